From an optimization exercise on the open Yosys and OpenROAD flow, aimed at small area and a short achievable clock period; shortcuts taken in it are not production practice. In this exercise RTL edits were held to simulation tests only and were not proved equivalent to the original. The runs stand in the order in which they began. Some may have run side by side, so a run need not build on the results above it, and the first need not be the original design. Some runs may be left out. An edit can pass the tests and still lose a function that they never use.

==> design/flow/config.mk <==
export PLATFORM = sky130hd
export DESIGN_NAME = servo_frontend
export DESIGN_NICKNAME = servo_frontend
export VERILOG_FILES = /design/flow/design.v
export SDC_FILE = /design/flow/constraint.sdc
export NUM_CORES = 4
export LEC_CHECK = 0
export CAP_MARGIN = 20
export CORE_MARGIN = 2
export CORE_UTILIZATION = 40
export SLEW_MARGIN = 20
==> design/flow/constraint.sdc <==
create_clock -name core_clock -period 11.5 [get_ports {clk1}]
set_input_delay 2.3000 -clock core_clock [delete_from_list [all_inputs] [get_ports {clk1}]]
set_output_delay 2.3000 -clock core_clock [all_outputs]
set_load 0.01 [all_outputs]
==> design/flow/design.v <==
`timescale 1ns/100ps
`default_nettype none
package servo_pkg;
	localparam int ADC_W = 16;
	localparam int SIG_W = 24;
	localparam int COEF_W = 18;
	localparam int COEF_FRAC = 16;
	localparam int ADC_SAMPLE_W = 1 + 2 * ADC_W;
	localparam int FILT_OUT_W = 1 + 3 * SIG_W;
	localparam int IIR_COEF_W = 1 + 3 * COEF_W;
	localparam int DAC_DATA_W = 20;
	localparam logic [3:0] DAC_HDR = 4'b0011;
	localparam int DAC_FRAME_W = 4 + DAC_DATA_W;
	localparam int SCK_HALF = 2;
	localparam int DAC_CREDITS = 2;
	localparam int DAC_WORD_W = 1 + SIG_W;
	localparam int SPI_W = 3;
endpackage
`default_nettype wire
`timescale 1ns/100ps
`default_nettype none
package config_pkg;
	localparam int CFG_W = 128;
	localparam int COEF_W = 18;
	localparam int CHAN_CFG_W = 1 + 3 * COEF_W + 2;
	localparam int CH_PDN  = 0;
	localparam int CH_GAIN = 1;
	localparam int CH_COEF = 2;
	localparam int CFG_PAD_W = CFG_W - 2 * CHAN_CFG_W;
	localparam int AFE_W = 4;
endpackage
`default_nettype wire
`timescale 1ns/100ps
`default_nettype none
module config_capture (
	input  logic                         clk1,
	input  logic                         i_rst_n,
	input  logic [config_pkg::CFG_W-1:0] i_cfg,
	output logic [config_pkg::CFG_W-1:0] o_cfg,
	output logic [config_pkg::AFE_W-1:0] o_afe
);
	logic [config_pkg::CFG_W-1:0] cfg_q;
	logic [1:0]                   afe_gainx10_q;
	logic [1:0]                   afe_nshdn_q;
	always_ff @(posedge clk1) begin
		if (!i_rst_n) begin
			cfg_q <= '0;
		end else begin
			cfg_q <= i_cfg;
		end
	end
	always_ff @(posedge clk1) begin
		if (!i_rst_n) begin
			afe_gainx10_q <= '0;
			afe_nshdn_q   <= '0;
		end else begin
			for (int i = 0; i < 2; i++) begin
				afe_gainx10_q[i] <= cfg_q[i*config_pkg::CHAN_CFG_W + config_pkg::CH_GAIN];
				afe_nshdn_q[i]   <= ~cfg_q[i*config_pkg::CHAN_CFG_W + config_pkg::CH_PDN];
			end
		end
	end
	assign o_cfg = cfg_q;
	assign o_afe = {afe_gainx10_q, afe_nshdn_q};
endmodule
`default_nettype wire
`timescale 1ns/100ps
`default_nettype none
module iir_first_order (
	input  logic                               clk1,
	input  logic                               i_rst_n,
	input  logic [servo_pkg::IIR_COEF_W-1:0]   i_coef,
	input  logic                               i_valid,
	input  logic signed [servo_pkg::ADC_W-1:0] i_x,
	output logic                               o_valid,
	output logic signed [servo_pkg::SIG_W-1:0] o_y
);
	localparam int ACC_W = servo_pkg::COEF_W + servo_pkg::SIG_W + 2;
	logic                                coef_on;
	logic signed [servo_pkg::COEF_W-1:0] coef_a1;
	logic signed [servo_pkg::COEF_W-1:0] coef_b0;
	logic signed [servo_pkg::COEF_W-1:0] coef_b1;
	logic signed [servo_pkg::SIG_W-1:0] x_w;
	logic signed [servo_pkg::SIG_W-1:0] x_prev;
	logic                               v_s1;
	logic signed [ACC_W-1:0]            ff_s1;
	logic signed [servo_pkg::SIG_W-1:0] x_s1;
	logic signed [ACC_W-1:0]            acc;
	logic signed [servo_pkg::SIG_W-1:0] y_new;
	logic signed [servo_pkg::SIG_W-1:0] y_prev;
	logic                               v_s2;
	assign {coef_on, coef_a1, coef_b0, coef_b1} = i_coef;
	assign x_w = {i_x, {(servo_pkg::SIG_W - servo_pkg::ADC_W){1'b0}}};
	always_ff @(posedge clk1) begin
		if (!i_rst_n) begin
			x_prev <= '0;
			v_s1   <= 1'b0;
		end else begin
			v_s1 <= i_valid;
			if (i_valid) begin
				x_prev <= x_w;
			end
		end
	end
	always_ff @(posedge clk1) begin
		if (i_valid) begin
			ff_s1 <= coef_b0 * x_w + coef_b1 * x_prev;
			x_s1  <= x_w;
		end
	end
	always_comb begin
		acc   = ff_s1 + coef_a1 * y_prev;
		y_new = coef_on ? acc[servo_pkg::COEF_FRAC +: servo_pkg::SIG_W] : x_s1;
	end
	always_ff @(posedge clk1) begin
		if (!i_rst_n) begin
			y_prev <= '0;
			v_s2   <= 1'b0;
		end else begin
			v_s2 <= v_s1;
			if (v_s1) begin
				y_prev <= y_new;
			end
		end
	end
	assign o_valid = v_s2;
	assign o_y     = y_prev;
endmodule
`default_nettype wire
`timescale 1ns/100ps
`default_nettype none
module adc_path (
	input  logic                   clk1,
	input  logic                   i_rst_n,
	input  logic [config_pkg::CFG_W-1:0]        i_cfg,
	input  logic [servo_pkg::ADC_SAMPLE_W-1:0]  i_adc,
	output logic [servo_pkg::FILT_OUT_W-1:0]    o_filt
);
	logic signed [servo_pkg::ADC_W-1:0] x [2];
	logic signed [servo_pkg::SIG_W-1:0] y [2];
	logic                               y_valid [2];
	logic                               filt_valid;
	logic signed [servo_pkg::SIG_W-1:0] ch0_q;
	logic signed [servo_pkg::SIG_W-1:0] ch1_q;
	logic signed [servo_pkg::SIG_W-1:0] diff_q;
	logic                                adc_valid;
	assign adc_valid = i_adc[2*servo_pkg::ADC_W];
	assign x[0] = i_adc[servo_pkg::ADC_W +: servo_pkg::ADC_W];
	assign x[1] = i_adc[0 +: servo_pkg::ADC_W];
	generate
		for (genvar g = 0; g < 2; g++) begin : g_chan
			iir_first_order u_iir (
				.clk1    (clk1),
				.i_rst_n (i_rst_n),
				.i_coef  (i_cfg[g*config_pkg::CHAN_CFG_W + config_pkg::CH_COEF +: servo_pkg::IIR_COEF_W]),
				.i_valid (adc_valid),
				.i_x     (x[g]),
				.o_valid (y_valid[g]),
				.o_y     (y[g])
			);
		end
	endgenerate
	always_ff @(posedge clk1) begin
		if (!i_rst_n) begin
			filt_valid <= 1'b0;
		end else begin
			filt_valid <= y_valid[0];
		end
	end
	always_ff @(posedge clk1) begin
		if (y_valid[0]) begin
			ch0_q  <= y[0];
			ch1_q  <= y[1];
			diff_q <= y[0] - y[1];
		end
	end
	assign o_filt = {filt_valid, ch0_q, ch1_q, diff_q};
endmodule
`default_nettype wire
`timescale 1ns/100ps
`default_nettype none
module dac_spi_serializer (
	input  logic                 clk1,
	input  logic                 i_rst_n,
	input  logic [servo_pkg::DAC_WORD_W-1:0] i_dac,
	output logic                             o_credit,
	output logic [servo_pkg::SPI_W-1:0]      o_spi,
	output logic                             o_ldac_n
);
	localparam int PTR_W  = (servo_pkg::DAC_CREDITS > 1) ? $clog2(servo_pkg::DAC_CREDITS) : 1;
	localparam int FILL_W = $clog2(servo_pkg::DAC_CREDITS + 1);
	localparam int HALF_W = (servo_pkg::SCK_HALF > 1) ? $clog2(servo_pkg::SCK_HALF) : 1;
	localparam int BIT_W  = $clog2(servo_pkg::DAC_FRAME_W);
	localparam logic [1:0] ST_IDLE  = 2'd0;
	localparam logic [1:0] ST_SHIFT = 2'd1;
	localparam logic [1:0] ST_LOAD  = 2'd2;
	logic [servo_pkg::DAC_DATA_W-1:0]  buf_mem [servo_pkg::DAC_CREDITS];
	logic [PTR_W-1:0]                  wr_ptr;
	logic [PTR_W-1:0]                  rd_ptr;
	logic [FILL_W-1:0]                 fill;
	logic                              push;
	logic                              pop;
	logic [1:0]                        state;
	logic [servo_pkg::DAC_FRAME_W-1:0] shreg;
	logic [HALF_W-1:0]                 half_cnt;
	logic [BIT_W-1:0]                  bit_cnt;
	logic                              half_end;
	logic                              cs_n_q;
	logic                              sck_q;
	logic                              ldac_n_q;
	logic                              credit_q;
	assign push     = i_dac[servo_pkg::SIG_W];
	assign pop      = (state == ST_IDLE) && (fill != '0);
	assign half_end = (half_cnt == HALF_W'(servo_pkg::SCK_HALF - 1));
	always_ff @(posedge clk1) begin
		if (push) begin
			buf_mem[wr_ptr] <= i_dac[servo_pkg::SIG_W-1 -: servo_pkg::DAC_DATA_W];
		end
	end
	always_ff @(posedge clk1) begin
		if (!i_rst_n) begin
			wr_ptr <= '0;
			rd_ptr <= '0;
			fill   <= '0;
		end else begin
			if (push) begin
				wr_ptr <= (wr_ptr == PTR_W'(servo_pkg::DAC_CREDITS - 1)) ? '0 : wr_ptr + 1'b1;
			end
			if (pop) begin
				rd_ptr <= (rd_ptr == PTR_W'(servo_pkg::DAC_CREDITS - 1)) ? '0 : rd_ptr + 1'b1;
			end
			case ({push, pop})
				2'b10:   fill <= fill + 1'b1;
				2'b01:   fill <= fill - 1'b1;
				default: fill <= fill;
			endcase
		end
	end
	always_ff @(posedge clk1) begin
		if (!i_rst_n) begin
			state    <= ST_IDLE;
			shreg    <= '0;
			half_cnt <= '0;
			bit_cnt  <= '0;
			cs_n_q   <= 1'b1;
			sck_q    <= 1'b0;
			ldac_n_q <= 1'b1;
			credit_q <= 1'b0;
		end else begin
			credit_q <= 1'b0;
			ldac_n_q <= 1'b1;
			case (state)
				ST_IDLE: begin
					if (pop) begin
						shreg    <= {servo_pkg::DAC_HDR, buf_mem[rd_ptr]};
						credit_q <= 1'b1;
						cs_n_q   <= 1'b0;
						sck_q    <= 1'b0;
						half_cnt <= '0;
						bit_cnt  <= '0;
						state    <= ST_SHIFT;
					end
				end
				ST_SHIFT: begin
					if (!half_end) begin
						half_cnt <= half_cnt + 1'b1;
					end else begin
						half_cnt <= '0;
						if (!sck_q) begin
							sck_q <= 1'b1;
						end else begin
							sck_q <= 1'b0;
							if (bit_cnt == BIT_W'(servo_pkg::DAC_FRAME_W - 1)) begin
								cs_n_q <= 1'b1;
								state  <= ST_LOAD;
							end else begin
								bit_cnt <= bit_cnt + 1'b1;
								shreg   <= {shreg[servo_pkg::DAC_FRAME_W-2:0], 1'b0};
							end
						end
					end
				end
				ST_LOAD: begin
					ldac_n_q <= 1'b0;
					state    <= ST_IDLE;
				end
				default: state <= ST_IDLE;
			endcase
		end
	end
	assign o_spi      = {cs_n_q, sck_q, shreg[servo_pkg::DAC_FRAME_W-1]};
	assign o_ldac_n   = ldac_n_q;
	assign o_credit   = credit_q;
endmodule
`default_nettype wire
`timescale 1ns/100ps
`default_nettype none
module servo_frontend (
	input  logic         clk1,
	input  logic         i_rst_n,
	input  logic [127:0] i_cfg,
	input  logic [32:0]  i_adc,
	input  logic [24:0]  i_dac,
	output logic [3:0]   o_afe,
	output logic [72:0]  o_filt,
	output logic [2:0]   o_spi,
	output logic         o_ldac_n,
	output logic         o_dac_credit
);
	logic [config_pkg::CFG_W-1:0] cfg_q;
	config_capture u_config_capture (
		.clk1    (clk1),
		.i_rst_n (i_rst_n),
		.i_cfg   (i_cfg),
		.o_cfg   (cfg_q),
		.o_afe   (o_afe)
	);
	adc_path u_adc_path (
		.clk1    (clk1),
		.i_rst_n (i_rst_n),
		.i_cfg   (cfg_q),
		.i_adc   (i_adc),
		.o_filt  (o_filt)
	);
	dac_spi_serializer u_dac_spi_serializer (
		.clk1     (clk1),
		.i_rst_n  (i_rst_n),
		.i_dac    (i_dac),
		.o_credit (o_dac_credit),
		.o_spi    (o_spi),
		.o_ldac_n (o_ldac_n)
	);
endmodule
`default_nettype wire
==> design/flow/run.sh <==
#!/bin/bash
# synth_recipe.tcl (not shown) runs the flow's synth.tcl, then flattens the netlist and writes it again
# the make line also repeats each setting of config.mk as NAME=value (left out here)
make -C /OpenROAD-flow-scripts/flow DESIGN_CONFIG=/design/flow/config.mk WORK_HOME=/design/flow/orfs CLKGATE_MAP_FILE= SYNTH_SCRIPT=/design/flow/synth_recipe.tcl finish
==> qor.txt, run 1 <==
Outcome: complete, no violations
Rows: 173
Routed Antenna Nets: 0
Nets@finish: 12174
Post-synth EDFFs: 208
Post-Route Utilization: 43.7%
Crit path to: u_adc_path.g_chan[1].u_iir.ff_s1[37]$_DFFE_PP_
Yosys top cell by area: fa_1
Most frequent cells in the layout: inv_1, fa_1, nand2_1
Core box area: 222000 µm²
Clock Latency Late Sink: 720 ps
CTS tree: built
Initial antenna violation count: 11
Slowest Stage Delay on Critical Path: 810 ps
Fin Setup TNS: 0 ps
Commonest register cell after synthesis: dfxtp_1
Pre-Repair DR Iteration Count: 6
Pre-CTS setup slack: 626 ps
Gr usage total: 20.8%
Vias in the first global route: 68258
Vias per cell: 4.95
Hold Fails Final Rpt: 0
Post-synthesis cell type count: 84
CP startpoint: i_adc[5]
Pins Over Slew Limit: 0
WP depth: 27
Max Clock Freq: 97.8 MHz
RSZ-0062 raised after global routing: no
Fin crit period: 10230 ps
GPL Wtd Cong: 0.879
Crit path required time: 11950 ps
Worst slew pin tran: 1160 ps
Synth warn: 8
Maxcap violations: 0
Hold_buf cts: 0
CP max FO: 11
Via count: 61374
Die height: 477 µm
Final setup viols: 0
Die Width: 477 µm
Crit-path leading delay family: adder cells
Post-Syn Area: 89400 µm²
Async SR Flop Fraction: 0%
CP arrival: 10680 ps
PostCTS Resize Cnt: 0
Clk buf depth: 3
Critical path class: in -> reg
Number of H-tree levels: 2
Dominant cells by area after synthesis: fa_1, inv_1, ha_1
Reg clk slew, reported paths: 80 ps
Clock Sink Count: 450
Buf/Inv on CP: 3
#FFs+latches synth: 450
R2r startpoint: u_adc_path.g_chan[0].u_iir.x_prev[16]$_SDFFE_PN0P_
CP Capture Type: flip-flop
Commonest non-fill, non-tap cell in the layout: inv_1
Ratio of cells with drive above 1 in the final layout: 2.88%
Total Wirelength: 228000 µm
Avg Inst Size Synth: 9.57 µm²
Largest net degree at the start of global routing: 133
Seq/Total Area, Yosys: 12.4%
Ports: 270
Top cell by count, worst path: fa_1
Cells after Synth: 9339
Slew HR: 22.3%
Die area: 227000 µm²
DRC viols: 0
Postcts setup bufs: 0
Num CTS Buffers: 61
Post-detail-place hpwl: 184000 µm
Area Overhead vs Synth: 8.63%
R2R cell count: 30
First-pass GRT wire length: 375000 µm
Skew final: 29.6 ps
R2r setup slk: 2650 ps
Startpoint class of the critical path: primary input
Reg-to-Reg End: u_adc_path.g_chan[0].u_iir.ff_s1[39]$_DFFE_PP_
Count of buffers from port buffering: 251
Avg WL per Cell: 18.4 µm
Initial core utilization: 40.2%
CTS root buffer: clkbuf_16
Post-route setup slack: 1270 ps
GR Overflow Total: 0
Yosys top cell area share: 44.6%
DR iter-0 viols: 3411
Type of the most critical hold path: reg -> reg
Final period util: 88.9%
Worst path slowest cell: clkdlybuf4s50_1
[synthesized netlist by cell type, drive strengths merged (12+ instances only)]
master  number
and2       918
a21o        87
nor2b       95
xor2        77
o21ai      118
a211oi      32
dfxtp      242
a21oi      217
nand3       37
nand2     1256
o21a        23
nor2       168
ha         633
edfxtp     208
mux2i       73
or3         20
o21bai      21
nand4       12
nor3        42
o22ai       17
nand2b      86
inv       2132
and3        27
fa        1989
xnor2      253
a31oi       19
clkbuf     394
[flip-flops by register name (all words and copies together), names as in the netlist, 2 cells and up, named ones only]
register                        count
u_adc_path.ch0_q                   24
u_adc_path.ch1_q                   24
u_adc_path.diff_q                  24
u_adc_path.g_chan.u_iir.ff_s1      64
u_adc_path.g_chan.u_iir.x_prev     32
u_adc_path.g_chan.u_iir.x_s1       32
u_adc_path.g_chan.u_iir.y_prev     48
u_config_capture.afe_gainx10_q      2
u_config_capture.afe_nshdn_q        2
u_config_capture.cfg_q            114
u_dac_spi_serializer.bit_cnt        5
u_dac_spi_serializer.buf_mem       40
u_dac_spi_serializer.fill           2
u_dac_spi_serializer.shreg         24
u_dac_spi_serializer.state          2
[final cells by class]
class,count,area (µm²)
fillers,21526,125000
multi-input cells,6353,68800
flip-flops and latches,450,11100
inverters,2132,8000
well taps,2975,3720
repair buffers,366,3390
clock buffers,76,1680
clock inverters,39,430
diodes,3,7.51
[worst min-delay path by stage]
stage	startpoint	endpoint	slack, ps	cells past startpoint
after floorplan	u_config_capture.cfg_q[0]$_SDFF_PN0_	u_config_capture.afe_nshdn_q[0]$_SDFF_PN0_	370	1
after global placement	u_config_capture.cfg_q[57]$_SDFF_PN0_	u_config_capture.afe_nshdn_q[1]$_SDFF_PN0_	370	1
after detailed placement	u_config_capture.cfg_q[57]$_SDFF_PN0_	u_config_capture.afe_nshdn_q[1]$_SDFF_PN0_	380	1
after CTS	u_config_capture.cfg_q[0]$_SDFF_PN0_	u_config_capture.afe_nshdn_q[0]$_SDFF_PN0_	350	1
after global routing	u_config_capture.cfg_q[0]$_SDFF_PN0_	u_config_capture.afe_nshdn_q[0]$_SDFF_PN0_	370	1
final	u_config_capture.cfg_q[0]$_SDFF_PN0_	u_config_capture.afe_nshdn_q[0]$_SDFF_PN0_	360	1
[metal layers]
metal / track usage, % / share of wire (%)
met1: 28.2 / 44
met2: 35.2 / 48
met3: 2.35 / 4.9
met4: 5.77 / 3.0
met5: 0 / 0.024
[metrics by stage]
| step | instance area (µm²) | hold WS [ps] | std cells |
|---|---|---|---|
| after global placement | 95000 | 369 | 12276 |
| after floorplan | 89400 | 367 | 9339 |
| after detailed placement | 95000 | 381 | 12276 |
| after global routing | 97100 | 366 | 12391 |
| after CTS | 97100 | 348 | 12391 |
| final | 97100 | 358 | 12394 |
[logic make-up after synthesis]
group	after synthesis	share of synthesized area [%]
mux	74	0.830
simple gates	2688	14.8
fa+ha+maj	2622	53.4
flops	450	12.4
compound gates	638	4.65
buf+inv	2536	10.7
xor+xnor	331	3.26
Power of run 1 is not shown: the default activity estimate is doubtful for this run.
==> run 2: too many edits to list; what changed since run 1 <==
design/flow/design.v: 334 -> 2006 lines; modules unchanged: 2
  config_capture: edited, 31 -> 33 lines
  iir_first_order: edited, 60 -> 1711 lines, shown in part
  iir_fa: new, 10 lines
  iir_ha: new, 9 lines
  adc_path: edited, 47 -> 45 lines
  code outside the modules changed too, not shown
==> module config_capture, changes in run 2 <==
@@ -11,6 +11,8 @@
 	always_ff @(posedge clk1) begin
+		cfg_q <= i_cfg;
 		if (!i_rst_n) begin
-			cfg_q <= '0;
-		end else begin
-			cfg_q <= i_cfg;
+			for (int i = 0; i < 2; i++) begin
+				cfg_q[i*config_pkg::CHAN_CFG_W +: 2]       <= '0;
+				cfg_q[i*config_pkg::CHAN_CFG_W + 20 +: 18] <= '0;
+			end
 		end
==> module iir_first_order, changes in run 2, first 56 of 1715 lines <==
@@ -9,22 +9,1679 @@
 );
-	localparam int ACC_W = servo_pkg::COEF_W + servo_pkg::SIG_W + 2;
-	logic                                coef_on;
-	logic signed [servo_pkg::COEF_W-1:0] coef_a1;
-	logic signed [servo_pkg::COEF_W-1:0] coef_b0;
-	logic signed [servo_pkg::COEF_W-1:0] coef_b1;
-	logic signed [servo_pkg::SIG_W-1:0] x_w;
-	logic signed [servo_pkg::SIG_W-1:0] x_prev;
-	logic                               v_s1;
-	logic signed [ACC_W-1:0]            ff_s1;
-	logic signed [servo_pkg::SIG_W-1:0] x_s1;
-	logic signed [ACC_W-1:0]            acc;
-	logic signed [servo_pkg::SIG_W-1:0] y_new;
-	logic signed [servo_pkg::SIG_W-1:0] y_prev;
-	logic                               v_s2;
+	logic        coef_on;
+	logic [17:0] coef_a1;
+	logic [17:0] coef_b0;
+	logic [17:0] coef_b1;
+	logic [15:0] x_cur;
+	logic [31:0] p1;
+	logic [17:0] b0_r;
+	logic [23:0] y_prev;
+	logic [23:0] y_new;
+	logic        v_s1;
+	logic        v_s2;
 	assign {coef_on, coef_a1, coef_b0, coef_b1} = i_coef;
-	assign x_w = {i_x, {(servo_pkg::SIG_W - servo_pkg::ADC_W){1'b0}}};
+	logic xd_one0, xd_two0, xd_neg0;
+	logic xd_one1, xd_two1, xd_neg1;
+	logic xd_one2, xd_two2, xd_neg2;
+	logic xd_one3, xd_two3, xd_neg3;
+	logic xd_one4, xd_two4, xd_neg4;
+	logic xd_one5, xd_two5, xd_neg5;
+	logic xd_one6, xd_two6, xd_neg6;
+	logic xd_one7, xd_two7, xd_neg7;
+	logic [18:0] p1m_pp0;
+	logic [18:0] p1m_pp1;
+	logic [18:0] p1m_pp2;
+	logic [18:0] p1m_pp3;
+	logic [18:0] p1m_pp4;
+	logic [18:0] p1m_pp5;
+	logic [18:0] p1m_pp6;
+	logic [17:0] p1m_pp7;
+	logic p1t_hs0, p1t_hc0;
+	logic p1t_hs1, p1t_hc1;
+	logic p1t_s0, p1t_c0;
+	logic p1t_hs2, p1t_hc2;
+	logic p1t_s1, p1t_c1;
+	logic p1t_hs3, p1t_hc3;
+	logic p1t_s2, p1t_c2;
+	logic p1t_s3, p1t_c3;
+	logic p1t_hs4, p1t_hc4;
+	logic p1t_s4, p1t_c4;
+	logic p1t_s5, p1t_c5;
==> module iir_fa as of run 2 <==
module iir_fa (
	input  logic a,
	input  logic b,
	input  logic c,
	output logic s,
	output logic co
);
	assign s  = a ^ b ^ c;
	assign co = (a & b) | (a & c) | (b & c);
endmodule
==> module iir_ha as of run 2 <==
module iir_ha (
	input  logic a,
	input  logic b,
	output logic s,
	output logic co
);
	assign s  = a ^ b;
	assign co = a & b;
endmodule
==> module adc_path, changes in run 2 <==
@@ -39,7 +39,5 @@
 	always_ff @(posedge clk1) begin
-		if (y_valid[0]) begin
-			ch0_q  <= y[0];
-			ch1_q  <= y[1];
-			diff_q <= y[0] - y[1];
-		end
+		ch0_q  <= y[0];
+		ch1_q  <= y[1];
+		diff_q <= y[0] - y[1];
 	end
--- a/design/flow/config.mk
+++ b/design/flow/config.mk
@@ -7,2 +7,3 @@
 export LEC_CHECK = 0
+export ABC_AREA = 1
 export CAP_MARGIN = 20
@@ -11 +12,3 @@
 export SLEW_MARGIN = 20
+export SYNTH_HIERARCHICAL = 1
+export SYNTH_MINIMUM_KEEP_SIZE = 0
==> qor.txt, run 2 <==
Clock Sink Count: 455
Slowest Stage Delay on Critical Path: 960 ps
Die height: 395 µm
Ports: 270
Avg WL per Cell: 25.9 µm
Total Wirelength: 236000 µm
Top cell by count, worst path: fa_1
Initial antenna violation count: 13
CTS root buffer: clkbuf_16
CP max FO: 23
Hold Fails Final Rpt: 0
Most frequent cells in the layout: xor2_1, o22ai_1, nand2_1
Outcome: complete, no violations
Initial core utilization: 40.3%
Count of buffers from port buffering: 251
Critical path class: reg -> reg
Number of H-tree levels: 2
Biggest register: u_config_capture.cfg_q
Pins Over Slew Limit: 0
Fill count: 14960
Num CTS Buffers: 58
Synth warn: 14
CP Capture Type: flip-flop
Gr usage total: 29.5%
Fin crit period: 8560 ps
Clock Latency Late Sink: 710 ps
Skew final: 42.7 ps
Biggest regs: u_config_capture.cfg_q (114), u_adc_path.g_chan.u_iir.p1 (64), u_adc_path.g_chan.u_iir.y_prev (48)
Crit path required time: 12020 ps
DRC viols: 0
RSZ-0062 raised after global routing: no
Fin Setup TNS: 0 ps
Vias in the first global route: 55496
Type of the most critical hold path: reg -> reg
DR iter-0 viols: 5521
Clk buf depth: 3
Max Clock Freq: 117 MHz
Vias per cell: 5.92
Slew HR: 22.2%
Routed Antenna Nets: 0
Area Overhead vs Synth: 9.81%
Nets@finish: 8378
Pre-Repair DR Iteration Count: 6
Reg clk slew, reported paths: 60 ps
Startpoint class of the critical path: flip-flop
Max FFs per register: 114
Cells after Synth: 7058
Crit-path cells: buf_4 -> inv_2 -> o21ai_2 -> buf_4 -> o22ai_1 -> xor2_1 -> fa_1 -> fa_1 -> fa_1 -> fa_1 -> fa_1 -> fa_1 -> ha_1 -> a21oi_1 -> o21ai_0 -> a21oi_1 -> o21a_1 -> a21oi_1 -> o21ai_0 -> a21oi_1
Final period util: 74.4%
Via count: 53915
Die area: 156000 µm²
Ratio of cells with drive above 1 in the final layout: 5.28%
Commonest non-fill, non-tap cell in the layout: xor2_1
CTS tree: built
Hold_buf cts: 0
CP arrival: 9080 ps
Post-Syn Area: 61200 µm²
Maxcap violations: 0
Worst path slowest cell: o21ai_2
Worst slew pin tran: 1170 ps
PostCTS Resize Cnt: 0
Post-detail-place hpwl: 172000 µm
Largest net degree at the start of global routing: 53
Rows: 143
Final setup viols: 0
Die Width: 395 µm
First-pass GRT wire length: 352000 µm
Core box area: 152000 µm²
Hold WS: 323 ps
Postcts setup bufs: 0
Avg Inst Size Synth: 8.67 µm²
GPL Wtd Cong: 0.985
GR Overflow Total: 0
run 2: cell types whose count changed in the layout (fill, tap and decap cells not counted), sizes merged, moves of 100 or more:
| cell | delta |
|---|---|
| o21ai | +100 |
| fa | -1104 |
| and2 | -916 |
| inv | -1564 |
| nor2 | +223 |
| a21oi | +142 |
| xnor2 | -238 |
| nand3 | +127 |
| edfxtp | -168 |
| xor2 | +972 |
| ha | -350 |
| nand2 | -292 |
| dfxtp | +173 |
| o22ai | +942 |
run 2: metal layers:
metal	track usage (%)	part of all wire (%)	wire length, µm
met1	38.8	41	96800
met2	44.9	43	102000
met3	9.39	11	26700
met4	12.1	4.4	10400
met5	0	0.061	144
run 2: critical path: cells and delay by family, from the launching register on:
family | cells | cell delay (ps)
adder cells (fa/ha/maj) | 7 | 3530
flip-flops | 1 | 850
AO/OA/AOI/OAI | 9 | 2460
buffers and inverters | 3 | 1310
XOR/XNOR | 1 | 200
run 2: final timing paths:
| check | start | endpoint | slack (ps) | cells after the start |
|---|---|---|---|---|
| setup / recovery | u_adc_path.g_chan[0].u_iir.x_cur[9]$_SDFFE_PN0P_ | u_adc_path.g_chan[0].u_iir.y_prev[13]$_SDFFE_PN0P_ | 2940 | 20 |
| hold / removal | u_config_capture.cfg_q[30]$_SDFF_PN0_ | u_adc_path.g_chan[0].u_iir.b0_r[10]$_DFF_P_ | 320 | 0 |
| setup reg to reg | u_adc_path.g_chan[0].u_iir.x_cur[9]$_SDFFE_PN0P_ | u_adc_path.g_chan[0].u_iir.y_prev[13]$_SDFFE_PN0P_ | 2940 | 20 |
| hold reg to reg | u_config_capture.cfg_q[30]$_SDFF_PN0_ | u_adc_path.g_chan[0].u_iir.b0_r[10]$_DFF_P_ | 320 | 0 |
run 2: area by class of cell:
cell class,count,area (µm²),share of cell area [%]
well taps,2030,2540,3.78
clock buffers,72,1600,2.38
diodes,6,15.0,0.0224
clock inverters,35,425,0.633
repair buffers,366,3370,5.02
flip-flops and latches,455,9550,14.2
inverters,633,2380,3.55
multi-input cells,5508,47300,70.4
run 2: through the flow:
| step | setup slack [ps] | std cells | util, % | cell area (µm²) |
|---|---|---|---|---|
| 6_report | 2940 | 9105 | 44.2 | 67200 |
| 2_1_floorplan | 5780 | 7058 | - | 61200 |
| 3_3_place_gp | 3210 | 8992 | 42.9 | 65100 |
| 3_5_place_dp | 3220 | 8992 | 42.9 | 65100 |
| 5_1_grt | 2840 | 9099 | 44.2 | 67100 |
| 4_1_cts | 3180 | 9099 | 44.2 | 67100 |
Power of run 2 is left out: the tool's default activity adds up to more than one toggle a clock period on the data nets, which glitch-free logic cannot reach.
## Run 3: large edit since run 2, in outline
design/flow/design.v: 2006 -> 3269 lines; modules unchanged: 3
  config_capture: edited, 33 -> 50 lines
  iir_first_order: edited, 1711 -> 2363 lines, shown in part
  iir_cpa: new, 277 lines, not shown
  iir_sub24: new, 271 lines, not shown
  iir_bsel: new, 9 lines
  iir_bsel0: new, 7 lines
  iir_bx: new, 7 lines
  iir_bxn: new, 7 lines
  iir_fa1: new, 9 lines
  adc_path: edited, 45 -> 53 lines
  servo_frontend: edited, 36 -> 37 lines
  code outside the modules changed too, not shown
==> module config_capture, changes in run 3 <==
@@ -7,2 +7,6 @@
 );
+	logic [1:0]  gp_q [2];    
+	logic [17:0] b1_q [2];
+	logic [17:0] b0_q [2];
+	logic        on_q [2];
 	logic [config_pkg::CFG_W-1:0] cfg_q;
@@ -11,8 +15,21 @@
 	always_ff @(posedge clk1) begin
-		cfg_q <= i_cfg;
-		if (!i_rst_n) begin
-			for (int i = 0; i < 2; i++) begin
-				cfg_q[i*config_pkg::CHAN_CFG_W +: 2]       <= '0;
-				cfg_q[i*config_pkg::CHAN_CFG_W + 20 +: 18] <= '0;
+		for (int i = 0; i < 2; i++) begin
+			b1_q[i] <= i_cfg[i*config_pkg::CHAN_CFG_W + 2 +: 18];
+			on_q[i] <= i_cfg[i*config_pkg::CHAN_CFG_W + 56];
+			if (!i_rst_n) begin
+				gp_q[i] <= '0;
+				b0_q[i] <= '0;
+			end else begin
+				gp_q[i] <= i_cfg[i*config_pkg::CHAN_CFG_W +: 2];
+				b0_q[i] <= i_cfg[i*config_pkg::CHAN_CFG_W + 20 +: 18];
 			end
+		end
+	end
+	always_comb begin
+		cfg_q = '0;
+		for (int i = 0; i < 2; i++) begin
+			cfg_q[i*config_pkg::CHAN_CFG_W +: 2]       = gp_q[i];
+			cfg_q[i*config_pkg::CHAN_CFG_W + 2 +: 18]  = b1_q[i];
+			cfg_q[i*config_pkg::CHAN_CFG_W + 20 +: 18] = b0_q[i];
+			cfg_q[i*config_pkg::CHAN_CFG_W + 56]       = on_q[i];
 		end
==> module iir_first_order, changes in run 3, first 65 of 3563 lines <==
@@ -3,3 +3,4 @@
 	input  logic                               i_rst_n,
-	input  logic [servo_pkg::IIR_COEF_W-1:0]   i_coef,
+	input  logic [17:0]                        i_a1,
+	input  logic [36:0]                        i_coef,
 	input  logic                               i_valid,
@@ -10,190 +11,186 @@
 	logic        coef_on;
-	logic [17:0] coef_a1;
 	logic [17:0] coef_b0;
 	logic [17:0] coef_b1;
+	logic [8:0]  a1_none;
+	logic [8:0]  a1_ntwo;
+	logic [8:0]  a1_neg;
+	logic [8:0]  a1_one_d;
+	logic [8:0]  a1_two_d;
 	logic [15:0] x_cur;
-	logic [31:0] p1;
-	logic [17:0] b0_r;
+	logic [7:0]  x_none;
+	logic [7:0]  x_ntwo;
+	logic [7:0]  x_one_d;
+	logic [7:0]  x_two_d;
+	logic [31:0] p1_a;
+	logic [31:0] p1_b;
+	logic [31:0] p1_da;
+	logic [31:0] p1_db;
+	logic [17:0] b0_rn;
+	logic [17:0] b1_n;
+	logic [23:0] y_n;
 	logic [23:0] y_prev;
 	logic [23:0] y_new;
+	logic [23:0] acc_y;
 	logic        v_s1;
 	logic        v_s2;
-	assign {coef_on, coef_a1, coef_b0, coef_b1} = i_coef;
-	logic xd_one0, xd_two0, xd_neg0;
-	logic xd_one1, xd_two1, xd_neg1;
-	logic xd_one2, xd_two2, xd_neg2;
-	logic xd_one3, xd_two3, xd_neg3;
-	logic xd_one4, xd_two4, xd_neg4;
-	logic xd_one5, xd_two5, xd_neg5;
-	logic xd_one6, xd_two6, xd_neg6;
-	logic xd_one7, xd_two7, xd_neg7;
-	logic [18:0] p1m_pp0;
-	logic [18:0] p1m_pp1;
-	logic [18:0] p1m_pp2;
-	logic [18:0] p1m_pp3;
-	logic [18:0] p1m_pp4;
-	logic [18:0] p1m_pp5;
-	logic [18:0] p1m_pp6;
-	logic [17:0] p1m_pp7;
-	logic p1t_hs0, p1t_hc0;
-	logic p1t_hs1, p1t_hc1;
-	logic p1t_s0, p1t_c0;
-	logic p1t_hs2, p1t_hc2;
-	logic p1t_s1, p1t_c1;
-	logic p1t_hs3, p1t_hc3;
-	logic p1t_s2, p1t_c2;
-	logic p1t_s3, p1t_c3;
-	logic p1t_hs4, p1t_hc4;
-	logic p1t_s4, p1t_c4;
-	logic p1t_s5, p1t_c5;
-	logic p1t_hs5, p1t_hc5;
-	logic p1t_s6, p1t_c6;
==> module iir_bsel as of run 3 <==
module iir_bsel (
	input  logic none,
	input  logic ntwo,
	input  logic nm,
	input  logic nm1,
	output logic sel
);
	assign sel = ~((none | nm) & (ntwo | nm1));
endmodule
==> module iir_bsel0 as of run 3 <==
module iir_bsel0 (
	input  logic none,
	input  logic nm,
	output logic sel
);
	assign sel = ~(none | nm);
endmodule
==> module iir_bx as of run 3 <==
module iir_bx (
	input  logic sel,
	input  logic neg,
	output logic pp
);
	assign pp = sel ^ neg;
endmodule
==> module iir_bxn as of run 3 <==
module iir_bxn (
	input  logic sel,
	input  logic neg,
	output logic pp
);
	assign pp = ~(sel ^ neg);
endmodule
==> module iir_fa1 as of run 3 <==
module iir_fa1 (
	input  logic a,
	input  logic b,
	output logic s,
	output logic co
);
	assign s  = ~(a ^ b);
	assign co = a | b;
endmodule
==> module adc_path, changes in run 3 <==
@@ -3,2 +3,3 @@
 	input  logic                   i_rst_n,
+	input  logic [config_pkg::CFG_W-1:0]        i_cfg_raw,
 	input  logic [config_pkg::CFG_W-1:0]        i_cfg,
@@ -14,2 +15,3 @@
 	logic signed [servo_pkg::SIG_W-1:0] diff_q;
+	logic        [servo_pkg::SIG_W-1:0] diff_d;
 	logic                                adc_valid;
@@ -23,3 +25,4 @@
 				.i_rst_n (i_rst_n),
-				.i_coef  (i_cfg[g*config_pkg::CHAN_CFG_W + config_pkg::CH_COEF +: servo_pkg::IIR_COEF_W]),
+				.i_a1    (i_cfg_raw[g*config_pkg::CHAN_CFG_W + 38 +: 18]),
+				.i_coef  ({i_cfg[g*config_pkg::CHAN_CFG_W + 56], i_cfg[g*config_pkg::CHAN_CFG_W + 2 +: 36]}),
 				.i_valid (adc_valid),
@@ -38,2 +41,7 @@
 	end
+	iir_sub24 u_diff (
+		.a (y[0]),
+		.b (y[1]),
+		.d (diff_d)
+	);
 	always_ff @(posedge clk1) begin
@@ -41,3 +49,3 @@
 		ch1_q  <= y[1];
-		diff_q <= y[0] - y[1];
+		diff_q <= diff_d;
 	end
==> module servo_frontend, changes in run 3 <==
@@ -23,2 +23,3 @@
 		.i_rst_n (i_rst_n),
+		.i_cfg_raw (i_cfg),
 		.i_cfg   (cfg_q),
--- a/design/flow/config.mk
+++ b/design/flow/config.mk
@@ -7,3 +7,3 @@
 export LEC_CHECK = 0
-export ABC_AREA = 1
+export ABC_AREA = 0
 export CAP_MARGIN = 20
==> qor.txt, run 3 <==
CP max FO: 18
First-pass GRT wire length: 292000 µm
Largest net degree at the start of global routing: 83
Ports: 270
Routed met2 length: 84600 µm
Fin crit period: 7610 ps
Rows: 138
Max Clock Freq: 131 MHz
Initial core utilization: 40.2%
Hold Fails Final Rpt: 0
Final setup viols: 0
Count of buffers from port buffering: 251
Area Overhead vs Synth: 13.2%
Type of the most critical hold path: reg -> reg
Skew final: 32.8 ps
Synth warn: 18
Crit path required time: 12030 ps
Slew HR: 25.4%
Worst path slowest cell: inv_1
PostCTS Resize Cnt: 0
DR iter-0 viols: 4936
Total Wirelength: 193000 µm
Met1 WL: 77900 µm
CTS tree: built
Num CTS Buffers: 72
Pins Over Slew Limit: 0
Fill count: 13238
Avg WL per Cell: 26.4 µm
DRC viols: 0
Post-detail-place hpwl: 131000 µm
Crit-path leading delay family: adder cells
Most frequent cells in the layout: xor2_1, o22ai_1, fa_1
Highest Signal Layer: met5
Met3 wire len: 19500 µm
Avg Inst Size Synth: 11.3 µm²
GR Overflow Total: 0
DP Cell Count: 7166
Top cell by count, worst path: fa_1
CP arrival: 8140 ps
Gr usage total: 26.3%
Critical path class: reg -> reg
Number of H-tree levels: 3
Biggest regs: u_adc_path.g_chan.u_iir.p1_a (64), u_adc_path.g_chan.u_iir.p1_b (64), u_adc_path.g_chan.u_iir.y_prev (48)
Pre-Repair DR Iteration Count: 6
Commonest non-fill, non-tap cell in the layout: xor2_1
GPL Wtd Cong: 0.903
Clock Sink Count: 569
Postcts setup bufs: 0
Post-Layout Cell Count: 7298
Vias per cell: 6.06
Reg clk slew, reported paths: 60 ps
Post-Syn Area: 56800 µm²
Via count: 44219
Hold_buf cts: 0
Die Width: 381 µm
CP Capture Type: flip-flop
Core box area: 141000 µm²
Initial antenna violation count: 9
Maxcap violations: 0
Crit-path cells: inv_1 -> o22ai_1 -> xor2_1 -> fa_1 -> fa_1 -> fa_1 -> fa_1 -> fa_1 -> ha_1 -> o21a_1 -> nor2_1 -> nor2_1 -> a221o_1 -> ha_1 -> o211ai_1 -> a21oi_1 -> o211ai_1 -> a211oi_2 -> o32a_1 -> a21o_1 -> xor2_1 -> mux2i_1 -> a21oi_1
CTS root buffer: clkbuf_16
Worst slew pin tran: 1120 ps
Ratio of cells with drive above 1 in the final layout: 5.81%
Nets@finish: 6688
Clk buf depth: 3
Startpoint class of the critical path: flip-flop
Slowest Stage Delay on Critical Path: 740 ps
Outcome: complete, no violations
Hold WS: 353 ps
Fin Setup TNS: 0 ps
Final period util: 66.2%
Clock Latency Late Sink: 680 ps
Die height: 381 µm
Cells after Synth: 5027
Die area: 145000 µm²
Buf/Inv on CP: 1
Storage cell area: 11800 µm²
Routed Antenna Nets: 0
Multi-input gate area: 43300 µm²
RSZ-0062 raised after global routing: no
Vias in the first global route: 46737
## run 3: worst reg2reg max path, stage by stage (launching register included)
cell	delay, ps
dfxtp_1	370
inv_1	740
o22ai_1	240
xor2_1	210
fa_1	520
fa_1	520
fa_1	400
fa_1	520
fa_1	430
ha_1	290
o21a_1	200
nor2_1	80
nor2_1	50
a221o_1	380
ha_1	220
o211ai_1	280
a21oi_1	170
o211ai_1	670
a211oi_2	220
o32a_1	420
a21o_1	190
xor2_1	140
mux2i_1	140
a21oi_1	80
## run 3: metal layers
| metal | global-route usage, % | vias up |
|---|---|---|
| met1 | 35.5 | 22384 |
| met5 | 0 | - |
| met2 | 39.0 | 2735 |
| met4 | 13.4 | 8 |
| li1 | - | 18518 |
| met3 | 6.53 | 574 |
## run 3: final timing paths
check	slack [ps]	depth (start not counted)	end	startpoint
setup / recovery	3890	23	u_adc_path.g_chan[1].u_iir.y_prev[21]$_SDFFE_PN0P_	u_adc_path.g_chan[1].u_iir.y_prev[9]$_SDFFE_PN0P_
hold / removal	350	1	u_adc_path.g_chan[1].u_iir.b0_rn[11]$_DFF_P_	u_config_capture.b0_q[1][11]$_SDFF_PN0_
setup reg to reg	3890	23	u_adc_path.g_chan[1].u_iir.y_prev[21]$_SDFFE_PN0P_	u_adc_path.g_chan[1].u_iir.y_prev[9]$_SDFFE_PN0P_
hold reg to reg	350	1	u_adc_path.g_chan[1].u_iir.b0_rn[11]$_DFF_P_	u_config_capture.b0_q[1][11]$_SDFF_PN0_
## run 3: layout make-up
cell class	instances	area share, %
clock buffers	94	3.14
inverters	192	1.12
multi-input cells	4126	67.4
diodes	3	0.0117
clock inverters	35	0.758
well taps	1890	3.68
repair buffers	389	5.52
flip-flops and latches	569	18.4
## run 3: metrics by stage
step / setup WS, ps / utilization [%] / cell area, µm²
after CTS: 4040 / 45.5 / 64200
after global routing: 3590 / 45.5 / 64200
after global placement: 4070 / 43.7 / 61700
final: 3890 / 45.5 / 64200
after detailed placement: 4050 / 43.7 / 61700
after floorplan: 4800 / - / 56800
Power of run 3 is left out for the same reason.
==> run 4: changes to the inputs <==
--- a/design/flow/config.mk
+++ b/design/flow/config.mk
@@ -11,2 +11,3 @@
 export CORE_UTILIZATION = 40
+export SETUP_SLACK_MARGIN = 5
 export SLEW_MARGIN = 20
==> qor.txt, run 4 <==
Pre-Repair DR Iteration Count: 6
First-pass GRT wire length: 295000 µm
Rows: 138
Die area: 145000 µm²
Buf/Inv on CP: 3
CTS tree: built
Cells after Synth: 5027
GR Overflow Total: 0
Worst path slowest cell: fa_1
Number of H-tree levels: 3
Largest net degree at the start of global routing: 76
Post-detail-place hpwl: 130000 µm
Fin crit period: 6520 ps
Count of buffers from port buffering: 251
Initial core utilization: 40.2%
Final setup viols: 0
CP max FO: 5
Top cell by count, worst path: fa_1
Core box area: 141000 µm²
Post-Syn Area: 56800 µm²
Skew final: 23.5 ps
Die height: 381 µm
Crit path required time: 12040 ps
Most frequent cells in the layout: xor2_1, o22ai_1, fa_1
Ports: 270
Slowest Stage Delay on Critical Path: 520 ps
Synth warn: 18
DR iter-0 viols: 5132
Hold depth: 1
Maxcap violations: 0
Crit path to: u_adc_path.g_chan[0].u_iir.y_prev[21]$_SDFFE_PN0P_
Gr usage total: 26.6%
CTS root buffer: clkbuf_16
Outcome: complete, no violations
Fin Setup TNS: 0 ps
R2r setup slk: 4980 ps
Via count: 44749
Hold Fails Final Rpt: 0
Avg WL per Cell: 26.3 µm
RSZ-0062 raised after global routing: yes
Avg Inst Size Synth: 11.3 µm²
Nets@finish: 6798
GPL Wtd Cong: 0.908
Crit-path leading delay family: adder cells
Clk buf depth: 3
Type of the most critical hold path: reg -> reg
Reg clk slew, reported paths: 60 ps
Ratio of cells with drive above 1 in the final layout: 10.8%
Die Width: 381 µm
Hold_buf cts: 0
Post-route setup slack: 4980 ps
Pre-CTS setup slack: 3990 ps
Total Wirelength: 195000 µm
DRC viols: 0
Reg-to-Reg End: u_adc_path.g_chan[0].u_iir.y_prev[21]$_SDFFE_PN0P_
CP arrival: 7060 ps
CP startpoint: u_adc_path.g_chan[0].u_iir.y_prev[12]$_SDFFE_PN0P_
Initial antenna violation count: 6
Area Overhead vs Synth: 16.8%
Routed Antenna Nets: 0
R2R cell count: 25
Commonest non-fill, non-tap cell in the layout: xor2_1
Vias per cell: 6.04
Max Clock Freq: 153 MHz
Num CTS Buffers: 71
Startpoint class of the critical path: flip-flop
CP Capture Type: flip-flop
Fill count: 13060
Biggest regs: u_adc_path.g_chan.u_iir.p1_a (64), u_adc_path.g_chan.u_iir.p1_b (64), u_adc_path.g_chan.u_iir.y_prev (48)
Vias in the first global route: 47085
Final period util: 56.7%
Critical path class: reg -> reg
Clock Latency Late Sink: 690 ps
R2r startpoint: u_adc_path.g_chan[0].u_iir.y_prev[12]$_SDFFE_PN0P_
Worst slew pin tran: 1110 ps
WP depth: 25
Pins Over Slew Limit: 0
Clock Sink Count: 569
Slew HR: 25.9%
run 4: metal layers:
| layer | wire length [µm] | global-route usage (%) | share of wire (%) |
|---|---|---|---|
| met5 | 160 | 0 | 0.082 |
| met3 | 19400 | 6.13 | 9.9 |
| met1 | 79100 | 36.4 | 41 |
| met4 | 10600 | 13.2 | 5.4 |
| met2 | 85900 | 39.4 | 44 |
run 4: cell type report:
cell class,count,area [µm²],share of cell area [%]
multi-input combinational,4126,43900,66.1
sequential,569,12000,18.1
timing repair buffer,499,4860,7.32
tap,1890,2360,3.56
clock buffer,93,1980,2.98
inverter,192,837,1.26
clock inverter,35,452,0.681
antenna,3,7.51,0.0113
timing repair inverter,1,5.00,0.00754
run 4: worst register-to-register path: stages, from the launching register on:
cell        delay [ps]
dfxtp_4            360
clkinvlp_4         260
o22ai_2            260
xor2_1             220
fa_1               480
fa_1               520
fa_1               400
fa_1               510
fa_1               450
ha_1               290
o21a_1             120
nor2_1             100
nor2_1              50
a221o_1            380
ha_2               210
o211ai_1           200
buf_4              180
a21oi_4             60
o211ai_1           180
buf_4              200
a211oi_2           110
o32a_1             330
a21o_1             200
xor2_1             130
mux2i_1            130
a21oi_1             80
run 4: metrics by stage:
step | hold slack [ps] | util (%) | cells | area [µm²]
2_1_floorplan | 338 | - | 5027 | 56800
3_3_place_gp | 341 | 43.7 | 7165 | 61700
3_5_place_dp | 343 | 43.7 | 7165 | 61700
4_1_cts | 355 | 46.2 | 7382 | 65200
5_1_grt | 364 | 47.0 | 7405 | 66300
6_report | 352 | 47.0 | 7408 | 66300
run 4: worst min-delay path by stage:
stage,to,startpoint,slack (ps)
after global placement,u_adc_path.g_chan[1].u_iir.b0_rn[1]$_DFF_P_,u_config_capture.b0_q[1][1]$_SDFF_PN0_,340
after CTS,u_adc_path.g_chan[1].u_iir.b0_rn[17]$_DFF_P_,u_config_capture.b0_q[1][17]$_SDFF_PN0_,360
after global routing,u_adc_path.g_chan[0].u_iir.b0_rn[17]$_DFF_P_,u_config_capture.b0_q[0][17]$_SDFF_PN0_,360
after floorplan,u_adc_path.g_chan[0].u_iir.b0_rn[0]$_DFF_P_,u_config_capture.b0_q[0][0]$_SDFF_PN0_,340
final,u_adc_path.g_chan[1].u_iir.b0_rn[17]$_DFF_P_,u_config_capture.b0_q[1][17]$_SDFF_PN0_,350
after detailed placement,u_adc_path.g_chan[1].u_iir.b0_rn[12]$_DFF_P_,u_config_capture.b0_q[1][12]$_SDFF_PN0_,340
run 4: timing repair:
item,CTS,global route
gates cloned,1,1
pin swaps,12,44
setup buffers,88,22
endpoints found under the setup margin,35,32
resized for setup,116,200
Power of run 4 is left out for the same reason.
==> run 5: changes to the inputs <==
--- a/design/flow/design.v
+++ b/design/flow/design.v
@@ -2509,3 +2509,3 @@
 	logic pg_g132;
-	logic pg_g133;
+	logic pg_p133;
 	logic pg_g134;
@@ -2533,3 +2533,3 @@
 	logic pg_g156;
-	logic pg_g157;
+	logic pg_p157;
 	logic pg_g158;
@@ -2551,41 +2551,115 @@
 	logic pg_g174;
-	logic pg_g175;
+	logic pg_p175;
 	logic pg_g176;
-	logic pg_g177;
+	logic pg_p177;
 	logic pg_g178;
-	logic pg_g179;
+	logic pg_p179;
 	logic pg_g180;
-	logic pg_g181;
+	logic pg_p181;
 	logic pg_g182;
-	logic pg_g183;
+	logic pg_p183;
 	logic pg_g184;
-	logic pg_g185;
+	logic pg_p185;
 	logic pg_g186;
-	logic pg_g187;
+	logic pg_p187;
 	logic pg_g188;
-	logic pg_g189;
-	logic c_sum190;
-	logic c_sum191;
-	logic c_sum192;
-	logic c_sum193;
-	logic c_sum194;
-	logic c_sum195;
-	logic c_sum196;
-	logic c_sum197;
-	logic c_sum198;
-	logic c_sum199;
-	logic c_sum200;
-	logic c_sum201;
-	logic c_sum202;
-	logic c_sum203;
-	logic c_sum204;
-	logic c_sum205;
-	logic c_sum206;
-	logic c_sum207;
-	logic c_sum208;
-	logic c_sum209;
-	logic c_sum210;
-	logic c_sum211;
-	logic c_sum212;
-	logic c_sum213;
+	logic pg_p189;
+	logic pg_g190;
+	logic pg_p191;
+	logic pg_g192;
+	logic pg_p193;
+	logic pg_g194;
+	logic pg_p195;
+	logic pg_g196;
+	logic pg_g197;
+	logic pg_g198;
+	logic pg_g199;
+	logic pg_g200;
+	logic pg_p201;
+	logic pg_g202;
+	logic pg_p203;
+	logic pg_g204;
+	logic pg_p205;
+	logic pg_g206;
+	logic pg_p207;
+	logic pg_g208;
+	logic pg_p209;
+	logic pg_g210;
+	logic pg_p211;
+	logic pg_g212;
+	logic pg_p213;
+	logic pg_g214;
+	logic pg_p215;
+	logic pg_g216;
+	logic pg_p217;
+	logic pg_g218;
+	logic pg_p219;
+	logic pg_g220;
+	logic pg_p221;
+	logic pg_g222;
+	logic pg_p223;
+	logic pg_g224;
+	logic pg_p225;
+	logic pg_g226;
+	logic pg_p227;
+	logic pg_g228;
+	logic pg_p229;
+	logic pg_g230;
+	logic pg_p231;
+	logic pg_g232;
+	logic pg_g233;
+	logic pg_g234;
+	logic pg_g235;
+	logic pg_g236;
+	logic pg_g237;
+	logic pg_g238;
+	logic pg_g239;
+	logic pg_g240;
+	logic pg_p241;
+	logic pg_g242;
+	logic pg_p243;
+	logic pg_g244;
+	logic pg_p245;
+	logic pg_g246;
+	logic pg_p247;
+	logic pg_g248;
+	logic pg_p249;
+	logic pg_g250;
+	logic pg_p251;
+	logic pg_g252;
+	logic pg_p253;
+	logic pg_g254;
+	logic pg_p255;
+	logic pg_g256;
+	logic pg_g257;
+	logic pg_g258;
+	logic pg_g259;
+	logic pg_g260;
+	logic pg_g261;
+	logic pg_g262;
+	logic pg_g263;
+	logic c_sum264;
+	logic c_sum265;
+	logic c_sum266;
+	logic c_sum267;
+	logic c_sum268;
+	logic c_sum269;
+	logic c_sum270;
+	logic c_sum271;
+	logic c_sum272;
+	logic c_sum273;
+	logic c_sum274;
+	logic c_sum275;
+	logic c_sum276;
+	logic c_sum277;
+	logic c_sum278;
+	logic c_sum279;
+	logic c_sum280;
+	logic c_sum281;
+	logic c_sum282;
+	logic c_sum283;
+	logic c_sum284;
+	logic c_sum285;
+	logic c_sum286;
+	logic c_sum287;
 	assign pg_g79 = p[1] & g[0];
@@ -2621,107 +2695,181 @@
 	assign pg_g109 = g[16] | (p[16] & pg_g107);
-	assign pg_g110 = g[18] | (p[18] & g[17]);
-	assign pg_p111 = p[18] & p[17];
-	assign pg_g112 = g[20] | (p[20] & g[19]);
-	assign pg_p113 = p[20] & p[19];
-	assign pg_g114 = g[22] | (p[22] & g[21]);
-	assign pg_p115 = p[22] & p[21];
-	assign pg_g116 = g[24] | (p[24] & g[23]);
-	assign pg_p117 = p[24] & p[23];
-	assign pg_g118 = g[26] | (p[26] & g[25]);
-	assign pg_p119 = p[26] & p[25];
-	assign pg_g120 = g[28] | (p[28] & g[27]);
-	assign pg_p121 = p[28] & p[27];
-	assign pg_g122 = g[30] | (p[30] & g[29]);
-	assign pg_p123 = p[30] & p[29];
-	assign pg_g124 = g[32] | (p[32] & g[31]);
-	assign pg_p125 = p[32] & p[31];
-	assign pg_g126 = g[34] | (p[34] & g[33]);
-	assign pg_p127 = p[34] & p[33];
-	assign pg_g128 = g[36] | (p[36] & g[35]);
-	assign pg_p129 = p[36] & p[35];
-	assign pg_g130 = g[38] | (p[38] & g[37]);
-	assign pg_p131 = p[38] & p[37];
-	assign pg_g132 = g[17] | (p[17] & pg_g109);
-	assign pg_g133 = pg_g110 | (pg_p111 & pg_g109);
-	assign pg_g134 = g[21] | (p[21] & pg_g112);
-	assign pg_p135 = p[21] & pg_p113;
-	assign pg_g136 = pg_g114 | (pg_p115 & pg_g112);
-	assign pg_p137 = pg_p115 & pg_p113;
-	assign pg_g138 = g[25] | (p[25] & pg_g116);
-	assign pg_p139 = p[25] & pg_p117;
-	assign pg_g140 = pg_g118 | (pg_p119 & pg_g116);
-	assign pg_p141 = pg_p119 & pg_p117;
-	assign pg_g142 = g[29] | (p[29] & pg_g120);
-	assign pg_p143 = p[29] & pg_p121;
-	assign pg_g144 = pg_g122 | (pg_p123 & pg_g120);
-	assign pg_p145 = pg_p123 & pg_p121;
-	assign pg_g146 = g[33] | (p[33] & pg_g124);
-	assign pg_p147 = p[33] & pg_p125;
-	assign pg_g148 = pg_g126 | (pg_p127 & pg_g124);
-	assign pg_p149 = pg_p127 & pg_p125;
-	assign pg_g150 = g[37] | (p[37] & pg_g128);
-	assign pg_p151 = p[37] & pg_p129;
-	assign pg_g152 = pg_g130 | (pg_p131 & pg_g128);
-	assign pg_p153 = pg_p131 & pg_p129;
-	assign pg_g154 = g[19] | (p[19] & pg_g133);
-	assign pg_g155 = pg_g112 | (pg_p113 & pg_g133);
-	assign pg_g156 = pg_g134 | (pg_p135 & pg_g133);
-	assign pg_g157 = pg_g136 | (pg_p137 & pg_g133);
-	assign pg_g158 = g[27] | (p[27] & pg_g140);
-	assign pg_p159 = p[27] & pg_p141;
-	assign pg_g160 = pg_g120 | (pg_p121 & pg_g140);
-	assign pg_p161 = pg_p121 & pg_p141;
-	assign pg_g162 = pg_g142 | (pg_p143 & pg_g140);
-	assign pg_p163 = pg_p143 & pg_p141;
-	assign pg_g164 = pg_g144 | (pg_p145 & pg_g140);
-	assign pg_p165 = pg_p145 & pg_p141;
-	assign pg_g166 = g[35] | (p[35] & pg_g148);
-	assign pg_p167 = p[35] & pg_p149;
-	assign pg_g168 = pg_g128 | (pg_p129 & pg_g148);
-	assign pg_p169 = pg_p129 & pg_p149;
-	assign pg_g170 = pg_g150 | (pg_p151 & pg_g148);
-	assign pg_p171 = pg_p151 & pg_p149;
-	assign pg_g172 = pg_g152 | (pg_p153 & pg_g148);
-	assign pg_p173 = pg_p153 & pg_p149;
-	assign pg_g174 = g[23] | (p[23] & pg_g157);
-	assign pg_g175 = pg_g116 | (pg_p117 & pg_g157);
-	assign pg_g176 = pg_g138 | (pg_p139 & pg_g157);
-	assign pg_g177 = pg_g140 | (pg_p141 & pg_g157);
-	assign pg_g178 = pg_g158 | (pg_p159 & pg_g157);
-	assign pg_g179 = pg_g160 | (pg_p161 & pg_g157);
-	assign pg_g180 = pg_g162 | (pg_p163 & pg_g157);
-	assign pg_g181 = pg_g164 | (pg_p165 & pg_g157);
-	assign pg_g182 = g[31] | (p[31] & pg_g181);
-	assign pg_g183 = pg_g124 | (pg_p125 & pg_g181);
-	assign pg_g184 = pg_g146 | (pg_p147 & pg_g181);
-	assign pg_g185 = pg_g148 | (pg_p149 & pg_g181);
-	assign pg_g186 = pg_g166 | (pg_p167 & pg_g181);
-	assign pg_g187 = pg_g168 | (pg_p169 & pg_g181);
-	assign pg_g188 = pg_g170 | (pg_p171 & pg_g181);
-	assign pg_g189 = pg_g172 | (pg_p173 & pg_g181);
-	assign c_sum190 = p[16] ^ pg_g107;
-	assign c_sum191 = p[17] ^ pg_g109;
-	assign c_sum192 = p[18] ^ pg_g132;
-	assign c_sum193 = p[19] ^ pg_g133;
-	assign c_sum194 = p[20] ^ pg_g154;
-	assign c_sum195 = p[21] ^ pg_g155;
-	assign c_sum196 = p[22] ^ pg_g156;
-	assign c_sum197 = p[23] ^ pg_g157;
-	assign c_sum198 = p[24] ^ pg_g174;
-	assign c_sum199 = p[25] ^ pg_g175;
-	assign c_sum200 = p[26] ^ pg_g176;
-	assign c_sum201 = p[27] ^ pg_g177;
-	assign c_sum202 = p[28] ^ pg_g178;
-	assign c_sum203 = p[29] ^ pg_g179;
-	assign c_sum204 = p[30] ^ pg_g180;
-	assign c_sum205 = p[31] ^ pg_g181;
-	assign c_sum206 = p[32] ^ pg_g182;
-	assign c_sum207 = p[33] ^ pg_g183;
-	assign c_sum208 = p[34] ^ pg_g184;
-	assign c_sum209 = p[35] ^ pg_g185;
-	assign c_sum210 = p[36] ^ pg_g186;
-	assign c_sum211 = p[37] ^ pg_g187;
-	assign c_sum212 = p[38] ^ pg_g188;
-	assign c_sum213 = p[39] ^ pg_g189;
-	assign s = {c_sum213, c_sum212, c_sum211, c_sum210, c_sum209, c_sum208, c_sum207, c_sum206, c_sum205, c_sum204, c_sum203, c_sum202, c_sum201, c_sum200, c_sum199, c_sum198, c_sum197, c_sum196, c_sum195, c_sum194, c_sum193, c_sum192, c_sum191, c_sum190};
+	assign pg_g110 = g[17] | (p[17] & g[16]);
+	assign pg_p111 = p[17] & p[16];
+	assign pg_g112 = g[18] | (p[18] & g[17]);
+	assign pg_p113 = p[18] & p[17];
+	assign pg_g114 = g[19] | (p[19] & g[18]);
+	assign pg_p115 = p[19] & p[18];
+	assign pg_g116 = g[20] | (p[20] & g[19]);
+	assign pg_p117 = p[20] & p[19];
+	assign pg_g118 = g[21] | (p[21] & g[20]);
+	assign pg_p119 = p[21] & p[20];
+	assign pg_g120 = g[22] | (p[22] & g[21]);
+	assign pg_p121 = p[22] & p[21];
+	assign pg_g122 = g[23] | (p[23] & g[22]);
+	assign pg_p123 = p[23] & p[22];
+	assign pg_g124 = g[24] | (p[24] & g[23]);
+	assign pg_p125 = p[24] & p[23];
+	assign pg_g126 = g[25] | (p[25] & g[24]);
+	assign pg_p127 = p[25] & p[24];
+	assign pg_g128 = g[26] | (p[26] & g[25]);
+	assign pg_p129 = p[26] & p[25];
+	assign pg_g130 = g[27] | (p[27] & g[26]);
+	assign pg_p131 = p[27] & p[26];
+	assign pg_g132 = g[28] | (p[28] & g[27]);
+	assign pg_p133 = p[28] & p[27];
+	assign pg_g134 = g[29] | (p[29] & g[28]);
+	assign pg_p135 = p[29] & p[28];
+	assign pg_g136 = g[30] | (p[30] & g[29]);
+	assign pg_p137 = p[30] & p[29];
+	assign pg_g138 = g[31] | (p[31] & g[30]);
+	assign pg_p139 = p[31] & p[30];
+	assign pg_g140 = g[32] | (p[32] & g[31]);
+	assign pg_p141 = p[32] & p[31];
+	assign pg_g142 = g[33] | (p[33] & g[32]);
+	assign pg_p143 = p[33] & p[32];
+	assign pg_g144 = g[34] | (p[34] & g[33]);
+	assign pg_p145 = p[34] & p[33];
+	assign pg_g146 = g[35] | (p[35] & g[34]);
+	assign pg_p147 = p[35] & p[34];
+	assign pg_g148 = g[36] | (p[36] & g[35]);
+	assign pg_p149 = p[36] & p[35];
+	assign pg_g150 = g[37] | (p[37] & g[36]);
+	assign pg_p151 = p[37] & p[36];
+	assign pg_g152 = g[38] | (p[38] & g[37]);
+	assign pg_p153 = p[38] & p[37];
+	assign pg_g154 = pg_g110 | (pg_p111 & pg_g107);
+	assign pg_g155 = pg_g112 | (pg_p113 & pg_g109);
+	assign pg_g156 = pg_g114 | (pg_p115 & pg_g110);
+	assign pg_p157 = pg_p115 & pg_p111;
+	assign pg_g158 = pg_g116 | (pg_p117 & pg_g112);
+	assign pg_p159 = pg_p117 & pg_p113;
+	assign pg_g160 = pg_g118 | (pg_p119 & pg_g114);
+	assign pg_p161 = pg_p119 & pg_p115;
+	assign pg_g162 = pg_g120 | (pg_p121 & pg_g116);
+	assign pg_p163 = pg_p121 & pg_p117;
+	assign pg_g164 = pg_g122 | (pg_p123 & pg_g118);
+	assign pg_p165 = pg_p123 & pg_p119;
+	assign pg_g166 = pg_g124 | (pg_p125 & pg_g120);
+	assign pg_p167 = pg_p125 & pg_p121;
+	assign pg_g168 = pg_g126 | (pg_p127 & pg_g122);
+	assign pg_p169 = pg_p127 & pg_p123;
+	assign pg_g170 = pg_g128 | (pg_p129 & pg_g124);
+	assign pg_p171 = pg_p129 & pg_p125;
+	assign pg_g172 = pg_g130 | (pg_p131 & pg_g126);
+	assign pg_p173 = pg_p131 & pg_p127;
+	assign pg_g174 = pg_g132 | (pg_p133 & pg_g128);
+	assign pg_p175 = pg_p133 & pg_p129;
+	assign pg_g176 = pg_g134 | (pg_p135 & pg_g130);
+	assign pg_p177 = pg_p135 & pg_p131;
+	assign pg_g178 = pg_g136 | (pg_p137 & pg_g132);
+	assign pg_p179 = pg_p137 & pg_p133;
+	assign pg_g180 = pg_g138 | (pg_p139 & pg_g134);
+	assign pg_p181 = pg_p139 & pg_p135;
+	assign pg_g182 = pg_g140 | (pg_p141 & pg_g136);
+	assign pg_p183 = pg_p141 & pg_p137;
+	assign pg_g184 = pg_g142 | (pg_p143 & pg_g138);
+	assign pg_p185 = pg_p143 & pg_p139;
+	assign pg_g186 = pg_g144 | (pg_p145 & pg_g140);
+	assign pg_p187 = pg_p145 & pg_p141;
+	assign pg_g188 = pg_g146 | (pg_p147 & pg_g142);
+	assign pg_p189 = pg_p147 & pg_p143;
+	assign pg_g190 = pg_g148 | (pg_p149 & pg_g144);
+	assign pg_p191 = pg_p149 & pg_p145;
+	assign pg_g192 = pg_g150 | (pg_p151 & pg_g146);
+	assign pg_p193 = pg_p151 & pg_p147;
+	assign pg_g194 = pg_g152 | (pg_p153 & pg_g148);
+	assign pg_p195 = pg_p153 & pg_p149;
+	assign pg_g196 = pg_g156 | (pg_p157 & pg_g107);
+	assign pg_g197 = pg_g158 | (pg_p159 & pg_g109);
+	assign pg_g198 = pg_g160 | (pg_p161 & pg_g154);
+	assign pg_g199 = pg_g162 | (pg_p163 & pg_g155);
+	assign pg_g200 = pg_g164 | (pg_p165 & pg_g156);
+	assign pg_p201 = pg_p165 & pg_p157;
+	assign pg_g202 = pg_g166 | (pg_p167 & pg_g158);
+	assign pg_p203 = pg_p167 & pg_p159;
+	assign pg_g204 = pg_g168 | (pg_p169 & pg_g160);
+	assign pg_p205 = pg_p169 & pg_p161;
+	assign pg_g206 = pg_g170 | (pg_p171 & pg_g162);
+	assign pg_p207 = pg_p171 & pg_p163;
+	assign pg_g208 = pg_g172 | (pg_p173 & pg_g164);
+	assign pg_p209 = pg_p173 & pg_p165;
+	assign pg_g210 = pg_g174 | (pg_p175 & pg_g166);
+	assign pg_p211 = pg_p175 & pg_p167;
+	assign pg_g212 = pg_g176 | (pg_p177 & pg_g168);
+	assign pg_p213 = pg_p177 & pg_p169;
+	assign pg_g214 = pg_g178 | (pg_p179 & pg_g170);
+	assign pg_p215 = pg_p179 & pg_p171;
+	assign pg_g216 = pg_g180 | (pg_p181 & pg_g172);
+	assign pg_p217 = pg_p181 & pg_p173;
+	assign pg_g218 = pg_g182 | (pg_p183 & pg_g174);
+	assign pg_p219 = pg_p183 & pg_p175;
+	assign pg_g220 = pg_g184 | (pg_p185 & pg_g176);
+	assign pg_p221 = pg_p185 & pg_p177;
+	assign pg_g222 = pg_g186 | (pg_p187 & pg_g178);
+	assign pg_p223 = pg_p187 & pg_p179;
+	assign pg_g224 = pg_g188 | (pg_p189 & pg_g180);
+	assign pg_p225 = pg_p189 & pg_p181;
+	assign pg_g226 = pg_g190 | (pg_p191 & pg_g182);
+	assign pg_p227 = pg_p191 & pg_p183;
+	assign pg_g228 = pg_g192 | (pg_p193 & pg_g184);
+	assign pg_p229 = pg_p193 & pg_p185;
+	assign pg_g230 = pg_g194 | (pg_p195 & pg_g186);
+	assign pg_p231 = pg_p195 & pg_p187;
+	assign pg_g232 = pg_g200 | (pg_p201 & pg_g107);
+	assign pg_g233 = pg_g202 | (pg_p203 & pg_g109);
+	assign pg_g234 = pg_g204 | (pg_p205 & pg_g154);
+	assign pg_g235 = pg_g206 | (pg_p207 & pg_g155);
+	assign pg_g236 = pg_g208 | (pg_p209 & pg_g196);
+	assign pg_g237 = pg_g210 | (pg_p211 & pg_g197);
+	assign pg_g238 = pg_g212 | (pg_p213 & pg_g198);
+	assign pg_g239 = pg_g214 | (pg_p215 & pg_g199);
+	assign pg_g240 = pg_g216 | (pg_p217 & pg_g200);
+	assign pg_p241 = pg_p217 & pg_p201;
+	assign pg_g242 = pg_g218 | (pg_p219 & pg_g202);
+	assign pg_p243 = pg_p219 & pg_p203;
+	assign pg_g244 = pg_g220 | (pg_p221 & pg_g204);
+	assign pg_p245 = pg_p221 & pg_p205;
+	assign pg_g246 = pg_g222 | (pg_p223 & pg_g206);
+	assign pg_p247 = pg_p223 & pg_p207;
+	assign pg_g248 = pg_g224 | (pg_p225 & pg_g208);
+	assign pg_p249 = pg_p225 & pg_p209;
+	assign pg_g250 = pg_g226 | (pg_p227 & pg_g210);
+	assign pg_p251 = pg_p227 & pg_p211;
+	assign pg_g252 = pg_g228 | (pg_p229 & pg_g212);
+	assign pg_p253 = pg_p229 & pg_p213;
+	assign pg_g254 = pg_g230 | (pg_p231 & pg_g214);
+	assign pg_p255 = pg_p231 & pg_p215;
+	assign pg_g256 = pg_g240 | (pg_p241 & pg_g107);
+	assign pg_g257 = pg_g242 | (pg_p243 & pg_g109);
+	assign pg_g258 = pg_g244 | (pg_p245 & pg_g154);
+	assign pg_g259 = pg_g246 | (pg_p247 & pg_g155);
+	assign pg_g260 = pg_g248 | (pg_p249 & pg_g196);
+	assign pg_g261 = pg_g250 | (pg_p251 & pg_g197);
+	assign pg_g262 = pg_g252 | (pg_p253 & pg_g198);
+	assign pg_g263 = pg_g254 | (pg_p255 & pg_g199);
+	assign c_sum264 = p[16] ^ pg_g107;
+	assign c_sum265 = p[17] ^ pg_g109;
+	assign c_sum266 = p[18] ^ pg_g154;
+	assign c_sum267 = p[19] ^ pg_g155;
+	assign c_sum268 = p[20] ^ pg_g196;
+	assign c_sum269 = p[21] ^ pg_g197;
+	assign c_sum270 = p[22] ^ pg_g198;
+	assign c_sum271 = p[23] ^ pg_g199;
+	assign c_sum272 = p[24] ^ pg_g232;
+	assign c_sum273 = p[25] ^ pg_g233;
+	assign c_sum274 = p[26] ^ pg_g234;
+	assign c_sum275 = p[27] ^ pg_g235;
+	assign c_sum276 = p[28] ^ pg_g236;
+	assign c_sum277 = p[29] ^ pg_g237;
+	assign c_sum278 = p[30] ^ pg_g238;
+	assign c_sum279 = p[31] ^ pg_g239;
+	assign c_sum280 = p[32] ^ pg_g256;
+	assign c_sum281 = p[33] ^ pg_g257;
+	assign c_sum282 = p[34] ^ pg_g258;
+	assign c_sum283 = p[35] ^ pg_g259;
+	assign c_sum284 = p[36] ^ pg_g260;
+	assign c_sum285 = p[37] ^ pg_g261;
+	assign c_sum286 = p[38] ^ pg_g262;
+	assign c_sum287 = p[39] ^ pg_g263;
+	assign s = {c_sum287, c_sum286, c_sum285, c_sum284, c_sum283, c_sum282, c_sum281, c_sum280, c_sum279, c_sum278, c_sum277, c_sum276, c_sum275, c_sum274, c_sum273, c_sum272, c_sum271, c_sum270, c_sum269, c_sum268, c_sum267, c_sum266, c_sum265, c_sum264};
 endmodule
@@ -2734,265 +2882,265 @@
 	assign nb = ~b;
-	logic df_g214;
-	logic df_p215;
-	logic df_g216;
-	logic df_p217;
-	logic df_g218;
-	logic df_p219;
-	logic df_g220;
-	logic df_p221;
-	logic df_g222;
-	logic df_p223;
-	logic df_g224;
-	logic df_p225;
-	logic df_g226;
-	logic df_p227;
-	logic df_g228;
-	logic df_p229;
-	logic df_g230;
-	logic df_p231;
-	logic df_g232;
-	logic df_p233;
-	logic df_g234;
-	logic df_p235;
-	logic df_g236;
-	logic df_p237;
-	logic df_g238;
-	logic df_p239;
-	logic df_g240;
-	logic df_p241;
-	logic df_g242;
-	logic df_p243;
-	logic df_g244;
-	logic df_p245;
-	logic df_g246;
-	logic df_p247;
-	logic df_g248;
-	logic df_p249;
-	logic df_g250;
-	logic df_p251;
-	logic df_g252;
-	logic df_p253;
-	logic df_g254;
-	logic df_p255;
-	logic df_g256;
-	logic df_p257;
-	logic df_g258;
-	logic df_p259;
-	logic df_g260;
-	logic df_p261;
-	logic pg_g262;
-	logic pg_g263;
-	logic pg_p264;
-	logic pg_g265;
-	logic pg_p266;
-	logic pg_g267;
-	logic pg_p268;
-	logic pg_g269;
-	logic pg_p270;
-	logic pg_g271;
-	logic pg_p272;
-	logic pg_g273;
-	logic pg_p274;
-	logic pg_g275;
-	logic pg_p276;
-	logic pg_g277;
-	logic pg_p278;
-	logic pg_g279;
-	logic pg_p280;
-	logic pg_g281;
-	logic pg_p282;
-	logic pg_g283;
-	logic pg_p284;
-	logic pg_g285;
-	logic pg_g286;
-	logic pg_p287;
-	logic pg_g288;
-	logic pg_p289;
-	logic pg_g290;
-	logic pg_p291;
-	logic pg_g292;
-	logic pg_p293;
-	logic pg_g294;
-	logic pg_p295;
-	logic pg_g296;
-	logic pg_g297;
-	logic pg_p298;
-	logic pg_g299;
-	logic pg_p300;
-	logic pg_g301;
-	logic pg_g302;
-	logic pg_g303;
-	logic pg_g304;
-	logic pg_g305;
-	logic pg_g306;
-	logic pg_g307;
-	logic pg_g308;
-	logic pg_g309;
-	logic pg_g310;
-	logic pg_g311;
-	logic pg_g312;
-	logic pg_g313;
-	logic pg_g314;
-	logic pg_g315;
-	logic pg_g316;
-	logic pg_g317;
-	logic pg_g318;
-	logic pg_g319;
-	logic pg_g320;
-	logic df_sum321;
-	logic df_sum322;
-	logic df_sum323;
-	logic df_sum324;
-	logic df_sum325;
-	logic df_sum326;
-	logic df_sum327;
-	logic df_sum328;
-	logic df_sum329;
-	logic df_sum330;
-	logic df_sum331;
-	logic df_sum332;
-	logic df_sum333;
-	logic df_sum334;
-	logic df_sum335;
-	logic df_sum336;
-	logic df_sum337;
-	logic df_sum338;
-	logic df_sum339;
-	logic df_sum340;
-	logic df_sum341;
-	logic df_sum342;
-	logic df_sum343;
-	logic df_sum344;
-	assign df_g214 = a[0] & nb[0];
-	assign df_p215 = a[0] ^ nb[0];
-	assign df_g216 = a[1] & nb[1];
-	assign df_p217 = a[1] ^ nb[1];
-	assign df_g218 = a[2] & nb[2];
-	assign df_p219 = a[2] ^ nb[2];
-	assign df_g220 = a[3] & nb[3];
-	assign df_p221 = a[3] ^ nb[3];
-	assign df_g222 = a[4] & nb[4];
-	assign df_p223 = a[4] ^ nb[4];
-	assign df_g224 = a[5] & nb[5];
-	assign df_p225 = a[5] ^ nb[5];
-	assign df_g226 = a[6] & nb[6];
-	assign df_p227 = a[6] ^ nb[6];
-	assign df_g228 = a[7] & nb[7];
-	assign df_p229 = a[7] ^ nb[7];
-	assign df_g230 = a[8] & nb[8];
-	assign df_p231 = a[8] ^ nb[8];
-	assign df_g232 = a[9] & nb[9];
-	assign df_p233 = a[9] ^ nb[9];
-	assign df_g234 = a[10] & nb[10];
-	assign df_p235 = a[10] ^ nb[10];
-	assign df_g236 = a[11] & nb[11];
-	assign df_p237 = a[11] ^ nb[11];
-	assign df_g238 = a[12] & nb[12];
-	assign df_p239 = a[12] ^ nb[12];
-	assign df_g240 = a[13] & nb[13];
-	assign df_p241 = a[13] ^ nb[13];
-	assign df_g242 = a[14] & nb[14];
-	assign df_p243 = a[14] ^ nb[14];
-	assign df_g244 = a[15] & nb[15];
-	assign df_p245 = a[15] ^ nb[15];
-	assign df_g246 = a[16] & nb[16];
-	assign df_p247 = a[16] ^ nb[16];
-	assign df_g248 = a[17] & nb[17];
-	assign df_p249 = a[17] ^ nb[17];
-	assign df_g250 = a[18] & nb[18];
-	assign df_p251 = a[18] ^ nb[18];
-	assign df_g252 = a[19] & nb[19];
-	assign df_p253 = a[19] ^ nb[19];
-	assign df_g254 = a[20] & nb[20];
-	assign df_p255 = a[20] ^ nb[20];
-	assign df_g256 = a[21] & nb[21];
-	assign df_p257 = a[21] ^ nb[21];
-	assign df_g258 = a[22] & nb[22];
-	assign df_p259 = a[22] ^ nb[22];
-	assign df_g260 = a[23] & nb[23];
-	assign df_p261 = a[23] ^ nb[23];
-	assign pg_g262 = df_g214 | (df_p215 & 1'b1);
-	assign pg_g263 = df_g218 | (df_p219 & df_g216);
-	assign pg_p264 = df_p219 & df_p217;
-	assign pg_g265 = df_g222 | (df_p223 & df_g220);
-	assign pg_p266 = df_p223 & df_p221;
-	assign pg_g267 = df_g226 | (df_p227 & df_g224);
-	assign pg_p268 = df_p227 & df_p225;
-	assign pg_g269 = df_g230 | (df_p231 & df_g228);
-	assign pg_p270 = df_p231 & df_p229;
-	assign pg_g271 = df_g234 | (df_p235 & df_g232);
-	assign pg_p272 = df_p235 & df_p233;
-	assign pg_g273 = df_g238 | (df_p239 & df_g236);
-	assign pg_p274 = df_p239 & df_p237;
-	assign pg_g275 = df_g242 | (df_p243 & df_g240);
-	assign pg_p276 = df_p243 & df_p241;
-	assign pg_g277 = df_g246 | (df_p247 & df_g244);
-	assign pg_p278 = df_p247 & df_p245;
-	assign pg_g279 = df_g250 | (df_p251 & df_g248);
-	assign pg_p280 = df_p251 & df_p249;
-	assign pg_g281 = df_g254 | (df_p255 & df_g252);
-	assign pg_p282 = df_p255 & df_p253;
-	assign pg_g283 = df_g258 | (df_p259 & df_g256);
-	assign pg_p284 = df_p259 & df_p257;
-	assign pg_g285 = pg_g263 | (pg_p264 & pg_g262);
-	assign pg_g286 = pg_g267 | (pg_p268 & pg_g265);
-	assign pg_p287 = pg_p268 & pg_p266;
-	assign pg_g288 = pg_g271 | (pg_p272 & pg_g269);
-	assign pg_p289 = pg_p272 & pg_p270;
-	assign pg_g290 = pg_g275 | (pg_p276 & pg_g273);
-	assign pg_p291 = pg_p276 & pg_p274;
-	assign pg_g292 = pg_g279 | (pg_p280 & pg_g277);
-	assign pg_p293 = pg_p280 & pg_p278;
-	assign pg_g294 = pg_g283 | (pg_p284 & pg_g281);
-	assign pg_p295 = pg_p284 & pg_p282;
-	assign pg_g296 = pg_g286 | (pg_p287 & pg_g285);
-	assign pg_g297 = pg_g290 | (pg_p291 & pg_g288);
-	assign pg_p298 = pg_p291 & pg_p289;
-	assign pg_g299 = pg_g294 | (pg_p295 & pg_g292);
-	assign pg_p300 = pg_p295 & pg_p293;
-	assign pg_g301 = pg_g297 | (pg_p298 & pg_g296);
-	assign pg_g302 = pg_g299 | (pg_p300 & pg_g301);
-	assign pg_g303 = pg_g288 | (pg_p289 & pg_g296);
-	assign pg_g304 = pg_g292 | (pg_p293 & pg_g301);
-	assign pg_g305 = pg_g265 | (pg_p266 & pg_g285);
-	assign pg_g306 = pg_g269 | (pg_p270 & pg_g296);
-	assign pg_g307 = pg_g273 | (pg_p274 & pg_g303);
-	assign pg_g308 = pg_g277 | (pg_p278 & pg_g301);
-	assign pg_g309 = pg_g281 | (pg_p282 & pg_g304);
-	assign pg_g310 = df_g216 | (df_p217 & pg_g262);
-	assign pg_g311 = df_g220 | (df_p221 & pg_g285);
-	assign pg_g312 = df_g224 | (df_p225 & pg_g305);
-	assign pg_g313 = df_g228 | (df_p229 & pg_g296);
-	assign pg_g314 = df_g232 | (df_p233 & pg_g306);
-	assign pg_g315 = df_g236 | (df_p237 & pg_g303);
-	assign pg_g316 = df_g240 | (df_p241 & pg_g307);
-	assign pg_g317 = df_g244 | (df_p245 & pg_g301);
-	assign pg_g318 = df_g248 | (df_p249 & pg_g308);
-	assign pg_g319 = df_g252 | (df_p253 & pg_g304);
-	assign pg_g320 = df_g256 | (df_p257 & pg_g309);
-	assign df_sum321 = df_p215 ^ 1'b1;
-	assign df_sum322 = df_p217 ^ pg_g262;
-	assign df_sum323 = df_p219 ^ pg_g310;
-	assign df_sum324 = df_p221 ^ pg_g285;
-	assign df_sum325 = df_p223 ^ pg_g311;
-	assign df_sum326 = df_p225 ^ pg_g305;
-	assign df_sum327 = df_p227 ^ pg_g312;
-	assign df_sum328 = df_p229 ^ pg_g296;
-	assign df_sum329 = df_p231 ^ pg_g313;
-	assign df_sum330 = df_p233 ^ pg_g306;
-	assign df_sum331 = df_p235 ^ pg_g314;
-	assign df_sum332 = df_p237 ^ pg_g303;
-	assign df_sum333 = df_p239 ^ pg_g315;
-	assign df_sum334 = df_p241 ^ pg_g307;
-	assign df_sum335 = df_p243 ^ pg_g316;
-	assign df_sum336 = df_p245 ^ pg_g301;
-	assign df_sum337 = df_p247 ^ pg_g317;
-	assign df_sum338 = df_p249 ^ pg_g308;
-	assign df_sum339 = df_p251 ^ pg_g318;
-	assign df_sum340 = df_p253 ^ pg_g304;
-	assign df_sum341 = df_p255 ^ pg_g319;
-	assign df_sum342 = df_p257 ^ pg_g309;
-	assign df_sum343 = df_p259 ^ pg_g320;
-	assign df_sum344 = df_p261 ^ pg_g302;
-	assign d = {df_sum344, df_sum343, df_sum342, df_sum341, df_sum340, df_sum339, df_sum338, df_sum337, df_sum336, df_sum335, df_sum334, df_sum333, df_sum332, df_sum331, df_sum330, df_sum329, df_sum328, df_sum327, df_sum326, df_sum325, df_sum324, df_sum323, df_sum322, df_sum321};
+	logic df_g288;
+	logic df_p289;
+	logic df_g290;
+	logic df_p291;
+	logic df_g292;
+	logic df_p293;
+	logic df_g294;
+	logic df_p295;
+	logic df_g296;
+	logic df_p297;
+	logic df_g298;
+	logic df_p299;
+	logic df_g300;
+	logic df_p301;
+	logic df_g302;
+	logic df_p303;
+	logic df_g304;
+	logic df_p305;
+	logic df_g306;
+	logic df_p307;
+	logic df_g308;
+	logic df_p309;
+	logic df_g310;
+	logic df_p311;
+	logic df_g312;
+	logic df_p313;
+	logic df_g314;
+	logic df_p315;
+	logic df_g316;
+	logic df_p317;
+	logic df_g318;
+	logic df_p319;
+	logic df_g320;
+	logic df_p321;
+	logic df_g322;
+	logic df_p323;
+	logic df_g324;
+	logic df_p325;
+	logic df_g326;
+	logic df_p327;
+	logic df_g328;
+	logic df_p329;
+	logic df_g330;
+	logic df_p331;
+	logic df_g332;
+	logic df_p333;
+	logic df_g334;
+	logic df_p335;
+	logic pg_g336;
+	logic pg_g337;
+	logic pg_p338;
+	logic pg_g339;
+	logic pg_p340;
+	logic pg_g341;
+	logic pg_p342;
+	logic pg_g343;
+	logic pg_p344;
+	logic pg_g345;
+	logic pg_p346;
+	logic pg_g347;
+	logic pg_p348;
+	logic pg_g349;
+	logic pg_p350;
+	logic pg_g351;
+	logic pg_p352;
+	logic pg_g353;
+	logic pg_p354;
+	logic pg_g355;
+	logic pg_p356;
+	logic pg_g357;
+	logic pg_p358;
+	logic pg_g359;
+	logic pg_g360;
+	logic pg_p361;
+	logic pg_g362;
+	logic pg_p363;
+	logic pg_g364;
+	logic pg_p365;
+	logic pg_g366;
+	logic pg_p367;
+	logic pg_g368;
+	logic pg_p369;
+	logic pg_g370;
+	logic pg_g371;
+	logic pg_p372;
+	logic pg_g373;
+	logic pg_p374;
+	logic pg_g375;
+	logic pg_g376;
+	logic pg_g377;
+	logic pg_g378;
+	logic pg_g379;
+	logic pg_g380;
+	logic pg_g381;
+	logic pg_g382;
+	logic pg_g383;
+	logic pg_g384;
+	logic pg_g385;
+	logic pg_g386;
+	logic pg_g387;
+	logic pg_g388;
+	logic pg_g389;
+	logic pg_g390;
+	logic pg_g391;
+	logic pg_g392;
+	logic pg_g393;
+	logic pg_g394;
+	logic df_sum395;
+	logic df_sum396;
+	logic df_sum397;
+	logic df_sum398;
+	logic df_sum399;
+	logic df_sum400;
+	logic df_sum401;
+	logic df_sum402;
+	logic df_sum403;
+	logic df_sum404;
+	logic df_sum405;
+	logic df_sum406;
+	logic df_sum407;
+	logic df_sum408;
+	logic df_sum409;
+	logic df_sum410;
+	logic df_sum411;
+	logic df_sum412;
+	logic df_sum413;
+	logic df_sum414;
+	logic df_sum415;
+	logic df_sum416;
+	logic df_sum417;
+	logic df_sum418;
+	assign df_g288 = a[0] & nb[0];
+	assign df_p289 = a[0] ^ nb[0];
+	assign df_g290 = a[1] & nb[1];
+	assign df_p291 = a[1] ^ nb[1];
+	assign df_g292 = a[2] & nb[2];
+	assign df_p293 = a[2] ^ nb[2];
+	assign df_g294 = a[3] & nb[3];
+	assign df_p295 = a[3] ^ nb[3];
+	assign df_g296 = a[4] & nb[4];
+	assign df_p297 = a[4] ^ nb[4];
+	assign df_g298 = a[5] & nb[5];
+	assign df_p299 = a[5] ^ nb[5];
+	assign df_g300 = a[6] & nb[6];
+	assign df_p301 = a[6] ^ nb[6];
+	assign df_g302 = a[7] & nb[7];
+	assign df_p303 = a[7] ^ nb[7];
+	assign df_g304 = a[8] & nb[8];
+	assign df_p305 = a[8] ^ nb[8];
+	assign df_g306 = a[9] & nb[9];
+	assign df_p307 = a[9] ^ nb[9];
+	assign df_g308 = a[10] & nb[10];
+	assign df_p309 = a[10] ^ nb[10];
+	assign df_g310 = a[11] & nb[11];
+	assign df_p311 = a[11] ^ nb[11];
+	assign df_g312 = a[12] & nb[12];
+	assign df_p313 = a[12] ^ nb[12];
+	assign df_g314 = a[13] & nb[13];
+	assign df_p315 = a[13] ^ nb[13];
+	assign df_g316 = a[14] & nb[14];
+	assign df_p317 = a[14] ^ nb[14];
+	assign df_g318 = a[15] & nb[15];
+	assign df_p319 = a[15] ^ nb[15];
+	assign df_g320 = a[16] & nb[16];
+	assign df_p321 = a[16] ^ nb[16];
+	assign df_g322 = a[17] & nb[17];
+	assign df_p323 = a[17] ^ nb[17];
+	assign df_g324 = a[18] & nb[18];
+	assign df_p325 = a[18] ^ nb[18];
+	assign df_g326 = a[19] & nb[19];
+	assign df_p327 = a[19] ^ nb[19];
+	assign df_g328 = a[20] & nb[20];
+	assign df_p329 = a[20] ^ nb[20];
+	assign df_g330 = a[21] & nb[21];
+	assign df_p331 = a[21] ^ nb[21];
+	assign df_g332 = a[22] & nb[22];
+	assign df_p333 = a[22] ^ nb[22];
+	assign df_g334 = a[23] & nb[23];
+	assign df_p335 = a[23] ^ nb[23];
+	assign pg_g336 = df_g288 | (df_p289 & 1'b1);
+	assign pg_g337 = df_g292 | (df_p293 & df_g290);
+	assign pg_p338 = df_p293 & df_p291;
+	assign pg_g339 = df_g296 | (df_p297 & df_g294);
+	assign pg_p340 = df_p297 & df_p295;
+	assign pg_g341 = df_g300 | (df_p301 & df_g298);
+	assign pg_p342 = df_p301 & df_p299;
+	assign pg_g343 = df_g304 | (df_p305 & df_g302);
+	assign pg_p344 = df_p305 & df_p303;
+	assign pg_g345 = df_g308 | (df_p309 & df_g306);
+	assign pg_p346 = df_p309 & df_p307;
+	assign pg_g347 = df_g312 | (df_p313 & df_g310);
+	assign pg_p348 = df_p313 & df_p311;
+	assign pg_g349 = df_g316 | (df_p317 & df_g314);
+	assign pg_p350 = df_p317 & df_p315;
+	assign pg_g351 = df_g320 | (df_p321 & df_g318);
+	assign pg_p352 = df_p321 & df_p319;
+	assign pg_g353 = df_g324 | (df_p325 & df_g322);
+	assign pg_p354 = df_p325 & df_p323;
+	assign pg_g355 = df_g328 | (df_p329 & df_g326);
+	assign pg_p356 = df_p329 & df_p327;
+	assign pg_g357 = df_g332 | (df_p333 & df_g330);
+	assign pg_p358 = df_p333 & df_p331;
+	assign pg_g359 = pg_g337 | (pg_p338 & pg_g336);
+	assign pg_g360 = pg_g341 | (pg_p342 & pg_g339);
+	assign pg_p361 = pg_p342 & pg_p340;
+	assign pg_g362 = pg_g345 | (pg_p346 & pg_g343);
+	assign pg_p363 = pg_p346 & pg_p344;
+	assign pg_g364 = pg_g349 | (pg_p350 & pg_g347);
+	assign pg_p365 = pg_p350 & pg_p348;
+	assign pg_g366 = pg_g353 | (pg_p354 & pg_g351);
+	assign pg_p367 = pg_p354 & pg_p352;
+	assign pg_g368 = pg_g357 | (pg_p358 & pg_g355);
+	assign pg_p369 = pg_p358 & pg_p356;
+	assign pg_g370 = pg_g360 | (pg_p361 & pg_g359);
+	assign pg_g371 = pg_g364 | (pg_p365 & pg_g362);
+	assign pg_p372 = pg_p365 & pg_p363;
+	assign pg_g373 = pg_g368 | (pg_p369 & pg_g366);
+	assign pg_p374 = pg_p369 & pg_p367;
+	assign pg_g375 = pg_g371 | (pg_p372 & pg_g370);
+	assign pg_g376 = pg_g373 | (pg_p374 & pg_g375);
+	assign pg_g377 = pg_g362 | (pg_p363 & pg_g370);
+	assign pg_g378 = pg_g366 | (pg_p367 & pg_g375);
+	assign pg_g379 = pg_g339 | (pg_p340 & pg_g359);
+	assign pg_g380 = pg_g343 | (pg_p344 & pg_g370);
+	assign pg_g381 = pg_g347 | (pg_p348 & pg_g377);
+	assign pg_g382 = pg_g351 | (pg_p352 & pg_g375);
+	assign pg_g383 = pg_g355 | (pg_p356 & pg_g378);
+	assign pg_g384 = df_g290 | (df_p291 & pg_g336);
+	assign pg_g385 = df_g294 | (df_p295 & pg_g359);
+	assign pg_g386 = df_g298 | (df_p299 & pg_g379);
+	assign pg_g387 = df_g302 | (df_p303 & pg_g370);
+	assign pg_g388 = df_g306 | (df_p307 & pg_g380);
+	assign pg_g389 = df_g310 | (df_p311 & pg_g377);
+	assign pg_g390 = df_g314 | (df_p315 & pg_g381);
+	assign pg_g391 = df_g318 | (df_p319 & pg_g375);
+	assign pg_g392 = df_g322 | (df_p323 & pg_g382);
+	assign pg_g393 = df_g326 | (df_p327 & pg_g378);
+	assign pg_g394 = df_g330 | (df_p331 & pg_g383);
+	assign df_sum395 = df_p289 ^ 1'b1;
+	assign df_sum396 = df_p291 ^ pg_g336;
+	assign df_sum397 = df_p293 ^ pg_g384;
+	assign df_sum398 = df_p295 ^ pg_g359;
+	assign df_sum399 = df_p297 ^ pg_g385;
+	assign df_sum400 = df_p299 ^ pg_g379;
+	assign df_sum401 = df_p301 ^ pg_g386;
+	assign df_sum402 = df_p303 ^ pg_g370;
+	assign df_sum403 = df_p305 ^ pg_g387;
+	assign df_sum404 = df_p307 ^ pg_g380;
+	assign df_sum405 = df_p309 ^ pg_g388;
+	assign df_sum406 = df_p311 ^ pg_g377;
+	assign df_sum407 = df_p313 ^ pg_g389;
+	assign df_sum408 = df_p315 ^ pg_g381;
+	assign df_sum409 = df_p317 ^ pg_g390;
+	assign df_sum410 = df_p319 ^ pg_g375;
+	assign df_sum411 = df_p321 ^ pg_g391;
+	assign df_sum412 = df_p323 ^ pg_g382;
+	assign df_sum413 = df_p325 ^ pg_g392;
+	assign df_sum414 = df_p327 ^ pg_g378;
+	assign df_sum415 = df_p329 ^ pg_g393;
+	assign df_sum416 = df_p331 ^ pg_g383;
+	assign df_sum417 = df_p333 ^ pg_g394;
+	assign df_sum418 = df_p335 ^ pg_g376;
+	assign d = {df_sum418, df_sum417, df_sum416, df_sum415, df_sum414, df_sum413, df_sum412, df_sum411, df_sum410, df_sum409, df_sum408, df_sum407, df_sum406, df_sum405, df_sum404, df_sum403, df_sum402, df_sum401, df_sum400, df_sum399, df_sum398, df_sum397, df_sum396, df_sum395};
 endmodule
==> qor.txt, run 5 <==
Area Overhead vs Synth: 18.5%
Buf/Inv on CP: 1
Fin Setup TNS: 0 ps
CP Capture Type: flip-flop
Commonest non-fill, non-tap cell in the layout: xor2_1
Pre-Repair DR Iteration Count: 8
Crit-path cells: clkinvlp_4 -> o22ai_2 -> xor2_1 -> fa_1 -> fa_1 -> fa_2 -> fa_1 -> fa_1 -> ha_4 -> nand3_4 -> nor3_4 -> o31ai_1 -> or3b_4 -> ha_4 -> o211ai_1 -> a21oi_2 -> o21ai_2 -> a31oi_4 -> a41oi_4 -> or4b_1 -> nand4_1 -> mux2i_1 -> a21oi_1
Clock Latency Late Sink: 700 ps
Die height: 384 µm
Clock Sink Count: 569
DRC viols: 0
Initial core utilization: 40.3%
Hold_buf cts: 0
Hold Fails Final Rpt: 0
GR Overflow Total: 0
Num CTS Buffers: 74
Vias in the first global route: 49367
Most frequent cells in the layout: xor2_1, o22ai_1, fa_1
Post-detail-place hpwl: 135000 µm
Critical path class: reg -> reg
Biggest regs: u_adc_path.g_chan.u_iir.p1_a (64), u_adc_path.g_chan.u_iir.p1_b (64), u_adc_path.g_chan.u_iir.y_prev (48)
Die Width: 384 µm
Pre-CTS setup slack: 4000 ps
Die area: 147000 µm²
Gr usage total: 27.4%
Max Clock Freq: 154 MHz
Startpoint class of the critical path: flip-flop
Pins Over Slew Limit: 0
Maxcap violations: 0
Post-route setup slack: 4990 ps
GPL Wtd Cong: 0.909
Skew final: 35.2 ps
Type of the most critical hold path: reg -> reg
RSZ-0062 raised after global routing: yes
Avg WL per Cell: 27.1 µm
Total Wirelength: 207000 µm
DR iter-0 viols: 5402
Cells after Synth: 5197
Slowest Stage Delay on Critical Path: 530 ps
Crit-path leading delay family: adder cells
Reg clk slew, reported paths: 60 ps
Final period util: 56.6%
Number of H-tree levels: 3
Vias per cell: 6.20
Fill count: 13161
CP arrival: 7120 ps
Synth warn: 18
CTS root buffer: clkbuf_16
Ratio of cells with drive above 1 in the final layout: 12.9%
Routed Antenna Nets: 0
Worst slew pin tran: 1070 ps
Nets@finish: 7001
Avg Inst Size Synth: 11.1 µm²
Post-Syn Area: 57800 µm²
Post-Route Utilization: 47.7%
Rows: 139
Core box area: 143000 µm²
Crit path required time: 12110 ps
Fin crit period: 6510 ps
CP max FO: 4
Ports: 270
Worst path slowest cell: fa_1
Outcome: complete, no violations
Clk buf depth: 3
Top cell by count, worst path: fa_1
Via count: 47310
Slew HR: 29.0%
CTS tree: built
Initial antenna violation count: 6
First-pass GRT wire length: 307000 µm
Largest net degree at the start of global routing: 67
Final setup viols: 0
Count of buffers from port buffering: 251
[run 5: stage by stage]
step	area [µm²]	std cells	hold WS [ps]
2_1_floorplan	57800	5197	338
5_1_grt	68500	7633	362
3_5_place_dp	62600	7336	343
3_3_place_gp	62600	7336	346
4_1_cts	66700	7576	356
6_report	68500	7635	354
[run 5: path summary, 6_finish.rpt]
kind                                                           from                                                  to  slack, ps  cells after the start
setup / recovery  u_adc_path.g_chan[0].u_iir.y_prev[2]$_SDFFE_PN0P_  u_adc_path.g_chan[0].u_iir.y_prev[23]$_SDFFE_PN0P_       4990                     23
hold / removal               u_config_capture.b0_q[1][6]$_SDFF_PN0_         u_adc_path.g_chan[1].u_iir.b0_rn[6]$_DFF_P_        350                      1
setup reg to reg  u_adc_path.g_chan[0].u_iir.y_prev[2]$_SDFFE_PN0P_  u_adc_path.g_chan[0].u_iir.y_prev[23]$_SDFFE_PN0P_       4990                     23
hold reg to reg              u_config_capture.b0_q[1][6]$_SDFF_PN0_         u_adc_path.g_chan[1].u_iir.b0_rn[6]$_DFF_P_        350                      1
[run 5: layer usage]
metal  wire [µm]  part of all wire (%)  track usage (%)  vias up
met4       12500                   6.0             15.3        8
met5          46                 0.022                0        -
met3       21800                    11             6.79      695
met1       83100                    40             36.8    23883
met2       89700                    43             40.5     3223
li1            -                     -                -    19501
[run 5: what timing repair did]
| item | in CTS | in global routing |
|---|---|---|
| gates resized for setup | 193 | 257 |
| cloned | 1 | 1 |
| pin swaps | 20 | 77 |
| setup buffers | 104 | 56 |
| endpoints found under the setup margin | 35 | 27 |
[run 5: cell type report]
cell class              count  area, µm²  area share [%]
inverters                 206        920            1.34
multi-input cells        4274      45300            66.2
flip-flops and latches    569      12000            17.6
repair buffers            545       5280            7.71
repair inverters            1       5.00         0.00731
clock buffers              99       2090            3.05
well taps                1903       2380            3.48
clock inverters            36        455           0.665
diodes                      2       5.00         0.00731
[run 5: worst reg2reg max path, cell delays in order, from the launching register on]
cell        delay (ps)
dfxtp_4            390
clkinvlp_4         230
o22ai_2            230
xor2_1             220
fa_1               480
fa_1               530
fa_2               380
fa_1               490
fa_1               520
ha_4               300
nand3_4             70
nor3_4             230
o31ai_1            110
or3b_4             260
ha_4               130
o211ai_1           140
a21oi_2            260
o21ai_2            140
a31oi_4            320
a41oi_4            200
or4b_1             500
nand4_1            100
mux2i_1             70
a21oi_1            150
Power of run 5 is left out for the same reason.
==> run 6: changes to the inputs <==
--- a/design/flow/design.v
+++ b/design/flow/design.v
@@ -2509,157 +2509,91 @@
 	logic pg_g132;
-	logic pg_p133;
-	logic pg_g134;
-	logic pg_p135;
-	logic pg_g136;
-	logic pg_p137;
-	logic pg_g138;
-	logic pg_p139;
-	logic pg_g140;
-	logic pg_p141;
-	logic pg_g142;
-	logic pg_p143;
-	logic pg_g144;
-	logic pg_p145;
-	logic pg_g146;
-	logic pg_p147;
-	logic pg_g148;
-	logic pg_p149;
-	logic pg_g150;
-	logic pg_p151;
-	logic pg_g152;
-	logic pg_p153;
+	logic pg_g133;
+	logic pg_p134;
+	logic pg_g135;
+	logic pg_p136;
+	logic pg_g137;
+	logic pg_p138;
+	logic pg_g139;
+	logic pg_p140;
+	logic pg_g141;
+	logic pg_p142;
+	logic pg_g143;
+	logic pg_p144;
+	logic pg_g145;
+	logic pg_p146;
+	logic pg_g147;
+	logic pg_p148;
+	logic pg_g149;
+	logic pg_p150;
+	logic pg_g151;
+	logic pg_p152;
+	logic pg_g153;
 	logic pg_g154;
 	logic pg_g155;
-	logic pg_g156;
-	logic pg_p157;
-	logic pg_g158;
-	logic pg_p159;
-	logic pg_g160;
-	logic pg_p161;
-	logic pg_g162;
-	logic pg_p163;
-	logic pg_g164;
-	logic pg_p165;
-	logic pg_g166;
-	logic pg_p167;
-	logic pg_g168;
-	logic pg_p169;
-	logic pg_g170;
-	logic pg_p171;
+	logic pg_p156;
+	logic pg_g157;
+	logic pg_p158;
+	logic pg_g159;
+	logic pg_p160;
+	logic pg_g161;
+	logic pg_p162;
+	logic pg_g163;
+	logic pg_p164;
+	logic pg_g165;
+	logic pg_p166;
+	logic pg_g167;
+	logic pg_p168;
+	logic pg_g169;
+	logic pg_p170;
+	logic pg_g171;
 	logic pg_g172;
-	logic pg_p173;
+	logic pg_g173;
 	logic pg_g174;
-	logic pg_p175;
-	logic pg_g176;
-	logic pg_p177;
-	logic pg_g178;
-	logic pg_p179;
-	logic pg_g180;
-	logic pg_p181;
-	logic pg_g182;
-	logic pg_p183;
+	logic pg_g175;
+	logic pg_p176;
+	logic pg_g177;
+	logic pg_p178;
+	logic pg_g179;
+	logic pg_p180;
+	logic pg_g181;
+	logic pg_p182;
+	logic pg_g183;
 	logic pg_g184;
-	logic pg_p185;
+	logic pg_g185;
 	logic pg_g186;
-	logic pg_p187;
+	logic pg_g187;
 	logic pg_g188;
-	logic pg_p189;
+	logic pg_g189;
 	logic pg_g190;
-	logic pg_p191;
+	logic pg_g191;
 	logic pg_g192;
-	logic pg_p193;
+	logic pg_g193;
 	logic pg_g194;
-	logic pg_p195;
+	logic pg_g195;
 	logic pg_g196;
 	logic pg_g197;
-	logic pg_g198;
-	logic pg_g199;
-	logic pg_g200;
-	logic pg_p201;
-	logic pg_g202;
-	logic pg_p203;
-	logic pg_g204;
-	logic pg_p205;
-	logic pg_g206;
-	logic pg_p207;
-	logic pg_g208;
-	logic pg_p209;
-	logic pg_g210;
-	logic pg_p211;
-	logic pg_g212;
-	logic pg_p213;
-	logic pg_g214;
-	logic pg_p215;
-	logic pg_g216;
-	logic pg_p217;
-	logic pg_g218;
-	logic pg_p219;
-	logic pg_g220;
-	logic pg_p221;
-	logic pg_g222;
-	logic pg_p223;
-	logic pg_g224;
-	logic pg_p225;
-	logic pg_g226;
-	logic pg_p227;
-	logic pg_g228;
-	logic pg_p229;
-	logic pg_g230;
-	logic pg_p231;
-	logic pg_g232;
-	logic pg_g233;
-	logic pg_g234;
-	logic pg_g235;
-	logic pg_g236;
-	logic pg_g237;
-	logic pg_g238;
-	logic pg_g239;
-	logic pg_g240;
-	logic pg_p241;
-	logic pg_g242;
-	logic pg_p243;
-	logic pg_g244;
-	logic pg_p245;
-	logic pg_g246;
-	logic pg_p247;
-	logic pg_g248;
-	logic pg_p249;
-	logic pg_g250;
-	logic pg_p251;
-	logic pg_g252;
-	logic pg_p253;
-	logic pg_g254;
-	logic pg_p255;
-	logic pg_g256;
-	logic pg_g257;
-	logic pg_g258;
-	logic pg_g259;
-	logic pg_g260;
-	logic pg_g261;
-	logic pg_g262;
-	logic pg_g263;
-	logic c_sum264;
-	logic c_sum265;
-	logic c_sum266;
-	logic c_sum267;
-	logic c_sum268;
-	logic c_sum269;
-	logic c_sum270;
-	logic c_sum271;
-	logic c_sum272;
-	logic c_sum273;
-	logic c_sum274;
-	logic c_sum275;
-	logic c_sum276;
-	logic c_sum277;
-	logic c_sum278;
-	logic c_sum279;
-	logic c_sum280;
-	logic c_sum281;
-	logic c_sum282;
-	logic c_sum283;
-	logic c_sum284;
-	logic c_sum285;
-	logic c_sum286;
-	logic c_sum287;
+	logic c_sum198;
+	logic c_sum199;
+	logic c_sum200;
+	logic c_sum201;
+	logic c_sum202;
+	logic c_sum203;
+	logic c_sum204;
+	logic c_sum205;
+	logic c_sum206;
+	logic c_sum207;
+	logic c_sum208;
+	logic c_sum209;
+	logic c_sum210;
+	logic c_sum211;
+	logic c_sum212;
+	logic c_sum213;
+	logic c_sum214;
+	logic c_sum215;
+	logic c_sum216;
+	logic c_sum217;
+	logic c_sum218;
+	logic c_sum219;
+	logic c_sum220;
+	logic c_sum221;
 	assign pg_g79 = p[1] & g[0];
@@ -2695,181 +2629,115 @@
 	assign pg_g109 = g[16] | (p[16] & pg_g107);
-	assign pg_g110 = g[17] | (p[17] & g[16]);
-	assign pg_p111 = p[17] & p[16];
-	assign pg_g112 = g[18] | (p[18] & g[17]);
-	assign pg_p113 = p[18] & p[17];
-	assign pg_g114 = g[19] | (p[19] & g[18]);
-	assign pg_p115 = p[19] & p[18];
-	assign pg_g116 = g[20] | (p[20] & g[19]);
-	assign pg_p117 = p[20] & p[19];
-	assign pg_g118 = g[21] | (p[21] & g[20]);
-	assign pg_p119 = p[21] & p[20];
-	assign pg_g120 = g[22] | (p[22] & g[21]);
-	assign pg_p121 = p[22] & p[21];
-	assign pg_g122 = g[23] | (p[23] & g[22]);
-	assign pg_p123 = p[23] & p[22];
-	assign pg_g124 = g[24] | (p[24] & g[23]);
-	assign pg_p125 = p[24] & p[23];
-	assign pg_g126 = g[25] | (p[25] & g[24]);
-	assign pg_p127 = p[25] & p[24];
-	assign pg_g128 = g[26] | (p[26] & g[25]);
-	assign pg_p129 = p[26] & p[25];
-	assign pg_g130 = g[27] | (p[27] & g[26]);
-	assign pg_p131 = p[27] & p[26];
-	assign pg_g132 = g[28] | (p[28] & g[27]);
-	assign pg_p133 = p[28] & p[27];
-	assign pg_g134 = g[29] | (p[29] & g[28]);
-	assign pg_p135 = p[29] & p[28];
-	assign pg_g136 = g[30] | (p[30] & g[29]);
-	assign pg_p137 = p[30] & p[29];
-	assign pg_g138 = g[31] | (p[31] & g[30]);
-	assign pg_p139 = p[31] & p[30];
-	assign pg_g140 = g[32] | (p[32] & g[31]);
-	assign pg_p141 = p[32] & p[31];
-	assign pg_g142 = g[33] | (p[33] & g[32]);
-	assign pg_p143 = p[33] & p[32];
-	assign pg_g144 = g[34] | (p[34] & g[33]);
-	assign pg_p145 = p[34] & p[33];
-	assign pg_g146 = g[35] | (p[35] & g[34]);
-	assign pg_p147 = p[35] & p[34];
-	assign pg_g148 = g[36] | (p[36] & g[35]);
-	assign pg_p149 = p[36] & p[35];
-	assign pg_g150 = g[37] | (p[37] & g[36]);
-	assign pg_p151 = p[37] & p[36];
-	assign pg_g152 = g[38] | (p[38] & g[37]);
-	assign pg_p153 = p[38] & p[37];
-	assign pg_g154 = pg_g110 | (pg_p111 & pg_g107);
-	assign pg_g155 = pg_g112 | (pg_p113 & pg_g109);
-	assign pg_g156 = pg_g114 | (pg_p115 & pg_g110);
-	assign pg_p157 = pg_p115 & pg_p111;
-	assign pg_g158 = pg_g116 | (pg_p117 & pg_g112);
-	assign pg_p159 = pg_p117 & pg_p113;
-	assign pg_g160 = pg_g118 | (pg_p119 & pg_g114);
-	assign pg_p161 = pg_p119 & pg_p115;
-	assign pg_g162 = pg_g120 | (pg_p121 & pg_g116);
-	assign pg_p163 = pg_p121 & pg_p117;
-	assign pg_g164 = pg_g122 | (pg_p123 & pg_g118);
-	assign pg_p165 = pg_p123 & pg_p119;
-	assign pg_g166 = pg_g124 | (pg_p125 & pg_g120);
-	assign pg_p167 = pg_p125 & pg_p121;
-	assign pg_g168 = pg_g126 | (pg_p127 & pg_g122);
-	assign pg_p169 = pg_p127 & pg_p123;
-	assign pg_g170 = pg_g128 | (pg_p129 & pg_g124);
-	assign pg_p171 = pg_p129 & pg_p125;
-	assign pg_g172 = pg_g130 | (pg_p131 & pg_g126);
-	assign pg_p173 = pg_p131 & pg_p127;
-	assign pg_g174 = pg_g132 | (pg_p133 & pg_g128);
-	assign pg_p175 = pg_p133 & pg_p129;
-	assign pg_g176 = pg_g134 | (pg_p135 & pg_g130);
-	assign pg_p177 = pg_p135 & pg_p131;
-	assign pg_g178 = pg_g136 | (pg_p137 & pg_g132);
-	assign pg_p179 = pg_p137 & pg_p133;
-	assign pg_g180 = pg_g138 | (pg_p139 & pg_g134);
-	assign pg_p181 = pg_p139 & pg_p135;
-	assign pg_g182 = pg_g140 | (pg_p141 & pg_g136);
-	assign pg_p183 = pg_p141 & pg_p137;
-	assign pg_g184 = pg_g142 | (pg_p143 & pg_g138);
-	assign pg_p185 = pg_p143 & pg_p139;
-	assign pg_g186 = pg_g144 | (pg_p145 & pg_g140);
-	assign pg_p187 = pg_p145 & pg_p141;
-	assign pg_g188 = pg_g146 | (pg_p147 & pg_g142);
-	assign pg_p189 = pg_p147 & pg_p143;
-	assign pg_g190 = pg_g148 | (pg_p149 & pg_g144);
-	assign pg_p191 = pg_p149 & pg_p145;
-	assign pg_g192 = pg_g150 | (pg_p151 & pg_g146);
-	assign pg_p193 = pg_p151 & pg_p147;
-	assign pg_g194 = pg_g152 | (pg_p153 & pg_g148);
-	assign pg_p195 = pg_p153 & pg_p149;
-	assign pg_g196 = pg_g156 | (pg_p157 & pg_g107);
-	assign pg_g197 = pg_g158 | (pg_p159 & pg_g109);
-	assign pg_g198 = pg_g160 | (pg_p161 & pg_g154);
-	assign pg_g199 = pg_g162 | (pg_p163 & pg_g155);
-	assign pg_g200 = pg_g164 | (pg_p165 & pg_g156);
-	assign pg_p201 = pg_p165 & pg_p157;
-	assign pg_g202 = pg_g166 | (pg_p167 & pg_g158);
-	assign pg_p203 = pg_p167 & pg_p159;
-	assign pg_g204 = pg_g168 | (pg_p169 & pg_g160);
-	assign pg_p205 = pg_p169 & pg_p161;
-	assign pg_g206 = pg_g170 | (pg_p171 & pg_g162);
-	assign pg_p207 = pg_p171 & pg_p163;
-	assign pg_g208 = pg_g172 | (pg_p173 & pg_g164);
-	assign pg_p209 = pg_p173 & pg_p165;
-	assign pg_g210 = pg_g174 | (pg_p175 & pg_g166);
-	assign pg_p211 = pg_p175 & pg_p167;
-	assign pg_g212 = pg_g176 | (pg_p177 & pg_g168);
-	assign pg_p213 = pg_p177 & pg_p169;
-	assign pg_g214 = pg_g178 | (pg_p179 & pg_g170);
-	assign pg_p215 = pg_p179 & pg_p171;
-	assign pg_g216 = pg_g180 | (pg_p181 & pg_g172);
-	assign pg_p217 = pg_p181 & pg_p173;
-	assign pg_g218 = pg_g182 | (pg_p183 & pg_g174);
-	assign pg_p219 = pg_p183 & pg_p175;
-	assign pg_g220 = pg_g184 | (pg_p185 & pg_g176);
-	assign pg_p221 = pg_p185 & pg_p177;
-	assign pg_g222 = pg_g186 | (pg_p187 & pg_g178);
-	assign pg_p223 = pg_p187 & pg_p179;
-	assign pg_g224 = pg_g188 | (pg_p189 & pg_g180);
-	assign pg_p225 = pg_p189 & pg_p181;
-	assign pg_g226 = pg_g190 | (pg_p191 & pg_g182);
-	assign pg_p227 = pg_p191 & pg_p183;
-	assign pg_g228 = pg_g192 | (pg_p193 & pg_g184);
-	assign pg_p229 = pg_p193 & pg_p185;
-	assign pg_g230 = pg_g194 | (pg_p195 & pg_g186);
-	assign pg_p231 = pg_p195 & pg_p187;
-	assign pg_g232 = pg_g200 | (pg_p201 & pg_g107);
-	assign pg_g233 = pg_g202 | (pg_p203 & pg_g109);
-	assign pg_g234 = pg_g204 | (pg_p205 & pg_g154);
-	assign pg_g235 = pg_g206 | (pg_p207 & pg_g155);
-	assign pg_g236 = pg_g208 | (pg_p209 & pg_g196);
-	assign pg_g237 = pg_g210 | (pg_p211 & pg_g197);
-	assign pg_g238 = pg_g212 | (pg_p213 & pg_g198);
-	assign pg_g239 = pg_g214 | (pg_p215 & pg_g199);
-	assign pg_g240 = pg_g216 | (pg_p217 & pg_g200);
-	assign pg_p241 = pg_p217 & pg_p201;
-	assign pg_g242 = pg_g218 | (pg_p219 & pg_g202);
-	assign pg_p243 = pg_p219 & pg_p203;
-	assign pg_g244 = pg_g220 | (pg_p221 & pg_g204);
-	assign pg_p245 = pg_p221 & pg_p205;
-	assign pg_g246 = pg_g222 | (pg_p223 & pg_g206);
-	assign pg_p247 = pg_p223 & pg_p207;
-	assign pg_g248 = pg_g224 | (pg_p225 & pg_g208);
-	assign pg_p249 = pg_p225 & pg_p209;
-	assign pg_g250 = pg_g226 | (pg_p227 & pg_g210);
-	assign pg_p251 = pg_p227 & pg_p211;
-	assign pg_g252 = pg_g228 | (pg_p229 & pg_g212);
-	assign pg_p253 = pg_p229 & pg_p213;
-	assign pg_g254 = pg_g230 | (pg_p231 & pg_g214);
-	assign pg_p255 = pg_p231 & pg_p215;
-	assign pg_g256 = pg_g240 | (pg_p241 & pg_g107);
-	assign pg_g257 = pg_g242 | (pg_p243 & pg_g109);
-	assign pg_g258 = pg_g244 | (pg_p245 & pg_g154);
-	assign pg_g259 = pg_g246 | (pg_p247 & pg_g155);
-	assign pg_g260 = pg_g248 | (pg_p249 & pg_g196);
-	assign pg_g261 = pg_g250 | (pg_p251 & pg_g197);
-	assign pg_g262 = pg_g252 | (pg_p253 & pg_g198);
-	assign pg_g263 = pg_g254 | (pg_p255 & pg_g199);
-	assign c_sum264 = p[16] ^ pg_g107;
-	assign c_sum265 = p[17] ^ pg_g109;
-	assign c_sum266 = p[18] ^ pg_g154;
-	assign c_sum267 = p[19] ^ pg_g155;
-	assign c_sum268 = p[20] ^ pg_g196;
-	assign c_sum269 = p[21] ^ pg_g197;
-	assign c_sum270 = p[22] ^ pg_g198;
-	assign c_sum271 = p[23] ^ pg_g199;
-	assign c_sum272 = p[24] ^ pg_g232;
-	assign c_sum273 = p[25] ^ pg_g233;
-	assign c_sum274 = p[26] ^ pg_g234;
-	assign c_sum275 = p[27] ^ pg_g235;
-	assign c_sum276 = p[28] ^ pg_g236;
-	assign c_sum277 = p[29] ^ pg_g237;
-	assign c_sum278 = p[30] ^ pg_g238;
-	assign c_sum279 = p[31] ^ pg_g239;
-	assign c_sum280 = p[32] ^ pg_g256;
-	assign c_sum281 = p[33] ^ pg_g257;
-	assign c_sum282 = p[34] ^ pg_g258;
-	assign c_sum283 = p[35] ^ pg_g259;
-	assign c_sum284 = p[36] ^ pg_g260;
-	assign c_sum285 = p[37] ^ pg_g261;
-	assign c_sum286 = p[38] ^ pg_g262;
-	assign c_sum287 = p[39] ^ pg_g263;
-	assign s = {c_sum287, c_sum286, c_sum285, c_sum284, c_sum283, c_sum282, c_sum281, c_sum280, c_sum279, c_sum278, c_sum277, c_sum276, c_sum275, c_sum274, c_sum273, c_sum272, c_sum271, c_sum270, c_sum269, c_sum268, c_sum267, c_sum266, c_sum265, c_sum264};
+	assign pg_g110 = g[18] | (p[18] & g[17]);
+	assign pg_p111 = p[18] & p[17];
+	assign pg_g112 = g[20] | (p[20] & g[19]);
+	assign pg_p113 = p[20] & p[19];
+	assign pg_g114 = g[22] | (p[22] & g[21]);
+	assign pg_p115 = p[22] & p[21];
+	assign pg_g116 = g[24] | (p[24] & g[23]);
+	assign pg_p117 = p[24] & p[23];
+	assign pg_g118 = g[26] | (p[26] & g[25]);
+	assign pg_p119 = p[26] & p[25];
+	assign pg_g120 = g[28] | (p[28] & g[27]);
+	assign pg_p121 = p[28] & p[27];
+	assign pg_g122 = g[30] | (p[30] & g[29]);
+	assign pg_p123 = p[30] & p[29];
+	assign pg_g124 = g[32] | (p[32] & g[31]);
+	assign pg_p125 = p[32] & p[31];
+	assign pg_g126 = g[34] | (p[34] & g[33]);
+	assign pg_p127 = p[34] & p[33];
+	assign pg_g128 = g[36] | (p[36] & g[35]);
+	assign pg_p129 = p[36] & p[35];
+	assign pg_g130 = g[38] | (p[38] & g[37]);
+	assign pg_p131 = p[38] & p[37];
+	assign pg_g132 = pg_g110 | (pg_p111 & pg_g109);
+	assign pg_g133 = pg_g112 | (pg_p113 & pg_g110);
+	assign pg_p134 = pg_p113 & pg_p111;
+	assign pg_g135 = pg_g114 | (pg_p115 & pg_g112);
+	assign pg_p136 = pg_p115 & pg_p113;
+	assign pg_g137 = pg_g116 | (pg_p117 & pg_g114);
+	assign pg_p138 = pg_p117 & pg_p115;
+	assign pg_g139 = pg_g118 | (pg_p119 & pg_g116);
+	assign pg_p140 = pg_p119 & pg_p117;
+	assign pg_g141 = pg_g120 | (pg_p121 & pg_g118);
+	assign pg_p142 = pg_p121 & pg_p119;
+	assign pg_g143 = pg_g122 | (pg_p123 & pg_g120);
+	assign pg_p144 = pg_p123 & pg_p121;
+	assign pg_g145 = pg_g124 | (pg_p125 & pg_g122);
+	assign pg_p146 = pg_p125 & pg_p123;
+	assign pg_g147 = pg_g126 | (pg_p127 & pg_g124);
+	assign pg_p148 = pg_p127 & pg_p125;
+	assign pg_g149 = pg_g128 | (pg_p129 & pg_g126);
+	assign pg_p150 = pg_p129 & pg_p127;
+	assign pg_g151 = pg_g130 | (pg_p131 & pg_g128);
+	assign pg_p152 = pg_p131 & pg_p129;
+	assign pg_g153 = pg_g133 | (pg_p134 & pg_g109);
+	assign pg_g154 = pg_g135 | (pg_p136 & pg_g132);
+	assign pg_g155 = pg_g137 | (pg_p138 & pg_g133);
+	assign pg_p156 = pg_p138 & pg_p134;
+	assign pg_g157 = pg_g139 | (pg_p140 & pg_g135);
+	assign pg_p158 = pg_p140 & pg_p136;
+	assign pg_g159 = pg_g141 | (pg_p142 & pg_g137);
+	assign pg_p160 = pg_p142 & pg_p138;
+	assign pg_g161 = pg_g143 | (pg_p144 & pg_g139);
+	assign pg_p162 = pg_p144 & pg_p140;
+	assign pg_g163 = pg_g145 | (pg_p146 & pg_g141);
+	assign pg_p164 = pg_p146 & pg_p142;
+	assign pg_g165 = pg_g147 | (pg_p148 & pg_g143);
+	assign pg_p166 = pg_p148 & pg_p144;
+	assign pg_g167 = pg_g149 | (pg_p150 & pg_g145);
+	assign pg_p168 = pg_p150 & pg_p146;
+	assign pg_g169 = pg_g151 | (pg_p152 & pg_g147);
+	assign pg_p170 = pg_p152 & pg_p148;
+	assign pg_g171 = pg_g155 | (pg_p156 & pg_g109);
+	assign pg_g172 = pg_g157 | (pg_p158 & pg_g132);
+	assign pg_g173 = pg_g159 | (pg_p160 & pg_g153);
+	assign pg_g174 = pg_g161 | (pg_p162 & pg_g154);
+	assign pg_g175 = pg_g163 | (pg_p164 & pg_g155);
+	assign pg_p176 = pg_p164 & pg_p156;
+	assign pg_g177 = pg_g165 | (pg_p166 & pg_g157);
+	assign pg_p178 = pg_p166 & pg_p158;
+	assign pg_g179 = pg_g167 | (pg_p168 & pg_g159);
+	assign pg_p180 = pg_p168 & pg_p160;
+	assign pg_g181 = pg_g169 | (pg_p170 & pg_g161);
+	assign pg_p182 = pg_p170 & pg_p162;
+	assign pg_g183 = pg_g175 | (pg_p176 & pg_g109);
+	assign pg_g184 = pg_g177 | (pg_p178 & pg_g132);
+	assign pg_g185 = pg_g179 | (pg_p180 & pg_g153);
+	assign pg_g186 = pg_g181 | (pg_p182 & pg_g154);
+	assign pg_g187 = g[17] | (p[17] & pg_g109);
+	assign pg_g188 = g[19] | (p[19] & pg_g132);
+	assign pg_g189 = g[21] | (p[21] & pg_g153);
+	assign pg_g190 = g[23] | (p[23] & pg_g154);
+	assign pg_g191 = g[25] | (p[25] & pg_g171);
+	assign pg_g192 = g[27] | (p[27] & pg_g172);
+	assign pg_g193 = g[29] | (p[29] & pg_g173);
+	assign pg_g194 = g[31] | (p[31] & pg_g174);
+	assign pg_g195 = g[33] | (p[33] & pg_g183);
+	assign pg_g196 = g[35] | (p[35] & pg_g184);
+	assign pg_g197 = g[37] | (p[37] & pg_g185);
+	assign c_sum198 = p[16] ^ pg_g107;
+	assign c_sum199 = p[17] ^ pg_g109;
+	assign c_sum200 = p[18] ^ pg_g187;
+	assign c_sum201 = p[19] ^ pg_g132;
+	assign c_sum202 = p[20] ^ pg_g188;
+	assign c_sum203 = p[21] ^ pg_g153;
+	assign c_sum204 = p[22] ^ pg_g189;
+	assign c_sum205 = p[23] ^ pg_g154;
+	assign c_sum206 = p[24] ^ pg_g190;
+	assign c_sum207 = p[25] ^ pg_g171;
+	assign c_sum208 = p[26] ^ pg_g191;
+	assign c_sum209 = p[27] ^ pg_g172;
+	assign c_sum210 = p[28] ^ pg_g192;
+	assign c_sum211 = p[29] ^ pg_g173;
+	assign c_sum212 = p[30] ^ pg_g193;
+	assign c_sum213 = p[31] ^ pg_g174;
+	assign c_sum214 = p[32] ^ pg_g194;
+	assign c_sum215 = p[33] ^ pg_g183;
+	assign c_sum216 = p[34] ^ pg_g195;
+	assign c_sum217 = p[35] ^ pg_g184;
+	assign c_sum218 = p[36] ^ pg_g196;
+	assign c_sum219 = p[37] ^ pg_g185;
+	assign c_sum220 = p[38] ^ pg_g197;
+	assign c_sum221 = p[39] ^ pg_g186;
+	assign s = {c_sum221, c_sum220, c_sum219, c_sum218, c_sum217, c_sum216, c_sum215, c_sum214, c_sum213, c_sum212, c_sum211, c_sum210, c_sum209, c_sum208, c_sum207, c_sum206, c_sum205, c_sum204, c_sum203, c_sum202, c_sum201, c_sum200, c_sum199, c_sum198};
 endmodule
@@ -2882,265 +2750,265 @@
 	assign nb = ~b;
-	logic df_g288;
-	logic df_p289;
-	logic df_g290;
-	logic df_p291;
-	logic df_g292;
-	logic df_p293;
-	logic df_g294;
-	logic df_p295;
-	logic df_g296;
-	logic df_p297;
-	logic df_g298;
-	logic df_p299;
-	logic df_g300;
-	logic df_p301;
-	logic df_g302;
-	logic df_p303;
-	logic df_g304;
-	logic df_p305;
-	logic df_g306;
-	logic df_p307;
-	logic df_g308;
-	logic df_p309;
-	logic df_g310;
-	logic df_p311;
-	logic df_g312;
-	logic df_p313;
-	logic df_g314;
-	logic df_p315;
-	logic df_g316;
-	logic df_p317;
-	logic df_g318;
-	logic df_p319;
-	logic df_g320;
-	logic df_p321;
-	logic df_g322;
-	logic df_p323;
-	logic df_g324;
-	logic df_p325;
-	logic df_g326;
-	logic df_p327;
-	logic df_g328;
-	logic df_p329;
-	logic df_g330;
-	logic df_p331;
-	logic df_g332;
-	logic df_p333;
-	logic df_g334;
-	logic df_p335;
-	logic pg_g336;
-	logic pg_g337;
-	logic pg_p338;
-	logic pg_g339;
-	logic pg_p340;
-	logic pg_g341;
-	logic pg_p342;
-	logic pg_g343;
-	logic pg_p344;
-	logic pg_g345;
-	logic pg_p346;
-	logic pg_g347;
-	logic pg_p348;
-	logic pg_g349;
-	logic pg_p350;
-	logic pg_g351;
-	logic pg_p352;
-	logic pg_g353;
-	logic pg_p354;
-	logic pg_g355;
-	logic pg_p356;
-	logic pg_g357;
-	logic pg_p358;
-	logic pg_g359;
-	logic pg_g360;
-	logic pg_p361;
-	logic pg_g362;
-	logic pg_p363;
-	logic pg_g364;
-	logic pg_p365;
-	logic pg_g366;
-	logic pg_p367;
-	logic pg_g368;
-	logic pg_p369;
-	logic pg_g370;
-	logic pg_g371;
-	logic pg_p372;
-	logic pg_g373;
-	logic pg_p374;
-	logic pg_g375;
-	logic pg_g376;
-	logic pg_g377;
-	logic pg_g378;
-	logic pg_g379;
-	logic pg_g380;
-	logic pg_g381;
-	logic pg_g382;
-	logic pg_g383;
-	logic pg_g384;
-	logic pg_g385;
-	logic pg_g386;
-	logic pg_g387;
-	logic pg_g388;
-	logic pg_g389;
-	logic pg_g390;
-	logic pg_g391;
-	logic pg_g392;
-	logic pg_g393;
-	logic pg_g394;
-	logic df_sum395;
-	logic df_sum396;
-	logic df_sum397;
-	logic df_sum398;
-	logic df_sum399;
-	logic df_sum400;
-	logic df_sum401;
-	logic df_sum402;
-	logic df_sum403;
-	logic df_sum404;
-	logic df_sum405;
-	logic df_sum406;
-	logic df_sum407;
-	logic df_sum408;
-	logic df_sum409;
-	logic df_sum410;
-	logic df_sum411;
-	logic df_sum412;
-	logic df_sum413;
-	logic df_sum414;
-	logic df_sum415;
-	logic df_sum416;
-	logic df_sum417;
-	logic df_sum418;
-	assign df_g288 = a[0] & nb[0];
-	assign df_p289 = a[0] ^ nb[0];
-	assign df_g290 = a[1] & nb[1];
-	assign df_p291 = a[1] ^ nb[1];
-	assign df_g292 = a[2] & nb[2];
-	assign df_p293 = a[2] ^ nb[2];
-	assign df_g294 = a[3] & nb[3];
-	assign df_p295 = a[3] ^ nb[3];
-	assign df_g296 = a[4] & nb[4];
-	assign df_p297 = a[4] ^ nb[4];
-	assign df_g298 = a[5] & nb[5];
-	assign df_p299 = a[5] ^ nb[5];
-	assign df_g300 = a[6] & nb[6];
-	assign df_p301 = a[6] ^ nb[6];
-	assign df_g302 = a[7] & nb[7];
-	assign df_p303 = a[7] ^ nb[7];
-	assign df_g304 = a[8] & nb[8];
-	assign df_p305 = a[8] ^ nb[8];
-	assign df_g306 = a[9] & nb[9];
-	assign df_p307 = a[9] ^ nb[9];
-	assign df_g308 = a[10] & nb[10];
-	assign df_p309 = a[10] ^ nb[10];
-	assign df_g310 = a[11] & nb[11];
-	assign df_p311 = a[11] ^ nb[11];
-	assign df_g312 = a[12] & nb[12];
-	assign df_p313 = a[12] ^ nb[12];
-	assign df_g314 = a[13] & nb[13];
-	assign df_p315 = a[13] ^ nb[13];
-	assign df_g316 = a[14] & nb[14];
-	assign df_p317 = a[14] ^ nb[14];
-	assign df_g318 = a[15] & nb[15];
-	assign df_p319 = a[15] ^ nb[15];
-	assign df_g320 = a[16] & nb[16];
-	assign df_p321 = a[16] ^ nb[16];
-	assign df_g322 = a[17] & nb[17];
-	assign df_p323 = a[17] ^ nb[17];
-	assign df_g324 = a[18] & nb[18];
-	assign df_p325 = a[18] ^ nb[18];
-	assign df_g326 = a[19] & nb[19];
-	assign df_p327 = a[19] ^ nb[19];
-	assign df_g328 = a[20] & nb[20];
-	assign df_p329 = a[20] ^ nb[20];
-	assign df_g330 = a[21] & nb[21];
-	assign df_p331 = a[21] ^ nb[21];
-	assign df_g332 = a[22] & nb[22];
-	assign df_p333 = a[22] ^ nb[22];
-	assign df_g334 = a[23] & nb[23];
-	assign df_p335 = a[23] ^ nb[23];
-	assign pg_g336 = df_g288 | (df_p289 & 1'b1);
-	assign pg_g337 = df_g292 | (df_p293 & df_g290);
-	assign pg_p338 = df_p293 & df_p291;
-	assign pg_g339 = df_g296 | (df_p297 & df_g294);
-	assign pg_p340 = df_p297 & df_p295;
-	assign pg_g341 = df_g300 | (df_p301 & df_g298);
-	assign pg_p342 = df_p301 & df_p299;
-	assign pg_g343 = df_g304 | (df_p305 & df_g302);
-	assign pg_p344 = df_p305 & df_p303;
-	assign pg_g345 = df_g308 | (df_p309 & df_g306);
-	assign pg_p346 = df_p309 & df_p307;
-	assign pg_g347 = df_g312 | (df_p313 & df_g310);
-	assign pg_p348 = df_p313 & df_p311;
-	assign pg_g349 = df_g316 | (df_p317 & df_g314);
-	assign pg_p350 = df_p317 & df_p315;
-	assign pg_g351 = df_g320 | (df_p321 & df_g318);
-	assign pg_p352 = df_p321 & df_p319;
-	assign pg_g353 = df_g324 | (df_p325 & df_g322);
-	assign pg_p354 = df_p325 & df_p323;
-	assign pg_g355 = df_g328 | (df_p329 & df_g326);
-	assign pg_p356 = df_p329 & df_p327;
-	assign pg_g357 = df_g332 | (df_p333 & df_g330);
-	assign pg_p358 = df_p333 & df_p331;
-	assign pg_g359 = pg_g337 | (pg_p338 & pg_g336);
-	assign pg_g360 = pg_g341 | (pg_p342 & pg_g339);
-	assign pg_p361 = pg_p342 & pg_p340;
-	assign pg_g362 = pg_g345 | (pg_p346 & pg_g343);
-	assign pg_p363 = pg_p346 & pg_p344;
-	assign pg_g364 = pg_g349 | (pg_p350 & pg_g347);
-	assign pg_p365 = pg_p350 & pg_p348;
-	assign pg_g366 = pg_g353 | (pg_p354 & pg_g351);
-	assign pg_p367 = pg_p354 & pg_p352;
-	assign pg_g368 = pg_g357 | (pg_p358 & pg_g355);
-	assign pg_p369 = pg_p358 & pg_p356;
-	assign pg_g370 = pg_g360 | (pg_p361 & pg_g359);
-	assign pg_g371 = pg_g364 | (pg_p365 & pg_g362);
-	assign pg_p372 = pg_p365 & pg_p363;
-	assign pg_g373 = pg_g368 | (pg_p369 & pg_g366);
-	assign pg_p374 = pg_p369 & pg_p367;
-	assign pg_g375 = pg_g371 | (pg_p372 & pg_g370);
-	assign pg_g376 = pg_g373 | (pg_p374 & pg_g375);
-	assign pg_g377 = pg_g362 | (pg_p363 & pg_g370);
-	assign pg_g378 = pg_g366 | (pg_p367 & pg_g375);
-	assign pg_g379 = pg_g339 | (pg_p340 & pg_g359);
-	assign pg_g380 = pg_g343 | (pg_p344 & pg_g370);
-	assign pg_g381 = pg_g347 | (pg_p348 & pg_g377);
-	assign pg_g382 = pg_g351 | (pg_p352 & pg_g375);
-	assign pg_g383 = pg_g355 | (pg_p356 & pg_g378);
-	assign pg_g384 = df_g290 | (df_p291 & pg_g336);
-	assign pg_g385 = df_g294 | (df_p295 & pg_g359);
-	assign pg_g386 = df_g298 | (df_p299 & pg_g379);
-	assign pg_g387 = df_g302 | (df_p303 & pg_g370);
-	assign pg_g388 = df_g306 | (df_p307 & pg_g380);
-	assign pg_g389 = df_g310 | (df_p311 & pg_g377);
-	assign pg_g390 = df_g314 | (df_p315 & pg_g381);
-	assign pg_g391 = df_g318 | (df_p319 & pg_g375);
-	assign pg_g392 = df_g322 | (df_p323 & pg_g382);
-	assign pg_g393 = df_g326 | (df_p327 & pg_g378);
-	assign pg_g394 = df_g330 | (df_p331 & pg_g383);
-	assign df_sum395 = df_p289 ^ 1'b1;
-	assign df_sum396 = df_p291 ^ pg_g336;
-	assign df_sum397 = df_p293 ^ pg_g384;
-	assign df_sum398 = df_p295 ^ pg_g359;
-	assign df_sum399 = df_p297 ^ pg_g385;
-	assign df_sum400 = df_p299 ^ pg_g379;
-	assign df_sum401 = df_p301 ^ pg_g386;
-	assign df_sum402 = df_p303 ^ pg_g370;
-	assign df_sum403 = df_p305 ^ pg_g387;
-	assign df_sum404 = df_p307 ^ pg_g380;
-	assign df_sum405 = df_p309 ^ pg_g388;
-	assign df_sum406 = df_p311 ^ pg_g377;
-	assign df_sum407 = df_p313 ^ pg_g389;
-	assign df_sum408 = df_p315 ^ pg_g381;
-	assign df_sum409 = df_p317 ^ pg_g390;
-	assign df_sum410 = df_p319 ^ pg_g375;
-	assign df_sum411 = df_p321 ^ pg_g391;
-	assign df_sum412 = df_p323 ^ pg_g382;
-	assign df_sum413 = df_p325 ^ pg_g392;
-	assign df_sum414 = df_p327 ^ pg_g378;
-	assign df_sum415 = df_p329 ^ pg_g393;
-	assign df_sum416 = df_p331 ^ pg_g383;
-	assign df_sum417 = df_p333 ^ pg_g394;
-	assign df_sum418 = df_p335 ^ pg_g376;
-	assign d = {df_sum418, df_sum417, df_sum416, df_sum415, df_sum414, df_sum413, df_sum412, df_sum411, df_sum410, df_sum409, df_sum408, df_sum407, df_sum406, df_sum405, df_sum404, df_sum403, df_sum402, df_sum401, df_sum400, df_sum399, df_sum398, df_sum397, df_sum396, df_sum395};
+	logic df_g222;
+	logic df_p223;
+	logic df_g224;
+	logic df_p225;
+	logic df_g226;
+	logic df_p227;
+	logic df_g228;
+	logic df_p229;
+	logic df_g230;
+	logic df_p231;
+	logic df_g232;
+	logic df_p233;
+	logic df_g234;
+	logic df_p235;
+	logic df_g236;
+	logic df_p237;
+	logic df_g238;
+	logic df_p239;
+	logic df_g240;
+	logic df_p241;
+	logic df_g242;
+	logic df_p243;
+	logic df_g244;
+	logic df_p245;
+	logic df_g246;
+	logic df_p247;
+	logic df_g248;
+	logic df_p249;
+	logic df_g250;
+	logic df_p251;
+	logic df_g252;
+	logic df_p253;
+	logic df_g254;
+	logic df_p255;
+	logic df_g256;
+	logic df_p257;
+	logic df_g258;
+	logic df_p259;
+	logic df_g260;
+	logic df_p261;
+	logic df_g262;
+	logic df_p263;
+	logic df_g264;
+	logic df_p265;
+	logic df_g266;
+	logic df_p267;
+	logic df_g268;
+	logic df_p269;
+	logic pg_g270;
+	logic pg_g271;
+	logic pg_p272;
+	logic pg_g273;
+	logic pg_p274;
+	logic pg_g275;
+	logic pg_p276;
+	logic pg_g277;
+	logic pg_p278;
+	logic pg_g279;
+	logic pg_p280;
+	logic pg_g281;
+	logic pg_p282;
+	logic pg_g283;
+	logic pg_p284;
+	logic pg_g285;
+	logic pg_p286;
+	logic pg_g287;
+	logic pg_p288;
+	logic pg_g289;
+	logic pg_p290;
+	logic pg_g291;
+	logic pg_p292;
+	logic pg_g293;
+	logic pg_g294;
+	logic pg_p295;
+	logic pg_g296;
+	logic pg_p297;
+	logic pg_g298;
+	logic pg_p299;
+	logic pg_g300;
+	logic pg_p301;
+	logic pg_g302;
+	logic pg_p303;
+	logic pg_g304;
+	logic pg_g305;
+	logic pg_p306;
+	logic pg_g307;
+	logic pg_p308;
+	logic pg_g309;
+	logic pg_g310;
+	logic pg_g311;
+	logic pg_g312;
+	logic pg_g313;
+	logic pg_g314;
+	logic pg_g315;
+	logic pg_g316;
+	logic pg_g317;
+	logic pg_g318;
+	logic pg_g319;
+	logic pg_g320;
+	logic pg_g321;
+	logic pg_g322;
+	logic pg_g323;
+	logic pg_g324;
+	logic pg_g325;
+	logic pg_g326;
+	logic pg_g327;
+	logic pg_g328;
+	logic df_sum329;
+	logic df_sum330;
+	logic df_sum331;
+	logic df_sum332;
+	logic df_sum333;
+	logic df_sum334;
+	logic df_sum335;
+	logic df_sum336;
+	logic df_sum337;
+	logic df_sum338;
+	logic df_sum339;
+	logic df_sum340;
+	logic df_sum341;
+	logic df_sum342;
+	logic df_sum343;
+	logic df_sum344;
+	logic df_sum345;
+	logic df_sum346;
+	logic df_sum347;
+	logic df_sum348;
+	logic df_sum349;
+	logic df_sum350;
+	logic df_sum351;
+	logic df_sum352;
+	assign df_g222 = a[0] & nb[0];
+	assign df_p223 = a[0] ^ nb[0];
+	assign df_g224 = a[1] & nb[1];
+	assign df_p225 = a[1] ^ nb[1];
+	assign df_g226 = a[2] & nb[2];
+	assign df_p227 = a[2] ^ nb[2];
+	assign df_g228 = a[3] & nb[3];
+	assign df_p229 = a[3] ^ nb[3];
+	assign df_g230 = a[4] & nb[4];
+	assign df_p231 = a[4] ^ nb[4];
+	assign df_g232 = a[5] & nb[5];
+	assign df_p233 = a[5] ^ nb[5];
+	assign df_g234 = a[6] & nb[6];
+	assign df_p235 = a[6] ^ nb[6];
+	assign df_g236 = a[7] & nb[7];
+	assign df_p237 = a[7] ^ nb[7];
+	assign df_g238 = a[8] & nb[8];
+	assign df_p239 = a[8] ^ nb[8];
+	assign df_g240 = a[9] & nb[9];
+	assign df_p241 = a[9] ^ nb[9];
+	assign df_g242 = a[10] & nb[10];
+	assign df_p243 = a[10] ^ nb[10];
+	assign df_g244 = a[11] & nb[11];
+	assign df_p245 = a[11] ^ nb[11];
+	assign df_g246 = a[12] & nb[12];
+	assign df_p247 = a[12] ^ nb[12];
+	assign df_g248 = a[13] & nb[13];
+	assign df_p249 = a[13] ^ nb[13];
+	assign df_g250 = a[14] & nb[14];
+	assign df_p251 = a[14] ^ nb[14];
+	assign df_g252 = a[15] & nb[15];
+	assign df_p253 = a[15] ^ nb[15];
+	assign df_g254 = a[16] & nb[16];
+	assign df_p255 = a[16] ^ nb[16];
+	assign df_g256 = a[17] & nb[17];
+	assign df_p257 = a[17] ^ nb[17];
+	assign df_g258 = a[18] & nb[18];
+	assign df_p259 = a[18] ^ nb[18];
+	assign df_g260 = a[19] & nb[19];
+	assign df_p261 = a[19] ^ nb[19];
+	assign df_g262 = a[20] & nb[20];
+	assign df_p263 = a[20] ^ nb[20];
+	assign df_g264 = a[21] & nb[21];
+	assign df_p265 = a[21] ^ nb[21];
+	assign df_g266 = a[22] & nb[22];
+	assign df_p267 = a[22] ^ nb[22];
+	assign df_g268 = a[23] & nb[23];
+	assign df_p269 = a[23] ^ nb[23];
+	assign pg_g270 = df_g222 | (df_p223 & 1'b1);
+	assign pg_g271 = df_g226 | (df_p227 & df_g224);
+	assign pg_p272 = df_p227 & df_p225;
+	assign pg_g273 = df_g230 | (df_p231 & df_g228);
+	assign pg_p274 = df_p231 & df_p229;
+	assign pg_g275 = df_g234 | (df_p235 & df_g232);
+	assign pg_p276 = df_p235 & df_p233;
+	assign pg_g277 = df_g238 | (df_p239 & df_g236);
+	assign pg_p278 = df_p239 & df_p237;
+	assign pg_g279 = df_g242 | (df_p243 & df_g240);
+	assign pg_p280 = df_p243 & df_p241;
+	assign pg_g281 = df_g246 | (df_p247 & df_g244);
+	assign pg_p282 = df_p247 & df_p245;
+	assign pg_g283 = df_g250 | (df_p251 & df_g248);
+	assign pg_p284 = df_p251 & df_p249;
+	assign pg_g285 = df_g254 | (df_p255 & df_g252);
+	assign pg_p286 = df_p255 & df_p253;
+	assign pg_g287 = df_g258 | (df_p259 & df_g256);
+	assign pg_p288 = df_p259 & df_p257;
+	assign pg_g289 = df_g262 | (df_p263 & df_g260);
+	assign pg_p290 = df_p263 & df_p261;
+	assign pg_g291 = df_g266 | (df_p267 & df_g264);
+	assign pg_p292 = df_p267 & df_p265;
+	assign pg_g293 = pg_g271 | (pg_p272 & pg_g270);
+	assign pg_g294 = pg_g275 | (pg_p276 & pg_g273);
+	assign pg_p295 = pg_p276 & pg_p274;
+	assign pg_g296 = pg_g279 | (pg_p280 & pg_g277);
+	assign pg_p297 = pg_p280 & pg_p278;
+	assign pg_g298 = pg_g283 | (pg_p284 & pg_g281);
+	assign pg_p299 = pg_p284 & pg_p282;
+	assign pg_g300 = pg_g287 | (pg_p288 & pg_g285);
+	assign pg_p301 = pg_p288 & pg_p286;
+	assign pg_g302 = pg_g291 | (pg_p292 & pg_g289);
+	assign pg_p303 = pg_p292 & pg_p290;
+	assign pg_g304 = pg_g294 | (pg_p295 & pg_g293);
+	assign pg_g305 = pg_g298 | (pg_p299 & pg_g296);
+	assign pg_p306 = pg_p299 & pg_p297;
+	assign pg_g307 = pg_g302 | (pg_p303 & pg_g300);
+	assign pg_p308 = pg_p303 & pg_p301;
+	assign pg_g309 = pg_g305 | (pg_p306 & pg_g304);
+	assign pg_g310 = pg_g307 | (pg_p308 & pg_g309);
+	assign pg_g311 = pg_g296 | (pg_p297 & pg_g304);
+	assign pg_g312 = pg_g300 | (pg_p301 & pg_g309);
+	assign pg_g313 = pg_g273 | (pg_p274 & pg_g293);
+	assign pg_g314 = pg_g277 | (pg_p278 & pg_g304);
+	assign pg_g315 = pg_g281 | (pg_p282 & pg_g311);
+	assign pg_g316 = pg_g285 | (pg_p286 & pg_g309);
+	assign pg_g317 = pg_g289 | (pg_p290 & pg_g312);
+	assign pg_g318 = df_g224 | (df_p225 & pg_g270);
+	assign pg_g319 = df_g228 | (df_p229 & pg_g293);
+	assign pg_g320 = df_g232 | (df_p233 & pg_g313);
+	assign pg_g321 = df_g236 | (df_p237 & pg_g304);
+	assign pg_g322 = df_g240 | (df_p241 & pg_g314);
+	assign pg_g323 = df_g244 | (df_p245 & pg_g311);
+	assign pg_g324 = df_g248 | (df_p249 & pg_g315);
+	assign pg_g325 = df_g252 | (df_p253 & pg_g309);
+	assign pg_g326 = df_g256 | (df_p257 & pg_g316);
+	assign pg_g327 = df_g260 | (df_p261 & pg_g312);
+	assign pg_g328 = df_g264 | (df_p265 & pg_g317);
+	assign df_sum329 = df_p223 ^ 1'b1;
+	assign df_sum330 = df_p225 ^ pg_g270;
+	assign df_sum331 = df_p227 ^ pg_g318;
+	assign df_sum332 = df_p229 ^ pg_g293;
+	assign df_sum333 = df_p231 ^ pg_g319;
+	assign df_sum334 = df_p233 ^ pg_g313;
+	assign df_sum335 = df_p235 ^ pg_g320;
+	assign df_sum336 = df_p237 ^ pg_g304;
+	assign df_sum337 = df_p239 ^ pg_g321;
+	assign df_sum338 = df_p241 ^ pg_g314;
+	assign df_sum339 = df_p243 ^ pg_g322;
+	assign df_sum340 = df_p245 ^ pg_g311;
+	assign df_sum341 = df_p247 ^ pg_g323;
+	assign df_sum342 = df_p249 ^ pg_g315;
+	assign df_sum343 = df_p251 ^ pg_g324;
+	assign df_sum344 = df_p253 ^ pg_g309;
+	assign df_sum345 = df_p255 ^ pg_g325;
+	assign df_sum346 = df_p257 ^ pg_g316;
+	assign df_sum347 = df_p259 ^ pg_g326;
+	assign df_sum348 = df_p261 ^ pg_g312;
+	assign df_sum349 = df_p263 ^ pg_g327;
+	assign df_sum350 = df_p265 ^ pg_g317;
+	assign df_sum351 = df_p267 ^ pg_g328;
+	assign df_sum352 = df_p269 ^ pg_g310;
+	assign d = {df_sum352, df_sum351, df_sum350, df_sum349, df_sum348, df_sum347, df_sum346, df_sum345, df_sum344, df_sum343, df_sum342, df_sum341, df_sum340, df_sum339, df_sum338, df_sum337, df_sum336, df_sum335, df_sum334, df_sum333, df_sum332, df_sum331, df_sum330, df_sum329};
 endmodule
==> qor.txt, run 6 <==
CP max FO: 10
Max Clock Freq: 157 MHz
Clk buf depth: 3
Cells after Synth: 5043
CP arrival: 6940 ps
Total Wirelength: 195000 µm
ANT cells: 0
Pre-Repair DR Iteration Count: 7
Clock Latency Late Sink: 690 ps
GPL Wtd Cong: 0.900
Reg clk slew, reported paths: 60 ps
Post-detail-place hpwl: 131000 µm
CTS tree: built
Count of buffers from port buffering: 251
Avg WL per Cell: 26.2 µm
Ports: 270
Clock Sink Count: 569
Synth warn: 18
GR Overflow Total: 0
Area Overhead vs Synth: 16.7%
Via count: 45104
Worst slew pin tran: 1080 ps
Post-route setup slack: 5150 ps
Vias per cell: 6.06
R2r startpoint: u_adc_path.g_chan[0].u_iir.y_prev[10]$_SDFFE_PN0P_
CTS root buffer: clkbuf_16
Startpoint class of the critical path: flip-flop
Final setup viols: 0
Commonest non-fill, non-tap cell in the layout: xor2_1
Fill count: 12947
Number of H-tree levels: 3
Hold_buf cts: 0
Outcome: complete, no violations
Initial antenna violation count: 4
Crit path required time: 12090 ps
Hold Fails Final Rpt: 0
Min-Delay Startpoint: u_config_capture.b0_q[1][15]$_SDFF_PN0_
Post-Route Utilization: 46.9%
DR iter-0 viols: 5079
Vias in the first global route: 47764
Biggest regs: u_adc_path.g_chan.u_iir.p1_a (64), u_adc_path.g_chan.u_iir.p1_b (64), u_adc_path.g_chan.u_iir.y_prev (48)
Fin Setup TNS: 0 ps
Pre-CTS setup slack: 4490 ps
First-pass GRT wire length: 295000 µm
RSZ-0062 raised after global routing: yes
Rows: 138
Final period util: 55.3%
DRC viols: 0
Gr usage total: 26.5%
DP Cell Count: 7168
CP Capture Type: flip-flop
Core box area: 141000 µm²
Type of the most critical hold path: reg -> reg
Skew final: 41.9 ps
Pins Over Slew Limit: 0
Maxcap violations: 0
Die Width: 381 µm
CP startpoint: u_adc_path.g_chan[0].u_iir.y_prev[10]$_SDFFE_PN0P_
Initial core utilization: 40.2%
Num CTS Buffers: 71
Die height: 381 µm
Avg Inst Size Synth: 11.3 µm²
Fin crit period: 6350 ps
Slew HR: 27.8%
Critical path class: reg -> reg
Routed Antenna Nets: 0
Largest net degree at the start of global routing: 76
Ratio of cells with drive above 1 in the final layout: 10.9%
Post-Layout Cell Count: 7440
Post-Syn Area: 56900 µm²
Nets@finish: 6843
Die area: 145000 µm²
Most frequent cells in the layout: xor2_1, o22ai_1, fa_1
-- run 6: final timing paths --
path	end	slack, ps	cells after the start
worst min register to register	u_adc_path.g_chan[1].u_iir.b0_rn[15]$_DFF_P_	350	1
worst max register to register	u_adc_path.g_chan[0].u_iir.y_prev[22]$_SDFFE_PN0P_	5150	23
worst max-delay path	u_adc_path.g_chan[0].u_iir.y_prev[22]$_SDFFE_PN0P_	5150	23
worst min-delay path	u_adc_path.g_chan[1].u_iir.b0_rn[15]$_DFF_P_	350	1
-- run 6: layout make-up --
type                       instances  area (µm²)  share of cell area, %
inverter                         190         863                   1.30
timing repair buffer             515        4830                   7.27
clock inverter                    43         623                  0.939
clock buffer                      89        2030                   3.06
tap                             1890        2360                   3.56
sequential                       569       12000                   18.0
multi-input combinational       4144       43700                   65.8
-- run 6: stage by stage --
| step | hold WS, ps | area, µm² |
|---|---|---|
| final | 354 | 66400 |
| after global routing | 363 | 66400 |
| after CTS | 355 | 65600 |
| after global placement | 342 | 61700 |
| after floorplan | 338 | 56900 |
| after detailed placement | 343 | 61700 |
-- run 6: worst max-delay path, stage by stage, from the launching register on --
cell and delay (ps):
dfxtp_2 390, clkinvlp_4 230, buf_4 210, buf_12 140
o22ai_1 180, xor2_1 230, fa_1 490, fa_1 540
fa_1 460, fa_1 400, fa_1 510, fa_1 410
ha_1 350, a21oi_1 200, o21ai_1 170, nor2_4 290
a21oi_4 100, o211ai_1 170, nand2_1 80, ha_1 180
nor2_1 130, xnor2_1 150, mux2i_1 100, a21oi_1 160
-- run 6: timing repair --
action / 4_1_cts / 5_1_grt
endpoints found under the hold margin: 0 / 0
pin swaps: 1 / 60
setup buffers: 120 / 20
resized for setup: 65 / 159
setup endpoints to repair: 32 / 32
-- run 6: layer usage --
layer	wire length [µm]	up-vias	GRT usage (%)	share of wire (%)
li1	-	18833	-	-
met1	80000	22929	36.2	41
met2	85800	2771	39.4	44
met3	18400	565	5.54	9.4
met4	10500	6	13.8	5.4
met5	34	-	0	0.017
Power of run 6 is left out for the same reason.
--- run 7: outline of the changes from run 6 ---
design/flow/design.v: 3285 -> 3715 lines; modules unchanged: 11
  iir_first_order: edited, 2363 -> 3065 lines, shown in part
  iir_sub24: edited, 271 -> 271 lines, not shown
  iir_aoi21: new, 3 lines
  iir_oai21: new, 3 lines
  iir_nand2: new, 3 lines
  iir_nor2: new, 3 lines
  iir_inv: new, 3 lines
  iir_xor2: new, 3 lines
  iir_xnor2: new, 3 lines
  removed: iir_cpa
==> module iir_first_order, changes in run 7, first 62 of 3747 lines <==
@@ -18,7 +18,13 @@
 	logic [8:0]  a1_two_d;
+	logic [8:0]  b0_none;
+	logic [8:0]  b0_ntwo;
+	logic [8:0]  b1_none;
+	logic [8:0]  b1_ntwo;
 	logic [15:0] x_cur;
-	logic [7:0]  x_none;
-	logic [7:0]  x_ntwo;
-	logic [7:0]  x_one_d;
-	logic [7:0]  x_two_d;
+	logic [15:0] x_cur_n;
+	logic [15:0] x_in_n;
+	logic [31:0] ff0_a;
+	logic [31:0] ff0_b;
+	logic [31:0] ff0_da;
+	logic [31:0] ff0_db;
 	logic [31:0] p1_a;
@@ -27,6 +33,4 @@
 	logic [31:0] p1_db;
-	logic [17:0] b0_rn;
-	logic [17:0] b1_n;
-	logic [23:0] y_n;
 	logic [23:0] y_prev;
+	logic [23:0] y_n;
 	logic [23:0] y_new;
@@ -37,5 +41,7 @@
 	logic [18:0] a1_p;
-	logic [16:0] x_p;
+	logic [18:0] b0_p;
+	logic [18:0] b1_p;
 	assign a1_p = {i_a1, 1'b0};
-	assign x_p  = {i_x, 1'b0};
+	assign b0_p = {coef_b0, 1'b0};
+	assign b1_p = {coef_b1, 1'b0};
 	always_comb begin
@@ -45,7 +51,8 @@
 			              (~a1_p[2*j+2] & a1_p[2*j+1] & a1_p[2*j]);
-		end
-		for (int j = 0; j < 8; j++) begin
-			x_one_d[j] = x_p[2*j+1] ^ x_p[2*j];
-			x_two_d[j] = (x_p[2*j+2] & ~x_p[2*j+1] & ~x_p[2*j]) |
-			             (~x_p[2*j+2] & x_p[2*j+1] & x_p[2*j]);
+			b0_none[j]  = ~(b0_p[2*j+1] ^ b0_p[2*j]);
+			b0_ntwo[j]  = ~((b0_p[2*j+2] & ~b0_p[2*j+1] & ~b0_p[2*j]) |
+			                (~b0_p[2*j+2] & b0_p[2*j+1] & b0_p[2*j]));
+			b1_none[j]  = ~(b1_p[2*j+1] ^ b1_p[2*j]);
+			b1_ntwo[j]  = ~((b1_p[2*j+2] & ~b1_p[2*j+1] & ~b1_p[2*j]) |
+			                (~b1_p[2*j+2] & b1_p[2*j+1] & b1_p[2*j]));
 		end
@@ -59,2 +66,5 @@
 	end
+	assign x_in_n  = ~i_x;
+	assign x_cur_n = ~x_cur;
+	assign y_n     = ~y_prev;
 	logic [24:0] ay_pp0, ay_pp0_sel;
@@ -68,17 +78,11 @@
 	logic [23:0] ay_pp8, ay_pp8_sel;
-	logic [18:0] bx_pp0, bx_pp0_sel;
-	logic [18:0] bx_pp1, bx_pp1_sel;
-	logic [18:0] bx_pp2, bx_pp2_sel;
-	logic [18:0] bx_pp3, bx_pp3_sel;
==> module iir_aoi21 as of run 7 <==
module iir_aoi21 (input logic a1, input logic a2, input logic b, output logic y);
	assign y = ~(b | (a1 & a2));
endmodule
==> module iir_oai21 as of run 7 <==
module iir_oai21 (input logic a1, input logic a2, input logic b, output logic y);
	assign y = ~(b & (a1 | a2));
endmodule
==> module iir_nand2 as of run 7 <==
module iir_nand2 (input logic a, input logic b, output logic y);
	assign y = ~(a & b);
endmodule
==> module iir_nor2 as of run 7 <==
module iir_nor2 (input logic a, input logic b, output logic y);
	assign y = ~(a | b);
endmodule
==> module iir_inv as of run 7 <==
module iir_inv (input logic a, output logic y);
	assign y = ~a;
endmodule
==> module iir_xor2 as of run 7 <==
module iir_xor2 (input logic a, input logic b, output logic y);
	assign y = a ^ b;
endmodule
==> module iir_xnor2 as of run 7 <==
module iir_xnor2 (input logic a, input logic b, output logic y);
	assign y = ~(a ^ b);
endmodule
==> qor.txt, run 7 <==
Worst slew pin tran: 1140 ps
Clock Latency Late Sink: 710 ps
Die area: 155000 µm²
GPL Wtd Cong: 0.958
Reg clk slew, reported paths: 60 ps
Ratio of cells with drive above 1 in the final layout: 8.25%
Num CTS Buffers: 75
First-pass GRT wire length: 314000 µm
Crit-path cells: inv_1 -> o22ai_1 -> xor2_1 -> fa_1 -> fa_1 -> fa_1 -> fa_1 -> fa_1 -> ha_1 -> nand2_1 -> nor2_1 -> nand2_1 -> nor2_1 -> nand2_1 -> o21ai_1 -> xor2_1 -> mux2i_1 -> a21oi_1
Nets@finish: 7368
Met1 Use GR: 36.5%
CP arrival: 6880 ps
Ports: 270
Cells after Synth: 5599
Largest net degree at the start of global routing: 89
Area Overhead vs Synth: 13.6%
Pre-CTS setup slack: 5310 ps
Hold Fails Final Rpt: 0
Startpoint class of the critical path: flip-flop
Fin crit period: 6260 ps
Slowest Stage Delay on Critical Path: 630 ps
CTS root buffer: clkbuf_16
DRC viols: 0
Final setup viols: 0
Met3 global-route usage: 8.84%
Via count: 47748
CTS tree: built
GR Overflow Total: 0
Routed Antenna Nets: 0
Top cell by count, worst path: fa_1
Avg Inst Size Synth: 10.8 µm²
Initial antenna violation count: 7
Rows: 142
CP max FO: 18
Final period util: 54.4%
Clk buf depth: 3
Maxcap violations: 0
Die height: 393 µm
Crit path required time: 12120 ps
Total Wirelength: 208000 µm
DR iter-0 viols: 4769
Synth warn: 18
Avg WL per Cell: 25.7 µm
Hold_buf cts: 0
Die Width: 393 µm
Biggest regs: u_adc_path.g_chan.u_iir.ff0_a (64), u_adc_path.g_chan.u_iir.p1_a (64), u_adc_path.g_chan.u_iir.p1_b (62)
Pre-Repair DR Iteration Count: 6
CP Capture Type: flip-flop
Met2 usage: 39.2%
Number of H-tree levels: 3
Commonest non-fill, non-tap cell in the layout: xor2_1
Fin Setup TNS: 0 ps
Post-detail-place hpwl: 153000 µm
Critical path class: reg -> reg
Core box area: 150000 µm²
Initial core utilization: 40.4%
Max Clock Freq: 160 MHz
Vias in the first global route: 48999
Skew final: 29.1 ps
Vias per cell: 5.91
Slew HR: 23.7%
Type of the most critical hold path: reg -> reg
Post-Syn Area: 60700 µm²
RSZ-0062 raised after global routing: no
Worst path slowest cell: dfxtp_1
Most frequent cells in the layout: xor2_1, o22ai_1, fa_1
GR peak layer: met2
Count of buffers from port buffering: 251
Gr usage total: 26.3%
Clock Sink Count: 623
Post-route setup slack: 5240 ps
Outcome: complete, no violations
Pins Over Slew Limit: 0
==> run 7: cell count changes in the layout (fill, tap and decap cells not counted), sizes merged, moves of 34 or more <==
cell      delta
a21oi      +190
buf        -103
clkinvlp    -36
dfxtp       +54
inv        +101
nand2      +138
nand2b      -34
nor2       +118
o21ai      +130
xor2        +36
==> run 7: worst paths after layout <==
check | startpoint | to | slack [ps] | depth (start not counted)
max reg2reg | u_adc_path.g_chan[1].u_iir.y_prev[12]$_SDFFE_PN0P_ | u_adc_path.g_chan[1].u_iir.y_prev[18]$_SDFFE_PN0P_ | 5240 | 18
max | u_adc_path.g_chan[1].u_iir.y_prev[12]$_SDFFE_PN0P_ | u_adc_path.g_chan[1].u_iir.y_prev[18]$_SDFFE_PN0P_ | 5240 | 18
min | u_config_capture.gp_q[1][0]$_SDFF_PN0_ | u_config_capture.afe_nshdn_q[1]$_SDFF_PN0_ | 380 | 1
min reg2reg | u_config_capture.gp_q[1][0]$_SDFF_PN0_ | u_config_capture.afe_nshdn_q[1]$_SDFF_PN0_ | 380 | 1
==> run 7: stage by stage <==
stage	cell area [µm²]	util, %	hold slack, ps	cells
after floorplan	60700	-	360	5601
after global placement	66400	44.2	372	7943
after detailed placement	66400	44.2	380	7943
after CTS	68900	45.9	387	8076
after global routing	68900	45.9	401	8078
final	68900	45.9	383	8084
==> run 7: final cells by class <==
class | count | area [µm²]
Inverter | 256 | 965
Sequential cell | 623 | 12900
Tap cell | 2016 | 2520
Antenna cell | 6 | 15.0
Clock inverter | 41 | 470
Timing Repair Buffer | 410 | 3700
Fill cell | 14017 | 81200
Clock buffer | 92 | 1990
Multi-Input combinational cell | 4640 | 46400
==> run 7: critical path, delay by kind of cell (launching register included) <==
family / cells / cell delay (ps)
AO/OA/AOI/OAI: 3 / 800
multiplexers: 1 / 90
XOR/XNOR: 2 / 410
flip-flops: 1 / 630
buffers and inverters: 1 / 520
AND/OR/NAND/NOR: 5 / 790
adder cells (fa/ha/maj): 6 / 2930
==> run 7: what timing repair did <==
| item | in CTS | in global routing |
|---|---|---|
| setup buffers | 0 | 2 |
| endpoints found under the setup margin | 0 | 2 |
| resized for setup | 0 | 1 |
==> run 7: layer usage <==
layer  wire length, µm  vias to the layer above
met2             89600                     2691
li1                  -                    20579
met5                90                        -
met4              5050                       12
met3             25000                      380
met1             88400                    24086
Power of run 7 is left out for the same reason.
==> run 8: changes to the inputs <==
==> design/flow/flow/run.sh (new file) <==
#!/bin/bash
# Standard layout, with a tighter setup target for ORFS's timing repair
# (repair_timing -setup_margin): the clock period and constraints are the standard flow's.
set -euo pipefail
export SETUP_SLACK_MARGIN=6.5
bash standard.sh finish > standard.log 2>&1
==> design/flow/standard.sh (new file) <==
#!/bin/bash
# synth_recipe.tcl (not shown) runs the flow's synth.tcl, then flattens the netlist and writes it again
# the make line also repeats each setting of config.mk as NAME=value (left out here)
make -C /OpenROAD-flow-scripts/flow DESIGN_CONFIG=/design/flow/config.mk WORK_HOME=/design/flow/orfs CLKGATE_MAP_FILE= SYNTH_SCRIPT=/design/flow/synth_recipe.tcl "${@:-finish}"
--- a/design/flow/config.mk
+++ b/design/flow/config.mk
@@ -11,3 +11,2 @@
 export CORE_UTILIZATION = 40
-export SETUP_SLACK_MARGIN = 5
 export SLEW_MARGIN = 20
removed: design/flow/run.sh
==> qor.txt, run 8 <==
Largest net degree at the start of global routing: 73
Slowest Stage Delay on Critical Path: 560 ps
Routed Antenna Nets: 0
CP arrival: 5900 ps
Vias in the first global route: 51052
Num CTS Buffers: 76
Number of H-tree levels: 3
Reg-to-Reg End: u_adc_path.g_chan[0].u_iir.y_prev[16]$_SDFFE_PN0P_
Pre-CTS setup slack: 5370 ps
R2R cell count: 21
Hold Fails Final Rpt: 0
Die area: 155000 µm²
Initial core utilization: 40.4%
Die height: 393 µm
Storage cell area: 13100 µm²
Worst path slowest cell: fa_1
Critical path class: reg -> reg
Hold depth: 1
Commonest non-fill, non-tap cell in the layout: xor2_1
DR iter-0 viols: 4996
Area Overhead vs Synth: 25.2%
Startpoint class of the critical path: flip-flop
CTS root buffer: clkbuf_16
First-pass GRT wire length: 325000 µm
Clock Latency Late Sink: 700 ps
Synth warn: 18
Ports: 270
Clk buf depth: 3
Count of buffers from port buffering: 251
Worst slew pin tran: 1160 ps
R2r setup slk: 6160 ps
DRC viols: 0
Maxcap violations: 0
GPL Wtd Cong: 0.969
Clock Sink Count: 623
Core box area: 150000 µm²
Post-route setup slack: 6160 ps
CTS tree: built
Top cell by count, worst path: fa_1
Final period util: 46.4%
Rows: 142
Nets@finish: 7649
Ratio of cells with drive above 1 in the final layout: 22.5%
Crit-path leading delay family: adder cells
Max Clock Freq: 187 MHz
Die Width: 393 µm
Min-Delay Startpoint: u_config_capture.gp_q[0][0]$_SDFF_PN0_
CP Capture Type: flip-flop
Initial antenna violation count: 9
Avg WL per Cell: 26.0 µm
Outcome: complete, no violations
Biggest regs: u_adc_path.g_chan.u_iir.ff0_a (64), u_adc_path.g_chan.u_iir.p1_a (64), u_adc_path.g_chan.u_iir.p1_b (62)
Final setup viols: 0
R2r startpoint: u_adc_path.g_chan[0].u_iir.y_prev[11]$_SDFFE_PN0P_
Pins Over Slew Limit: 0
Via count: 49799
Pre-Repair DR Iteration Count: 8
Fin Setup TNS: 0 ps
Fill count: 13235
GR Overflow Total: 0
Cells after Synth: 5599
Crit-path cells: clkinvlp_4 -> buf_12 -> buf_16 -> o22ai_2 -> xor2_1 -> fa_1 -> fa_2 -> fa_2 -> fa_1 -> fa_1 -> ha_4 -> buf_4 -> nand2_4 -> o21ai_2 -> a21oi_2 -> o21ai_4 -> a21oi_2 -> inv_1 -> xor2_1 -> mux2i_1 -> a21oi_1
Crit path required time: 12060 ps
Reg clk slew, reported paths: 60 ps
Buf/Inv on CP: 5
Multi-input gate area: 49900 µm²
Fin crit period: 5340 ps
Type of the most critical hold path: reg -> reg
CP max FO: 4
Avg Inst Size Synth: 10.8 µm²
Post-detail-place hpwl: 152000 µm
Skew final: 40.5 ps
Total Wirelength: 217000 µm
Vias per cell: 5.95
Worst hold path endpoint: u_config_capture.afe_nshdn_q[0]$_SDFF_PN0_
Most frequent cells in the layout: xor2_1, o22ai_1, fa_1
Hold WS: 383 ps
RSZ-0062 raised after global routing: yes
Post-Syn Area: 60700 µm²
Gr usage total: 27.1%
Slew HR: 22.3%
==> run 8: cell type report <==
cell class	instances	area share, %
sequential	623	17.2
timing repair inverter	7	0.0593
timing repair buffer	683	8.59
tap	2016	3.32
inverter	256	1.60
multi-input combinational	4640	65.7
clock inverter	50	0.839
clock buffer	89	2.70
antenna	1	0.00330
==> run 8: stage by stage <==
stage	area, µm²	util (%)	instances
floorplan	60700	-	5601
global placement	66400	44.2	7929
detailed placement	66400	44.2	7929
CTS	74000	49.3	8322
global route	75900	50.6	8364
finish	75900	50.6	8365
==> run 8: routing by layer <==
layer	up-vias	part of all wire, %	track usage, %
li1	21129	-	-
met1	25074	41	36.8
met2	3078	43	40.5
met3	502	13	9.68
met4	16	3.1	8.04
met5	-	0.043	0
==> run 8: worst max path at each step <==
| stage | start | endpoint | depth (start not counted) |
|---|---|---|---|
| after global placement | u_adc_path.g_chan[0].u_iir.y_prev[9]$_SDFFE_PN0P_ | u_adc_path.g_chan[0].u_iir.y_prev[17]$_SDFFE_PN0P_ | 18 |
| after CTS | u_adc_path.g_chan[0].u_iir.y_prev[9]$_SDFFE_PN0P_ | u_adc_path.g_chan[0].u_iir.y_prev[17]$_SDFFE_PN0P_ | 19 |
| final | u_adc_path.g_chan[0].u_iir.y_prev[11]$_SDFFE_PN0P_ | u_adc_path.g_chan[0].u_iir.y_prev[16]$_SDFFE_PN0P_ | 21 |
| after global routing | u_adc_path.g_chan[0].u_iir.y_prev[7]$_SDFFE_PN0P_ | u_adc_path.g_chan[0].u_iir.y_prev[18]$_SDFFE_PN0P_ | 21 |
| after detailed placement | u_adc_path.g_chan[1].u_iir.y_prev[14]$_SDFFE_PN0P_ | u_adc_path.g_chan[1].u_iir.y_prev[20]$_SDFFE_PN0P_ | 18 |
| after floorplan | u_adc_path.g_chan[0].u_iir.a1_neg[6]$_DFF_P_ | u_adc_path.g_chan[0].u_iir.y_prev[17]$_SDFFE_PN0P_ | 16 |
==> run 8: what timing repair did <==
action | 4_1_cts | 5_1_grt
setup endpoints to repair | 85 | 100
gates cloned | 6 | 5
pin swaps | 240 | 229
setup buffers | 248 | 37
gates resized for setup | 655 | 336
hold buffers | 0 | 0
Power of run 8 is left out for the same reason.
==> run 9: changes to the inputs <==
--- a/design/flow/design.v
+++ b/design/flow/design.v
@@ -155,3 +155,2 @@
 	assign x_cur_n = ~x_cur;
-	assign y_n     = ~y_prev;
 	logic [24:0] ay_pp0, ay_pp0_sel;
@@ -3141,2 +3140,3 @@
 			y_prev <= '0;
+			y_n    <= '1;
 			v_s2   <= 1'b0;
@@ -3146,2 +3146,3 @@
 				y_prev <= y_new;
+				y_n    <= ~y_new;
 			end
==> design/flow/flow/run.sh (replaced) <==
#!/bin/bash
# Standard layout (standard.sh, standard synthesis unchanged), with
# - a tighter setup target for ORFS's timing repair (repair_timing
#   -setup_margin); the clock period and constraints stay the standard flow's,
# - every input and output port buffered with a buf_2 instead of the
#   larger cell buffer_ports picks by itself.
set -euo pipefail
export SETUP_SLACK_MARGIN=6.5
export BUFFER_PORTS_ARGS="-buffer_cell sky130_fd_sc_hd__buf_2"
bash standard.sh finish > standard.log 2>&1
--- a/design/flow/config.mk
+++ b/design/flow/config.mk
@@ -10,3 +10,4 @@
 export CORE_MARGIN = 2
-export CORE_UTILIZATION = 40
+export CORE_UTILIZATION = 60
+export PLACE_DENSITY = 0.7
 export SLEW_MARGIN = 20
==> qor.txt, run 9 <==
DP Cell Count: 7385
Number of H-tree levels: 3
CP max FO: 14
Rows: 118
Commonest non-fill, non-tap cell in the layout: xor2_1
GR peak layer: met2
Die area: 107000 µm²
Maxcap violations: 0
Final period util: 47.3%
Pre-Repair DR Iteration Count: 7
Via count: 52285
CTS tree: built
Synth warn: 18
RSZ-0062 raised after global routing: yes
Type of the most critical hold path: reg -> reg
Fin Setup TNS: 0 ps
Critical path class: reg -> reg
Nets@finish: 7686
Hold WS: 371 ps
Die height: 327 µm
Fin crit period: 5430 ps
Core box area: 103000 µm²
Met3 global-route usage: 16.9%
Final setup viols: 0
Pins Over Slew Limit: 0
Gr usage total: 39.9%
Biggest regs: u_adc_path.g_chan.u_iir.ff0_a (64), u_adc_path.g_chan.u_iir.p1_a (64), u_adc_path.g_chan.u_iir.p1_b (62)
Initial core utilization: 60.5%
Cells after Synth: 5711
Met1 Use GR: 54.0%
DR iter-0 viols: 7556
CP Capture Type: flip-flop
Vias in the first global route: 52682
Reg clk slew, reported paths: 70 ps
Reg-to-Reg End: u_adc_path.g_chan[0].u_iir.y_prev[18]$_SDFFE_PN0P_
Avg Inst Size Synth: 10.9 µm²
Most frequent cells in the layout: xor2_1, o22ai_1, fa_1
Post-route setup slack: 6070 ps
Hold Fails Final Rpt: 0
GR Overflow Total: 0
Outcome: complete, no violations
Worst slew pin tran: 1130 ps
CP arrival: 6000 ps
Pre-CTS setup slack: 5280 ps
Total Wirelength: 222000 µm
Fill count: 7165
DRC viols: 0
Count of buffers from port buffering: 251
Post-Layout Cell Count: 7772
Clk buf depth: 3
Startpoint class of the critical path: flip-flop
Die Width: 327 µm
Initial antenna violation count: 5
Hold_buf cts: 0
Largest net degree at the start of global routing: 159
Met2 usage: 57.6%
Crit path required time: 12070 ps
CTS root buffer: clkbuf_16
Routed Antenna Nets: 0
Worst hold path endpoint: u_adc_path.ch1_q[1]$_DFF_P_
R2r setup slk: 6070 ps
Skew final: 42.7 ps
R2r startpoint: u_adc_path.g_chan[0].u_iir.a1_none[0]$_DFF_P_
Area Overhead vs Synth: 21.5%
Vias per cell: 6.73
First-pass GRT wire length: 325000 µm
Ports: 270
Clock Latency Late Sink: 690 ps
Clock Sink Count: 671
Post-Syn Area: 62500 µm²
Hold depth: 0
Post-detail-place hpwl: 142000 µm
Min-Delay Startpoint: u_adc_path.g_chan[1].u_iir.y_prev[1]$_SDFFE_PN0P_
Num CTS Buffers: 77
GPL Wtd Cong: 0.982
Ratio of cells with drive above 1 in the final layout: 25.4%
Slew HR: 25.0%
Avg WL per Cell: 28.6 µm
R2R cell count: 17
Max Clock Freq: 184 MHz
## run 9: area by class of cell
cell class	instances	area, µm²	area share, %
clock buffers	95	2070	2.73
repair inverters	1	5.00	0.00659
repair buffers	627	5650	7.45
flip-flops and latches	671	14100	18.6
inverters	210	796	1.05
diodes	4	10.0	0.0132
multi-input cells	4736	50800	67.0
well taps	1380	1730	2.28
clock inverters	48	697	0.918
## run 9: critical path: stages, from the launching register on
cell and delay, ps:
dfxtp_4 430, o22ai_1 260, xor2_1 320, fa_1 500, fa_2 490, fa_2 370, fa_2 590, fa_1 460
ha_4 290, a21oi_4 260, o21ai_4 130, a21oi_4 170, o21ai_4 80, a21oi_2 190, o21ai_4 110, xor2_1 170
mux2_4 290, o21ba_1 160
## run 9: repair_timing
| item | in CTS | in global routing |
|---|---|---|
| setup buffers | 177 | 47 |
| gates cloned | 5 | 11 |
| gates resized for setup | 671 | 313 |
| setup endpoints to repair | 96 | 98 |
| pin swaps | 221 | 198 |
## run 9: per-layer routing
metal / share of wire, % / routed length (µm) / vias up
li1: - / - / 21436
met1: 38 / 84100 / 25761
met2: 42 / 92600 / 4189
met3: 16 / 35400 / 893
met4: 4.6 / 10100 / 6
met5: 0.040 / 89 / -
## run 9: worst max-delay path by stage
stage / start / to / slack [ps] / cells after the start
global route: u_adc_path.g_chan[1].u_iir.y_n[11]$_SDFFE_PN1P_ / u_adc_path.g_chan[1].u_iir.y_prev[23]$_SDFFE_PN0P_ / 6050 / 18
CTS: u_adc_path.g_chan[0].u_iir.a1_ntwo[4]$_DFF_P_ / u_adc_path.g_chan[0].u_iir.y_prev[12]$_SDFFE_PN0P_ / 6310 / 19
finish: u_adc_path.g_chan[0].u_iir.a1_none[0]$_DFF_P_ / u_adc_path.g_chan[0].u_iir.y_prev[18]$_SDFFE_PN0P_ / 6070 / 17
detailed placement: u_adc_path.g_chan[0].u_iir.a1_ntwo[6]$_DFF_P_ / u_adc_path.g_chan[0].u_iir.y_prev[17]$_SDFFE_PN0P_ / 5280 / 17
floorplan: u_adc_path.g_chan[0].u_iir.a1_ntwo[5]$_DFF_P_ / u_adc_path.g_chan[0].u_iir.y_prev[23]$_SDFFE_PN0P_ / 6500 / 17
global placement: u_adc_path.g_chan[0].u_iir.y_n[11]$_SDFFE_PN1P_ / u_adc_path.g_chan[0].u_iir.y_prev[18]$_SDFFE_PN0P_ / 5290 / 17
## run 9: metrics by stage
step / utilization [%] / instance area (µm²)
floorplan: - / 62500
global placement: 63.9 / 66100
detailed placement: 63.9 / 66100
CTS: 71.2 / 73600
global route: 73.4 / 75900
finish: 73.4 / 75900
Power of run 9 is left out for the same reason.
==> run 10: changes to the inputs <==
--- a/design/flow/config.mk
+++ b/design/flow/config.mk
@@ -10,4 +10,3 @@
 export CORE_MARGIN = 2
-export CORE_UTILIZATION = 60
-export PLACE_DENSITY = 0.7
+export CORE_UTILIZATION = 40
 export SLEW_MARGIN = 20
==> qor.txt, run 10 <==
Outcome: complete, no violations
DRC viols: 0
Critical path class: reg -> reg
Synth warn: 18
Vias in the first global route: 52099
WP depth: 19
CP max FO: 8
Fin Setup TNS: 0 ps
Startpoint class of the critical path: flip-flop
Slew HR: 20.3%
Slowest Stage Delay on Critical Path: 590 ps
Cells after Synth: 5711
Pins Over Slew Limit: 0
Count of buffers from port buffering: 251
Worst slew pin tran: 1200 ps
Final setup viols: 0
Hold Fails Final Rpt: 0
Crit path to: u_adc_path.g_chan[0].u_iir.y_prev[20]$_SDFFE_PN0P_
Max Clock Freq: 186 MHz
Die height: 399 µm
Initial core utilization: 40.1%
Final period util: 46.7%
Number of H-tree levels: 3
Buf/Inv on CP: 2
Skew final: 42.3 ps
CTS root buffer: clkbuf_16
First-pass GRT wire length: 338000 µm
Via count: 51299
CP startpoint: u_adc_path.g_chan[0].u_iir.a1_none[3]$_DFF_P_
Total Wirelength: 233000 µm
Reg clk slew, reported paths: 60 ps
Largest net degree at the start of global routing: 84
Crit-path cells: buf_8 -> o22ai_2 -> xor2_1 -> fa_1 -> fa_1 -> fa_2 -> fa_2 -> fa_2 -> ha_4 -> nand2_4 -> nor2_4 -> buf_6 -> a21oi_4 -> o21ai_2 -> a21oi_2 -> o21ai_4 -> xor2_1 -> mux2_4 -> o21ba_1
Routed Antenna Nets: 0
Maxcap violations: 0
Commonest non-fill, non-tap cell in the layout: xor2_1
Ports: 270
CP Capture Type: flip-flop
Crit-path leading delay family: adder cells
Hold WS: 371 ps
CTS tree: built
R2r setup slk: 6120 ps
GPL Wtd Cong: 0.934
Num CTS Buffers: 83
RSZ-0062 raised after global routing: yes
Most frequent cells in the layout: xor2_1, o22ai_1, fa_1
Reg-to-Reg End: u_adc_path.g_chan[0].u_iir.y_prev[20]$_SDFFE_PN0P_
Worst path slowest cell: fa_2
Ratio of cells with drive above 1 in the final layout: 25.9%
Die area: 159000 µm²
Initial antenna violation count: 9
Post-Syn Area: 62500 µm²
Clk buf depth: 3
Nets@finish: 7727
Post-route setup slack: 6120 ps
Pre-CTS setup slack: 5320 ps
Top cell by count, worst path: fa_2
Hold_buf cts: 0
Pre-Repair DR Iteration Count: 9
Fin crit period: 5380 ps
Post-Layout Cell Count: 8497
GR Overflow Total: 0
Crit path required time: 12090 ps
Vias per cell: 6.04
Post-detail-place hpwl: 152000 µm
DR iter-0 viols: 5849
Avg WL per Cell: 27.4 µm
CP arrival: 5970 ps
Biggest regs: u_adc_path.g_chan.u_iir.ff0_a (64), u_adc_path.g_chan.u_iir.p1_a (64), u_adc_path.g_chan.u_iir.p1_b (62)
Avg Inst Size Synth: 10.9 µm²
R2R cell count: 19
Core box area: 156000 µm²
DP Cell Count: 8065
Clock Latency Late Sink: 710 ps
Die Width: 399 µm
Rows: 145
Type of the most critical hold path: reg -> reg
R2r startpoint: u_adc_path.g_chan[0].u_iir.a1_none[3]$_DFF_P_
Clock Sink Count: 671
Area Overhead vs Synth: 23.6%
Gr usage total: 28.1%
## run 10: area by class of cell
class | count | area (µm²)
Clock buffer | 113 | 2430
Timing Repair Buffer | 663 | 5950
Clock inverter | 40 | 417
Multi-Input combinational cell | 4736 | 51000
Sequential cell | 671 | 14100
Inverter | 210 | 796
Antenna cell | 6 | 15.0
Tap cell | 2058 | 2570
Fill cell | 13723 | 78400
## run 10: how the worst min path moves through the flow
stage | end | cells past startpoint | from | slack, ps
2_1_floorplan | u_adc_path.ch0_q[0]$_DFF_P_ | 0 | u_adc_path.g_chan[0].u_iir.y_prev[0]$_SDFFE_PN0P_ | 340
3_3_place_gp | u_adc_path.ch1_q[12]$_DFF_P_ | 0 | u_adc_path.g_chan[1].u_iir.y_prev[12]$_SDFFE_PN0P_ | 360
3_5_place_dp | u_adc_path.ch1_q[12]$_DFF_P_ | 0 | u_adc_path.g_chan[1].u_iir.y_prev[12]$_SDFFE_PN0P_ | 360
4_1_cts | u_adc_path.ch1_q[12]$_DFF_P_ | 0 | u_adc_path.g_chan[1].u_iir.y_prev[12]$_SDFFE_PN0P_ | 370
5_1_grt | u_adc_path.ch0_q[22]$_DFF_P_ | 0 | u_adc_path.g_chan[0].u_iir.y_prev[22]$_SDFFE_PN0P_ | 390
6_report | u_adc_path.ch1_q[12]$_DFF_P_ | 0 | u_adc_path.g_chan[1].u_iir.y_prev[12]$_SDFFE_PN0P_ | 370
## run 10: per-layer routing
metal  vias up  GRT usage [%]  share of wire (%)
li1      21498              -                  -
met1     25605           37.1                 40
met5         -              0              0.097
met3       707           11.0                 13
met4        14           10.3                4.5
met2      3475           41.7                 42
## run 10: repair_timing
action / in CTS / in global routing
cloned: 7 / 4
pin swaps: 242 / 226
resized for setup: 697 / 303
setup buffers: 208 / 54
endpoints found under the setup margin: 96 / 96
## run 10: metrics by stage
| stage | utilization (%) | instance area (µm²) |
|---|---|---|
| floorplan | - | 62500 |
| global placement | 43.0 | 66900 |
| detailed placement | 43.0 | 66900 |
| CTS | 48.2 | 75100 |
| global route | 49.6 | 77200 |
| finish | 49.6 | 77200 |
Power of run 10 is left out for the same reason.
==> run 11: changes to the inputs <==
--- a/design/flow/design.v
+++ b/design/flow/design.v
@@ -155,2 +155,3 @@
 	assign x_cur_n = ~x_cur;
+	assign y_n     = ~y_prev;
 	logic [24:0] ay_pp0, ay_pp0_sel;
@@ -3140,3 +3141,2 @@
 			y_prev <= '0;
-			y_n    <= '1;
 			v_s2   <= 1'b0;
@@ -3146,3 +3146,2 @@
 				y_prev <= y_new;
-				y_n    <= ~y_new;
 			end
--- a/design/flow/config.mk
+++ b/design/flow/config.mk
@@ -11,2 +11,3 @@
 export CORE_UTILIZATION = 40
+export CTS_BUF_LIST = sky130_fd_sc_hd__clkbuf_8
 export SLEW_MARGIN = 20
==> qor.txt, run 11 <==
Via count: 49883
Avg WL per Cell: 26.3 µm
First-pass GRT wire length: 328000 µm
Commonest non-fill, non-tap cell in the layout: xor2_1
Worst slew pin tran: 1140 ps
Count of buffers from port buffering: 251
Cells after Synth: 5599
Vias per cell: 5.95
Slew HR: 23.6%
CP arrival: 6040 ps
CP max FO: 18
Fill count: 13435
GR Overflow Total: 0
Startpoint class of the critical path: flip-flop
Number of H-tree levels: 3
Gr usage total: 27.5%
Routed Antenna Nets: 0
Post-detail-place hpwl: 153000 µm
Slowest Stage Delay on Critical Path: 590 ps
Ratio of cells with drive above 1 in the final layout: 26.3%
Die height: 393 µm
Final setup viols: 0
Max Clock Freq: 189 MHz
Clock Latency Late Sink: 920 ps
Critical path class: reg -> reg
CTS tree: built
Post-Syn Area: 60700 µm²
CP Capture Type: flip-flop
Worst path slowest cell: fa_2
Num CTS Buffers: 115
GPL Wtd Cong: 0.962
Nets@finish: 7627
Die area: 155000 µm²
Maxcap violations: 0
DR iter-0 viols: 5594
Hold_buf cts: 0
Crit-path cells: clkinvlp_4 -> buf_12 -> o22ai_2 -> xor2_1 -> fa_1 -> fa_1 -> fa_2 -> fa_2 -> fa_1 -> ha_4 -> a21oi_4 -> o21ai_2 -> a21oi_2 -> o21ai_1 -> a21oi_2 -> inv_1 -> xor2_1 -> mux2i_1 -> a21oi_1
Die Width: 393 µm
Ports: 270
DRC viols: 0
Outcome: complete, no violations
Total Wirelength: 221000 µm
Clk buf depth: 3
Crit-path leading delay family: adder cells
Rows: 142
Core box area: 150000 µm²
Final period util: 46.1%
Largest net degree at the start of global routing: 73
Initial core utilization: 40.4%
Pre-Repair DR Iteration Count: 6
Avg Inst Size Synth: 10.8 µm²
Type of the most critical hold path: reg -> reg
Crit path required time: 12240 ps
Fin crit period: 5300 ps
Initial antenna violation count: 13
Top cell by count, worst path: fa_1
Most frequent cells in the layout: xor2_1, o22ai_1, fa_1
Hold Fails Final Rpt: 0
Synth warn: 18
Fin Setup TNS: 0 ps
Skew final: 84.6 ps
CTS root buffer: clkbuf_8
Pins Over Slew Limit: 0
Area Overhead vs Synth: 22.9%
Biggest regs: u_adc_path.g_chan.u_iir.ff0_a (64), u_adc_path.g_chan.u_iir.p1_a (64), u_adc_path.g_chan.u_iir.p1_b (62)
Vias in the first global route: 51303
Reg clk slew, reported paths: 70 ps
RSZ-0062 raised after global routing: yes
Clock Sink Count: 623
Buf/Inv on CP: 3
[run 11: final cells by class]
class	count	area, µm²	area share, %
diodes	4	10.0	0.0134
clock buffers	146	2010	2.70
clock inverters	69	811	1.09
inverters	256	1110	1.49
multi-input cells	4640	50000	67.1
flip-flops and latches	623	13100	17.5
well taps	2016	2520	3.38
repair buffers	627	4940	6.62
repair inverters	2	15.0	0.0201
[run 11: worst reg2reg max path, cell delays in order, from the launching register on]
cell and delay, ps:
dfxtp_2 360, clkinvlp_4 100, buf_12 170, o22ai_2 220, xor2_1 230, fa_1 480
fa_1 570, fa_2 380, fa_2 590, fa_1 450, ha_4 320, a21oi_4 180
o21ai_2 110, a21oi_2 180, o21ai_1 110, a21oi_2 210, inv_1 90, xor2_1 160
mux2i_1 150, a21oi_1 100
[run 11: timing repair]
item | in CTS | in global routing
setup buffers | 179 | 46
gates resized for setup | 643 | 337
pin swaps | 171 | 237
cloned | 3 | 1
setup endpoints to repair | 48 | 48
[run 11: routing by layer]
layer | GRT usage [%] | up-vias | share of wire, %
li1 | - | 21079 | -
met2 | 41.2 | 3194 | 43
met5 | 0 | - | 0.040
met1 | 37.4 | 25060 | 41
met3 | 9.66 | 536 | 13
met4 | 7.90 | 14 | 3.0
[run 11: metrics by stage]
stage | cells | hold slack, ps | setup slack (ps) | util, % | cell area [µm²]
2_1_floorplan | 5601 | 360 | 6510 | - | 60700
3_3_place_gp | 7935 | 372 | 5420 | 43.4 | 65100
3_5_place_dp | 7935 | 379 | 5370 | 43.4 | 65100
4_1_cts | 8332 | 377 | 6250 | 48.2 | 72300
5_1_grt | 8383 | 401 | 6070 | 49.6 | 74500
6_report | 8383 | 376 | 6200 | 49.6 | 74500
[run 11: path summary, 6_finish.rpt]
path,startpoint,endpoint,slack [ps],cells after the start
hold / removal,u_config_capture.gp_q[0][0]$_SDFF_PN0_,u_config_capture.afe_nshdn_q[0]$_SDFF_PN0_,380,1
setup / recovery,u_adc_path.g_chan[1].u_iir.y_prev[15]$_SDFFE_PN0P_,u_adc_path.g_chan[1].u_iir.y_prev[13]$_SDFFE_PN0P_,6200,19
setup reg to reg,u_adc_path.g_chan[1].u_iir.y_prev[15]$_SDFFE_PN0P_,u_adc_path.g_chan[1].u_iir.y_prev[13]$_SDFFE_PN0P_,6200,19
hold reg to reg,u_config_capture.gp_q[0][0]$_SDFF_PN0_,u_config_capture.afe_nshdn_q[0]$_SDFF_PN0_,380,1
Power of run 11 is left out for the same reason.
==> run 12: changes to the inputs <==
--- a/design/flow/flow/run.sh
+++ b/design/flow/flow/run.sh
@@ -7,3 +7,3 @@
 set -euo pipefail
-export SETUP_SLACK_MARGIN=6.5
+export SETUP_SLACK_MARGIN=6.0
 export BUFFER_PORTS_ARGS="-buffer_cell sky130_fd_sc_hd__buf_2"
--- a/design/flow/config.mk
+++ b/design/flow/config.mk
@@ -11,3 +11,2 @@
 export CORE_UTILIZATION = 40
-export CTS_BUF_LIST = sky130_fd_sc_hd__clkbuf_8
 export SLEW_MARGIN = 20
==> qor.txt, run 12 <==
Outcome: complete, no violations
Die Width: 393 µm
Ports: 270
Post-Syn Area: 60700 µm²
Type of the most critical hold path: reg -> reg
Worst hold path endpoint: u_config_capture.afe_nshdn_q[1]$_SDFF_PN0_
Slew HR: 25.6%
Min-Delay Startpoint: u_config_capture.gp_q[1][0]$_SDFF_PN0_
Post-detail-place hpwl: 153000 µm
Via count: 48603
First-pass GRT wire length: 320000 µm
Clock Latency Late Sink: 690 ps
GR Overflow Total: 0
Vias in the first global route: 50039
Clk buf depth: 3
Cells after Synth: 5599
R2r startpoint: u_adc_path.g_chan[0].u_iir.y_prev[18]$_SDFFE_PN0P_
Count of buffers from port buffering: 251
CP max FO: 7
Fin crit period: 5410 ps
Total Wirelength: 214000 µm
Routed Antenna Nets: 0
Max Clock Freq: 185 MHz
Initial antenna violation count: 8
GPL Wtd Cong: 0.944
Met2 usage: 40.3%
Buf/Inv on CP: 2
DRC viols: 0
Worst slew pin tran: 1110 ps
Met3 global-route usage: 8.62%
Die height: 393 µm
Crit-path leading delay family: adder cells
ANT cells: 0
Biggest regs: u_adc_path.g_chan.u_iir.ff0_a (64), u_adc_path.g_chan.u_iir.p1_a (64), u_adc_path.g_chan.u_iir.p1_b (62)
DR iter-0 viols: 5260
Crit-path cells: clkinvlp_4 -> buf_4 -> o22ai_1 -> xor2_1 -> fa_1 -> fa_1 -> fa_1 -> fa_1 -> fa_1 -> ha_4 -> nand2_2 -> nor2_4 -> nand2_1 -> nor2_2 -> nand2_1 -> o21ai_2 -> xor2_1 -> mux2i_1 -> a21oi_1
Final setup viols: 0
Final period util: 47.0%
CP arrival: 6020 ps
Synth warn: 18
Pre-Repair DR Iteration Count: 6
Reg-to-Reg End: u_adc_path.g_chan[0].u_iir.y_prev[19]$_SDFFE_PN0P_
Commonest non-fill, non-tap cell in the layout: xor2_1
Fill count: 13934
Avg Inst Size Synth: 10.8 µm²
Rows: 142
CTS tree: built
Skew final: 38.4 ps
Startpoint class of the critical path: flip-flop
Critical path class: reg -> reg
Slowest Stage Delay on Critical Path: 550 ps
Core box area: 150000 µm²
GR peak layer: met2
Reg clk slew, reported paths: 60 ps
Maxcap violations: 0
Most frequent cells in the layout: xor2_1, o22ai_1, fa_1
Worst path slowest cell: fa_1
Pins Over Slew Limit: 0
Nets@finish: 7482
Ratio of cells with drive above 1 in the final layout: 18.8%
R2R cell count: 19
CP Capture Type: flip-flop
Top cell by count, worst path: fa_1
Die area: 155000 µm²
Hold depth: 1
CTS root buffer: clkbuf_16
Area Overhead vs Synth: 16.3%
Clock Sink Count: 623
Crit path required time: 12110 ps
Number of H-tree levels: 3
Met1 Use GR: 37.4%
Fin Setup TNS: 0 ps
Vias per cell: 5.93
Num CTS Buffers: 79
RSZ-0062 raised after global routing: yes
Hold Fails Final Rpt: 0
Initial core utilization: 40.4%
Avg WL per Cell: 26.2 µm
R2r setup slk: 6090 ps
Largest net degree at the start of global routing: 89
Gr usage total: 27.0%
==> run 12: worst max path at each step <==
stage                                                                   from                                            endpoint  cells after the start
final                     u_adc_path.g_chan[0].u_iir.y_prev[18]$_SDFFE_PN0P_  u_adc_path.g_chan[0].u_iir.y_prev[19]$_SDFFE_PN0P_                     19
after global routing      u_adc_path.g_chan[1].u_iir.y_prev[19]$_SDFFE_PN0P_  u_adc_path.g_chan[1].u_iir.y_prev[22]$_SDFFE_PN0P_                     19
after CTS                 u_adc_path.g_chan[1].u_iir.y_prev[21]$_SDFFE_PN0P_  u_adc_path.g_chan[1].u_iir.y_prev[18]$_SDFFE_PN0P_                     20
after detailed placement  u_adc_path.g_chan[1].u_iir.y_prev[14]$_SDFFE_PN0P_  u_adc_path.g_chan[1].u_iir.y_prev[18]$_SDFFE_PN0P_                     18
after global placement    u_adc_path.g_chan[1].u_iir.y_prev[14]$_SDFFE_PN0P_  u_adc_path.g_chan[1].u_iir.y_prev[18]$_SDFFE_PN0P_                     18
after floorplan                 u_adc_path.g_chan[0].u_iir.a1_neg[4]$_DFF_P_  u_adc_path.g_chan[0].u_iir.y_prev[23]$_SDFFE_PN0P_                     16
==> run 12: cell type report <==
cell class / count / area [µm²] / share of cell area, %
timing repair buffer: 517 / 3500 / 4.97
sequential: 623 / 13000 / 18.5
multi-input combinational: 4640 / 47700 / 67.6
timing repair inverter: 3 / 20.0 / 0.0284
inverter: 256 / 1100 / 1.56
tap: 2016 / 2520 / 3.58
clock inverter: 43 / 493 / 0.699
clock buffer: 99 / 2210 / 3.13
==> run 12: worst reg2reg max path, delay by kind of cell, from the launching register on <==
family          cells  cell delay, ps
flops               1             390
compound gates      3             610
mux                 1             100
simple gates        5             650
buf+inv             2             440
xor+xnor            2             400
fa+ha+maj           6            2770
==> run 12: timing repair <==
item / 4_1_cts / 5_1_grt
hold buffers: 0 / 0
pin swaps: 2 / 50
resized for setup: 126 / 282
setup buffers: 95 / 23
cloned: 3 / 0
setup endpoints to repair: 48 / 48
==> run 12: per-stage QoR <==
stage | hold WS (ps) | cell area [µm²] | instances | util [%] | setup slack (ps)
after global routing | 399 | 70500 | 8197 | 47.0 | 5940
after detailed placement | 383 | 65100 | 7934 | 43.4 | 5370
after floorplan | 360 | 60700 | 5601 | - | 6430
after CTS | 392 | 69100 | 8174 | 46.0 | 5980
after global placement | 374 | 65100 | 7934 | 43.4 | 5410
final | 389 | 70500 | 8197 | 47.0 | 6090
==> run 12: per-layer routing <==
layer	share of wire (%)	vias up
met5	0.040	-
met4	2.5	14
met3	12	402
met2	43	2949
met1	42	24426
li1	-	20812
Power of run 12 is left out for the same reason.
==> run 13: changes to the inputs <==
--- a/design/flow/design.v
+++ b/design/flow/design.v
@@ -122,3 +122,7 @@
 	logic [23:0] y_n;
-	logic [23:0] y_new;
+	logic [23:0] y_d;
+	logic [23:0] y_other;
+	logic        s_acc;
+	logic        s_x;
+	logic        s_hold;
 	logic [23:0] acc_y;
@@ -2271,2 +2275,26 @@
 	assign acc_y = {cpa_n493, cpa_n492, cpa_n491, cpa_n490, cpa_n489, cpa_n488, cpa_n487, cpa_n486, cpa_n485, cpa_n484, cpa_n483, cpa_n482, cpa_n481, cpa_n480, cpa_n479, cpa_n478, cpa_n477, cpa_n476, cpa_n475, cpa_n474, cpa_n473, cpa_n472, cpa_n471, cpa_n470};
+	iir_ao21 u_yd0 (.a1(acc_y[0]), .a2(s_acc), .b(y_other[0]), .y(y_d[0]));
+	iir_ao21 u_yd1 (.a1(acc_y[1]), .a2(s_acc), .b(y_other[1]), .y(y_d[1]));
+	iir_ao21 u_yd2 (.a1(acc_y[2]), .a2(s_acc), .b(y_other[2]), .y(y_d[2]));
+	iir_ao21 u_yd3 (.a1(acc_y[3]), .a2(s_acc), .b(y_other[3]), .y(y_d[3]));
+	iir_ao21 u_yd4 (.a1(acc_y[4]), .a2(s_acc), .b(y_other[4]), .y(y_d[4]));
+	iir_ao21 u_yd5 (.a1(acc_y[5]), .a2(s_acc), .b(y_other[5]), .y(y_d[5]));
+	iir_ao21 u_yd6 (.a1(acc_y[6]), .a2(s_acc), .b(y_other[6]), .y(y_d[6]));
+	iir_ao21 u_yd7 (.a1(acc_y[7]), .a2(s_acc), .b(y_other[7]), .y(y_d[7]));
+	iir_ao21 u_yd8 (.a1(acc_y[8]), .a2(s_acc), .b(y_other[8]), .y(y_d[8]));
+	iir_ao21 u_yd9 (.a1(acc_y[9]), .a2(s_acc), .b(y_other[9]), .y(y_d[9]));
+	iir_ao21 u_yd10 (.a1(acc_y[10]), .a2(s_acc), .b(y_other[10]), .y(y_d[10]));
+	iir_ao21 u_yd11 (.a1(acc_y[11]), .a2(s_acc), .b(y_other[11]), .y(y_d[11]));
+	iir_ao21 u_yd12 (.a1(acc_y[12]), .a2(s_acc), .b(y_other[12]), .y(y_d[12]));
+	iir_ao21 u_yd13 (.a1(acc_y[13]), .a2(s_acc), .b(y_other[13]), .y(y_d[13]));
+	iir_ao21 u_yd14 (.a1(acc_y[14]), .a2(s_acc), .b(y_other[14]), .y(y_d[14]));
+	iir_ao21 u_yd15 (.a1(acc_y[15]), .a2(s_acc), .b(y_other[15]), .y(y_d[15]));
+	iir_ao21 u_yd16 (.a1(acc_y[16]), .a2(s_acc), .b(y_other[16]), .y(y_d[16]));
+	iir_ao21 u_yd17 (.a1(acc_y[17]), .a2(s_acc), .b(y_other[17]), .y(y_d[17]));
+	iir_ao21 u_yd18 (.a1(acc_y[18]), .a2(s_acc), .b(y_other[18]), .y(y_d[18]));
+	iir_ao21 u_yd19 (.a1(acc_y[19]), .a2(s_acc), .b(y_other[19]), .y(y_d[19]));
+	iir_ao21 u_yd20 (.a1(acc_y[20]), .a2(s_acc), .b(y_other[20]), .y(y_d[20]));
+	iir_ao21 u_yd21 (.a1(acc_y[21]), .a2(s_acc), .b(y_other[21]), .y(y_d[21]));
+	iir_ao21 u_yd22 (.a1(acc_y[22]), .a2(s_acc), .b(y_other[22]), .y(y_d[22]));
+	iir_ao21 u_yd23 (.a1(acc_y[23]), .a2(s_acc), .b(y_other[23]), .y(y_d[23]));
 	iir_bsel0 u_bx_pp0_s0 (.none(b0_none[0]), .nm(x_in_n[0]), .sel(bx_pp0_sel[0]));
@@ -3120,3 +3148,6 @@
 	assign p1_db = {p1t_hc93, p1t_c474, p1t_c473, p1t_c472, p1t_c471, p1t_c470, p1t_c469, p1t_c468, p1t_c467, p1t_c466, p1t_c465, p1t_c464, p1t_c463, p1t_c462, p1t_c461, p1t_c460, p1t_c459, p1t_c458, p1t_c457, p1t_c456, p1t_c455, p1t_c454, p1t_c453, p1t_c452, p1t_c451, p1t_c450, p1t_c449, p1t_c448, p1t_c447, p1t_hc92, p1t_hc91, i_a1[9]};
-	assign y_new = coef_on ? acc_y : {x_cur, 8'b0};
+	assign s_acc   = i_rst_n & v_s1 & coef_on;
+	assign s_x     = i_rst_n & v_s1 & ~coef_on;
+	assign s_hold  = i_rst_n & ~v_s1;
+	assign y_other = ({x_cur, 8'b0} & {24{s_x}}) | (y_prev & {24{s_hold}});
 	always_ff @(posedge clk1) begin
@@ -3139,10 +3170,7 @@
 	always_ff @(posedge clk1) begin
+		y_prev <= y_d;
 		if (!i_rst_n) begin
-			y_prev <= '0;
-			v_s2   <= 1'b0;
+			v_s2 <= 1'b0;
 		end else begin
 			v_s2 <= v_s1;
-			if (v_s1) begin
-				y_prev <= y_new;
-			end
 		end
@@ -3463,2 +3491,5 @@
 endmodule
+module iir_ao21 (input logic a1, input logic a2, input logic b, output logic y);
+	assign y = (a1 & a2) | b;
+endmodule
 module iir_aoi21 (input logic a1, input logic a2, input logic b, output logic y);
==> qor.txt, run 13 <==
Outcome: complete, no violations
Synth warn: 18
Rows: 142
Die height: 394 µm
Pins Over Slew Limit: 0
Nets@finish: 7457
Post-Syn Area: 60700 µm²
Clock Latency Late Sink: 710 ps
R2R cell count: 18
Avg WL per Cell: 25.9 µm
Clock Sink Count: 623
Post-detail-place hpwl: 153000 µm
Critical path class: reg -> reg
Core box area: 150000 µm²
Area Overhead vs Synth: 15.0%
Count of buffers from port buffering: 251
Biggest regs: u_adc_path.g_chan.u_iir.ff0_a (64), u_adc_path.g_chan.u_iir.p1_a (64), u_adc_path.g_chan.u_iir.p1_b (62)
Reg clk slew, reported paths: 60 ps
Pre-Repair DR Iteration Count: 6
DRC viols: 0
Crit path to: u_adc_path.g_chan[0].u_iir.y_prev[19]$_DFF_P_
Maxcap violations: 0
Ports: 270
CTS root buffer: clkbuf_16
Routed Antenna Nets: 0
Die Width: 394 µm
Initial antenna violation count: 16
Die area: 155000 µm²
CTS tree: built
GPL Wtd Cong: 0.961
Vias per cell: 5.94
Fin crit period: 5400 ps
Gr usage total: 26.7%
Max Clock Freq: 185 MHz
Fin Setup TNS: 0 ps
R2r startpoint: u_adc_path.g_chan[0].u_iir.y_prev[11]$_DFF_P_
Skew final: 48.1 ps
Worst slew pin tran: 1190 ps
Reg-to-Reg End: u_adc_path.g_chan[0].u_iir.y_prev[19]$_DFF_P_
Final setup viols: 0
CP startpoint: u_adc_path.g_chan[0].u_iir.y_prev[11]$_DFF_P_
Num CTS Buffers: 77
GR Overflow Total: 0
Most frequent cells in the layout: xor2_1, o22ai_1, fa_1
Type of the most critical hold path: reg -> reg
Commonest non-fill, non-tap cell in the layout: xor2_1
Ratio of cells with drive above 1 in the final layout: 17.3%
Startpoint class of the critical path: flip-flop
R2r setup slk: 6100 ps
Largest net degree at the start of global routing: 89
Hold Fails Final Rpt: 0
CP Capture Type: flip-flop
Clk buf depth: 3
Crit path required time: 12100 ps
CP arrival: 5990 ps
Initial core utilization: 40.4%
CP max FO: 18
RSZ-0062 raised after global routing: yes
Avg Inst Size Synth: 10.9 µm²
Total Wirelength: 212000 µm
Final period util: 46.9%
First-pass GRT wire length: 319000 µm
DR iter-0 viols: 4826
Vias in the first global route: 50301
Number of H-tree levels: 3
Via count: 48577
Slew HR: 20.5%
Cells after Synth: 5581
run 13: final cells by class:
class	count	area, µm²
repair buffers	507	3380
clock buffers	91	2080
repair inverters	2	10.0
diodes	1	2.50
well taps	2016	2520
fillers	14052	80500
clock inverters	51	604
inverters	256	1090
multi-input cells	4628	47100
flip-flops and latches	623	13000
run 13: repair_timing:
action | in CTS | in global routing
hold buffers | 0 | 0
setup buffers | 100 | 6
gates cloned | 2 | 0
resized for setup | 88 | 160
pin swaps | 0 | 9
endpoints found under the setup margin | 47 | 47
run 13: metal layers:
metal	vias up	wire length [µm]	global-route usage, %
li1	20776	-	-
met1	24368	87300	36.4
met2	2947	90300	39.4
met3	458	28000	9.80
met4	28	6380	8.30
met5	-	181	0
run 13: worst min path at each step:
stage / cells past startpoint / end / slack, ps / from
after global placement: 1 / u_config_capture.afe_nshdn_q[1]$_SDFF_PN0_ / 370 / u_config_capture.gp_q[1][0]$_SDFF_PN0_
after detailed placement: 1 / u_config_capture.afe_nshdn_q[1]$_SDFF_PN0_ / 380 / u_config_capture.gp_q[1][0]$_SDFF_PN0_
after global routing: 1 / u_config_capture.afe_nshdn_q[0]$_SDFF_PN0_ / 410 / u_config_capture.gp_q[0][0]$_SDFF_PN0_
final: 1 / u_config_capture.afe_nshdn_q[1]$_SDFF_PN0_ / 380 / u_config_capture.gp_q[1][0]$_SDFF_PN0_
after CTS: 1 / u_config_capture.afe_nshdn_q[1]$_SDFF_PN0_ / 390 / u_config_capture.gp_q[1][0]$_SDFF_PN0_
after floorplan: 0 / u_adc_path.ch0_q[0]$_DFF_P_ / 360 / u_adc_path.g_chan[0].u_iir.y_prev[0]$_DFF_P_
run 13: worst max-delay path: stages, from the launching register on:
cell        delay [ps]
dfxtp_4            410
clkinvlp_4         120
buf_12             160
o22ai_1            230
xor2_1             120
fa_1               640
fa_1               450
fa_1               400
fa_1               470
fa_1               590
ha_2               350
a21oi_4            220
o21ai_1            170
a21oi_2            170
o21ai_1            130
a21oi_2            150
o21ai_2            100
xor2_1             180
a21o_1             190
run 13: stage by stage:
step,hold slack (ps),instance area (µm²),utilization [%],setup slack (ps),instances
floorplan,359,60700,-,6480,5583
global placement,368,65300,43.4,5480,7924
detailed placement,378,65300,43.4,5420,7924
CTS,386,69100,46.0,5980,8168
global route,406,69800,46.4,5960,8174
finish,383,69800,46.4,6100,8175
Power of run 13 is left out for the same reason.
## Run 14: large edit since run 13, in outline
design/flow/design.v: 3746 -> 3740 lines; modules unchanged: 20
  iir_first_order: edited, 3093 -> 3087 lines, shown in part
==> module iir_first_order, changes in run 14, first 72 of 2629 lines <==
@@ -29,4 +29,2 @@
 	logic [31:0] ff0_db;
-	logic [31:0] p1_a;
-	logic [31:0] p1_b;
 	logic [31:0] p1_da;
@@ -90,3 +88,2 @@
 	logic act_s5, act_c5;
-	logic act_hs2, act_hc2;
 	logic act_s6, act_c6;
@@ -97,3 +94,2 @@
 	logic act_s11, act_c11;
-	logic act_hs3, act_hc3;
 	logic act_s12, act_c12;
@@ -105,6 +101,11 @@
 	logic act_s18, act_c18;
+	logic act_hs2, act_hc2;
 	logic act_s19, act_c19;
+	logic act_hs3, act_hc3;
 	logic act_s20, act_c20;
+	logic act_hs4, act_hc4;
+	logic act_hs5, act_hc5;
 	logic act_s21, act_c21;
 	logic act_s22, act_c22;
+	logic act_hs6, act_hc6;
 	logic act_s23, act_c23;
@@ -113,2 +114,3 @@
 	logic act_s26, act_c26;
+	logic act_hs7, act_hc7;
 	logic act_s27, act_c27;
@@ -133,3 +135,2 @@
 	logic act_s46, act_c46;
-	logic act_hs4, act_hc4;
 	logic act_s47, act_c47;
@@ -137,3 +138,2 @@
 	logic act_s49, act_c49;
-	logic act_hs5, act_hc5;
 	logic act_s50, act_c50;
@@ -143,3 +143,2 @@
 	logic act_s54, act_c54;
-	logic act_hs6, act_hc6;
 	logic act_s55, act_c55;
@@ -147,10 +146,6 @@
 	logic act_s57, act_c57;
-	logic act_hs7, act_hc7;
 	logic act_s58, act_c58;
-	logic act_hs8, act_hc8;
 	logic act_s59, act_c59;
-	logic act_hs9, act_hc9;
 	logic act_s60, act_c60;
 	logic act_s61, act_c61;
-	logic act_hs10, act_hc10;
 	logic act_s62, act_c62;
@@ -173,2 +168,3 @@
 	logic act_s79, act_c79;
+	logic act_hs8, act_hc8;
 	logic act_s80, act_c80;
@@ -176,4 +172,9 @@
 	logic act_s82, act_c82;
+	logic act_hs9, act_hc9;
 	logic act_s83, act_c83;
+	logic act_hs10, act_hc10;
+	logic act_hs11, act_hc11;
+	logic act_hs12, act_hc12;
 	logic act_s84, act_c84;
+	logic act_hs13, act_hc13;
 	logic act_s85, act_c85;
@@ -229,3 +230,2 @@
 	logic act_s135, act_c135;
-	logic act_hs11, act_hc11;
 	logic act_s136, act_c136;
@@ -233,9 +233,8 @@
 	logic act_s138, act_c138;
==> qor.txt, run 14 <==
Ratio of cells with drive above 1 in the final layout: 22.1%
Avg WL per Cell: 25.0 µm
Pins Over Slew Limit: 0
Crit-path leading delay family: adder cells
GPL Wtd Cong: 0.939
First-pass GRT wire length: 307000 µm
Count of buffers from port buffering: 251
Largest net degree at the start of global routing: 63
Skew final: 30.5 ps
Startpoint class of the critical path: flip-flop
Die area: 149000 µm²
Post-detail-place hpwl: 140000 µm
Avg Inst Size Synth: 10.7 µm²
Type of the most critical hold path: reg -> reg
DRC viols: 0
Fin Setup TNS: 0 ps
Buf/Inv on CP: 2
Commonest non-fill, non-tap cell in the layout: xor2_1
Cells after Synth: 5455
Initial core utilization: 40.4%
Synth warn: 18
CTS root buffer: clkbuf_16
Routed Antenna Nets: 0
Fill count: 13318
Hold WS: 391 ps
Initial antenna violation count: 28
Reg clk slew, reported paths: 60 ps
Area Overhead vs Synth: 18.4%
Clock Sink Count: 501
Clock Latency Late Sink: 720 ps
Fin crit period: 5730 ps
Max Clock Freq: 175 MHz
Crit path required time: 12090 ps
Slowest Stage Delay on Critical Path: 550 ps
Worst path slowest cell: fa_2
Most frequent cells in the layout: xor2_1, o22ai_1, fa_1
Placed cell area: 62600 µm²
GR Overflow Total: 0
Rows: 139
Gr usage total: 26.6%
Core box area: 144000 µm²
Critical path class: reg -> reg
Post-Syn Area: 58200 µm²
Pre-CTS setup slack: 5180 ps
Via count: 48053
Fin area: 68900 µm²
Slew HR: 20.5%
Clk buf depth: 3
Final period util: 49.8%
Ports: 270
Crit-path cells: buf_4 -> xnor2_4 -> buf_12 -> o22ai_1 -> xor2_1 -> fa_2 -> fa_1 -> fa_1 -> fa_1 -> fa_2 -> fa_2 -> fa_1 -> fa_2 -> fa_1
Maxcap violations: 0
Vias in the first global route: 49838
Post-route setup slack: 5770 ps
DR iter-0 viols: 5059
Final setup viols: 0
Vias per cell: 5.94
RSZ-0062 raised after global routing: yes
Worst slew pin tran: 1190 ps
Nets@finish: 7484
Outcome: complete, no violations
CP max FO: 7
Number of H-tree levels: 2
CP Capture Type: flip-flop
Total Wirelength: 202000 µm
CP arrival: 6320 ps
Num CTS Buffers: 60
Biggest regs: u_adc_path.g_chan.u_iir.ff0_a (64), u_adc_path.g_chan.u_iir.ff0_b (64), u_adc_path.g_chan.u_iir.y_prev (48)
Top cell by count, worst path: fa_1
Pre-Repair DR Iteration Count: 5
Die height: 385 µm
Hold Fails Final Rpt: 0
CTS tree: built
Die Width: 385 µm
## run 14: metal layers
metal / up-vias / wire, µm / global-route usage, %
met3: 411 / 24600 / 9.06
met4: 38 / 5330 / 7.03
met1: 24129 / 85000 / 36.8
met2: 2774 / 86800 / 39.8
met5: - / 236 / 0
li1: 20701 / - / -
## run 14: path summary, 6_finish.rpt
path,cells after the start,startpoint,end,slack (ps)
min reg2reg,1,u_config_capture.gp_q[0][0]$_SDFF_PN0_,u_config_capture.afe_nshdn_q[0]$_SDFF_PN0_,390
min,1,u_config_capture.gp_q[0][0]$_SDFF_PN0_,u_config_capture.afe_nshdn_q[0]$_SDFF_PN0_,390
max,14,u_config_capture.b1_q[1][9]$_DFF_P_,u_adc_path.g_chan[1].u_iir.ff0_a[20]$_DFF_P_,5770
max reg2reg,14,u_config_capture.b1_q[1][9]$_DFF_P_,u_adc_path.g_chan[1].u_iir.ff0_a[20]$_DFF_P_,5770
## run 14: area by class of cell
type,instances,area (µm²),share of cell area (%)
tap,1903,2380,3.46
clock buffer,70,1610,2.34
timing repair inverter,4,20.0,0.0291
clock inverter,42,549,0.797
timing repair buffer,679,5060,7.35
antenna,7,17.5,0.0254
sequential,501,10700,15.5
inverter,256,1210,1.75
multi-input combinational,4622,47400,68.8
## run 14: through the flow
stage / cells / utilization (%)
after global placement: 7633 / 43.5
after global routing: 8080 / 47.8
after floorplan: 5455 / -
after detailed placement: 7633 / 43.5
final: 8084 / 47.8
after CTS: 8054 / 47.3
## run 14: repair_timing
item	4_1_cts	5_1_grt
endpoints found under the setup margin	105	79
hold buffers	0	0
cloned	5	0
pin swaps	39	40
gates resized for setup	185	156
setup buffers	304	23
Power of run 14 is left out for the same reason.
## Run 15: large edit since run 14, in outline
design/flow/design.v: 3740 -> 3723 lines; modules unchanged: 19
  iir_first_order: edited, 3087 -> 3093 lines, shown in part
  dac_spi_serializer: edited, 113 -> 90 lines
==> module iir_first_order, changes in run 15, first 72 of 2629 lines <==
@@ -29,2 +29,4 @@
 	logic [31:0] ff0_db;
+	logic [31:0] p1_a;
+	logic [31:0] p1_b;
 	logic [31:0] p1_da;
@@ -88,2 +90,3 @@
 	logic act_s5, act_c5;
+	logic act_hs2, act_hc2;
 	logic act_s6, act_c6;
@@ -94,2 +97,3 @@
 	logic act_s11, act_c11;
+	logic act_hs3, act_hc3;
 	logic act_s12, act_c12;
@@ -101,11 +105,6 @@
 	logic act_s18, act_c18;
-	logic act_hs2, act_hc2;
 	logic act_s19, act_c19;
-	logic act_hs3, act_hc3;
 	logic act_s20, act_c20;
-	logic act_hs4, act_hc4;
-	logic act_hs5, act_hc5;
 	logic act_s21, act_c21;
 	logic act_s22, act_c22;
-	logic act_hs6, act_hc6;
 	logic act_s23, act_c23;
@@ -114,3 +113,2 @@
 	logic act_s26, act_c26;
-	logic act_hs7, act_hc7;
 	logic act_s27, act_c27;
@@ -135,2 +133,3 @@
 	logic act_s46, act_c46;
+	logic act_hs4, act_hc4;
 	logic act_s47, act_c47;
@@ -138,2 +137,3 @@
 	logic act_s49, act_c49;
+	logic act_hs5, act_hc5;
 	logic act_s50, act_c50;
@@ -143,2 +143,3 @@
 	logic act_s54, act_c54;
+	logic act_hs6, act_hc6;
 	logic act_s55, act_c55;
@@ -146,6 +147,10 @@
 	logic act_s57, act_c57;
+	logic act_hs7, act_hc7;
 	logic act_s58, act_c58;
+	logic act_hs8, act_hc8;
 	logic act_s59, act_c59;
+	logic act_hs9, act_hc9;
 	logic act_s60, act_c60;
 	logic act_s61, act_c61;
+	logic act_hs10, act_hc10;
 	logic act_s62, act_c62;
@@ -168,3 +173,2 @@
 	logic act_s79, act_c79;
-	logic act_hs8, act_hc8;
 	logic act_s80, act_c80;
@@ -172,9 +176,4 @@
 	logic act_s82, act_c82;
-	logic act_hs9, act_hc9;
 	logic act_s83, act_c83;
-	logic act_hs10, act_hc10;
-	logic act_hs11, act_hc11;
-	logic act_hs12, act_hc12;
 	logic act_s84, act_c84;
-	logic act_hs13, act_hc13;
 	logic act_s85, act_c85;
@@ -230,2 +229,3 @@
 	logic act_s135, act_c135;
+	logic act_hs11, act_hc11;
 	logic act_s136, act_c136;
@@ -233,8 +233,9 @@
 	logic act_s138, act_c138;
==> module dac_spi_serializer as of run 15 <==
module dac_spi_serializer (
	input  logic                 clk1,
	input  logic                 i_rst_n,
	input  logic [servo_pkg::DAC_WORD_W-1:0] i_dac,
	output logic                             o_credit,
	output logic [servo_pkg::SPI_W-1:0]      o_spi,
	output logic                             o_ldac_n
);
	localparam int PTR_W  = (servo_pkg::DAC_CREDITS > 1) ? $clog2(servo_pkg::DAC_CREDITS) : 1;
	localparam int FILL_W = $clog2(servo_pkg::DAC_CREDITS + 1);
	localparam int HALF_W = (servo_pkg::SCK_HALF > 1) ? $clog2(servo_pkg::SCK_HALF) : 1;
	localparam int BIT_W  = $clog2(servo_pkg::DAC_FRAME_W);
	localparam int CNT_W  = BIT_W + 1 + HALF_W;
	localparam logic [CNT_W-1:0] CNT_LAST = {BIT_W'(servo_pkg::DAC_FRAME_W - 1), 1'b1, HALF_W'(servo_pkg::SCK_HALF - 1)};
	logic [servo_pkg::DAC_DATA_W-1:0]  buf_mem [servo_pkg::DAC_CREDITS];
	logic [PTR_W-1:0]                  wr_ptr;
	logic [PTR_W-1:0]                  rd_ptr;
	logic [FILL_W-1:0]                 fill;
	logic                              push;
	logic                              pop;
	logic                              cs_n_q;
	logic                              load_q;
	logic [CNT_W-1:0]                  cnt;
	logic [servo_pkg::DAC_FRAME_W-1:0] shreg;
	logic                              shift;
	logic                              ldac_n_q;
	logic                              credit_q;
	assign push  = i_dac[servo_pkg::SIG_W];
	assign pop   = cs_n_q && !load_q && (fill != '0);
	assign shift = !cs_n_q && (cnt[HALF_W:0] == {1'b1, HALF_W'(servo_pkg::SCK_HALF - 1)}) && (cnt != CNT_LAST);
	always_ff @(posedge clk1) begin
		if (push) begin
			buf_mem[wr_ptr] <= i_dac[servo_pkg::SIG_W-1 -: servo_pkg::DAC_DATA_W];
		end
	end
	always_ff @(posedge clk1) begin
		if (!i_rst_n) begin
			wr_ptr <= '0;
			rd_ptr <= '0;
			fill   <= '0;
		end else begin
			if (push) begin
				wr_ptr <= (wr_ptr == PTR_W'(servo_pkg::DAC_CREDITS - 1)) ? '0 : wr_ptr + 1'b1;
			end
			if (pop) begin
				rd_ptr <= (rd_ptr == PTR_W'(servo_pkg::DAC_CREDITS - 1)) ? '0 : rd_ptr + 1'b1;
			end
			case ({push, pop})
				2'b10:   fill <= fill + 1'b1;
				2'b01:   fill <= fill - 1'b1;
				default: fill <= fill;
			endcase
		end
	end
	always_ff @(posedge clk1) begin
		if (!i_rst_n) begin
			cs_n_q   <= 1'b1;
			load_q   <= 1'b0;
			cnt      <= '0;
			ldac_n_q <= 1'b1;
			credit_q <= 1'b0;
		end else begin
			credit_q <= pop;
			ldac_n_q <= !load_q;
			load_q   <= 1'b0;
			if (pop) begin
				cs_n_q <= 1'b0;
				cnt    <= '0;
			end else if (!cs_n_q) begin
				if (cnt == CNT_LAST) begin
					cs_n_q <= 1'b1;
					load_q <= 1'b1;
					cnt    <= '0;
				end else begin
					cnt <= cnt + 1'b1;
				end
			end
		end
	end
	always_ff @(posedge clk1) begin
		if (pop) begin
			shreg <= {servo_pkg::DAC_HDR, buf_mem[rd_ptr]};
		end else if (shift) begin
			shreg <= {shreg[servo_pkg::DAC_FRAME_W-2:0], 1'b0};
		end
	end
	assign o_spi      = {cs_n_q, cnt[HALF_W], shreg[servo_pkg::DAC_FRAME_W-1]};
	assign o_ldac_n   = ldac_n_q;
	assign o_credit   = credit_q;
endmodule
--- a/design/flow/flow/run.sh
+++ b/design/flow/flow/run.sh
@@ -7,3 +7,3 @@
 set -euo pipefail
-export SETUP_SLACK_MARGIN=6.0
+export SETUP_SLACK_MARGIN=6.2
 export BUFFER_PORTS_ARGS="-buffer_cell sky130_fd_sc_hd__buf_2"
==> qor.txt, run 15 <==
Biggest regs: u_adc_path.g_chan.u_iir.ff0_a (64), u_adc_path.g_chan.u_iir.p1_a (64), u_adc_path.g_chan.u_iir.p1_b (62)
Area Overhead vs Synth: 17.8%
Fill count: 13750
Startpoint class of the critical path: flip-flop
Multi-input gate area: 47700 µm²
R2R cell count: 19
Avg Inst Size Synth: 10.9 µm²
Final setup viols: 0
Post-Syn Area: 60300 µm²
Die height: 392 µm
Outcome: complete, no violations
CP arrival: 5920 ps
Gr usage total: 27.5%
CTS root buffer: clkbuf_16
Hold WS: 389 ps
Slew HR: 13.5%
Vias per cell: 5.94
Count of buffers from port buffering: 251
CTS tree: built
Nets@finish: 7437
DR iter-0 viols: 4931
Initial core utilization: 40.3%
Type of the most critical hold path: reg -> reg
Clock Latency Late Sink: 700 ps
Final period util: 46.1%
Die area: 154000 µm²
Ratio of cells with drive above 1 in the final layout: 20.5%
Maxcap violations: 0
Crit path required time: 12120 ps
Storage cell area: 13200 µm²
Vias in the first global route: 50243
Skew final: 44.8 ps
Reg clk slew, reported paths: 70 ps
Ports: 270
Post-detail-place hpwl: 152000 µm
Routed Antenna Nets: 0
GPL Wtd Cong: 0.965
Critical path class: reg -> reg
Avg WL per Cell: 26.3 µm
Worst slew pin tran: 1300 ps
Fin crit period: 5300 ps
Hold Fails Final Rpt: 0
Max Clock Freq: 189 MHz
Post-route setup slack: 6200 ps
GR Overflow Total: 0
Core box area: 150000 µm²
Rows: 142
DRC viols: 0
CP max FO: 5
Synth warn: 18
CP Capture Type: flip-flop
RSZ-0062 raised after global routing: yes
Clock Sink Count: 622
Die Width: 392 µm
Hold depth: 1
Num CTS Buffers: 79
Via count: 48416
Cells after Synth: 5517
Initial antenna violation count: 19
Pins Over Slew Limit: 0
Total Wirelength: 215000 µm
Commonest non-fill, non-tap cell in the layout: xor2_1
Fin Setup TNS: 0 ps
Hold_buf cts: 0
First-pass GRT wire length: 320000 µm
Pre-CTS setup slack: 5360 ps
Largest net degree at the start of global routing: 65
Clk buf depth: 3
Pre-Repair DR Iteration Count: 6
Most frequent cells in the layout: xor2_1, o22ai_1, fa_1
Number of H-tree levels: 3
[run 15: area by class of cell]
class / count / area share (%)
diodes: 3 / 0.0106
repair buffers: 537 / 5.20
flip-flops and latches: 622 / 18.6
inverters: 254 / 1.55
clock buffers: 99 / 3.06
clock inverters: 43 / 0.912
repair inverters: 3 / 0.0282
multi-input cells: 4579 / 67.1
well taps: 2016 / 3.55
[run 15: what timing repair did]
| action | CTS | global route |
|---|---|---|
| pin swaps | 10 | 95 |
| resized for setup | 179 | 321 |
| gates cloned | 3 | 0 |
| endpoints found under the setup margin | 48 | 48 |
| setup buffers | 101 | 37 |
[run 15: final timing paths]
| kind | from | endpoint | slack (ps) |
|---|---|---|---|
| setup / recovery | u_adc_path.g_chan[0].u_iir.y_prev[21]$_DFF_P_ | u_adc_path.g_chan[0].u_iir.y_prev[19]$_DFF_P_ | 6200 |
| hold / removal | u_config_capture.gp_q[0][0]$_SDFF_PN0_ | u_config_capture.afe_nshdn_q[0]$_SDFF_PN0_ | 390 |
| setup reg to reg | u_adc_path.g_chan[0].u_iir.y_prev[21]$_DFF_P_ | u_adc_path.g_chan[0].u_iir.y_prev[19]$_DFF_P_ | 6200 |
| hold reg to reg | u_config_capture.gp_q[0][0]$_SDFF_PN0_ | u_config_capture.afe_nshdn_q[0]$_SDFF_PN0_ | 390 |
[run 15: routing by layer]
metal	GRT usage [%]	up-vias	routed length, µm
li1	-	20615	-
met1	37.5	24398	88500
met2	41.5	2964	94300
met3	8.79	417	26800
met4	8.41	22	5100
met5	0	-	125
[run 15: through the flow]
stage,instances,util [%],instance area (µm²)
floorplan,5519,-,60300
global placement,7870,43.3,64900
detailed placement,7870,43.3,64900
CTS,8116,46.3,69300
global route,8154,47.4,71000
finish,8156,47.4,71000
[run 15: critical path, cell delays in order (launching register included)]
cell	delay, ps
dfxtp_4	370
clkinvlp_4	190
buf_4	190
buf_4	140
o22ai_2	200
xor2_2	190
fa_2	450
fa_2	360
fa_1	500
fa_1	520
fa_1	550
ha_4	360
nand2_4	90
nor2_4	150
nand2_2	100
nor2_2	150
nand2_1	90
o21ai_2	250
xor2_1	230
a21o_1	150
Power of run 15 is left out for the same reason.
==> run 16: changes to the inputs <==
--- a/design/flow/flow/run.sh
+++ b/design/flow/flow/run.sh
@@ -7,3 +7,3 @@
 set -euo pipefail
-export SETUP_SLACK_MARGIN=6.2
+export SETUP_SLACK_MARGIN=5.8
 export BUFFER_PORTS_ARGS="-buffer_cell sky130_fd_sc_hd__buf_2"
==> qor.txt, run 16 <==
Multi-input gate area: 46100 µm²
Post-detail-place hpwl: 152000 µm
CTS tree: built
Clk buf depth: 3
Slew HR: 15.8%
R2R cell count: 18
Outcome: complete, no violations
Routed Antenna Nets: 0
DR iter-0 viols: 4674
Pins Over Slew Limit: 0
Reg-to-Reg End: u_adc_path.g_chan[0].u_iir.y_prev[18]$_DFF_P_
Final setup viols: 0
Gr usage total: 27.4%
Skew final: 43.4 ps
Post-Syn Area: 60300 µm²
Rows: 142
CP Capture Type: flip-flop
Most frequent cells in the layout: xor2_1, o22ai_1, fa_1
RSZ-0062 raised after global routing: yes
Nets@finish: 7396
Core box area: 150000 µm²
Vias in the first global route: 50154
Clock Sink Count: 622
Synth warn: 18
Fill count: 13978
Final period util: 48.3%
Slowest Stage Delay on Critical Path: 560 ps
Total Wirelength: 213000 µm
Startpoint class of the critical path: flip-flop
Count of buffers from port buffering: 251
Via count: 47939
Ratio of cells with drive above 1 in the final layout: 15.9%
Number of H-tree levels: 3
Maxcap violations: 0
Biggest regs: u_adc_path.g_chan.u_iir.ff0_a (64), u_adc_path.g_chan.u_iir.p1_a (64), u_adc_path.g_chan.u_iir.p1_b (62)
Largest net degree at the start of global routing: 65
Ports: 270
Worst path slowest cell: fa_1
Avg Inst Size Synth: 10.9 µm²
Reg clk slew, reported paths: 60 ps
Type of the most critical hold path: reg -> reg
Die Width: 392 µm
Fin Setup TNS: 0 ps
Vias per cell: 5.91
Min-Delay Startpoint: u_config_capture.gp_q[0][0]$_SDFF_PN0_
Crit path required time: 12090 ps
Critical path class: reg -> reg
GPL Wtd Cong: 0.965
Hold Fails Final Rpt: 0
Crit-path cells: clkinvlp_4 -> buf_4 -> o22ai_1 -> xor2_1 -> fa_1 -> fa_1 -> fa_1 -> fa_1 -> fa_1 -> ha_1 -> nand2_1 -> nor2_1 -> nand2_1 -> nor2_1 -> nand2_1 -> o21ai_2 -> xor2_1 -> a21o_1
Commonest non-fill, non-tap cell in the layout: xor2_1
GR Overflow Total: 0
Num CTS Buffers: 79
Avg WL per Cell: 26.2 µm
CTS root buffer: clkbuf_16
Area Overhead vs Synth: 14.5%
Die area: 154000 µm²
Fin crit period: 5560 ps
Initial antenna violation count: 19
R2r startpoint: u_adc_path.g_chan[0].u_iir.y_prev[21]$_DFF_P_
Storage cell area: 13100 µm²
Top cell by count, worst path: fa_1
Pre-Repair DR Iteration Count: 8
Initial core utilization: 40.3%
CP max FO: 6
Max Clock Freq: 180 MHz
Hold depth: 1
CP arrival: 6140 ps
Cells after Synth: 5517
DRC viols: 0
Worst slew pin tran: 1260 ps
Worst hold path endpoint: u_config_capture.afe_nshdn_q[0]$_SDFF_PN0_
Clock Latency Late Sink: 700 ps
Die height: 392 µm
First-pass GRT wire length: 319000 µm
R2r setup slk: 5940 ps
==> run 16: layer usage <==
layer,wire length [µm],GRT usage (%),vias up
met4,5830,8.25,22
met1,88000,37.5,24018
met2,92300,41.3,2891
li1,-,-,20550
met3,26600,8.82,458
met5,123,0,-
==> run 16: how the worst max path moves through the flow <==
stage	slack [ps]	from	depth (start not counted)	end
global route	5780	u_adc_path.g_chan[1].u_iir.y_prev[13]$_DFF_P_	19	u_adc_path.g_chan[1].u_iir.y_prev[17]$_DFF_P_
detailed placement	5360	u_adc_path.g_chan[0].u_iir.y_prev[8]$_DFF_P_	17	u_adc_path.g_chan[0].u_iir.y_prev[17]$_DFF_P_
CTS	5800	u_adc_path.g_chan[0].u_iir.y_prev[3]$_DFF_P_	18	u_adc_path.g_chan[0].u_iir.y_prev[19]$_DFF_P_
floorplan	6480	u_adc_path.g_chan[0].u_iir.a1_neg[2]$_DFF_P_	15	u_adc_path.g_chan[0].u_iir.y_prev[23]$_DFF_P_
finish	5940	u_adc_path.g_chan[0].u_iir.y_prev[21]$_DFF_P_	18	u_adc_path.g_chan[0].u_iir.y_prev[18]$_DFF_P_
global placement	5400	u_adc_path.g_chan[0].u_iir.y_prev[8]$_DFF_P_	17	u_adc_path.g_chan[0].u_iir.y_prev[17]$_DFF_P_
==> run 16: critical path, delay by kind of cell (launching register included) <==
family	cells	cell delay, ps
and+or+nand+nor	5	850
buffers and inverters	2	470
adders and majority gates	6	2840
DFF	1	440
xor gates and xnor gates	2	310
AOI/OAI and AO/OA	3	540
==> run 16: cell type report <==
class,instances,share of cell area [%]
repair buffers,496,4.78
inverters,254,1.58
clock buffers,99,3.15
clock inverters,43,0.939
multi-input cells,4579,66.9
well taps,2016,3.66
flip-flops and latches,622,19.0
repair inverters,3,0.0218
diodes,4,0.0145
==> run 16: per-stage QoR <==
step | setup slack, ps | util (%) | instance area (µm²) | hold slack [ps] | std cells
finish | 5940 | 46.1 | 69000 | 389 | 8116
global route | 5780 | 46.1 | 69000 | 395 | 8113
CTS | 5800 | 46.0 | 68800 | 391 | 8111
detailed placement | 5360 | 43.3 | 64900 | 379 | 7870
global placement | 5400 | 43.3 | 64900 | 381 | 7870
floorplan | 6480 | - | 60300 | 359 | 5519
==> run 16: what timing repair did <==
item,CTS,global route
resized for setup,55,60
endpoints found under the setup margin,47,24
setup buffers,97,0
cloned,2,1
hold buffers,0,0
Power of run 16 is left out for the same reason.
==> run 17: changes to the inputs <==
==> design/flow/flow/run.sh (replaced) <==
#!/bin/bash
# Standard layout (standard.sh, standard synthesis unchanged), with
# - a tighter setup target for ORFS's timing repair (repair_timing
#   -setup_margin); the clock period and constraints stay the standard flow's,
# - every input and output port buffered with a buf_1 instead of the
#   larger cell buffer_ports picks by itself.
set -euo pipefail
export SETUP_SLACK_MARGIN=6.2
export BUFFER_PORTS_ARGS="-buffer_cell sky130_fd_sc_hd__buf_1"
bash standard.sh finish > standard.log 2>&1
--- a/design/flow/config.mk
+++ b/design/flow/config.mk
@@ -11,2 +11,3 @@
 export CORE_UTILIZATION = 40
+export CTS_BUF_LIST = sky130_fd_sc_hd__clkbuf_8
 export SLEW_MARGIN = 20
==> qor.txt, run 17 <==
Avg WL per Cell: 26.1 µm
Area Overhead vs Synth: 17.3%
Die Width: 392 µm
Hold Fails Final Rpt: 0
Max Clock Freq: 190 MHz
Worst slew pin tran: 1190 ps
Fill count: 13818
Skew final: 87.5 ps
Outcome: complete, no violations
Met3 wire len: 28600 µm
Clock Sink Count: 622
Number of H-tree levels: 3
Crit path required time: 12230 ps
CP max FO: 13
First-pass GRT wire length: 321000 µm
Num CTS Buffers: 115
Die height: 392 µm
Clock Latency Late Sink: 920 ps
Maxcap violations: 0
Core box area: 150000 µm²
Fin Setup TNS: 0 ps
Ratio of cells with drive above 1 in the final layout: 17.1%
Die area: 154000 µm²
Slew HR: 20.8%
Count of buffers from port buffering: 251
GPL Wtd Cong: 0.972
Nets@finish: 7491
Initial core utilization: 40.3%
Synth warn: 18
Post-detail-place hpwl: 152000 µm
Startpoint class of the critical path: flip-flop
Total Wirelength: 215000 µm
Hold_buf cts: 0
Met1 WL: 87500 µm
Final period util: 45.8%
Pre-Repair DR Iteration Count: 6
DR iter-0 viols: 4810
CP Capture Type: flip-flop
CTS tree: built
CP arrival: 5990 ps
Commonest non-fill, non-tap cell in the layout: xor2_1
Highest Signal Layer: met5
Ports: 270
Vias in the first global route: 50510
Reg clk slew, reported paths: 60 ps
Rows: 142
Final setup viols: 0
Post-Syn Area: 60300 µm²
RSZ-0062 raised after global routing: yes
Routed met2 length: 92800 µm
GR Overflow Total: 0
Fin crit period: 5260 ps
Routed Antenna Nets: 0
Most frequent cells in the layout: xor2_1, o22ai_1, fa_1
R2r setup slk: 6240 ps
Initial antenna violation count: 14
Critical path class: reg -> reg
Avg Inst Size Synth: 10.9 µm²
Vias per cell: 5.88
Via count: 48449
Biggest regs: u_adc_path.g_chan.u_iir.ff0_a (64), u_adc_path.g_chan.u_iir.p1_a (64), u_adc_path.g_chan.u_iir.p1_b (62)
Type of the most critical hold path: reg -> reg
Cells after Synth: 5517
DRC viols: 0
CTS root buffer: clkbuf_8
Largest net degree at the start of global routing: 65
Clk buf depth: 3
Pins Over Slew Limit: 0
Gr usage total: 27.5%
[run 17: final cells by class]
cell class,count,area [µm²],share of cell area (%)
sequential,622,13200,18.7
timing repair buffer,555,3600,5.09
antenna,3,7.51,0.0106
clock inverter,73,738,1.04
multi-input combinational,4579,47600,67.4
tap,2016,2520,3.57
inverter,254,1100,1.56
timing repair inverter,3,17.5,0.0248
clock buffer,137,1890,2.67
[run 17: timing repair]
action | in CTS | in global routing
endpoints found under the hold margin | 0 | 0
endpoints found under the setup margin | 48 | 48
pin swaps | 6 | 99
cloned | 3 | 0
gates resized for setup | 216 | 276
setup buffers | 115 | 39
[run 17: path summary, 6_finish.rpt]
kind                                                start                                       endpoint  cells past startpoint
min reg2reg        u_config_capture.gp_q[0][0]$_SDFF_PN0_     u_config_capture.afe_nshdn_q[0]$_SDFF_PN0_                      1
max          u_adc_path.g_chan[1].u_iir.y_prev[8]$_DFF_P_  u_adc_path.g_chan[1].u_iir.y_prev[18]$_DFF_P_                     18
max reg2reg  u_adc_path.g_chan[1].u_iir.y_prev[8]$_DFF_P_  u_adc_path.g_chan[1].u_iir.y_prev[18]$_DFF_P_                     18
min                u_config_capture.gp_q[0][0]$_SDFF_PN0_     u_config_capture.afe_nshdn_q[0]$_SDFF_PN0_                      1
[run 17: metrics by stage]
step / utilization [%] / setup slack [ps] / area (µm²) / hold WS [ps] / instances
floorplan: - / 6480 / 60300 / 359 / 5519
global placement: 43.1 / 5380 / 64600 / 379 / 7872
detailed placement: 43.1 / 5350 / 64600 / 383 / 7872
CTS: 46.2 / 6200 / 69100 / 393 / 8200
global route: 47.2 / 6160 / 70700 / 413 / 8241
finish: 47.2 / 6240 / 70700 / 391 / 8242
[run 17: metal layers]
metal  track usage, %  up-vias
met1             37.0    24335
met2             40.7     2944
met5                0        -
met3             10.5      445
met4             8.77       16
li1                 -    20709
[run 17: worst max-delay path, cell delays in order, from the launching register on]
cell and delay (ps):
dfxtp_4 420, clkinvlp_4 100, buf_4 220, o22ai_2 250, xor2_2 110, fa_1 580, fa_1 430, fa_1 390
fa_1 480, fa_2 640, ha_4 260, a21oi_4 180, o21ai_2 100, a21oi_2 160, o21ai_2 100, a21oi_2 210
o21ai_4 110, xor2_2 190, a21o_1 180
Power of run 17 is left out for the same reason.
==> run 18: changes to the inputs <==
--- a/design/flow/flow/run.sh
+++ b/design/flow/flow/run.sh
@@ -7,3 +7,3 @@
 set -euo pipefail
-export SETUP_SLACK_MARGIN=6.2
+export SETUP_SLACK_MARGIN=6.3
 export BUFFER_PORTS_ARGS="-buffer_cell sky130_fd_sc_hd__buf_1"
--- a/design/flow/config.mk
+++ b/design/flow/config.mk
@@ -11,3 +11,2 @@
 export CORE_UTILIZATION = 40
-export CTS_BUF_LIST = sky130_fd_sc_hd__clkbuf_8
 export SLEW_MARGIN = 20
==> qor.txt, run 18 <==
Outcome: complete, no violations
Crit-path cells: buf_4 -> o22ai_4 -> xor2_2 -> fa_2 -> fa_1 -> fa_2 -> fa_2 -> fa_2 -> ha_4 -> nand2_2 -> nor2_4 -> nand2_1 -> nor2_2 -> nand2_1 -> o21ai_4 -> xor2_1 -> a21o_1
Initial antenna violation count: 13
Fill count: 13647
Ratio of cells with drive above 1 in the final layout: 18.9%
Fin crit period: 5220 ps
Die area: 154000 µm²
Final setup viols: 0
Ports: 270
Fin Setup TNS: 0 ps
Worst slew pin tran: 1200 ps
DRC viols: 0
CTS root buffer: clkbuf_16
Synth warn: 18
RSZ-0062 raised after global routing: yes
Die Width: 392 µm
Worst path slowest cell: fa_2
Num CTS Buffers: 78
Initial core utilization: 40.3%
Via count: 48527
Most frequent cells in the layout: xor2_1, o22ai_1, fa_1
Largest net degree at the start of global routing: 65
Post-detail-place hpwl: 152000 µm
Vias in the first global route: 50294
Crit path required time: 12040 ps
CP max FO: 25
Area Overhead vs Synth: 19.2%
Avg Inst Size Synth: 10.9 µm²
Number of H-tree levels: 3
CP Capture Type: flip-flop
Reg clk slew, reported paths: 60 ps
Nets@finish: 7485
Pins Over Slew Limit: 0
Clock Sink Count: 622
Biggest regs: u_adc_path.g_chan.u_iir.ff0_a (64), u_adc_path.g_chan.u_iir.p1_a (64), u_adc_path.g_chan.u_iir.p1_b (62)
Die height: 392 µm
Clk buf depth: 3
Count of buffers from port buffering: 251
Maxcap violations: 0
Post-Syn Area: 60300 µm²
CTS tree: built
Slew HR: 20.3%
First-pass GRT wire length: 320000 µm
Hold Fails Final Rpt: 0
Core box area: 150000 µm²
Pre-Repair DR Iteration Count: 6
Slowest Stage Delay on Critical Path: 660 ps
Clock Latency Late Sink: 700 ps
Cells after Synth: 5517
Vias per cell: 5.92
Startpoint class of the critical path: flip-flop
Rows: 142
Storage cell area: 13200 µm²
Avg WL per Cell: 26.2 µm
Crit-path leading delay family: adder cells
Max Clock Freq: 191 MHz
Critical path class: reg -> reg
Hold_buf cts: 0
GPL Wtd Cong: 0.972
DR iter-0 viols: 4613
Routed Antenna Nets: 0
Final period util: 45.4%
Gr usage total: 27.4%
CP arrival: 5770 ps
GR Overflow Total: 0
Skew final: 48.6 ps
Commonest non-fill, non-tap cell in the layout: xor2_1
Top cell by count, worst path: fa_2
Type of the most critical hold path: reg -> reg
Multi-input gate area: 48400 µm²
Total Wirelength: 215000 µm
Buf/Inv on CP: 1
==> run 18: final timing paths <==
path	from	end	slack [ps]	cells after the start
setup reg to reg	u_adc_path.g_chan[0].u_iir.a1_none[2]$_DFF_P_	u_adc_path.g_chan[0].u_iir.y_prev[17]$_DFF_P_	6280	17
setup / recovery	u_adc_path.g_chan[0].u_iir.a1_none[2]$_DFF_P_	u_adc_path.g_chan[0].u_iir.y_prev[17]$_DFF_P_	6280	17
hold reg to reg	u_config_capture.gp_q[0][0]$_SDFF_PN0_	u_config_capture.afe_nshdn_q[0]$_SDFF_PN0_	390	1
hold / removal	u_config_capture.gp_q[0][0]$_SDFF_PN0_	u_config_capture.afe_nshdn_q[0]$_SDFF_PN0_	390	1
==> run 18: worst register-to-register path: stages (launching register included) <==
cell and delay, ps:
dfxtp_1 310, buf_4 360, o22ai_4 130, xor2_2 170
fa_2 660, fa_1 470, fa_2 390, fa_2 570
fa_2 470, ha_4 350, nand2_2 160, nor2_4 160
nand2_1 130, nor2_2 170, nand2_1 110, o21ai_4 220
xor2_1 100, a21o_1 180
==> run 18: cell type report <==
cell class,instances,share of cell area (%)
timing repair buffer,587,5.44
sequential,622,18.4
clock inverter,50,0.815
clock buffer,91,2.91
timing repair inverter,2,0.0209
inverter,254,1.54
multi-input combinational,4579,67.4
tap,2016,3.51
antenna,2,0.00697
==> run 18: layer usage <==
layer  GRT usage (%)  up-vias  part of all wire (%)
met5               0        -                 0.052
met3            10.3      480                    13
li1                -    20671                     -
met1            36.9    24318                    40
met4            8.74       16                   2.9
met2            40.7     3042                    43
==> run 18: repair_timing <==
| action | in CTS | in global routing |
|---|---|---|
| gates resized for setup | 275 | 391 |
| endpoints found under the setup margin | 48 | 48 |
| cloned | 2 | 1 |
| setup buffers | 124 | 61 |
| pin swaps | 23 | 196 |
==> run 18: stage by stage <==
| stage | instances | area (µm²) | utilization (%) | hold slack, ps | worst slack (ps) |
|---|---|---|---|---|---|
| floorplan | 5519 | 60300 | - | 359 | 6480 |
| global placement | 7872 | 64600 | 43.1 | 379 | 5380 |
| detailed placement | 7872 | 64600 | 43.1 | 383 | 5350 |
| CTS | 8139 | 69600 | 46.5 | 393 | 6260 |
| global route | 8201 | 71800 | 48.0 | 412 | 6140 |
| finish | 8203 | 71800 | 48.0 | 390 | 6280 |
Power of run 18 is left out for the same reason.
==> run 19: changes to the inputs <==
--- a/design/flow/design.v
+++ b/design/flow/design.v
@@ -123,2 +123,3 @@
 	logic [23:0] y_d;
+	logic [23:0] y_nd;
 	logic [23:0] y_other;
@@ -159,3 +160,2 @@
 	assign x_cur_n = ~x_cur;
-	assign y_n     = ~y_prev;
 	logic [24:0] ay_pp0, ay_pp0_sel;
@@ -2276,25 +2276,49 @@
 	iir_ao21 u_yd0 (.a1(acc_y[0]), .a2(s_acc), .b(y_other[0]), .y(y_d[0]));
+	iir_aoi21 u_ynd0 (.a1(acc_y[0]), .a2(s_acc), .b(y_other[0]), .y(y_nd[0]));
 	iir_ao21 u_yd1 (.a1(acc_y[1]), .a2(s_acc), .b(y_other[1]), .y(y_d[1]));
+	iir_aoi21 u_ynd1 (.a1(acc_y[1]), .a2(s_acc), .b(y_other[1]), .y(y_nd[1]));
 	iir_ao21 u_yd2 (.a1(acc_y[2]), .a2(s_acc), .b(y_other[2]), .y(y_d[2]));
+	iir_aoi21 u_ynd2 (.a1(acc_y[2]), .a2(s_acc), .b(y_other[2]), .y(y_nd[2]));
 	iir_ao21 u_yd3 (.a1(acc_y[3]), .a2(s_acc), .b(y_other[3]), .y(y_d[3]));
+	iir_aoi21 u_ynd3 (.a1(acc_y[3]), .a2(s_acc), .b(y_other[3]), .y(y_nd[3]));
 	iir_ao21 u_yd4 (.a1(acc_y[4]), .a2(s_acc), .b(y_other[4]), .y(y_d[4]));
+	iir_aoi21 u_ynd4 (.a1(acc_y[4]), .a2(s_acc), .b(y_other[4]), .y(y_nd[4]));
 	iir_ao21 u_yd5 (.a1(acc_y[5]), .a2(s_acc), .b(y_other[5]), .y(y_d[5]));
+	iir_aoi21 u_ynd5 (.a1(acc_y[5]), .a2(s_acc), .b(y_other[5]), .y(y_nd[5]));
 	iir_ao21 u_yd6 (.a1(acc_y[6]), .a2(s_acc), .b(y_other[6]), .y(y_d[6]));
+	iir_aoi21 u_ynd6 (.a1(acc_y[6]), .a2(s_acc), .b(y_other[6]), .y(y_nd[6]));
 	iir_ao21 u_yd7 (.a1(acc_y[7]), .a2(s_acc), .b(y_other[7]), .y(y_d[7]));
+	iir_aoi21 u_ynd7 (.a1(acc_y[7]), .a2(s_acc), .b(y_other[7]), .y(y_nd[7]));
 	iir_ao21 u_yd8 (.a1(acc_y[8]), .a2(s_acc), .b(y_other[8]), .y(y_d[8]));
+	iir_aoi21 u_ynd8 (.a1(acc_y[8]), .a2(s_acc), .b(y_other[8]), .y(y_nd[8]));
 	iir_ao21 u_yd9 (.a1(acc_y[9]), .a2(s_acc), .b(y_other[9]), .y(y_d[9]));
+	iir_aoi21 u_ynd9 (.a1(acc_y[9]), .a2(s_acc), .b(y_other[9]), .y(y_nd[9]));
 	iir_ao21 u_yd10 (.a1(acc_y[10]), .a2(s_acc), .b(y_other[10]), .y(y_d[10]));
+	iir_aoi21 u_ynd10 (.a1(acc_y[10]), .a2(s_acc), .b(y_other[10]), .y(y_nd[10]));
 	iir_ao21 u_yd11 (.a1(acc_y[11]), .a2(s_acc), .b(y_other[11]), .y(y_d[11]));
+	iir_aoi21 u_ynd11 (.a1(acc_y[11]), .a2(s_acc), .b(y_other[11]), .y(y_nd[11]));
 	iir_ao21 u_yd12 (.a1(acc_y[12]), .a2(s_acc), .b(y_other[12]), .y(y_d[12]));
+	iir_aoi21 u_ynd12 (.a1(acc_y[12]), .a2(s_acc), .b(y_other[12]), .y(y_nd[12]));
 	iir_ao21 u_yd13 (.a1(acc_y[13]), .a2(s_acc), .b(y_other[13]), .y(y_d[13]));
+	iir_aoi21 u_ynd13 (.a1(acc_y[13]), .a2(s_acc), .b(y_other[13]), .y(y_nd[13]));
 	iir_ao21 u_yd14 (.a1(acc_y[14]), .a2(s_acc), .b(y_other[14]), .y(y_d[14]));
+	iir_aoi21 u_ynd14 (.a1(acc_y[14]), .a2(s_acc), .b(y_other[14]), .y(y_nd[14]));
 	iir_ao21 u_yd15 (.a1(acc_y[15]), .a2(s_acc), .b(y_other[15]), .y(y_d[15]));
+	iir_aoi21 u_ynd15 (.a1(acc_y[15]), .a2(s_acc), .b(y_other[15]), .y(y_nd[15]));
 	iir_ao21 u_yd16 (.a1(acc_y[16]), .a2(s_acc), .b(y_other[16]), .y(y_d[16]));
+	iir_aoi21 u_ynd16 (.a1(acc_y[16]), .a2(s_acc), .b(y_other[16]), .y(y_nd[16]));
 	iir_ao21 u_yd17 (.a1(acc_y[17]), .a2(s_acc), .b(y_other[17]), .y(y_d[17]));
+	iir_aoi21 u_ynd17 (.a1(acc_y[17]), .a2(s_acc), .b(y_other[17]), .y(y_nd[17]));
 	iir_ao21 u_yd18 (.a1(acc_y[18]), .a2(s_acc), .b(y_other[18]), .y(y_d[18]));
+	iir_aoi21 u_ynd18 (.a1(acc_y[18]), .a2(s_acc), .b(y_other[18]), .y(y_nd[18]));
 	iir_ao21 u_yd19 (.a1(acc_y[19]), .a2(s_acc), .b(y_other[19]), .y(y_d[19]));
+	iir_aoi21 u_ynd19 (.a1(acc_y[19]), .a2(s_acc), .b(y_other[19]), .y(y_nd[19]));
 	iir_ao21 u_yd20 (.a1(acc_y[20]), .a2(s_acc), .b(y_other[20]), .y(y_d[20]));
+	iir_aoi21 u_ynd20 (.a1(acc_y[20]), .a2(s_acc), .b(y_other[20]), .y(y_nd[20]));
 	iir_ao21 u_yd21 (.a1(acc_y[21]), .a2(s_acc), .b(y_other[21]), .y(y_d[21]));
+	iir_aoi21 u_ynd21 (.a1(acc_y[21]), .a2(s_acc), .b(y_other[21]), .y(y_nd[21]));
 	iir_ao21 u_yd22 (.a1(acc_y[22]), .a2(s_acc), .b(y_other[22]), .y(y_d[22]));
+	iir_aoi21 u_ynd22 (.a1(acc_y[22]), .a2(s_acc), .b(y_other[22]), .y(y_nd[22]));
 	iir_ao21 u_yd23 (.a1(acc_y[23]), .a2(s_acc), .b(y_other[23]), .y(y_d[23]));
+	iir_aoi21 u_ynd23 (.a1(acc_y[23]), .a2(s_acc), .b(y_other[23]), .y(y_nd[23]));
 	iir_bsel0 u_bx_pp0_s0 (.none(b0_none[0]), .nm(x_in_n[0]), .sel(bx_pp0_sel[0]));
@@ -3171,2 +3195,3 @@
 		y_prev <= y_d;
+		y_n    <= y_nd;
 		if (!i_rst_n) begin
--- a/design/flow/flow/run.sh
+++ b/design/flow/flow/run.sh
@@ -7,3 +7,3 @@
 set -euo pipefail
-export SETUP_SLACK_MARGIN=6.3
+export SETUP_SLACK_MARGIN=6.2
 export BUFFER_PORTS_ARGS="-buffer_cell sky130_fd_sc_hd__buf_1"
--- a/design/flow/config.mk
+++ b/design/flow/config.mk
@@ -11,2 +11,3 @@
 export CORE_UTILIZATION = 40
+export CTS_BUF_LIST = sky130_fd_sc_hd__clkbuf_8
 export SLEW_MARGIN = 20
==> qor.txt, run 19 <==
Fin Setup TNS: 0 ps
Clock Sink Count: 670
Ratio of cells with drive above 1 in the final layout: 14.5%
Slew HR: 23.5%
DRC viols: 0
Startpoint class of the critical path: flip-flop
Final period util: 45.3%
Initial antenna violation count: 22
Final setup viols: 0
Die Width: 396 µm
R2r startpoint: u_adc_path.g_chan[0].u_iir.a1_none[3]$_DFF_P_
GPL Wtd Cong: 0.965
Nets@finish: 7394
Routed Antenna Nets: 0
Fin crit period: 5210 ps
Rows: 143
Biggest regs: u_adc_path.g_chan.u_iir.ff0_a (64), u_adc_path.g_chan.u_iir.p1_a (64), u_adc_path.g_chan.u_iir.p1_b (62)
Core box area: 152000 µm²
Crit path required time: 12270 ps
CP arrival: 5980 ps
Via count: 48294
Count of buffers from port buffering: 251
CTS tree: built
Avg Inst Size Synth: 11.1 µm²
CP Capture Type: flip-flop
Max Clock Freq: 192 MHz
Die area: 156000 µm²
Cells after Synth: 5533
CP startpoint: u_adc_path.g_chan[0].u_iir.a1_none[3]$_DFF_P_
Num CTS Buffers: 130
Total Wirelength: 213000 µm
Min-Delay Startpoint: u_adc_path.g_chan[1].u_iir.y_prev[7]$_DFF_P_
Type of the most critical hold path: reg -> reg
Fill count: 14336
Pre-Repair DR Iteration Count: 6
RSZ-0062 raised after global routing: yes
Clk buf depth: 3
Area Overhead vs Synth: 14.4%
Number of H-tree levels: 4
Commonest non-fill, non-tap cell in the layout: xor2_1
Vias per cell: 5.91
Largest net degree at the start of global routing: 65
Clock Latency Late Sink: 940 ps
Vias in the first global route: 50625
CP max FO: 25
Most frequent cells in the layout: xor2_1, o22ai_1, fa_1
Avg WL per Cell: 26.0 µm
Outcome: complete, no violations
Initial core utilization: 40.3%
Die height: 396 µm
Reg clk slew, reported paths: 60 ps
First-pass GRT wire length: 319000 µm
Maxcap violations: 0
CTS root buffer: clkbuf_8
Skew final: 77.1 ps
Hold Fails Final Rpt: 0
Post-Syn Area: 61300 µm²
Gr usage total: 26.7%
Post-detail-place hpwl: 153000 µm
Pins Over Slew Limit: 0
Critical path class: reg -> reg
Ports: 270
DR iter-0 viols: 4681
Worst slew pin tran: 1140 ps
Synth warn: 18
GR Overflow Total: 0
## run 19: cell count changes in the layout (fill, tap and decap cells not counted), sizes merged
cell | previous run | this run
clkinv | 20 | 23
clkinvlp | 53 | 9
a21oi | 250 | 298
inv | 224 | 248
diode | 2 | 10
clkbuf | 94 | 161
and2b | 27 | 1
buf | 584 | 419
bufinv | 9 | 8
nor2b | 47 | 43
dfxtp | 562 | 610
## run 19: path summary, 6_finish.rpt
| kind | to | slack (ps) | cells after the start |
|---|---|---|---|
| hold / removal | u_adc_path.ch1_q[7]$_DFF_P_ | 370 | 0 |
| setup / recovery | u_adc_path.g_chan[0].u_iir.y_prev[16]$_DFF_P_ | 6290 | 17 |
| hold reg to reg | u_adc_path.ch1_q[7]$_DFF_P_ | 370 | 0 |
| setup reg to reg | u_adc_path.g_chan[0].u_iir.y_prev[16]$_DFF_P_ | 6290 | 17 |
## run 19: area by class of cell
cell class | instances | area, µm² | share of cell area, %
antenna | 10 | 25.0 | 0.0357
clock buffer | 152 | 2090 | 2.98
clock inverter | 82 | 656 | 0.934
inverter | 206 | 773 | 1.10
multi-input combinational | 4597 | 47200 | 67.3
sequential | 670 | 14100 | 20.2
tap | 2030 | 2540 | 3.62
timing repair buffer | 428 | 2710 | 3.87
## run 19: per-layer routing
metal | wire (µm) | track usage (%)
met2 | 91100 | 39.4
met5 | 185 | 0
met1 | 88400 | 36.6
met3 | 26800 | 9.74
met4 | 6070 | 7.78
## run 19: critical path: stages, from the launching register on
cell and delay (ps):
dfxtp_1 310, buf_8 180, o22ai_1 230, xor2_1 240
fa_1 510, fa_1 510, fa_1 400, fa_1 510
fa_1 460, ha_4 300, a21oi_2 260, o21ai_1 180
a21oi_2 200, o21ai_1 110, a21oi_2 170, inv_1 100
xor2_2 190, a21o_1 190
## run 19: what timing repair did
action,CTS,global route
hold buffers,0,0
hold endpoints to repair,0,0
endpoints found under the setup margin,96,87
gates resized for setup,158,237
cloned,0,3
setup buffers,4,12
pin swaps,2,28
## run 19: through the flow
stage               utilization [%]  hold slack [ps]  cells  setup WS [ps]  cell area, µm²
finish                         46.1              374   8175           6290           70200
CTS                            45.3              375   8150           6160           69000
detailed placement             43.2              363   7912           5390           65700
floorplan                         -              343   5535           6380           61300
global route                   46.1              384   8170           6150           70200
global placement               43.2              359   7912           5410           65700
Power of run 19 is left out for the same reason.
==> run 20: changes to the inputs <==
==> design/flow/design.v: back to that of run 15 <==
--- a/design/flow/config.mk
+++ b/design/flow/config.mk
@@ -11,3 +11,3 @@
 export CORE_UTILIZATION = 40
-export CTS_BUF_LIST = sky130_fd_sc_hd__clkbuf_8
+export CTS_BUF_LIST = sky130_fd_sc_hd__clkbuf_4
 export SLEW_MARGIN = 20
==> qor.txt, run 20 <==
R2R cell count: 19
Critical path class: reg -> reg
Synth warn: 18
DRC viols: 0
Ports: 270
Hold Fails Final Rpt: 0
Area Overhead vs Synth: 16.9%
Reg-to-Reg End: u_adc_path.g_chan[1].u_iir.y_prev[22]$_DFF_P_
Pre-Repair DR Iteration Count: 7
Cells after Synth: 5517
Hold depth: 0
R2r startpoint: u_adc_path.g_chan[1].u_iir.y_prev[15]$_DFF_P_
Hold WS: 388 ps
Biggest regs: u_adc_path.g_chan.u_iir.ff0_a (64), u_adc_path.g_chan.u_iir.p1_a (64), u_adc_path.g_chan.u_iir.p1_b (62)
Final period util: 45.4%
Crit path to: u_adc_path.g_chan[1].u_iir.y_prev[22]$_DFF_P_
Core box area: 150000 µm²
Clk buf depth: 3
Post-detail-place hpwl: 152000 µm
Crit path required time: 12550 ps
CP max FO: 14
CTS tree: built
First-pass GRT wire length: 321000 µm
CP startpoint: u_adc_path.g_chan[1].u_iir.y_prev[15]$_DFF_P_
Die area: 154000 µm²
Top cell by count, worst path: fa_1
Fin crit period: 5220 ps
Initial antenna violation count: 18
Crit-path cells: buf_6 -> clkinvlp_4 -> buf_12 -> o22ai_2 -> xor2_1 -> fa_1 -> fa_1 -> fa_1 -> fa_2 -> fa_1 -> ha_4 -> nand2_2 -> nor2_4 -> nand2_1 -> nor2_2 -> nand2_1 -> o21ai_4 -> xor2_1 -> a21o_1
Count of buffers from port buffering: 251
Ratio of cells with drive above 1 in the final layout: 18.5%
CTS root buffer: clkbuf_4
Nets@finish: 7558
Startpoint class of the critical path: flip-flop
Worst path slowest cell: fa_2
Worst slew pin tran: 1200 ps
Type of the most critical hold path: reg -> reg
Number of H-tree levels: 4
Most frequent cells in the layout: xor2_1, o22ai_1, fa_1
GPL Wtd Cong: 0.972
Post-Route Utilization: 47.1%
CP arrival: 6270 ps
Maxcap violations: 0
RSZ-0062 raised after global routing: yes
Slew HR: 19.9%
Die height: 392 µm
Initial core utilization: 40.3%
Die Width: 392 µm
Avg WL per Cell: 25.6 µm
Clock Sink Count: 622
GR Overflow Total: 0
Final setup viols: 0
Fin Setup TNS: 0 ps
Fill count: 13927
CP Capture Type: flip-flop
Num CTS Buffers: 179
Pins Over Slew Limit: 0
Gr usage total: 27.6%
Vias in the first global route: 51234
Clock Latency Late Sink: 1230 ps
Routed Antenna Nets: 0
Avg Inst Size Synth: 10.9 µm²
DR iter-0 viols: 4895
Max Clock Freq: 191 MHz
Rows: 142
R2r setup slk: 6280 ps
Commonest non-fill, non-tap cell in the layout: xor2_1
Skew final: 93.2 ps
Via count: 48787
Outcome: complete, no violations
Reg clk slew, reported paths: 60 ps
Vias per cell: 5.83
Total Wirelength: 214000 µm
Post-route setup slack: 6280 ps
Pre-CTS setup slack: 5350 ps
Post-Syn Area: 60300 µm²
Slowest Stage Delay on Critical Path: 580 ps
Largest net degree at the start of global routing: 65
-- run 20: worst min-delay path by stage --
stage                                                       startpoint                                          to  slack, ps
after detailed placement        u_config_capture.gp_q[0][0]$_SDFF_PN0_  u_config_capture.afe_nshdn_q[0]$_SDFF_PN0_        380
after CTS                 u_adc_path.g_chan[1].u_iir.y_prev[3]$_DFF_P_                 u_adc_path.ch1_q[3]$_DFF_P_        370
after global routing      u_adc_path.g_chan[1].u_iir.y_prev[2]$_DFF_P_                 u_adc_path.ch1_q[2]$_DFF_P_        370
after global placement          u_dac_spi_serializer.load_q$_SDFF_PP0_    u_dac_spi_serializer.ldac_n_q$_SDFF_PN1_        380
final                     u_adc_path.g_chan[1].u_iir.y_prev[2]$_DFF_P_                 u_adc_path.ch1_q[2]$_DFF_P_        390
after floorplan           u_adc_path.g_chan[0].u_iir.y_prev[0]$_DFF_P_                 u_adc_path.ch0_q[0]$_DFF_P_        360
-- run 20: metrics by stage --
step | std cells | instance area (µm²)
2_1_floorplan | 5519 | 60300
3_3_place_gp | 7872 | 64600
3_5_place_dp | 7872 | 64600
4_1_cts | 8315 | 68800
5_1_grt | 8364 | 70500
6_report | 8367 | 70500
-- run 20: per-layer routing --
layer / share of wire [%] / up-vias / wire [µm] / global-route usage (%)
met5: 0.063 / - / 136 / 0
met4: 3.2 / 22 / 6930 / 9.51
met3: 14 / 551 / 29200 / 10.8
met2: 43 / 3051 / 91900 / 40.7
met1: 40 / 24220 / 86200 / 36.8
li1: - / 20943 / - / -
-- run 20: final cells by class --
type	count	area [µm²]	area share (%)
multi-input cells	4579	47700	67.7
clock buffers	238	1790	2.54
repair inverters	3	20.0	0.0284
flip-flops and latches	622	13200	18.7
diodes	10	25.0	0.0355
inverters	254	1100	1.56
well taps	2016	2520	3.58
repair buffers	558	3580	5.08
clock inverters	87	556	0.788
-- run 20: timing repair --
action / in CTS / in global routing
gates resized for setup: 217 / 292
setup endpoints to repair: 48 / 48
hold buffers: 0 / 0
setup buffers: 115 / 42
cloned: 3 / 0
pin swaps: 9 / 102
-- run 20: critical path: cells and delay by family (launching register included) --
| family | cells | cell delay (ps) |
|---|---|---|
| fa+ha+maj | 6 | 2830 |
| buf+inv | 3 | 420 |
| compound gates | 3 | 570 |
| simple gates | 5 | 660 |
| flops | 1 | 320 |
| xor+xnor | 2 | 310 |
Power of run 20 is left out for the same reason.
==> run 21: changes to the inputs <==
==> design/flow/design.v: back to that of run 19 <==
==> qor.txt, run 21 <==
Outcome: complete, no violations
CP Capture Type: flip-flop
CP arrival: 6310 ps
Crit-path cells: o22ai_1 -> xor2_1 -> fa_1 -> fa_1 -> fa_1 -> fa_1 -> fa_1 -> ha_4 -> nand2_1 -> nor2_2 -> nand2_1 -> o21ai_1 -> a21oi_2 -> o21ai_4 -> xor2_2 -> a21oi_2
GPL Wtd Cong: 0.965
Clock Latency Late Sink: 1240 ps
CP max FO: 18
Total Wirelength: 211000 µm
Buf/Inv on CP: 0
R2r setup slk: 6260 ps
Worst slew pin tran: 1200 ps
Cells after Synth: 5533
Maxcap violations: 0
R2r startpoint: u_adc_path.g_chan[0].u_iir.y_n[12]$_DFF_P_
Vias in the first global route: 51098
Fin crit period: 5240 ps
GR Overflow Total: 0
Final period util: 45.5%
Die Width: 396 µm
RSZ-0062 raised after global routing: yes
CTS root buffer: clkbuf_4
Highest Signal Layer: met5
Via count: 48536
DR iter-0 viols: 4584
Pins Over Slew Limit: 0
Worst path slowest cell: fa_1
Hold WS: 373 ps
First-pass GRT wire length: 319000 µm
Largest net degree at the start of global routing: 65
Die area: 156000 µm²
Reg-to-Reg End: u_adc_path.g_chan[0].u_iir.y_n[20]$_DFF_P_
Fin area: 69800 µm²
Placed cell area: 65700 µm²
Startpoint class of the critical path: flip-flop
Hold_buf cts: 0
Crit-path leading delay family: adder cells
Crit path to: u_adc_path.g_chan[0].u_iir.y_n[20]$_DFF_P_
Rows: 143
Reg clk slew, reported paths: 70 ps
Fin Setup TNS: 0 ps
Met1 WL: 88500 µm
Crit path required time: 12570 ps
Area Overhead vs Synth: 13.7%
Skew final: 92.7 ps
Critical path class: reg -> reg
Hold depth: 0
Top cell by count, worst path: fa_1
Avg Inst Size Synth: 11.1 µm²
Final setup viols: 0
Slew HR: 19.8%
Gr usage total: 26.7%
Slowest Stage Delay on Critical Path: 580 ps
Synth warn: 18
Initial core utilization: 40.3%
Initial antenna violation count: 23
Max Clock Freq: 191 MHz
Ratio of cells with drive above 1 in the final layout: 15.5%
Commonest non-fill, non-tap cell in the layout: xor2_1
Count of buffers from port buffering: 251
Avg WL per Cell: 25.5 µm
Biggest regs: u_adc_path.g_chan.u_iir.ff0_a (64), u_adc_path.g_chan.u_iir.p1_a (64), u_adc_path.g_chan.u_iir.p1_b (62)
Clk buf depth: 3
DRC viols: 0
Clock Sink Count: 670
Vias per cell: 5.87
Core box area: 152000 µm²
Nets@finish: 7450
Routed Antenna Nets: 0
Die height: 396 µm
CTS tree: built
R2R cell count: 16
Number of H-tree levels: 4
Hold Fails Final Rpt: 0
WP depth: 16
Most frequent cells in the layout: xor2_1, o22ai_1, fa_1
Post-Layout Cell Count: 8274
Post-Syn Area: 61300 µm²
Post-detail-place hpwl: 153000 µm
Type of the most critical hold path: reg -> reg
CP startpoint: u_adc_path.g_chan[0].u_iir.y_n[12]$_DFF_P_
Met3 wire len: 26000 µm
Num CTS Buffers: 187
Ports: 270
Routed met2 length: 91200 µm
Pre-Repair DR Iteration Count: 5
DP Cell Count: 7912
-- run 21: area by class of cell --
class,instances,area [µm²]
diodes,10,25.0
clock buffers,251,1880
clock inverters,83,387
fillers,14457,82300
inverters,206,773
multi-input cells,4597,47300
flip-flops and latches,670,14100
well taps,2030,2540
repair buffers,427,2690
-- run 21: timing repair --
action                     CTS  global route
setup endpoints to repair   96            89
gates cloned                 0             1
gates resized for setup    156           242
setup buffers               10             7
pin swaps                    7            27
-- run 21: worst min path at each step --
stage                                    to                                          start  slack, ps
4_1_cts         u_adc_path.ch1_q[7]$_DFF_P_   u_adc_path.g_chan[1].u_iir.y_prev[7]$_DFF_P_        380
6_report        u_adc_path.ch1_q[7]$_DFF_P_   u_adc_path.g_chan[1].u_iir.y_prev[7]$_DFF_P_        370
5_1_grt        u_adc_path.ch0_q[22]$_DFF_P_  u_adc_path.g_chan[0].u_iir.y_prev[22]$_DFF_P_        390
3_3_place_gp    u_adc_path.ch1_q[7]$_DFF_P_   u_adc_path.g_chan[1].u_iir.y_prev[7]$_DFF_P_        360
3_5_place_dp    u_adc_path.ch1_q[7]$_DFF_P_   u_adc_path.g_chan[1].u_iir.y_prev[7]$_DFF_P_        360
2_1_floorplan   u_adc_path.ch0_q[0]$_DFF_P_   u_adc_path.g_chan[0].u_iir.y_prev[0]$_DFF_P_        340
-- run 21: metal layers --
layer  global-route usage [%]  vias up
met5                        0        -
met1                     36.6    24406
met3                     9.47      443
met2                     39.2     2774
li1                         -    20883
met4                     8.58       30
-- run 21: through the flow --
step / setup WS [ps] / utilization (%)
6_report: 6260 / 45.9
5_1_grt: 6160 / 45.9
4_1_cts: 6200 / 45.1
3_5_place_dp: 5390 / 43.2
3_3_place_gp: 5410 / 43.2
2_1_floorplan: 6380 / -
Power of run 21 is left out for the same reason.
==> run 22: changes to the inputs <==
--- a/design/flow/flow/run.sh
+++ b/design/flow/flow/run.sh
@@ -7,3 +7,3 @@
 set -euo pipefail
-export SETUP_SLACK_MARGIN=6.2
+export SETUP_SLACK_MARGIN=6.4
 export BUFFER_PORTS_ARGS="-buffer_cell sky130_fd_sc_hd__buf_1"
==> qor.txt, run 22 <==
CP max FO: 7
Hold depth: 0
Vias per cell: 5.93
Reg clk slew, reported paths: 70 ps
R2R cell count: 18
Ratio of cells with drive above 1 in the final layout: 21.0%
Worst hold path endpoint: u_adc_path.ch1_q[7]$_DFF_P_
Reg-to-Reg End: u_adc_path.g_chan[0].u_iir.y_prev[20]$_DFF_P_
R2r setup slk: 6300 ps
Slew HR: 24.3%
Startpoint class of the critical path: flip-flop
Avg Inst Size Synth: 11.1 µm²
DR iter-0 viols: 5420
Max Clock Freq: 192 MHz
CP Capture Type: flip-flop
Worst slew pin tran: 1140 ps
GPL Wtd Cong: 0.960
Die Width: 396 µm
Core box area: 152000 µm²
Pre-Repair DR Iteration Count: 7
Ports: 270
Number of H-tree levels: 4
Critical path class: reg -> reg
Most frequent cells in the layout: xor2_1, o22ai_1, fa_1
Pins Over Slew Limit: 0
Initial antenna violation count: 31
Post-detail-place hpwl: 154000 µm
First-pass GRT wire length: 323000 µm
Initial core utilization: 40.3%
Rows: 143
Hold Fails Final Rpt: 0
Area Overhead vs Synth: 19.1%
Commonest non-fill, non-tap cell in the layout: xor2_1
DRC viols: 0
Outcome: complete, no violations
Fin crit period: 5200 ps
Largest net degree at the start of global routing: 65
Die area: 156000 µm²
Count of buffers from port buffering: 251
RSZ-0062 raised after global routing: yes
Clk buf depth: 3
R2r startpoint: u_adc_path.g_chan[0].u_iir.y_n[11]$_DFF_P_
Clock Sink Count: 670
Via count: 49612
CTS tree: built
Avg WL per Cell: 26.6 µm
Die height: 396 µm
Num CTS Buffers: 189
CP arrival: 6250 ps
Nets@finish: 7535
Routed Antenna Nets: 0
Vias in the first global route: 50817
GR Overflow Total: 0
Crit path required time: 12540 ps
Total Wirelength: 222000 µm
Type of the most critical hold path: reg -> reg
CTS root buffer: clkbuf_4
Post-Syn Area: 61300 µm²
Skew final: 95.1 ps
Maxcap violations: 0
Cells after Synth: 5533
Final period util: 45.3%
Final setup viols: 0
Clock Latency Late Sink: 1240 ps
Biggest regs: u_adc_path.g_chan.u_iir.ff0_a (64), u_adc_path.g_chan.u_iir.p1_a (64), u_adc_path.g_chan.u_iir.p1_b (62)
Fin Setup TNS: 0 ps
Min-Delay Startpoint: u_adc_path.g_chan[1].u_iir.y_prev[7]$_DFF_P_
Synth warn: 18
Gr usage total: 27.2%
run 22: changes by cell type in the layout (fill, tap and decap cells not counted), sizes merged:
| cell | change |
|---|---|
| bufinv | +7 |
| inv | -2 |
| diode | +3 |
| clkinv | -12 |
| clkbuf | +25 |
| bufbuf | +4 |
| buf | +66 |
run 22: final cells by class:
class | count | area, µm²
fillers | 14021 | 79100
clock inverters | 76 | 571
multi-input cells | 4597 | 48900
well taps | 2030 | 2540
flip-flops and latches | 670 | 14200
diodes | 13 | 32.5
repair buffers | 510 | 4000
inverters | 206 | 773
clock buffers | 263 | 1970
run 22: worst max-delay path: stages, from the launching register on:
cell,delay (ps)
dfxtp_4,460
buf_6,220
o22ai_1,120
xor2_1,200
fa_1,480
fa_1,500
fa_2,380
fa_1,520
fa_2,640
ha_4,240
a21oi_4,210
o21ai_2,110
a21oi_2,180
o21ai_1,90
a21oi_2,120
o21ai_2,80
xor2_1,160
buf_4,160
a21o_1,150
run 22: how the worst max path moves through the flow:
stage | depth (start not counted) | start | to | slack [ps]
global placement | 16 | u_adc_path.g_chan[0].u_iir.a1_none[0]$_DFF_P_ | u_adc_path.g_chan[0].u_iir.y_n[18]$_DFF_P_ | 5460
floorplan | 15 | u_adc_path.g_chan[0].u_iir.a1_neg[1]$_DFF_P_ | u_adc_path.g_chan[0].u_iir.y_n[22]$_DFF_P_ | 6400
CTS | 17 | u_adc_path.g_chan[0].u_iir.a1_none[4]$_DFF_P_ | u_adc_path.g_chan[0].u_iir.y_n[21]$_DFF_P_ | 6380
finish | 18 | u_adc_path.g_chan[0].u_iir.y_n[11]$_DFF_P_ | u_adc_path.g_chan[0].u_iir.y_prev[20]$_DFF_P_ | 6300
detailed placement | 16 | u_adc_path.g_chan[1].u_iir.y_n[6]$_DFF_P_ | u_adc_path.g_chan[1].u_iir.y_n[20]$_DFF_P_ | 5370
global route | 17 | u_adc_path.g_chan[1].u_iir.a1_none[3]$_DFF_P_ | u_adc_path.g_chan[1].u_iir.y_n[20]$_DFF_P_ | 6200
run 22: per-layer routing:
metal / global-route usage [%] / part of all wire (%) / up-vias
met5: 0 / 0.093 / -
met4: 8.43 / 3.1 / 32
met2: 40.3 / 43 / 3136
met1: 36.9 / 40 / 24827
li1: - / - / 21020
met3: 9.69 / 13 / 597
run 22: what timing repair did:
action / 4_1_cts / 5_1_grt
hold buffers: 0 / 0
gates resized for setup: 406 / 358
gates cloned: 4 / 16
pin swaps: 59 / 187
setup buffers: 34 / 60
setup endpoints to repair: 96 / 92
run 22: through the flow:
step / setup WS (ps) / utilization, % / area, µm² / std cells / hold slack [ps]
4_1_cts: 6380 / 46.2 / 70300 / 8274 / 361
3_5_place_dp: 5370 / 43.2 / 65600 / 7897 / 357
5_1_grt: 6200 / 48.0 / 73000 / 8360 / 370
3_3_place_gp: 5460 / 43.2 / 65600 / 7897 / 360
2_1_floorplan: 6400 / - / 61300 / 5535 / 343
6_report: 6300 / 48.0 / 73000 / 8365 / 359
Power of run 22 is left out for the same reason.
==> run 23: changes to the inputs <==
--- a/design/flow/design.v
+++ b/design/flow/design.v
@@ -502,48 +502,13 @@
 	logic cpa_n1;
-	logic cpa_n2;
 	logic cpa_n4;
-	logic cpa_n6;
-	logic cpa_n7;
 	logic cpa_n8;
 	logic cpa_n9;
-	logic cpa_n10;
-	logic cpa_n11;
 	logic cpa_n12;
 	logic cpa_n13;
-	logic cpa_n14;
-	logic cpa_n15;
 	logic cpa_n16;
 	logic cpa_n17;
-	logic cpa_n18;
-	logic cpa_n19;
-	logic cpa_n20;
-	logic cpa_n21;
-	logic cpa_n22;
-	logic cpa_n23;
 	logic cpa_n24;
-	logic cpa_n25;
-	logic cpa_n26;
-	logic cpa_n27;
-	logic cpa_n28;
-	logic cpa_n29;
-	logic cpa_n30;
-	logic cpa_n31;
 	logic cpa_n32;
 	logic cpa_n33;
-	logic cpa_n34;
-	logic cpa_n35;
-	logic cpa_n36;
-	logic cpa_n37;
-	logic cpa_n38;
-	logic cpa_n39;
-	logic cpa_n40;
-	logic cpa_n41;
-	logic cpa_n42;
-	logic cpa_n43;
-	logic cpa_n44;
-	logic cpa_n45;
-	logic cpa_n46;
-	logic cpa_n47;
 	logic cpa_n48;
-	logic cpa_n49;
 	logic cpa_n50;
@@ -579,5 +544,9 @@
 	logic cpa_n80;
+	logic cpa_n81;
 	logic cpa_n82;
+	logic cpa_n83;
 	logic cpa_n84;
+	logic cpa_n85;
 	logic cpa_n86;
+	logic cpa_n87;
 	logic cpa_n88;
@@ -653,9 +622,17 @@
 	logic cpa_n158;
+	logic cpa_n159;
 	logic cpa_n160;
+	logic cpa_n161;
 	logic cpa_n162;
+	logic cpa_n163;
 	logic cpa_n164;
+	logic cpa_n165;
 	logic cpa_n166;
+	logic cpa_n167;
 	logic cpa_n168;
+	logic cpa_n169;
 	logic cpa_n170;
+	logic cpa_n171;
 	logic cpa_n172;
+	logic cpa_n173;
 	logic cpa_n174;
@@ -723,17 +700,33 @@
 	logic cpa_n236;
+	logic cpa_n237;
 	logic cpa_n238;
+	logic cpa_n239;
 	logic cpa_n240;
+	logic cpa_n241;
 	logic cpa_n242;
+	logic cpa_n243;
 	logic cpa_n244;
+	logic cpa_n245;
 	logic cpa_n246;
+	logic cpa_n247;
 	logic cpa_n248;
+	logic cpa_n249;
 	logic cpa_n250;
+	logic cpa_n251;
 	logic cpa_n252;
+	logic cpa_n253;
 	logic cpa_n254;
+	logic cpa_n255;
 	logic cpa_n256;
+	logic cpa_n257;
 	logic cpa_n258;
+	logic cpa_n259;
 	logic cpa_n260;
+	logic cpa_n261;
 	logic cpa_n262;
+	logic cpa_n263;
 	logic cpa_n264;
+	logic cpa_n265;
 	logic cpa_n266;
+	logic cpa_n267;
 	logic cpa_n268;
@@ -747,10 +740,2 @@
 	logic cpa_n276;
-	logic cpa_n277;
-	logic cpa_n278;
-	logic cpa_n279;
-	logic cpa_n280;
-	logic cpa_n281;
-	logic cpa_n282;
-	logic cpa_n283;
-	logic cpa_n284;
 	logic cpa_n285;
@@ -785,87 +770,20 @@
 	logic cpa_n314;
+	logic cpa_n315;
 	logic cpa_n316;
+	logic cpa_n317;
 	logic cpa_n318;
+	logic cpa_n319;
 	logic cpa_n320;
+	logic cpa_n321;
 	logic cpa_n322;
+	logic cpa_n323;
 	logic cpa_n324;
+	logic cpa_n325;
 	logic cpa_n326;
-	logic cpa_n344;
-	logic cpa_n346;
-	logic cpa_n348;
-	logic cpa_n350;
-	logic cpa_n352;
-	logic cpa_n354;
-	logic cpa_n356;
-	logic cpa_n358;
-	logic cpa_n360;
-	logic cpa_n362;
-	logic cpa_n364;
-	logic cpa_n366;
-	logic cpa_n368;
-	logic cpa_n370;
-	logic cpa_n372;
-	logic cpa_n374;
-	logic cpa_n376;
-	logic cpa_n378;
-	logic cpa_n379;
-	logic cpa_n380;
-	logic cpa_n381;
-	logic cpa_n382;
-	logic cpa_n383;
-	logic cpa_n384;
-	logic cpa_n385;
-	logic cpa_n386;
-	logic cpa_n387;
-	logic cpa_n388;
-	logic cpa_n389;
-	logic cpa_n390;
-	logic cpa_n391;
-	logic cpa_n422;
-	logic cpa_n424;
-	logic cpa_n426;
-	logic cpa_n428;
-	logic cpa_n430;
-	logic cpa_n432;
-	logic cpa_n434;
-	logic cpa_n436;
-	logic cpa_n438;
-	logic cpa_n440;
-	logic cpa_n442;
-	logic cpa_n444;
-	logic cpa_n446;
-	logic cpa_n448;
-	logic cpa_n450;
-	logic cpa_n452;
-	logic cpa_n454;
-	logic cpa_n456;
-	logic cpa_n458;
-	logic cpa_n460;
-	logic cpa_n462;
-	logic cpa_n464;
-	logic cpa_n466;
-	logic cpa_n468;
-	logic cpa_n470;
-	logic cpa_n471;
-	logic cpa_n472;
-	logic cpa_n473;
-	logic cpa_n474;
-	logic cpa_n475;
-	logic cpa_n476;
-	logic cpa_n477;
-	logic cpa_n478;
-	logic cpa_n479;
-	logic cpa_n480;
-	logic cpa_n481;
-	logic cpa_n482;
-	logic cpa_n483;
-	logic cpa_n484;
-	logic cpa_n485;
-	logic cpa_n486;
-	logic cpa_n487;
-	logic cpa_n488;
-	logic cpa_n489;
-	logic cpa_n490;
-	logic cpa_n491;
-	logic cpa_n492;
-	logic cpa_n493;
+	logic cpa_n327;
+	logic cpa_n328;
+	logic cpa_n329;
+	logic cpa_n330;
+	logic cpa_n331;
+	logic cpa_n332;
 	logic [16:0] bx_pp0, bx_pp0_sel;
@@ -1906,371 +1824,289 @@
 	iir_xor2 u_cpa_n1 (.a(act_s272), .b(act_c271), .y(cpa_n1));
-	iir_inv u_cpa_n2 (.a(cpa_hc21), .y(cpa_n2));
 	iir_nand2 u_cpa_n4 (.a(ay_pp0[1]), .b(cpa_hc21), .y(cpa_n4));
-	iir_inv u_cpa_n6 (.a(cpa_hc22), .y(cpa_n6));
-	iir_nand2 u_cpa_n7 (.a(cpa_hs22), .b(ay_pp0[1]), .y(cpa_n7));
 	iir_aoi21 u_cpa_n8 (.a1(cpa_hs23), .a2(cpa_hc22), .b(cpa_hc23), .y(cpa_n8));
 	iir_nand2 u_cpa_n9 (.a(cpa_hs23), .b(cpa_hs22), .y(cpa_n9));
-	iir_aoi21 u_cpa_n10 (.a1(cpa_hs24), .a2(cpa_hc23), .b(cpa_hc24), .y(cpa_n10));
-	iir_nand2 u_cpa_n11 (.a(cpa_hs24), .b(cpa_hs23), .y(cpa_n11));
 	iir_aoi21 u_cpa_n12 (.a1(cpa_hs25), .a2(cpa_hc24), .b(cpa_hc25), .y(cpa_n12));
 	iir_nand2 u_cpa_n13 (.a(cpa_hs25), .b(cpa_hs24), .y(cpa_n13));
-	iir_aoi21 u_cpa_n14 (.a1(cpa_hs26), .a2(cpa_hc25), .b(cpa_hc26), .y(cpa_n14));
-	iir_nand2 u_cpa_n15 (.a(cpa_hs26), .b(cpa_hs25), .y(cpa_n15));
 	iir_aoi21 u_cpa_n16 (.a1(cpa_hs27), .a2(cpa_hc26), .b(cpa_hc27), .y(cpa_n16));
 	iir_nand2 u_cpa_n17 (.a(cpa_hs27), .b(cpa_hs26), .y(cpa_n17));
-	iir_aoi21 u_cpa_n18 (.a1(cpa_hs28), .a2(cpa_hc27), .b(cpa_hc28), .y(cpa_n18));
-	iir_nand2 u_cpa_n19 (.a(cpa_hs28), .b(cpa_hs27), .y(cpa_n19));
-	iir_aoi21 u_cpa_n20 (.a1(cpa_hs29), .a2(cpa_hc28), .b(cpa_hc29), .y(cpa_n20));
-	iir_nand2 u_cpa_n21 (.a(cpa_hs29), .b(cpa_hs28), .y(cpa_n21));
-	iir_aoi21 u_cpa_n22 (.a1(cpa_hs30), .a2(cpa_hc29), .b(cpa_hc30), .y(cpa_n22));
-	iir_nand2 u_cpa_n23 (.a(cpa_hs30), .b(cpa_hs29), .y(cpa_n23));
-	iir_aoi21 u_cpa_n24 (.a1(cpa_hs31), .a2(cpa_hc30), .b(cpa_hc31), .y(cpa_n24));
-	iir_nand2 u_cpa_n25 (.a(cpa_hs31), .b(cpa_hs30), .y(cpa_n25));
-	iir_aoi21 u_cpa_n26 (.a1(cpa_hs32), .a2(cpa_hc31), .b(cpa_hc32), .y(cpa_n26));
-	iir_nand2 u_cpa_n27 (.a(cpa_hs32), .b(cpa_hs31), .y(cpa_n27));
-	iir_aoi21 u_cpa_n28 (.a1(cpa_hs33), .a2(cpa_hc32), .b(cpa_hc33), .y(cpa_n28));
-	iir_nand2 u_cpa_n29 (.a(cpa_hs33), .b(cpa_hs32), .y(cpa_n29));
-	iir_aoi21 u_cpa_n30 (.a1(cpa_hs34), .a2(cpa_hc33), .b(cpa_hc34), .y(cpa_n30));
-	iir_nand2 u_cpa_n31 (.a(cpa_hs34), .b(cpa_hs33), .y(cpa_n31));
-	iir_aoi21 u_cpa_n32 (.a1(cpa_hs35), .a2(cpa_hc34), .b(cpa_hc35), .y(cpa_n32));
-	iir_nand2 u_cpa_n33 (.a(cpa_hs35), .b(cpa_hs34), .y(cpa_n33));
-	iir_aoi21 u_cpa_n34 (.a1(cpa_hs36), .a2(cpa_hc35), .b(cpa_hc36), .y(cpa_n34));
-	iir_nand2 u_cpa_n35 (.a(cpa_hs36), .b(cpa_hs35), .y(cpa_n35));
-	iir_aoi21 u_cpa_n36 (.a1(cpa_hs37), .a2(cpa_hc36), .b(cpa_hc37), .y(cpa_n36));
-	iir_nand2 u_cpa_n37 (.a(cpa_hs37), .b(cpa_hs36), .y(cpa_n37));
-	iir_aoi21 u_cpa_n38 (.a1(cpa_hs38), .a2(cpa_hc37), .b(cpa_hc38), .y(cpa_n38));
-	iir_nand2 u_cpa_n39 (.a(cpa_hs38), .b(cpa_hs37), .y(cpa_n39));
-	iir_aoi21 u_cpa_n40 (.a1(cpa_hs39), .a2(cpa_hc38), .b(cpa_hc39), .y(cpa_n40));
-	iir_nand2 u_cpa_n41 (.a(cpa_hs39), .b(cpa_hs38), .y(cpa_n41));
-	iir_aoi21 u_cpa_n42 (.a1(cpa_hs40), .a2(cpa_hc39), .b(cpa_hc40), .y(cpa_n42));
-	iir_nand2 u_cpa_n43 (.a(cpa_hs40), .b(cpa_hs39), .y(cpa_n43));
-	iir_aoi21 u_cpa_n44 (.a1(cpa_hs41), .a2(cpa_hc40), .b(cpa_hc41), .y(cpa_n44));
-	iir_nand2 u_cpa_n45 (.a(cpa_hs41), .b(cpa_hs40), .y(cpa_n45));
-	iir_aoi21 u_cpa_n46 (.a1(cpa_hs42), .a2(cpa_hc41), .b(cpa_hc42), .y(cpa_n46));
-	iir_nand2 u_cpa_n47 (.a(cpa_hs42), .b(cpa_hs41), .y(cpa_n47));
-	iir_aoi21 u_cpa_n48 (.a1(cpa_hs43), .a2(cpa_hc42), .b(cpa_hc43), .y(cpa_n48));
-	iir_nand2 u_cpa_n49 (.a(cpa_hs43), .b(cpa_hs42), .y(cpa_n49));
-	iir_aoi21 u_cpa_n50 (.a1(cpa_hs44), .a2(cpa_hc43), .b(cpa_hc44), .y(cpa_n50));
-	iir_nand2 u_cpa_n51 (.a(cpa_hs44), .b(cpa_hs43), .y(cpa_n51));
-	iir_aoi21 u_cpa_n52 (.a1(cpa_hs45), .a2(cpa_hc44), .b(cpa_hc45), .y(cpa_n52));
-	iir_nand2 u_cpa_n53 (.a(cpa_hs45), .b(cpa_hs44), .y(cpa_n53));
-	iir_aoi21 u_cpa_n54 (.a1(cpa_hs46), .a2(cpa_hc45), .b(cpa_hc46), .y(cpa_n54));
-	iir_nand2 u_cpa_n55 (.a(cpa_hs46), .b(cpa_hs45), .y(cpa_n55));
-	iir_aoi21 u_cpa_n56 (.a1(cpa_hs47), .a2(cpa_hc46), .b(cpa_hc47), .y(cpa_n56));
-	iir_nand2 u_cpa_n57 (.a(cpa_hs47), .b(cpa_hs46), .y(cpa_n57));
-	iir_aoi21 u_cpa_n58 (.a1(cpa_hs48), .a2(cpa_hc47), .b(cpa_hc48), .y(cpa_n58));
-	iir_nand2 u_cpa_n59 (.a(cpa_hs48), .b(cpa_hs47), .y(cpa_n59));
-	iir_aoi21 u_cpa_n60 (.a1(cpa_hs49), .a2(cpa_hc48), .b(cpa_hc49), .y(cpa_n60));
-	iir_nand2 u_cpa_n61 (.a(cpa_hs49), .b(cpa_hs48), .y(cpa_n61));
-	iir_aoi21 u_cpa_n62 (.a1(cpa_hs50), .a2(cpa_hc49), .b(cpa_hc50), .y(cpa_n62));
-	iir_nand2 u_cpa_n63 (.a(cpa_hs50), .b(cpa_hs49), .y(cpa_n63));
-	iir_aoi21 u_cpa_n64 (.a1(cpa_hs51), .a2(cpa_hc50), .b(cpa_hc51), .y(cpa_n64));
-	iir_nand2 u_cpa_n65 (.a(cpa_hs51), .b(cpa_hs50), .y(cpa_n65));
-	iir_aoi21 u_cpa_n66 (.a1(cpa_hs52), .a2(cpa_hc51), .b(cpa_hc52), .y(cpa_n66));
-	iir_nand2 u_cpa_n67 (.a(cpa_hs52), .b(cpa_hs51), .y(cpa_n67));
-	iir_aoi21 u_cpa_n68 (.a1(cpa_hs53), .a2(cpa_hc52), .b(cpa_hc53), .y(cpa_n68));
-	iir_nand2 u_cpa_n69 (.a(cpa_hs53), .b(cpa_hs52), .y(cpa_n69));
-	iir_aoi21 u_cpa_n70 (.a1(cpa_hs54), .a2(cpa_hc53), .b(cpa_hc54), .y(cpa_n70));
-	iir_nand2 u_cpa_n71 (.a(cpa_hs54), .b(cpa_hs53), .y(cpa_n71));
-	iir_aoi21 u_cpa_n72 (.a1(cpa_hs55), .a2(cpa_hc54), .b(cpa_hc55), .y(cpa_n72));
-	iir_nand2 u_cpa_n73 (.a(cpa_hs55), .b(cpa_hs54), .y(cpa_n73));
-	iir_aoi21 u_cpa_n74 (.a1(cpa_hs56), .a2(cpa_hc55), .b(cpa_hc56), .y(cpa_n74));
-	iir_nand2 u_cpa_n75 (.a(cpa_hs56), .b(cpa_hs55), .y(cpa_n75));
-	iir_aoi21 u_cpa_n76 (.a1(cpa_hs57), .a2(cpa_hc56), .b(cpa_hc57), .y(cpa_n76));
-	iir_nand2 u_cpa_n77 (.a(cpa_hs57), .b(cpa_hs56), .y(cpa_n77));
-	iir_aoi21 u_cpa_n78 (.a1(cpa_hs58), .a2(cpa_hc57), .b(cpa_hc58), .y(cpa_n78));
-	iir_nand2 u_cpa_n79 (.a(cpa_hs58), .b(cpa_hs57), .y(cpa_n79));
-	iir_inv u_cpa_n80 (.a(cpa_n2), .y(cpa_n80));
-	iir_inv u_cpa_n82 (.a(cpa_n4), .y(cpa_n82));
-	iir_oai21 u_cpa_n84 (.a1(cpa_n7), .a2(cpa_n2), .b(cpa_n6), .y(cpa_n84));
-	iir_oai21 u_cpa_n86 (.a1(cpa_n9), .a2(cpa_n4), .b(cpa_n8), .y(cpa_n86));
-	iir_oai21 u_cpa_n88 (.a1(cpa_n11), .a2(cpa_n6), .b(cpa_n10), .y(cpa_n88));
-	iir_nor2 u_cpa_n89 (.a(cpa_n11), .b(cpa_n7), .y(cpa_n89));
-	iir_oai21 u_cpa_n90 (.a1(cpa_n13), .a2(cpa_n8), .b(cpa_n12), .y(cpa_n90));
-	iir_nor2 u_cpa_n91 (.a(cpa_n13), .b(cpa_n9), .y(cpa_n91));
-	iir_oai21 u_cpa_n92 (.a1(cpa_n15), .a2(cpa_n10), .b(cpa_n14), .y(cpa_n92));
-	iir_nor2 u_cpa_n93 (.a(cpa_n15), .b(cpa_n11), .y(cpa_n93));
-	iir_oai21 u_cpa_n94 (.a1(cpa_n17), .a2(cpa_n12), .b(cpa_n16), .y(cpa_n94));
-	iir_nor2 u_cpa_n95 (.a(cpa_n17), .b(cpa_n13), .y(cpa_n95));
-	iir_oai21 u_cpa_n96 (.a1(cpa_n19), .a2(cpa_n14), .b(cpa_n18), .y(cpa_n96));
-	iir_nor2 u_cpa_n97 (.a(cpa_n19), .b(cpa_n15), .y(cpa_n97));
-	iir_oai21 u_cpa_n98 (.a1(cpa_n21), .a2(cpa_n16), .b(cpa_n20), .y(cpa_n98));
-	iir_nor2 u_cpa_n99 (.a(cpa_n21), .b(cpa_n17), .y(cpa_n99));
-	iir_oai21 u_cpa_n100 (.a1(cpa_n23), .a2(cpa_n18), .b(cpa_n22), .y(cpa_n100));
-	iir_nor2 u_cpa_n101 (.a(cpa_n23), .b(cpa_n19), .y(cpa_n101));
-	iir_oai21 u_cpa_n102 (.a1(cpa_n25), .a2(cpa_n20), .b(cpa_n24), .y(cpa_n102));
-	iir_nor2 u_cpa_n103 (.a(cpa_n25), .b(cpa_n21), .y(cpa_n103));
-	iir_oai21 u_cpa_n104 (.a1(cpa_n27), .a2(cpa_n22), .b(cpa_n26), .y(cpa_n104));
-	iir_nor2 u_cpa_n105 (.a(cpa_n27), .b(cpa_n23), .y(cpa_n105));
-	iir_oai21 u_cpa_n106 (.a1(cpa_n29), .a2(cpa_n24), .b(cpa_n28), .y(cpa_n106));
-	iir_nor2 u_cpa_n107 (.a(cpa_n29), .b(cpa_n25), .y(cpa_n107));
-	iir_oai21 u_cpa_n108 (.a1(cpa_n31), .a2(cpa_n26), .b(cpa_n30), .y(cpa_n108));
-	iir_nor2 u_cpa_n109 (.a(cpa_n31), .b(cpa_n27), .y(cpa_n109));
-	iir_oai21 u_cpa_n110 (.a1(cpa_n33), .a2(cpa_n28), .b(cpa_n32), .y(cpa_n110));
-	iir_nor2 u_cpa_n111 (.a(cpa_n33), .b(cpa_n29), .y(cpa_n111));
-	iir_oai21 u_cpa_n112 (.a1(cpa_n35), .a2(cpa_n30), .b(cpa_n34), .y(cpa_n112));
-	iir_nor2 u_cpa_n113 (.a(cpa_n35), .b(cpa_n31), .y(cpa_n113));
-	iir_oai21 u_cpa_n114 (.a1(cpa_n37), .a2(cpa_n32), .b(cpa_n36), .y(cpa_n114));
-	iir_nor2 u_cpa_n115 (.a(cpa_n37), .b(cpa_n33), .y(cpa_n115));
-	iir_oai21 u_cpa_n116 (.a1(cpa_n39), .a2(cpa_n34), .b(cpa_n38), .y(cpa_n116));
-	iir_nor2 u_cpa_n117 (.a(cpa_n39), .b(cpa_n35), .y(cpa_n117));
-	iir_oai21 u_cpa_n118 (.a1(cpa_n41), .a2(cpa_n36), .b(cpa_n40), .y(cpa_n118));
-	iir_nor2 u_cpa_n119 (.a(cpa_n41), .b(cpa_n37), .y(cpa_n119));
-	iir_oai21 u_cpa_n120 (.a1(cpa_n43), .a2(cpa_n38), .b(cpa_n42), .y(cpa_n120));
-	iir_nor2 u_cpa_n121 (.a(cpa_n43), .b(cpa_n39), .y(cpa_n121));
-	iir_oai21 u_cpa_n122 (.a1(cpa_n45), .a2(cpa_n40), .b(cpa_n44), .y(cpa_n122));
-	iir_nor2 u_cpa_n123 (.a(cpa_n45), .b(cpa_n41), .y(cpa_n123));
-	iir_oai21 u_cpa_n124 (.a1(cpa_n47), .a2(cpa_n42), .b(cpa_n46), .y(cpa_n124));
-	iir_nor2 u_cpa_n125 (.a(cpa_n47), .b(cpa_n43), .y(cpa_n125));
-	iir_oai21 u_cpa_n126 (.a1(cpa_n49), .a2(cpa_n44), .b(cpa_n48), .y(cpa_n126));
-	iir_nor2 u_cpa_n127 (.a(cpa_n49), .b(cpa_n45), .y(cpa_n127));
-	iir_oai21 u_cpa_n128 (.a1(cpa_n51), .a2(cpa_n46), .b(cpa_n50), .y(cpa_n128));
-	iir_nor2 u_cpa_n129 (.a(cpa_n51), .b(cpa_n47), .y(cpa_n129));
-	iir_oai21 u_cpa_n130 (.a1(cpa_n53), .a2(cpa_n48), .b(cpa_n52), .y(cpa_n130));
-	iir_nor2 u_cpa_n131 (.a(cpa_n53), .b(cpa_n49), .y(cpa_n131));
-	iir_oai21 u_cpa_n132 (.a1(cpa_n55), .a2(cpa_n50), .b(cpa_n54), .y(cpa_n132));
-	iir_nor2 u_cpa_n133 (.a(cpa_n55), .b(cpa_n51), .y(cpa_n133));
-	iir_oai21 u_cpa_n134 (.a1(cpa_n57), .a2(cpa_n52), .b(cpa_n56), .y(cpa_n134));
-	iir_nor2 u_cpa_n135 (.a(cpa_n57), .b(cpa_n53), .y(cpa_n135));
-	iir_oai21 u_cpa_n136 (.a1(cpa_n59), .a2(cpa_n54), .b(cpa_n58), .y(cpa_n136));
-	iir_nor2 u_cpa_n137 (.a(cpa_n59), .b(cpa_n55), .y(cpa_n137));
-	iir_oai21 u_cpa_n138 (.a1(cpa_n61), .a2(cpa_n56), .b(cpa_n60), .y(cpa_n138));
-	iir_nor2 u_cpa_n139 (.a(cpa_n61), .b(cpa_n57), .y(cpa_n139));
-	iir_oai21 u_cpa_n140 (.a1(cpa_n63), .a2(cpa_n58), .b(cpa_n62), .y(cpa_n140));
-	iir_nor2 u_cpa_n141 (.a(cpa_n63), .b(cpa_n59), .y(cpa_n141));
-	iir_oai21 u_cpa_n142 (.a1(cpa_n65), .a2(cpa_n60), .b(cpa_n64), .y(cpa_n142));
-	iir_nor2 u_cpa_n143 (.a(cpa_n65), .b(cpa_n61), .y(cpa_n143));
-	iir_oai21 u_cpa_n144 (.a1(cpa_n67), .a2(cpa_n62), .b(cpa_n66), .y(cpa_n144));
-	iir_nor2 u_cpa_n145 (.a(cpa_n67), .b(cpa_n63), .y(cpa_n145));
-	iir_oai21 u_cpa_n146 (.a1(cpa_n69), .a2(cpa_n64), .b(cpa_n68), .y(cpa_n146));
-	iir_nor2 u_cpa_n147 (.a(cpa_n69), .b(cpa_n65), .y(cpa_n147));
-	iir_oai21 u_cpa_n148 (.a1(cpa_n71), .a2(cpa_n66), .b(cpa_n70), .y(cpa_n148));
-	iir_nor2 u_cpa_n149 (.a(cpa_n71), .b(cpa_n67), .y(cpa_n149));
-	iir_oai21 u_cpa_n150 (.a1(cpa_n73), .a2(cpa_n68), .b(cpa_n72), .y(cpa_n150));
-	iir_nor2 u_cpa_n151 (.a(cpa_n73), .b(cpa_n69), .y(cpa_n151));
-	iir_oai21 u_cpa_n152 (.a1(cpa_n75), .a2(cpa_n70), .b(cpa_n74), .y(cpa_n152));
-	iir_nor2 u_cpa_n153 (.a(cpa_n75), .b(cpa_n71), .y(cpa_n153));
-	iir_oai21 u_cpa_n154 (.a1(cpa_n77), .a2(cpa_n72), .b(cpa_n76), .y(cpa_n154));
-	iir_nor2 u_cpa_n155 (.a(cpa_n77), .b(cpa_n73), .y(cpa_n155));
-	iir_oai21 u_cpa_n156 (.a1(cpa_n79), .a2(cpa_n74), .b(cpa_n78), .y(cpa_n156));
-	iir_nor2 u_cpa_n157 (.a(cpa_n79), .b(cpa_n75), .y(cpa_n157));
-	iir_inv u_cpa_n158 (.a(cpa_n80), .y(cpa_n158));
-	iir_inv u_cpa_n160 (.a(cpa_n82), .y(cpa_n160));
-	iir_inv u_cpa_n162 (.a(cpa_n84), .y(cpa_n162));
-	iir_inv u_cpa_n164 (.a(cpa_n86), .y(cpa_n164));
-	iir_aoi21 u_cpa_n166 (.a1(cpa_n89), .a2(cpa_n80), .b(cpa_n88), .y(cpa_n166));
-	iir_aoi21 u_cpa_n168 (.a1(cpa_n91), .a2(cpa_n82), .b(cpa_n90), .y(cpa_n168));
-	iir_aoi21 u_cpa_n170 (.a1(cpa_n93), .a2(cpa_n84), .b(cpa_n92), .y(cpa_n170));
-	iir_aoi21 u_cpa_n172 (.a1(cpa_n95), .a2(cpa_n86), .b(cpa_n94), .y(cpa_n172));
-	iir_aoi21 u_cpa_n174 (.a1(cpa_n97), .a2(cpa_n88), .b(cpa_n96), .y(cpa_n174));
-	iir_nand2 u_cpa_n175 (.a(cpa_n97), .b(cpa_n89), .y(cpa_n175));
-	iir_aoi21 u_cpa_n176 (.a1(cpa_n99), .a2(cpa_n90), .b(cpa_n98), .y(cpa_n176));
-	iir_nand2 u_cpa_n177 (.a(cpa_n99), .b(cpa_n91), .y(cpa_n177));
-	iir_aoi21 u_cpa_n178 (.a1(cpa_n101), .a2(cpa_n92), .b(cpa_n100), .y(cpa_n178));
-	iir_nand2 u_cpa_n179 (.a(cpa_n101), .b(cpa_n93), .y(cpa_n179));
-	iir_aoi21 u_cpa_n180 (.a1(cpa_n103), .a2(cpa_n94), .b(cpa_n102), .y(cpa_n180));
-	iir_nand2 u_cpa_n181 (.a(cpa_n103), .b(cpa_n95), .y(cpa_n181));
-	iir_aoi21 u_cpa_n182 (.a1(cpa_n105), .a2(cpa_n96), .b(cpa_n104), .y(cpa_n182));
-	iir_nand2 u_cpa_n183 (.a(cpa_n105), .b(cpa_n97), .y(cpa_n183));
-	iir_aoi21 u_cpa_n184 (.a1(cpa_n107), .a2(cpa_n98), .b(cpa_n106), .y(cpa_n184));
-	iir_nand2 u_cpa_n185 (.a(cpa_n107), .b(cpa_n99), .y(cpa_n185));
-	iir_aoi21 u_cpa_n186 (.a1(cpa_n109), .a2(cpa_n100), .b(cpa_n108), .y(cpa_n186));
-	iir_nand2 u_cpa_n187 (.a(cpa_n109), .b(cpa_n101), .y(cpa_n187));
-	iir_aoi21 u_cpa_n188 (.a1(cpa_n111), .a2(cpa_n102), .b(cpa_n110), .y(cpa_n188));
-	iir_nand2 u_cpa_n189 (.a(cpa_n111), .b(cpa_n103), .y(cpa_n189));
-	iir_aoi21 u_cpa_n190 (.a1(cpa_n113), .a2(cpa_n104), .b(cpa_n112), .y(cpa_n190));
-	iir_nand2 u_cpa_n191 (.a(cpa_n113), .b(cpa_n105), .y(cpa_n191));
-	iir_aoi21 u_cpa_n192 (.a1(cpa_n115), .a2(cpa_n106), .b(cpa_n114), .y(cpa_n192));
-	iir_nand2 u_cpa_n193 (.a(cpa_n115), .b(cpa_n107), .y(cpa_n193));
-	iir_aoi21 u_cpa_n194 (.a1(cpa_n117), .a2(cpa_n108), .b(cpa_n116), .y(cpa_n194));
-	iir_nand2 u_cpa_n195 (.a(cpa_n117), .b(cpa_n109), .y(cpa_n195));
-	iir_aoi21 u_cpa_n196 (.a1(cpa_n119), .a2(cpa_n110), .b(cpa_n118), .y(cpa_n196));
-	iir_nand2 u_cpa_n197 (.a(cpa_n119), .b(cpa_n111), .y(cpa_n197));
-	iir_aoi21 u_cpa_n198 (.a1(cpa_n121), .a2(cpa_n112), .b(cpa_n120), .y(cpa_n198));
-	iir_nand2 u_cpa_n199 (.a(cpa_n121), .b(cpa_n113), .y(cpa_n199));
-	iir_aoi21 u_cpa_n200 (.a1(cpa_n123), .a2(cpa_n114), .b(cpa_n122), .y(cpa_n200));
-	iir_nand2 u_cpa_n201 (.a(cpa_n123), .b(cpa_n115), .y(cpa_n201));
-	iir_aoi21 u_cpa_n202 (.a1(cpa_n125), .a2(cpa_n116), .b(cpa_n124), .y(cpa_n202));
-	iir_nand2 u_cpa_n203 (.a(cpa_n125), .b(cpa_n117), .y(cpa_n203));
-	iir_aoi21 u_cpa_n204 (.a1(cpa_n127), .a2(cpa_n118), .b(cpa_n126), .y(cpa_n204));
-	iir_nand2 u_cpa_n205 (.a(cpa_n127), .b(cpa_n119), .y(cpa_n205));
-	iir_aoi21 u_cpa_n206 (.a1(cpa_n129), .a2(cpa_n120), .b(cpa_n128), .y(cpa_n206));
-	iir_nand2 u_cpa_n207 (.a(cpa_n129), .b(cpa_n121), .y(cpa_n207));
-	iir_aoi21 u_cpa_n208 (.a1(cpa_n131), .a2(cpa_n122), .b(cpa_n130), .y(cpa_n208));
-	iir_nand2 u_cpa_n209 (.a(cpa_n131), .b(cpa_n123), .y(cpa_n209));
-	iir_aoi21 u_cpa_n210 (.a1(cpa_n133), .a2(cpa_n124), .b(cpa_n132), .y(cpa_n210));
-	iir_nand2 u_cpa_n211 (.a(cpa_n133), .b(cpa_n125), .y(cpa_n211));
-	iir_aoi21 u_cpa_n212 (.a1(cpa_n135), .a2(cpa_n126), .b(cpa_n134), .y(cpa_n212));
-	iir_nand2 u_cpa_n213 (.a(cpa_n135), .b(cpa_n127), .y(cpa_n213));
-	iir_aoi21 u_cpa_n214 (.a1(cpa_n137), .a2(cpa_n128), .b(cpa_n136), .y(cpa_n214));
-	iir_nand2 u_cpa_n215 (.a(cpa_n137), .b(cpa_n129), .y(cpa_n215));
-	iir_aoi21 u_cpa_n216 (.a1(cpa_n139), .a2(cpa_n130), .b(cpa_n138), .y(cpa_n216));
-	iir_nand2 u_cpa_n217 (.a(cpa_n139), .b(cpa_n131), .y(cpa_n217));
-	iir_aoi21 u_cpa_n218 (.a1(cpa_n141), .a2(cpa_n132), .b(cpa_n140), .y(cpa_n218));
-	iir_nand2 u_cpa_n219 (.a(cpa_n141), .b(cpa_n133), .y(cpa_n219));
-	iir_aoi21 u_cpa_n220 (.a1(cpa_n143), .a2(cpa_n134), .b(cpa_n142), .y(cpa_n220));
-	iir_nand2 u_cpa_n221 (.a(cpa_n143), .b(cpa_n135), .y(cpa_n221));
-	iir_aoi21 u_cpa_n222 (.a1(cpa_n145), .a2(cpa_n136), .b(cpa_n144), .y(cpa_n222));
-	iir_nand2 u_cpa_n223 (.a(cpa_n145), .b(cpa_n137), .y(cpa_n223));
-	iir_aoi21 u_cpa_n224 (.a1(cpa_n147), .a2(cpa_n138), .b(cpa_n146), .y(cpa_n224));
-	iir_nand2 u_cpa_n225 (.a(cpa_n147), .b(cpa_n139), .y(cpa_n225));
-	iir_aoi21 u_cpa_n226 (.a1(cpa_n149), .a2(cpa_n140), .b(cpa_n148), .y(cpa_n226));
-	iir_nand2 u_cpa_n227 (.a(cpa_n149), .b(cpa_n141), .y(cpa_n227));
-	iir_aoi21 u_cpa_n228 (.a1(cpa_n151), .a2(cpa_n142), .b(cpa_n150), .y(cpa_n228));
-	iir_nand2 u_cpa_n229 (.a(cpa_n151), .b(cpa_n143), .y(cpa_n229));
-	iir_aoi21 u_cpa_n230 (.a1(cpa_n153), .a2(cpa_n144), .b(cpa_n152), .y(cpa_n230));
-	iir_nand2 u_cpa_n231 (.a(cpa_n153), .b(cpa_n145), .y(cpa_n231));
-	iir_aoi21 u_cpa_n232 (.a1(cpa_n155), .a2(cpa_n146), .b(cpa_n154), .y(cpa_n232));
-	iir_nand2 u_cpa_n233 (.a(cpa_n155), .b(cpa_n147), .y(cpa_n233));
-	iir_aoi21 u_cpa_n234 (.a1(cpa_n157), .a2(cpa_n148), .b(cpa_n156), .y(cpa_n234));
-	iir_nand2 u_cpa_n235 (.a(cpa_n157), .b(cpa_n149), .y(cpa_n235));
-	iir_inv u_cpa_n236 (.a(cpa_n158), .y(cpa_n236));
-	iir_inv u_cpa_n238 (.a(cpa_n160), .y(cpa_n238));
-	iir_inv u_cpa_n240 (.a(cpa_n162), .y(cpa_n240));
-	iir_inv u_cpa_n242 (.a(cpa_n164), .y(cpa_n242));
-	iir_inv u_cpa_n244 (.a(cpa_n166), .y(cpa_n244));
-	iir_inv u_cpa_n246 (.a(cpa_n168), .y(cpa_n246));
-	iir_inv u_cpa_n248 (.a(cpa_n170), .y(cpa_n248));
-	iir_inv u_cpa_n250 (.a(cpa_n172), .y(cpa_n250));
-	iir_oai21 u_cpa_n252 (.a1(cpa_n175), .a2(cpa_n158), .b(cpa_n174), .y(cpa_n252));
-	iir_oai21 u_cpa_n254 (.a1(cpa_n177), .a2(cpa_n160), .b(cpa_n176), .y(cpa_n254));
-	iir_oai21 u_cpa_n256 (.a1(cpa_n179), .a2(cpa_n162), .b(cpa_n178), .y(cpa_n256));
-	iir_oai21 u_cpa_n258 (.a1(cpa_n181), .a2(cpa_n164), .b(cpa_n180), .y(cpa_n258));
-	iir_oai21 u_cpa_n260 (.a1(cpa_n183), .a2(cpa_n166), .b(cpa_n182), .y(cpa_n260));
-	iir_oai21 u_cpa_n262 (.a1(cpa_n185), .a2(cpa_n168), .b(cpa_n184), .y(cpa_n262));
-	iir_oai21 u_cpa_n264 (.a1(cpa_n187), .a2(cpa_n170), .b(cpa_n186), .y(cpa_n264));
-	iir_oai21 u_cpa_n266 (.a1(cpa_n189), .a2(cpa_n172), .b(cpa_n188), .y(cpa_n266));
-	iir_oai21 u_cpa_n268 (.a1(cpa_n191), .a2(cpa_n174), .b(cpa_n190), .y(cpa_n268));
-	iir_nor2 u_cpa_n269 (.a(cpa_n191), .b(cpa_n175), .y(cpa_n269));
-	iir_oai21 u_cpa_n270 (.a1(cpa_n193), .a2(cpa_n176), .b(cpa_n192), .y(cpa_n270));
-	iir_nor2 u_cpa_n271 (.a(cpa_n193), .b(cpa_n177), .y(cpa_n271));
-	iir_oai21 u_cpa_n272 (.a1(cpa_n195), .a2(cpa_n178), .b(cpa_n194), .y(cpa_n272));
-	iir_nor2 u_cpa_n273 (.a(cpa_n195), .b(cpa_n179), .y(cpa_n273));
-	iir_oai21 u_cpa_n274 (.a1(cpa_n197), .a2(cpa_n180), .b(cpa_n196), .y(cpa_n274));
-	iir_nor2 u_cpa_n275 (.a(cpa_n197), .b(cpa_n181), .y(cpa_n275));
-	iir_oai21 u_cpa_n276 (.a1(cpa_n199), .a2(cpa_n182), .b(cpa_n198), .y(cpa_n276));
-	iir_nor2 u_cpa_n277 (.a(cpa_n199), .b(cpa_n183), .y(cpa_n277));
-	iir_oai21 u_cpa_n278 (.a1(cpa_n201), .a2(cpa_n184), .b(cpa_n200), .y(cpa_n278));
-	iir_nor2 u_cpa_n279 (.a(cpa_n201), .b(cpa_n185), .y(cpa_n279));
-	iir_oai21 u_cpa_n280 (.a1(cpa_n203), .a2(cpa_n186), .b(cpa_n202), .y(cpa_n280));
-	iir_nor2 u_cpa_n281 (.a(cpa_n203), .b(cpa_n187), .y(cpa_n281));
-	iir_oai21 u_cpa_n282 (.a1(cpa_n205), .a2(cpa_n188), .b(cpa_n204), .y(cpa_n282));
-	iir_nor2 u_cpa_n283 (.a(cpa_n205), .b(cpa_n189), .y(cpa_n283));
-	iir_oai21 u_cpa_n284 (.a1(cpa_n207), .a2(cpa_n190), .b(cpa_n206), .y(cpa_n284));
-	iir_nor2 u_cpa_n285 (.a(cpa_n207), .b(cpa_n191), .y(cpa_n285));
-	iir_oai21 u_cpa_n286 (.a1(cpa_n209), .a2(cpa_n192), .b(cpa_n208), .y(cpa_n286));
-	iir_nor2 u_cpa_n287 (.a(cpa_n209), .b(cpa_n193), .y(cpa_n287));
-	iir_oai21 u_cpa_n288 (.a1(cpa_n211), .a2(cpa_n194), .b(cpa_n210), .y(cpa_n288));
-	iir_nor2 u_cpa_n289 (.a(cpa_n211), .b(cpa_n195), .y(cpa_n289));
-	iir_oai21 u_cpa_n290 (.a1(cpa_n213), .a2(cpa_n196), .b(cpa_n212), .y(cpa_n290));
-	iir_nor2 u_cpa_n291 (.a(cpa_n213), .b(cpa_n197), .y(cpa_n291));
-	iir_oai21 u_cpa_n292 (.a1(cpa_n215), .a2(cpa_n198), .b(cpa_n214), .y(cpa_n292));
-	iir_nor2 u_cpa_n293 (.a(cpa_n215), .b(cpa_n199), .y(cpa_n293));
-	iir_oai21 u_cpa_n294 (.a1(cpa_n217), .a2(cpa_n200), .b(cpa_n216), .y(cpa_n294));
-	iir_nor2 u_cpa_n295 (.a(cpa_n217), .b(cpa_n201), .y(cpa_n295));
-	iir_oai21 u_cpa_n296 (.a1(cpa_n219), .a2(cpa_n202), .b(cpa_n218), .y(cpa_n296));
-	iir_nor2 u_cpa_n297 (.a(cpa_n219), .b(cpa_n203), .y(cpa_n297));
-	iir_oai21 u_cpa_n298 (.a1(cpa_n221), .a2(cpa_n204), .b(cpa_n220), .y(cpa_n298));
-	iir_nor2 u_cpa_n299 (.a(cpa_n221), .b(cpa_n205), .y(cpa_n299));
-	iir_oai21 u_cpa_n300 (.a1(cpa_n223), .a2(cpa_n206), .b(cpa_n222), .y(cpa_n300));
-	iir_nor2 u_cpa_n301 (.a(cpa_n223), .b(cpa_n207), .y(cpa_n301));
-	iir_oai21 u_cpa_n302 (.a1(cpa_n225), .a2(cpa_n208), .b(cpa_n224), .y(cpa_n302));
-	iir_nor2 u_cpa_n303 (.a(cpa_n225), .b(cpa_n209), .y(cpa_n303));
-	iir_oai21 u_cpa_n304 (.a1(cpa_n227), .a2(cpa_n210), .b(cpa_n226), .y(cpa_n304));
-	iir_nor2 u_cpa_n305 (.a(cpa_n227), .b(cpa_n211), .y(cpa_n305));
-	iir_oai21 u_cpa_n306 (.a1(cpa_n229), .a2(cpa_n212), .b(cpa_n228), .y(cpa_n306));
-	iir_nor2 u_cpa_n307 (.a(cpa_n229), .b(cpa_n213), .y(cpa_n307));
-	iir_oai21 u_cpa_n308 (.a1(cpa_n231), .a2(cpa_n214), .b(cpa_n230), .y(cpa_n308));
-	iir_nor2 u_cpa_n309 (.a(cpa_n231), .b(cpa_n215), .y(cpa_n309));
-	iir_oai21 u_cpa_n310 (.a1(cpa_n233), .a2(cpa_n216), .b(cpa_n232), .y(cpa_n310));
-	iir_nor2 u_cpa_n311 (.a(cpa_n233), .b(cpa_n217), .y(cpa_n311));
-	iir_oai21 u_cpa_n312 (.a1(cpa_n235), .a2(cpa_n218), .b(cpa_n234), .y(cpa_n312));
-	iir_nor2 u_cpa_n313 (.a(cpa_n235), .b(cpa_n219), .y(cpa_n313));
-	iir_inv u_cpa_n314 (.a(cpa_n236), .y(cpa_n314));
-	iir_inv u_cpa_n316 (.a(cpa_n238), .y(cpa_n316));
-	iir_inv u_cpa_n318 (.a(cpa_n240), .y(cpa_n318));
-	iir_inv u_cpa_n320 (.a(cpa_n242), .y(cpa_n320));
-	iir_inv u_cpa_n322 (.a(cpa_n244), .y(cpa_n322));
-	iir_inv u_cpa_n324 (.a(cpa_n246), .y(cpa_n324));
-	iir_inv u_cpa_n326 (.a(cpa_n248), .y(cpa_n326));
-	iir_inv u_cpa_n344 (.a(cpa_n266), .y(cpa_n344));
-	iir_aoi21 u_cpa_n346 (.a1(cpa_n269), .a2(cpa_n236), .b(cpa_n268), .y(cpa_n346));
-	iir_aoi21 u_cpa_n348 (.a1(cpa_n271), .a2(cpa_n238), .b(cpa_n270), .y(cpa_n348));
-	iir_aoi21 u_cpa_n350 (.a1(cpa_n273), .a2(cpa_n240), .b(cpa_n272), .y(cpa_n350));
-	iir_aoi21 u_cpa_n352 (.a1(cpa_n275), .a2(cpa_n242), .b(cpa_n274), .y(cpa_n352));
-	iir_aoi21 u_cpa_n354 (.a1(cpa_n277), .a2(cpa_n244), .b(cpa_n276), .y(cpa_n354));
-	iir_aoi21 u_cpa_n356 (.a1(cpa_n279), .a2(cpa_n246), .b(cpa_n278), .y(cpa_n356));
-	iir_aoi21 u_cpa_n358 (.a1(cpa_n281), .a2(cpa_n248), .b(cpa_n280), .y(cpa_n358));
-	iir_aoi21 u_cpa_n360 (.a1(cpa_n283), .a2(cpa_n250), .b(cpa_n282), .y(cpa_n360));
-	iir_aoi21 u_cpa_n362 (.a1(cpa_n285), .a2(cpa_n252), .b(cpa_n284), .y(cpa_n362));
-	iir_aoi21 u_cpa_n364 (.a1(cpa_n287), .a2(cpa_n254), .b(cpa_n286), .y(cpa_n364));
-	iir_aoi21 u_cpa_n366 (.a1(cpa_n289), .a2(cpa_n256), .b(cpa_n288), .y(cpa_n366));
-	iir_aoi21 u_cpa_n368 (.a1(cpa_n291), .a2(cpa_n258), .b(cpa_n290), .y(cpa_n368));
-	iir_aoi21 u_cpa_n370 (.a1(cpa_n293), .a2(cpa_n260), .b(cpa_n292), .y(cpa_n370));
-	iir_aoi21 u_cpa_n372 (.a1(cpa_n295), .a2(cpa_n262), .b(cpa_n294), .y(cpa_n372));
-	iir_aoi21 u_cpa_n374 (.a1(cpa_n297), .a2(cpa_n264), .b(cpa_n296), .y(cpa_n374));
-	iir_aoi21 u_cpa_n376 (.a1(cpa_n299), .a2(cpa_n266), .b(cpa_n298), .y(cpa_n376));
-	iir_aoi21 u_cpa_n378 (.a1(cpa_n301), .a2(cpa_n268), .b(cpa_n300), .y(cpa_n378));
-	iir_nand2 u_cpa_n379 (.a(cpa_n301), .b(cpa_n269), .y(cpa_n379));
-	iir_aoi21 u_cpa_n380 (.a1(cpa_n303), .a2(cpa_n270), .b(cpa_n302), .y(cpa_n380));
-	iir_nand2 u_cpa_n381 (.a(cpa_n303), .b(cpa_n271), .y(cpa_n381));
-	iir_aoi21 u_cpa_n382 (.a1(cpa_n305), .a2(cpa_n272), .b(cpa_n304), .y(cpa_n382));
-	iir_nand2 u_cpa_n383 (.a(cpa_n305), .b(cpa_n273), .y(cpa_n383));
-	iir_aoi21 u_cpa_n384 (.a1(cpa_n307), .a2(cpa_n274), .b(cpa_n306), .y(cpa_n384));
-	iir_nand2 u_cpa_n385 (.a(cpa_n307), .b(cpa_n275), .y(cpa_n385));
-	iir_aoi21 u_cpa_n386 (.a1(cpa_n309), .a2(cpa_n276), .b(cpa_n308), .y(cpa_n386));
-	iir_nand2 u_cpa_n387 (.a(cpa_n309), .b(cpa_n277), .y(cpa_n387));
-	iir_aoi21 u_cpa_n388 (.a1(cpa_n311), .a2(cpa_n278), .b(cpa_n310), .y(cpa_n388));
-	iir_nand2 u_cpa_n389 (.a(cpa_n311), .b(cpa_n279), .y(cpa_n389));
-	iir_aoi21 u_cpa_n390 (.a1(cpa_n313), .a2(cpa_n280), .b(cpa_n312), .y(cpa_n390));
-	iir_nand2 u_cpa_n391 (.a(cpa_n313), .b(cpa_n281), .y(cpa_n391));
-	iir_inv u_cpa_n422 (.a(cpa_n344), .y(cpa_n422));
-	iir_inv u_cpa_n424 (.a(cpa_n346), .y(cpa_n424));
-	iir_inv u_cpa_n426 (.a(cpa_n348), .y(cpa_n426));
-	iir_inv u_cpa_n428 (.a(cpa_n350), .y(cpa_n428));
-	iir_inv u_cpa_n430 (.a(cpa_n352), .y(cpa_n430));
-	iir_inv u_cpa_n432 (.a(cpa_n354), .y(cpa_n432));
-	iir_inv u_cpa_n434 (.a(cpa_n356), .y(cpa_n434));
-	iir_inv u_cpa_n436 (.a(cpa_n358), .y(cpa_n436));
-	iir_inv u_cpa_n438 (.a(cpa_n360), .y(cpa_n438));
-	iir_inv u_cpa_n440 (.a(cpa_n362), .y(cpa_n440));
-	iir_inv u_cpa_n442 (.a(cpa_n364), .y(cpa_n442));
-	iir_inv u_cpa_n444 (.a(cpa_n366), .y(cpa_n444));
-	iir_inv u_cpa_n446 (.a(cpa_n368), .y(cpa_n446));
-	iir_inv u_cpa_n448 (.a(cpa_n370), .y(cpa_n448));
-	iir_inv u_cpa_n450 (.a(cpa_n372), .y(cpa_n450));
-	iir_inv u_cpa_n452 (.a(cpa_n374), .y(cpa_n452));
-	iir_inv u_cpa_n454 (.a(cpa_n376), .y(cpa_n454));
-	iir_oai21 u_cpa_n456 (.a1(cpa_n379), .a2(cpa_n314), .b(cpa_n378), .y(cpa_n456));
-	iir_oai21 u_cpa_n458 (.a1(cpa_n381), .a2(cpa_n316), .b(cpa_n380), .y(cpa_n458));
-	iir_oai21 u_cpa_n460 (.a1(cpa_n383), .a2(cpa_n318), .b(cpa_n382), .y(cpa_n460));
-	iir_oai21 u_cpa_n462 (.a1(cpa_n385), .a2(cpa_n320), .b(cpa_n384), .y(cpa_n462));
-	iir_oai21 u_cpa_n464 (.a1(cpa_n387), .a2(cpa_n322), .b(cpa_n386), .y(cpa_n464));
-	iir_oai21 u_cpa_n466 (.a1(cpa_n389), .a2(cpa_n324), .b(cpa_n388), .y(cpa_n466));
-	iir_oai21 u_cpa_n468 (.a1(cpa_n391), .a2(cpa_n326), .b(cpa_n390), .y(cpa_n468));
-	iir_xor2 u_cpa_n470 (.a(cpa_hs36), .b(cpa_n422), .y(cpa_n470));
-	iir_xor2 u_cpa_n471 (.a(cpa_hs37), .b(cpa_n424), .y(cpa_n471));
-	iir_xor2 u_cpa_n472 (.a(cpa_hs38), .b(cpa_n426), .y(cpa_n472));
-	iir_xor2 u_cpa_n473 (.a(cpa_hs39), .b(cpa_n428), .y(cpa_n473));
-	iir_xor2 u_cpa_n474 (.a(cpa_hs40), .b(cpa_n430), .y(cpa_n474));
-	iir_xor2 u_cpa_n475 (.a(cpa_hs41), .b(cpa_n432), .y(cpa_n475));
-	iir_xor2 u_cpa_n476 (.a(cpa_hs42), .b(cpa_n434), .y(cpa_n476));
-	iir_xor2 u_cpa_n477 (.a(cpa_hs43), .b(cpa_n436), .y(cpa_n477));
-	iir_xor2 u_cpa_n478 (.a(cpa_hs44), .b(cpa_n438), .y(cpa_n478));
-	iir_xor2 u_cpa_n479 (.a(cpa_hs45), .b(cpa_n440), .y(cpa_n479));
-	iir_xor2 u_cpa_n480 (.a(cpa_hs46), .b(cpa_n442), .y(cpa_n480));
-	iir_xor2 u_cpa_n481 (.a(cpa_hs47), .b(cpa_n444), .y(cpa_n481));
-	iir_xor2 u_cpa_n482 (.a(cpa_hs48), .b(cpa_n446), .y(cpa_n482));
-	iir_xor2 u_cpa_n483 (.a(cpa_hs49), .b(cpa_n448), .y(cpa_n483));
-	iir_xor2 u_cpa_n484 (.a(cpa_hs50), .b(cpa_n450), .y(cpa_n484));
-	iir_xor2 u_cpa_n485 (.a(cpa_hs51), .b(cpa_n452), .y(cpa_n485));
-	iir_xor2 u_cpa_n486 (.a(cpa_hs52), .b(cpa_n454), .y(cpa_n486));
-	iir_xor2 u_cpa_n487 (.a(cpa_hs53), .b(cpa_n456), .y(cpa_n487));
-	iir_xor2 u_cpa_n488 (.a(cpa_hs54), .b(cpa_n458), .y(cpa_n488));
-	iir_xor2 u_cpa_n489 (.a(cpa_hs55), .b(cpa_n460), .y(cpa_n489));
-	iir_xor2 u_cpa_n490 (.a(cpa_hs56), .b(cpa_n462), .y(cpa_n490));
-	iir_xor2 u_cpa_n491 (.a(cpa_hs57), .b(cpa_n464), .y(cpa_n491));
-	iir_xor2 u_cpa_n492 (.a(cpa_hs58), .b(cpa_n466), .y(cpa_n492));
-	iir_xor2 u_cpa_n493 (.a(cpa_n1), .b(cpa_n468), .y(cpa_n493));
-	assign acc_y = {cpa_n493, cpa_n492, cpa_n491, cpa_n490, cpa_n489, cpa_n488, cpa_n487, cpa_n486, cpa_n485, cpa_n484, cpa_n483, cpa_n482, cpa_n481, cpa_n480, cpa_n479, cpa_n478, cpa_n477, cpa_n476, cpa_n475, cpa_n474, cpa_n473, cpa_n472, cpa_n471, cpa_n470};
+	iir_oai21 u_cpa_n24 (.a1(cpa_n9), .a2(cpa_n4), .b(cpa_n8), .y(cpa_n24));
+	iir_oai21 u_cpa_n32 (.a1(cpa_n17), .a2(cpa_n12), .b(cpa_n16), .y(cpa_n32));
+	iir_nor2 u_cpa_n33 (.a(cpa_n17), .b(cpa_n13), .y(cpa_n33));
+	iir_aoi21 u_cpa_n48 (.a1(cpa_n33), .a2(cpa_n24), .b(cpa_n32), .y(cpa_n48));
+	iir_inv u_cpa_n50 (.a(cpa_n48), .y(cpa_n50));
+	iir_inv u_cpa_n51 (.a(cpa_n50), .y(cpa_n51));
+	iir_aoi21 u_cpa_n52 (.a1(cpa_hs28), .a2(cpa_n50), .b(cpa_hc28), .y(cpa_n52));
+	iir_aoi21 u_cpa_n53 (.a1(cpa_hs29), .a2(cpa_hc28), .b(cpa_hc29), .y(cpa_n53));
+	iir_nand2 u_cpa_n54 (.a(cpa_hs29), .b(cpa_hs28), .y(cpa_n54));
+	iir_aoi21 u_cpa_n55 (.a1(cpa_hs30), .a2(cpa_hc29), .b(cpa_hc30), .y(cpa_n55));
+	iir_nand2 u_cpa_n56 (.a(cpa_hs30), .b(cpa_hs29), .y(cpa_n56));
+	iir_aoi21 u_cpa_n57 (.a1(cpa_hs31), .a2(cpa_hc30), .b(cpa_hc31), .y(cpa_n57));
+	iir_nand2 u_cpa_n58 (.a(cpa_hs31), .b(cpa_hs30), .y(cpa_n58));
+	iir_aoi21 u_cpa_n59 (.a1(cpa_hs32), .a2(cpa_hc31), .b(cpa_hc32), .y(cpa_n59));
+	iir_nand2 u_cpa_n60 (.a(cpa_hs32), .b(cpa_hs31), .y(cpa_n60));
+	iir_aoi21 u_cpa_n61 (.a1(cpa_hs33), .a2(cpa_hc32), .b(cpa_hc33), .y(cpa_n61));
+	iir_nand2 u_cpa_n62 (.a(cpa_hs33), .b(cpa_hs32), .y(cpa_n62));
+	iir_aoi21 u_cpa_n63 (.a1(cpa_hs34), .a2(cpa_hc33), .b(cpa_hc34), .y(cpa_n63));
+	iir_nand2 u_cpa_n64 (.a(cpa_hs34), .b(cpa_hs33), .y(cpa_n64));
+	iir_aoi21 u_cpa_n65 (.a1(cpa_hs35), .a2(cpa_hc34), .b(cpa_hc35), .y(cpa_n65));
+	iir_nand2 u_cpa_n66 (.a(cpa_hs35), .b(cpa_hs34), .y(cpa_n66));
+	iir_aoi21 u_cpa_n67 (.a1(cpa_hs36), .a2(cpa_hc35), .b(cpa_hc36), .y(cpa_n67));
+	iir_nand2 u_cpa_n68 (.a(cpa_hs36), .b(cpa_hs35), .y(cpa_n68));
+	iir_aoi21 u_cpa_n69 (.a1(cpa_hs37), .a2(cpa_hc36), .b(cpa_hc37), .y(cpa_n69));
+	iir_nand2 u_cpa_n70 (.a(cpa_hs37), .b(cpa_hs36), .y(cpa_n70));
+	iir_aoi21 u_cpa_n71 (.a1(cpa_hs38), .a2(cpa_hc37), .b(cpa_hc38), .y(cpa_n71));
+	iir_nand2 u_cpa_n72 (.a(cpa_hs38), .b(cpa_hs37), .y(cpa_n72));
+	iir_aoi21 u_cpa_n73 (.a1(cpa_hs39), .a2(cpa_hc38), .b(cpa_hc39), .y(cpa_n73));
+	iir_nand2 u_cpa_n74 (.a(cpa_hs39), .b(cpa_hs38), .y(cpa_n74));
+	iir_aoi21 u_cpa_n75 (.a1(cpa_hs40), .a2(cpa_hc39), .b(cpa_hc40), .y(cpa_n75));
+	iir_nand2 u_cpa_n76 (.a(cpa_hs40), .b(cpa_hs39), .y(cpa_n76));
+	iir_aoi21 u_cpa_n77 (.a1(cpa_hs41), .a2(cpa_hc40), .b(cpa_hc41), .y(cpa_n77));
+	iir_nand2 u_cpa_n78 (.a(cpa_hs41), .b(cpa_hs40), .y(cpa_n78));
+	iir_aoi21 u_cpa_n79 (.a1(cpa_hs42), .a2(cpa_hc41), .b(cpa_hc42), .y(cpa_n79));
+	iir_nand2 u_cpa_n80 (.a(cpa_hs42), .b(cpa_hs41), .y(cpa_n80));
+	iir_aoi21 u_cpa_n81 (.a1(cpa_hs43), .a2(cpa_hc42), .b(cpa_hc43), .y(cpa_n81));
+	iir_nand2 u_cpa_n82 (.a(cpa_hs43), .b(cpa_hs42), .y(cpa_n82));
+	iir_aoi21 u_cpa_n83 (.a1(cpa_hs44), .a2(cpa_hc43), .b(cpa_hc44), .y(cpa_n83));
+	iir_nand2 u_cpa_n84 (.a(cpa_hs44), .b(cpa_hs43), .y(cpa_n84));
+	iir_aoi21 u_cpa_n85 (.a1(cpa_hs45), .a2(cpa_hc44), .b(cpa_hc45), .y(cpa_n85));
+	iir_nand2 u_cpa_n86 (.a(cpa_hs45), .b(cpa_hs44), .y(cpa_n86));
+	iir_aoi21 u_cpa_n87 (.a1(cpa_hs46), .a2(cpa_hc45), .b(cpa_hc46), .y(cpa_n87));
+	iir_nand2 u_cpa_n88 (.a(cpa_hs46), .b(cpa_hs45), .y(cpa_n88));
+	iir_aoi21 u_cpa_n89 (.a1(cpa_hs47), .a2(cpa_hc46), .b(cpa_hc47), .y(cpa_n89));
+	iir_nand2 u_cpa_n90 (.a(cpa_hs47), .b(cpa_hs46), .y(cpa_n90));
+	iir_aoi21 u_cpa_n91 (.a1(cpa_hs48), .a2(cpa_hc47), .b(cpa_hc48), .y(cpa_n91));
+	iir_nand2 u_cpa_n92 (.a(cpa_hs48), .b(cpa_hs47), .y(cpa_n92));
+	iir_aoi21 u_cpa_n93 (.a1(cpa_hs49), .a2(cpa_hc48), .b(cpa_hc49), .y(cpa_n93));
+	iir_nand2 u_cpa_n94 (.a(cpa_hs49), .b(cpa_hs48), .y(cpa_n94));
+	iir_aoi21 u_cpa_n95 (.a1(cpa_hs50), .a2(cpa_hc49), .b(cpa_hc50), .y(cpa_n95));
+	iir_nand2 u_cpa_n96 (.a(cpa_hs50), .b(cpa_hs49), .y(cpa_n96));
+	iir_aoi21 u_cpa_n97 (.a1(cpa_hs51), .a2(cpa_hc50), .b(cpa_hc51), .y(cpa_n97));
+	iir_nand2 u_cpa_n98 (.a(cpa_hs51), .b(cpa_hs50), .y(cpa_n98));
+	iir_aoi21 u_cpa_n99 (.a1(cpa_hs52), .a2(cpa_hc51), .b(cpa_hc52), .y(cpa_n99));
+	iir_nand2 u_cpa_n100 (.a(cpa_hs52), .b(cpa_hs51), .y(cpa_n100));
+	iir_aoi21 u_cpa_n101 (.a1(cpa_hs53), .a2(cpa_hc52), .b(cpa_hc53), .y(cpa_n101));
+	iir_nand2 u_cpa_n102 (.a(cpa_hs53), .b(cpa_hs52), .y(cpa_n102));
+	iir_aoi21 u_cpa_n103 (.a1(cpa_hs54), .a2(cpa_hc53), .b(cpa_hc54), .y(cpa_n103));
+	iir_nand2 u_cpa_n104 (.a(cpa_hs54), .b(cpa_hs53), .y(cpa_n104));
+	iir_aoi21 u_cpa_n105 (.a1(cpa_hs55), .a2(cpa_hc54), .b(cpa_hc55), .y(cpa_n105));
+	iir_nand2 u_cpa_n106 (.a(cpa_hs55), .b(cpa_hs54), .y(cpa_n106));
+	iir_aoi21 u_cpa_n107 (.a1(cpa_hs56), .a2(cpa_hc55), .b(cpa_hc56), .y(cpa_n107));
+	iir_nand2 u_cpa_n108 (.a(cpa_hs56), .b(cpa_hs55), .y(cpa_n108));
+	iir_aoi21 u_cpa_n109 (.a1(cpa_hs57), .a2(cpa_hc56), .b(cpa_hc57), .y(cpa_n109));
+	iir_nand2 u_cpa_n110 (.a(cpa_hs57), .b(cpa_hs56), .y(cpa_n110));
+	iir_aoi21 u_cpa_n111 (.a1(cpa_hs58), .a2(cpa_hc57), .b(cpa_hc58), .y(cpa_n111));
+	iir_nand2 u_cpa_n112 (.a(cpa_hs58), .b(cpa_hs57), .y(cpa_n112));
+	iir_inv u_cpa_n113 (.a(cpa_n51), .y(cpa_n113));
+	iir_inv u_cpa_n114 (.a(cpa_n52), .y(cpa_n114));
+	iir_oai21 u_cpa_n115 (.a1(cpa_n54), .a2(cpa_n51), .b(cpa_n53), .y(cpa_n115));
+	iir_oai21 u_cpa_n116 (.a1(cpa_n56), .a2(cpa_n52), .b(cpa_n55), .y(cpa_n116));
+	iir_oai21 u_cpa_n117 (.a1(cpa_n58), .a2(cpa_n53), .b(cpa_n57), .y(cpa_n117));
+	iir_nor2 u_cpa_n118 (.a(cpa_n58), .b(cpa_n54), .y(cpa_n118));
+	iir_oai21 u_cpa_n119 (.a1(cpa_n60), .a2(cpa_n55), .b(cpa_n59), .y(cpa_n119));
+	iir_nor2 u_cpa_n120 (.a(cpa_n60), .b(cpa_n56), .y(cpa_n120));
+	iir_oai21 u_cpa_n121 (.a1(cpa_n62), .a2(cpa_n57), .b(cpa_n61), .y(cpa_n121));
+	iir_nor2 u_cpa_n122 (.a(cpa_n62), .b(cpa_n58), .y(cpa_n122));
+	iir_oai21 u_cpa_n123 (.a1(cpa_n64), .a2(cpa_n59), .b(cpa_n63), .y(cpa_n123));
+	iir_nor2 u_cpa_n124 (.a(cpa_n64), .b(cpa_n60), .y(cpa_n124));
+	iir_oai21 u_cpa_n125 (.a1(cpa_n66), .a2(cpa_n61), .b(cpa_n65), .y(cpa_n125));
+	iir_nor2 u_cpa_n126 (.a(cpa_n66), .b(cpa_n62), .y(cpa_n126));
+	iir_oai21 u_cpa_n127 (.a1(cpa_n68), .a2(cpa_n63), .b(cpa_n67), .y(cpa_n127));
+	iir_nor2 u_cpa_n128 (.a(cpa_n68), .b(cpa_n64), .y(cpa_n128));
+	iir_oai21 u_cpa_n129 (.a1(cpa_n70), .a2(cpa_n65), .b(cpa_n69), .y(cpa_n129));
+	iir_nor2 u_cpa_n130 (.a(cpa_n70), .b(cpa_n66), .y(cpa_n130));
+	iir_oai21 u_cpa_n131 (.a1(cpa_n72), .a2(cpa_n67), .b(cpa_n71), .y(cpa_n131));
+	iir_nor2 u_cpa_n132 (.a(cpa_n72), .b(cpa_n68), .y(cpa_n132));
+	iir_oai21 u_cpa_n133 (.a1(cpa_n74), .a2(cpa_n69), .b(cpa_n73), .y(cpa_n133));
+	iir_nor2 u_cpa_n134 (.a(cpa_n74), .b(cpa_n70), .y(cpa_n134));
+	iir_oai21 u_cpa_n135 (.a1(cpa_n76), .a2(cpa_n71), .b(cpa_n75), .y(cpa_n135));
+	iir_nor2 u_cpa_n136 (.a(cpa_n76), .b(cpa_n72), .y(cpa_n136));
+	iir_oai21 u_cpa_n137 (.a1(cpa_n78), .a2(cpa_n73), .b(cpa_n77), .y(cpa_n137));
+	iir_nor2 u_cpa_n138 (.a(cpa_n78), .b(cpa_n74), .y(cpa_n138));
+	iir_oai21 u_cpa_n139 (.a1(cpa_n80), .a2(cpa_n75), .b(cpa_n79), .y(cpa_n139));
+	iir_nor2 u_cpa_n140 (.a(cpa_n80), .b(cpa_n76), .y(cpa_n140));
+	iir_oai21 u_cpa_n141 (.a1(cpa_n82), .a2(cpa_n77), .b(cpa_n81), .y(cpa_n141));
+	iir_nor2 u_cpa_n142 (.a(cpa_n82), .b(cpa_n78), .y(cpa_n142));
+	iir_oai21 u_cpa_n143 (.a1(cpa_n84), .a2(cpa_n79), .b(cpa_n83), .y(cpa_n143));
+	iir_nor2 u_cpa_n144 (.a(cpa_n84), .b(cpa_n80), .y(cpa_n144));
+	iir_oai21 u_cpa_n145 (.a1(cpa_n86), .a2(cpa_n81), .b(cpa_n85), .y(cpa_n145));
+	iir_nor2 u_cpa_n146 (.a(cpa_n86), .b(cpa_n82), .y(cpa_n146));
+	iir_oai21 u_cpa_n147 (.a1(cpa_n88), .a2(cpa_n83), .b(cpa_n87), .y(cpa_n147));
+	iir_nor2 u_cpa_n148 (.a(cpa_n88), .b(cpa_n84), .y(cpa_n148));
+	iir_oai21 u_cpa_n149 (.a1(cpa_n90), .a2(cpa_n85), .b(cpa_n89), .y(cpa_n149));
+	iir_nor2 u_cpa_n150 (.a(cpa_n90), .b(cpa_n86), .y(cpa_n150));
+	iir_oai21 u_cpa_n151 (.a1(cpa_n92), .a2(cpa_n87), .b(cpa_n91), .y(cpa_n151));
+	iir_nor2 u_cpa_n152 (.a(cpa_n92), .b(cpa_n88), .y(cpa_n152));
+	iir_oai21 u_cpa_n153 (.a1(cpa_n94), .a2(cpa_n89), .b(cpa_n93), .y(cpa_n153));
+	iir_nor2 u_cpa_n154 (.a(cpa_n94), .b(cpa_n90), .y(cpa_n154));
+	iir_oai21 u_cpa_n155 (.a1(cpa_n96), .a2(cpa_n91), .b(cpa_n95), .y(cpa_n155));
+	iir_nor2 u_cpa_n156 (.a(cpa_n96), .b(cpa_n92), .y(cpa_n156));
+	iir_oai21 u_cpa_n157 (.a1(cpa_n98), .a2(cpa_n93), .b(cpa_n97), .y(cpa_n157));
+	iir_nor2 u_cpa_n158 (.a(cpa_n98), .b(cpa_n94), .y(cpa_n158));
+	iir_oai21 u_cpa_n159 (.a1(cpa_n100), .a2(cpa_n95), .b(cpa_n99), .y(cpa_n159));
+	iir_nor2 u_cpa_n160 (.a(cpa_n100), .b(cpa_n96), .y(cpa_n160));
+	iir_oai21 u_cpa_n161 (.a1(cpa_n102), .a2(cpa_n97), .b(cpa_n101), .y(cpa_n161));
+	iir_nor2 u_cpa_n162 (.a(cpa_n102), .b(cpa_n98), .y(cpa_n162));
+	iir_oai21 u_cpa_n163 (.a1(cpa_n104), .a2(cpa_n99), .b(cpa_n103), .y(cpa_n163));
+	iir_nor2 u_cpa_n164 (.a(cpa_n104), .b(cpa_n100), .y(cpa_n164));
+	iir_oai21 u_cpa_n165 (.a1(cpa_n106), .a2(cpa_n101), .b(cpa_n105), .y(cpa_n165));
+	iir_nor2 u_cpa_n166 (.a(cpa_n106), .b(cpa_n102), .y(cpa_n166));
+	iir_oai21 u_cpa_n167 (.a1(cpa_n108), .a2(cpa_n103), .b(cpa_n107), .y(cpa_n167));
+	iir_nor2 u_cpa_n168 (.a(cpa_n108), .b(cpa_n104), .y(cpa_n168));
+	iir_oai21 u_cpa_n169 (.a1(cpa_n110), .a2(cpa_n105), .b(cpa_n109), .y(cpa_n169));
+	iir_nor2 u_cpa_n170 (.a(cpa_n110), .b(cpa_n106), .y(cpa_n170));
+	iir_oai21 u_cpa_n171 (.a1(cpa_n112), .a2(cpa_n107), .b(cpa_n111), .y(cpa_n171));
+	iir_nor2 u_cpa_n172 (.a(cpa_n112), .b(cpa_n108), .y(cpa_n172));
+	iir_inv u_cpa_n173 (.a(cpa_n113), .y(cpa_n173));
+	iir_inv u_cpa_n174 (.a(cpa_n114), .y(cpa_n174));
+	iir_inv u_cpa_n175 (.a(cpa_n115), .y(cpa_n175));
+	iir_inv u_cpa_n176 (.a(cpa_n116), .y(cpa_n176));
+	iir_aoi21 u_cpa_n177 (.a1(cpa_n118), .a2(cpa_n113), .b(cpa_n117), .y(cpa_n177));
+	iir_aoi21 u_cpa_n178 (.a1(cpa_n120), .a2(cpa_n114), .b(cpa_n119), .y(cpa_n178));
+	iir_aoi21 u_cpa_n179 (.a1(cpa_n122), .a2(cpa_n115), .b(cpa_n121), .y(cpa_n179));
+	iir_aoi21 u_cpa_n180 (.a1(cpa_n124), .a2(cpa_n116), .b(cpa_n123), .y(cpa_n180));
+	iir_aoi21 u_cpa_n181 (.a1(cpa_n126), .a2(cpa_n117), .b(cpa_n125), .y(cpa_n181));
+	iir_nand2 u_cpa_n182 (.a(cpa_n126), .b(cpa_n118), .y(cpa_n182));
+	iir_aoi21 u_cpa_n183 (.a1(cpa_n128), .a2(cpa_n119), .b(cpa_n127), .y(cpa_n183));
+	iir_nand2 u_cpa_n184 (.a(cpa_n128), .b(cpa_n120), .y(cpa_n184));
+	iir_aoi21 u_cpa_n185 (.a1(cpa_n130), .a2(cpa_n121), .b(cpa_n129), .y(cpa_n185));
+	iir_nand2 u_cpa_n186 (.a(cpa_n130), .b(cpa_n122), .y(cpa_n186));
+	iir_aoi21 u_cpa_n187 (.a1(cpa_n132), .a2(cpa_n123), .b(cpa_n131), .y(cpa_n187));
+	iir_nand2 u_cpa_n188 (.a(cpa_n132), .b(cpa_n124), .y(cpa_n188));
+	iir_aoi21 u_cpa_n189 (.a1(cpa_n134), .a2(cpa_n125), .b(cpa_n133), .y(cpa_n189));
+	iir_nand2 u_cpa_n190 (.a(cpa_n134), .b(cpa_n126), .y(cpa_n190));
+	iir_aoi21 u_cpa_n191 (.a1(cpa_n136), .a2(cpa_n127), .b(cpa_n135), .y(cpa_n191));
+	iir_nand2 u_cpa_n192 (.a(cpa_n136), .b(cpa_n128), .y(cpa_n192));
+	iir_aoi21 u_cpa_n193 (.a1(cpa_n138), .a2(cpa_n129), .b(cpa_n137), .y(cpa_n193));
+	iir_nand2 u_cpa_n194 (.a(cpa_n138), .b(cpa_n130), .y(cpa_n194));
+	iir_aoi21 u_cpa_n195 (.a1(cpa_n140), .a2(cpa_n131), .b(cpa_n139), .y(cpa_n195));
+	iir_nand2 u_cpa_n196 (.a(cpa_n140), .b(cpa_n132), .y(cpa_n196));
+	iir_aoi21 u_cpa_n197 (.a1(cpa_n142), .a2(cpa_n133), .b(cpa_n141), .y(cpa_n197));
+	iir_nand2 u_cpa_n198 (.a(cpa_n142), .b(cpa_n134), .y(cpa_n198));
+	iir_aoi21 u_cpa_n199 (.a1(cpa_n144), .a2(cpa_n135), .b(cpa_n143), .y(cpa_n199));
+	iir_nand2 u_cpa_n200 (.a(cpa_n144), .b(cpa_n136), .y(cpa_n200));
+	iir_aoi21 u_cpa_n201 (.a1(cpa_n146), .a2(cpa_n137), .b(cpa_n145), .y(cpa_n201));
+	iir_nand2 u_cpa_n202 (.a(cpa_n146), .b(cpa_n138), .y(cpa_n202));
+	iir_aoi21 u_cpa_n203 (.a1(cpa_n148), .a2(cpa_n139), .b(cpa_n147), .y(cpa_n203));
+	iir_nand2 u_cpa_n204 (.a(cpa_n148), .b(cpa_n140), .y(cpa_n204));
+	iir_aoi21 u_cpa_n205 (.a1(cpa_n150), .a2(cpa_n141), .b(cpa_n149), .y(cpa_n205));
+	iir_nand2 u_cpa_n206 (.a(cpa_n150), .b(cpa_n142), .y(cpa_n206));
+	iir_aoi21 u_cpa_n207 (.a1(cpa_n152), .a2(cpa_n143), .b(cpa_n151), .y(cpa_n207));
+	iir_nand2 u_cpa_n208 (.a(cpa_n152), .b(cpa_n144), .y(cpa_n208));
+	iir_aoi21 u_cpa_n209 (.a1(cpa_n154), .a2(cpa_n145), .b(cpa_n153), .y(cpa_n209));
+	iir_nand2 u_cpa_n210 (.a(cpa_n154), .b(cpa_n146), .y(cpa_n210));
+	iir_aoi21 u_cpa_n211 (.a1(cpa_n156), .a2(cpa_n147), .b(cpa_n155), .y(cpa_n211));
+	iir_nand2 u_cpa_n212 (.a(cpa_n156), .b(cpa_n148), .y(cpa_n212));
+	iir_aoi21 u_cpa_n213 (.a1(cpa_n158), .a2(cpa_n149), .b(cpa_n157), .y(cpa_n213));
+	iir_nand2 u_cpa_n214 (.a(cpa_n158), .b(cpa_n150), .y(cpa_n214));
+	iir_aoi21 u_cpa_n215 (.a1(cpa_n160), .a2(cpa_n151), .b(cpa_n159), .y(cpa_n215));
+	iir_nand2 u_cpa_n216 (.a(cpa_n160), .b(cpa_n152), .y(cpa_n216));
+	iir_aoi21 u_cpa_n217 (.a1(cpa_n162), .a2(cpa_n153), .b(cpa_n161), .y(cpa_n217));
+	iir_nand2 u_cpa_n218 (.a(cpa_n162), .b(cpa_n154), .y(cpa_n218));
+	iir_aoi21 u_cpa_n219 (.a1(cpa_n164), .a2(cpa_n155), .b(cpa_n163), .y(cpa_n219));
+	iir_nand2 u_cpa_n220 (.a(cpa_n164), .b(cpa_n156), .y(cpa_n220));
+	iir_aoi21 u_cpa_n221 (.a1(cpa_n166), .a2(cpa_n157), .b(cpa_n165), .y(cpa_n221));
+	iir_nand2 u_cpa_n222 (.a(cpa_n166), .b(cpa_n158), .y(cpa_n222));
+	iir_aoi21 u_cpa_n223 (.a1(cpa_n168), .a2(cpa_n159), .b(cpa_n167), .y(cpa_n223));
+	iir_nand2 u_cpa_n224 (.a(cpa_n168), .b(cpa_n160), .y(cpa_n224));
+	iir_aoi21 u_cpa_n225 (.a1(cpa_n170), .a2(cpa_n161), .b(cpa_n169), .y(cpa_n225));
+	iir_nand2 u_cpa_n226 (.a(cpa_n170), .b(cpa_n162), .y(cpa_n226));
+	iir_aoi21 u_cpa_n227 (.a1(cpa_n172), .a2(cpa_n163), .b(cpa_n171), .y(cpa_n227));
+	iir_nand2 u_cpa_n228 (.a(cpa_n172), .b(cpa_n164), .y(cpa_n228));
+	iir_inv u_cpa_n229 (.a(cpa_n173), .y(cpa_n229));
+	iir_inv u_cpa_n230 (.a(cpa_n174), .y(cpa_n230));
+	iir_inv u_cpa_n231 (.a(cpa_n175), .y(cpa_n231));
+	iir_inv u_cpa_n232 (.a(cpa_n176), .y(cpa_n232));
+	iir_inv u_cpa_n233 (.a(cpa_n177), .y(cpa_n233));
+	iir_inv u_cpa_n234 (.a(cpa_n178), .y(cpa_n234));
+	iir_inv u_cpa_n235 (.a(cpa_n179), .y(cpa_n235));
+	iir_inv u_cpa_n236 (.a(cpa_n180), .y(cpa_n236));
+	iir_oai21 u_cpa_n237 (.a1(cpa_n182), .a2(cpa_n173), .b(cpa_n181), .y(cpa_n237));
+	iir_oai21 u_cpa_n238 (.a1(cpa_n184), .a2(cpa_n174), .b(cpa_n183), .y(cpa_n238));
+	iir_oai21 u_cpa_n239 (.a1(cpa_n186), .a2(cpa_n175), .b(cpa_n185), .y(cpa_n239));
+	iir_oai21 u_cpa_n240 (.a1(cpa_n188), .a2(cpa_n176), .b(cpa_n187), .y(cpa_n240));
+	iir_oai21 u_cpa_n241 (.a1(cpa_n190), .a2(cpa_n177), .b(cpa_n189), .y(cpa_n241));
+	iir_oai21 u_cpa_n242 (.a1(cpa_n192), .a2(cpa_n178), .b(cpa_n191), .y(cpa_n242));
+	iir_oai21 u_cpa_n243 (.a1(cpa_n194), .a2(cpa_n179), .b(cpa_n193), .y(cpa_n243));
+	iir_oai21 u_cpa_n244 (.a1(cpa_n196), .a2(cpa_n180), .b(cpa_n195), .y(cpa_n244));
+	iir_oai21 u_cpa_n245 (.a1(cpa_n198), .a2(cpa_n181), .b(cpa_n197), .y(cpa_n245));
+	iir_nor2 u_cpa_n246 (.a(cpa_n198), .b(cpa_n182), .y(cpa_n246));
+	iir_oai21 u_cpa_n247 (.a1(cpa_n200), .a2(cpa_n183), .b(cpa_n199), .y(cpa_n247));
+	iir_nor2 u_cpa_n248 (.a(cpa_n200), .b(cpa_n184), .y(cpa_n248));
+	iir_oai21 u_cpa_n249 (.a1(cpa_n202), .a2(cpa_n185), .b(cpa_n201), .y(cpa_n249));
+	iir_nor2 u_cpa_n250 (.a(cpa_n202), .b(cpa_n186), .y(cpa_n250));
+	iir_oai21 u_cpa_n251 (.a1(cpa_n204), .a2(cpa_n187), .b(cpa_n203), .y(cpa_n251));
+	iir_nor2 u_cpa_n252 (.a(cpa_n204), .b(cpa_n188), .y(cpa_n252));
+	iir_oai21 u_cpa_n253 (.a1(cpa_n206), .a2(cpa_n189), .b(cpa_n205), .y(cpa_n253));
+	iir_nor2 u_cpa_n254 (.a(cpa_n206), .b(cpa_n190), .y(cpa_n254));
+	iir_oai21 u_cpa_n255 (.a1(cpa_n208), .a2(cpa_n191), .b(cpa_n207), .y(cpa_n255));
+	iir_nor2 u_cpa_n256 (.a(cpa_n208), .b(cpa_n192), .y(cpa_n256));
+	iir_oai21 u_cpa_n257 (.a1(cpa_n210), .a2(cpa_n193), .b(cpa_n209), .y(cpa_n257));
+	iir_nor2 u_cpa_n258 (.a(cpa_n210), .b(cpa_n194), .y(cpa_n258));
+	iir_oai21 u_cpa_n259 (.a1(cpa_n212), .a2(cpa_n195), .b(cpa_n211), .y(cpa_n259));
+	iir_nor2 u_cpa_n260 (.a(cpa_n212), .b(cpa_n196), .y(cpa_n260));
+	iir_oai21 u_cpa_n261 (.a1(cpa_n214), .a2(cpa_n197), .b(cpa_n213), .y(cpa_n261));
+	iir_nor2 u_cpa_n262 (.a(cpa_n214), .b(cpa_n198), .y(cpa_n262));
+	iir_oai21 u_cpa_n263 (.a1(cpa_n216), .a2(cpa_n199), .b(cpa_n215), .y(cpa_n263));
+	iir_nor2 u_cpa_n264 (.a(cpa_n216), .b(cpa_n200), .y(cpa_n264));
+	iir_oai21 u_cpa_n265 (.a1(cpa_n218), .a2(cpa_n201), .b(cpa_n217), .y(cpa_n265));
+	iir_nor2 u_cpa_n266 (.a(cpa_n218), .b(cpa_n202), .y(cpa_n266));
+	iir_oai21 u_cpa_n267 (.a1(cpa_n220), .a2(cpa_n203), .b(cpa_n219), .y(cpa_n267));
+	iir_nor2 u_cpa_n268 (.a(cpa_n220), .b(cpa_n204), .y(cpa_n268));
+	iir_oai21 u_cpa_n269 (.a1(cpa_n222), .a2(cpa_n205), .b(cpa_n221), .y(cpa_n269));
+	iir_nor2 u_cpa_n270 (.a(cpa_n222), .b(cpa_n206), .y(cpa_n270));
+	iir_oai21 u_cpa_n271 (.a1(cpa_n224), .a2(cpa_n207), .b(cpa_n223), .y(cpa_n271));
+	iir_nor2 u_cpa_n272 (.a(cpa_n224), .b(cpa_n208), .y(cpa_n272));
+	iir_oai21 u_cpa_n273 (.a1(cpa_n226), .a2(cpa_n209), .b(cpa_n225), .y(cpa_n273));
+	iir_nor2 u_cpa_n274 (.a(cpa_n226), .b(cpa_n210), .y(cpa_n274));
+	iir_oai21 u_cpa_n275 (.a1(cpa_n228), .a2(cpa_n211), .b(cpa_n227), .y(cpa_n275));
+	iir_nor2 u_cpa_n276 (.a(cpa_n228), .b(cpa_n212), .y(cpa_n276));
+	iir_inv u_cpa_n285 (.a(cpa_n237), .y(cpa_n285));
+	iir_inv u_cpa_n286 (.a(cpa_n238), .y(cpa_n286));
+	iir_inv u_cpa_n287 (.a(cpa_n239), .y(cpa_n287));
+	iir_inv u_cpa_n288 (.a(cpa_n240), .y(cpa_n288));
+	iir_inv u_cpa_n289 (.a(cpa_n241), .y(cpa_n289));
+	iir_inv u_cpa_n290 (.a(cpa_n242), .y(cpa_n290));
+	iir_inv u_cpa_n291 (.a(cpa_n243), .y(cpa_n291));
+	iir_inv u_cpa_n292 (.a(cpa_n244), .y(cpa_n292));
+	iir_aoi21 u_cpa_n293 (.a1(cpa_n246), .a2(cpa_n229), .b(cpa_n245), .y(cpa_n293));
+	iir_aoi21 u_cpa_n294 (.a1(cpa_n248), .a2(cpa_n230), .b(cpa_n247), .y(cpa_n294));
+	iir_aoi21 u_cpa_n295 (.a1(cpa_n250), .a2(cpa_n231), .b(cpa_n249), .y(cpa_n295));
+	iir_aoi21 u_cpa_n296 (.a1(cpa_n252), .a2(cpa_n232), .b(cpa_n251), .y(cpa_n296));
+	iir_aoi21 u_cpa_n297 (.a1(cpa_n254), .a2(cpa_n233), .b(cpa_n253), .y(cpa_n297));
+	iir_aoi21 u_cpa_n298 (.a1(cpa_n256), .a2(cpa_n234), .b(cpa_n255), .y(cpa_n298));
+	iir_aoi21 u_cpa_n299 (.a1(cpa_n258), .a2(cpa_n235), .b(cpa_n257), .y(cpa_n299));
+	iir_aoi21 u_cpa_n300 (.a1(cpa_n260), .a2(cpa_n236), .b(cpa_n259), .y(cpa_n300));
+	iir_aoi21 u_cpa_n301 (.a1(cpa_n262), .a2(cpa_n237), .b(cpa_n261), .y(cpa_n301));
+	iir_aoi21 u_cpa_n302 (.a1(cpa_n264), .a2(cpa_n238), .b(cpa_n263), .y(cpa_n302));
+	iir_aoi21 u_cpa_n303 (.a1(cpa_n266), .a2(cpa_n239), .b(cpa_n265), .y(cpa_n303));
+	iir_aoi21 u_cpa_n304 (.a1(cpa_n268), .a2(cpa_n240), .b(cpa_n267), .y(cpa_n304));
+	iir_aoi21 u_cpa_n305 (.a1(cpa_n270), .a2(cpa_n241), .b(cpa_n269), .y(cpa_n305));
+	iir_aoi21 u_cpa_n306 (.a1(cpa_n272), .a2(cpa_n242), .b(cpa_n271), .y(cpa_n306));
+	iir_aoi21 u_cpa_n307 (.a1(cpa_n274), .a2(cpa_n243), .b(cpa_n273), .y(cpa_n307));
+	iir_aoi21 u_cpa_n308 (.a1(cpa_n276), .a2(cpa_n244), .b(cpa_n275), .y(cpa_n308));
+	iir_xnor2 u_cpa_n309 (.a(cpa_hs36), .b(cpa_n285), .y(cpa_n309));
+	iir_xnor2 u_cpa_n310 (.a(cpa_hs37), .b(cpa_n286), .y(cpa_n310));
+	iir_xnor2 u_cpa_n311 (.a(cpa_hs38), .b(cpa_n287), .y(cpa_n311));
+	iir_xnor2 u_cpa_n312 (.a(cpa_hs39), .b(cpa_n288), .y(cpa_n312));
+	iir_xnor2 u_cpa_n313 (.a(cpa_hs40), .b(cpa_n289), .y(cpa_n313));
+	iir_xnor2 u_cpa_n314 (.a(cpa_hs41), .b(cpa_n290), .y(cpa_n314));
+	iir_xnor2 u_cpa_n315 (.a(cpa_hs42), .b(cpa_n291), .y(cpa_n315));
+	iir_xnor2 u_cpa_n316 (.a(cpa_hs43), .b(cpa_n292), .y(cpa_n316));
+	iir_xnor2 u_cpa_n317 (.a(cpa_hs44), .b(cpa_n293), .y(cpa_n317));
+	iir_xnor2 u_cpa_n318 (.a(cpa_hs45), .b(cpa_n294), .y(cpa_n318));
+	iir_xnor2 u_cpa_n319 (.a(cpa_hs46), .b(cpa_n295), .y(cpa_n319));
+	iir_xnor2 u_cpa_n320 (.a(cpa_hs47), .b(cpa_n296), .y(cpa_n320));
+	iir_xnor2 u_cpa_n321 (.a(cpa_hs48), .b(cpa_n297), .y(cpa_n321));
+	iir_xnor2 u_cpa_n322 (.a(cpa_hs49), .b(cpa_n298), .y(cpa_n322));
+	iir_xnor2 u_cpa_n323 (.a(cpa_hs50), .b(cpa_n299), .y(cpa_n323));
+	iir_xnor2 u_cpa_n324 (.a(cpa_hs51), .b(cpa_n300), .y(cpa_n324));
+	iir_xnor2 u_cpa_n325 (.a(cpa_hs52), .b(cpa_n301), .y(cpa_n325));
+	iir_xnor2 u_cpa_n326 (.a(cpa_hs53), .b(cpa_n302), .y(cpa_n326));
+	iir_xnor2 u_cpa_n327 (.a(cpa_hs54), .b(cpa_n303), .y(cpa_n327));
+	iir_xnor2 u_cpa_n328 (.a(cpa_hs55), .b(cpa_n304), .y(cpa_n328));
+	iir_xnor2 u_cpa_n329 (.a(cpa_hs56), .b(cpa_n305), .y(cpa_n329));
+	iir_xnor2 u_cpa_n330 (.a(cpa_hs57), .b(cpa_n306), .y(cpa_n330));
+	iir_xnor2 u_cpa_n331 (.a(cpa_hs58), .b(cpa_n307), .y(cpa_n331));
+	iir_xnor2 u_cpa_n332 (.a(cpa_n1), .b(cpa_n308), .y(cpa_n332));
+	assign acc_y = {cpa_n332, cpa_n331, cpa_n330, cpa_n329, cpa_n328, cpa_n327, cpa_n326, cpa_n325, cpa_n324, cpa_n323, cpa_n322, cpa_n321, cpa_n320, cpa_n319, cpa_n318, cpa_n317, cpa_n316, cpa_n315, cpa_n314, cpa_n313, cpa_n312, cpa_n311, cpa_n310, cpa_n309};
 	iir_ao21 u_yd0 (.a1(acc_y[0]), .a2(s_acc), .b(y_other[0]), .y(y_d[0]));
--- a/design/flow/flow/run.sh
+++ b/design/flow/flow/run.sh
@@ -7,3 +7,3 @@
 set -euo pipefail
-export SETUP_SLACK_MARGIN=6.4
+export SETUP_SLACK_MARGIN=6.2
 export BUFFER_PORTS_ARGS="-buffer_cell sky130_fd_sc_hd__buf_1"
--- a/design/flow/config.mk
+++ b/design/flow/config.mk
@@ -11,3 +11,3 @@
 export CORE_UTILIZATION = 40
-export CTS_BUF_LIST = sky130_fd_sc_hd__clkbuf_4
+export CTS_BUF_LIST = sky130_fd_sc_hd__clkbuf_8
 export SLEW_MARGIN = 20
==> qor.txt, run 23 <==
Clk buf depth: 3
Largest net degree at the start of global routing: 65
DR iter-0 viols: 4770
GPL Wtd Cong: 0.953
Hold Fails Final Rpt: 0
Worst slew pin tran: 1120 ps
Max Clock Freq: 189 MHz
Post-detail-place hpwl: 150000 µm
Nets@finish: 7213
Die area: 154000 µm²
Core box area: 150000 µm²
Count of buffers from port buffering: 251
Num CTS Buffers: 130
Pins Over Slew Limit: 0
Outcome: complete, no violations
Avg WL per Cell: 26.0 µm
Skew final: 42.7 ps
Commonest non-fill, non-tap cell in the layout: xor2_1
Area Overhead vs Synth: 13.1%
Buf/Inv on CP: 1
Reg clk slew, reported paths: 60 ps
Crit-path leading delay family: adder cells
Rows: 142
CP Capture Type: flip-flop
Fill count: 14080
Pre-Repair DR Iteration Count: 6
Initial antenna violation count: 15
DRC viols: 0
Vias per cell: 5.90
Fin Setup TNS: 0 ps
CP arrival: 6030 ps
Via count: 47080
Biggest regs: u_adc_path.g_chan.u_iir.ff0_a (64), u_adc_path.g_chan.u_iir.p1_a (64), u_adc_path.g_chan.u_iir.p1_b (62)
Ports: 270
Fin crit period: 5280 ps
Top cell by count, worst path: fa_1
Ratio of cells with drive above 1 in the final layout: 12.3%
Die height: 393 µm
Hold depth: 0
Worst path slowest cell: fa_1
Clock Latency Late Sink: 860 ps
Gr usage total: 26.6%
Type of the most critical hold path: reg -> reg
Most frequent cells in the layout: xor2_1, o22ai_1, fa_1
Total Wirelength: 207000 µm
Clock Sink Count: 670
R2R cell count: 16
Routed Antenna Nets: 0
WP depth: 16
Post-Syn Area: 60500 µm²
First-pass GRT wire length: 310000 µm
Crit-path cells: buf_6 -> o22ai_1 -> xor2_1 -> fa_1 -> fa_1 -> fa_1 -> fa_1 -> fa_1 -> ha_1 -> nand2_1 -> nor2_1 -> nand2_1 -> o21ai_1 -> a21oi_2 -> xnor2_2 -> a21o_1
Cells after Synth: 5369
RSZ-0062 raised after global routing: yes
Synth warn: 18
GR Overflow Total: 0
Final setup viols: 0
Critical path class: reg -> reg
Avg Inst Size Synth: 11.3 µm²
Crit path required time: 12250 ps
CP max FO: 24
Number of H-tree levels: 4
Slowest Stage Delay on Critical Path: 580 ps
Initial core utilization: 40.4%
Maxcap violations: 0
Die Width: 393 µm
Slew HR: 25.2%
CTS tree: built
Vias in the first global route: 48856
CTS root buffer: clkbuf_8
Startpoint class of the critical path: flip-flop
Final period util: 45.9%
run 23: metal layers:
layer	track usage, %	wire length, µm	vias to the layer above	part of all wire [%]
li1	-	-	20093	-
met1	36.3	85900	23750	41
met4	8.27	5550	16	2.7
met5	0	105	-	0.051
met3	9.17	25400	428	12
met2	39.6	90300	2793	44
run 23: through the flow:
step                cell area, µm²  utilization [%]  cells  hold slack, ps  setup slack (ps)
finish                       68500             45.7   7975             377              6220
global route                 68500             45.6   7970             398              6150
CTS                          68000             45.3   7964             381              6180
detailed placement           64900             43.3   7732             365              5600
global placement             64900             43.3   7732             358              5650
floorplan                    60500                -   5371             343              6490
run 23: final cells by class:
cell class              instances  area [µm²]  share of cell area, %
well taps                    2016        2520                   3.68
diodes                          7        17.5                 0.0256
inverters                     172         646                  0.943
clock buffers                 157        2160                   3.16
flip-flops and latches        670       14100                   20.6
repair buffers                411        2380                   3.47
clock inverters                75         742                   1.08
multi-input cells            4467       45900                   67.0
run 23: path summary, 6_finish.rpt:
path                                            startpoint  slack (ps)                                       endpoint
max          u_adc_path.g_chan[0].u_iir.a1_ntwo[2]$_DFF_P_        6220  u_adc_path.g_chan[0].u_iir.y_prev[18]$_DFF_P_
max reg2reg  u_adc_path.g_chan[0].u_iir.a1_ntwo[2]$_DFF_P_        6220  u_adc_path.g_chan[0].u_iir.y_prev[18]$_DFF_P_
min           u_adc_path.g_chan[1].u_iir.y_prev[6]$_DFF_P_         380                    u_adc_path.ch1_q[6]$_DFF_P_
min reg2reg   u_adc_path.g_chan[1].u_iir.y_prev[6]$_DFF_P_         380                    u_adc_path.ch1_q[6]$_DFF_P_
run 23: timing repair:
item / 4_1_cts / 5_1_grt
setup buffers: 0 / 3
cloned: 0 / 0
gates resized for setup: 77 / 93
setup endpoints to repair: 96 / 90
hold buffers: 0 / 0
run 23: worst reg2reg max path, stage by stage, from the launching register on:
cell and delay, ps:
dfxtp_1 330, buf_6 250, o22ai_1 150, xor2_1 200
fa_1 580, fa_1 480, fa_1 400, fa_1 550
fa_1 480, ha_1 440, nand2_1 130, nor2_1 250
nand2_1 120, o21ai_1 300, a21oi_2 150, xnor2_2 190
a21o_1 190
Power of run 23 is left out for the same reason.
==> run 24: changes to the inputs <==
--- a/design/flow/flow/run.sh
+++ b/design/flow/flow/run.sh
@@ -7,3 +7,3 @@
 set -euo pipefail
-export SETUP_SLACK_MARGIN=6.2
+export SETUP_SLACK_MARGIN=6.35
 export BUFFER_PORTS_ARGS="-buffer_cell sky130_fd_sc_hd__buf_1"
==> qor.txt, run 24 <==
Die height: 393 µm
Via count: 47105
Type of the most critical hold path: reg -> reg
Area Overhead vs Synth: 14.8%
Pre-CTS setup slack: 5600 ps
DR iter-0 viols: 4971
Vias per cell: 5.90
Vias in the first global route: 48869
Clk buf depth: 3
Crit-path leading delay family: adder cells
Num CTS Buffers: 130
DRC viols: 0
CP arrival: 5820 ps
Crit-path cells: buf_6 -> o22ai_1 -> xor2_1 -> fa_1 -> fa_1 -> fa_1 -> fa_1 -> fa_1 -> ha_4 -> a21oi_4 -> o21ai_2 -> a21oi_2 -> o21ai_1 -> a21oi_2 -> xnor2_2 -> a21o_1
Synth warn: 18
Nets@finish: 7226
Avg WL per Cell: 26.1 µm
CP max FO: 10
RSZ-0062 raised after global routing: yes
Number of H-tree levels: 4
Die Width: 393 µm
Largest net degree at the start of global routing: 65
CTS tree: built
GPL Wtd Cong: 0.953
Rows: 142
Clock Latency Late Sink: 870 ps
Post-Syn Area: 60500 µm²
Initial antenna violation count: 17
CTS root buffer: clkbuf_8
Cells after Synth: 5369
Fin crit period: 5070 ps
Final period util: 44.1%
Fill count: 13978
Placed cell area: 64900 µm²
GR Overflow Total: 0
Commonest non-fill, non-tap cell in the layout: xor2_1
Skew final: 42.1 ps
Maxcap violations: 0
Gr usage total: 26.6%
Slowest Stage Delay on Critical Path: 530 ps
Most frequent cells in the layout: xor2_1, o22ai_1, fa_1
Routed Antenna Nets: 0
Ratio of cells with drive above 1 in the final layout: 14.1%
Clock Sink Count: 670
Hold Fails Final Rpt: 0
Max Clock Freq: 197 MHz
Pins Over Slew Limit: 0
Hold_buf cts: 0
Ports: 270
Reg clk slew, reported paths: 60 ps
Crit path required time: 12260 ps
Avg Inst Size Synth: 11.3 µm²
Final setup viols: 0
Slew HR: 24.4%
Critical path class: reg -> reg
Worst slew pin tran: 1130 ps
Outcome: complete, no violations
First-pass GRT wire length: 311000 µm
Startpoint class of the critical path: flip-flop
Fin Setup TNS: 0 ps
Fin area: 69500 µm²
Biggest regs: u_adc_path.g_chan.u_iir.ff0_a (64), u_adc_path.g_chan.u_iir.p1_a (64), u_adc_path.g_chan.u_iir.p1_b (62)
Top cell by count, worst path: fa_1
Buf/Inv on CP: 1
Die area: 154000 µm²
Count of buffers from port buffering: 251
Total Wirelength: 208000 µm
Worst path slowest cell: fa_1
Pre-Repair DR Iteration Count: 6
Initial core utilization: 40.4%
CP Capture Type: flip-flop
Core box area: 150000 µm²
Post-route setup slack: 6430 ps
Post-detail-place hpwl: 150000 µm
==> run 24: metal layers <==
layer  up-vias  share of wire, %  track usage [%]
met5         -             0.056                0
met4        18               2.9             8.28
met3       450                12             9.06
met2      2779                43             39.6
met1     23717                41             36.4
li1      20141                 -                -
==> run 24: layout make-up <==
class,instances,area [µm²],area share [%]
tap,2016,2520,3.63
clock inverter,75,742,1.07
clock buffer,157,2160,3.11
sequential,670,14100,20.4
antenna,7,17.5,0.0252
inverter,172,646,0.929
timing repair buffer,424,2720,3.92
multi-input combinational,4467,46500,67.0
==> run 24: path summary, 6_finish.rpt <==
path / startpoint / end / slack, ps / cells past startpoint
setup / recovery: u_adc_path.g_chan[0].u_iir.y_n[11]$_DFF_P_ / u_adc_path.g_chan[0].u_iir.y_prev[17]$_DFF_P_ / 6430 / 16
setup reg to reg: u_adc_path.g_chan[0].u_iir.y_n[11]$_DFF_P_ / u_adc_path.g_chan[0].u_iir.y_prev[17]$_DFF_P_ / 6430 / 16
hold reg to reg: u_adc_path.g_chan[1].u_iir.y_prev[6]$_DFF_P_ / u_adc_path.ch1_q[6]$_DFF_P_ / 380 / 0
hold / removal: u_adc_path.g_chan[1].u_iir.y_prev[6]$_DFF_P_ / u_adc_path.ch1_q[6]$_DFF_P_ / 380 / 0
==> run 24: timing repair <==
| item | CTS | global route |
|---|---|---|
| setup buffers | 6 | 9 |
| gates cloned | 0 | 2 |
| gates resized for setup | 134 | 223 |
| endpoints found under the setup margin | 96 | 96 |
| pin swaps | 1 | 27 |
| hold endpoints to repair | 0 | 0 |
==> run 24: metrics by stage <==
stage               hold slack [ps]  util, %  instances
global route                    398     46.3       7984
detailed placement              365     43.3       7732
floorplan                       343        -       5371
CTS                             381     45.5       7970
global placement                358     43.3       7732
finish                          378     46.3       7988
Power of run 24 is left out for the same reason.
==> run 25: changes to the inputs <==
--- a/design/flow/flow/run.sh
+++ b/design/flow/flow/run.sh
@@ -7,3 +7,3 @@
 set -euo pipefail
-export SETUP_SLACK_MARGIN=6.35
+export SETUP_SLACK_MARGIN=6.1
 export BUFFER_PORTS_ARGS="-buffer_cell sky130_fd_sc_hd__buf_1"
==> qor.txt, run 25 <==
Outcome: complete, no violations
Avg Inst Size Synth: 11.3 µm²
CTS tree: built
Clock Latency Late Sink: 870 ps
Slew HR: 24.8%
Vias in the first global route: 48851
Clock Sink Count: 670
Post-detail-place hpwl: 150000 µm
Num CTS Buffers: 130
Crit-path leading delay family: adder cells
Nets@finish: 7213
Ports: 270
CP arrival: 6070 ps
Avg WL per Cell: 25.9 µm
Crit path required time: 12240 ps
Max Clock Freq: 188 MHz
Rows: 142
DP Cell Count: 7732
GR Overflow Total: 0
Final period util: 46.4%
Commonest non-fill, non-tap cell in the layout: xor2_1
Reg clk slew, reported paths: 60 ps
Pre-Repair DR Iteration Count: 6
Gr usage total: 26.6%
Initial antenna violation count: 15
Die area: 154000 µm²
Slowest Stage Delay on Critical Path: 580 ps
Top cell by count, worst path: fa_1
Hold_buf cts: 0
CTS root buffer: clkbuf_8
Final setup viols: 0
Clk buf depth: 3
Worst path slowest cell: fa_1
Hold Fails Final Rpt: 0
Fin crit period: 5330 ps
Buf/Inv on CP: 1
Core box area: 150000 µm²
Die Width: 393 µm
Critical path class: reg -> reg
Vias per cell: 5.88
Fin Setup TNS: 0 ps
Skew final: 43.4 ps
Most frequent cells in the layout: xor2_1, o22ai_1, fa_1
Number of H-tree levels: 4
Via count: 46893
Crit-path cells: buf_6 -> o22ai_1 -> xor2_1 -> fa_1 -> fa_1 -> fa_1 -> fa_1 -> fa_1 -> ha_1 -> nand2_1 -> nor2_1 -> nand2_1 -> o21ai_1 -> a21oi_2 -> xnor2_1 -> a21oi_2
CP Capture Type: flip-flop
Initial core utilization: 40.4%
Largest net degree at the start of global routing: 65
Die height: 393 µm
Total Wirelength: 207000 µm
DRC viols: 0
RSZ-0062 raised after global routing: no
Biggest regs: u_adc_path.g_chan.u_iir.ff0_a (64), u_adc_path.g_chan.u_iir.p1_a (64), u_adc_path.g_chan.u_iir.p1_b (62)
Area Overhead vs Synth: 12.8%
Maxcap violations: 0
Synth warn: 18
Routed Antenna Nets: 0
Ratio of cells with drive above 1 in the final layout: 11.6%
Post-Layout Cell Count: 7975
Post-Syn Area: 60500 µm²
Cells after Synth: 5369
First-pass GRT wire length: 310000 µm
Type of the most critical hold path: reg -> reg
Startpoint class of the critical path: flip-flop
Worst slew pin tran: 1130 ps
Pins Over Slew Limit: 0
CP max FO: 25
DR iter-0 viols: 4748
GPL Wtd Cong: 0.953
Count of buffers from port buffering: 251
run 25: cell type report:
cell class / instances / area, µm²
inverter: 172 / 646
fill: 14096 / 81700
clock inverter: 75 / 742
tap: 2016 / 2520
sequential: 670 / 14100
timing repair buffer: 411 / 2340
multi-input combinational: 4467 / 45700
clock buffer: 157 / 2160
antenna: 7 / 17.5
run 25: worst paths after layout:
check,start,to,slack (ps),cells past startpoint
setup / recovery,u_adc_path.g_chan[0].u_iir.a1_none[2]$_DFF_P_,u_adc_path.g_chan[0].u_iir.y_n[18]$_DFF_P_,6170,16
hold / removal,u_adc_path.g_chan[1].u_iir.y_prev[6]$_DFF_P_,u_adc_path.ch1_q[6]$_DFF_P_,380,0
setup reg to reg,u_adc_path.g_chan[0].u_iir.a1_none[2]$_DFF_P_,u_adc_path.g_chan[0].u_iir.y_n[18]$_DFF_P_,6170,16
hold reg to reg,u_adc_path.g_chan[1].u_iir.y_prev[6]$_DFF_P_,u_adc_path.ch1_q[6]$_DFF_P_,380,0
run 25: worst register-to-register path, stage by stage, from the launching register on:
cell     delay [ps]
dfxtp_1         330
buf_6           260
o22ai_1         160
xor2_1          190
fa_1            580
fa_1            480
fa_1            400
fa_1            560
fa_1            470
ha_1            440
nand2_1         130
nor2_1          260
nand2_1         120
o21ai_1         280
a21oi_2         140
xnor2_1         310
a21oi_2         100
run 25: repair_timing:
item,CTS,global route
endpoints found under the setup margin,96,87
gates resized for setup,39,81
endpoints found under the hold margin,0,0
setup buffers,0,3
run 25: routing by layer:
metal / global-route usage, % / wire (µm) / up-vias
met5: 0 / 105 / -
met3: 9.23 / 25200 / 470
li1: - / - / 20107
met1: 36.2 / 85900 / 23540
met4: 8.28 / 6000 / 16
met2: 39.6 / 89600 / 2760
run 25: stage by stage:
step / hold WS (ps) / worst slack, ps / cell area, µm² / util [%]
floorplan: 343 / 6490 / 60500 / -
global placement: 358 / 5650 / 64900 / 43.3
detailed placement: 365 / 5600 / 64900 / 43.3
CTS: 381 / 6100 / 67900 / 45.3
global route: 398 / 6090 / 68200 / 45.5
finish: 377 / 6170 / 68200 / 45.5
Power of run 25 is left out for the same reason.
==> run 26: changes to the inputs <==
--- a/design/flow/flow/run.sh
+++ b/design/flow/flow/run.sh
@@ -7,3 +7,3 @@
 set -euo pipefail
-export SETUP_SLACK_MARGIN=6.1
+export SETUP_SLACK_MARGIN=6.5
 export BUFFER_PORTS_ARGS="-buffer_cell sky130_fd_sc_hd__buf_1"
==> qor.txt, run 26 <==
Num CTS Buffers: 121
Hold Fails Final Rpt: 0
Clock Latency Late Sink: 870 ps
Top cell by count, worst path: fa_1
Final period util: 43.8%
Via count: 47616
Fin crit period: 5040 ps
Biggest regs: u_adc_path.g_chan.u_iir.ff0_a (64), u_adc_path.g_chan.u_iir.p1_a (64), u_adc_path.g_chan.u_iir.p1_b (62)
Crit path required time: 12200 ps
Slowest Stage Delay on Critical Path: 570 ps
Fill count: 13926
Count of buffers from port buffering: 251
Nets@finish: 7266
First-pass GRT wire length: 311000 µm
Rows: 142
Post-Layout Cell Count: 8033
Outcome: complete, no violations
Die height: 393 µm
CP Capture Type: flip-flop
Largest net degree at the start of global routing: 51
Avg WL per Cell: 26.5 µm
Core box area: 150000 µm²
Number of H-tree levels: 3
RSZ-0062 raised after global routing: yes
Crit-path cells: buf_4 -> o22ai_1 -> xor2_1 -> fa_1 -> fa_1 -> fa_1 -> fa_2 -> fa_1 -> ha_4 -> a21oi_4 -> o21ai_4 -> a21oi_2 -> o21ai_1 -> a21oi_2 -> xnor2_2 -> a21oi_2
Post-Syn Area: 60500 µm²
Clock Sink Count: 670
Initial antenna violation count: 15
WP depth: 16
Buf/Inv on CP: 1
DRC viols: 0
DP Cell Count: 7736
Routed Antenna Nets: 0
Worst path slowest cell: fa_2
Clk buf depth: 3
Vias in the first global route: 49163
Storage cell area: 14200 µm²
Reg clk slew, reported paths: 60 ps
Synth warn: 18
Post-detail-place hpwl: 150000 µm
Max Clock Freq: 198 MHz
Final setup viols: 0
Startpoint class of the critical path: flip-flop
CTS tree: built
Skew final: 56.8 ps
Placed cell area: 64900 µm²
Ratio of cells with drive above 1 in the final layout: 17.1%
Cells after Synth: 5369
Fin area: 71000 µm²
GPL Wtd Cong: 0.949
Critical path class: reg -> reg
Avg Inst Size Synth: 11.3 µm²
Most frequent cells in the layout: xor2_1, o22ai_1, fa_1
Gr usage total: 26.6%
R2R cell count: 16
Hold depth: 0
Multi-input gate area: 47500 µm²
Total Wirelength: 213000 µm
Hold_buf cts: 0
Worst slew pin tran: 1120 ps
Die area: 154000 µm²
Maxcap violations: 0
GR Overflow Total: 0
Fin Setup TNS: 0 ps
CTS root buffer: clkbuf_8
Vias per cell: 5.93
Die Width: 393 µm
DR iter-0 viols: 4883
CP arrival: 5750 ps
Hold WS: 365 ps
CP max FO: 10
Pins Over Slew Limit: 0
Type of the most critical hold path: reg -> reg
Commonest non-fill, non-tap cell in the layout: xor2_1
Slew HR: 24.7%
Area Overhead vs Synth: 17.3%
Pre-Repair DR Iteration Count: 6
Crit-path leading delay family: adder cells
Ports: 270
Initial core utilization: 40.4%
## run 26: path summary, 6_finish.rpt
| kind | from | to | slack (ps) |
|---|---|---|---|
| max | u_adc_path.g_chan[1].u_iir.y_n[15]$_DFF_P_ | u_adc_path.g_chan[1].u_iir.y_n[22]$_DFF_P_ | 6460 |
| min | u_adc_path.g_chan[1].u_iir.y_prev[6]$_DFF_P_ | u_adc_path.ch1_q[6]$_DFF_P_ | 370 |
| min reg2reg | u_adc_path.g_chan[1].u_iir.y_prev[6]$_DFF_P_ | u_adc_path.ch1_q[6]$_DFF_P_ | 370 |
| max reg2reg | u_adc_path.g_chan[1].u_iir.y_n[15]$_DFF_P_ | u_adc_path.g_chan[1].u_iir.y_n[22]$_DFF_P_ | 6460 |
## run 26: stage by stage
stage               utilization, %  setup WS [ps]
floorplan                        -           6510
global placement              43.3           5570
detailed placement            43.3           5640
CTS                           45.8           6470
global route                  47.3           6420
finish                        47.3           6460
## run 26: worst register-to-register path: stages (launching register included)
cell	delay [ps]
dfxtp_4	470
buf_4	250
o22ai_1	130
xor2_1	200
fa_1	470
fa_1	530
fa_1	420
fa_2	570
fa_1	480
ha_4	310
a21oi_4	210
o21ai_4	90
a21oi_2	180
o21ai_1	110
a21oi_2	230
xnor2_2	170
a21oi_2	90
## run 26: final cells by class
| cell class | count | share of cell area, % |
|---|---|---|
| Clock inverter | 88 | 1.04 |
| Multi-Input combinational cell | 4467 | 66.9 |
| Inverter | 172 | 0.920 |
| Sequential cell | 670 | 20.0 |
| Tap cell | 2016 | 3.55 |
| Clock buffer | 140 | 2.71 |
| Antenna cell | 7 | 0.0247 |
| Timing Repair inverter | 1 | 0.00705 |
| Timing Repair Buffer | 472 | 4.86 |
## run 26: what timing repair did
action,CTS,global route
setup endpoints to repair,96,104
gates cloned,0,12
pin swaps,9,98
setup buffers,13,37
gates resized for setup,251,352
## run 26: layer usage
metal	global-route usage, %	vias up	wire length, µm
li1	-	20239	-
met3	9.44	512	25900
met1	36.2	24001	87600
met2	39.4	2848	91500
met5	0	-	103
met4	8.56	16	7710
Power of run 26 is left out for the same reason.
==> run 27: changes to the inputs <==
--- a/design/flow/flow/run.sh
+++ b/design/flow/flow/run.sh
@@ -7,3 +7,3 @@
 set -euo pipefail
-export SETUP_SLACK_MARGIN=6.5
+export SETUP_SLACK_MARGIN=6.42
 export BUFFER_PORTS_ARGS="-buffer_cell sky130_fd_sc_hd__buf_1"
==> qor.txt, run 27 <==
Min-Delay Startpoint: u_adc_path.g_chan[1].u_iir.y_prev[6]$_DFF_P_
Crit path required time: 12180 ps
Avg WL per Cell: 26.2 µm
Fill count: 13911
Startpoint class of the critical path: flip-flop
DR iter-0 viols: 4738
Post-Syn Area: 60500 µm²
Post-route setup slack: 6500 ps
Routed Antenna Nets: 0
Pins Over Slew Limit: 0
Initial antenna violation count: 16
Initial core utilization: 40.4%
Num CTS Buffers: 130
Biggest regs: u_adc_path.g_chan.u_iir.ff0_a (64), u_adc_path.g_chan.u_iir.p1_a (64), u_adc_path.g_chan.u_iir.p1_b (62)
Worst slew pin tran: 1140 ps
Largest net degree at the start of global routing: 65
DRC viols: 0
CP arrival: 5680 ps
RSZ-0062 raised after global routing: yes
Number of H-tree levels: 4
Clock Latency Late Sink: 870 ps
Max Clock Freq: 200 MHz
CTS root buffer: clkbuf_8
Pre-Repair DR Iteration Count: 6
Clock Sink Count: 670
Reg clk slew, reported paths: 60 ps
CP Capture Type: flip-flop
CTS tree: built
CP startpoint: u_adc_path.g_chan[1].u_iir.y_n[14]$_DFF_P_
GR Overflow Total: 0
First-pass GRT wire length: 312000 µm
Ratio of cells with drive above 1 in the final layout: 15.0%
Fin Setup TNS: 0 ps
Pre-CTS setup slack: 5600 ps
Commonest non-fill, non-tap cell in the layout: xor2_1
Avg Inst Size Synth: 11.3 µm²
Via count: 47218
Synth warn: 18
Hold Fails Final Rpt: 0
Most frequent cells in the layout: xor2_1, o22ai_1, fa_1
Area Overhead vs Synth: 15.7%
Gr usage total: 26.7%
Core box area: 150000 µm²
Hold_buf cts: 0
Rows: 142
Critical path class: reg -> reg
Ports: 270
Type of the most critical hold path: reg -> reg
Die height: 393 µm
Clk buf depth: 3
R2r startpoint: u_adc_path.g_chan[1].u_iir.y_n[14]$_DFF_P_
Post-detail-place hpwl: 150000 µm
Fin crit period: 5000 ps
Nets@finish: 7234
Final setup viols: 0
Cells after Synth: 5369
Count of buffers from port buffering: 251
Vias in the first global route: 48990
Slew HR: 24.3%
CP max FO: 18
Vias per cell: 5.90
Skew final: 42.0 ps
Die Width: 393 µm
GPL Wtd Cong: 0.953
Outcome: complete, no violations
Total Wirelength: 210000 µm
Maxcap violations: 0
Final period util: 43.5%
Die area: 154000 µm²
-- run 27: cell type report --
type / instances / area (µm²) / share of cell area [%]
repair buffers: 432 / 2920 / 4.17
diodes: 8 / 20.0 / 0.0286
clock inverters: 75 / 742 / 1.06
multi-input cells: 4467 / 46900 / 66.9
inverters: 172 / 646 / 0.922
flip-flops and latches: 670 / 14100 / 20.2
well taps: 2016 / 2520 / 3.60
clock buffers: 157 / 2160 / 3.09
-- run 27: timing repair --
item / CTS / global route
setup endpoints to repair: 96 / 96
cloned: 2 / 4
setup buffers: 12 / 7
resized for setup: 183 / 254
pin swaps: 3 / 42
-- run 27: stage by stage --
step                      utilization (%)  instance area (µm²)  std cells  hold slack (ps)
after floorplan                         -                60500       5371              343
after global placement               43.3                64900       7732              358
after detailed placement             43.3                64900       7732              365
after CTS                            45.8                68600       7978              381
after global routing                 46.7                70000       7992              398
final                                46.7                70000       7997              379
-- run 27: metal layers --
| metal | up-vias | global-route usage, % | part of all wire [%] |
|---|---|---|---|
| met5 | - | 0 | 0.057 |
| met4 | 18 | 8.08 | 2.8 |
| met3 | 458 | 9.13 | 12 |
| met2 | 2820 | 39.8 | 43 |
| met1 | 23765 | 36.5 | 41 |
| li1 | 20157 | - | - |
-- run 27: final timing paths --
path | end | slack (ps) | cells past startpoint
setup / recovery | u_adc_path.g_chan[1].u_iir.y_n[22]$_DFF_P_ | 6500 | 15
hold / removal | u_adc_path.ch1_q[6]$_DFF_P_ | 380 | 0
setup reg to reg | u_adc_path.g_chan[1].u_iir.y_n[22]$_DFF_P_ | 6500 | 15
hold reg to reg | u_adc_path.ch1_q[6]$_DFF_P_ | 380 | 0
-- run 27: worst max-delay path, cell delays in order, from the launching register on --
cell     delay [ps]
dfxtp_4         560
o22ai_1         160
xor2_1          190
fa_1            620
fa_1            460
fa_1            390
fa_1            510
fa_1            420
ha_2            410
nand2_1         150
nor2_2          200
nand2_1         120
o21ai_2         190
a21oi_2         120
xnor2_2         210
a21oi_2         100
Power of run 27 is left out for the same reason.
==> run 28: changes to the inputs <==
--- a/design/flow/flow/run.sh
+++ b/design/flow/flow/run.sh
@@ -7,3 +7,3 @@
 set -euo pipefail
-export SETUP_SLACK_MARGIN=6.42
+export SETUP_SLACK_MARGIN=6.35
 export BUFFER_PORTS_ARGS="-buffer_cell sky130_fd_sc_hd__buf_1"
--- a/design/flow/config.mk
+++ b/design/flow/config.mk
@@ -11,3 +11,3 @@
 export CORE_UTILIZATION = 40
-export CTS_BUF_LIST = sky130_fd_sc_hd__clkbuf_8
+export CTS_BUF_LIST = sky130_fd_sc_hd__clkbuf_4
 export SLEW_MARGIN = 20
==> qor.txt, run 28 <==
Outcome: complete, no violations
R2R cell count: 15
Initial core utilization: 40.4%
GR Overflow Total: 0
Largest net degree at the start of global routing: 65
CP max FO: 18
Pre-Repair DR Iteration Count: 8
First-pass GRT wire length: 310000 µm
Count of buffers from port buffering: 251
Biggest regs: u_adc_path.g_chan.u_iir.ff0_a (64), u_adc_path.g_chan.u_iir.p1_a (64), u_adc_path.g_chan.u_iir.p1_b (62)
Synth warn: 18
Ratio of cells with drive above 1 in the final layout: 15.3%
Vias in the first global route: 49463
Final setup viols: 0
Initial antenna violation count: 15
Avg WL per Cell: 25.6 µm
Pins Over Slew Limit: 0
Number of H-tree levels: 4
Final period util: 44.4%
Critical path class: reg -> reg
DRC viols: 0
Worst path slowest cell: fa_1
Type of the most critical hold path: reg -> reg
Skew final: 87.5 ps
CP startpoint: u_adc_path.g_chan[0].u_iir.y_n[10]$_DFF_P_
Commonest non-fill, non-tap cell in the layout: xor2_1
Storage cell area: 14100 µm²
RSZ-0062 raised after global routing: yes
Fin crit period: 5100 ps
Clk buf depth: 3
Core box area: 150000 µm²
Die Width: 393 µm
Num CTS Buffers: 191
Top cell by count, worst path: fa_1
Post-Syn Area: 60500 µm²
Routed Antenna Nets: 0
Crit-path cells: o22ai_1 -> xor2_1 -> fa_1 -> fa_1 -> fa_1 -> fa_1 -> fa_1 -> ha_4 -> a21oi_4 -> o21ai_2 -> a21oi_2 -> o21ai_2 -> a21oi_2 -> xnor2_2 -> a21o_1
Slowest Stage Delay on Critical Path: 640 ps
Worst slew pin tran: 1140 ps
Gr usage total: 26.6%
Fill count: 14118
Rows: 142
DR iter-0 viols: 4880
Cells after Synth: 5369
CP Capture Type: flip-flop
Most frequent cells in the layout: xor2_1, o22ai_1, fa_1
Multi-input gate area: 46400 µm²
Ports: 270
Die area: 154000 µm²
GPL Wtd Cong: 0.953
Nets@finish: 7277
Die height: 393 µm
Startpoint class of the critical path: flip-flop
Reg clk slew, reported paths: 60 ps
Area Overhead vs Synth: 13.9%
Clock Sink Count: 670
Hold Fails Final Rpt: 0
Post-detail-place hpwl: 150000 µm
Via count: 47348
Clock Latency Late Sink: 1160 ps
Hold_buf cts: 0
CTS root buffer: clkbuf_4
Slew HR: 23.8%
Post-Layout Cell Count: 8094
Maxcap violations: 0
Crit path required time: 12520 ps
Vias per cell: 5.85
R2r startpoint: u_adc_path.g_chan[0].u_iir.y_n[10]$_DFF_P_
Post-Route Utilization: 46.0%
CTS tree: built
DP Cell Count: 7732
R2r setup slk: 6400 ps
Max Clock Freq: 196 MHz
Fin Setup TNS: 0 ps
Avg Inst Size Synth: 11.3 µm²
Crit path to: u_adc_path.g_chan[0].u_iir.y_prev[23]$_DFF_P_
CP arrival: 6120 ps
Total Wirelength: 208000 µm
Reg-to-Reg End: u_adc_path.g_chan[0].u_iir.y_prev[23]$_DFF_P_
run 28: worst max-delay path, delay by kind of cell (launching register included):
family	cells	cell delay, ps
AO/OA/AOI/OAI	7	1220
XOR/XNOR	2	330
adder cells (fa/ha/maj)	6	2860
flip-flops	1	550
run 28: area by class of cell:
class,instances,share of cell area [%]
Antenna cell,7,0.0254
Clock buffer,260,2.83
Clock inverter,88,0.919
Inverter,172,0.937
Multi-Input combinational cell,4467,67.4
Sequential cell,670,20.5
Tap cell,2016,3.66
Timing Repair Buffer,414,3.73
run 28: worst min path at each step:
stage | cells past startpoint | from | end | slack (ps)
after floorplan | 0 | u_adc_path.g_chan[0].u_iir.y_prev[0]$_DFF_P_ | u_adc_path.ch0_q[0]$_DFF_P_ | 340
after global placement | 0 | u_adc_path.g_chan[1].u_iir.y_prev[6]$_DFF_P_ | u_adc_path.ch1_q[6]$_DFF_P_ | 360
after detailed placement | 0 | u_adc_path.g_chan[1].u_iir.y_prev[6]$_DFF_P_ | u_adc_path.ch1_q[6]$_DFF_P_ | 370
after CTS | 0 | u_adc_path.g_chan[1].u_iir.y_prev[6]$_DFF_P_ | u_adc_path.ch1_q[6]$_DFF_P_ | 370
after global routing | 0 | u_adc_path.g_chan[1].u_iir.y_prev[6]$_DFF_P_ | u_adc_path.ch1_q[6]$_DFF_P_ | 370
final | 0 | u_adc_path.g_chan[1].u_iir.y_prev[4]$_DFF_P_ | u_adc_path.ch1_q[4]$_DFF_P_ | 370
run 28: what timing repair did:
item / CTS / global route
pin swaps: 1 / 17
gates cloned: 0 / 2
setup buffers: 0 / 5
endpoints found under the setup margin: 96 / 96
resized for setup: 144 / 185
endpoints found under the hold margin: 0 / 0
run 28: layer usage:
metal	share of wire (%)	track usage (%)
met1	41	35.9
met2	43	39.6
met3	13	9.71
met4	2.8	8.21
met5	0.050	0
run 28: per-stage QoR:
| step | area, µm² | hold WS (ps) | setup WS, ps |
|---|---|---|---|
| floorplan | 60500 | 343 | 6490 |
| global placement | 64900 | 358 | 5650 |
| detailed placement | 64900 | 365 | 5600 |
| CTS | 68000 | 371 | 6330 |
| global route | 68900 | 365 | 6290 |
| finish | 68900 | 372 | 6400 |
Power of run 28 is left out for the same reason.
==> run 29: changes to the inputs <==
--- a/design/flow/flow/run.sh
+++ b/design/flow/flow/run.sh
@@ -7,3 +7,3 @@
 set -euo pipefail
-export SETUP_SLACK_MARGIN=6.35
+export SETUP_SLACK_MARGIN=6.42
 export BUFFER_PORTS_ARGS="-buffer_cell sky130_fd_sc_hd__buf_1"
==> qor.txt, run 29 <==
Routed Antenna Nets: 0
WP depth: 16
Core box area: 150000 µm²
Avg Inst Size Synth: 11.3 µm²
Critical path class: reg -> reg
DR iter-0 viols: 4932
Num CTS Buffers: 191
Hold_buf cts: 0
Commonest non-fill, non-tap cell in the layout: xor2_1
Ports: 270
Avg WL per Cell: 25.9 µm
Most frequent cells in the layout: xor2_1, o22ai_1, fa_1
First-pass GRT wire length: 311000 µm
CTS tree: built
Area Overhead vs Synth: 15.4%
Min-Delay Startpoint: u_adc_path.g_chan[1].u_iir.y_prev[4]$_DFF_P_
Clk buf depth: 3
Fin crit period: 5050 ps
Buf/Inv on CP: 1
R2r startpoint: u_adc_path.g_chan[0].u_iir.a1_ntwo[2]$_DFF_P_
Via count: 47657
Die height: 393 µm
Maxcap violations: 0
Crit-path leading delay family: adder cells
GR Overflow Total: 0
Vias per cell: 5.87
Vias in the first global route: 49552
Clock Latency Late Sink: 1180 ps
Top cell by count, worst path: fa_1
Clock Sink Count: 670
Total Wirelength: 210000 µm
Type of the most critical hold path: reg -> reg
Count of buffers from port buffering: 251
GPL Wtd Cong: 0.953
Slew HR: 22.4%
Worst slew pin tran: 1160 ps
Startpoint class of the critical path: flip-flop
Largest net degree at the start of global routing: 65
Final setup viols: 0
R2R cell count: 16
Nets@finish: 7297
CP max FO: 12
Die Width: 393 µm
Final period util: 43.9%
Max Clock Freq: 198 MHz
Crit-path cells: buf_12 -> o22ai_2 -> xor2_2 -> fa_1 -> fa_1 -> fa_2 -> fa_1 -> fa_2 -> ha_4 -> a21oi_4 -> o21ai_2 -> a21oi_2 -> o21ai_2 -> a21oi_2 -> xnor2_2 -> a21o_1
Worst path slowest cell: fa_1
Reg clk slew, reported paths: 70 ps
CP arrival: 6090 ps
Hold Fails Final Rpt: 0
Initial core utilization: 40.4%
Outcome: complete, no violations
Slowest Stage Delay on Critical Path: 630 ps
Cells after Synth: 5369
Post-detail-place hpwl: 150000 µm
CP Capture Type: flip-flop
Ratio of cells with drive above 1 in the final layout: 16.8%
RSZ-0062 raised after global routing: yes
Number of H-tree levels: 4
CTS root buffer: clkbuf_4
Skew final: 90.6 ps
Post-Syn Area: 60500 µm²
Pre-Repair DR Iteration Count: 6
Initial antenna violation count: 15
Die area: 154000 µm²
Pins Over Slew Limit: 0
Reg-to-Reg End: u_adc_path.g_chan[0].u_iir.y_prev[23]$_DFF_P_
DRC viols: 0
CP startpoint: u_adc_path.g_chan[0].u_iir.a1_ntwo[2]$_DFF_P_
Rows: 142
Biggest regs: u_adc_path.g_chan.u_iir.ff0_a (64), u_adc_path.g_chan.u_iir.p1_a (64), u_adc_path.g_chan.u_iir.p1_b (62)
Synth warn: 18
Crit path to: u_adc_path.g_chan[0].u_iir.y_prev[23]$_DFF_P_
Gr usage total: 26.7%
Fin Setup TNS: 0 ps
Crit path required time: 12540 ps
R2r setup slk: 6450 ps
[run 29: how the worst min path moves through the flow]
stage	endpoint	depth (start not counted)
floorplan	u_adc_path.ch0_q[0]$_DFF_P_	0
global placement	u_adc_path.ch1_q[6]$_DFF_P_	0
finish	u_adc_path.ch1_q[4]$_DFF_P_	0
global route	u_adc_path.ch1_q[6]$_DFF_P_	0
CTS	u_adc_path.ch1_q[6]$_DFF_P_	0
detailed placement	u_adc_path.ch1_q[6]$_DFF_P_	0
[run 29: worst reg2reg max path: cells and delay by family (launching register included)]
family                     cells  cell delay, ps
AOI/OAI and AO/OA              7            1140
xor gates and xnor gates       2             300
adders and majority gates      6            2830
buffers and inverters          1             180
DFF                            1             430
[run 29: repair_timing]
action | 4_1_cts | 5_1_grt
resized for setup | 180 | 284
gates cloned | 2 | 3
setup buffers | 7 | 15
setup endpoints to repair | 96 | 96
pin swaps | 3 | 58
[run 29: area by class of cell]
class	instances	area, µm²
Fill cell	14009	80100
Multi-Input combinational cell	4467	47000
Sequential cell	670	14100
Timing Repair Buffer	434	2890
Tap cell	2016	2520
Clock buffer	260	1950
Inverter	172	646
Clock inverter	88	633
Antenna cell	9	22.5
[run 29: per-layer routing]
metal / vias up / track usage [%] / part of all wire (%)
met5: - / 0 / 0.050
li1: 20378 / - / -
met4: 16 / 8.34 / 3.0
met2: 2867 / 39.8 / 43
met1: 23905 / 36.0 / 41
met3: 491 / 9.63 / 13
[run 29: stage by stage]
stage	hold WS (ps)	instance area (µm²)	std cells	worst slack, ps	utilization, %
after floorplan	343	60500	5371	6490	-
after global placement	358	64900	7732	5650	43.3
after detailed placement	365	64900	7732	5600	43.3
after CTS	371	68200	8089	6380	45.5
after global routing	365	69800	8114	6380	46.5
final	376	69800	8116	6450	46.6
Power of run 29 is left out for the same reason.

port drivers added, routing unchanged:
The flow's constraints put no driver on any port. The routed layouts listed below were extracted and timed again, unchanged, in two steps. Step 1: set_driving_cell puts a clkbuf_16 on clk1 and a buf_2 on each other input, an assumption about the parent block. Step 2, shift: input delay + t, output delay - t, t = (earliest + latest rising clock arrival at the registers) / 2. This alone moves slack from input paths to output paths. a / b / c = no drivers / after step 1 / after step 2; a / b = the first two.
run	t (ns)	slack for setup (ns)	worst setup path after step 2
run 1	0.790	1.273 / 1.284 / 0.495	input to register
run 2	0.766	2.941 / 2.941 / 2.941	register to register
run 3	0.740	3.890 / 3.890 / 3.890	register to register
run 4	0.750	4.982 / 4.982 / 4.982	register to register
run 5	0.753	4.988 / 4.988 / 4.988	register to register
run 6	0.748	5.146 / 5.146 / 5.146	register to register
run 7	0.776	5.239 / 5.239 / 5.239	register to register
run 8	0.772	6.164 / 6.164 / 5.850	input to register
run 9	0.748	6.066 / 6.066 / 5.868	input to register
run 10	0.768	6.124 / 6.124 / 5.892	input to register
run 11	0.945	6.199 / 6.199 / 5.866	input to register
run 12	0.749	6.089 / 6.089 / 5.870	input to register
run 13	0.767	6.103 / 6.103 / 5.848	input to register
run 14	0.785	5.772 / 5.772 / 5.446	input to register
run 15	0.758	6.202 / 6.202 / 5.795	input to register
run 16	0.758	5.943 / 5.943 / 5.799	input to register
run 17	0.942	6.235 / 6.235 / 5.686	input to register
run 18	0.756	6.277 / 6.277 / 5.782	input to register
run 19	0.968	6.286 / 6.286 / 5.695	input to register
run 20	1.256	6.278 / 6.278 / 5.670	input to register
run 21	1.265	6.262 / 6.262 / 5.704	input to register
run 22	1.252	6.295 / 6.295 / 5.698	input to register
run 23	0.918	6.216 / 6.216 / 5.757	input to register
run 24	0.925	6.432 / 6.432 / 5.736	input to register
run 25	0.922	6.168 / 6.168 / 5.759	input to register
run 26	0.911	6.459 / 6.459 / 5.793	input to register
run 27	0.924	6.502 / 6.502 / 5.746	input to register
run 28	1.201	6.398 / 6.398 / 5.744	input to register
run 29	1.219	6.449 / 6.449 / 5.721	input to register
After both steps every run listed still meets setup and hold. The setup slack of run 1, which loses most, moves by +0.011 ns with the drivers and by -0.778 ns with both steps.
